Context: an optimization exercise on an open-source flow, tuned for small area. The choices shown serve that exercise and are no tape-out recipe.
Only simulation tests tie the RTL to the original design; equivalence was not proved.
The runs stand in the order in which they began. Some may have run side by side, so a run need not build on the results above it, and the first need not be the original design.
Not every run is shown, and edits may drop behaviour that the tests do not exercise.
Power is estimated from default activity; no workload was simulated.

==> flow/run.sh <==
#!/bin/bash
# synth_recipe.tcl (not shown) runs the flow's synth.tcl, then flattens the netlist and writes it again
# the make line also repeats each setting of config.mk as NAME=value (left out here)
make -C /OpenROAD-flow-scripts/flow DESIGN_CONFIG=/design/flow/config.mk WORK_HOME=/design/flow/orfs CLKGATE_MAP_FILE= SYNTH_SCRIPT=/design/flow/synth_recipe.tcl finish
==> flow/config.mk <==
export PLATFORM = sky130hd
export DESIGN_NAME = fir_sym_top
export DESIGN_NICKNAME = fir_sym_top
export VERILOG_FILES = /design/flow/design.v
export SDC_FILE = /design/flow/constraint.sdc
export NUM_CORES = 4
export LEC_CHECK = 0
export CAP_MARGIN = 20
export CELL_PAD_IN_SITES_DETAIL_PLACEMENT = 2
export CELL_PAD_IN_SITES_GLOBAL_PLACEMENT = 2
export CORE_MARGIN = 2
export CORE_UTILIZATION = 20
export CTS_CLUSTER_DIAMETER = 70
export CTS_CLUSTER_SIZE = 25
export PLACE_DENSITY = 0.3
export SLEW_MARGIN = 20
export SYNTH_HIERARCHICAL = 1
==> flow/design.v <==
`default_nettype none
package fir_pkg;
  localparam int NUM_TAPS  = 15;
  localparam int NUM_COEF  = 8;    
  localparam int NUM_PAIRS = 7;
  localparam int SAMPLE_W    = 20;
  localparam int COEF_W      = 16;
  localparam int PAIR_W      = 21;
  localparam int ACC_W       = 40;
  localparam int COEF_ADDR_W = 3;
  typedef logic [SAMPLE_W-1:0]    sample_t;
  typedef logic [COEF_W-1:0]      coef_t;
  typedef logic [COEF_ADDR_W-1:0] coef_addr_t;
  typedef logic [PAIR_W-1:0]      pair_t;
  typedef logic [ACC_W-1:0]       acc_t;
endpackage
`default_nettype wire
`timescale 1ns/100ps
`default_nettype none
module fold_delay_line (
  input  logic                   clk,
  input  logic                   rst_n,
  input  logic                   in_valid,
  input  fir_pkg::sample_t       in_data,
  output fir_pkg::sample_t       ctr,         
  output fir_pkg::pair_t [6:0]   psum
);
  fir_pkg::sample_t tap [14];
  fir_pkg::pair_t [6:0] psum_d;
  wire take = rst_n & in_valid;
  wire keep = rst_n & ~in_valid;
  fir_pkg::sample_t tap_d [14];
  for (genvar k = 0; k < 14; k++) begin : g_tap
    hold_mux #(.W(20)) u_hold (
      .take(take), .keep(keep), .d(k == 0 ? in_data : tap[k == 0 ? 0 : k-1]),
      .q(tap[k]), .y(tap_d[k])
    );
    always_ff @(posedge clk) tap[k] <= tap_d[k];
  end
  assign ctr = tap[7];
  wire pa0_b0_s1, pa0_b0_c1;
  ha_cell u_pa0_b0_1 (.a(in_data[0]), .b(tap[13][0]), .s(pa0_b0_s1), .co(pa0_b0_c1));
  wire pa0_b0_s2, pa0_b0_c2;
  fa_cell u_pa0_b0_2 (.a(in_data[1]), .b(tap[13][1]), .c(pa0_b0_c1), .s(pa0_b0_s2), .co(pa0_b0_c2));
  wire pa0_b0_s3, pa0_b0_c3;
  fa_cell u_pa0_b0_3 (.a(in_data[2]), .b(tap[13][2]), .c(pa0_b0_c2), .s(pa0_b0_s3), .co(pa0_b0_c3));
  wire pa0_b0_s4, pa0_b0_c4;
  fa_cell u_pa0_b0_4 (.a(in_data[3]), .b(tap[13][3]), .c(pa0_b0_c3), .s(pa0_b0_s4), .co(pa0_b0_c4));
  wire pa0_b0_s5, pa0_b0_c5;
  fa_cell u_pa0_b0_5 (.a(in_data[4]), .b(tap[13][4]), .c(pa0_b0_c4), .s(pa0_b0_s5), .co(pa0_b0_c5));
  wire pa0_b0_s6, pa0_b0_c6;
  fa_cell u_pa0_b0_6 (.a(in_data[5]), .b(tap[13][5]), .c(pa0_b0_c5), .s(pa0_b0_s6), .co(pa0_b0_c6));
  wire pa0_b0_s7, pa0_b0_c7;
  fa_cell u_pa0_b0_7 (.a(in_data[6]), .b(tap[13][6]), .c(pa0_b0_c6), .s(pa0_b0_s7), .co(pa0_b0_c7));
  wire pa0_b0_s8, pa0_b0_c8;
  fa_cell u_pa0_b0_8 (.a(in_data[7]), .b(tap[13][7]), .c(pa0_b0_c7), .s(pa0_b0_s8), .co(pa0_b0_c8));
  wire pa0_b0_s9, pa0_b0_c9;
  fa_cell u_pa0_b0_9 (.a(in_data[8]), .b(tap[13][8]), .c(pa0_b0_c8), .s(pa0_b0_s9), .co(pa0_b0_c9));
  wire pa0_b0_s10, pa0_b0_c10;
  fa_cell u_pa0_b0_10 (.a(in_data[9]), .b(tap[13][9]), .c(pa0_b0_c9), .s(pa0_b0_s10), .co(pa0_b0_c10));
  wire pa0_b1z_s11, pa0_b1z_c11;
  ha_cell u_pa0_b1z_11 (.a(in_data[10]), .b(tap[13][10]), .s(pa0_b1z_s11), .co(pa0_b1z_c11));
  wire pa0_b1z_s12, pa0_b1z_c12;
  fa_cell u_pa0_b1z_12 (.a(in_data[11]), .b(tap[13][11]), .c(pa0_b1z_c11), .s(pa0_b1z_s12), .co(pa0_b1z_c12));
  wire pa0_b1z_s13, pa0_b1z_c13;
  fa_cell u_pa0_b1z_13 (.a(in_data[12]), .b(tap[13][12]), .c(pa0_b1z_c12), .s(pa0_b1z_s13), .co(pa0_b1z_c13));
  wire pa0_b1z_s14, pa0_b1z_c14;
  fa_cell u_pa0_b1z_14 (.a(in_data[13]), .b(tap[13][13]), .c(pa0_b1z_c13), .s(pa0_b1z_s14), .co(pa0_b1z_c14));
  wire pa0_b1z_s15, pa0_b1z_c15;
  fa_cell u_pa0_b1z_15 (.a(in_data[14]), .b(tap[13][14]), .c(pa0_b1z_c14), .s(pa0_b1z_s15), .co(pa0_b1z_c15));
  wire pa0_b1z_s16, pa0_b1z_c16;
  fa_cell u_pa0_b1z_16 (.a(in_data[15]), .b(tap[13][15]), .c(pa0_b1z_c15), .s(pa0_b1z_s16), .co(pa0_b1z_c16));
  wire pa0_b1z_s17, pa0_b1z_c17;
  fa_cell u_pa0_b1z_17 (.a(in_data[16]), .b(tap[13][16]), .c(pa0_b1z_c16), .s(pa0_b1z_s17), .co(pa0_b1z_c17));
  wire pa0_b1z_s18, pa0_b1z_c18;
  fa_cell u_pa0_b1z_18 (.a(in_data[17]), .b(tap[13][17]), .c(pa0_b1z_c17), .s(pa0_b1z_s18), .co(pa0_b1z_c18));
  wire pa0_b1z_s19, pa0_b1z_c19;
  fa_cell u_pa0_b1z_19 (.a(in_data[18]), .b(tap[13][18]), .c(pa0_b1z_c18), .s(pa0_b1z_s19), .co(pa0_b1z_c19));
  wire pa0_b1z_s20, pa0_b1z_c20;
  fa_cell u_pa0_b1z_20 (.a(in_data[19]), .b(tap[13][19]), .c(pa0_b1z_c19), .s(pa0_b1z_s20), .co(pa0_b1z_c20));
  wire pa0_b1o_s21, pa0_b1o_c21;
  hai_cell u_pa0_b1o_21 (.a(in_data[10]), .b(tap[13][10]), .s(pa0_b1o_s21), .co(pa0_b1o_c21));
  wire pa0_b1o_s22, pa0_b1o_c22;
  fa_cell u_pa0_b1o_22 (.a(in_data[11]), .b(tap[13][11]), .c(pa0_b1o_c21), .s(pa0_b1o_s22), .co(pa0_b1o_c22));
  wire pa0_b1o_s23, pa0_b1o_c23;
  fa_cell u_pa0_b1o_23 (.a(in_data[12]), .b(tap[13][12]), .c(pa0_b1o_c22), .s(pa0_b1o_s23), .co(pa0_b1o_c23));
  wire pa0_b1o_s24, pa0_b1o_c24;
  fa_cell u_pa0_b1o_24 (.a(in_data[13]), .b(tap[13][13]), .c(pa0_b1o_c23), .s(pa0_b1o_s24), .co(pa0_b1o_c24));
  wire pa0_b1o_s25, pa0_b1o_c25;
  fa_cell u_pa0_b1o_25 (.a(in_data[14]), .b(tap[13][14]), .c(pa0_b1o_c24), .s(pa0_b1o_s25), .co(pa0_b1o_c25));
  wire pa0_b1o_s26, pa0_b1o_c26;
  fa_cell u_pa0_b1o_26 (.a(in_data[15]), .b(tap[13][15]), .c(pa0_b1o_c25), .s(pa0_b1o_s26), .co(pa0_b1o_c26));
  wire pa0_b1o_s27, pa0_b1o_c27;
  fa_cell u_pa0_b1o_27 (.a(in_data[16]), .b(tap[13][16]), .c(pa0_b1o_c26), .s(pa0_b1o_s27), .co(pa0_b1o_c27));
  wire pa0_b1o_s28, pa0_b1o_c28;
  fa_cell u_pa0_b1o_28 (.a(in_data[17]), .b(tap[13][17]), .c(pa0_b1o_c27), .s(pa0_b1o_s28), .co(pa0_b1o_c28));
  wire pa0_b1o_s29, pa0_b1o_c29;
  fa_cell u_pa0_b1o_29 (.a(in_data[18]), .b(tap[13][18]), .c(pa0_b1o_c28), .s(pa0_b1o_s29), .co(pa0_b1o_c29));
  wire pa0_b1o_s30, pa0_b1o_c30;
  fa_cell u_pa0_b1o_30 (.a(in_data[19]), .b(tap[13][19]), .c(pa0_b1o_c29), .s(pa0_b1o_s30), .co(pa0_b1o_c30));
  wire pa0_m31 = pa0_b0_c10 ? pa0_b1o_s21 : pa0_b1z_s11;
  wire pa0_m32 = pa0_b0_c10 ? pa0_b1o_s22 : pa0_b1z_s12;
  wire pa0_m33 = pa0_b0_c10 ? pa0_b1o_s23 : pa0_b1z_s13;
  wire pa0_m34 = pa0_b0_c10 ? pa0_b1o_s24 : pa0_b1z_s14;
  wire pa0_m35 = pa0_b0_c10 ? pa0_b1o_s25 : pa0_b1z_s15;
  wire pa0_m36 = pa0_b0_c10 ? pa0_b1o_s26 : pa0_b1z_s16;
  wire pa0_m37 = pa0_b0_c10 ? pa0_b1o_s27 : pa0_b1z_s17;
  wire pa0_m38 = pa0_b0_c10 ? pa0_b1o_s28 : pa0_b1z_s18;
  wire pa0_m39 = pa0_b0_c10 ? pa0_b1o_s29 : pa0_b1z_s19;
  wire pa0_m40 = pa0_b0_c10 ? pa0_b1o_s30 : pa0_b1z_s20;
  wire pa0_m41 = pa0_b0_c10 ? pa0_b1o_c30 : pa0_b1z_c20;
  wire pa1_b0_s42, pa1_b0_c42;
  ha_cell u_pa1_b0_42 (.a(tap[0][0]), .b(tap[12][0]), .s(pa1_b0_s42), .co(pa1_b0_c42));
  wire pa1_b0_s43, pa1_b0_c43;
  fa_cell u_pa1_b0_43 (.a(tap[0][1]), .b(tap[12][1]), .c(pa1_b0_c42), .s(pa1_b0_s43), .co(pa1_b0_c43));
  wire pa1_b0_s44, pa1_b0_c44;
  fa_cell u_pa1_b0_44 (.a(tap[0][2]), .b(tap[12][2]), .c(pa1_b0_c43), .s(pa1_b0_s44), .co(pa1_b0_c44));
  wire pa1_b0_s45, pa1_b0_c45;
  fa_cell u_pa1_b0_45 (.a(tap[0][3]), .b(tap[12][3]), .c(pa1_b0_c44), .s(pa1_b0_s45), .co(pa1_b0_c45));
  wire pa1_b0_s46, pa1_b0_c46;
  fa_cell u_pa1_b0_46 (.a(tap[0][4]), .b(tap[12][4]), .c(pa1_b0_c45), .s(pa1_b0_s46), .co(pa1_b0_c46));
  wire pa1_b0_s47, pa1_b0_c47;
  fa_cell u_pa1_b0_47 (.a(tap[0][5]), .b(tap[12][5]), .c(pa1_b0_c46), .s(pa1_b0_s47), .co(pa1_b0_c47));
  wire pa1_b0_s48, pa1_b0_c48;
  fa_cell u_pa1_b0_48 (.a(tap[0][6]), .b(tap[12][6]), .c(pa1_b0_c47), .s(pa1_b0_s48), .co(pa1_b0_c48));
  wire pa1_b0_s49, pa1_b0_c49;
  fa_cell u_pa1_b0_49 (.a(tap[0][7]), .b(tap[12][7]), .c(pa1_b0_c48), .s(pa1_b0_s49), .co(pa1_b0_c49));
  wire pa1_b0_s50, pa1_b0_c50;
  fa_cell u_pa1_b0_50 (.a(tap[0][8]), .b(tap[12][8]), .c(pa1_b0_c49), .s(pa1_b0_s50), .co(pa1_b0_c50));
  wire pa1_b0_s51, pa1_b0_c51;
  fa_cell u_pa1_b0_51 (.a(tap[0][9]), .b(tap[12][9]), .c(pa1_b0_c50), .s(pa1_b0_s51), .co(pa1_b0_c51));
  wire pa1_b0_s52, pa1_b0_c52;
  fa_cell u_pa1_b0_52 (.a(tap[0][10]), .b(tap[12][10]), .c(pa1_b0_c51), .s(pa1_b0_s52), .co(pa1_b0_c52));
  wire pa1_b0_s53, pa1_b0_c53;
  fa_cell u_pa1_b0_53 (.a(tap[0][11]), .b(tap[12][11]), .c(pa1_b0_c52), .s(pa1_b0_s53), .co(pa1_b0_c53));
  wire pa1_b0_s54, pa1_b0_c54;
  fa_cell u_pa1_b0_54 (.a(tap[0][12]), .b(tap[12][12]), .c(pa1_b0_c53), .s(pa1_b0_s54), .co(pa1_b0_c54));
  wire pa1_b0_s55, pa1_b0_c55;
  fa_cell u_pa1_b0_55 (.a(tap[0][13]), .b(tap[12][13]), .c(pa1_b0_c54), .s(pa1_b0_s55), .co(pa1_b0_c55));
  wire pa1_b0_s56, pa1_b0_c56;
  fa_cell u_pa1_b0_56 (.a(tap[0][14]), .b(tap[12][14]), .c(pa1_b0_c55), .s(pa1_b0_s56), .co(pa1_b0_c56));
  wire pa1_b0_s57, pa1_b0_c57;
  fa_cell u_pa1_b0_57 (.a(tap[0][15]), .b(tap[12][15]), .c(pa1_b0_c56), .s(pa1_b0_s57), .co(pa1_b0_c57));
  wire pa1_b0_s58, pa1_b0_c58;
  fa_cell u_pa1_b0_58 (.a(tap[0][16]), .b(tap[12][16]), .c(pa1_b0_c57), .s(pa1_b0_s58), .co(pa1_b0_c58));
  wire pa1_b0_s59, pa1_b0_c59;
  fa_cell u_pa1_b0_59 (.a(tap[0][17]), .b(tap[12][17]), .c(pa1_b0_c58), .s(pa1_b0_s59), .co(pa1_b0_c59));
  wire pa1_b1z_s60, pa1_b1z_c60;
  ha_cell u_pa1_b1z_60 (.a(tap[0][18]), .b(tap[12][18]), .s(pa1_b1z_s60), .co(pa1_b1z_c60));
  wire pa1_b1z_s61, pa1_b1z_c61;
  fa_cell u_pa1_b1z_61 (.a(tap[0][19]), .b(tap[12][19]), .c(pa1_b1z_c60), .s(pa1_b1z_s61), .co(pa1_b1z_c61));
  wire pa1_b1o_s62, pa1_b1o_c62;
  hai_cell u_pa1_b1o_62 (.a(tap[0][18]), .b(tap[12][18]), .s(pa1_b1o_s62), .co(pa1_b1o_c62));
  wire pa1_b1o_s63, pa1_b1o_c63;
  fa_cell u_pa1_b1o_63 (.a(tap[0][19]), .b(tap[12][19]), .c(pa1_b1o_c62), .s(pa1_b1o_s63), .co(pa1_b1o_c63));
  wire pa1_m64 = pa1_b0_c59 ? pa1_b1o_s62 : pa1_b1z_s60;
  wire pa1_m65 = pa1_b0_c59 ? pa1_b1o_s63 : pa1_b1z_s61;
  wire pa1_m66 = pa1_b0_c59 ? pa1_b1o_c63 : pa1_b1z_c61;
  wire pa2_b0_s67, pa2_b0_c67;
  ha_cell u_pa2_b0_67 (.a(tap[1][0]), .b(tap[11][0]), .s(pa2_b0_s67), .co(pa2_b0_c67));
  wire pa2_b0_s68, pa2_b0_c68;
  fa_cell u_pa2_b0_68 (.a(tap[1][1]), .b(tap[11][1]), .c(pa2_b0_c67), .s(pa2_b0_s68), .co(pa2_b0_c68));
  wire pa2_b0_s69, pa2_b0_c69;
  fa_cell u_pa2_b0_69 (.a(tap[1][2]), .b(tap[11][2]), .c(pa2_b0_c68), .s(pa2_b0_s69), .co(pa2_b0_c69));
  wire pa2_b0_s70, pa2_b0_c70;
  fa_cell u_pa2_b0_70 (.a(tap[1][3]), .b(tap[11][3]), .c(pa2_b0_c69), .s(pa2_b0_s70), .co(pa2_b0_c70));
  wire pa2_b0_s71, pa2_b0_c71;
  fa_cell u_pa2_b0_71 (.a(tap[1][4]), .b(tap[11][4]), .c(pa2_b0_c70), .s(pa2_b0_s71), .co(pa2_b0_c71));
  wire pa2_b0_s72, pa2_b0_c72;
  fa_cell u_pa2_b0_72 (.a(tap[1][5]), .b(tap[11][5]), .c(pa2_b0_c71), .s(pa2_b0_s72), .co(pa2_b0_c72));
  wire pa2_b0_s73, pa2_b0_c73;
  fa_cell u_pa2_b0_73 (.a(tap[1][6]), .b(tap[11][6]), .c(pa2_b0_c72), .s(pa2_b0_s73), .co(pa2_b0_c73));
  wire pa2_b0_s74, pa2_b0_c74;
  fa_cell u_pa2_b0_74 (.a(tap[1][7]), .b(tap[11][7]), .c(pa2_b0_c73), .s(pa2_b0_s74), .co(pa2_b0_c74));
  wire pa2_b0_s75, pa2_b0_c75;
  fa_cell u_pa2_b0_75 (.a(tap[1][8]), .b(tap[11][8]), .c(pa2_b0_c74), .s(pa2_b0_s75), .co(pa2_b0_c75));
  wire pa2_b0_s76, pa2_b0_c76;
  fa_cell u_pa2_b0_76 (.a(tap[1][9]), .b(tap[11][9]), .c(pa2_b0_c75), .s(pa2_b0_s76), .co(pa2_b0_c76));
  wire pa2_b0_s77, pa2_b0_c77;
  fa_cell u_pa2_b0_77 (.a(tap[1][10]), .b(tap[11][10]), .c(pa2_b0_c76), .s(pa2_b0_s77), .co(pa2_b0_c77));
  wire pa2_b0_s78, pa2_b0_c78;
  fa_cell u_pa2_b0_78 (.a(tap[1][11]), .b(tap[11][11]), .c(pa2_b0_c77), .s(pa2_b0_s78), .co(pa2_b0_c78));
  wire pa2_b0_s79, pa2_b0_c79;
  fa_cell u_pa2_b0_79 (.a(tap[1][12]), .b(tap[11][12]), .c(pa2_b0_c78), .s(pa2_b0_s79), .co(pa2_b0_c79));
  wire pa2_b0_s80, pa2_b0_c80;
  fa_cell u_pa2_b0_80 (.a(tap[1][13]), .b(tap[11][13]), .c(pa2_b0_c79), .s(pa2_b0_s80), .co(pa2_b0_c80));
  wire pa2_b0_s81, pa2_b0_c81;
  fa_cell u_pa2_b0_81 (.a(tap[1][14]), .b(tap[11][14]), .c(pa2_b0_c80), .s(pa2_b0_s81), .co(pa2_b0_c81));
  wire pa2_b0_s82, pa2_b0_c82;
  fa_cell u_pa2_b0_82 (.a(tap[1][15]), .b(tap[11][15]), .c(pa2_b0_c81), .s(pa2_b0_s82), .co(pa2_b0_c82));
  wire pa2_b0_s83, pa2_b0_c83;
  fa_cell u_pa2_b0_83 (.a(tap[1][16]), .b(tap[11][16]), .c(pa2_b0_c82), .s(pa2_b0_s83), .co(pa2_b0_c83));
  wire pa2_b0_s84, pa2_b0_c84;
  fa_cell u_pa2_b0_84 (.a(tap[1][17]), .b(tap[11][17]), .c(pa2_b0_c83), .s(pa2_b0_s84), .co(pa2_b0_c84));
  wire pa2_b1z_s85, pa2_b1z_c85;
  ha_cell u_pa2_b1z_85 (.a(tap[1][18]), .b(tap[11][18]), .s(pa2_b1z_s85), .co(pa2_b1z_c85));
  wire pa2_b1z_s86, pa2_b1z_c86;
  fa_cell u_pa2_b1z_86 (.a(tap[1][19]), .b(tap[11][19]), .c(pa2_b1z_c85), .s(pa2_b1z_s86), .co(pa2_b1z_c86));
  wire pa2_b1o_s87, pa2_b1o_c87;
  hai_cell u_pa2_b1o_87 (.a(tap[1][18]), .b(tap[11][18]), .s(pa2_b1o_s87), .co(pa2_b1o_c87));
  wire pa2_b1o_s88, pa2_b1o_c88;
  fa_cell u_pa2_b1o_88 (.a(tap[1][19]), .b(tap[11][19]), .c(pa2_b1o_c87), .s(pa2_b1o_s88), .co(pa2_b1o_c88));
  wire pa2_m89 = pa2_b0_c84 ? pa2_b1o_s87 : pa2_b1z_s85;
  wire pa2_m90 = pa2_b0_c84 ? pa2_b1o_s88 : pa2_b1z_s86;
  wire pa2_m91 = pa2_b0_c84 ? pa2_b1o_c88 : pa2_b1z_c86;
  wire pa3_b0_s92, pa3_b0_c92;
  ha_cell u_pa3_b0_92 (.a(tap[2][0]), .b(tap[10][0]), .s(pa3_b0_s92), .co(pa3_b0_c92));
  wire pa3_b0_s93, pa3_b0_c93;
  fa_cell u_pa3_b0_93 (.a(tap[2][1]), .b(tap[10][1]), .c(pa3_b0_c92), .s(pa3_b0_s93), .co(pa3_b0_c93));
  wire pa3_b0_s94, pa3_b0_c94;
  fa_cell u_pa3_b0_94 (.a(tap[2][2]), .b(tap[10][2]), .c(pa3_b0_c93), .s(pa3_b0_s94), .co(pa3_b0_c94));
  wire pa3_b0_s95, pa3_b0_c95;
  fa_cell u_pa3_b0_95 (.a(tap[2][3]), .b(tap[10][3]), .c(pa3_b0_c94), .s(pa3_b0_s95), .co(pa3_b0_c95));
  wire pa3_b0_s96, pa3_b0_c96;
  fa_cell u_pa3_b0_96 (.a(tap[2][4]), .b(tap[10][4]), .c(pa3_b0_c95), .s(pa3_b0_s96), .co(pa3_b0_c96));
  wire pa3_b0_s97, pa3_b0_c97;
  fa_cell u_pa3_b0_97 (.a(tap[2][5]), .b(tap[10][5]), .c(pa3_b0_c96), .s(pa3_b0_s97), .co(pa3_b0_c97));
  wire pa3_b0_s98, pa3_b0_c98;
  fa_cell u_pa3_b0_98 (.a(tap[2][6]), .b(tap[10][6]), .c(pa3_b0_c97), .s(pa3_b0_s98), .co(pa3_b0_c98));
  wire pa3_b0_s99, pa3_b0_c99;
  fa_cell u_pa3_b0_99 (.a(tap[2][7]), .b(tap[10][7]), .c(pa3_b0_c98), .s(pa3_b0_s99), .co(pa3_b0_c99));
  wire pa3_b0_s100, pa3_b0_c100;
  fa_cell u_pa3_b0_100 (.a(tap[2][8]), .b(tap[10][8]), .c(pa3_b0_c99), .s(pa3_b0_s100), .co(pa3_b0_c100));
  wire pa3_b0_s101, pa3_b0_c101;
  fa_cell u_pa3_b0_101 (.a(tap[2][9]), .b(tap[10][9]), .c(pa3_b0_c100), .s(pa3_b0_s101), .co(pa3_b0_c101));
  wire pa3_b0_s102, pa3_b0_c102;
  fa_cell u_pa3_b0_102 (.a(tap[2][10]), .b(tap[10][10]), .c(pa3_b0_c101), .s(pa3_b0_s102), .co(pa3_b0_c102));
  wire pa3_b0_s103, pa3_b0_c103;
  fa_cell u_pa3_b0_103 (.a(tap[2][11]), .b(tap[10][11]), .c(pa3_b0_c102), .s(pa3_b0_s103), .co(pa3_b0_c103));
  wire pa3_b0_s104, pa3_b0_c104;
  fa_cell u_pa3_b0_104 (.a(tap[2][12]), .b(tap[10][12]), .c(pa3_b0_c103), .s(pa3_b0_s104), .co(pa3_b0_c104));
  wire pa3_b0_s105, pa3_b0_c105;
  fa_cell u_pa3_b0_105 (.a(tap[2][13]), .b(tap[10][13]), .c(pa3_b0_c104), .s(pa3_b0_s105), .co(pa3_b0_c105));
  wire pa3_b0_s106, pa3_b0_c106;
  fa_cell u_pa3_b0_106 (.a(tap[2][14]), .b(tap[10][14]), .c(pa3_b0_c105), .s(pa3_b0_s106), .co(pa3_b0_c106));
  wire pa3_b0_s107, pa3_b0_c107;
  fa_cell u_pa3_b0_107 (.a(tap[2][15]), .b(tap[10][15]), .c(pa3_b0_c106), .s(pa3_b0_s107), .co(pa3_b0_c107));
  wire pa3_b0_s108, pa3_b0_c108;
  fa_cell u_pa3_b0_108 (.a(tap[2][16]), .b(tap[10][16]), .c(pa3_b0_c107), .s(pa3_b0_s108), .co(pa3_b0_c108));
  wire pa3_b0_s109, pa3_b0_c109;
  fa_cell u_pa3_b0_109 (.a(tap[2][17]), .b(tap[10][17]), .c(pa3_b0_c108), .s(pa3_b0_s109), .co(pa3_b0_c109));
  wire pa3_b1z_s110, pa3_b1z_c110;
  ha_cell u_pa3_b1z_110 (.a(tap[2][18]), .b(tap[10][18]), .s(pa3_b1z_s110), .co(pa3_b1z_c110));
  wire pa3_b1z_s111, pa3_b1z_c111;
  fa_cell u_pa3_b1z_111 (.a(tap[2][19]), .b(tap[10][19]), .c(pa3_b1z_c110), .s(pa3_b1z_s111), .co(pa3_b1z_c111));
  wire pa3_b1o_s112, pa3_b1o_c112;
  hai_cell u_pa3_b1o_112 (.a(tap[2][18]), .b(tap[10][18]), .s(pa3_b1o_s112), .co(pa3_b1o_c112));
  wire pa3_b1o_s113, pa3_b1o_c113;
  fa_cell u_pa3_b1o_113 (.a(tap[2][19]), .b(tap[10][19]), .c(pa3_b1o_c112), .s(pa3_b1o_s113), .co(pa3_b1o_c113));
  wire pa3_m114 = pa3_b0_c109 ? pa3_b1o_s112 : pa3_b1z_s110;
  wire pa3_m115 = pa3_b0_c109 ? pa3_b1o_s113 : pa3_b1z_s111;
  wire pa3_m116 = pa3_b0_c109 ? pa3_b1o_c113 : pa3_b1z_c111;
  wire pa4_b0_s117, pa4_b0_c117;
  ha_cell u_pa4_b0_117 (.a(tap[3][0]), .b(tap[9][0]), .s(pa4_b0_s117), .co(pa4_b0_c117));
  wire pa4_b0_s118, pa4_b0_c118;
  fa_cell u_pa4_b0_118 (.a(tap[3][1]), .b(tap[9][1]), .c(pa4_b0_c117), .s(pa4_b0_s118), .co(pa4_b0_c118));
  wire pa4_b0_s119, pa4_b0_c119;
  fa_cell u_pa4_b0_119 (.a(tap[3][2]), .b(tap[9][2]), .c(pa4_b0_c118), .s(pa4_b0_s119), .co(pa4_b0_c119));
  wire pa4_b0_s120, pa4_b0_c120;
  fa_cell u_pa4_b0_120 (.a(tap[3][3]), .b(tap[9][3]), .c(pa4_b0_c119), .s(pa4_b0_s120), .co(pa4_b0_c120));
  wire pa4_b0_s121, pa4_b0_c121;
  fa_cell u_pa4_b0_121 (.a(tap[3][4]), .b(tap[9][4]), .c(pa4_b0_c120), .s(pa4_b0_s121), .co(pa4_b0_c121));
  wire pa4_b0_s122, pa4_b0_c122;
  fa_cell u_pa4_b0_122 (.a(tap[3][5]), .b(tap[9][5]), .c(pa4_b0_c121), .s(pa4_b0_s122), .co(pa4_b0_c122));
  wire pa4_b0_s123, pa4_b0_c123;
  fa_cell u_pa4_b0_123 (.a(tap[3][6]), .b(tap[9][6]), .c(pa4_b0_c122), .s(pa4_b0_s123), .co(pa4_b0_c123));
  wire pa4_b0_s124, pa4_b0_c124;
  fa_cell u_pa4_b0_124 (.a(tap[3][7]), .b(tap[9][7]), .c(pa4_b0_c123), .s(pa4_b0_s124), .co(pa4_b0_c124));
  wire pa4_b0_s125, pa4_b0_c125;
  fa_cell u_pa4_b0_125 (.a(tap[3][8]), .b(tap[9][8]), .c(pa4_b0_c124), .s(pa4_b0_s125), .co(pa4_b0_c125));
  wire pa4_b0_s126, pa4_b0_c126;
  fa_cell u_pa4_b0_126 (.a(tap[3][9]), .b(tap[9][9]), .c(pa4_b0_c125), .s(pa4_b0_s126), .co(pa4_b0_c126));
  wire pa4_b0_s127, pa4_b0_c127;
  fa_cell u_pa4_b0_127 (.a(tap[3][10]), .b(tap[9][10]), .c(pa4_b0_c126), .s(pa4_b0_s127), .co(pa4_b0_c127));
  wire pa4_b0_s128, pa4_b0_c128;
  fa_cell u_pa4_b0_128 (.a(tap[3][11]), .b(tap[9][11]), .c(pa4_b0_c127), .s(pa4_b0_s128), .co(pa4_b0_c128));
  wire pa4_b0_s129, pa4_b0_c129;
  fa_cell u_pa4_b0_129 (.a(tap[3][12]), .b(tap[9][12]), .c(pa4_b0_c128), .s(pa4_b0_s129), .co(pa4_b0_c129));
  wire pa4_b0_s130, pa4_b0_c130;
  fa_cell u_pa4_b0_130 (.a(tap[3][13]), .b(tap[9][13]), .c(pa4_b0_c129), .s(pa4_b0_s130), .co(pa4_b0_c130));
  wire pa4_b0_s131, pa4_b0_c131;
  fa_cell u_pa4_b0_131 (.a(tap[3][14]), .b(tap[9][14]), .c(pa4_b0_c130), .s(pa4_b0_s131), .co(pa4_b0_c131));
  wire pa4_b0_s132, pa4_b0_c132;
  fa_cell u_pa4_b0_132 (.a(tap[3][15]), .b(tap[9][15]), .c(pa4_b0_c131), .s(pa4_b0_s132), .co(pa4_b0_c132));
  wire pa4_b0_s133, pa4_b0_c133;
  fa_cell u_pa4_b0_133 (.a(tap[3][16]), .b(tap[9][16]), .c(pa4_b0_c132), .s(pa4_b0_s133), .co(pa4_b0_c133));
  wire pa4_b0_s134, pa4_b0_c134;
  fa_cell u_pa4_b0_134 (.a(tap[3][17]), .b(tap[9][17]), .c(pa4_b0_c133), .s(pa4_b0_s134), .co(pa4_b0_c134));
  wire pa4_b1z_s135, pa4_b1z_c135;
  ha_cell u_pa4_b1z_135 (.a(tap[3][18]), .b(tap[9][18]), .s(pa4_b1z_s135), .co(pa4_b1z_c135));
  wire pa4_b1z_s136, pa4_b1z_c136;
  fa_cell u_pa4_b1z_136 (.a(tap[3][19]), .b(tap[9][19]), .c(pa4_b1z_c135), .s(pa4_b1z_s136), .co(pa4_b1z_c136));
  wire pa4_b1o_s137, pa4_b1o_c137;
  hai_cell u_pa4_b1o_137 (.a(tap[3][18]), .b(tap[9][18]), .s(pa4_b1o_s137), .co(pa4_b1o_c137));
  wire pa4_b1o_s138, pa4_b1o_c138;
  fa_cell u_pa4_b1o_138 (.a(tap[3][19]), .b(tap[9][19]), .c(pa4_b1o_c137), .s(pa4_b1o_s138), .co(pa4_b1o_c138));
  wire pa4_m139 = pa4_b0_c134 ? pa4_b1o_s137 : pa4_b1z_s135;
  wire pa4_m140 = pa4_b0_c134 ? pa4_b1o_s138 : pa4_b1z_s136;
  wire pa4_m141 = pa4_b0_c134 ? pa4_b1o_c138 : pa4_b1z_c136;
  wire pa5_b0_s142, pa5_b0_c142;
  ha_cell u_pa5_b0_142 (.a(tap[4][0]), .b(tap[8][0]), .s(pa5_b0_s142), .co(pa5_b0_c142));
  wire pa5_b0_s143, pa5_b0_c143;
  fa_cell u_pa5_b0_143 (.a(tap[4][1]), .b(tap[8][1]), .c(pa5_b0_c142), .s(pa5_b0_s143), .co(pa5_b0_c143));
  wire pa5_b0_s144, pa5_b0_c144;
  fa_cell u_pa5_b0_144 (.a(tap[4][2]), .b(tap[8][2]), .c(pa5_b0_c143), .s(pa5_b0_s144), .co(pa5_b0_c144));
  wire pa5_b0_s145, pa5_b0_c145;
  fa_cell u_pa5_b0_145 (.a(tap[4][3]), .b(tap[8][3]), .c(pa5_b0_c144), .s(pa5_b0_s145), .co(pa5_b0_c145));
  wire pa5_b0_s146, pa5_b0_c146;
  fa_cell u_pa5_b0_146 (.a(tap[4][4]), .b(tap[8][4]), .c(pa5_b0_c145), .s(pa5_b0_s146), .co(pa5_b0_c146));
  wire pa5_b0_s147, pa5_b0_c147;
  fa_cell u_pa5_b0_147 (.a(tap[4][5]), .b(tap[8][5]), .c(pa5_b0_c146), .s(pa5_b0_s147), .co(pa5_b0_c147));
  wire pa5_b0_s148, pa5_b0_c148;
  fa_cell u_pa5_b0_148 (.a(tap[4][6]), .b(tap[8][6]), .c(pa5_b0_c147), .s(pa5_b0_s148), .co(pa5_b0_c148));
  wire pa5_b0_s149, pa5_b0_c149;
  fa_cell u_pa5_b0_149 (.a(tap[4][7]), .b(tap[8][7]), .c(pa5_b0_c148), .s(pa5_b0_s149), .co(pa5_b0_c149));
  wire pa5_b0_s150, pa5_b0_c150;
  fa_cell u_pa5_b0_150 (.a(tap[4][8]), .b(tap[8][8]), .c(pa5_b0_c149), .s(pa5_b0_s150), .co(pa5_b0_c150));
  wire pa5_b0_s151, pa5_b0_c151;
  fa_cell u_pa5_b0_151 (.a(tap[4][9]), .b(tap[8][9]), .c(pa5_b0_c150), .s(pa5_b0_s151), .co(pa5_b0_c151));
  wire pa5_b0_s152, pa5_b0_c152;
  fa_cell u_pa5_b0_152 (.a(tap[4][10]), .b(tap[8][10]), .c(pa5_b0_c151), .s(pa5_b0_s152), .co(pa5_b0_c152));
  wire pa5_b0_s153, pa5_b0_c153;
  fa_cell u_pa5_b0_153 (.a(tap[4][11]), .b(tap[8][11]), .c(pa5_b0_c152), .s(pa5_b0_s153), .co(pa5_b0_c153));
  wire pa5_b0_s154, pa5_b0_c154;
  fa_cell u_pa5_b0_154 (.a(tap[4][12]), .b(tap[8][12]), .c(pa5_b0_c153), .s(pa5_b0_s154), .co(pa5_b0_c154));
  wire pa5_b0_s155, pa5_b0_c155;
  fa_cell u_pa5_b0_155 (.a(tap[4][13]), .b(tap[8][13]), .c(pa5_b0_c154), .s(pa5_b0_s155), .co(pa5_b0_c155));
  wire pa5_b0_s156, pa5_b0_c156;
  fa_cell u_pa5_b0_156 (.a(tap[4][14]), .b(tap[8][14]), .c(pa5_b0_c155), .s(pa5_b0_s156), .co(pa5_b0_c156));
  wire pa5_b0_s157, pa5_b0_c157;
  fa_cell u_pa5_b0_157 (.a(tap[4][15]), .b(tap[8][15]), .c(pa5_b0_c156), .s(pa5_b0_s157), .co(pa5_b0_c157));
  wire pa5_b0_s158, pa5_b0_c158;
  fa_cell u_pa5_b0_158 (.a(tap[4][16]), .b(tap[8][16]), .c(pa5_b0_c157), .s(pa5_b0_s158), .co(pa5_b0_c158));
  wire pa5_b0_s159, pa5_b0_c159;
  fa_cell u_pa5_b0_159 (.a(tap[4][17]), .b(tap[8][17]), .c(pa5_b0_c158), .s(pa5_b0_s159), .co(pa5_b0_c159));
  wire pa5_b1z_s160, pa5_b1z_c160;
  ha_cell u_pa5_b1z_160 (.a(tap[4][18]), .b(tap[8][18]), .s(pa5_b1z_s160), .co(pa5_b1z_c160));
  wire pa5_b1z_s161, pa5_b1z_c161;
  fa_cell u_pa5_b1z_161 (.a(tap[4][19]), .b(tap[8][19]), .c(pa5_b1z_c160), .s(pa5_b1z_s161), .co(pa5_b1z_c161));
  wire pa5_b1o_s162, pa5_b1o_c162;
  hai_cell u_pa5_b1o_162 (.a(tap[4][18]), .b(tap[8][18]), .s(pa5_b1o_s162), .co(pa5_b1o_c162));
  wire pa5_b1o_s163, pa5_b1o_c163;
  fa_cell u_pa5_b1o_163 (.a(tap[4][19]), .b(tap[8][19]), .c(pa5_b1o_c162), .s(pa5_b1o_s163), .co(pa5_b1o_c163));
  wire pa5_m164 = pa5_b0_c159 ? pa5_b1o_s162 : pa5_b1z_s160;
  wire pa5_m165 = pa5_b0_c159 ? pa5_b1o_s163 : pa5_b1z_s161;
  wire pa5_m166 = pa5_b0_c159 ? pa5_b1o_c163 : pa5_b1z_c161;
  wire pa6_b0_s167, pa6_b0_c167;
  ha_cell u_pa6_b0_167 (.a(tap[5][0]), .b(tap[7][0]), .s(pa6_b0_s167), .co(pa6_b0_c167));
  wire pa6_b0_s168, pa6_b0_c168;
  fa_cell u_pa6_b0_168 (.a(tap[5][1]), .b(tap[7][1]), .c(pa6_b0_c167), .s(pa6_b0_s168), .co(pa6_b0_c168));
  wire pa6_b0_s169, pa6_b0_c169;
  fa_cell u_pa6_b0_169 (.a(tap[5][2]), .b(tap[7][2]), .c(pa6_b0_c168), .s(pa6_b0_s169), .co(pa6_b0_c169));
  wire pa6_b0_s170, pa6_b0_c170;
  fa_cell u_pa6_b0_170 (.a(tap[5][3]), .b(tap[7][3]), .c(pa6_b0_c169), .s(pa6_b0_s170), .co(pa6_b0_c170));
  wire pa6_b0_s171, pa6_b0_c171;
  fa_cell u_pa6_b0_171 (.a(tap[5][4]), .b(tap[7][4]), .c(pa6_b0_c170), .s(pa6_b0_s171), .co(pa6_b0_c171));
  wire pa6_b0_s172, pa6_b0_c172;
  fa_cell u_pa6_b0_172 (.a(tap[5][5]), .b(tap[7][5]), .c(pa6_b0_c171), .s(pa6_b0_s172), .co(pa6_b0_c172));
  wire pa6_b0_s173, pa6_b0_c173;
  fa_cell u_pa6_b0_173 (.a(tap[5][6]), .b(tap[7][6]), .c(pa6_b0_c172), .s(pa6_b0_s173), .co(pa6_b0_c173));
  wire pa6_b0_s174, pa6_b0_c174;
  fa_cell u_pa6_b0_174 (.a(tap[5][7]), .b(tap[7][7]), .c(pa6_b0_c173), .s(pa6_b0_s174), .co(pa6_b0_c174));
  wire pa6_b0_s175, pa6_b0_c175;
  fa_cell u_pa6_b0_175 (.a(tap[5][8]), .b(tap[7][8]), .c(pa6_b0_c174), .s(pa6_b0_s175), .co(pa6_b0_c175));
  wire pa6_b0_s176, pa6_b0_c176;
  fa_cell u_pa6_b0_176 (.a(tap[5][9]), .b(tap[7][9]), .c(pa6_b0_c175), .s(pa6_b0_s176), .co(pa6_b0_c176));
  wire pa6_b0_s177, pa6_b0_c177;
  fa_cell u_pa6_b0_177 (.a(tap[5][10]), .b(tap[7][10]), .c(pa6_b0_c176), .s(pa6_b0_s177), .co(pa6_b0_c177));
  wire pa6_b0_s178, pa6_b0_c178;
  fa_cell u_pa6_b0_178 (.a(tap[5][11]), .b(tap[7][11]), .c(pa6_b0_c177), .s(pa6_b0_s178), .co(pa6_b0_c178));
  wire pa6_b0_s179, pa6_b0_c179;
  fa_cell u_pa6_b0_179 (.a(tap[5][12]), .b(tap[7][12]), .c(pa6_b0_c178), .s(pa6_b0_s179), .co(pa6_b0_c179));
  wire pa6_b0_s180, pa6_b0_c180;
  fa_cell u_pa6_b0_180 (.a(tap[5][13]), .b(tap[7][13]), .c(pa6_b0_c179), .s(pa6_b0_s180), .co(pa6_b0_c180));
  wire pa6_b0_s181, pa6_b0_c181;
  fa_cell u_pa6_b0_181 (.a(tap[5][14]), .b(tap[7][14]), .c(pa6_b0_c180), .s(pa6_b0_s181), .co(pa6_b0_c181));
  wire pa6_b0_s182, pa6_b0_c182;
  fa_cell u_pa6_b0_182 (.a(tap[5][15]), .b(tap[7][15]), .c(pa6_b0_c181), .s(pa6_b0_s182), .co(pa6_b0_c182));
  wire pa6_b0_s183, pa6_b0_c183;
  fa_cell u_pa6_b0_183 (.a(tap[5][16]), .b(tap[7][16]), .c(pa6_b0_c182), .s(pa6_b0_s183), .co(pa6_b0_c183));
  wire pa6_b0_s184, pa6_b0_c184;
  fa_cell u_pa6_b0_184 (.a(tap[5][17]), .b(tap[7][17]), .c(pa6_b0_c183), .s(pa6_b0_s184), .co(pa6_b0_c184));
  wire pa6_b1z_s185, pa6_b1z_c185;
  ha_cell u_pa6_b1z_185 (.a(tap[5][18]), .b(tap[7][18]), .s(pa6_b1z_s185), .co(pa6_b1z_c185));
  wire pa6_b1z_s186, pa6_b1z_c186;
  fa_cell u_pa6_b1z_186 (.a(tap[5][19]), .b(tap[7][19]), .c(pa6_b1z_c185), .s(pa6_b1z_s186), .co(pa6_b1z_c186));
  wire pa6_b1o_s187, pa6_b1o_c187;
  hai_cell u_pa6_b1o_187 (.a(tap[5][18]), .b(tap[7][18]), .s(pa6_b1o_s187), .co(pa6_b1o_c187));
  wire pa6_b1o_s188, pa6_b1o_c188;
  fa_cell u_pa6_b1o_188 (.a(tap[5][19]), .b(tap[7][19]), .c(pa6_b1o_c187), .s(pa6_b1o_s188), .co(pa6_b1o_c188));
  wire pa6_m189 = pa6_b0_c184 ? pa6_b1o_s187 : pa6_b1z_s185;
  wire pa6_m190 = pa6_b0_c184 ? pa6_b1o_s188 : pa6_b1z_s186;
  wire pa6_m191 = pa6_b0_c184 ? pa6_b1o_c188 : pa6_b1z_c186;
  assign psum_d[0] = {pa0_m41, pa0_m40, pa0_m39, pa0_m38, pa0_m37, pa0_m36, pa0_m35, pa0_m34, pa0_m33, pa0_m32, pa0_m31, pa0_b0_s10, pa0_b0_s9, pa0_b0_s8, pa0_b0_s7, pa0_b0_s6, pa0_b0_s5, pa0_b0_s4, pa0_b0_s3, pa0_b0_s2, pa0_b0_s1};
  assign psum_d[1] = {pa1_m66, pa1_m65, pa1_m64, pa1_b0_s59, pa1_b0_s58, pa1_b0_s57, pa1_b0_s56, pa1_b0_s55, pa1_b0_s54, pa1_b0_s53, pa1_b0_s52, pa1_b0_s51, pa1_b0_s50, pa1_b0_s49, pa1_b0_s48, pa1_b0_s47, pa1_b0_s46, pa1_b0_s45, pa1_b0_s44, pa1_b0_s43, pa1_b0_s42};
  assign psum_d[2] = {pa2_m91, pa2_m90, pa2_m89, pa2_b0_s84, pa2_b0_s83, pa2_b0_s82, pa2_b0_s81, pa2_b0_s80, pa2_b0_s79, pa2_b0_s78, pa2_b0_s77, pa2_b0_s76, pa2_b0_s75, pa2_b0_s74, pa2_b0_s73, pa2_b0_s72, pa2_b0_s71, pa2_b0_s70, pa2_b0_s69, pa2_b0_s68, pa2_b0_s67};
  assign psum_d[3] = {pa3_m116, pa3_m115, pa3_m114, pa3_b0_s109, pa3_b0_s108, pa3_b0_s107, pa3_b0_s106, pa3_b0_s105, pa3_b0_s104, pa3_b0_s103, pa3_b0_s102, pa3_b0_s101, pa3_b0_s100, pa3_b0_s99, pa3_b0_s98, pa3_b0_s97, pa3_b0_s96, pa3_b0_s95, pa3_b0_s94, pa3_b0_s93, pa3_b0_s92};
  assign psum_d[4] = {pa4_m141, pa4_m140, pa4_m139, pa4_b0_s134, pa4_b0_s133, pa4_b0_s132, pa4_b0_s131, pa4_b0_s130, pa4_b0_s129, pa4_b0_s128, pa4_b0_s127, pa4_b0_s126, pa4_b0_s125, pa4_b0_s124, pa4_b0_s123, pa4_b0_s122, pa4_b0_s121, pa4_b0_s120, pa4_b0_s119, pa4_b0_s118, pa4_b0_s117};
  assign psum_d[5] = {pa5_m166, pa5_m165, pa5_m164, pa5_b0_s159, pa5_b0_s158, pa5_b0_s157, pa5_b0_s156, pa5_b0_s155, pa5_b0_s154, pa5_b0_s153, pa5_b0_s152, pa5_b0_s151, pa5_b0_s150, pa5_b0_s149, pa5_b0_s148, pa5_b0_s147, pa5_b0_s146, pa5_b0_s145, pa5_b0_s144, pa5_b0_s143, pa5_b0_s142};
  assign psum_d[6] = {pa6_m191, pa6_m190, pa6_m189, pa6_b0_s184, pa6_b0_s183, pa6_b0_s182, pa6_b0_s181, pa6_b0_s180, pa6_b0_s179, pa6_b0_s178, pa6_b0_s177, pa6_b0_s176, pa6_b0_s175, pa6_b0_s174, pa6_b0_s173, pa6_b0_s172, pa6_b0_s171, pa6_b0_s170, pa6_b0_s169, pa6_b0_s168, pa6_b0_s167};
  always_ff @(posedge clk) psum <= psum_d;
endmodule
`default_nettype wire
`timescale 1ns/100ps
`default_nettype none
module coef_bank (
  input  logic                 clk,
  input  logic                 rst_n,
  input  logic                 coef_wr,
  input  fir_pkg::coef_addr_t  coef_addr,
  input  fir_pkg::coef_t       coef_data,
  output fir_pkg::coef_t [7:0] coefs,
  output logic [3:0][16:0]     pair_coef      
);
  for (genvar k = 0; k < 8; k++) begin : g_coef
    wire sel  = coef_wr && coef_addr == 3'(k);
    wire take = rst_n & sel;
    wire keep = rst_n & ~sel;
    fir_pkg::coef_t coef_d;
    hold_mux #(.W(16)) u_hold (
      .take(take), .keep(keep), .d(coef_data), .q(coefs[k]), .y(coef_d)
    );
    always_ff @(posedge clk) coefs[k] <= coef_d;
  end
  logic [3:0][16:0] pair_coef_d;
  for (genvar g = 0; g < 4; g++) begin : g_pair
    logic [15:0] cy;
    ha_cell u_b0 (.a(coefs[2*g][0]), .b(coefs[2*g+1][0]), .s(pair_coef_d[g][0]), .co(cy[0]));
    for (genvar i = 1; i < 16; i++) begin : g_bit
      fa_cell u_b (.a(coefs[2*g][i]), .b(coefs[2*g+1][i]), .c(cy[i-1]),
                   .s(pair_coef_d[g][i]), .co(cy[i]));
    end
    assign pair_coef_d[g][16] = cy[15];
    always_ff @(posedge clk) pair_coef[g] <= pair_coef_d[g];
  end
endmodule
`default_nettype wire
`timescale 1ns/100ps
`default_nettype none
module fa_cell (input logic a, b, c, output logic s, co);
  assign s  = a ^ b ^ c;
  assign co = (a & b) | (a & c) | (b & c);
endmodule
module ha_cell (input logic a, b, output logic s, co);
  assign s  = a ^ b;
  assign co = a & b;
endmodule
module hai_cell (input logic a, b, output logic s, co);
  assign s  = ~(a ^ b);
  assign co = a | b;
endmodule
module hold_mux #(parameter int W = 1) (
  input  logic         take, keep,
  input  logic [W-1:0] d, q,
  output logic [W-1:0] y
);
  assign y = ({W{take}} & d) | ({W{keep}} & q);
endmodule
module dasel (
  input  logic        e1, e2, e3,
  input  logic [15:0] a, b,
  input  logic [16:0] ab,
  output logic [16:0] n
);
  assign n = ~(({17{e1}} & {1'b0, a}) | ({17{e2}} & {1'b0, b}) | ({17{e3}} & ab));
endmodule
module symmetric_mac (
  input  logic                   clk,
  input  fir_pkg::pair_t [6:0]   psum,
  input  fir_pkg::sample_t       ctr,
  input  fir_pkg::coef_t [7:0]   coefs,
  input  logic [3:0][16:0]       pair_coef,
  output fir_pkg::acc_t          out_data
);
  wire [15:0] ca0 = coefs[0];
  wire [15:0] cb0 = coefs[1];
  wire [16:0] cab0 = pair_coef[0];
  wire [15:0] ca1 = coefs[2];
  wire [15:0] cb1 = coefs[3];
  wire [16:0] cab1 = pair_coef[1];
  wire [15:0] ca2 = coefs[4];
  wire [15:0] cb2 = coefs[5];
  wire [16:0] cab2 = pair_coef[2];
  wire [15:0] ca3 = coefs[6];
  wire [15:0] cb3 = coefs[7];
  wire [16:0] cab3 = pair_coef[3];
  wire g0r0_e1 = psum[0][0] & ~psum[1][0];
  wire g0r0_e2 = ~psum[0][0] & psum[1][0];
  wire g0r0_e3 = psum[0][0] & psum[1][0];
  wire [16:0] g0r0_n;
  dasel u_g0r0 (.e1(g0r0_e1), .e2(g0r0_e2), .e3(g0r0_e3), .a(ca0), .b(cb0), .ab(cab0), .n(g0r0_n));
  wire g0r1_e1 = psum[0][1] & ~psum[1][1];
  wire g0r1_e2 = ~psum[0][1] & psum[1][1];
  wire g0r1_e3 = psum[0][1] & psum[1][1];
  wire [16:0] g0r1_n;
  dasel u_g0r1 (.e1(g0r1_e1), .e2(g0r1_e2), .e3(g0r1_e3), .a(ca0), .b(cb0), .ab(cab0), .n(g0r1_n));
  wire g0r2_e1 = psum[0][2] & ~psum[1][2];
  wire g0r2_e2 = ~psum[0][2] & psum[1][2];
  wire g0r2_e3 = psum[0][2] & psum[1][2];
  wire [16:0] g0r2_n;
  dasel u_g0r2 (.e1(g0r2_e1), .e2(g0r2_e2), .e3(g0r2_e3), .a(ca0), .b(cb0), .ab(cab0), .n(g0r2_n));
  wire g0r3_e1 = psum[0][3] & ~psum[1][3];
  wire g0r3_e2 = ~psum[0][3] & psum[1][3];
  wire g0r3_e3 = psum[0][3] & psum[1][3];
  wire [16:0] g0r3_n;
  dasel u_g0r3 (.e1(g0r3_e1), .e2(g0r3_e2), .e3(g0r3_e3), .a(ca0), .b(cb0), .ab(cab0), .n(g0r3_n));
  wire g0r4_e1 = psum[0][4] & ~psum[1][4];
  wire g0r4_e2 = ~psum[0][4] & psum[1][4];
  wire g0r4_e3 = psum[0][4] & psum[1][4];
  wire [16:0] g0r4_n;
  dasel u_g0r4 (.e1(g0r4_e1), .e2(g0r4_e2), .e3(g0r4_e3), .a(ca0), .b(cb0), .ab(cab0), .n(g0r4_n));
  wire g0r5_e1 = psum[0][5] & ~psum[1][5];
  wire g0r5_e2 = ~psum[0][5] & psum[1][5];
  wire g0r5_e3 = psum[0][5] & psum[1][5];
  wire [16:0] g0r5_n;
  dasel u_g0r5 (.e1(g0r5_e1), .e2(g0r5_e2), .e3(g0r5_e3), .a(ca0), .b(cb0), .ab(cab0), .n(g0r5_n));
  wire g0r6_e1 = psum[0][6] & ~psum[1][6];
  wire g0r6_e2 = ~psum[0][6] & psum[1][6];
  wire g0r6_e3 = psum[0][6] & psum[1][6];
  wire [16:0] g0r6_n;
  dasel u_g0r6 (.e1(g0r6_e1), .e2(g0r6_e2), .e3(g0r6_e3), .a(ca0), .b(cb0), .ab(cab0), .n(g0r6_n));
  wire g0r7_e1 = psum[0][7] & ~psum[1][7];
  wire g0r7_e2 = ~psum[0][7] & psum[1][7];
  wire g0r7_e3 = psum[0][7] & psum[1][7];
  wire [16:0] g0r7_n;
  dasel u_g0r7 (.e1(g0r7_e1), .e2(g0r7_e2), .e3(g0r7_e3), .a(ca0), .b(cb0), .ab(cab0), .n(g0r7_n));
  wire g0r8_e1 = psum[0][8] & ~psum[1][8];
  wire g0r8_e2 = ~psum[0][8] & psum[1][8];
  wire g0r8_e3 = psum[0][8] & psum[1][8];
  wire [16:0] g0r8_n;
  dasel u_g0r8 (.e1(g0r8_e1), .e2(g0r8_e2), .e3(g0r8_e3), .a(ca0), .b(cb0), .ab(cab0), .n(g0r8_n));
  wire g0r9_e1 = psum[0][9] & ~psum[1][9];
  wire g0r9_e2 = ~psum[0][9] & psum[1][9];
  wire g0r9_e3 = psum[0][9] & psum[1][9];
  wire [16:0] g0r9_n;
  dasel u_g0r9 (.e1(g0r9_e1), .e2(g0r9_e2), .e3(g0r9_e3), .a(ca0), .b(cb0), .ab(cab0), .n(g0r9_n));
  wire g0r10_e1 = psum[0][10] & ~psum[1][10];
  wire g0r10_e2 = ~psum[0][10] & psum[1][10];
  wire g0r10_e3 = psum[0][10] & psum[1][10];
  wire [16:0] g0r10_n;
  dasel u_g0r10 (.e1(g0r10_e1), .e2(g0r10_e2), .e3(g0r10_e3), .a(ca0), .b(cb0), .ab(cab0), .n(g0r10_n));
  wire g0r11_e1 = psum[0][11] & ~psum[1][11];
  wire g0r11_e2 = ~psum[0][11] & psum[1][11];
  wire g0r11_e3 = psum[0][11] & psum[1][11];
  wire [16:0] g0r11_n;
  dasel u_g0r11 (.e1(g0r11_e1), .e2(g0r11_e2), .e3(g0r11_e3), .a(ca0), .b(cb0), .ab(cab0), .n(g0r11_n));
  wire g0r12_e1 = psum[0][12] & ~psum[1][12];
  wire g0r12_e2 = ~psum[0][12] & psum[1][12];
  wire g0r12_e3 = psum[0][12] & psum[1][12];
  wire [16:0] g0r12_n;
  dasel u_g0r12 (.e1(g0r12_e1), .e2(g0r12_e2), .e3(g0r12_e3), .a(ca0), .b(cb0), .ab(cab0), .n(g0r12_n));
  wire g0r13_e1 = psum[0][13] & ~psum[1][13];
  wire g0r13_e2 = ~psum[0][13] & psum[1][13];
  wire g0r13_e3 = psum[0][13] & psum[1][13];
  wire [16:0] g0r13_n;
  dasel u_g0r13 (.e1(g0r13_e1), .e2(g0r13_e2), .e3(g0r13_e3), .a(ca0), .b(cb0), .ab(cab0), .n(g0r13_n));
  wire g0r14_e1 = psum[0][14] & ~psum[1][14];
  wire g0r14_e2 = ~psum[0][14] & psum[1][14];
  wire g0r14_e3 = psum[0][14] & psum[1][14];
  wire [16:0] g0r14_n;
  dasel u_g0r14 (.e1(g0r14_e1), .e2(g0r14_e2), .e3(g0r14_e3), .a(ca0), .b(cb0), .ab(cab0), .n(g0r14_n));
  wire g0r15_e1 = psum[0][15] & ~psum[1][15];
  wire g0r15_e2 = ~psum[0][15] & psum[1][15];
  wire g0r15_e3 = psum[0][15] & psum[1][15];
  wire [16:0] g0r15_n;
  dasel u_g0r15 (.e1(g0r15_e1), .e2(g0r15_e2), .e3(g0r15_e3), .a(ca0), .b(cb0), .ab(cab0), .n(g0r15_n));
  wire g0r16_e1 = psum[0][16] & ~psum[1][16];
  wire g0r16_e2 = ~psum[0][16] & psum[1][16];
  wire g0r16_e3 = psum[0][16] & psum[1][16];
  wire [16:0] g0r16_n;
  dasel u_g0r16 (.e1(g0r16_e1), .e2(g0r16_e2), .e3(g0r16_e3), .a(ca0), .b(cb0), .ab(cab0), .n(g0r16_n));
  wire g0r17_e1 = psum[0][17] & ~psum[1][17];
  wire g0r17_e2 = ~psum[0][17] & psum[1][17];
  wire g0r17_e3 = psum[0][17] & psum[1][17];
  wire [16:0] g0r17_n;
  dasel u_g0r17 (.e1(g0r17_e1), .e2(g0r17_e2), .e3(g0r17_e3), .a(ca0), .b(cb0), .ab(cab0), .n(g0r17_n));
  wire g0r18_e1 = psum[0][18] & ~psum[1][18];
  wire g0r18_e2 = ~psum[0][18] & psum[1][18];
  wire g0r18_e3 = psum[0][18] & psum[1][18];
  wire [16:0] g0r18_n;
  dasel u_g0r18 (.e1(g0r18_e1), .e2(g0r18_e2), .e3(g0r18_e3), .a(ca0), .b(cb0), .ab(cab0), .n(g0r18_n));
  wire g0r19_e1 = psum[0][19] & ~psum[1][19];
  wire g0r19_e2 = ~psum[0][19] & psum[1][19];
  wire g0r19_e3 = psum[0][19] & psum[1][19];
  wire [16:0] g0r19_n;
  dasel u_g0r19 (.e1(g0r19_e1), .e2(g0r19_e2), .e3(g0r19_e3), .a(ca0), .b(cb0), .ab(cab0), .n(g0r19_n));
  wire g0r20_e1 = psum[0][20] & ~psum[1][20];
  wire g0r20_e2 = ~psum[0][20] & psum[1][20];
  wire g0r20_e3 = psum[0][20] & psum[1][20];
  wire [16:0] g0r20_n;
  dasel u_g0r20 (.e1(g0r20_e1), .e2(g0r20_e2), .e3(g0r20_e3), .a(ca0), .b(cb0), .ab(cab0), .n(g0r20_n));
  wire g1r0_e1 = psum[2][0] & ~psum[3][0];
  wire g1r0_e2 = ~psum[2][0] & psum[3][0];
  wire g1r0_e3 = psum[2][0] & psum[3][0];
  wire [16:0] g1r0_n;
  dasel u_g1r0 (.e1(g1r0_e1), .e2(g1r0_e2), .e3(g1r0_e3), .a(ca1), .b(cb1), .ab(cab1), .n(g1r0_n));
  wire g1r1_e1 = psum[2][1] & ~psum[3][1];
  wire g1r1_e2 = ~psum[2][1] & psum[3][1];
  wire g1r1_e3 = psum[2][1] & psum[3][1];
  wire [16:0] g1r1_n;
  dasel u_g1r1 (.e1(g1r1_e1), .e2(g1r1_e2), .e3(g1r1_e3), .a(ca1), .b(cb1), .ab(cab1), .n(g1r1_n));
  wire g1r2_e1 = psum[2][2] & ~psum[3][2];
  wire g1r2_e2 = ~psum[2][2] & psum[3][2];
  wire g1r2_e3 = psum[2][2] & psum[3][2];
  wire [16:0] g1r2_n;
  dasel u_g1r2 (.e1(g1r2_e1), .e2(g1r2_e2), .e3(g1r2_e3), .a(ca1), .b(cb1), .ab(cab1), .n(g1r2_n));
  wire g1r3_e1 = psum[2][3] & ~psum[3][3];
  wire g1r3_e2 = ~psum[2][3] & psum[3][3];
  wire g1r3_e3 = psum[2][3] & psum[3][3];
  wire [16:0] g1r3_n;
  dasel u_g1r3 (.e1(g1r3_e1), .e2(g1r3_e2), .e3(g1r3_e3), .a(ca1), .b(cb1), .ab(cab1), .n(g1r3_n));
  wire g1r4_e1 = psum[2][4] & ~psum[3][4];
  wire g1r4_e2 = ~psum[2][4] & psum[3][4];
  wire g1r4_e3 = psum[2][4] & psum[3][4];
  wire [16:0] g1r4_n;
  dasel u_g1r4 (.e1(g1r4_e1), .e2(g1r4_e2), .e3(g1r4_e3), .a(ca1), .b(cb1), .ab(cab1), .n(g1r4_n));
  wire g1r5_e1 = psum[2][5] & ~psum[3][5];
  wire g1r5_e2 = ~psum[2][5] & psum[3][5];
  wire g1r5_e3 = psum[2][5] & psum[3][5];
  wire [16:0] g1r5_n;
  dasel u_g1r5 (.e1(g1r5_e1), .e2(g1r5_e2), .e3(g1r5_e3), .a(ca1), .b(cb1), .ab(cab1), .n(g1r5_n));
  wire g1r6_e1 = psum[2][6] & ~psum[3][6];
  wire g1r6_e2 = ~psum[2][6] & psum[3][6];
  wire g1r6_e3 = psum[2][6] & psum[3][6];
  wire [16:0] g1r6_n;
  dasel u_g1r6 (.e1(g1r6_e1), .e2(g1r6_e2), .e3(g1r6_e3), .a(ca1), .b(cb1), .ab(cab1), .n(g1r6_n));
  wire g1r7_e1 = psum[2][7] & ~psum[3][7];
  wire g1r7_e2 = ~psum[2][7] & psum[3][7];
  wire g1r7_e3 = psum[2][7] & psum[3][7];
  wire [16:0] g1r7_n;
  dasel u_g1r7 (.e1(g1r7_e1), .e2(g1r7_e2), .e3(g1r7_e3), .a(ca1), .b(cb1), .ab(cab1), .n(g1r7_n));
  wire g1r8_e1 = psum[2][8] & ~psum[3][8];
  wire g1r8_e2 = ~psum[2][8] & psum[3][8];
  wire g1r8_e3 = psum[2][8] & psum[3][8];
  wire [16:0] g1r8_n;
  dasel u_g1r8 (.e1(g1r8_e1), .e2(g1r8_e2), .e3(g1r8_e3), .a(ca1), .b(cb1), .ab(cab1), .n(g1r8_n));
  wire g1r9_e1 = psum[2][9] & ~psum[3][9];
  wire g1r9_e2 = ~psum[2][9] & psum[3][9];
  wire g1r9_e3 = psum[2][9] & psum[3][9];
  wire [16:0] g1r9_n;
  dasel u_g1r9 (.e1(g1r9_e1), .e2(g1r9_e2), .e3(g1r9_e3), .a(ca1), .b(cb1), .ab(cab1), .n(g1r9_n));
  wire g1r10_e1 = psum[2][10] & ~psum[3][10];
  wire g1r10_e2 = ~psum[2][10] & psum[3][10];
  wire g1r10_e3 = psum[2][10] & psum[3][10];
  wire [16:0] g1r10_n;
  dasel u_g1r10 (.e1(g1r10_e1), .e2(g1r10_e2), .e3(g1r10_e3), .a(ca1), .b(cb1), .ab(cab1), .n(g1r10_n));
  wire g1r11_e1 = psum[2][11] & ~psum[3][11];
  wire g1r11_e2 = ~psum[2][11] & psum[3][11];
  wire g1r11_e3 = psum[2][11] & psum[3][11];
  wire [16:0] g1r11_n;
  dasel u_g1r11 (.e1(g1r11_e1), .e2(g1r11_e2), .e3(g1r11_e3), .a(ca1), .b(cb1), .ab(cab1), .n(g1r11_n));
  wire g1r12_e1 = psum[2][12] & ~psum[3][12];
  wire g1r12_e2 = ~psum[2][12] & psum[3][12];
  wire g1r12_e3 = psum[2][12] & psum[3][12];
  wire [16:0] g1r12_n;
  dasel u_g1r12 (.e1(g1r12_e1), .e2(g1r12_e2), .e3(g1r12_e3), .a(ca1), .b(cb1), .ab(cab1), .n(g1r12_n));
  wire g1r13_e1 = psum[2][13] & ~psum[3][13];
  wire g1r13_e2 = ~psum[2][13] & psum[3][13];
  wire g1r13_e3 = psum[2][13] & psum[3][13];
  wire [16:0] g1r13_n;
  dasel u_g1r13 (.e1(g1r13_e1), .e2(g1r13_e2), .e3(g1r13_e3), .a(ca1), .b(cb1), .ab(cab1), .n(g1r13_n));
  wire g1r14_e1 = psum[2][14] & ~psum[3][14];
  wire g1r14_e2 = ~psum[2][14] & psum[3][14];
  wire g1r14_e3 = psum[2][14] & psum[3][14];
  wire [16:0] g1r14_n;
  dasel u_g1r14 (.e1(g1r14_e1), .e2(g1r14_e2), .e3(g1r14_e3), .a(ca1), .b(cb1), .ab(cab1), .n(g1r14_n));
  wire g1r15_e1 = psum[2][15] & ~psum[3][15];
  wire g1r15_e2 = ~psum[2][15] & psum[3][15];
  wire g1r15_e3 = psum[2][15] & psum[3][15];
  wire [16:0] g1r15_n;
  dasel u_g1r15 (.e1(g1r15_e1), .e2(g1r15_e2), .e3(g1r15_e3), .a(ca1), .b(cb1), .ab(cab1), .n(g1r15_n));
  wire g1r16_e1 = psum[2][16] & ~psum[3][16];
  wire g1r16_e2 = ~psum[2][16] & psum[3][16];
  wire g1r16_e3 = psum[2][16] & psum[3][16];
  wire [16:0] g1r16_n;
  dasel u_g1r16 (.e1(g1r16_e1), .e2(g1r16_e2), .e3(g1r16_e3), .a(ca1), .b(cb1), .ab(cab1), .n(g1r16_n));
  wire g1r17_e1 = psum[2][17] & ~psum[3][17];
  wire g1r17_e2 = ~psum[2][17] & psum[3][17];
  wire g1r17_e3 = psum[2][17] & psum[3][17];
  wire [16:0] g1r17_n;
  dasel u_g1r17 (.e1(g1r17_e1), .e2(g1r17_e2), .e3(g1r17_e3), .a(ca1), .b(cb1), .ab(cab1), .n(g1r17_n));
  wire g1r18_e1 = psum[2][18] & ~psum[3][18];
  wire g1r18_e2 = ~psum[2][18] & psum[3][18];
  wire g1r18_e3 = psum[2][18] & psum[3][18];
  wire [16:0] g1r18_n;
  dasel u_g1r18 (.e1(g1r18_e1), .e2(g1r18_e2), .e3(g1r18_e3), .a(ca1), .b(cb1), .ab(cab1), .n(g1r18_n));
  wire g1r19_e1 = psum[2][19] & ~psum[3][19];
  wire g1r19_e2 = ~psum[2][19] & psum[3][19];
  wire g1r19_e3 = psum[2][19] & psum[3][19];
  wire [16:0] g1r19_n;
  dasel u_g1r19 (.e1(g1r19_e1), .e2(g1r19_e2), .e3(g1r19_e3), .a(ca1), .b(cb1), .ab(cab1), .n(g1r19_n));
  wire g1r20_e1 = psum[2][20] & ~psum[3][20];
  wire g1r20_e2 = ~psum[2][20] & psum[3][20];
  wire g1r20_e3 = psum[2][20] & psum[3][20];
  wire [16:0] g1r20_n;
  dasel u_g1r20 (.e1(g1r20_e1), .e2(g1r20_e2), .e3(g1r20_e3), .a(ca1), .b(cb1), .ab(cab1), .n(g1r20_n));
  wire g2r0_e1 = psum[4][0] & ~psum[5][0];
  wire g2r0_e2 = ~psum[4][0] & psum[5][0];
  wire g2r0_e3 = psum[4][0] & psum[5][0];
  wire [16:0] g2r0_n;
  dasel u_g2r0 (.e1(g2r0_e1), .e2(g2r0_e2), .e3(g2r0_e3), .a(ca2), .b(cb2), .ab(cab2), .n(g2r0_n));
  wire g2r1_e1 = psum[4][1] & ~psum[5][1];
  wire g2r1_e2 = ~psum[4][1] & psum[5][1];
  wire g2r1_e3 = psum[4][1] & psum[5][1];
  wire [16:0] g2r1_n;
  dasel u_g2r1 (.e1(g2r1_e1), .e2(g2r1_e2), .e3(g2r1_e3), .a(ca2), .b(cb2), .ab(cab2), .n(g2r1_n));
  wire g2r2_e1 = psum[4][2] & ~psum[5][2];
  wire g2r2_e2 = ~psum[4][2] & psum[5][2];
  wire g2r2_e3 = psum[4][2] & psum[5][2];
  wire [16:0] g2r2_n;
  dasel u_g2r2 (.e1(g2r2_e1), .e2(g2r2_e2), .e3(g2r2_e3), .a(ca2), .b(cb2), .ab(cab2), .n(g2r2_n));
  wire g2r3_e1 = psum[4][3] & ~psum[5][3];
  wire g2r3_e2 = ~psum[4][3] & psum[5][3];
  wire g2r3_e3 = psum[4][3] & psum[5][3];
  wire [16:0] g2r3_n;
  dasel u_g2r3 (.e1(g2r3_e1), .e2(g2r3_e2), .e3(g2r3_e3), .a(ca2), .b(cb2), .ab(cab2), .n(g2r3_n));
  wire g2r4_e1 = psum[4][4] & ~psum[5][4];
  wire g2r4_e2 = ~psum[4][4] & psum[5][4];
  wire g2r4_e3 = psum[4][4] & psum[5][4];
  wire [16:0] g2r4_n;
  dasel u_g2r4 (.e1(g2r4_e1), .e2(g2r4_e2), .e3(g2r4_e3), .a(ca2), .b(cb2), .ab(cab2), .n(g2r4_n));
  wire g2r5_e1 = psum[4][5] & ~psum[5][5];
  wire g2r5_e2 = ~psum[4][5] & psum[5][5];
  wire g2r5_e3 = psum[4][5] & psum[5][5];
  wire [16:0] g2r5_n;
  dasel u_g2r5 (.e1(g2r5_e1), .e2(g2r5_e2), .e3(g2r5_e3), .a(ca2), .b(cb2), .ab(cab2), .n(g2r5_n));
  wire g2r6_e1 = psum[4][6] & ~psum[5][6];
  wire g2r6_e2 = ~psum[4][6] & psum[5][6];
  wire g2r6_e3 = psum[4][6] & psum[5][6];
  wire [16:0] g2r6_n;
  dasel u_g2r6 (.e1(g2r6_e1), .e2(g2r6_e2), .e3(g2r6_e3), .a(ca2), .b(cb2), .ab(cab2), .n(g2r6_n));
  wire g2r7_e1 = psum[4][7] & ~psum[5][7];
  wire g2r7_e2 = ~psum[4][7] & psum[5][7];
  wire g2r7_e3 = psum[4][7] & psum[5][7];
  wire [16:0] g2r7_n;
  dasel u_g2r7 (.e1(g2r7_e1), .e2(g2r7_e2), .e3(g2r7_e3), .a(ca2), .b(cb2), .ab(cab2), .n(g2r7_n));
  wire g2r8_e1 = psum[4][8] & ~psum[5][8];
  wire g2r8_e2 = ~psum[4][8] & psum[5][8];
  wire g2r8_e3 = psum[4][8] & psum[5][8];
  wire [16:0] g2r8_n;
  dasel u_g2r8 (.e1(g2r8_e1), .e2(g2r8_e2), .e3(g2r8_e3), .a(ca2), .b(cb2), .ab(cab2), .n(g2r8_n));
  wire g2r9_e1 = psum[4][9] & ~psum[5][9];
  wire g2r9_e2 = ~psum[4][9] & psum[5][9];
  wire g2r9_e3 = psum[4][9] & psum[5][9];
  wire [16:0] g2r9_n;
  dasel u_g2r9 (.e1(g2r9_e1), .e2(g2r9_e2), .e3(g2r9_e3), .a(ca2), .b(cb2), .ab(cab2), .n(g2r9_n));
  wire g2r10_e1 = psum[4][10] & ~psum[5][10];
  wire g2r10_e2 = ~psum[4][10] & psum[5][10];
  wire g2r10_e3 = psum[4][10] & psum[5][10];
  wire [16:0] g2r10_n;
  dasel u_g2r10 (.e1(g2r10_e1), .e2(g2r10_e2), .e3(g2r10_e3), .a(ca2), .b(cb2), .ab(cab2), .n(g2r10_n));
  wire g2r11_e1 = psum[4][11] & ~psum[5][11];
  wire g2r11_e2 = ~psum[4][11] & psum[5][11];
  wire g2r11_e3 = psum[4][11] & psum[5][11];
  wire [16:0] g2r11_n;
  dasel u_g2r11 (.e1(g2r11_e1), .e2(g2r11_e2), .e3(g2r11_e3), .a(ca2), .b(cb2), .ab(cab2), .n(g2r11_n));
  wire g2r12_e1 = psum[4][12] & ~psum[5][12];
  wire g2r12_e2 = ~psum[4][12] & psum[5][12];
  wire g2r12_e3 = psum[4][12] & psum[5][12];
  wire [16:0] g2r12_n;
  dasel u_g2r12 (.e1(g2r12_e1), .e2(g2r12_e2), .e3(g2r12_e3), .a(ca2), .b(cb2), .ab(cab2), .n(g2r12_n));
  wire g2r13_e1 = psum[4][13] & ~psum[5][13];
  wire g2r13_e2 = ~psum[4][13] & psum[5][13];
  wire g2r13_e3 = psum[4][13] & psum[5][13];
  wire [16:0] g2r13_n;
  dasel u_g2r13 (.e1(g2r13_e1), .e2(g2r13_e2), .e3(g2r13_e3), .a(ca2), .b(cb2), .ab(cab2), .n(g2r13_n));
  wire g2r14_e1 = psum[4][14] & ~psum[5][14];
  wire g2r14_e2 = ~psum[4][14] & psum[5][14];
  wire g2r14_e3 = psum[4][14] & psum[5][14];
  wire [16:0] g2r14_n;
  dasel u_g2r14 (.e1(g2r14_e1), .e2(g2r14_e2), .e3(g2r14_e3), .a(ca2), .b(cb2), .ab(cab2), .n(g2r14_n));
  wire g2r15_e1 = psum[4][15] & ~psum[5][15];
  wire g2r15_e2 = ~psum[4][15] & psum[5][15];
  wire g2r15_e3 = psum[4][15] & psum[5][15];
  wire [16:0] g2r15_n;
  dasel u_g2r15 (.e1(g2r15_e1), .e2(g2r15_e2), .e3(g2r15_e3), .a(ca2), .b(cb2), .ab(cab2), .n(g2r15_n));
  wire g2r16_e1 = psum[4][16] & ~psum[5][16];
  wire g2r16_e2 = ~psum[4][16] & psum[5][16];
  wire g2r16_e3 = psum[4][16] & psum[5][16];
  wire [16:0] g2r16_n;
  dasel u_g2r16 (.e1(g2r16_e1), .e2(g2r16_e2), .e3(g2r16_e3), .a(ca2), .b(cb2), .ab(cab2), .n(g2r16_n));
  wire g2r17_e1 = psum[4][17] & ~psum[5][17];
  wire g2r17_e2 = ~psum[4][17] & psum[5][17];
  wire g2r17_e3 = psum[4][17] & psum[5][17];
  wire [16:0] g2r17_n;
  dasel u_g2r17 (.e1(g2r17_e1), .e2(g2r17_e2), .e3(g2r17_e3), .a(ca2), .b(cb2), .ab(cab2), .n(g2r17_n));
  wire g2r18_e1 = psum[4][18] & ~psum[5][18];
  wire g2r18_e2 = ~psum[4][18] & psum[5][18];
  wire g2r18_e3 = psum[4][18] & psum[5][18];
  wire [16:0] g2r18_n;
  dasel u_g2r18 (.e1(g2r18_e1), .e2(g2r18_e2), .e3(g2r18_e3), .a(ca2), .b(cb2), .ab(cab2), .n(g2r18_n));
  wire g2r19_e1 = psum[4][19] & ~psum[5][19];
  wire g2r19_e2 = ~psum[4][19] & psum[5][19];
  wire g2r19_e3 = psum[4][19] & psum[5][19];
  wire [16:0] g2r19_n;
  dasel u_g2r19 (.e1(g2r19_e1), .e2(g2r19_e2), .e3(g2r19_e3), .a(ca2), .b(cb2), .ab(cab2), .n(g2r19_n));
  wire g2r20_e1 = psum[4][20] & ~psum[5][20];
  wire g2r20_e2 = ~psum[4][20] & psum[5][20];
  wire g2r20_e3 = psum[4][20] & psum[5][20];
  wire [16:0] g2r20_n;
  dasel u_g2r20 (.e1(g2r20_e1), .e2(g2r20_e2), .e3(g2r20_e3), .a(ca2), .b(cb2), .ab(cab2), .n(g2r20_n));
  wire g3r0_e1 = psum[6][0] & ~ctr[0];
  wire g3r0_e2 = ~psum[6][0] & ctr[0];
  wire g3r0_e3 = psum[6][0] & ctr[0];
  wire [16:0] g3r0_n;
  dasel u_g3r0 (.e1(g3r0_e1), .e2(g3r0_e2), .e3(g3r0_e3), .a(ca3), .b(cb3), .ab(cab3), .n(g3r0_n));
  wire g3r1_e1 = psum[6][1] & ~ctr[1];
  wire g3r1_e2 = ~psum[6][1] & ctr[1];
  wire g3r1_e3 = psum[6][1] & ctr[1];
  wire [16:0] g3r1_n;
  dasel u_g3r1 (.e1(g3r1_e1), .e2(g3r1_e2), .e3(g3r1_e3), .a(ca3), .b(cb3), .ab(cab3), .n(g3r1_n));
  wire g3r2_e1 = psum[6][2] & ~ctr[2];
  wire g3r2_e2 = ~psum[6][2] & ctr[2];
  wire g3r2_e3 = psum[6][2] & ctr[2];
  wire [16:0] g3r2_n;
  dasel u_g3r2 (.e1(g3r2_e1), .e2(g3r2_e2), .e3(g3r2_e3), .a(ca3), .b(cb3), .ab(cab3), .n(g3r2_n));
  wire g3r3_e1 = psum[6][3] & ~ctr[3];
  wire g3r3_e2 = ~psum[6][3] & ctr[3];
  wire g3r3_e3 = psum[6][3] & ctr[3];
  wire [16:0] g3r3_n;
  dasel u_g3r3 (.e1(g3r3_e1), .e2(g3r3_e2), .e3(g3r3_e3), .a(ca3), .b(cb3), .ab(cab3), .n(g3r3_n));
  wire g3r4_e1 = psum[6][4] & ~ctr[4];
  wire g3r4_e2 = ~psum[6][4] & ctr[4];
  wire g3r4_e3 = psum[6][4] & ctr[4];
  wire [16:0] g3r4_n;
  dasel u_g3r4 (.e1(g3r4_e1), .e2(g3r4_e2), .e3(g3r4_e3), .a(ca3), .b(cb3), .ab(cab3), .n(g3r4_n));
  wire g3r5_e1 = psum[6][5] & ~ctr[5];
  wire g3r5_e2 = ~psum[6][5] & ctr[5];
  wire g3r5_e3 = psum[6][5] & ctr[5];
  wire [16:0] g3r5_n;
  dasel u_g3r5 (.e1(g3r5_e1), .e2(g3r5_e2), .e3(g3r5_e3), .a(ca3), .b(cb3), .ab(cab3), .n(g3r5_n));
  wire g3r6_e1 = psum[6][6] & ~ctr[6];
  wire g3r6_e2 = ~psum[6][6] & ctr[6];
  wire g3r6_e3 = psum[6][6] & ctr[6];
  wire [16:0] g3r6_n;
  dasel u_g3r6 (.e1(g3r6_e1), .e2(g3r6_e2), .e3(g3r6_e3), .a(ca3), .b(cb3), .ab(cab3), .n(g3r6_n));
  wire g3r7_e1 = psum[6][7] & ~ctr[7];
  wire g3r7_e2 = ~psum[6][7] & ctr[7];
  wire g3r7_e3 = psum[6][7] & ctr[7];
  wire [16:0] g3r7_n;
  dasel u_g3r7 (.e1(g3r7_e1), .e2(g3r7_e2), .e3(g3r7_e3), .a(ca3), .b(cb3), .ab(cab3), .n(g3r7_n));
  wire g3r8_e1 = psum[6][8] & ~ctr[8];
  wire g3r8_e2 = ~psum[6][8] & ctr[8];
  wire g3r8_e3 = psum[6][8] & ctr[8];
  wire [16:0] g3r8_n;
  dasel u_g3r8 (.e1(g3r8_e1), .e2(g3r8_e2), .e3(g3r8_e3), .a(ca3), .b(cb3), .ab(cab3), .n(g3r8_n));
  wire g3r9_e1 = psum[6][9] & ~ctr[9];
  wire g3r9_e2 = ~psum[6][9] & ctr[9];
  wire g3r9_e3 = psum[6][9] & ctr[9];
  wire [16:0] g3r9_n;
  dasel u_g3r9 (.e1(g3r9_e1), .e2(g3r9_e2), .e3(g3r9_e3), .a(ca3), .b(cb3), .ab(cab3), .n(g3r9_n));
  wire g3r10_e1 = psum[6][10] & ~ctr[10];
  wire g3r10_e2 = ~psum[6][10] & ctr[10];
  wire g3r10_e3 = psum[6][10] & ctr[10];
  wire [16:0] g3r10_n;
  dasel u_g3r10 (.e1(g3r10_e1), .e2(g3r10_e2), .e3(g3r10_e3), .a(ca3), .b(cb3), .ab(cab3), .n(g3r10_n));
  wire g3r11_e1 = psum[6][11] & ~ctr[11];
  wire g3r11_e2 = ~psum[6][11] & ctr[11];
  wire g3r11_e3 = psum[6][11] & ctr[11];
  wire [16:0] g3r11_n;
  dasel u_g3r11 (.e1(g3r11_e1), .e2(g3r11_e2), .e3(g3r11_e3), .a(ca3), .b(cb3), .ab(cab3), .n(g3r11_n));
  wire g3r12_e1 = psum[6][12] & ~ctr[12];
  wire g3r12_e2 = ~psum[6][12] & ctr[12];
  wire g3r12_e3 = psum[6][12] & ctr[12];
  wire [16:0] g3r12_n;
  dasel u_g3r12 (.e1(g3r12_e1), .e2(g3r12_e2), .e3(g3r12_e3), .a(ca3), .b(cb3), .ab(cab3), .n(g3r12_n));
  wire g3r13_e1 = psum[6][13] & ~ctr[13];
  wire g3r13_e2 = ~psum[6][13] & ctr[13];
  wire g3r13_e3 = psum[6][13] & ctr[13];
  wire [16:0] g3r13_n;
  dasel u_g3r13 (.e1(g3r13_e1), .e2(g3r13_e2), .e3(g3r13_e3), .a(ca3), .b(cb3), .ab(cab3), .n(g3r13_n));
  wire g3r14_e1 = psum[6][14] & ~ctr[14];
  wire g3r14_e2 = ~psum[6][14] & ctr[14];
  wire g3r14_e3 = psum[6][14] & ctr[14];
  wire [16:0] g3r14_n;
  dasel u_g3r14 (.e1(g3r14_e1), .e2(g3r14_e2), .e3(g3r14_e3), .a(ca3), .b(cb3), .ab(cab3), .n(g3r14_n));
  wire g3r15_e1 = psum[6][15] & ~ctr[15];
  wire g3r15_e2 = ~psum[6][15] & ctr[15];
  wire g3r15_e3 = psum[6][15] & ctr[15];
  wire [16:0] g3r15_n;
  dasel u_g3r15 (.e1(g3r15_e1), .e2(g3r15_e2), .e3(g3r15_e3), .a(ca3), .b(cb3), .ab(cab3), .n(g3r15_n));
  wire g3r16_e1 = psum[6][16] & ~ctr[16];
  wire g3r16_e2 = ~psum[6][16] & ctr[16];
  wire g3r16_e3 = psum[6][16] & ctr[16];
  wire [16:0] g3r16_n;
  dasel u_g3r16 (.e1(g3r16_e1), .e2(g3r16_e2), .e3(g3r16_e3), .a(ca3), .b(cb3), .ab(cab3), .n(g3r16_n));
  wire g3r17_e1 = psum[6][17] & ~ctr[17];
  wire g3r17_e2 = ~psum[6][17] & ctr[17];
  wire g3r17_e3 = psum[6][17] & ctr[17];
  wire [16:0] g3r17_n;
  dasel u_g3r17 (.e1(g3r17_e1), .e2(g3r17_e2), .e3(g3r17_e3), .a(ca3), .b(cb3), .ab(cab3), .n(g3r17_n));
  wire g3r18_e1 = psum[6][18] & ~ctr[18];
  wire g3r18_e2 = ~psum[6][18] & ctr[18];
  wire g3r18_e3 = psum[6][18] & ctr[18];
  wire [16:0] g3r18_n;
  dasel u_g3r18 (.e1(g3r18_e1), .e2(g3r18_e2), .e3(g3r18_e3), .a(ca3), .b(cb3), .ab(cab3), .n(g3r18_n));
  wire g3r19_e1 = psum[6][19] & ~ctr[19];
  wire g3r19_e2 = ~psum[6][19] & ctr[19];
  wire g3r19_e3 = psum[6][19] & ctr[19];
  wire [16:0] g3r19_n;
  dasel u_g3r19 (.e1(g3r19_e1), .e2(g3r19_e2), .e3(g3r19_e3), .a(ca3), .b(cb3), .ab(cab3), .n(g3r19_n));
  wire g3r20_e1 = psum[6][20];
  wire [15:0] g3r20_n = ~({16{g3r20_e1}} & ca3);
  wire ts1, tc1;
  fa_cell u_t1 (.a(g0r0_n[0]), .b(g1r0_n[0]), .c(g2r0_n[0]), .s(ts1), .co(tc1));
  wire ts2, tc2;
  fa_cell u_t2 (.a(g0r0_n[1]), .b(g0r1_n[0]), .c(g1r0_n[1]), .s(ts2), .co(tc2));
  wire ts3, tc3;
  fa_cell u_t3 (.a(g1r1_n[0]), .b(g2r0_n[1]), .c(g2r1_n[0]), .s(ts3), .co(tc3));
  wire ts4, tc4;
  fa_cell u_t4 (.a(g3r0_n[1]), .b(g3r1_n[0]), .c(tc1), .s(ts4), .co(tc4));
  wire hs5, hc5;
  hai_cell u_h5 (.a(ts2), .b(ts3), .s(hs5), .co(hc5));
  wire ts6, tc6;
  fa_cell u_t6 (.a(g0r0_n[2]), .b(g0r1_n[1]), .c(g0r2_n[0]), .s(ts6), .co(tc6));
  wire ts7, tc7;
  fa_cell u_t7 (.a(g1r0_n[2]), .b(g1r1_n[1]), .c(g1r2_n[0]), .s(ts7), .co(tc7));
  wire ts8, tc8;
  fa_cell u_t8 (.a(g2r0_n[2]), .b(g2r1_n[1]), .c(g2r2_n[0]), .s(ts8), .co(tc8));
  wire ts9, tc9;
  fa_cell u_t9 (.a(g3r0_n[2]), .b(g3r1_n[1]), .c(g3r2_n[0]), .s(ts9), .co(tc9));
  wire ts10, tc10;
  fa_cell u_t10 (.a(tc2), .b(tc3), .c(ts6), .s(ts10), .co(tc10));
  wire ts11, tc11;
  fa_cell u_t11 (.a(ts7), .b(ts8), .c(ts9), .s(ts11), .co(tc11));
  wire ts12, tc12;
  fa_cell u_t12 (.a(tc4), .b(hc5), .c(ts10), .s(ts12), .co(tc12));
  wire ts13, tc13;
  fa_cell u_t13 (.a(g0r0_n[3]), .b(g0r1_n[2]), .c(g0r2_n[1]), .s(ts13), .co(tc13));
  wire ts14, tc14;
  fa_cell u_t14 (.a(g0r3_n[0]), .b(g1r0_n[3]), .c(g1r1_n[2]), .s(ts14), .co(tc14));
  wire ts15, tc15;
  fa_cell u_t15 (.a(g1r2_n[1]), .b(g1r3_n[0]), .c(g2r0_n[3]), .s(ts15), .co(tc15));
  wire ts16, tc16;
  fa_cell u_t16 (.a(g2r1_n[2]), .b(g2r2_n[1]), .c(g2r3_n[0]), .s(ts16), .co(tc16));
  wire ts17, tc17;
  fa_cell u_t17 (.a(g3r0_n[3]), .b(g3r1_n[2]), .c(g3r2_n[1]), .s(ts17), .co(tc17));
  wire ts18, tc18;
  fa_cell u_t18 (.a(g3r3_n[0]), .b(tc6), .c(tc7), .s(ts18), .co(tc18));
  wire ts19, tc19;
  fa_cell u_t19 (.a(tc8), .b(tc9), .c(ts13), .s(ts19), .co(tc19));
  wire ts20, tc20;
  fa_cell u_t20 (.a(ts14), .b(ts15), .c(ts16), .s(ts20), .co(tc20));
  wire ts21, tc21;
  fa_cell u_t21 (.a(ts17), .b(tc10), .c(tc11), .s(ts21), .co(tc21));
  wire ts22, tc22;
  fa_cell u_t22 (.a(ts18), .b(ts19), .c(ts20), .s(ts22), .co(tc22));
  wire ts23, tc23;
  fa_cell u_t23 (.a(tc12), .b(ts21), .c(ts22), .s(ts23), .co(tc23));
  wire ts24, tc24;
  fa_cell u_t24 (.a(g0r0_n[4]), .b(g0r1_n[3]), .c(g0r2_n[2]), .s(ts24), .co(tc24));
  wire ts25, tc25;
  fa_cell u_t25 (.a(g0r3_n[1]), .b(g0r4_n[0]), .c(g1r0_n[4]), .s(ts25), .co(tc25));
  wire ts26, tc26;
  fa_cell u_t26 (.a(g1r1_n[3]), .b(g1r2_n[2]), .c(g1r3_n[1]), .s(ts26), .co(tc26));
  wire ts27, tc27;
  fa_cell u_t27 (.a(g1r4_n[0]), .b(g2r0_n[4]), .c(g2r1_n[3]), .s(ts27), .co(tc27));
  wire ts28, tc28;
  fa_cell u_t28 (.a(g2r2_n[2]), .b(g2r3_n[1]), .c(g2r4_n[0]), .s(ts28), .co(tc28));
  wire ts29, tc29;
  fa_cell u_t29 (.a(g3r0_n[4]), .b(g3r1_n[3]), .c(g3r2_n[2]), .s(ts29), .co(tc29));
  wire ts30, tc30;
  fa_cell u_t30 (.a(g3r3_n[1]), .b(g3r4_n[0]), .c(tc13), .s(ts30), .co(tc30));
  wire ts31, tc31;
  fa_cell u_t31 (.a(tc14), .b(tc15), .c(tc16), .s(ts31), .co(tc31));
  wire ts32, tc32;
  fa_cell u_t32 (.a(tc17), .b(ts24), .c(ts25), .s(ts32), .co(tc32));
  wire ts33, tc33;
  fa_cell u_t33 (.a(ts26), .b(ts27), .c(ts28), .s(ts33), .co(tc33));
  wire ts34, tc34;
  fa_cell u_t34 (.a(ts29), .b(tc18), .c(tc19), .s(ts34), .co(tc34));
  wire ts35, tc35;
  fa_cell u_t35 (.a(tc20), .b(ts30), .c(ts31), .s(ts35), .co(tc35));
  wire ts36, tc36;
  fa_cell u_t36 (.a(ts32), .b(ts33), .c(tc21), .s(ts36), .co(tc36));
  wire ts37, tc37;
  fa_cell u_t37 (.a(tc22), .b(ts34), .c(ts35), .s(ts37), .co(tc37));
  wire ts38, tc38;
  fa_cell u_t38 (.a(ts36), .b(tc23), .c(ts37), .s(ts38), .co(tc38));
  wire ts39, tc39;
  fa_cell u_t39 (.a(g0r0_n[5]), .b(g0r1_n[4]), .c(g0r2_n[3]), .s(ts39), .co(tc39));
  wire ts40, tc40;
  fa_cell u_t40 (.a(g0r3_n[2]), .b(g0r4_n[1]), .c(g0r5_n[0]), .s(ts40), .co(tc40));
  wire ts41, tc41;
  fa_cell u_t41 (.a(g1r0_n[5]), .b(g1r1_n[4]), .c(g1r2_n[3]), .s(ts41), .co(tc41));
  wire ts42, tc42;
  fa_cell u_t42 (.a(g1r3_n[2]), .b(g1r4_n[1]), .c(g1r5_n[0]), .s(ts42), .co(tc42));
  wire ts43, tc43;
  fa_cell u_t43 (.a(g2r0_n[5]), .b(g2r1_n[4]), .c(g2r2_n[3]), .s(ts43), .co(tc43));
  wire ts44, tc44;
  fa_cell u_t44 (.a(g2r3_n[2]), .b(g2r4_n[1]), .c(g2r5_n[0]), .s(ts44), .co(tc44));
  wire ts45, tc45;
  fa_cell u_t45 (.a(g3r0_n[5]), .b(g3r1_n[4]), .c(g3r2_n[3]), .s(ts45), .co(tc45));
  wire ts46, tc46;
  fa_cell u_t46 (.a(g3r3_n[2]), .b(g3r4_n[1]), .c(g3r5_n[0]), .s(ts46), .co(tc46));
  wire ts47, tc47;
  fa_cell u_t47 (.a(tc24), .b(tc25), .c(tc26), .s(ts47), .co(tc47));
  wire ts48, tc48;
  fa_cell u_t48 (.a(tc27), .b(tc28), .c(tc29), .s(ts48), .co(tc48));
  wire ts49, tc49;
  fa_cell u_t49 (.a(ts39), .b(ts40), .c(ts41), .s(ts49), .co(tc49));
  wire ts50, tc50;
  fa_cell u_t50 (.a(ts42), .b(ts43), .c(ts44), .s(ts50), .co(tc50));
  wire ts51, tc51;
  fa_cell u_t51 (.a(ts45), .b(ts46), .c(tc30), .s(ts51), .co(tc51));
  wire ts52, tc52;
  fa_cell u_t52 (.a(tc31), .b(tc32), .c(tc33), .s(ts52), .co(tc52));
  wire ts53, tc53;
  fa_cell u_t53 (.a(ts47), .b(ts48), .c(ts49), .s(ts53), .co(tc53));
  wire ts54, tc54;
  fa_cell u_t54 (.a(ts50), .b(tc34), .c(tc35), .s(ts54), .co(tc54));
  wire ts55, tc55;
  fa_cell u_t55 (.a(ts51), .b(ts52), .c(ts53), .s(ts55), .co(tc55));
  wire ts56, tc56;
  fa_cell u_t56 (.a(tc36), .b(tc37), .c(ts54), .s(ts56), .co(tc56));
  wire ts57, tc57;
  fa_cell u_t57 (.a(ts55), .b(tc38), .c(ts56), .s(ts57), .co(tc57));
  wire ts58, tc58;
  fa_cell u_t58 (.a(g0r0_n[6]), .b(g0r1_n[5]), .c(g0r2_n[4]), .s(ts58), .co(tc58));
  wire ts59, tc59;
  fa_cell u_t59 (.a(g0r3_n[3]), .b(g0r4_n[2]), .c(g0r5_n[1]), .s(ts59), .co(tc59));
  wire ts60, tc60;
  fa_cell u_t60 (.a(g0r6_n[0]), .b(g1r0_n[6]), .c(g1r1_n[5]), .s(ts60), .co(tc60));
  wire ts61, tc61;
  fa_cell u_t61 (.a(g1r2_n[4]), .b(g1r3_n[3]), .c(g1r4_n[2]), .s(ts61), .co(tc61));
  wire ts62, tc62;
  fa_cell u_t62 (.a(g1r5_n[1]), .b(g1r6_n[0]), .c(g2r0_n[6]), .s(ts62), .co(tc62));
  wire ts63, tc63;
  fa_cell u_t63 (.a(g2r1_n[5]), .b(g2r2_n[4]), .c(g2r3_n[3]), .s(ts63), .co(tc63));
  wire ts64, tc64;
  fa_cell u_t64 (.a(g2r4_n[2]), .b(g2r5_n[1]), .c(g2r6_n[0]), .s(ts64), .co(tc64));
  wire ts65, tc65;
  fa_cell u_t65 (.a(g3r0_n[6]), .b(g3r1_n[5]), .c(g3r2_n[4]), .s(ts65), .co(tc65));
  wire ts66, tc66;
  fa_cell u_t66 (.a(g3r3_n[3]), .b(g3r4_n[2]), .c(g3r5_n[1]), .s(ts66), .co(tc66));
  wire ts67, tc67;
  fa_cell u_t67 (.a(g3r6_n[0]), .b(tc39), .c(tc40), .s(ts67), .co(tc67));
  wire ts68, tc68;
  fa_cell u_t68 (.a(tc41), .b(tc42), .c(tc43), .s(ts68), .co(tc68));
  wire ts69, tc69;
  fa_cell u_t69 (.a(tc44), .b(tc45), .c(tc46), .s(ts69), .co(tc69));
  wire ts70, tc70;
  fa_cell u_t70 (.a(ts58), .b(ts59), .c(ts60), .s(ts70), .co(tc70));
  wire ts71, tc71;
  fa_cell u_t71 (.a(ts61), .b(ts62), .c(ts63), .s(ts71), .co(tc71));
  wire ts72, tc72;
  fa_cell u_t72 (.a(ts64), .b(ts65), .c(ts66), .s(ts72), .co(tc72));
  wire ts73, tc73;
  fa_cell u_t73 (.a(tc47), .b(tc48), .c(tc49), .s(ts73), .co(tc73));
  wire ts74, tc74;
  fa_cell u_t74 (.a(tc50), .b(ts67), .c(ts68), .s(ts74), .co(tc74));
  wire ts75, tc75;
  fa_cell u_t75 (.a(ts69), .b(ts70), .c(ts71), .s(ts75), .co(tc75));
  wire ts76, tc76;
  fa_cell u_t76 (.a(ts72), .b(tc51), .c(tc52), .s(ts76), .co(tc76));
  wire ts77, tc77;
  fa_cell u_t77 (.a(tc53), .b(ts73), .c(ts74), .s(ts77), .co(tc77));
  wire ts78, tc78;
  fa_cell u_t78 (.a(ts75), .b(tc54), .c(ts76), .s(ts78), .co(tc78));
  wire ts79, tc79;
  fa_cell u_t79 (.a(tc55), .b(ts77), .c(tc56), .s(ts79), .co(tc79));
  wire ts80, tc80;
  fa_cell u_t80 (.a(ts78), .b(tc57), .c(ts79), .s(ts80), .co(tc80));
  wire ts81, tc81;
  fa_cell u_t81 (.a(g0r0_n[7]), .b(g0r1_n[6]), .c(g0r2_n[5]), .s(ts81), .co(tc81));
  wire ts82, tc82;
  fa_cell u_t82 (.a(g0r3_n[4]), .b(g0r4_n[3]), .c(g0r5_n[2]), .s(ts82), .co(tc82));
  wire ts83, tc83;
  fa_cell u_t83 (.a(g0r6_n[1]), .b(g0r7_n[0]), .c(g1r0_n[7]), .s(ts83), .co(tc83));
  wire ts84, tc84;
  fa_cell u_t84 (.a(g1r1_n[6]), .b(g1r2_n[5]), .c(g1r3_n[4]), .s(ts84), .co(tc84));
  wire ts85, tc85;
  fa_cell u_t85 (.a(g1r4_n[3]), .b(g1r5_n[2]), .c(g1r6_n[1]), .s(ts85), .co(tc85));
  wire ts86, tc86;
  fa_cell u_t86 (.a(g1r7_n[0]), .b(g2r0_n[7]), .c(g2r1_n[6]), .s(ts86), .co(tc86));
  wire ts87, tc87;
  fa_cell u_t87 (.a(g2r2_n[5]), .b(g2r3_n[4]), .c(g2r4_n[3]), .s(ts87), .co(tc87));
  wire ts88, tc88;
  fa_cell u_t88 (.a(g2r5_n[2]), .b(g2r6_n[1]), .c(g2r7_n[0]), .s(ts88), .co(tc88));
  wire ts89, tc89;
  fa_cell u_t89 (.a(g3r0_n[7]), .b(g3r1_n[6]), .c(g3r2_n[5]), .s(ts89), .co(tc89));
  wire ts90, tc90;
  fa_cell u_t90 (.a(g3r3_n[4]), .b(g3r4_n[3]), .c(g3r5_n[2]), .s(ts90), .co(tc90));
  wire ts91, tc91;
  fa_cell u_t91 (.a(g3r6_n[1]), .b(g3r7_n[0]), .c(tc58), .s(ts91), .co(tc91));
  wire ts92, tc92;
  fa_cell u_t92 (.a(tc59), .b(tc60), .c(tc61), .s(ts92), .co(tc92));
  wire ts93, tc93;
  fa_cell u_t93 (.a(tc62), .b(tc63), .c(tc64), .s(ts93), .co(tc93));
  wire ts94, tc94;
  fa_cell u_t94 (.a(tc65), .b(tc66), .c(ts81), .s(ts94), .co(tc94));
  wire ts95, tc95;
  fa_cell u_t95 (.a(ts82), .b(ts83), .c(ts84), .s(ts95), .co(tc95));
  wire ts96, tc96;
  fa_cell u_t96 (.a(ts85), .b(ts86), .c(ts87), .s(ts96), .co(tc96));
  wire ts97, tc97;
  fa_cell u_t97 (.a(ts88), .b(ts89), .c(ts90), .s(ts97), .co(tc97));
  wire ts98, tc98;
  fa_cell u_t98 (.a(tc67), .b(tc68), .c(tc69), .s(ts98), .co(tc98));
  wire ts99, tc99;
  fa_cell u_t99 (.a(tc70), .b(tc71), .c(tc72), .s(ts99), .co(tc99));
  wire ts100, tc100;
  fa_cell u_t100 (.a(ts91), .b(ts92), .c(ts93), .s(ts100), .co(tc100));
  wire ts101, tc101;
  fa_cell u_t101 (.a(ts94), .b(ts95), .c(ts96), .s(ts101), .co(tc101));
  wire ts102, tc102;
  fa_cell u_t102 (.a(ts97), .b(tc73), .c(tc74), .s(ts102), .co(tc102));
  wire ts103, tc103;
  fa_cell u_t103 (.a(ts98), .b(tc75), .c(ts99), .s(ts103), .co(tc103));
  wire ts104, tc104;
  fa_cell u_t104 (.a(ts100), .b(ts101), .c(tc76), .s(ts104), .co(tc104));
  wire ts105, tc105;
  fa_cell u_t105 (.a(tc77), .b(ts102), .c(ts103), .s(ts105), .co(tc105));
  wire ts106, tc106;
  fa_cell u_t106 (.a(tc78), .b(ts104), .c(ts105), .s(ts106), .co(tc106));
  wire hs107, hc107;
  hai_cell u_h107 (.a(tc79), .b(ts106), .s(hs107), .co(hc107));
  wire ts108, tc108;
  fa_cell u_t108 (.a(g0r0_n[8]), .b(g0r1_n[7]), .c(g0r2_n[6]), .s(ts108), .co(tc108));
  wire ts109, tc109;
  fa_cell u_t109 (.a(g0r3_n[5]), .b(g0r4_n[4]), .c(g0r5_n[3]), .s(ts109), .co(tc109));
  wire ts110, tc110;
  fa_cell u_t110 (.a(g0r6_n[2]), .b(g0r7_n[1]), .c(g0r8_n[0]), .s(ts110), .co(tc110));
  wire ts111, tc111;
  fa_cell u_t111 (.a(g1r0_n[8]), .b(g1r1_n[7]), .c(g1r2_n[6]), .s(ts111), .co(tc111));
  wire ts112, tc112;
  fa_cell u_t112 (.a(g1r3_n[5]), .b(g1r4_n[4]), .c(g1r5_n[3]), .s(ts112), .co(tc112));
  wire ts113, tc113;
  fa_cell u_t113 (.a(g1r6_n[2]), .b(g1r7_n[1]), .c(g1r8_n[0]), .s(ts113), .co(tc113));
  wire ts114, tc114;
  fa_cell u_t114 (.a(g2r0_n[8]), .b(g2r1_n[7]), .c(g2r2_n[6]), .s(ts114), .co(tc114));
  wire ts115, tc115;
  fa_cell u_t115 (.a(g2r3_n[5]), .b(g2r4_n[4]), .c(g2r5_n[3]), .s(ts115), .co(tc115));
  wire ts116, tc116;
  fa_cell u_t116 (.a(g2r6_n[2]), .b(g2r7_n[1]), .c(g2r8_n[0]), .s(ts116), .co(tc116));
  wire ts117, tc117;
  fa_cell u_t117 (.a(g3r0_n[8]), .b(g3r1_n[7]), .c(g3r2_n[6]), .s(ts117), .co(tc117));
  wire ts118, tc118;
  fa_cell u_t118 (.a(g3r3_n[5]), .b(g3r4_n[4]), .c(g3r5_n[3]), .s(ts118), .co(tc118));
  wire ts119, tc119;
  fa_cell u_t119 (.a(g3r6_n[2]), .b(g3r7_n[1]), .c(g3r8_n[0]), .s(ts119), .co(tc119));
  wire ts120, tc120;
  fa_cell u_t120 (.a(tc81), .b(tc82), .c(tc83), .s(ts120), .co(tc120));
  wire ts121, tc121;
  fa_cell u_t121 (.a(tc84), .b(tc85), .c(tc86), .s(ts121), .co(tc121));
  wire ts122, tc122;
  fa_cell u_t122 (.a(tc87), .b(tc88), .c(tc89), .s(ts122), .co(tc122));
  wire ts123, tc123;
  fa_cell u_t123 (.a(tc90), .b(ts108), .c(ts109), .s(ts123), .co(tc123));
  wire ts124, tc124;
  fa_cell u_t124 (.a(ts110), .b(ts111), .c(ts112), .s(ts124), .co(tc124));
  wire ts125, tc125;
  fa_cell u_t125 (.a(ts113), .b(ts114), .c(ts115), .s(ts125), .co(tc125));
  wire ts126, tc126;
  fa_cell u_t126 (.a(ts116), .b(ts117), .c(ts118), .s(ts126), .co(tc126));
  wire ts127, tc127;
  fa_cell u_t127 (.a(ts119), .b(tc91), .c(tc92), .s(ts127), .co(tc127));
  wire ts128, tc128;
  fa_cell u_t128 (.a(tc93), .b(tc94), .c(tc95), .s(ts128), .co(tc128));
  wire ts129, tc129;
  fa_cell u_t129 (.a(tc96), .b(tc97), .c(ts120), .s(ts129), .co(tc129));
  wire ts130, tc130;
  fa_cell u_t130 (.a(ts121), .b(ts122), .c(ts123), .s(ts130), .co(tc130));
  wire ts131, tc131;
  fa_cell u_t131 (.a(ts124), .b(ts125), .c(ts126), .s(ts131), .co(tc131));
  wire ts132, tc132;
  fa_cell u_t132 (.a(tc98), .b(tc99), .c(tc100), .s(ts132), .co(tc132));
  wire ts133, tc133;
  fa_cell u_t133 (.a(ts127), .b(tc101), .c(ts128), .s(ts133), .co(tc133));
  wire ts134, tc134;
  fa_cell u_t134 (.a(ts129), .b(ts130), .c(ts131), .s(ts134), .co(tc134));
  wire ts135, tc135;
  fa_cell u_t135 (.a(tc102), .b(tc103), .c(ts132), .s(ts135), .co(tc135));
  wire ts136, tc136;
  fa_cell u_t136 (.a(ts133), .b(ts134), .c(tc104), .s(ts136), .co(tc136));
  wire ts137, tc137;
  fa_cell u_t137 (.a(tc105), .b(ts135), .c(ts136), .s(ts137), .co(tc137));
  wire ts138, tc138;
  fa_cell u_t138 (.a(tc106), .b(ts137), .c(hc107), .s(ts138), .co(tc138));
  wire ts139, tc139;
  fa_cell u_t139 (.a(g0r0_n[9]), .b(g0r1_n[8]), .c(g0r2_n[7]), .s(ts139), .co(tc139));
  wire ts140, tc140;
  fa_cell u_t140 (.a(g0r3_n[6]), .b(g0r4_n[5]), .c(g0r5_n[4]), .s(ts140), .co(tc140));
  wire ts141, tc141;
  fa_cell u_t141 (.a(g0r6_n[3]), .b(g0r7_n[2]), .c(g0r8_n[1]), .s(ts141), .co(tc141));
  wire ts142, tc142;
  fa_cell u_t142 (.a(g0r9_n[0]), .b(g1r0_n[9]), .c(g1r1_n[8]), .s(ts142), .co(tc142));
  wire ts143, tc143;
  fa_cell u_t143 (.a(g1r2_n[7]), .b(g1r3_n[6]), .c(g1r4_n[5]), .s(ts143), .co(tc143));
  wire ts144, tc144;
  fa_cell u_t144 (.a(g1r5_n[4]), .b(g1r6_n[3]), .c(g1r7_n[2]), .s(ts144), .co(tc144));
  wire ts145, tc145;
  fa_cell u_t145 (.a(g1r8_n[1]), .b(g1r9_n[0]), .c(g2r0_n[9]), .s(ts145), .co(tc145));
  wire ts146, tc146;
  fa_cell u_t146 (.a(g2r1_n[8]), .b(g2r2_n[7]), .c(g2r3_n[6]), .s(ts146), .co(tc146));
  wire ts147, tc147;
  fa_cell u_t147 (.a(g2r4_n[5]), .b(g2r5_n[4]), .c(g2r6_n[3]), .s(ts147), .co(tc147));
  wire ts148, tc148;
  fa_cell u_t148 (.a(g2r7_n[2]), .b(g2r8_n[1]), .c(g2r9_n[0]), .s(ts148), .co(tc148));
  wire ts149, tc149;
  fa_cell u_t149 (.a(g3r0_n[9]), .b(g3r1_n[8]), .c(g3r2_n[7]), .s(ts149), .co(tc149));
  wire ts150, tc150;
  fa_cell u_t150 (.a(g3r3_n[6]), .b(g3r4_n[5]), .c(g3r5_n[4]), .s(ts150), .co(tc150));
  wire ts151, tc151;
  fa_cell u_t151 (.a(g3r6_n[3]), .b(g3r7_n[2]), .c(g3r8_n[1]), .s(ts151), .co(tc151));
  wire ts152, tc152;
  fa_cell u_t152 (.a(g3r9_n[0]), .b(tc108), .c(tc109), .s(ts152), .co(tc152));
  wire ts153, tc153;
  fa_cell u_t153 (.a(tc110), .b(tc111), .c(tc112), .s(ts153), .co(tc153));
  wire ts154, tc154;
  fa_cell u_t154 (.a(tc113), .b(tc114), .c(tc115), .s(ts154), .co(tc154));
  wire ts155, tc155;
  fa_cell u_t155 (.a(tc116), .b(tc117), .c(tc118), .s(ts155), .co(tc155));
  wire ts156, tc156;
  fa_cell u_t156 (.a(tc119), .b(ts139), .c(ts140), .s(ts156), .co(tc156));
  wire ts157, tc157;
  fa_cell u_t157 (.a(ts141), .b(ts142), .c(ts143), .s(ts157), .co(tc157));
  wire ts158, tc158;
  fa_cell u_t158 (.a(ts144), .b(ts145), .c(ts146), .s(ts158), .co(tc158));
  wire ts159, tc159;
  fa_cell u_t159 (.a(ts147), .b(ts148), .c(ts149), .s(ts159), .co(tc159));
  wire ts160, tc160;
  fa_cell u_t160 (.a(ts150), .b(ts151), .c(tc120), .s(ts160), .co(tc160));
  wire ts161, tc161;
  fa_cell u_t161 (.a(tc121), .b(tc122), .c(tc123), .s(ts161), .co(tc161));
  wire ts162, tc162;
  fa_cell u_t162 (.a(tc124), .b(tc125), .c(tc126), .s(ts162), .co(tc162));
  wire ts163, tc163;
  fa_cell u_t163 (.a(ts152), .b(ts153), .c(ts154), .s(ts163), .co(tc163));
  wire ts164, tc164;
  fa_cell u_t164 (.a(ts155), .b(ts156), .c(ts157), .s(ts164), .co(tc164));
  wire ts165, tc165;
  fa_cell u_t165 (.a(ts158), .b(ts159), .c(tc127), .s(ts165), .co(tc165));
  wire ts166, tc166;
  fa_cell u_t166 (.a(tc128), .b(tc129), .c(ts160), .s(ts166), .co(tc166));
  wire ts167, tc167;
  fa_cell u_t167 (.a(tc130), .b(tc131), .c(ts161), .s(ts167), .co(tc167));
  wire ts168, tc168;
  fa_cell u_t168 (.a(ts162), .b(ts163), .c(ts164), .s(ts168), .co(tc168));
  wire ts169, tc169;
  fa_cell u_t169 (.a(tc132), .b(ts165), .c(tc133), .s(ts169), .co(tc169));
  wire ts170, tc170;
  fa_cell u_t170 (.a(ts166), .b(tc134), .c(ts167), .s(ts170), .co(tc170));
  wire ts171, tc171;
  fa_cell u_t171 (.a(ts168), .b(tc135), .c(ts169), .s(ts171), .co(tc171));
  wire ts172, tc172;
  fa_cell u_t172 (.a(ts170), .b(tc136), .c(ts171), .s(ts172), .co(tc172));
  wire hs173, hc173;
  hai_cell u_h173 (.a(tc137), .b(ts172), .s(hs173), .co(hc173));
  wire ts174, tc174;
  fa_cell u_t174 (.a(g0r0_n[10]), .b(g0r10_n[0]), .c(g0r1_n[9]), .s(ts174), .co(tc174));
  wire ts175, tc175;
  fa_cell u_t175 (.a(g0r2_n[8]), .b(g0r3_n[7]), .c(g0r4_n[6]), .s(ts175), .co(tc175));
  wire ts176, tc176;
  fa_cell u_t176 (.a(g0r5_n[5]), .b(g0r6_n[4]), .c(g0r7_n[3]), .s(ts176), .co(tc176));
  wire ts177, tc177;
  fa_cell u_t177 (.a(g0r8_n[2]), .b(g0r9_n[1]), .c(g1r0_n[10]), .s(ts177), .co(tc177));
  wire ts178, tc178;
  fa_cell u_t178 (.a(g1r10_n[0]), .b(g1r1_n[9]), .c(g1r2_n[8]), .s(ts178), .co(tc178));
  wire ts179, tc179;
  fa_cell u_t179 (.a(g1r3_n[7]), .b(g1r4_n[6]), .c(g1r5_n[5]), .s(ts179), .co(tc179));
  wire ts180, tc180;
  fa_cell u_t180 (.a(g1r6_n[4]), .b(g1r7_n[3]), .c(g1r8_n[2]), .s(ts180), .co(tc180));
  wire ts181, tc181;
  fa_cell u_t181 (.a(g1r9_n[1]), .b(g2r0_n[10]), .c(g2r10_n[0]), .s(ts181), .co(tc181));
  wire ts182, tc182;
  fa_cell u_t182 (.a(g2r1_n[9]), .b(g2r2_n[8]), .c(g2r3_n[7]), .s(ts182), .co(tc182));
  wire ts183, tc183;
  fa_cell u_t183 (.a(g2r4_n[6]), .b(g2r5_n[5]), .c(g2r6_n[4]), .s(ts183), .co(tc183));
  wire ts184, tc184;
  fa_cell u_t184 (.a(g2r7_n[3]), .b(g2r8_n[2]), .c(g2r9_n[1]), .s(ts184), .co(tc184));
  wire ts185, tc185;
  fa_cell u_t185 (.a(g3r0_n[10]), .b(g3r10_n[0]), .c(g3r1_n[9]), .s(ts185), .co(tc185));
  wire ts186, tc186;
  fa_cell u_t186 (.a(g3r2_n[8]), .b(g3r3_n[7]), .c(g3r4_n[6]), .s(ts186), .co(tc186));
  wire ts187, tc187;
  fa_cell u_t187 (.a(g3r5_n[5]), .b(g3r6_n[4]), .c(g3r7_n[3]), .s(ts187), .co(tc187));
  wire ts188, tc188;
  fa_cell u_t188 (.a(g3r8_n[2]), .b(g3r9_n[1]), .c(tc139), .s(ts188), .co(tc188));
  wire ts189, tc189;
  fa_cell u_t189 (.a(tc140), .b(tc141), .c(tc142), .s(ts189), .co(tc189));
  wire ts190, tc190;
  fa_cell u_t190 (.a(tc143), .b(tc144), .c(tc145), .s(ts190), .co(tc190));
  wire ts191, tc191;
  fa_cell u_t191 (.a(tc146), .b(tc147), .c(tc148), .s(ts191), .co(tc191));
  wire ts192, tc192;
  fa_cell u_t192 (.a(tc149), .b(tc150), .c(tc151), .s(ts192), .co(tc192));
  wire ts193, tc193;
  fa_cell u_t193 (.a(ts174), .b(ts175), .c(ts176), .s(ts193), .co(tc193));
  wire ts194, tc194;
  fa_cell u_t194 (.a(ts177), .b(ts178), .c(ts179), .s(ts194), .co(tc194));
  wire ts195, tc195;
  fa_cell u_t195 (.a(ts180), .b(ts181), .c(ts182), .s(ts195), .co(tc195));
  wire ts196, tc196;
  fa_cell u_t196 (.a(ts183), .b(ts184), .c(ts185), .s(ts196), .co(tc196));
  wire ts197, tc197;
  fa_cell u_t197 (.a(ts186), .b(ts187), .c(tc152), .s(ts197), .co(tc197));
  wire ts198, tc198;
  fa_cell u_t198 (.a(tc153), .b(tc154), .c(tc155), .s(ts198), .co(tc198));
  wire ts199, tc199;
  fa_cell u_t199 (.a(tc156), .b(tc157), .c(tc158), .s(ts199), .co(tc199));
  wire ts200, tc200;
  fa_cell u_t200 (.a(tc159), .b(ts188), .c(ts189), .s(ts200), .co(tc200));
  wire ts201, tc201;
  fa_cell u_t201 (.a(ts190), .b(ts191), .c(ts192), .s(ts201), .co(tc201));
  wire ts202, tc202;
  fa_cell u_t202 (.a(ts193), .b(ts194), .c(ts195), .s(ts202), .co(tc202));
  wire ts203, tc203;
  fa_cell u_t203 (.a(ts196), .b(tc160), .c(tc161), .s(ts203), .co(tc203));
  wire ts204, tc204;
  fa_cell u_t204 (.a(tc162), .b(tc163), .c(ts197), .s(ts204), .co(tc204));
  wire ts205, tc205;
  fa_cell u_t205 (.a(ts198), .b(tc164), .c(ts199), .s(ts205), .co(tc205));
  wire ts206, tc206;
  fa_cell u_t206 (.a(ts200), .b(ts201), .c(ts202), .s(ts206), .co(tc206));
  wire ts207, tc207;
  fa_cell u_t207 (.a(tc165), .b(tc166), .c(tc167), .s(ts207), .co(tc207));
  wire ts208, tc208;
  fa_cell u_t208 (.a(ts203), .b(ts204), .c(tc168), .s(ts208), .co(tc208));
  wire ts209, tc209;
  fa_cell u_t209 (.a(ts205), .b(ts206), .c(tc169), .s(ts209), .co(tc209));
  wire ts210, tc210;
  fa_cell u_t210 (.a(tc170), .b(ts207), .c(ts208), .s(ts210), .co(tc210));
  wire ts211, tc211;
  fa_cell u_t211 (.a(tc171), .b(ts209), .c(ts210), .s(ts211), .co(tc211));
  wire hs212, hc212;
  hai_cell u_h212 (.a(tc172), .b(ts211), .s(hs212), .co(hc212));
  wire ts213, tc213;
  fa_cell u_t213 (.a(g0r0_n[11]), .b(g0r10_n[1]), .c(g0r11_n[0]), .s(ts213), .co(tc213));
  wire ts214, tc214;
  fa_cell u_t214 (.a(g0r1_n[10]), .b(g0r2_n[9]), .c(g0r3_n[8]), .s(ts214), .co(tc214));
  wire ts215, tc215;
  fa_cell u_t215 (.a(g0r4_n[7]), .b(g0r5_n[6]), .c(g0r6_n[5]), .s(ts215), .co(tc215));
  wire ts216, tc216;
  fa_cell u_t216 (.a(g0r7_n[4]), .b(g0r8_n[3]), .c(g0r9_n[2]), .s(ts216), .co(tc216));
  wire ts217, tc217;
  fa_cell u_t217 (.a(g1r0_n[11]), .b(g1r10_n[1]), .c(g1r11_n[0]), .s(ts217), .co(tc217));
  wire ts218, tc218;
  fa_cell u_t218 (.a(g1r1_n[10]), .b(g1r2_n[9]), .c(g1r3_n[8]), .s(ts218), .co(tc218));
  wire ts219, tc219;
  fa_cell u_t219 (.a(g1r4_n[7]), .b(g1r5_n[6]), .c(g1r6_n[5]), .s(ts219), .co(tc219));
  wire ts220, tc220;
  fa_cell u_t220 (.a(g1r7_n[4]), .b(g1r8_n[3]), .c(g1r9_n[2]), .s(ts220), .co(tc220));
  wire ts221, tc221;
  fa_cell u_t221 (.a(g2r0_n[11]), .b(g2r10_n[1]), .c(g2r11_n[0]), .s(ts221), .co(tc221));
  wire ts222, tc222;
  fa_cell u_t222 (.a(g2r1_n[10]), .b(g2r2_n[9]), .c(g2r3_n[8]), .s(ts222), .co(tc222));
  wire ts223, tc223;
  fa_cell u_t223 (.a(g2r4_n[7]), .b(g2r5_n[6]), .c(g2r6_n[5]), .s(ts223), .co(tc223));
  wire ts224, tc224;
  fa_cell u_t224 (.a(g2r7_n[4]), .b(g2r8_n[3]), .c(g2r9_n[2]), .s(ts224), .co(tc224));
  wire ts225, tc225;
  fa_cell u_t225 (.a(g3r0_n[11]), .b(g3r10_n[1]), .c(g3r11_n[0]), .s(ts225), .co(tc225));
  wire ts226, tc226;
  fa_cell u_t226 (.a(g3r1_n[10]), .b(g3r2_n[9]), .c(g3r3_n[8]), .s(ts226), .co(tc226));
  wire ts227, tc227;
  fa_cell u_t227 (.a(g3r4_n[7]), .b(g3r5_n[6]), .c(g3r6_n[5]), .s(ts227), .co(tc227));
  wire ts228, tc228;
  fa_cell u_t228 (.a(g3r7_n[4]), .b(g3r8_n[3]), .c(g3r9_n[2]), .s(ts228), .co(tc228));
  wire ts229, tc229;
  fa_cell u_t229 (.a(tc174), .b(tc175), .c(tc176), .s(ts229), .co(tc229));
  wire ts230, tc230;
  fa_cell u_t230 (.a(tc177), .b(tc178), .c(tc179), .s(ts230), .co(tc230));
  wire ts231, tc231;
  fa_cell u_t231 (.a(tc180), .b(tc181), .c(tc182), .s(ts231), .co(tc231));
  wire ts232, tc232;
  fa_cell u_t232 (.a(tc183), .b(tc184), .c(tc185), .s(ts232), .co(tc232));
  wire ts233, tc233;
  fa_cell u_t233 (.a(tc186), .b(tc187), .c(ts213), .s(ts233), .co(tc233));
  wire ts234, tc234;
  fa_cell u_t234 (.a(ts214), .b(ts215), .c(ts216), .s(ts234), .co(tc234));
  wire ts235, tc235;
  fa_cell u_t235 (.a(ts217), .b(ts218), .c(ts219), .s(ts235), .co(tc235));
  wire ts236, tc236;
  fa_cell u_t236 (.a(ts220), .b(ts221), .c(ts222), .s(ts236), .co(tc236));
  wire ts237, tc237;
  fa_cell u_t237 (.a(ts223), .b(ts224), .c(ts225), .s(ts237), .co(tc237));
  wire ts238, tc238;
  fa_cell u_t238 (.a(ts226), .b(ts227), .c(ts228), .s(ts238), .co(tc238));
  wire ts239, tc239;
  fa_cell u_t239 (.a(tc188), .b(tc189), .c(tc190), .s(ts239), .co(tc239));
  wire ts240, tc240;
  fa_cell u_t240 (.a(tc191), .b(tc192), .c(tc193), .s(ts240), .co(tc240));
  wire ts241, tc241;
  fa_cell u_t241 (.a(tc194), .b(tc195), .c(tc196), .s(ts241), .co(tc241));
  wire ts242, tc242;
  fa_cell u_t242 (.a(ts229), .b(ts230), .c(ts231), .s(ts242), .co(tc242));
  wire ts243, tc243;
  fa_cell u_t243 (.a(ts232), .b(ts233), .c(ts234), .s(ts243), .co(tc243));
  wire ts244, tc244;
  fa_cell u_t244 (.a(ts235), .b(ts236), .c(ts237), .s(ts244), .co(tc244));
  wire ts245, tc245;
  fa_cell u_t245 (.a(ts238), .b(tc197), .c(tc198), .s(ts245), .co(tc245));
  wire ts246, tc246;
  fa_cell u_t246 (.a(tc199), .b(tc200), .c(tc201), .s(ts246), .co(tc246));
  wire ts247, tc247;
  fa_cell u_t247 (.a(ts239), .b(tc202), .c(ts240), .s(ts247), .co(tc247));
  wire ts248, tc248;
  fa_cell u_t248 (.a(ts241), .b(ts242), .c(ts243), .s(ts248), .co(tc248));
  wire ts249, tc249;
  fa_cell u_t249 (.a(ts244), .b(tc203), .c(tc204), .s(ts249), .co(tc249));
  wire ts250, tc250;
  fa_cell u_t250 (.a(ts245), .b(tc205), .c(ts246), .s(ts250), .co(tc250));
  wire ts251, tc251;
  fa_cell u_t251 (.a(tc206), .b(ts247), .c(ts248), .s(ts251), .co(tc251));
  wire ts252, tc252;
  fa_cell u_t252 (.a(tc207), .b(ts249), .c(tc208), .s(ts252), .co(tc252));
  wire ts253, tc253;
  fa_cell u_t253 (.a(ts250), .b(ts251), .c(tc209), .s(ts253), .co(tc253));
  wire ts254, tc254;
  fa_cell u_t254 (.a(tc210), .b(ts252), .c(ts253), .s(ts254), .co(tc254));
  wire ts255, tc255;
  fa_cell u_t255 (.a(tc211), .b(ts254), .c(hc212), .s(ts255), .co(tc255));
  wire ts256, tc256;
  fa_cell u_t256 (.a(g0r0_n[12]), .b(g0r10_n[2]), .c(g0r11_n[1]), .s(ts256), .co(tc256));
  wire ts257, tc257;
  fa_cell u_t257 (.a(g0r12_n[0]), .b(g0r1_n[11]), .c(g0r2_n[10]), .s(ts257), .co(tc257));
  wire ts258, tc258;
  fa_cell u_t258 (.a(g0r3_n[9]), .b(g0r4_n[8]), .c(g0r5_n[7]), .s(ts258), .co(tc258));
  wire ts259, tc259;
  fa_cell u_t259 (.a(g0r6_n[6]), .b(g0r7_n[5]), .c(g0r8_n[4]), .s(ts259), .co(tc259));
  wire ts260, tc260;
  fa_cell u_t260 (.a(g0r9_n[3]), .b(g1r0_n[12]), .c(g1r10_n[2]), .s(ts260), .co(tc260));
  wire ts261, tc261;
  fa_cell u_t261 (.a(g1r11_n[1]), .b(g1r12_n[0]), .c(g1r1_n[11]), .s(ts261), .co(tc261));
  wire ts262, tc262;
  fa_cell u_t262 (.a(g1r2_n[10]), .b(g1r3_n[9]), .c(g1r4_n[8]), .s(ts262), .co(tc262));
  wire ts263, tc263;
  fa_cell u_t263 (.a(g1r5_n[7]), .b(g1r6_n[6]), .c(g1r7_n[5]), .s(ts263), .co(tc263));
  wire ts264, tc264;
  fa_cell u_t264 (.a(g1r8_n[4]), .b(g1r9_n[3]), .c(g2r0_n[12]), .s(ts264), .co(tc264));
  wire ts265, tc265;
  fa_cell u_t265 (.a(g2r10_n[2]), .b(g2r11_n[1]), .c(g2r12_n[0]), .s(ts265), .co(tc265));
  wire ts266, tc266;
  fa_cell u_t266 (.a(g2r1_n[11]), .b(g2r2_n[10]), .c(g2r3_n[9]), .s(ts266), .co(tc266));
  wire ts267, tc267;
  fa_cell u_t267 (.a(g2r4_n[8]), .b(g2r5_n[7]), .c(g2r6_n[6]), .s(ts267), .co(tc267));
  wire ts268, tc268;
  fa_cell u_t268 (.a(g2r7_n[5]), .b(g2r8_n[4]), .c(g2r9_n[3]), .s(ts268), .co(tc268));
  wire ts269, tc269;
  fa_cell u_t269 (.a(g3r0_n[12]), .b(g3r10_n[2]), .c(g3r11_n[1]), .s(ts269), .co(tc269));
  wire ts270, tc270;
  fa_cell u_t270 (.a(g3r12_n[0]), .b(g3r1_n[11]), .c(g3r2_n[10]), .s(ts270), .co(tc270));
  wire ts271, tc271;
  fa_cell u_t271 (.a(g3r3_n[9]), .b(g3r4_n[8]), .c(g3r5_n[7]), .s(ts271), .co(tc271));
  wire ts272, tc272;
  fa_cell u_t272 (.a(g3r6_n[6]), .b(g3r7_n[5]), .c(g3r8_n[4]), .s(ts272), .co(tc272));
  wire ts273, tc273;
  fa_cell u_t273 (.a(g3r9_n[3]), .b(tc213), .c(tc214), .s(ts273), .co(tc273));
  wire ts274, tc274;
  fa_cell u_t274 (.a(tc215), .b(tc216), .c(tc217), .s(ts274), .co(tc274));
  wire ts275, tc275;
  fa_cell u_t275 (.a(tc218), .b(tc219), .c(tc220), .s(ts275), .co(tc275));
  wire ts276, tc276;
  fa_cell u_t276 (.a(tc221), .b(tc222), .c(tc223), .s(ts276), .co(tc276));
  wire ts277, tc277;
  fa_cell u_t277 (.a(tc224), .b(tc225), .c(tc226), .s(ts277), .co(tc277));
  wire ts278, tc278;
  fa_cell u_t278 (.a(tc227), .b(tc228), .c(ts256), .s(ts278), .co(tc278));
  wire ts279, tc279;
  fa_cell u_t279 (.a(ts257), .b(ts258), .c(ts259), .s(ts279), .co(tc279));
  wire ts280, tc280;
  fa_cell u_t280 (.a(ts260), .b(ts261), .c(ts262), .s(ts280), .co(tc280));
  wire ts281, tc281;
  fa_cell u_t281 (.a(ts263), .b(ts264), .c(ts265), .s(ts281), .co(tc281));
  wire ts282, tc282;
  fa_cell u_t282 (.a(ts266), .b(ts267), .c(ts268), .s(ts282), .co(tc282));
  wire ts283, tc283;
  fa_cell u_t283 (.a(ts269), .b(ts270), .c(ts271), .s(ts283), .co(tc283));
  wire ts284, tc284;
  fa_cell u_t284 (.a(ts272), .b(tc229), .c(tc230), .s(ts284), .co(tc284));
  wire ts285, tc285;
  fa_cell u_t285 (.a(tc231), .b(tc232), .c(tc233), .s(ts285), .co(tc285));
  wire ts286, tc286;
  fa_cell u_t286 (.a(tc234), .b(tc235), .c(tc236), .s(ts286), .co(tc286));
  wire ts287, tc287;
  fa_cell u_t287 (.a(tc237), .b(tc238), .c(ts273), .s(ts287), .co(tc287));
  wire ts288, tc288;
  fa_cell u_t288 (.a(ts274), .b(ts275), .c(ts276), .s(ts288), .co(tc288));
  wire ts289, tc289;
  fa_cell u_t289 (.a(ts277), .b(ts278), .c(ts279), .s(ts289), .co(tc289));
  wire ts290, tc290;
  fa_cell u_t290 (.a(ts280), .b(ts281), .c(ts282), .s(ts290), .co(tc290));
  wire ts291, tc291;
  fa_cell u_t291 (.a(ts283), .b(tc239), .c(tc240), .s(ts291), .co(tc291));
  wire ts292, tc292;
  fa_cell u_t292 (.a(tc241), .b(tc242), .c(ts284), .s(ts292), .co(tc292));
  wire ts293, tc293;
  fa_cell u_t293 (.a(tc243), .b(tc244), .c(ts285), .s(ts293), .co(tc293));
  wire ts294, tc294;
  fa_cell u_t294 (.a(ts286), .b(ts287), .c(ts288), .s(ts294), .co(tc294));
  wire ts295, tc295;
  fa_cell u_t295 (.a(ts289), .b(ts290), .c(tc245), .s(ts295), .co(tc295));
  wire ts296, tc296;
  fa_cell u_t296 (.a(tc246), .b(tc247), .c(ts291), .s(ts296), .co(tc296));
  wire ts297, tc297;
  fa_cell u_t297 (.a(ts292), .b(tc248), .c(ts293), .s(ts297), .co(tc297));
  wire ts298, tc298;
  fa_cell u_t298 (.a(ts294), .b(tc249), .c(ts295), .s(ts298), .co(tc298));
  wire ts299, tc299;
  fa_cell u_t299 (.a(tc250), .b(ts296), .c(tc251), .s(ts299), .co(tc299));
  wire ts300, tc300;
  fa_cell u_t300 (.a(ts297), .b(ts298), .c(tc252), .s(ts300), .co(tc300));
  wire ts301, tc301;
  fa_cell u_t301 (.a(ts299), .b(tc253), .c(ts300), .s(ts301), .co(tc301));
  wire hs302, hc302;
  hai_cell u_h302 (.a(tc254), .b(ts301), .s(hs302), .co(hc302));
  wire ts303, tc303;
  fa_cell u_t303 (.a(g0r0_n[13]), .b(g0r10_n[3]), .c(g0r11_n[2]), .s(ts303), .co(tc303));
  wire ts304, tc304;
  fa_cell u_t304 (.a(g0r12_n[1]), .b(g0r13_n[0]), .c(g0r1_n[12]), .s(ts304), .co(tc304));
  wire ts305, tc305;
  fa_cell u_t305 (.a(g0r2_n[11]), .b(g0r3_n[10]), .c(g0r4_n[9]), .s(ts305), .co(tc305));
  wire ts306, tc306;
  fa_cell u_t306 (.a(g0r5_n[8]), .b(g0r6_n[7]), .c(g0r7_n[6]), .s(ts306), .co(tc306));
  wire ts307, tc307;
  fa_cell u_t307 (.a(g0r8_n[5]), .b(g0r9_n[4]), .c(g1r0_n[13]), .s(ts307), .co(tc307));
  wire ts308, tc308;
  fa_cell u_t308 (.a(g1r10_n[3]), .b(g1r11_n[2]), .c(g1r12_n[1]), .s(ts308), .co(tc308));
  wire ts309, tc309;
  fa_cell u_t309 (.a(g1r13_n[0]), .b(g1r1_n[12]), .c(g1r2_n[11]), .s(ts309), .co(tc309));
  wire ts310, tc310;
  fa_cell u_t310 (.a(g1r3_n[10]), .b(g1r4_n[9]), .c(g1r5_n[8]), .s(ts310), .co(tc310));
  wire ts311, tc311;
  fa_cell u_t311 (.a(g1r6_n[7]), .b(g1r7_n[6]), .c(g1r8_n[5]), .s(ts311), .co(tc311));
  wire ts312, tc312;
  fa_cell u_t312 (.a(g1r9_n[4]), .b(g2r0_n[13]), .c(g2r10_n[3]), .s(ts312), .co(tc312));
  wire ts313, tc313;
  fa_cell u_t313 (.a(g2r11_n[2]), .b(g2r12_n[1]), .c(g2r13_n[0]), .s(ts313), .co(tc313));
  wire ts314, tc314;
  fa_cell u_t314 (.a(g2r1_n[12]), .b(g2r2_n[11]), .c(g2r3_n[10]), .s(ts314), .co(tc314));
  wire ts315, tc315;
  fa_cell u_t315 (.a(g2r4_n[9]), .b(g2r5_n[8]), .c(g2r6_n[7]), .s(ts315), .co(tc315));
  wire ts316, tc316;
  fa_cell u_t316 (.a(g2r7_n[6]), .b(g2r8_n[5]), .c(g2r9_n[4]), .s(ts316), .co(tc316));
  wire ts317, tc317;
  fa_cell u_t317 (.a(g3r0_n[13]), .b(g3r10_n[3]), .c(g3r11_n[2]), .s(ts317), .co(tc317));
  wire ts318, tc318;
  fa_cell u_t318 (.a(g3r12_n[1]), .b(g3r13_n[0]), .c(g3r1_n[12]), .s(ts318), .co(tc318));
  wire ts319, tc319;
  fa_cell u_t319 (.a(g3r2_n[11]), .b(g3r3_n[10]), .c(g3r4_n[9]), .s(ts319), .co(tc319));
  wire ts320, tc320;
  fa_cell u_t320 (.a(g3r5_n[8]), .b(g3r6_n[7]), .c(g3r7_n[6]), .s(ts320), .co(tc320));
  wire ts321, tc321;
  fa_cell u_t321 (.a(g3r8_n[5]), .b(g3r9_n[4]), .c(tc256), .s(ts321), .co(tc321));
  wire ts322, tc322;
  fa_cell u_t322 (.a(tc257), .b(tc258), .c(tc259), .s(ts322), .co(tc322));
  wire ts323, tc323;
  fa_cell u_t323 (.a(tc260), .b(tc261), .c(tc262), .s(ts323), .co(tc323));
  wire ts324, tc324;
  fa_cell u_t324 (.a(tc263), .b(tc264), .c(tc265), .s(ts324), .co(tc324));
  wire ts325, tc325;
  fa_cell u_t325 (.a(tc266), .b(tc267), .c(tc268), .s(ts325), .co(tc325));
  wire ts326, tc326;
  fa_cell u_t326 (.a(tc269), .b(tc270), .c(tc271), .s(ts326), .co(tc326));
  wire ts327, tc327;
  fa_cell u_t327 (.a(tc272), .b(ts303), .c(ts304), .s(ts327), .co(tc327));
  wire ts328, tc328;
  fa_cell u_t328 (.a(ts305), .b(ts306), .c(ts307), .s(ts328), .co(tc328));
  wire ts329, tc329;
  fa_cell u_t329 (.a(ts308), .b(ts309), .c(ts310), .s(ts329), .co(tc329));
  wire ts330, tc330;
  fa_cell u_t330 (.a(ts311), .b(ts312), .c(ts313), .s(ts330), .co(tc330));
  wire ts331, tc331;
  fa_cell u_t331 (.a(ts314), .b(ts315), .c(ts316), .s(ts331), .co(tc331));
  wire ts332, tc332;
  fa_cell u_t332 (.a(ts317), .b(ts318), .c(ts319), .s(ts332), .co(tc332));
  wire ts333, tc333;
  fa_cell u_t333 (.a(ts320), .b(tc273), .c(tc274), .s(ts333), .co(tc333));
  wire ts334, tc334;
  fa_cell u_t334 (.a(tc275), .b(tc276), .c(tc277), .s(ts334), .co(tc334));
  wire ts335, tc335;
  fa_cell u_t335 (.a(tc278), .b(tc279), .c(tc280), .s(ts335), .co(tc335));
  wire ts336, tc336;
  fa_cell u_t336 (.a(tc281), .b(tc282), .c(tc283), .s(ts336), .co(tc336));
  wire ts337, tc337;
  fa_cell u_t337 (.a(ts321), .b(ts322), .c(ts323), .s(ts337), .co(tc337));
  wire ts338, tc338;
  fa_cell u_t338 (.a(ts324), .b(ts325), .c(ts326), .s(ts338), .co(tc338));
  wire ts339, tc339;
  fa_cell u_t339 (.a(ts327), .b(ts328), .c(ts329), .s(ts339), .co(tc339));
  wire ts340, tc340;
  fa_cell u_t340 (.a(ts330), .b(ts331), .c(ts332), .s(ts340), .co(tc340));
  wire ts341, tc341;
  fa_cell u_t341 (.a(tc284), .b(tc285), .c(tc286), .s(ts341), .co(tc341));
  wire ts342, tc342;
  fa_cell u_t342 (.a(tc287), .b(tc288), .c(ts333), .s(ts342), .co(tc342));
  wire ts343, tc343;
  fa_cell u_t343 (.a(ts334), .b(tc289), .c(tc290), .s(ts343), .co(tc343));
  wire ts344, tc344;
  fa_cell u_t344 (.a(ts335), .b(ts336), .c(ts337), .s(ts344), .co(tc344));
  wire ts345, tc345;
  fa_cell u_t345 (.a(ts338), .b(ts339), .c(ts340), .s(ts345), .co(tc345));
  wire ts346, tc346;
  fa_cell u_t346 (.a(tc291), .b(tc292), .c(tc293), .s(ts346), .co(tc346));
  wire ts347, tc347;
  fa_cell u_t347 (.a(ts341), .b(tc294), .c(ts342), .s(ts347), .co(tc347));
  wire ts348, tc348;
  fa_cell u_t348 (.a(ts343), .b(ts344), .c(ts345), .s(ts348), .co(tc348));
  wire ts349, tc349;
  fa_cell u_t349 (.a(tc295), .b(tc296), .c(tc297), .s(ts349), .co(tc349));
  wire ts350, tc350;
  fa_cell u_t350 (.a(ts346), .b(ts347), .c(ts348), .s(ts350), .co(tc350));
  wire ts351, tc351;
  fa_cell u_t351 (.a(tc298), .b(tc299), .c(ts349), .s(ts351), .co(tc351));
  wire ts352, tc352;
  fa_cell u_t352 (.a(ts350), .b(tc300), .c(ts351), .s(ts352), .co(tc352));
  wire hs353, hc353;
  hai_cell u_h353 (.a(tc301), .b(ts352), .s(hs353), .co(hc353));
  wire ts354, tc354;
  fa_cell u_t354 (.a(g0r0_n[14]), .b(g0r10_n[4]), .c(g0r11_n[3]), .s(ts354), .co(tc354));
  wire ts355, tc355;
  fa_cell u_t355 (.a(g0r12_n[2]), .b(g0r13_n[1]), .c(g0r14_n[0]), .s(ts355), .co(tc355));
  wire ts356, tc356;
  fa_cell u_t356 (.a(g0r1_n[13]), .b(g0r2_n[12]), .c(g0r3_n[11]), .s(ts356), .co(tc356));
  wire ts357, tc357;
  fa_cell u_t357 (.a(g0r4_n[10]), .b(g0r5_n[9]), .c(g0r6_n[8]), .s(ts357), .co(tc357));
  wire ts358, tc358;
  fa_cell u_t358 (.a(g0r7_n[7]), .b(g0r8_n[6]), .c(g0r9_n[5]), .s(ts358), .co(tc358));
  wire ts359, tc359;
  fa_cell u_t359 (.a(g1r0_n[14]), .b(g1r10_n[4]), .c(g1r11_n[3]), .s(ts359), .co(tc359));
  wire ts360, tc360;
  fa_cell u_t360 (.a(g1r12_n[2]), .b(g1r13_n[1]), .c(g1r14_n[0]), .s(ts360), .co(tc360));
  wire ts361, tc361;
  fa_cell u_t361 (.a(g1r1_n[13]), .b(g1r2_n[12]), .c(g1r3_n[11]), .s(ts361), .co(tc361));
  wire ts362, tc362;
  fa_cell u_t362 (.a(g1r4_n[10]), .b(g1r5_n[9]), .c(g1r6_n[8]), .s(ts362), .co(tc362));
  wire ts363, tc363;
  fa_cell u_t363 (.a(g1r7_n[7]), .b(g1r8_n[6]), .c(g1r9_n[5]), .s(ts363), .co(tc363));
  wire ts364, tc364;
  fa_cell u_t364 (.a(g2r0_n[14]), .b(g2r10_n[4]), .c(g2r11_n[3]), .s(ts364), .co(tc364));
  wire ts365, tc365;
  fa_cell u_t365 (.a(g2r12_n[2]), .b(g2r13_n[1]), .c(g2r14_n[0]), .s(ts365), .co(tc365));
  wire ts366, tc366;
  fa_cell u_t366 (.a(g2r1_n[13]), .b(g2r2_n[12]), .c(g2r3_n[11]), .s(ts366), .co(tc366));
  wire ts367, tc367;
  fa_cell u_t367 (.a(g2r4_n[10]), .b(g2r5_n[9]), .c(g2r6_n[8]), .s(ts367), .co(tc367));
  wire ts368, tc368;
  fa_cell u_t368 (.a(g2r7_n[7]), .b(g2r8_n[6]), .c(g2r9_n[5]), .s(ts368), .co(tc368));
  wire ts369, tc369;
  fa_cell u_t369 (.a(g3r0_n[14]), .b(g3r10_n[4]), .c(g3r11_n[3]), .s(ts369), .co(tc369));
  wire ts370, tc370;
  fa_cell u_t370 (.a(g3r12_n[2]), .b(g3r13_n[1]), .c(g3r14_n[0]), .s(ts370), .co(tc370));
  wire ts371, tc371;
  fa_cell u_t371 (.a(g3r1_n[13]), .b(g3r2_n[12]), .c(g3r3_n[11]), .s(ts371), .co(tc371));
  wire ts372, tc372;
  fa_cell u_t372 (.a(g3r4_n[10]), .b(g3r5_n[9]), .c(g3r6_n[8]), .s(ts372), .co(tc372));
  wire ts373, tc373;
  fa_cell u_t373 (.a(g3r7_n[7]), .b(g3r8_n[6]), .c(g3r9_n[5]), .s(ts373), .co(tc373));
  wire ts374, tc374;
  fa_cell u_t374 (.a(tc303), .b(tc304), .c(tc305), .s(ts374), .co(tc374));
  wire ts375, tc375;
  fa_cell u_t375 (.a(tc306), .b(tc307), .c(tc308), .s(ts375), .co(tc375));
  wire ts376, tc376;
  fa_cell u_t376 (.a(tc309), .b(tc310), .c(tc311), .s(ts376), .co(tc376));
  wire ts377, tc377;
  fa_cell u_t377 (.a(tc312), .b(tc313), .c(tc314), .s(ts377), .co(tc377));
  wire ts378, tc378;
  fa_cell u_t378 (.a(tc315), .b(tc316), .c(tc317), .s(ts378), .co(tc378));
  wire ts379, tc379;
  fa_cell u_t379 (.a(tc318), .b(tc319), .c(tc320), .s(ts379), .co(tc379));
  wire ts380, tc380;
  fa_cell u_t380 (.a(ts354), .b(ts355), .c(ts356), .s(ts380), .co(tc380));
  wire ts381, tc381;
  fa_cell u_t381 (.a(ts357), .b(ts358), .c(ts359), .s(ts381), .co(tc381));
  wire ts382, tc382;
  fa_cell u_t382 (.a(ts360), .b(ts361), .c(ts362), .s(ts382), .co(tc382));
  wire ts383, tc383;
  fa_cell u_t383 (.a(ts363), .b(ts364), .c(ts365), .s(ts383), .co(tc383));
  wire ts384, tc384;
  fa_cell u_t384 (.a(ts366), .b(ts367), .c(ts368), .s(ts384), .co(tc384));
  wire ts385, tc385;
  fa_cell u_t385 (.a(ts369), .b(ts370), .c(ts371), .s(ts385), .co(tc385));
  wire ts386, tc386;
  fa_cell u_t386 (.a(ts372), .b(ts373), .c(tc321), .s(ts386), .co(tc386));
  wire ts387, tc387;
  fa_cell u_t387 (.a(tc322), .b(tc323), .c(tc324), .s(ts387), .co(tc387));
  wire ts388, tc388;
  fa_cell u_t388 (.a(tc325), .b(tc326), .c(tc327), .s(ts388), .co(tc388));
  wire ts389, tc389;
  fa_cell u_t389 (.a(tc328), .b(tc329), .c(tc330), .s(ts389), .co(tc389));
  wire ts390, tc390;
  fa_cell u_t390 (.a(tc331), .b(tc332), .c(ts374), .s(ts390), .co(tc390));
  wire ts391, tc391;
  fa_cell u_t391 (.a(ts375), .b(ts376), .c(ts377), .s(ts391), .co(tc391));
  wire ts392, tc392;
  fa_cell u_t392 (.a(ts378), .b(ts379), .c(ts380), .s(ts392), .co(tc392));
  wire ts393, tc393;
  fa_cell u_t393 (.a(ts381), .b(ts382), .c(ts383), .s(ts393), .co(tc393));
  wire ts394, tc394;
  fa_cell u_t394 (.a(ts384), .b(ts385), .c(tc333), .s(ts394), .co(tc394));
  wire ts395, tc395;
  fa_cell u_t395 (.a(tc334), .b(tc335), .c(tc336), .s(ts395), .co(tc395));
  wire ts396, tc396;
  fa_cell u_t396 (.a(tc337), .b(tc338), .c(ts386), .s(ts396), .co(tc396));
  wire ts397, tc397;
  fa_cell u_t397 (.a(ts387), .b(tc339), .c(tc340), .s(ts397), .co(tc397));
  wire ts398, tc398;
  fa_cell u_t398 (.a(ts388), .b(ts389), .c(ts390), .s(ts398), .co(tc398));
  wire ts399, tc399;
  fa_cell u_t399 (.a(ts391), .b(ts392), .c(ts393), .s(ts399), .co(tc399));
  wire ts400, tc400;
  fa_cell u_t400 (.a(tc341), .b(tc342), .c(ts394), .s(ts400), .co(tc400));
  wire ts401, tc401;
  fa_cell u_t401 (.a(tc343), .b(ts395), .c(tc344), .s(ts401), .co(tc401));
  wire ts402, tc402;
  fa_cell u_t402 (.a(ts396), .b(tc345), .c(ts397), .s(ts402), .co(tc402));
  wire ts403, tc403;
  fa_cell u_t403 (.a(ts398), .b(ts399), .c(tc346), .s(ts403), .co(tc403));
  wire ts404, tc404;
  fa_cell u_t404 (.a(tc347), .b(ts400), .c(ts401), .s(ts404), .co(tc404));
  wire ts405, tc405;
  fa_cell u_t405 (.a(tc348), .b(ts402), .c(tc349), .s(ts405), .co(tc405));
  wire ts406, tc406;
  fa_cell u_t406 (.a(ts403), .b(ts404), .c(tc350), .s(ts406), .co(tc406));
  wire ts407, tc407;
  fa_cell u_t407 (.a(ts405), .b(tc351), .c(ts406), .s(ts407), .co(tc407));
  wire hs408, hc408;
  hai_cell u_h408 (.a(tc352), .b(ts407), .s(hs408), .co(hc408));
  wire ts409, tc409;
  fa_cell u_t409 (.a(g0r0_n[15]), .b(g0r10_n[5]), .c(g0r11_n[4]), .s(ts409), .co(tc409));
  wire ts410, tc410;
  fa_cell u_t410 (.a(g0r12_n[3]), .b(g0r13_n[2]), .c(g0r14_n[1]), .s(ts410), .co(tc410));
  wire ts411, tc411;
  fa_cell u_t411 (.a(g0r15_n[0]), .b(g0r1_n[14]), .c(g0r2_n[13]), .s(ts411), .co(tc411));
  wire ts412, tc412;
  fa_cell u_t412 (.a(g0r3_n[12]), .b(g0r4_n[11]), .c(g0r5_n[10]), .s(ts412), .co(tc412));
  wire ts413, tc413;
  fa_cell u_t413 (.a(g0r6_n[9]), .b(g0r7_n[8]), .c(g0r8_n[7]), .s(ts413), .co(tc413));
  wire ts414, tc414;
  fa_cell u_t414 (.a(g0r9_n[6]), .b(g1r0_n[15]), .c(g1r10_n[5]), .s(ts414), .co(tc414));
  wire ts415, tc415;
  fa_cell u_t415 (.a(g1r11_n[4]), .b(g1r12_n[3]), .c(g1r13_n[2]), .s(ts415), .co(tc415));
  wire ts416, tc416;
  fa_cell u_t416 (.a(g1r14_n[1]), .b(g1r15_n[0]), .c(g1r1_n[14]), .s(ts416), .co(tc416));
  wire ts417, tc417;
  fa_cell u_t417 (.a(g1r2_n[13]), .b(g1r3_n[12]), .c(g1r4_n[11]), .s(ts417), .co(tc417));
  wire ts418, tc418;
  fa_cell u_t418 (.a(g1r5_n[10]), .b(g1r6_n[9]), .c(g1r7_n[8]), .s(ts418), .co(tc418));
  wire ts419, tc419;
  fa_cell u_t419 (.a(g1r8_n[7]), .b(g1r9_n[6]), .c(g2r0_n[15]), .s(ts419), .co(tc419));
  wire ts420, tc420;
  fa_cell u_t420 (.a(g2r10_n[5]), .b(g2r11_n[4]), .c(g2r12_n[3]), .s(ts420), .co(tc420));
  wire ts421, tc421;
  fa_cell u_t421 (.a(g2r13_n[2]), .b(g2r14_n[1]), .c(g2r15_n[0]), .s(ts421), .co(tc421));
  wire ts422, tc422;
  fa_cell u_t422 (.a(g2r1_n[14]), .b(g2r2_n[13]), .c(g2r3_n[12]), .s(ts422), .co(tc422));
  wire ts423, tc423;
  fa_cell u_t423 (.a(g2r4_n[11]), .b(g2r5_n[10]), .c(g2r6_n[9]), .s(ts423), .co(tc423));
  wire ts424, tc424;
  fa_cell u_t424 (.a(g2r7_n[8]), .b(g2r8_n[7]), .c(g2r9_n[6]), .s(ts424), .co(tc424));
  wire ts425, tc425;
  fa_cell u_t425 (.a(g3r0_n[15]), .b(g3r10_n[5]), .c(g3r11_n[4]), .s(ts425), .co(tc425));
  wire ts426, tc426;
  fa_cell u_t426 (.a(g3r12_n[3]), .b(g3r13_n[2]), .c(g3r14_n[1]), .s(ts426), .co(tc426));
  wire ts427, tc427;
  fa_cell u_t427 (.a(g3r15_n[0]), .b(g3r1_n[14]), .c(g3r2_n[13]), .s(ts427), .co(tc427));
  wire ts428, tc428;
  fa_cell u_t428 (.a(g3r3_n[12]), .b(g3r4_n[11]), .c(g3r5_n[10]), .s(ts428), .co(tc428));
  wire ts429, tc429;
  fa_cell u_t429 (.a(g3r6_n[9]), .b(g3r7_n[8]), .c(g3r8_n[7]), .s(ts429), .co(tc429));
  wire ts430, tc430;
  fa_cell u_t430 (.a(g3r9_n[6]), .b(tc354), .c(tc355), .s(ts430), .co(tc430));
  wire ts431, tc431;
  fa_cell u_t431 (.a(tc356), .b(tc357), .c(tc358), .s(ts431), .co(tc431));
  wire ts432, tc432;
  fa_cell u_t432 (.a(tc359), .b(tc360), .c(tc361), .s(ts432), .co(tc432));
  wire ts433, tc433;
  fa_cell u_t433 (.a(tc362), .b(tc363), .c(tc364), .s(ts433), .co(tc433));
  wire ts434, tc434;
  fa_cell u_t434 (.a(tc365), .b(tc366), .c(tc367), .s(ts434), .co(tc434));
  wire ts435, tc435;
  fa_cell u_t435 (.a(tc368), .b(tc369), .c(tc370), .s(ts435), .co(tc435));
  wire ts436, tc436;
  fa_cell u_t436 (.a(tc371), .b(tc372), .c(tc373), .s(ts436), .co(tc436));
  wire ts437, tc437;
  fa_cell u_t437 (.a(ts409), .b(ts410), .c(ts411), .s(ts437), .co(tc437));
  wire ts438, tc438;
  fa_cell u_t438 (.a(ts412), .b(ts413), .c(ts414), .s(ts438), .co(tc438));
  wire ts439, tc439;
  fa_cell u_t439 (.a(ts415), .b(ts416), .c(ts417), .s(ts439), .co(tc439));
  wire ts440, tc440;
  fa_cell u_t440 (.a(ts418), .b(ts419), .c(ts420), .s(ts440), .co(tc440));
  wire ts441, tc441;
  fa_cell u_t441 (.a(ts421), .b(ts422), .c(ts423), .s(ts441), .co(tc441));
  wire ts442, tc442;
  fa_cell u_t442 (.a(ts424), .b(ts425), .c(ts426), .s(ts442), .co(tc442));
  wire ts443, tc443;
  fa_cell u_t443 (.a(ts427), .b(ts428), .c(ts429), .s(ts443), .co(tc443));
  wire ts444, tc444;
  fa_cell u_t444 (.a(tc374), .b(tc375), .c(tc376), .s(ts444), .co(tc444));
  wire ts445, tc445;
  fa_cell u_t445 (.a(tc377), .b(tc378), .c(tc379), .s(ts445), .co(tc445));
  wire ts446, tc446;
  fa_cell u_t446 (.a(tc380), .b(tc381), .c(tc382), .s(ts446), .co(tc446));
  wire ts447, tc447;
  fa_cell u_t447 (.a(tc383), .b(tc384), .c(tc385), .s(ts447), .co(tc447));
  wire ts448, tc448;
  fa_cell u_t448 (.a(ts430), .b(ts431), .c(ts432), .s(ts448), .co(tc448));
  wire ts449, tc449;
  fa_cell u_t449 (.a(ts433), .b(ts434), .c(ts435), .s(ts449), .co(tc449));
  wire ts450, tc450;
  fa_cell u_t450 (.a(ts436), .b(ts437), .c(ts438), .s(ts450), .co(tc450));
  wire ts451, tc451;
  fa_cell u_t451 (.a(ts439), .b(ts440), .c(ts441), .s(ts451), .co(tc451));
  wire ts452, tc452;
  fa_cell u_t452 (.a(ts442), .b(ts443), .c(tc386), .s(ts452), .co(tc452));
  wire ts453, tc453;
  fa_cell u_t453 (.a(tc387), .b(tc388), .c(tc389), .s(ts453), .co(tc453));
  wire ts454, tc454;
  fa_cell u_t454 (.a(tc390), .b(tc391), .c(ts444), .s(ts454), .co(tc454));
  wire ts455, tc455;
  fa_cell u_t455 (.a(ts445), .b(tc392), .c(tc393), .s(ts455), .co(tc455));
  wire ts456, tc456;
  fa_cell u_t456 (.a(ts446), .b(ts447), .c(ts448), .s(ts456), .co(tc456));
  wire ts457, tc457;
  fa_cell u_t457 (.a(ts449), .b(ts450), .c(ts451), .s(ts457), .co(tc457));
  wire ts458, tc458;
  fa_cell u_t458 (.a(tc394), .b(tc395), .c(tc396), .s(ts458), .co(tc458));
  wire ts459, tc459;
  fa_cell u_t459 (.a(ts452), .b(tc397), .c(ts453), .s(ts459), .co(tc459));
  wire ts460, tc460;
  fa_cell u_t460 (.a(tc398), .b(ts454), .c(tc399), .s(ts460), .co(tc460));
  wire ts461, tc461;
  fa_cell u_t461 (.a(ts455), .b(ts456), .c(ts457), .s(ts461), .co(tc461));
  wire ts462, tc462;
  fa_cell u_t462 (.a(tc400), .b(tc401), .c(ts458), .s(ts462), .co(tc462));
  wire ts463, tc463;
  fa_cell u_t463 (.a(tc402), .b(ts459), .c(ts460), .s(ts463), .co(tc463));
  wire ts464, tc464;
  fa_cell u_t464 (.a(ts461), .b(tc403), .c(tc404), .s(ts464), .co(tc464));
  wire ts465, tc465;
  fa_cell u_t465 (.a(ts462), .b(ts463), .c(tc405), .s(ts465), .co(tc465));
  wire ts466, tc466;
  fa_cell u_t466 (.a(ts464), .b(tc406), .c(ts465), .s(ts466), .co(tc466));
  wire ts467, tc467;
  fa_cell u_t467 (.a(tc407), .b(ts466), .c(hc408), .s(ts467), .co(tc467));
  wire ts468, tc468;
  fa_cell u_t468 (.a(g0r0_n[16]), .b(g0r10_n[6]), .c(g0r11_n[5]), .s(ts468), .co(tc468));
  wire ts469, tc469;
  fa_cell u_t469 (.a(g0r12_n[4]), .b(g0r13_n[3]), .c(g0r14_n[2]), .s(ts469), .co(tc469));
  wire ts470, tc470;
  fa_cell u_t470 (.a(g0r15_n[1]), .b(g0r16_n[0]), .c(g0r1_n[15]), .s(ts470), .co(tc470));
  wire ts471, tc471;
  fa_cell u_t471 (.a(g0r2_n[14]), .b(g0r3_n[13]), .c(g0r4_n[12]), .s(ts471), .co(tc471));
  wire ts472, tc472;
  fa_cell u_t472 (.a(g0r5_n[11]), .b(g0r6_n[10]), .c(g0r7_n[9]), .s(ts472), .co(tc472));
  wire ts473, tc473;
  fa_cell u_t473 (.a(g0r8_n[8]), .b(g0r9_n[7]), .c(g1r0_n[16]), .s(ts473), .co(tc473));
  wire ts474, tc474;
  fa_cell u_t474 (.a(g1r10_n[6]), .b(g1r11_n[5]), .c(g1r12_n[4]), .s(ts474), .co(tc474));
  wire ts475, tc475;
  fa_cell u_t475 (.a(g1r13_n[3]), .b(g1r14_n[2]), .c(g1r15_n[1]), .s(ts475), .co(tc475));
  wire ts476, tc476;
  fa_cell u_t476 (.a(g1r16_n[0]), .b(g1r1_n[15]), .c(g1r2_n[14]), .s(ts476), .co(tc476));
  wire ts477, tc477;
  fa_cell u_t477 (.a(g1r3_n[13]), .b(g1r4_n[12]), .c(g1r5_n[11]), .s(ts477), .co(tc477));
  wire ts478, tc478;
  fa_cell u_t478 (.a(g1r6_n[10]), .b(g1r7_n[9]), .c(g1r8_n[8]), .s(ts478), .co(tc478));
  wire ts479, tc479;
  fa_cell u_t479 (.a(g1r9_n[7]), .b(g2r0_n[16]), .c(g2r10_n[6]), .s(ts479), .co(tc479));
  wire ts480, tc480;
  fa_cell u_t480 (.a(g2r11_n[5]), .b(g2r12_n[4]), .c(g2r13_n[3]), .s(ts480), .co(tc480));
  wire ts481, tc481;
  fa_cell u_t481 (.a(g2r14_n[2]), .b(g2r15_n[1]), .c(g2r16_n[0]), .s(ts481), .co(tc481));
  wire ts482, tc482;
  fa_cell u_t482 (.a(g2r1_n[15]), .b(g2r2_n[14]), .c(g2r3_n[13]), .s(ts482), .co(tc482));
  wire ts483, tc483;
  fa_cell u_t483 (.a(g2r4_n[12]), .b(g2r5_n[11]), .c(g2r6_n[10]), .s(ts483), .co(tc483));
  wire ts484, tc484;
  fa_cell u_t484 (.a(g2r7_n[9]), .b(g2r8_n[8]), .c(g2r9_n[7]), .s(ts484), .co(tc484));
  wire ts485, tc485;
  fa_cell u_t485 (.a(g3r0_n[16]), .b(g3r10_n[6]), .c(g3r11_n[5]), .s(ts485), .co(tc485));
  wire ts486, tc486;
  fa_cell u_t486 (.a(g3r12_n[4]), .b(g3r13_n[3]), .c(g3r14_n[2]), .s(ts486), .co(tc486));
  wire ts487, tc487;
  fa_cell u_t487 (.a(g3r15_n[1]), .b(g3r16_n[0]), .c(g3r1_n[15]), .s(ts487), .co(tc487));
  wire ts488, tc488;
  fa_cell u_t488 (.a(g3r2_n[14]), .b(g3r3_n[13]), .c(g3r4_n[12]), .s(ts488), .co(tc488));
  wire ts489, tc489;
  fa_cell u_t489 (.a(g3r5_n[11]), .b(g3r6_n[10]), .c(g3r7_n[9]), .s(ts489), .co(tc489));
  wire ts490, tc490;
  fa_cell u_t490 (.a(g3r8_n[8]), .b(g3r9_n[7]), .c(tc409), .s(ts490), .co(tc490));
  wire ts491, tc491;
  fa_cell u_t491 (.a(tc410), .b(tc411), .c(tc412), .s(ts491), .co(tc491));
  wire ts492, tc492;
  fa_cell u_t492 (.a(tc413), .b(tc414), .c(tc415), .s(ts492), .co(tc492));
  wire ts493, tc493;
  fa_cell u_t493 (.a(tc416), .b(tc417), .c(tc418), .s(ts493), .co(tc493));
  wire ts494, tc494;
  fa_cell u_t494 (.a(tc419), .b(tc420), .c(tc421), .s(ts494), .co(tc494));
  wire ts495, tc495;
  fa_cell u_t495 (.a(tc422), .b(tc423), .c(tc424), .s(ts495), .co(tc495));
  wire ts496, tc496;
  fa_cell u_t496 (.a(tc425), .b(tc426), .c(tc427), .s(ts496), .co(tc496));
  wire ts497, tc497;
  fa_cell u_t497 (.a(tc428), .b(tc429), .c(ts468), .s(ts497), .co(tc497));
  wire ts498, tc498;
  fa_cell u_t498 (.a(ts469), .b(ts470), .c(ts471), .s(ts498), .co(tc498));
  wire ts499, tc499;
  fa_cell u_t499 (.a(ts472), .b(ts473), .c(ts474), .s(ts499), .co(tc499));
  wire ts500, tc500;
  fa_cell u_t500 (.a(ts475), .b(ts476), .c(ts477), .s(ts500), .co(tc500));
  wire ts501, tc501;
  fa_cell u_t501 (.a(ts478), .b(ts479), .c(ts480), .s(ts501), .co(tc501));
  wire ts502, tc502;
  fa_cell u_t502 (.a(ts481), .b(ts482), .c(ts483), .s(ts502), .co(tc502));
  wire ts503, tc503;
  fa_cell u_t503 (.a(ts484), .b(ts485), .c(ts486), .s(ts503), .co(tc503));
  wire ts504, tc504;
  fa_cell u_t504 (.a(ts487), .b(ts488), .c(ts489), .s(ts504), .co(tc504));
  wire ts505, tc505;
  fa_cell u_t505 (.a(tc430), .b(tc431), .c(tc432), .s(ts505), .co(tc505));
  wire ts506, tc506;
  fa_cell u_t506 (.a(tc433), .b(tc434), .c(tc435), .s(ts506), .co(tc506));
  wire ts507, tc507;
  fa_cell u_t507 (.a(tc436), .b(tc437), .c(tc438), .s(ts507), .co(tc507));
  wire ts508, tc508;
  fa_cell u_t508 (.a(tc439), .b(tc440), .c(tc441), .s(ts508), .co(tc508));
  wire ts509, tc509;
  fa_cell u_t509 (.a(tc442), .b(tc443), .c(ts490), .s(ts509), .co(tc509));
  wire ts510, tc510;
  fa_cell u_t510 (.a(ts491), .b(ts492), .c(ts493), .s(ts510), .co(tc510));
  wire ts511, tc511;
  fa_cell u_t511 (.a(ts494), .b(ts495), .c(ts496), .s(ts511), .co(tc511));
  wire ts512, tc512;
  fa_cell u_t512 (.a(ts497), .b(ts498), .c(ts499), .s(ts512), .co(tc512));
  wire ts513, tc513;
  fa_cell u_t513 (.a(ts500), .b(ts501), .c(ts502), .s(ts513), .co(tc513));
  wire ts514, tc514;
  fa_cell u_t514 (.a(ts503), .b(ts504), .c(tc444), .s(ts514), .co(tc514));
  wire ts515, tc515;
  fa_cell u_t515 (.a(tc445), .b(tc446), .c(tc447), .s(ts515), .co(tc515));
  wire ts516, tc516;
  fa_cell u_t516 (.a(tc448), .b(tc449), .c(ts505), .s(ts516), .co(tc516));
  wire ts517, tc517;
  fa_cell u_t517 (.a(ts506), .b(tc450), .c(tc451), .s(ts517), .co(tc517));
  wire ts518, tc518;
  fa_cell u_t518 (.a(ts507), .b(ts508), .c(ts509), .s(ts518), .co(tc518));
  wire ts519, tc519;
  fa_cell u_t519 (.a(ts510), .b(ts511), .c(ts512), .s(ts519), .co(tc519));
  wire ts520, tc520;
  fa_cell u_t520 (.a(ts513), .b(tc452), .c(tc453), .s(ts520), .co(tc520));
  wire ts521, tc521;
  fa_cell u_t521 (.a(tc454), .b(ts514), .c(tc455), .s(ts521), .co(tc521));
  wire ts522, tc522;
  fa_cell u_t522 (.a(ts515), .b(tc456), .c(ts516), .s(ts522), .co(tc522));
  wire ts523, tc523;
  fa_cell u_t523 (.a(tc457), .b(ts517), .c(ts518), .s(ts523), .co(tc523));
  wire ts524, tc524;
  fa_cell u_t524 (.a(ts519), .b(tc458), .c(tc459), .s(ts524), .co(tc524));
  wire ts525, tc525;
  fa_cell u_t525 (.a(ts520), .b(tc460), .c(ts521), .s(ts525), .co(tc525));
  wire ts526, tc526;
  fa_cell u_t526 (.a(ts522), .b(tc461), .c(ts523), .s(ts526), .co(tc526));
  wire ts527, tc527;
  fa_cell u_t527 (.a(tc462), .b(ts524), .c(tc463), .s(ts527), .co(tc527));
  wire ts528, tc528;
  fa_cell u_t528 (.a(ts525), .b(ts526), .c(tc464), .s(ts528), .co(tc528));
  wire ts529, tc529;
  fa_cell u_t529 (.a(ts527), .b(tc465), .c(ts528), .s(ts529), .co(tc529));
  wire hs530, hc530;
  hai_cell u_h530 (.a(tc466), .b(ts529), .s(hs530), .co(hc530));
  wire ts531, tc531;
  fa_cell u_t531 (.a(g0r10_n[7]), .b(g0r11_n[6]), .c(g0r12_n[5]), .s(ts531), .co(tc531));
  wire ts532, tc532;
  fa_cell u_t532 (.a(g0r13_n[4]), .b(g0r14_n[3]), .c(g0r15_n[2]), .s(ts532), .co(tc532));
  wire ts533, tc533;
  fa_cell u_t533 (.a(g0r16_n[1]), .b(g0r17_n[0]), .c(g0r1_n[16]), .s(ts533), .co(tc533));
  wire ts534, tc534;
  fa_cell u_t534 (.a(g0r2_n[15]), .b(g0r3_n[14]), .c(g0r4_n[13]), .s(ts534), .co(tc534));
  wire ts535, tc535;
  fa_cell u_t535 (.a(g0r5_n[12]), .b(g0r6_n[11]), .c(g0r7_n[10]), .s(ts535), .co(tc535));
  wire ts536, tc536;
  fa_cell u_t536 (.a(g0r8_n[9]), .b(g0r9_n[8]), .c(g1r10_n[7]), .s(ts536), .co(tc536));
  wire ts537, tc537;
  fa_cell u_t537 (.a(g1r11_n[6]), .b(g1r12_n[5]), .c(g1r13_n[4]), .s(ts537), .co(tc537));
  wire ts538, tc538;
  fa_cell u_t538 (.a(g1r14_n[3]), .b(g1r15_n[2]), .c(g1r16_n[1]), .s(ts538), .co(tc538));
  wire ts539, tc539;
  fa_cell u_t539 (.a(g1r17_n[0]), .b(g1r1_n[16]), .c(g1r2_n[15]), .s(ts539), .co(tc539));
  wire ts540, tc540;
  fa_cell u_t540 (.a(g1r3_n[14]), .b(g1r4_n[13]), .c(g1r5_n[12]), .s(ts540), .co(tc540));
  wire ts541, tc541;
  fa_cell u_t541 (.a(g1r6_n[11]), .b(g1r7_n[10]), .c(g1r8_n[9]), .s(ts541), .co(tc541));
  wire ts542, tc542;
  fa_cell u_t542 (.a(g1r9_n[8]), .b(g2r10_n[7]), .c(g2r11_n[6]), .s(ts542), .co(tc542));
  wire ts543, tc543;
  fa_cell u_t543 (.a(g2r12_n[5]), .b(g2r13_n[4]), .c(g2r14_n[3]), .s(ts543), .co(tc543));
  wire ts544, tc544;
  fa_cell u_t544 (.a(g2r15_n[2]), .b(g2r16_n[1]), .c(g2r17_n[0]), .s(ts544), .co(tc544));
  wire ts545, tc545;
  fa_cell u_t545 (.a(g2r1_n[16]), .b(g2r2_n[15]), .c(g2r3_n[14]), .s(ts545), .co(tc545));
  wire ts546, tc546;
  fa_cell u_t546 (.a(g2r4_n[13]), .b(g2r5_n[12]), .c(g2r6_n[11]), .s(ts546), .co(tc546));
  wire ts547, tc547;
  fa_cell u_t547 (.a(g2r7_n[10]), .b(g2r8_n[9]), .c(g2r9_n[8]), .s(ts547), .co(tc547));
  wire ts548, tc548;
  fa_cell u_t548 (.a(g3r10_n[7]), .b(g3r11_n[6]), .c(g3r12_n[5]), .s(ts548), .co(tc548));
  wire ts549, tc549;
  fa_cell u_t549 (.a(g3r13_n[4]), .b(g3r14_n[3]), .c(g3r15_n[2]), .s(ts549), .co(tc549));
  wire ts550, tc550;
  fa_cell u_t550 (.a(g3r16_n[1]), .b(g3r17_n[0]), .c(g3r1_n[16]), .s(ts550), .co(tc550));
  wire ts551, tc551;
  fa_cell u_t551 (.a(g3r2_n[15]), .b(g3r3_n[14]), .c(g3r4_n[13]), .s(ts551), .co(tc551));
  wire ts552, tc552;
  fa_cell u_t552 (.a(g3r5_n[12]), .b(g3r6_n[11]), .c(g3r7_n[10]), .s(ts552), .co(tc552));
  wire ts553, tc553;
  fa_cell u_t553 (.a(g3r8_n[9]), .b(g3r9_n[8]), .c(tc468), .s(ts553), .co(tc553));
  wire ts554, tc554;
  fa_cell u_t554 (.a(tc469), .b(tc470), .c(tc471), .s(ts554), .co(tc554));
  wire ts555, tc555;
  fa_cell u_t555 (.a(tc472), .b(tc473), .c(tc474), .s(ts555), .co(tc555));
  wire ts556, tc556;
  fa_cell u_t556 (.a(tc475), .b(tc476), .c(tc477), .s(ts556), .co(tc556));
  wire ts557, tc557;
  fa_cell u_t557 (.a(tc478), .b(tc479), .c(tc480), .s(ts557), .co(tc557));
  wire ts558, tc558;
  fa_cell u_t558 (.a(tc481), .b(tc482), .c(tc483), .s(ts558), .co(tc558));
  wire ts559, tc559;
  fa_cell u_t559 (.a(tc484), .b(tc485), .c(tc486), .s(ts559), .co(tc559));
  wire ts560, tc560;
  fa_cell u_t560 (.a(tc487), .b(tc488), .c(tc489), .s(ts560), .co(tc560));
  wire ts561, tc561;
  fa_cell u_t561 (.a(ts531), .b(ts532), .c(ts533), .s(ts561), .co(tc561));
  wire ts562, tc562;
  fa_cell u_t562 (.a(ts534), .b(ts535), .c(ts536), .s(ts562), .co(tc562));
  wire ts563, tc563;
  fa_cell u_t563 (.a(ts537), .b(ts538), .c(ts539), .s(ts563), .co(tc563));
  wire ts564, tc564;
  fa_cell u_t564 (.a(ts540), .b(ts541), .c(ts542), .s(ts564), .co(tc564));
  wire ts565, tc565;
  fa_cell u_t565 (.a(ts543), .b(ts544), .c(ts545), .s(ts565), .co(tc565));
  wire ts566, tc566;
  fa_cell u_t566 (.a(ts546), .b(ts547), .c(ts548), .s(ts566), .co(tc566));
  wire ts567, tc567;
  fa_cell u_t567 (.a(ts549), .b(ts550), .c(ts551), .s(ts567), .co(tc567));
  wire ts568, tc568;
  fa_cell u_t568 (.a(ts552), .b(tc490), .c(tc491), .s(ts568), .co(tc568));
  wire ts569, tc569;
  fa_cell u_t569 (.a(tc492), .b(tc493), .c(tc494), .s(ts569), .co(tc569));
  wire ts570, tc570;
  fa_cell u_t570 (.a(tc495), .b(tc496), .c(tc497), .s(ts570), .co(tc570));
  wire ts571, tc571;
  fa_cell u_t571 (.a(tc498), .b(tc499), .c(tc500), .s(ts571), .co(tc571));
  wire ts572, tc572;
  fa_cell u_t572 (.a(tc501), .b(tc502), .c(tc503), .s(ts572), .co(tc572));
  wire ts573, tc573;
  fa_cell u_t573 (.a(tc504), .b(ts553), .c(ts554), .s(ts573), .co(tc573));
  wire ts574, tc574;
  fa_cell u_t574 (.a(ts555), .b(ts556), .c(ts557), .s(ts574), .co(tc574));
  wire ts575, tc575;
  fa_cell u_t575 (.a(ts558), .b(ts559), .c(ts560), .s(ts575), .co(tc575));
  wire ts576, tc576;
  fa_cell u_t576 (.a(ts561), .b(ts562), .c(ts563), .s(ts576), .co(tc576));
  wire ts577, tc577;
  fa_cell u_t577 (.a(ts564), .b(ts565), .c(ts566), .s(ts577), .co(tc577));
  wire ts578, tc578;
  fa_cell u_t578 (.a(ts567), .b(tc505), .c(tc506), .s(ts578), .co(tc578));
  wire ts579, tc579;
  fa_cell u_t579 (.a(tc507), .b(tc508), .c(tc509), .s(ts579), .co(tc579));
  wire ts580, tc580;
  fa_cell u_t580 (.a(tc510), .b(tc511), .c(ts568), .s(ts580), .co(tc580));
  wire ts581, tc581;
  fa_cell u_t581 (.a(ts569), .b(tc512), .c(tc513), .s(ts581), .co(tc581));
  wire ts582, tc582;
  fa_cell u_t582 (.a(ts570), .b(ts571), .c(ts572), .s(ts582), .co(tc582));
  wire ts583, tc583;
  fa_cell u_t583 (.a(ts573), .b(ts574), .c(ts575), .s(ts583), .co(tc583));
  wire ts584, tc584;
  fa_cell u_t584 (.a(ts576), .b(ts577), .c(tc514), .s(ts584), .co(tc584));
  wire ts585, tc585;
  fa_cell u_t585 (.a(tc515), .b(tc516), .c(ts578), .s(ts585), .co(tc585));
  wire ts586, tc586;
  fa_cell u_t586 (.a(tc517), .b(tc518), .c(ts579), .s(ts586), .co(tc586));
  wire ts587, tc587;
  fa_cell u_t587 (.a(ts580), .b(tc519), .c(ts581), .s(ts587), .co(tc587));
  wire ts588, tc588;
  fa_cell u_t588 (.a(ts582), .b(ts583), .c(tc520), .s(ts588), .co(tc588));
  wire ts589, tc589;
  fa_cell u_t589 (.a(ts584), .b(tc521), .c(tc522), .s(ts589), .co(tc589));
  wire ts590, tc590;
  fa_cell u_t590 (.a(ts585), .b(tc523), .c(ts586), .s(ts590), .co(tc590));
  wire ts591, tc591;
  fa_cell u_t591 (.a(ts587), .b(tc524), .c(ts588), .s(ts591), .co(tc591));
  wire ts592, tc592;
  fa_cell u_t592 (.a(tc525), .b(ts589), .c(tc526), .s(ts592), .co(tc592));
  wire ts593, tc593;
  fa_cell u_t593 (.a(ts590), .b(ts591), .c(tc527), .s(ts593), .co(tc593));
  wire ts594, tc594;
  fa_cell u_t594 (.a(ts592), .b(tc528), .c(ts593), .s(ts594), .co(tc594));
  wire hs595, hc595;
  hai_cell u_h595 (.a(tc529), .b(ts594), .s(hs595), .co(hc595));
  wire ts596, tc596;
  fa_cell u_t596 (.a(g0r10_n[8]), .b(g0r11_n[7]), .c(g0r12_n[6]), .s(ts596), .co(tc596));
  wire ts597, tc597;
  fa_cell u_t597 (.a(g0r13_n[5]), .b(g0r14_n[4]), .c(g0r15_n[3]), .s(ts597), .co(tc597));
  wire ts598, tc598;
  fa_cell u_t598 (.a(g0r16_n[2]), .b(g0r17_n[1]), .c(g0r18_n[0]), .s(ts598), .co(tc598));
  wire ts599, tc599;
  fa_cell u_t599 (.a(g0r2_n[16]), .b(g0r3_n[15]), .c(g0r4_n[14]), .s(ts599), .co(tc599));
  wire ts600, tc600;
  fa_cell u_t600 (.a(g0r5_n[13]), .b(g0r6_n[12]), .c(g0r7_n[11]), .s(ts600), .co(tc600));
  wire ts601, tc601;
  fa_cell u_t601 (.a(g0r8_n[10]), .b(g0r9_n[9]), .c(g1r10_n[8]), .s(ts601), .co(tc601));
  wire ts602, tc602;
  fa_cell u_t602 (.a(g1r11_n[7]), .b(g1r12_n[6]), .c(g1r13_n[5]), .s(ts602), .co(tc602));
  wire ts603, tc603;
  fa_cell u_t603 (.a(g1r14_n[4]), .b(g1r15_n[3]), .c(g1r16_n[2]), .s(ts603), .co(tc603));
  wire ts604, tc604;
  fa_cell u_t604 (.a(g1r17_n[1]), .b(g1r18_n[0]), .c(g1r2_n[16]), .s(ts604), .co(tc604));
  wire ts605, tc605;
  fa_cell u_t605 (.a(g1r3_n[15]), .b(g1r4_n[14]), .c(g1r5_n[13]), .s(ts605), .co(tc605));
  wire ts606, tc606;
  fa_cell u_t606 (.a(g1r6_n[12]), .b(g1r7_n[11]), .c(g1r8_n[10]), .s(ts606), .co(tc606));
  wire ts607, tc607;
  fa_cell u_t607 (.a(g1r9_n[9]), .b(g2r10_n[8]), .c(g2r11_n[7]), .s(ts607), .co(tc607));
  wire ts608, tc608;
  fa_cell u_t608 (.a(g2r12_n[6]), .b(g2r13_n[5]), .c(g2r14_n[4]), .s(ts608), .co(tc608));
  wire ts609, tc609;
  fa_cell u_t609 (.a(g2r15_n[3]), .b(g2r16_n[2]), .c(g2r17_n[1]), .s(ts609), .co(tc609));
  wire ts610, tc610;
  fa_cell u_t610 (.a(g2r18_n[0]), .b(g2r2_n[16]), .c(g2r3_n[15]), .s(ts610), .co(tc610));
  wire ts611, tc611;
  fa_cell u_t611 (.a(g2r4_n[14]), .b(g2r5_n[13]), .c(g2r6_n[12]), .s(ts611), .co(tc611));
  wire ts612, tc612;
  fa_cell u_t612 (.a(g2r7_n[11]), .b(g2r8_n[10]), .c(g2r9_n[9]), .s(ts612), .co(tc612));
  wire ts613, tc613;
  fa_cell u_t613 (.a(g3r10_n[8]), .b(g3r11_n[7]), .c(g3r12_n[6]), .s(ts613), .co(tc613));
  wire ts614, tc614;
  fa_cell u_t614 (.a(g3r13_n[5]), .b(g3r14_n[4]), .c(g3r15_n[3]), .s(ts614), .co(tc614));
  wire ts615, tc615;
  fa_cell u_t615 (.a(g3r16_n[2]), .b(g3r17_n[1]), .c(g3r18_n[0]), .s(ts615), .co(tc615));
  wire ts616, tc616;
  fa_cell u_t616 (.a(g3r2_n[16]), .b(g3r3_n[15]), .c(g3r4_n[14]), .s(ts616), .co(tc616));
  wire ts617, tc617;
  fa_cell u_t617 (.a(g3r5_n[13]), .b(g3r6_n[12]), .c(g3r7_n[11]), .s(ts617), .co(tc617));
  wire ts618, tc618;
  fa_cell u_t618 (.a(g3r8_n[10]), .b(g3r9_n[9]), .c(tc531), .s(ts618), .co(tc618));
  wire ts619, tc619;
  fa_cell u_t619 (.a(tc532), .b(tc533), .c(tc534), .s(ts619), .co(tc619));
  wire ts620, tc620;
  fa_cell u_t620 (.a(tc535), .b(tc536), .c(tc537), .s(ts620), .co(tc620));
  wire ts621, tc621;
  fa_cell u_t621 (.a(tc538), .b(tc539), .c(tc540), .s(ts621), .co(tc621));
  wire ts622, tc622;
  fa_cell u_t622 (.a(tc541), .b(tc542), .c(tc543), .s(ts622), .co(tc622));
  wire ts623, tc623;
  fa_cell u_t623 (.a(tc544), .b(tc545), .c(tc546), .s(ts623), .co(tc623));
  wire ts624, tc624;
  fa_cell u_t624 (.a(tc547), .b(tc548), .c(tc549), .s(ts624), .co(tc624));
  wire ts625, tc625;
  fa_cell u_t625 (.a(tc550), .b(tc551), .c(tc552), .s(ts625), .co(tc625));
  wire ts626, tc626;
  fa_cell u_t626 (.a(ts596), .b(ts597), .c(ts598), .s(ts626), .co(tc626));
  wire ts627, tc627;
  fa_cell u_t627 (.a(ts599), .b(ts600), .c(ts601), .s(ts627), .co(tc627));
  wire ts628, tc628;
  fa_cell u_t628 (.a(ts602), .b(ts603), .c(ts604), .s(ts628), .co(tc628));
  wire ts629, tc629;
  fa_cell u_t629 (.a(ts605), .b(ts606), .c(ts607), .s(ts629), .co(tc629));
  wire ts630, tc630;
  fa_cell u_t630 (.a(ts608), .b(ts609), .c(ts610), .s(ts630), .co(tc630));
  wire ts631, tc631;
  fa_cell u_t631 (.a(ts611), .b(ts612), .c(ts613), .s(ts631), .co(tc631));
  wire ts632, tc632;
  fa_cell u_t632 (.a(ts614), .b(ts615), .c(ts616), .s(ts632), .co(tc632));
  wire ts633, tc633;
  fa_cell u_t633 (.a(ts617), .b(tc553), .c(tc554), .s(ts633), .co(tc633));
  wire ts634, tc634;
  fa_cell u_t634 (.a(tc555), .b(tc556), .c(tc557), .s(ts634), .co(tc634));
  wire ts635, tc635;
  fa_cell u_t635 (.a(tc558), .b(tc559), .c(tc560), .s(ts635), .co(tc635));
  wire ts636, tc636;
  fa_cell u_t636 (.a(tc561), .b(tc562), .c(tc563), .s(ts636), .co(tc636));
  wire ts637, tc637;
  fa_cell u_t637 (.a(tc564), .b(tc565), .c(tc566), .s(ts637), .co(tc637));
  wire ts638, tc638;
  fa_cell u_t638 (.a(tc567), .b(ts618), .c(ts619), .s(ts638), .co(tc638));
  wire ts639, tc639;
  fa_cell u_t639 (.a(ts620), .b(ts621), .c(ts622), .s(ts639), .co(tc639));
  wire ts640, tc640;
  fa_cell u_t640 (.a(ts623), .b(ts624), .c(ts625), .s(ts640), .co(tc640));
  wire ts641, tc641;
  fa_cell u_t641 (.a(ts626), .b(ts627), .c(ts628), .s(ts641), .co(tc641));
  wire ts642, tc642;
  fa_cell u_t642 (.a(ts629), .b(ts630), .c(ts631), .s(ts642), .co(tc642));
  wire ts643, tc643;
  fa_cell u_t643 (.a(ts632), .b(tc568), .c(tc569), .s(ts643), .co(tc643));
  wire ts644, tc644;
  fa_cell u_t644 (.a(tc570), .b(tc571), .c(tc572), .s(ts644), .co(tc644));
  wire ts645, tc645;
  fa_cell u_t645 (.a(tc573), .b(tc574), .c(tc575), .s(ts645), .co(tc645));
  wire ts646, tc646;
  fa_cell u_t646 (.a(ts633), .b(ts634), .c(ts635), .s(ts646), .co(tc646));
  wire ts647, tc647;
  fa_cell u_t647 (.a(tc576), .b(tc577), .c(ts636), .s(ts647), .co(tc647));
  wire ts648, tc648;
  fa_cell u_t648 (.a(ts637), .b(ts638), .c(ts639), .s(ts648), .co(tc648));
  wire ts649, tc649;
  fa_cell u_t649 (.a(ts640), .b(ts641), .c(ts642), .s(ts649), .co(tc649));
  wire ts650, tc650;
  fa_cell u_t650 (.a(tc578), .b(tc579), .c(tc580), .s(ts650), .co(tc650));
  wire ts651, tc651;
  fa_cell u_t651 (.a(ts643), .b(tc581), .c(tc582), .s(ts651), .co(tc651));
  wire ts652, tc652;
  fa_cell u_t652 (.a(ts644), .b(tc583), .c(ts645), .s(ts652), .co(tc652));
  wire ts653, tc653;
  fa_cell u_t653 (.a(ts646), .b(ts647), .c(ts648), .s(ts653), .co(tc653));
  wire ts654, tc654;
  fa_cell u_t654 (.a(ts649), .b(tc584), .c(tc585), .s(ts654), .co(tc654));
  wire ts655, tc655;
  fa_cell u_t655 (.a(tc586), .b(ts650), .c(tc587), .s(ts655), .co(tc655));
  wire ts656, tc656;
  fa_cell u_t656 (.a(ts651), .b(ts652), .c(ts653), .s(ts656), .co(tc656));
  wire ts657, tc657;
  fa_cell u_t657 (.a(tc588), .b(tc589), .c(ts654), .s(ts657), .co(tc657));
  wire ts658, tc658;
  fa_cell u_t658 (.a(tc590), .b(ts655), .c(ts656), .s(ts658), .co(tc658));
  wire ts659, tc659;
  fa_cell u_t659 (.a(tc591), .b(ts657), .c(tc592), .s(ts659), .co(tc659));
  wire ts660, tc660;
  fa_cell u_t660 (.a(ts658), .b(tc593), .c(ts659), .s(ts660), .co(tc660));
  wire hs661, hc661;
  hai_cell u_h661 (.a(tc594), .b(ts660), .s(hs661), .co(hc661));
  wire ts662, tc662;
  fa_cell u_t662 (.a(g0r10_n[9]), .b(g0r11_n[8]), .c(g0r12_n[7]), .s(ts662), .co(tc662));
  wire ts663, tc663;
  fa_cell u_t663 (.a(g0r13_n[6]), .b(g0r14_n[5]), .c(g0r15_n[4]), .s(ts663), .co(tc663));
  wire ts664, tc664;
  fa_cell u_t664 (.a(g0r16_n[3]), .b(g0r17_n[2]), .c(g0r18_n[1]), .s(ts664), .co(tc664));
  wire ts665, tc665;
  fa_cell u_t665 (.a(g0r19_n[0]), .b(g0r3_n[16]), .c(g0r4_n[15]), .s(ts665), .co(tc665));
  wire ts666, tc666;
  fa_cell u_t666 (.a(g0r5_n[14]), .b(g0r6_n[13]), .c(g0r7_n[12]), .s(ts666), .co(tc666));
  wire ts667, tc667;
  fa_cell u_t667 (.a(g0r8_n[11]), .b(g0r9_n[10]), .c(g1r10_n[9]), .s(ts667), .co(tc667));
  wire ts668, tc668;
  fa_cell u_t668 (.a(g1r11_n[8]), .b(g1r12_n[7]), .c(g1r13_n[6]), .s(ts668), .co(tc668));
  wire ts669, tc669;
  fa_cell u_t669 (.a(g1r14_n[5]), .b(g1r15_n[4]), .c(g1r16_n[3]), .s(ts669), .co(tc669));
  wire ts670, tc670;
  fa_cell u_t670 (.a(g1r17_n[2]), .b(g1r18_n[1]), .c(g1r19_n[0]), .s(ts670), .co(tc670));
  wire ts671, tc671;
  fa_cell u_t671 (.a(g1r3_n[16]), .b(g1r4_n[15]), .c(g1r5_n[14]), .s(ts671), .co(tc671));
  wire ts672, tc672;
  fa_cell u_t672 (.a(g1r6_n[13]), .b(g1r7_n[12]), .c(g1r8_n[11]), .s(ts672), .co(tc672));
  wire ts673, tc673;
  fa_cell u_t673 (.a(g1r9_n[10]), .b(g2r10_n[9]), .c(g2r11_n[8]), .s(ts673), .co(tc673));
  wire ts674, tc674;
  fa_cell u_t674 (.a(g2r12_n[7]), .b(g2r13_n[6]), .c(g2r14_n[5]), .s(ts674), .co(tc674));
  wire ts675, tc675;
  fa_cell u_t675 (.a(g2r15_n[4]), .b(g2r16_n[3]), .c(g2r17_n[2]), .s(ts675), .co(tc675));
  wire ts676, tc676;
  fa_cell u_t676 (.a(g2r18_n[1]), .b(g2r19_n[0]), .c(g2r3_n[16]), .s(ts676), .co(tc676));
  wire ts677, tc677;
  fa_cell u_t677 (.a(g2r4_n[15]), .b(g2r5_n[14]), .c(g2r6_n[13]), .s(ts677), .co(tc677));
  wire ts678, tc678;
  fa_cell u_t678 (.a(g2r7_n[12]), .b(g2r8_n[11]), .c(g2r9_n[10]), .s(ts678), .co(tc678));
  wire ts679, tc679;
  fa_cell u_t679 (.a(g3r10_n[9]), .b(g3r11_n[8]), .c(g3r12_n[7]), .s(ts679), .co(tc679));
  wire ts680, tc680;
  fa_cell u_t680 (.a(g3r13_n[6]), .b(g3r14_n[5]), .c(g3r15_n[4]), .s(ts680), .co(tc680));
  wire ts681, tc681;
  fa_cell u_t681 (.a(g3r16_n[3]), .b(g3r17_n[2]), .c(g3r18_n[1]), .s(ts681), .co(tc681));
  wire ts682, tc682;
  fa_cell u_t682 (.a(g3r19_n[0]), .b(g3r3_n[16]), .c(g3r4_n[15]), .s(ts682), .co(tc682));
  wire ts683, tc683;
  fa_cell u_t683 (.a(g3r5_n[14]), .b(g3r6_n[13]), .c(g3r7_n[12]), .s(ts683), .co(tc683));
  wire ts684, tc684;
  fa_cell u_t684 (.a(g3r8_n[11]), .b(g3r9_n[10]), .c(tc596), .s(ts684), .co(tc684));
  wire ts685, tc685;
  fa_cell u_t685 (.a(tc597), .b(tc598), .c(tc599), .s(ts685), .co(tc685));
  wire ts686, tc686;
  fa_cell u_t686 (.a(tc600), .b(tc601), .c(tc602), .s(ts686), .co(tc686));
  wire ts687, tc687;
  fa_cell u_t687 (.a(tc603), .b(tc604), .c(tc605), .s(ts687), .co(tc687));
  wire ts688, tc688;
  fa_cell u_t688 (.a(tc606), .b(tc607), .c(tc608), .s(ts688), .co(tc688));
  wire ts689, tc689;
  fa_cell u_t689 (.a(tc609), .b(tc610), .c(tc611), .s(ts689), .co(tc689));
  wire ts690, tc690;
  fa_cell u_t690 (.a(tc612), .b(tc613), .c(tc614), .s(ts690), .co(tc690));
  wire ts691, tc691;
  fa_cell u_t691 (.a(tc615), .b(tc616), .c(tc617), .s(ts691), .co(tc691));
  wire ts692, tc692;
  fa_cell u_t692 (.a(ts662), .b(ts663), .c(ts664), .s(ts692), .co(tc692));
  wire ts693, tc693;
  fa_cell u_t693 (.a(ts665), .b(ts666), .c(ts667), .s(ts693), .co(tc693));
  wire ts694, tc694;
  fa_cell u_t694 (.a(ts668), .b(ts669), .c(ts670), .s(ts694), .co(tc694));
  wire ts695, tc695;
  fa_cell u_t695 (.a(ts671), .b(ts672), .c(ts673), .s(ts695), .co(tc695));
  wire ts696, tc696;
  fa_cell u_t696 (.a(ts674), .b(ts675), .c(ts676), .s(ts696), .co(tc696));
  wire ts697, tc697;
  fa_cell u_t697 (.a(ts677), .b(ts678), .c(ts679), .s(ts697), .co(tc697));
  wire ts698, tc698;
  fa_cell u_t698 (.a(ts680), .b(ts681), .c(ts682), .s(ts698), .co(tc698));
  wire ts699, tc699;
  fa_cell u_t699 (.a(ts683), .b(tc618), .c(tc619), .s(ts699), .co(tc699));
  wire ts700, tc700;
  fa_cell u_t700 (.a(tc620), .b(tc621), .c(tc622), .s(ts700), .co(tc700));
  wire ts701, tc701;
  fa_cell u_t701 (.a(tc623), .b(tc624), .c(tc625), .s(ts701), .co(tc701));
  wire ts702, tc702;
  fa_cell u_t702 (.a(tc626), .b(tc627), .c(tc628), .s(ts702), .co(tc702));
  wire ts703, tc703;
  fa_cell u_t703 (.a(tc629), .b(tc630), .c(tc631), .s(ts703), .co(tc703));
  wire ts704, tc704;
  fa_cell u_t704 (.a(tc632), .b(ts684), .c(ts685), .s(ts704), .co(tc704));
  wire ts705, tc705;
  fa_cell u_t705 (.a(ts686), .b(ts687), .c(ts688), .s(ts705), .co(tc705));
  wire ts706, tc706;
  fa_cell u_t706 (.a(ts689), .b(ts690), .c(ts691), .s(ts706), .co(tc706));
  wire ts707, tc707;
  fa_cell u_t707 (.a(ts692), .b(ts693), .c(ts694), .s(ts707), .co(tc707));
  wire ts708, tc708;
  fa_cell u_t708 (.a(ts695), .b(ts696), .c(ts697), .s(ts708), .co(tc708));
  wire ts709, tc709;
  fa_cell u_t709 (.a(ts698), .b(tc633), .c(tc634), .s(ts709), .co(tc709));
  wire ts710, tc710;
  fa_cell u_t710 (.a(tc635), .b(tc636), .c(tc637), .s(ts710), .co(tc710));
  wire ts711, tc711;
  fa_cell u_t711 (.a(tc638), .b(tc639), .c(tc640), .s(ts711), .co(tc711));
  wire ts712, tc712;
  fa_cell u_t712 (.a(ts699), .b(ts700), .c(ts701), .s(ts712), .co(tc712));
  wire ts713, tc713;
  fa_cell u_t713 (.a(tc641), .b(tc642), .c(ts702), .s(ts713), .co(tc713));
  wire ts714, tc714;
  fa_cell u_t714 (.a(ts703), .b(ts704), .c(ts705), .s(ts714), .co(tc714));
  wire ts715, tc715;
  fa_cell u_t715 (.a(ts706), .b(ts707), .c(ts708), .s(ts715), .co(tc715));
  wire ts716, tc716;
  fa_cell u_t716 (.a(tc643), .b(tc644), .c(tc645), .s(ts716), .co(tc716));
  wire ts717, tc717;
  fa_cell u_t717 (.a(tc646), .b(ts709), .c(tc647), .s(ts717), .co(tc717));
  wire ts718, tc718;
  fa_cell u_t718 (.a(ts710), .b(tc648), .c(ts711), .s(ts718), .co(tc718));
  wire ts719, tc719;
  fa_cell u_t719 (.a(ts712), .b(tc649), .c(ts713), .s(ts719), .co(tc719));
  wire ts720, tc720;
  fa_cell u_t720 (.a(ts714), .b(ts715), .c(tc650), .s(ts720), .co(tc720));
  wire ts721, tc721;
  fa_cell u_t721 (.a(tc651), .b(tc652), .c(ts716), .s(ts721), .co(tc721));
  wire ts722, tc722;
  fa_cell u_t722 (.a(ts717), .b(tc653), .c(ts718), .s(ts722), .co(tc722));
  wire ts723, tc723;
  fa_cell u_t723 (.a(ts719), .b(tc654), .c(ts720), .s(ts723), .co(tc723));
  wire ts724, tc724;
  fa_cell u_t724 (.a(tc655), .b(ts721), .c(tc656), .s(ts724), .co(tc724));
  wire ts725, tc725;
  fa_cell u_t725 (.a(ts722), .b(tc657), .c(ts723), .s(ts725), .co(tc725));
  wire ts726, tc726;
  fa_cell u_t726 (.a(ts724), .b(tc658), .c(ts725), .s(ts726), .co(tc726));
  wire ts727, tc727;
  fa_cell u_t727 (.a(tc659), .b(ts726), .c(tc660), .s(ts727), .co(tc727));
  wire ts728, tc728;
  fa_cell u_t728 (.a(g0r10_n[10]), .b(g0r11_n[9]), .c(g0r12_n[8]), .s(ts728), .co(tc728));
  wire ts729, tc729;
  fa_cell u_t729 (.a(g0r13_n[7]), .b(g0r14_n[6]), .c(g0r15_n[5]), .s(ts729), .co(tc729));
  wire ts730, tc730;
  fa_cell u_t730 (.a(g0r16_n[4]), .b(g0r17_n[3]), .c(g0r18_n[2]), .s(ts730), .co(tc730));
  wire ts731, tc731;
  fa_cell u_t731 (.a(g0r19_n[1]), .b(g0r20_n[0]), .c(g0r4_n[16]), .s(ts731), .co(tc731));
  wire ts732, tc732;
  fa_cell u_t732 (.a(g0r5_n[15]), .b(g0r6_n[14]), .c(g0r7_n[13]), .s(ts732), .co(tc732));
  wire ts733, tc733;
  fa_cell u_t733 (.a(g0r8_n[12]), .b(g0r9_n[11]), .c(g1r10_n[10]), .s(ts733), .co(tc733));
  wire ts734, tc734;
  fa_cell u_t734 (.a(g1r11_n[9]), .b(g1r12_n[8]), .c(g1r13_n[7]), .s(ts734), .co(tc734));
  wire ts735, tc735;
  fa_cell u_t735 (.a(g1r14_n[6]), .b(g1r15_n[5]), .c(g1r16_n[4]), .s(ts735), .co(tc735));
  wire ts736, tc736;
  fa_cell u_t736 (.a(g1r17_n[3]), .b(g1r18_n[2]), .c(g1r19_n[1]), .s(ts736), .co(tc736));
  wire ts737, tc737;
  fa_cell u_t737 (.a(g1r20_n[0]), .b(g1r4_n[16]), .c(g1r5_n[15]), .s(ts737), .co(tc737));
  wire ts738, tc738;
  fa_cell u_t738 (.a(g1r6_n[14]), .b(g1r7_n[13]), .c(g1r8_n[12]), .s(ts738), .co(tc738));
  wire ts739, tc739;
  fa_cell u_t739 (.a(g1r9_n[11]), .b(g2r10_n[10]), .c(g2r11_n[9]), .s(ts739), .co(tc739));
  wire ts740, tc740;
  fa_cell u_t740 (.a(g2r12_n[8]), .b(g2r13_n[7]), .c(g2r14_n[6]), .s(ts740), .co(tc740));
  wire ts741, tc741;
  fa_cell u_t741 (.a(g2r15_n[5]), .b(g2r16_n[4]), .c(g2r17_n[3]), .s(ts741), .co(tc741));
  wire ts742, tc742;
  fa_cell u_t742 (.a(g2r18_n[2]), .b(g2r19_n[1]), .c(g2r20_n[0]), .s(ts742), .co(tc742));
  wire ts743, tc743;
  fa_cell u_t743 (.a(g2r4_n[16]), .b(g2r5_n[15]), .c(g2r6_n[14]), .s(ts743), .co(tc743));
  wire ts744, tc744;
  fa_cell u_t744 (.a(g2r7_n[13]), .b(g2r8_n[12]), .c(g2r9_n[11]), .s(ts744), .co(tc744));
  wire ts745, tc745;
  fa_cell u_t745 (.a(g3r10_n[10]), .b(g3r11_n[9]), .c(g3r12_n[8]), .s(ts745), .co(tc745));
  wire ts746, tc746;
  fa_cell u_t746 (.a(g3r13_n[7]), .b(g3r14_n[6]), .c(g3r15_n[5]), .s(ts746), .co(tc746));
  wire ts747, tc747;
  fa_cell u_t747 (.a(g3r16_n[4]), .b(g3r17_n[3]), .c(g3r18_n[2]), .s(ts747), .co(tc747));
  wire ts748, tc748;
  fa_cell u_t748 (.a(g3r19_n[1]), .b(g3r20_n[0]), .c(g3r4_n[16]), .s(ts748), .co(tc748));
  wire ts749, tc749;
  fa_cell u_t749 (.a(g3r5_n[15]), .b(g3r6_n[14]), .c(g3r7_n[13]), .s(ts749), .co(tc749));
  wire ts750, tc750;
  fa_cell u_t750 (.a(g3r8_n[12]), .b(g3r9_n[11]), .c(tc662), .s(ts750), .co(tc750));
  wire ts751, tc751;
  fa_cell u_t751 (.a(tc663), .b(tc664), .c(tc665), .s(ts751), .co(tc751));
  wire ts752, tc752;
  fa_cell u_t752 (.a(tc666), .b(tc667), .c(tc668), .s(ts752), .co(tc752));
  wire ts753, tc753;
  fa_cell u_t753 (.a(tc669), .b(tc670), .c(tc671), .s(ts753), .co(tc753));
  wire ts754, tc754;
  fa_cell u_t754 (.a(tc672), .b(tc673), .c(tc674), .s(ts754), .co(tc754));
  wire ts755, tc755;
  fa_cell u_t755 (.a(tc675), .b(tc676), .c(tc677), .s(ts755), .co(tc755));
  wire ts756, tc756;
  fa_cell u_t756 (.a(tc678), .b(tc679), .c(tc680), .s(ts756), .co(tc756));
  wire ts757, tc757;
  fa_cell u_t757 (.a(tc681), .b(tc682), .c(tc683), .s(ts757), .co(tc757));
  wire ts758, tc758;
  fa_cell u_t758 (.a(ts728), .b(ts729), .c(ts730), .s(ts758), .co(tc758));
  wire ts759, tc759;
  fa_cell u_t759 (.a(ts731), .b(ts732), .c(ts733), .s(ts759), .co(tc759));
  wire ts760, tc760;
  fa_cell u_t760 (.a(ts734), .b(ts735), .c(ts736), .s(ts760), .co(tc760));
  wire ts761, tc761;
  fa_cell u_t761 (.a(ts737), .b(ts738), .c(ts739), .s(ts761), .co(tc761));
  wire ts762, tc762;
  fa_cell u_t762 (.a(ts740), .b(ts741), .c(ts742), .s(ts762), .co(tc762));
  wire ts763, tc763;
  fa_cell u_t763 (.a(ts743), .b(ts744), .c(ts745), .s(ts763), .co(tc763));
  wire ts764, tc764;
  fa_cell u_t764 (.a(ts746), .b(ts747), .c(ts748), .s(ts764), .co(tc764));
  wire ts765, tc765;
  fa_cell u_t765 (.a(ts749), .b(tc684), .c(tc685), .s(ts765), .co(tc765));
  wire ts766, tc766;
  fa_cell u_t766 (.a(tc686), .b(tc687), .c(tc688), .s(ts766), .co(tc766));
  wire ts767, tc767;
  fa_cell u_t767 (.a(tc689), .b(tc690), .c(tc691), .s(ts767), .co(tc767));
  wire ts768, tc768;
  fa_cell u_t768 (.a(tc692), .b(tc693), .c(tc694), .s(ts768), .co(tc768));
  wire ts769, tc769;
  fa_cell u_t769 (.a(tc695), .b(tc696), .c(tc697), .s(ts769), .co(tc769));
  wire ts770, tc770;
  fa_cell u_t770 (.a(tc698), .b(ts750), .c(ts751), .s(ts770), .co(tc770));
  wire ts771, tc771;
  fa_cell u_t771 (.a(ts752), .b(ts753), .c(ts754), .s(ts771), .co(tc771));
  wire ts772, tc772;
  fa_cell u_t772 (.a(ts755), .b(ts756), .c(ts757), .s(ts772), .co(tc772));
  wire ts773, tc773;
  fa_cell u_t773 (.a(ts758), .b(ts759), .c(ts760), .s(ts773), .co(tc773));
  wire ts774, tc774;
  fa_cell u_t774 (.a(ts761), .b(ts762), .c(ts763), .s(ts774), .co(tc774));
  wire ts775, tc775;
  fa_cell u_t775 (.a(ts764), .b(tc699), .c(tc700), .s(ts775), .co(tc775));
  wire ts776, tc776;
  fa_cell u_t776 (.a(tc701), .b(tc702), .c(tc703), .s(ts776), .co(tc776));
  wire ts777, tc777;
  fa_cell u_t777 (.a(tc704), .b(tc705), .c(tc706), .s(ts777), .co(tc777));
  wire ts778, tc778;
  fa_cell u_t778 (.a(ts765), .b(ts766), .c(ts767), .s(ts778), .co(tc778));
  wire ts779, tc779;
  fa_cell u_t779 (.a(tc707), .b(tc708), .c(ts768), .s(ts779), .co(tc779));
  wire ts780, tc780;
  fa_cell u_t780 (.a(ts769), .b(ts770), .c(ts771), .s(ts780), .co(tc780));
  wire ts781, tc781;
  fa_cell u_t781 (.a(ts772), .b(ts773), .c(ts774), .s(ts781), .co(tc781));
  wire ts782, tc782;
  fa_cell u_t782 (.a(tc709), .b(tc710), .c(tc711), .s(ts782), .co(tc782));
  wire ts783, tc783;
  fa_cell u_t783 (.a(tc712), .b(ts775), .c(tc713), .s(ts783), .co(tc783));
  wire ts784, tc784;
  fa_cell u_t784 (.a(ts776), .b(tc714), .c(ts777), .s(ts784), .co(tc784));
  wire ts785, tc785;
  fa_cell u_t785 (.a(ts778), .b(tc715), .c(ts779), .s(ts785), .co(tc785));
  wire ts786, tc786;
  fa_cell u_t786 (.a(ts780), .b(ts781), .c(tc716), .s(ts786), .co(tc786));
  wire ts787, tc787;
  fa_cell u_t787 (.a(tc717), .b(tc718), .c(ts782), .s(ts787), .co(tc787));
  wire ts788, tc788;
  fa_cell u_t788 (.a(tc719), .b(ts783), .c(ts784), .s(ts788), .co(tc788));
  wire ts789, tc789;
  fa_cell u_t789 (.a(ts785), .b(tc720), .c(tc721), .s(ts789), .co(tc789));
  wire ts790, tc790;
  fa_cell u_t790 (.a(ts786), .b(tc722), .c(ts787), .s(ts790), .co(tc790));
  wire ts791, tc791;
  fa_cell u_t791 (.a(ts788), .b(tc723), .c(ts789), .s(ts791), .co(tc791));
  wire ts792, tc792;
  fa_cell u_t792 (.a(tc724), .b(ts790), .c(tc725), .s(ts792), .co(tc792));
  wire ts793, tc793;
  fa_cell u_t793 (.a(ts791), .b(tc726), .c(ts792), .s(ts793), .co(tc793));
  wire ts794, tc794;
  fa_cell u_t794 (.a(g0r10_n[11]), .b(g0r11_n[10]), .c(g0r12_n[9]), .s(ts794), .co(tc794));
  wire ts795, tc795;
  fa_cell u_t795 (.a(g0r13_n[8]), .b(g0r14_n[7]), .c(g0r15_n[6]), .s(ts795), .co(tc795));
  wire ts796, tc796;
  fa_cell u_t796 (.a(g0r16_n[5]), .b(g0r17_n[4]), .c(g0r18_n[3]), .s(ts796), .co(tc796));
  wire ts797, tc797;
  fa_cell u_t797 (.a(g0r19_n[2]), .b(g0r20_n[1]), .c(g0r5_n[16]), .s(ts797), .co(tc797));
  wire ts798, tc798;
  fa_cell u_t798 (.a(g0r6_n[15]), .b(g0r7_n[14]), .c(g0r8_n[13]), .s(ts798), .co(tc798));
  wire ts799, tc799;
  fa_cell u_t799 (.a(g0r9_n[12]), .b(g1r10_n[11]), .c(g1r11_n[10]), .s(ts799), .co(tc799));
  wire ts800, tc800;
  fa_cell u_t800 (.a(g1r12_n[9]), .b(g1r13_n[8]), .c(g1r14_n[7]), .s(ts800), .co(tc800));
  wire ts801, tc801;
  fa_cell u_t801 (.a(g1r15_n[6]), .b(g1r16_n[5]), .c(g1r17_n[4]), .s(ts801), .co(tc801));
  wire ts802, tc802;
  fa_cell u_t802 (.a(g1r18_n[3]), .b(g1r19_n[2]), .c(g1r20_n[1]), .s(ts802), .co(tc802));
  wire ts803, tc803;
  fa_cell u_t803 (.a(g1r5_n[16]), .b(g1r6_n[15]), .c(g1r7_n[14]), .s(ts803), .co(tc803));
  wire ts804, tc804;
  fa_cell u_t804 (.a(g1r8_n[13]), .b(g1r9_n[12]), .c(g2r10_n[11]), .s(ts804), .co(tc804));
  wire ts805, tc805;
  fa_cell u_t805 (.a(g2r11_n[10]), .b(g2r12_n[9]), .c(g2r13_n[8]), .s(ts805), .co(tc805));
  wire ts806, tc806;
  fa_cell u_t806 (.a(g2r14_n[7]), .b(g2r15_n[6]), .c(g2r16_n[5]), .s(ts806), .co(tc806));
  wire ts807, tc807;
  fa_cell u_t807 (.a(g2r17_n[4]), .b(g2r18_n[3]), .c(g2r19_n[2]), .s(ts807), .co(tc807));
  wire ts808, tc808;
  fa_cell u_t808 (.a(g2r20_n[1]), .b(g2r5_n[16]), .c(g2r6_n[15]), .s(ts808), .co(tc808));
  wire ts809, tc809;
  fa_cell u_t809 (.a(g2r7_n[14]), .b(g2r8_n[13]), .c(g2r9_n[12]), .s(ts809), .co(tc809));
  wire ts810, tc810;
  fa_cell u_t810 (.a(g3r10_n[11]), .b(g3r11_n[10]), .c(g3r12_n[9]), .s(ts810), .co(tc810));
  wire ts811, tc811;
  fa_cell u_t811 (.a(g3r13_n[8]), .b(g3r14_n[7]), .c(g3r15_n[6]), .s(ts811), .co(tc811));
  wire ts812, tc812;
  fa_cell u_t812 (.a(g3r16_n[5]), .b(g3r17_n[4]), .c(g3r18_n[3]), .s(ts812), .co(tc812));
  wire ts813, tc813;
  fa_cell u_t813 (.a(g3r19_n[2]), .b(g3r20_n[1]), .c(g3r5_n[16]), .s(ts813), .co(tc813));
  wire ts814, tc814;
  fa_cell u_t814 (.a(g3r6_n[15]), .b(g3r7_n[14]), .c(g3r8_n[13]), .s(ts814), .co(tc814));
  wire ts815, tc815;
  fa_cell u_t815 (.a(g3r9_n[12]), .b(tc728), .c(tc729), .s(ts815), .co(tc815));
  wire ts816, tc816;
  fa_cell u_t816 (.a(tc730), .b(tc731), .c(tc732), .s(ts816), .co(tc816));
  wire ts817, tc817;
  fa_cell u_t817 (.a(tc733), .b(tc734), .c(tc735), .s(ts817), .co(tc817));
  wire ts818, tc818;
  fa_cell u_t818 (.a(tc736), .b(tc737), .c(tc738), .s(ts818), .co(tc818));
  wire ts819, tc819;
  fa_cell u_t819 (.a(tc739), .b(tc740), .c(tc741), .s(ts819), .co(tc819));
  wire ts820, tc820;
  fa_cell u_t820 (.a(tc742), .b(tc743), .c(tc744), .s(ts820), .co(tc820));
  wire ts821, tc821;
  fa_cell u_t821 (.a(tc745), .b(tc746), .c(tc747), .s(ts821), .co(tc821));
  wire ts822, tc822;
  fa_cell u_t822 (.a(tc748), .b(tc749), .c(ts794), .s(ts822), .co(tc822));
  wire ts823, tc823;
  fa_cell u_t823 (.a(ts795), .b(ts796), .c(ts797), .s(ts823), .co(tc823));
  wire ts824, tc824;
  fa_cell u_t824 (.a(ts798), .b(ts799), .c(ts800), .s(ts824), .co(tc824));
  wire ts825, tc825;
  fa_cell u_t825 (.a(ts801), .b(ts802), .c(ts803), .s(ts825), .co(tc825));
  wire ts826, tc826;
  fa_cell u_t826 (.a(ts804), .b(ts805), .c(ts806), .s(ts826), .co(tc826));
  wire ts827, tc827;
  fa_cell u_t827 (.a(ts807), .b(ts808), .c(ts809), .s(ts827), .co(tc827));
  wire ts828, tc828;
  fa_cell u_t828 (.a(ts810), .b(ts811), .c(ts812), .s(ts828), .co(tc828));
  wire ts829, tc829;
  fa_cell u_t829 (.a(ts813), .b(ts814), .c(tc750), .s(ts829), .co(tc829));
  wire ts830, tc830;
  fa_cell u_t830 (.a(tc751), .b(tc752), .c(tc753), .s(ts830), .co(tc830));
  wire ts831, tc831;
  fa_cell u_t831 (.a(tc754), .b(tc755), .c(tc756), .s(ts831), .co(tc831));
  wire ts832, tc832;
  fa_cell u_t832 (.a(tc757), .b(tc758), .c(tc759), .s(ts832), .co(tc832));
  wire ts833, tc833;
  fa_cell u_t833 (.a(tc760), .b(tc761), .c(tc762), .s(ts833), .co(tc833));
  wire ts834, tc834;
  fa_cell u_t834 (.a(tc763), .b(tc764), .c(ts815), .s(ts834), .co(tc834));
  wire ts835, tc835;
  fa_cell u_t835 (.a(ts816), .b(ts817), .c(ts818), .s(ts835), .co(tc835));
  wire ts836, tc836;
  fa_cell u_t836 (.a(ts819), .b(ts820), .c(ts821), .s(ts836), .co(tc836));
  wire ts837, tc837;
  fa_cell u_t837 (.a(ts822), .b(ts823), .c(ts824), .s(ts837), .co(tc837));
  wire ts838, tc838;
  fa_cell u_t838 (.a(ts825), .b(ts826), .c(ts827), .s(ts838), .co(tc838));
  wire ts839, tc839;
  fa_cell u_t839 (.a(ts828), .b(tc765), .c(tc766), .s(ts839), .co(tc839));
  wire ts840, tc840;
  fa_cell u_t840 (.a(tc767), .b(tc768), .c(tc769), .s(ts840), .co(tc840));
  wire ts841, tc841;
  fa_cell u_t841 (.a(tc770), .b(tc771), .c(tc772), .s(ts841), .co(tc841));
  wire ts842, tc842;
  fa_cell u_t842 (.a(ts829), .b(ts830), .c(ts831), .s(ts842), .co(tc842));
  wire ts843, tc843;
  fa_cell u_t843 (.a(tc773), .b(tc774), .c(ts832), .s(ts843), .co(tc843));
  wire ts844, tc844;
  fa_cell u_t844 (.a(ts833), .b(ts834), .c(ts835), .s(ts844), .co(tc844));
  wire ts845, tc845;
  fa_cell u_t845 (.a(ts836), .b(ts837), .c(ts838), .s(ts845), .co(tc845));
  wire ts846, tc846;
  fa_cell u_t846 (.a(tc775), .b(tc776), .c(tc777), .s(ts846), .co(tc846));
  wire ts847, tc847;
  fa_cell u_t847 (.a(tc778), .b(ts839), .c(tc779), .s(ts847), .co(tc847));
  wire ts848, tc848;
  fa_cell u_t848 (.a(ts840), .b(tc780), .c(ts841), .s(ts848), .co(tc848));
  wire ts849, tc849;
  fa_cell u_t849 (.a(ts842), .b(tc781), .c(ts843), .s(ts849), .co(tc849));
  wire ts850, tc850;
  fa_cell u_t850 (.a(ts844), .b(ts845), .c(tc782), .s(ts850), .co(tc850));
  wire ts851, tc851;
  fa_cell u_t851 (.a(tc783), .b(tc784), .c(ts846), .s(ts851), .co(tc851));
  wire ts852, tc852;
  fa_cell u_t852 (.a(tc785), .b(ts847), .c(ts848), .s(ts852), .co(tc852));
  wire ts853, tc853;
  fa_cell u_t853 (.a(ts849), .b(tc786), .c(tc787), .s(ts853), .co(tc853));
  wire ts854, tc854;
  fa_cell u_t854 (.a(ts850), .b(tc788), .c(ts851), .s(ts854), .co(tc854));
  wire ts855, tc855;
  fa_cell u_t855 (.a(ts852), .b(tc789), .c(ts853), .s(ts855), .co(tc855));
  wire ts856, tc856;
  fa_cell u_t856 (.a(tc790), .b(ts854), .c(tc791), .s(ts856), .co(tc856));
  wire ts857, tc857;
  fa_cell u_t857 (.a(ts855), .b(tc792), .c(ts856), .s(ts857), .co(tc857));
  wire ts858, tc858;
  fa_cell u_t858 (.a(g0r10_n[12]), .b(g0r11_n[11]), .c(g0r12_n[10]), .s(ts858), .co(tc858));
  wire ts859, tc859;
  fa_cell u_t859 (.a(g0r13_n[9]), .b(g0r14_n[8]), .c(g0r15_n[7]), .s(ts859), .co(tc859));
  wire ts860, tc860;
  fa_cell u_t860 (.a(g0r16_n[6]), .b(g0r17_n[5]), .c(g0r18_n[4]), .s(ts860), .co(tc860));
  wire ts861, tc861;
  fa_cell u_t861 (.a(g0r19_n[3]), .b(g0r20_n[2]), .c(g0r6_n[16]), .s(ts861), .co(tc861));
  wire ts862, tc862;
  fa_cell u_t862 (.a(g0r7_n[15]), .b(g0r8_n[14]), .c(g0r9_n[13]), .s(ts862), .co(tc862));
  wire ts863, tc863;
  fa_cell u_t863 (.a(g1r10_n[12]), .b(g1r11_n[11]), .c(g1r12_n[10]), .s(ts863), .co(tc863));
  wire ts864, tc864;
  fa_cell u_t864 (.a(g1r13_n[9]), .b(g1r14_n[8]), .c(g1r15_n[7]), .s(ts864), .co(tc864));
  wire ts865, tc865;
  fa_cell u_t865 (.a(g1r16_n[6]), .b(g1r17_n[5]), .c(g1r18_n[4]), .s(ts865), .co(tc865));
  wire ts866, tc866;
  fa_cell u_t866 (.a(g1r19_n[3]), .b(g1r20_n[2]), .c(g1r6_n[16]), .s(ts866), .co(tc866));
  wire ts867, tc867;
  fa_cell u_t867 (.a(g1r7_n[15]), .b(g1r8_n[14]), .c(g1r9_n[13]), .s(ts867), .co(tc867));
  wire ts868, tc868;
  fa_cell u_t868 (.a(g2r10_n[12]), .b(g2r11_n[11]), .c(g2r12_n[10]), .s(ts868), .co(tc868));
  wire ts869, tc869;
  fa_cell u_t869 (.a(g2r13_n[9]), .b(g2r14_n[8]), .c(g2r15_n[7]), .s(ts869), .co(tc869));
  wire ts870, tc870;
  fa_cell u_t870 (.a(g2r16_n[6]), .b(g2r17_n[5]), .c(g2r18_n[4]), .s(ts870), .co(tc870));
  wire ts871, tc871;
  fa_cell u_t871 (.a(g2r19_n[3]), .b(g2r20_n[2]), .c(g2r6_n[16]), .s(ts871), .co(tc871));
  wire ts872, tc872;
  fa_cell u_t872 (.a(g2r7_n[15]), .b(g2r8_n[14]), .c(g2r9_n[13]), .s(ts872), .co(tc872));
  wire ts873, tc873;
  fa_cell u_t873 (.a(g3r10_n[12]), .b(g3r11_n[11]), .c(g3r12_n[10]), .s(ts873), .co(tc873));
  wire ts874, tc874;
  fa_cell u_t874 (.a(g3r13_n[9]), .b(g3r14_n[8]), .c(g3r15_n[7]), .s(ts874), .co(tc874));
  wire ts875, tc875;
  fa_cell u_t875 (.a(g3r16_n[6]), .b(g3r17_n[5]), .c(g3r18_n[4]), .s(ts875), .co(tc875));
  wire ts876, tc876;
  fa_cell u_t876 (.a(g3r19_n[3]), .b(g3r20_n[2]), .c(g3r6_n[16]), .s(ts876), .co(tc876));
  wire ts877, tc877;
  fa_cell u_t877 (.a(g3r7_n[15]), .b(g3r8_n[14]), .c(g3r9_n[13]), .s(ts877), .co(tc877));
  wire ts878, tc878;
  fa_cell u_t878 (.a(tc794), .b(tc795), .c(tc796), .s(ts878), .co(tc878));
  wire ts879, tc879;
  fa_cell u_t879 (.a(tc797), .b(tc798), .c(tc799), .s(ts879), .co(tc879));
  wire ts880, tc880;
  fa_cell u_t880 (.a(tc800), .b(tc801), .c(tc802), .s(ts880), .co(tc880));
  wire ts881, tc881;
  fa_cell u_t881 (.a(tc803), .b(tc804), .c(tc805), .s(ts881), .co(tc881));
  wire ts882, tc882;
  fa_cell u_t882 (.a(tc806), .b(tc807), .c(tc808), .s(ts882), .co(tc882));
  wire ts883, tc883;
  fa_cell u_t883 (.a(tc809), .b(tc810), .c(tc811), .s(ts883), .co(tc883));
  wire ts884, tc884;
  fa_cell u_t884 (.a(tc812), .b(tc813), .c(tc814), .s(ts884), .co(tc884));
  wire ts885, tc885;
  fa_cell u_t885 (.a(ts858), .b(ts859), .c(ts860), .s(ts885), .co(tc885));
  wire ts886, tc886;
  fa_cell u_t886 (.a(ts861), .b(ts862), .c(ts863), .s(ts886), .co(tc886));
  wire ts887, tc887;
  fa_cell u_t887 (.a(ts864), .b(ts865), .c(ts866), .s(ts887), .co(tc887));
  wire ts888, tc888;
  fa_cell u_t888 (.a(ts867), .b(ts868), .c(ts869), .s(ts888), .co(tc888));
  wire ts889, tc889;
  fa_cell u_t889 (.a(ts870), .b(ts871), .c(ts872), .s(ts889), .co(tc889));
  wire ts890, tc890;
  fa_cell u_t890 (.a(ts873), .b(ts874), .c(ts875), .s(ts890), .co(tc890));
  wire ts891, tc891;
  fa_cell u_t891 (.a(ts876), .b(ts877), .c(tc815), .s(ts891), .co(tc891));
  wire ts892, tc892;
  fa_cell u_t892 (.a(tc816), .b(tc817), .c(tc818), .s(ts892), .co(tc892));
  wire ts893, tc893;
  fa_cell u_t893 (.a(tc819), .b(tc820), .c(tc821), .s(ts893), .co(tc893));
  wire ts894, tc894;
  fa_cell u_t894 (.a(tc822), .b(tc823), .c(tc824), .s(ts894), .co(tc894));
  wire ts895, tc895;
  fa_cell u_t895 (.a(tc825), .b(tc826), .c(tc827), .s(ts895), .co(tc895));
  wire ts896, tc896;
  fa_cell u_t896 (.a(tc828), .b(ts878), .c(ts879), .s(ts896), .co(tc896));
  wire ts897, tc897;
  fa_cell u_t897 (.a(ts880), .b(ts881), .c(ts882), .s(ts897), .co(tc897));
  wire ts898, tc898;
  fa_cell u_t898 (.a(ts883), .b(ts884), .c(ts885), .s(ts898), .co(tc898));
  wire ts899, tc899;
  fa_cell u_t899 (.a(ts886), .b(ts887), .c(ts888), .s(ts899), .co(tc899));
  wire ts900, tc900;
  fa_cell u_t900 (.a(ts889), .b(ts890), .c(tc829), .s(ts900), .co(tc900));
  wire ts901, tc901;
  fa_cell u_t901 (.a(tc830), .b(tc831), .c(tc832), .s(ts901), .co(tc901));
  wire ts902, tc902;
  fa_cell u_t902 (.a(tc833), .b(tc834), .c(tc835), .s(ts902), .co(tc902));
  wire ts903, tc903;
  fa_cell u_t903 (.a(tc836), .b(ts891), .c(ts892), .s(ts903), .co(tc903));
  wire ts904, tc904;
  fa_cell u_t904 (.a(ts893), .b(tc837), .c(tc838), .s(ts904), .co(tc904));
  wire ts905, tc905;
  fa_cell u_t905 (.a(ts894), .b(ts895), .c(ts896), .s(ts905), .co(tc905));
  wire ts906, tc906;
  fa_cell u_t906 (.a(ts897), .b(ts898), .c(ts899), .s(ts906), .co(tc906));
  wire ts907, tc907;
  fa_cell u_t907 (.a(tc839), .b(tc840), .c(tc841), .s(ts907), .co(tc907));
  wire ts908, tc908;
  fa_cell u_t908 (.a(tc842), .b(ts900), .c(tc843), .s(ts908), .co(tc908));
  wire ts909, tc909;
  fa_cell u_t909 (.a(ts901), .b(tc844), .c(ts902), .s(ts909), .co(tc909));
  wire ts910, tc910;
  fa_cell u_t910 (.a(ts903), .b(tc845), .c(ts904), .s(ts910), .co(tc910));
  wire ts911, tc911;
  fa_cell u_t911 (.a(ts905), .b(ts906), .c(tc846), .s(ts911), .co(tc911));
  wire ts912, tc912;
  fa_cell u_t912 (.a(tc847), .b(tc848), .c(ts907), .s(ts912), .co(tc912));
  wire ts913, tc913;
  fa_cell u_t913 (.a(tc849), .b(ts908), .c(ts909), .s(ts913), .co(tc913));
  wire ts914, tc914;
  fa_cell u_t914 (.a(ts910), .b(tc850), .c(tc851), .s(ts914), .co(tc914));
  wire ts915, tc915;
  fa_cell u_t915 (.a(ts911), .b(tc852), .c(ts912), .s(ts915), .co(tc915));
  wire ts916, tc916;
  fa_cell u_t916 (.a(ts913), .b(tc853), .c(ts914), .s(ts916), .co(tc916));
  wire ts917, tc917;
  fa_cell u_t917 (.a(tc854), .b(ts915), .c(tc855), .s(ts917), .co(tc917));
  wire ts918, tc918;
  fa_cell u_t918 (.a(ts916), .b(tc856), .c(ts917), .s(ts918), .co(tc918));
  wire ts919, tc919;
  fa_cell u_t919 (.a(g0r10_n[13]), .b(g0r11_n[12]), .c(g0r12_n[11]), .s(ts919), .co(tc919));
  wire ts920, tc920;
  fa_cell u_t920 (.a(g0r13_n[10]), .b(g0r14_n[9]), .c(g0r15_n[8]), .s(ts920), .co(tc920));
  wire ts921, tc921;
  fa_cell u_t921 (.a(g0r16_n[7]), .b(g0r17_n[6]), .c(g0r18_n[5]), .s(ts921), .co(tc921));
  wire ts922, tc922;
  fa_cell u_t922 (.a(g0r19_n[4]), .b(g0r20_n[3]), .c(g0r7_n[16]), .s(ts922), .co(tc922));
  wire ts923, tc923;
  fa_cell u_t923 (.a(g0r8_n[15]), .b(g0r9_n[14]), .c(g1r10_n[13]), .s(ts923), .co(tc923));
  wire ts924, tc924;
  fa_cell u_t924 (.a(g1r11_n[12]), .b(g1r12_n[11]), .c(g1r13_n[10]), .s(ts924), .co(tc924));
  wire ts925, tc925;
  fa_cell u_t925 (.a(g1r14_n[9]), .b(g1r15_n[8]), .c(g1r16_n[7]), .s(ts925), .co(tc925));
  wire ts926, tc926;
  fa_cell u_t926 (.a(g1r17_n[6]), .b(g1r18_n[5]), .c(g1r19_n[4]), .s(ts926), .co(tc926));
  wire ts927, tc927;
  fa_cell u_t927 (.a(g1r20_n[3]), .b(g1r7_n[16]), .c(g1r8_n[15]), .s(ts927), .co(tc927));
  wire ts928, tc928;
  fa_cell u_t928 (.a(g1r9_n[14]), .b(g2r10_n[13]), .c(g2r11_n[12]), .s(ts928), .co(tc928));
  wire ts929, tc929;
  fa_cell u_t929 (.a(g2r12_n[11]), .b(g2r13_n[10]), .c(g2r14_n[9]), .s(ts929), .co(tc929));
  wire ts930, tc930;
  fa_cell u_t930 (.a(g2r15_n[8]), .b(g2r16_n[7]), .c(g2r17_n[6]), .s(ts930), .co(tc930));
  wire ts931, tc931;
  fa_cell u_t931 (.a(g2r18_n[5]), .b(g2r19_n[4]), .c(g2r20_n[3]), .s(ts931), .co(tc931));
  wire ts932, tc932;
  fa_cell u_t932 (.a(g2r7_n[16]), .b(g2r8_n[15]), .c(g2r9_n[14]), .s(ts932), .co(tc932));
  wire ts933, tc933;
  fa_cell u_t933 (.a(g3r10_n[13]), .b(g3r11_n[12]), .c(g3r12_n[11]), .s(ts933), .co(tc933));
  wire ts934, tc934;
  fa_cell u_t934 (.a(g3r13_n[10]), .b(g3r14_n[9]), .c(g3r15_n[8]), .s(ts934), .co(tc934));
  wire ts935, tc935;
  fa_cell u_t935 (.a(g3r16_n[7]), .b(g3r17_n[6]), .c(g3r18_n[5]), .s(ts935), .co(tc935));
  wire ts936, tc936;
  fa_cell u_t936 (.a(g3r19_n[4]), .b(g3r20_n[3]), .c(g3r7_n[16]), .s(ts936), .co(tc936));
  wire ts937, tc937;
  fa_cell u_t937 (.a(g3r8_n[15]), .b(g3r9_n[14]), .c(tc858), .s(ts937), .co(tc937));
  wire ts938, tc938;
  fa_cell u_t938 (.a(tc859), .b(tc860), .c(tc861), .s(ts938), .co(tc938));
  wire ts939, tc939;
  fa_cell u_t939 (.a(tc862), .b(tc863), .c(tc864), .s(ts939), .co(tc939));
  wire ts940, tc940;
  fa_cell u_t940 (.a(tc865), .b(tc866), .c(tc867), .s(ts940), .co(tc940));
  wire ts941, tc941;
  fa_cell u_t941 (.a(tc868), .b(tc869), .c(tc870), .s(ts941), .co(tc941));
  wire ts942, tc942;
  fa_cell u_t942 (.a(tc871), .b(tc872), .c(tc873), .s(ts942), .co(tc942));
  wire ts943, tc943;
  fa_cell u_t943 (.a(tc874), .b(tc875), .c(tc876), .s(ts943), .co(tc943));
  wire ts944, tc944;
  fa_cell u_t944 (.a(tc877), .b(ts919), .c(ts920), .s(ts944), .co(tc944));
  wire ts945, tc945;
  fa_cell u_t945 (.a(ts921), .b(ts922), .c(ts923), .s(ts945), .co(tc945));
  wire ts946, tc946;
  fa_cell u_t946 (.a(ts924), .b(ts925), .c(ts926), .s(ts946), .co(tc946));
  wire ts947, tc947;
  fa_cell u_t947 (.a(ts927), .b(ts928), .c(ts929), .s(ts947), .co(tc947));
  wire ts948, tc948;
  fa_cell u_t948 (.a(ts930), .b(ts931), .c(ts932), .s(ts948), .co(tc948));
  wire ts949, tc949;
  fa_cell u_t949 (.a(ts933), .b(ts934), .c(ts935), .s(ts949), .co(tc949));
  wire ts950, tc950;
  fa_cell u_t950 (.a(ts936), .b(tc878), .c(tc879), .s(ts950), .co(tc950));
  wire ts951, tc951;
  fa_cell u_t951 (.a(tc880), .b(tc881), .c(tc882), .s(ts951), .co(tc951));
  wire ts952, tc952;
  fa_cell u_t952 (.a(tc883), .b(tc884), .c(tc885), .s(ts952), .co(tc952));
  wire ts953, tc953;
  fa_cell u_t953 (.a(tc886), .b(tc887), .c(tc888), .s(ts953), .co(tc953));
  wire ts954, tc954;
  fa_cell u_t954 (.a(tc889), .b(tc890), .c(ts937), .s(ts954), .co(tc954));
  wire ts955, tc955;
  fa_cell u_t955 (.a(ts938), .b(ts939), .c(ts940), .s(ts955), .co(tc955));
  wire ts956, tc956;
  fa_cell u_t956 (.a(ts941), .b(ts942), .c(ts943), .s(ts956), .co(tc956));
  wire ts957, tc957;
  fa_cell u_t957 (.a(ts944), .b(ts945), .c(ts946), .s(ts957), .co(tc957));
  wire ts958, tc958;
  fa_cell u_t958 (.a(ts947), .b(ts948), .c(ts949), .s(ts958), .co(tc958));
  wire ts959, tc959;
  fa_cell u_t959 (.a(tc891), .b(tc892), .c(tc893), .s(ts959), .co(tc959));
  wire ts960, tc960;
  fa_cell u_t960 (.a(tc894), .b(tc895), .c(tc896), .s(ts960), .co(tc960));
  wire ts961, tc961;
  fa_cell u_t961 (.a(tc897), .b(ts950), .c(ts951), .s(ts961), .co(tc961));
  wire ts962, tc962;
  fa_cell u_t962 (.a(tc898), .b(tc899), .c(ts952), .s(ts962), .co(tc962));
  wire ts963, tc963;
  fa_cell u_t963 (.a(ts953), .b(ts954), .c(ts955), .s(ts963), .co(tc963));
  wire ts964, tc964;
  fa_cell u_t964 (.a(ts956), .b(ts957), .c(ts958), .s(ts964), .co(tc964));
  wire ts965, tc965;
  fa_cell u_t965 (.a(tc900), .b(tc901), .c(tc902), .s(ts965), .co(tc965));
  wire ts966, tc966;
  fa_cell u_t966 (.a(tc903), .b(ts959), .c(tc904), .s(ts966), .co(tc966));
  wire ts967, tc967;
  fa_cell u_t967 (.a(tc905), .b(ts960), .c(ts961), .s(ts967), .co(tc967));
  wire ts968, tc968;
  fa_cell u_t968 (.a(tc906), .b(ts962), .c(ts963), .s(ts968), .co(tc968));
  wire ts969, tc969;
  fa_cell u_t969 (.a(ts964), .b(tc907), .c(tc908), .s(ts969), .co(tc969));
  wire ts970, tc970;
  fa_cell u_t970 (.a(tc909), .b(ts965), .c(tc910), .s(ts970), .co(tc970));
  wire ts971, tc971;
  fa_cell u_t971 (.a(ts966), .b(ts967), .c(ts968), .s(ts971), .co(tc971));
  wire ts972, tc972;
  fa_cell u_t972 (.a(tc911), .b(tc912), .c(ts969), .s(ts972), .co(tc972));
  wire ts973, tc973;
  fa_cell u_t973 (.a(tc913), .b(ts970), .c(ts971), .s(ts973), .co(tc973));
  wire ts974, tc974;
  fa_cell u_t974 (.a(tc914), .b(tc915), .c(ts972), .s(ts974), .co(tc974));
  wire ts975, tc975;
  fa_cell u_t975 (.a(ts973), .b(tc916), .c(ts974), .s(ts975), .co(tc975));
  wire hs976, hc976;
  hai_cell u_h976 (.a(tc917), .b(ts975), .s(hs976), .co(hc976));
  wire ts977, tc977;
  fa_cell u_t977 (.a(g0r10_n[14]), .b(g0r11_n[13]), .c(g0r12_n[12]), .s(ts977), .co(tc977));
  wire ts978, tc978;
  fa_cell u_t978 (.a(g0r13_n[11]), .b(g0r14_n[10]), .c(g0r15_n[9]), .s(ts978), .co(tc978));
  wire ts979, tc979;
  fa_cell u_t979 (.a(g0r16_n[8]), .b(g0r17_n[7]), .c(g0r18_n[6]), .s(ts979), .co(tc979));
  wire ts980, tc980;
  fa_cell u_t980 (.a(g0r19_n[5]), .b(g0r20_n[4]), .c(g0r8_n[16]), .s(ts980), .co(tc980));
  wire ts981, tc981;
  fa_cell u_t981 (.a(g0r9_n[15]), .b(g1r10_n[14]), .c(g1r11_n[13]), .s(ts981), .co(tc981));
  wire ts982, tc982;
  fa_cell u_t982 (.a(g1r12_n[12]), .b(g1r13_n[11]), .c(g1r14_n[10]), .s(ts982), .co(tc982));
  wire ts983, tc983;
  fa_cell u_t983 (.a(g1r15_n[9]), .b(g1r16_n[8]), .c(g1r17_n[7]), .s(ts983), .co(tc983));
  wire ts984, tc984;
  fa_cell u_t984 (.a(g1r18_n[6]), .b(g1r19_n[5]), .c(g1r20_n[4]), .s(ts984), .co(tc984));
  wire ts985, tc985;
  fa_cell u_t985 (.a(g1r8_n[16]), .b(g1r9_n[15]), .c(g2r10_n[14]), .s(ts985), .co(tc985));
  wire ts986, tc986;
  fa_cell u_t986 (.a(g2r11_n[13]), .b(g2r12_n[12]), .c(g2r13_n[11]), .s(ts986), .co(tc986));
  wire ts987, tc987;
  fa_cell u_t987 (.a(g2r14_n[10]), .b(g2r15_n[9]), .c(g2r16_n[8]), .s(ts987), .co(tc987));
  wire ts988, tc988;
  fa_cell u_t988 (.a(g2r17_n[7]), .b(g2r18_n[6]), .c(g2r19_n[5]), .s(ts988), .co(tc988));
  wire ts989, tc989;
  fa_cell u_t989 (.a(g2r20_n[4]), .b(g2r8_n[16]), .c(g2r9_n[15]), .s(ts989), .co(tc989));
  wire ts990, tc990;
  fa_cell u_t990 (.a(g3r10_n[14]), .b(g3r11_n[13]), .c(g3r12_n[12]), .s(ts990), .co(tc990));
  wire ts991, tc991;
  fa_cell u_t991 (.a(g3r13_n[11]), .b(g3r14_n[10]), .c(g3r15_n[9]), .s(ts991), .co(tc991));
  wire ts992, tc992;
  fa_cell u_t992 (.a(g3r16_n[8]), .b(g3r17_n[7]), .c(g3r18_n[6]), .s(ts992), .co(tc992));
  wire ts993, tc993;
  fa_cell u_t993 (.a(g3r19_n[5]), .b(g3r20_n[4]), .c(g3r8_n[16]), .s(ts993), .co(tc993));
  wire ts994, tc994;
  fa_cell u_t994 (.a(g3r9_n[15]), .b(tc919), .c(tc920), .s(ts994), .co(tc994));
  wire ts995, tc995;
  fa_cell u_t995 (.a(tc921), .b(tc922), .c(tc923), .s(ts995), .co(tc995));
  wire ts996, tc996;
  fa_cell u_t996 (.a(tc924), .b(tc925), .c(tc926), .s(ts996), .co(tc996));
  wire ts997, tc997;
  fa_cell u_t997 (.a(tc927), .b(tc928), .c(tc929), .s(ts997), .co(tc997));
  wire ts998, tc998;
  fa_cell u_t998 (.a(tc930), .b(tc931), .c(tc932), .s(ts998), .co(tc998));
  wire ts999, tc999;
  fa_cell u_t999 (.a(tc933), .b(tc934), .c(tc935), .s(ts999), .co(tc999));
  wire ts1000, tc1000;
  fa_cell u_t1000 (.a(tc936), .b(ts977), .c(ts978), .s(ts1000), .co(tc1000));
  wire ts1001, tc1001;
  fa_cell u_t1001 (.a(ts979), .b(ts980), .c(ts981), .s(ts1001), .co(tc1001));
  wire ts1002, tc1002;
  fa_cell u_t1002 (.a(ts982), .b(ts983), .c(ts984), .s(ts1002), .co(tc1002));
  wire ts1003, tc1003;
  fa_cell u_t1003 (.a(ts985), .b(ts986), .c(ts987), .s(ts1003), .co(tc1003));
  wire ts1004, tc1004;
  fa_cell u_t1004 (.a(ts988), .b(ts989), .c(ts990), .s(ts1004), .co(tc1004));
  wire ts1005, tc1005;
  fa_cell u_t1005 (.a(ts991), .b(ts992), .c(ts993), .s(ts1005), .co(tc1005));
  wire ts1006, tc1006;
  fa_cell u_t1006 (.a(tc937), .b(tc938), .c(tc939), .s(ts1006), .co(tc1006));
  wire ts1007, tc1007;
  fa_cell u_t1007 (.a(tc940), .b(tc941), .c(tc942), .s(ts1007), .co(tc1007));
  wire ts1008, tc1008;
  fa_cell u_t1008 (.a(tc943), .b(tc944), .c(tc945), .s(ts1008), .co(tc1008));
  wire ts1009, tc1009;
  fa_cell u_t1009 (.a(tc946), .b(tc947), .c(tc948), .s(ts1009), .co(tc1009));
  wire ts1010, tc1010;
  fa_cell u_t1010 (.a(tc949), .b(ts994), .c(ts995), .s(ts1010), .co(tc1010));
  wire ts1011, tc1011;
  fa_cell u_t1011 (.a(ts996), .b(ts997), .c(ts998), .s(ts1011), .co(tc1011));
  wire ts1012, tc1012;
  fa_cell u_t1012 (.a(ts999), .b(ts1000), .c(ts1001), .s(ts1012), .co(tc1012));
  wire ts1013, tc1013;
  fa_cell u_t1013 (.a(ts1002), .b(ts1003), .c(ts1004), .s(ts1013), .co(tc1013));
  wire ts1014, tc1014;
  fa_cell u_t1014 (.a(ts1005), .b(tc950), .c(tc951), .s(ts1014), .co(tc1014));
  wire ts1015, tc1015;
  fa_cell u_t1015 (.a(tc952), .b(tc953), .c(tc954), .s(ts1015), .co(tc1015));
  wire ts1016, tc1016;
  fa_cell u_t1016 (.a(tc955), .b(tc956), .c(ts1006), .s(ts1016), .co(tc1016));
  wire ts1017, tc1017;
  fa_cell u_t1017 (.a(ts1007), .b(tc957), .c(tc958), .s(ts1017), .co(tc1017));
  wire ts1018, tc1018;
  fa_cell u_t1018 (.a(ts1008), .b(ts1009), .c(ts1010), .s(ts1018), .co(tc1018));
  wire ts1019, tc1019;
  fa_cell u_t1019 (.a(ts1011), .b(ts1012), .c(ts1013), .s(ts1019), .co(tc1019));
  wire ts1020, tc1020;
  fa_cell u_t1020 (.a(tc959), .b(tc960), .c(tc961), .s(ts1020), .co(tc1020));
  wire ts1021, tc1021;
  fa_cell u_t1021 (.a(ts1014), .b(tc962), .c(tc963), .s(ts1021), .co(tc1021));
  wire ts1022, tc1022;
  fa_cell u_t1022 (.a(ts1015), .b(ts1016), .c(tc964), .s(ts1022), .co(tc1022));
  wire ts1023, tc1023;
  fa_cell u_t1023 (.a(ts1017), .b(ts1018), .c(ts1019), .s(ts1023), .co(tc1023));
  wire ts1024, tc1024;
  fa_cell u_t1024 (.a(tc965), .b(tc966), .c(tc967), .s(ts1024), .co(tc1024));
  wire ts1025, tc1025;
  fa_cell u_t1025 (.a(ts1020), .b(tc968), .c(ts1021), .s(ts1025), .co(tc1025));
  wire ts1026, tc1026;
  fa_cell u_t1026 (.a(ts1022), .b(ts1023), .c(tc969), .s(ts1026), .co(tc1026));
  wire ts1027, tc1027;
  fa_cell u_t1027 (.a(tc970), .b(ts1024), .c(tc971), .s(ts1027), .co(tc1027));
  wire ts1028, tc1028;
  fa_cell u_t1028 (.a(ts1025), .b(tc972), .c(ts1026), .s(ts1028), .co(tc1028));
  wire ts1029, tc1029;
  fa_cell u_t1029 (.a(ts1027), .b(tc973), .c(tc974), .s(ts1029), .co(tc1029));
  wire ts1030, tc1030;
  fa_cell u_t1030 (.a(ts1028), .b(tc975), .c(ts1029), .s(ts1030), .co(tc1030));
  wire ts1031, tc1031;
  fa_cell u_t1031 (.a(g0r10_n[15]), .b(g0r11_n[14]), .c(g0r12_n[13]), .s(ts1031), .co(tc1031));
  wire ts1032, tc1032;
  fa_cell u_t1032 (.a(g0r13_n[12]), .b(g0r14_n[11]), .c(g0r15_n[10]), .s(ts1032), .co(tc1032));
  wire ts1033, tc1033;
  fa_cell u_t1033 (.a(g0r16_n[9]), .b(g0r17_n[8]), .c(g0r18_n[7]), .s(ts1033), .co(tc1033));
  wire ts1034, tc1034;
  fa_cell u_t1034 (.a(g0r19_n[6]), .b(g0r20_n[5]), .c(g0r9_n[16]), .s(ts1034), .co(tc1034));
  wire ts1035, tc1035;
  fa_cell u_t1035 (.a(g1r10_n[15]), .b(g1r11_n[14]), .c(g1r12_n[13]), .s(ts1035), .co(tc1035));
  wire ts1036, tc1036;
  fa_cell u_t1036 (.a(g1r13_n[12]), .b(g1r14_n[11]), .c(g1r15_n[10]), .s(ts1036), .co(tc1036));
  wire ts1037, tc1037;
  fa_cell u_t1037 (.a(g1r16_n[9]), .b(g1r17_n[8]), .c(g1r18_n[7]), .s(ts1037), .co(tc1037));
  wire ts1038, tc1038;
  fa_cell u_t1038 (.a(g1r19_n[6]), .b(g1r20_n[5]), .c(g1r9_n[16]), .s(ts1038), .co(tc1038));
  wire ts1039, tc1039;
  fa_cell u_t1039 (.a(g2r10_n[15]), .b(g2r11_n[14]), .c(g2r12_n[13]), .s(ts1039), .co(tc1039));
  wire ts1040, tc1040;
  fa_cell u_t1040 (.a(g2r13_n[12]), .b(g2r14_n[11]), .c(g2r15_n[10]), .s(ts1040), .co(tc1040));
  wire ts1041, tc1041;
  fa_cell u_t1041 (.a(g2r16_n[9]), .b(g2r17_n[8]), .c(g2r18_n[7]), .s(ts1041), .co(tc1041));
  wire ts1042, tc1042;
  fa_cell u_t1042 (.a(g2r19_n[6]), .b(g2r20_n[5]), .c(g2r9_n[16]), .s(ts1042), .co(tc1042));
  wire ts1043, tc1043;
  fa_cell u_t1043 (.a(g3r10_n[15]), .b(g3r11_n[14]), .c(g3r12_n[13]), .s(ts1043), .co(tc1043));
  wire ts1044, tc1044;
  fa_cell u_t1044 (.a(g3r13_n[12]), .b(g3r14_n[11]), .c(g3r15_n[10]), .s(ts1044), .co(tc1044));
  wire ts1045, tc1045;
  fa_cell u_t1045 (.a(g3r16_n[9]), .b(g3r17_n[8]), .c(g3r18_n[7]), .s(ts1045), .co(tc1045));
  wire ts1046, tc1046;
  fa_cell u_t1046 (.a(g3r19_n[6]), .b(g3r20_n[5]), .c(g3r9_n[16]), .s(ts1046), .co(tc1046));
  wire ts1047, tc1047;
  fa_cell u_t1047 (.a(tc977), .b(tc978), .c(tc979), .s(ts1047), .co(tc1047));
  wire ts1048, tc1048;
  fa_cell u_t1048 (.a(tc980), .b(tc981), .c(tc982), .s(ts1048), .co(tc1048));
  wire ts1049, tc1049;
  fa_cell u_t1049 (.a(tc983), .b(tc984), .c(tc985), .s(ts1049), .co(tc1049));
  wire ts1050, tc1050;
  fa_cell u_t1050 (.a(tc986), .b(tc987), .c(tc988), .s(ts1050), .co(tc1050));
  wire ts1051, tc1051;
  fa_cell u_t1051 (.a(tc989), .b(tc990), .c(tc991), .s(ts1051), .co(tc1051));
  wire ts1052, tc1052;
  fa_cell u_t1052 (.a(tc992), .b(tc993), .c(ts1031), .s(ts1052), .co(tc1052));
  wire ts1053, tc1053;
  fa_cell u_t1053 (.a(ts1032), .b(ts1033), .c(ts1034), .s(ts1053), .co(tc1053));
  wire ts1054, tc1054;
  fa_cell u_t1054 (.a(ts1035), .b(ts1036), .c(ts1037), .s(ts1054), .co(tc1054));
  wire ts1055, tc1055;
  fa_cell u_t1055 (.a(ts1038), .b(ts1039), .c(ts1040), .s(ts1055), .co(tc1055));
  wire ts1056, tc1056;
  fa_cell u_t1056 (.a(ts1041), .b(ts1042), .c(ts1043), .s(ts1056), .co(tc1056));
  wire ts1057, tc1057;
  fa_cell u_t1057 (.a(ts1044), .b(ts1045), .c(ts1046), .s(ts1057), .co(tc1057));
  wire ts1058, tc1058;
  fa_cell u_t1058 (.a(tc994), .b(tc995), .c(tc996), .s(ts1058), .co(tc1058));
  wire ts1059, tc1059;
  fa_cell u_t1059 (.a(tc997), .b(tc998), .c(tc999), .s(ts1059), .co(tc1059));
  wire ts1060, tc1060;
  fa_cell u_t1060 (.a(tc1000), .b(tc1001), .c(tc1002), .s(ts1060), .co(tc1060));
  wire ts1061, tc1061;
  fa_cell u_t1061 (.a(tc1003), .b(tc1004), .c(tc1005), .s(ts1061), .co(tc1061));
  wire ts1062, tc1062;
  fa_cell u_t1062 (.a(ts1047), .b(ts1048), .c(ts1049), .s(ts1062), .co(tc1062));
  wire ts1063, tc1063;
  fa_cell u_t1063 (.a(ts1050), .b(ts1051), .c(ts1052), .s(ts1063), .co(tc1063));
  wire ts1064, tc1064;
  fa_cell u_t1064 (.a(ts1053), .b(ts1054), .c(ts1055), .s(ts1064), .co(tc1064));
  wire ts1065, tc1065;
  fa_cell u_t1065 (.a(ts1056), .b(ts1057), .c(tc1006), .s(ts1065), .co(tc1065));
  wire ts1066, tc1066;
  fa_cell u_t1066 (.a(tc1007), .b(tc1008), .c(tc1009), .s(ts1066), .co(tc1066));
  wire ts1067, tc1067;
  fa_cell u_t1067 (.a(tc1010), .b(tc1011), .c(ts1058), .s(ts1067), .co(tc1067));
  wire ts1068, tc1068;
  fa_cell u_t1068 (.a(ts1059), .b(tc1012), .c(tc1013), .s(ts1068), .co(tc1068));
  wire ts1069, tc1069;
  fa_cell u_t1069 (.a(ts1060), .b(ts1061), .c(ts1062), .s(ts1069), .co(tc1069));
  wire ts1070, tc1070;
  fa_cell u_t1070 (.a(ts1063), .b(ts1064), .c(tc1014), .s(ts1070), .co(tc1070));
  wire ts1071, tc1071;
  fa_cell u_t1071 (.a(tc1015), .b(tc1016), .c(ts1065), .s(ts1071), .co(tc1071));
  wire ts1072, tc1072;
  fa_cell u_t1072 (.a(tc1017), .b(ts1066), .c(tc1018), .s(ts1072), .co(tc1072));
  wire ts1073, tc1073;
  fa_cell u_t1073 (.a(ts1067), .b(tc1019), .c(ts1068), .s(ts1073), .co(tc1073));
  wire ts1074, tc1074;
  fa_cell u_t1074 (.a(ts1069), .b(tc1020), .c(ts1070), .s(ts1074), .co(tc1074));
  wire ts1075, tc1075;
  fa_cell u_t1075 (.a(tc1021), .b(ts1071), .c(tc1022), .s(ts1075), .co(tc1075));
  wire ts1076, tc1076;
  fa_cell u_t1076 (.a(ts1072), .b(tc1023), .c(ts1073), .s(ts1076), .co(tc1076));
  wire ts1077, tc1077;
  fa_cell u_t1077 (.a(tc1024), .b(ts1074), .c(tc1025), .s(ts1077), .co(tc1077));
  wire ts1078, tc1078;
  fa_cell u_t1078 (.a(ts1075), .b(ts1076), .c(tc1026), .s(ts1078), .co(tc1078));
  wire ts1079, tc1079;
  fa_cell u_t1079 (.a(tc1027), .b(ts1077), .c(tc1028), .s(ts1079), .co(tc1079));
  wire ts1080, tc1080;
  fa_cell u_t1080 (.a(ts1078), .b(tc1029), .c(ts1079), .s(ts1080), .co(tc1080));
  wire ts1081, tc1081;
  fa_cell u_t1081 (.a(g0r10_n[16]), .b(g0r11_n[15]), .c(g0r12_n[14]), .s(ts1081), .co(tc1081));
  wire ts1082, tc1082;
  fa_cell u_t1082 (.a(g0r13_n[13]), .b(g0r14_n[12]), .c(g0r15_n[11]), .s(ts1082), .co(tc1082));
  wire ts1083, tc1083;
  fa_cell u_t1083 (.a(g0r16_n[10]), .b(g0r17_n[9]), .c(g0r18_n[8]), .s(ts1083), .co(tc1083));
  wire ts1084, tc1084;
  fa_cell u_t1084 (.a(g0r19_n[7]), .b(g0r20_n[6]), .c(g1r10_n[16]), .s(ts1084), .co(tc1084));
  wire ts1085, tc1085;
  fa_cell u_t1085 (.a(g1r11_n[15]), .b(g1r12_n[14]), .c(g1r13_n[13]), .s(ts1085), .co(tc1085));
  wire ts1086, tc1086;
  fa_cell u_t1086 (.a(g1r14_n[12]), .b(g1r15_n[11]), .c(g1r16_n[10]), .s(ts1086), .co(tc1086));
  wire ts1087, tc1087;
  fa_cell u_t1087 (.a(g1r17_n[9]), .b(g1r18_n[8]), .c(g1r19_n[7]), .s(ts1087), .co(tc1087));
  wire ts1088, tc1088;
  fa_cell u_t1088 (.a(g1r20_n[6]), .b(g2r10_n[16]), .c(g2r11_n[15]), .s(ts1088), .co(tc1088));
  wire ts1089, tc1089;
  fa_cell u_t1089 (.a(g2r12_n[14]), .b(g2r13_n[13]), .c(g2r14_n[12]), .s(ts1089), .co(tc1089));
  wire ts1090, tc1090;
  fa_cell u_t1090 (.a(g2r15_n[11]), .b(g2r16_n[10]), .c(g2r17_n[9]), .s(ts1090), .co(tc1090));
  wire ts1091, tc1091;
  fa_cell u_t1091 (.a(g2r18_n[8]), .b(g2r19_n[7]), .c(g2r20_n[6]), .s(ts1091), .co(tc1091));
  wire ts1092, tc1092;
  fa_cell u_t1092 (.a(g3r10_n[16]), .b(g3r11_n[15]), .c(g3r12_n[14]), .s(ts1092), .co(tc1092));
  wire ts1093, tc1093;
  fa_cell u_t1093 (.a(g3r13_n[13]), .b(g3r14_n[12]), .c(g3r15_n[11]), .s(ts1093), .co(tc1093));
  wire ts1094, tc1094;
  fa_cell u_t1094 (.a(g3r16_n[10]), .b(g3r17_n[9]), .c(g3r18_n[8]), .s(ts1094), .co(tc1094));
  wire ts1095, tc1095;
  fa_cell u_t1095 (.a(g3r19_n[7]), .b(g3r20_n[6]), .c(tc1031), .s(ts1095), .co(tc1095));
  wire ts1096, tc1096;
  fa_cell u_t1096 (.a(tc1032), .b(tc1033), .c(tc1034), .s(ts1096), .co(tc1096));
  wire ts1097, tc1097;
  fa_cell u_t1097 (.a(tc1035), .b(tc1036), .c(tc1037), .s(ts1097), .co(tc1097));
  wire ts1098, tc1098;
  fa_cell u_t1098 (.a(tc1038), .b(tc1039), .c(tc1040), .s(ts1098), .co(tc1098));
  wire ts1099, tc1099;
  fa_cell u_t1099 (.a(tc1041), .b(tc1042), .c(tc1043), .s(ts1099), .co(tc1099));
  wire ts1100, tc1100;
  fa_cell u_t1100 (.a(tc1044), .b(tc1045), .c(tc1046), .s(ts1100), .co(tc1100));
  wire ts1101, tc1101;
  fa_cell u_t1101 (.a(ts1081), .b(ts1082), .c(ts1083), .s(ts1101), .co(tc1101));
  wire ts1102, tc1102;
  fa_cell u_t1102 (.a(ts1084), .b(ts1085), .c(ts1086), .s(ts1102), .co(tc1102));
  wire ts1103, tc1103;
  fa_cell u_t1103 (.a(ts1087), .b(ts1088), .c(ts1089), .s(ts1103), .co(tc1103));
  wire ts1104, tc1104;
  fa_cell u_t1104 (.a(ts1090), .b(ts1091), .c(ts1092), .s(ts1104), .co(tc1104));
  wire ts1105, tc1105;
  fa_cell u_t1105 (.a(ts1093), .b(ts1094), .c(tc1047), .s(ts1105), .co(tc1105));
  wire ts1106, tc1106;
  fa_cell u_t1106 (.a(tc1048), .b(tc1049), .c(tc1050), .s(ts1106), .co(tc1106));
  wire ts1107, tc1107;
  fa_cell u_t1107 (.a(tc1051), .b(tc1052), .c(tc1053), .s(ts1107), .co(tc1107));
  wire ts1108, tc1108;
  fa_cell u_t1108 (.a(tc1054), .b(tc1055), .c(tc1056), .s(ts1108), .co(tc1108));
  wire ts1109, tc1109;
  fa_cell u_t1109 (.a(tc1057), .b(ts1095), .c(ts1096), .s(ts1109), .co(tc1109));
  wire ts1110, tc1110;
  fa_cell u_t1110 (.a(ts1097), .b(ts1098), .c(ts1099), .s(ts1110), .co(tc1110));
  wire ts1111, tc1111;
  fa_cell u_t1111 (.a(ts1100), .b(ts1101), .c(ts1102), .s(ts1111), .co(tc1111));
  wire ts1112, tc1112;
  fa_cell u_t1112 (.a(ts1103), .b(ts1104), .c(tc1058), .s(ts1112), .co(tc1112));
  wire ts1113, tc1113;
  fa_cell u_t1113 (.a(tc1059), .b(tc1060), .c(tc1061), .s(ts1113), .co(tc1113));
  wire ts1114, tc1114;
  fa_cell u_t1114 (.a(tc1062), .b(ts1105), .c(ts1106), .s(ts1114), .co(tc1114));
  wire ts1115, tc1115;
  fa_cell u_t1115 (.a(tc1063), .b(tc1064), .c(ts1107), .s(ts1115), .co(tc1115));
  wire ts1116, tc1116;
  fa_cell u_t1116 (.a(ts1108), .b(ts1109), .c(ts1110), .s(ts1116), .co(tc1116));
  wire ts1117, tc1117;
  fa_cell u_t1117 (.a(ts1111), .b(tc1065), .c(tc1066), .s(ts1117), .co(tc1117));
  wire ts1118, tc1118;
  fa_cell u_t1118 (.a(tc1067), .b(ts1112), .c(tc1068), .s(ts1118), .co(tc1118));
  wire ts1119, tc1119;
  fa_cell u_t1119 (.a(ts1113), .b(tc1069), .c(ts1114), .s(ts1119), .co(tc1119));
  wire ts1120, tc1120;
  fa_cell u_t1120 (.a(ts1115), .b(ts1116), .c(tc1070), .s(ts1120), .co(tc1120));
  wire ts1121, tc1121;
  fa_cell u_t1121 (.a(tc1071), .b(ts1117), .c(tc1072), .s(ts1121), .co(tc1121));
  wire ts1122, tc1122;
  fa_cell u_t1122 (.a(tc1073), .b(ts1118), .c(ts1119), .s(ts1122), .co(tc1122));
  wire ts1123, tc1123;
  fa_cell u_t1123 (.a(tc1074), .b(ts1120), .c(tc1075), .s(ts1123), .co(tc1123));
  wire ts1124, tc1124;
  fa_cell u_t1124 (.a(ts1121), .b(tc1076), .c(ts1122), .s(ts1124), .co(tc1124));
  wire ts1125, tc1125;
  fa_cell u_t1125 (.a(tc1077), .b(ts1123), .c(ts1124), .s(ts1125), .co(tc1125));
  wire ts1126, tc1126;
  fa_cell u_t1126 (.a(tc1078), .b(ts1125), .c(tc1079), .s(ts1126), .co(tc1126));
  wire ts1127, tc1127;
  fa_cell u_t1127 (.a(g0r11_n[16]), .b(g0r12_n[15]), .c(g0r13_n[14]), .s(ts1127), .co(tc1127));
  wire ts1128, tc1128;
  fa_cell u_t1128 (.a(g0r14_n[13]), .b(g0r15_n[12]), .c(g0r16_n[11]), .s(ts1128), .co(tc1128));
  wire ts1129, tc1129;
  fa_cell u_t1129 (.a(g0r17_n[10]), .b(g0r18_n[9]), .c(g0r19_n[8]), .s(ts1129), .co(tc1129));
  wire ts1130, tc1130;
  fa_cell u_t1130 (.a(g0r20_n[7]), .b(g1r11_n[16]), .c(g1r12_n[15]), .s(ts1130), .co(tc1130));
  wire ts1131, tc1131;
  fa_cell u_t1131 (.a(g1r13_n[14]), .b(g1r14_n[13]), .c(g1r15_n[12]), .s(ts1131), .co(tc1131));
  wire ts1132, tc1132;
  fa_cell u_t1132 (.a(g1r16_n[11]), .b(g1r17_n[10]), .c(g1r18_n[9]), .s(ts1132), .co(tc1132));
  wire ts1133, tc1133;
  fa_cell u_t1133 (.a(g1r19_n[8]), .b(g1r20_n[7]), .c(g2r11_n[16]), .s(ts1133), .co(tc1133));
  wire ts1134, tc1134;
  fa_cell u_t1134 (.a(g2r12_n[15]), .b(g2r13_n[14]), .c(g2r14_n[13]), .s(ts1134), .co(tc1134));
  wire ts1135, tc1135;
  fa_cell u_t1135 (.a(g2r15_n[12]), .b(g2r16_n[11]), .c(g2r17_n[10]), .s(ts1135), .co(tc1135));
  wire ts1136, tc1136;
  fa_cell u_t1136 (.a(g2r18_n[9]), .b(g2r19_n[8]), .c(g2r20_n[7]), .s(ts1136), .co(tc1136));
  wire ts1137, tc1137;
  fa_cell u_t1137 (.a(g3r11_n[16]), .b(g3r12_n[15]), .c(g3r13_n[14]), .s(ts1137), .co(tc1137));
  wire ts1138, tc1138;
  fa_cell u_t1138 (.a(g3r14_n[13]), .b(g3r15_n[12]), .c(g3r16_n[11]), .s(ts1138), .co(tc1138));
  wire ts1139, tc1139;
  fa_cell u_t1139 (.a(g3r17_n[10]), .b(g3r18_n[9]), .c(g3r19_n[8]), .s(ts1139), .co(tc1139));
  wire ts1140, tc1140;
  fa_cell u_t1140 (.a(g3r20_n[7]), .b(tc1081), .c(tc1082), .s(ts1140), .co(tc1140));
  wire ts1141, tc1141;
  fa_cell u_t1141 (.a(tc1083), .b(tc1084), .c(tc1085), .s(ts1141), .co(tc1141));
  wire ts1142, tc1142;
  fa_cell u_t1142 (.a(tc1086), .b(tc1087), .c(tc1088), .s(ts1142), .co(tc1142));
  wire ts1143, tc1143;
  fa_cell u_t1143 (.a(tc1089), .b(tc1090), .c(tc1091), .s(ts1143), .co(tc1143));
  wire ts1144, tc1144;
  fa_cell u_t1144 (.a(tc1092), .b(tc1093), .c(tc1094), .s(ts1144), .co(tc1144));
  wire ts1145, tc1145;
  fa_cell u_t1145 (.a(ts1127), .b(ts1128), .c(ts1129), .s(ts1145), .co(tc1145));
  wire ts1146, tc1146;
  fa_cell u_t1146 (.a(ts1130), .b(ts1131), .c(ts1132), .s(ts1146), .co(tc1146));
  wire ts1147, tc1147;
  fa_cell u_t1147 (.a(ts1133), .b(ts1134), .c(ts1135), .s(ts1147), .co(tc1147));
  wire ts1148, tc1148;
  fa_cell u_t1148 (.a(ts1136), .b(ts1137), .c(ts1138), .s(ts1148), .co(tc1148));
  wire ts1149, tc1149;
  fa_cell u_t1149 (.a(ts1139), .b(tc1095), .c(tc1096), .s(ts1149), .co(tc1149));
  wire ts1150, tc1150;
  fa_cell u_t1150 (.a(tc1097), .b(tc1098), .c(tc1099), .s(ts1150), .co(tc1150));
  wire ts1151, tc1151;
  fa_cell u_t1151 (.a(tc1100), .b(tc1101), .c(tc1102), .s(ts1151), .co(tc1151));
  wire ts1152, tc1152;
  fa_cell u_t1152 (.a(tc1103), .b(tc1104), .c(ts1140), .s(ts1152), .co(tc1152));
  wire ts1153, tc1153;
  fa_cell u_t1153 (.a(ts1141), .b(ts1142), .c(ts1143), .s(ts1153), .co(tc1153));
  wire ts1154, tc1154;
  fa_cell u_t1154 (.a(ts1144), .b(ts1145), .c(ts1146), .s(ts1154), .co(tc1154));
  wire ts1155, tc1155;
  fa_cell u_t1155 (.a(ts1147), .b(ts1148), .c(tc1105), .s(ts1155), .co(tc1155));
  wire ts1156, tc1156;
  fa_cell u_t1156 (.a(tc1106), .b(tc1107), .c(tc1108), .s(ts1156), .co(tc1156));
  wire ts1157, tc1157;
  fa_cell u_t1157 (.a(tc1109), .b(tc1110), .c(ts1149), .s(ts1157), .co(tc1157));
  wire ts1158, tc1158;
  fa_cell u_t1158 (.a(ts1150), .b(tc1111), .c(ts1151), .s(ts1158), .co(tc1158));
  wire ts1159, tc1159;
  fa_cell u_t1159 (.a(ts1152), .b(ts1153), .c(ts1154), .s(ts1159), .co(tc1159));
  wire ts1160, tc1160;
  fa_cell u_t1160 (.a(tc1112), .b(tc1113), .c(tc1114), .s(ts1160), .co(tc1160));
  wire ts1161, tc1161;
  fa_cell u_t1161 (.a(ts1155), .b(tc1115), .c(ts1156), .s(ts1161), .co(tc1161));
  wire ts1162, tc1162;
  fa_cell u_t1162 (.a(tc1116), .b(ts1157), .c(ts1158), .s(ts1162), .co(tc1162));
  wire ts1163, tc1163;
  fa_cell u_t1163 (.a(ts1159), .b(tc1117), .c(tc1118), .s(ts1163), .co(tc1163));
  wire ts1164, tc1164;
  fa_cell u_t1164 (.a(tc1119), .b(ts1160), .c(ts1161), .s(ts1164), .co(tc1164));
  wire ts1165, tc1165;
  fa_cell u_t1165 (.a(ts1162), .b(tc1120), .c(tc1121), .s(ts1165), .co(tc1165));
  wire ts1166, tc1166;
  fa_cell u_t1166 (.a(ts1163), .b(tc1122), .c(ts1164), .s(ts1166), .co(tc1166));
  wire ts1167, tc1167;
  fa_cell u_t1167 (.a(tc1123), .b(ts1165), .c(tc1124), .s(ts1167), .co(tc1167));
  wire ts1168, tc1168;
  fa_cell u_t1168 (.a(ts1166), .b(tc1125), .c(ts1167), .s(ts1168), .co(tc1168));
  wire ts1169, tc1169;
  fa_cell u_t1169 (.a(g0r12_n[16]), .b(g0r13_n[15]), .c(g0r14_n[14]), .s(ts1169), .co(tc1169));
  wire ts1170, tc1170;
  fa_cell u_t1170 (.a(g0r15_n[13]), .b(g0r16_n[12]), .c(g0r17_n[11]), .s(ts1170), .co(tc1170));
  wire ts1171, tc1171;
  fa_cell u_t1171 (.a(g0r18_n[10]), .b(g0r19_n[9]), .c(g0r20_n[8]), .s(ts1171), .co(tc1171));
  wire ts1172, tc1172;
  fa_cell u_t1172 (.a(g1r12_n[16]), .b(g1r13_n[15]), .c(g1r14_n[14]), .s(ts1172), .co(tc1172));
  wire ts1173, tc1173;
  fa_cell u_t1173 (.a(g1r15_n[13]), .b(g1r16_n[12]), .c(g1r17_n[11]), .s(ts1173), .co(tc1173));
  wire ts1174, tc1174;
  fa_cell u_t1174 (.a(g1r18_n[10]), .b(g1r19_n[9]), .c(g1r20_n[8]), .s(ts1174), .co(tc1174));
  wire ts1175, tc1175;
  fa_cell u_t1175 (.a(g2r12_n[16]), .b(g2r13_n[15]), .c(g2r14_n[14]), .s(ts1175), .co(tc1175));
  wire ts1176, tc1176;
  fa_cell u_t1176 (.a(g2r15_n[13]), .b(g2r16_n[12]), .c(g2r17_n[11]), .s(ts1176), .co(tc1176));
  wire ts1177, tc1177;
  fa_cell u_t1177 (.a(g2r18_n[10]), .b(g2r19_n[9]), .c(g2r20_n[8]), .s(ts1177), .co(tc1177));
  wire ts1178, tc1178;
  fa_cell u_t1178 (.a(g3r12_n[16]), .b(g3r13_n[15]), .c(g3r14_n[14]), .s(ts1178), .co(tc1178));
  wire ts1179, tc1179;
  fa_cell u_t1179 (.a(g3r15_n[13]), .b(g3r16_n[12]), .c(g3r17_n[11]), .s(ts1179), .co(tc1179));
  wire ts1180, tc1180;
  fa_cell u_t1180 (.a(g3r18_n[10]), .b(g3r19_n[9]), .c(g3r20_n[8]), .s(ts1180), .co(tc1180));
  wire ts1181, tc1181;
  fa_cell u_t1181 (.a(tc1127), .b(tc1128), .c(tc1129), .s(ts1181), .co(tc1181));
  wire ts1182, tc1182;
  fa_cell u_t1182 (.a(tc1130), .b(tc1131), .c(tc1132), .s(ts1182), .co(tc1182));
  wire ts1183, tc1183;
  fa_cell u_t1183 (.a(tc1133), .b(tc1134), .c(tc1135), .s(ts1183), .co(tc1183));
  wire ts1184, tc1184;
  fa_cell u_t1184 (.a(tc1136), .b(tc1137), .c(tc1138), .s(ts1184), .co(tc1184));
  wire ts1185, tc1185;
  fa_cell u_t1185 (.a(tc1139), .b(ts1169), .c(ts1170), .s(ts1185), .co(tc1185));
  wire ts1186, tc1186;
  fa_cell u_t1186 (.a(ts1171), .b(ts1172), .c(ts1173), .s(ts1186), .co(tc1186));
  wire ts1187, tc1187;
  fa_cell u_t1187 (.a(ts1174), .b(ts1175), .c(ts1176), .s(ts1187), .co(tc1187));
  wire ts1188, tc1188;
  fa_cell u_t1188 (.a(ts1177), .b(ts1178), .c(ts1179), .s(ts1188), .co(tc1188));
  wire ts1189, tc1189;
  fa_cell u_t1189 (.a(ts1180), .b(tc1140), .c(tc1141), .s(ts1189), .co(tc1189));
  wire ts1190, tc1190;
  fa_cell u_t1190 (.a(tc1142), .b(tc1143), .c(tc1144), .s(ts1190), .co(tc1190));
  wire ts1191, tc1191;
  fa_cell u_t1191 (.a(tc1145), .b(tc1146), .c(tc1147), .s(ts1191), .co(tc1191));
  wire ts1192, tc1192;
  fa_cell u_t1192 (.a(tc1148), .b(ts1181), .c(ts1182), .s(ts1192), .co(tc1192));
  wire ts1193, tc1193;
  fa_cell u_t1193 (.a(ts1183), .b(ts1184), .c(ts1185), .s(ts1193), .co(tc1193));
  wire ts1194, tc1194;
  fa_cell u_t1194 (.a(ts1186), .b(ts1187), .c(ts1188), .s(ts1194), .co(tc1194));
  wire ts1195, tc1195;
  fa_cell u_t1195 (.a(tc1149), .b(tc1150), .c(tc1151), .s(ts1195), .co(tc1195));
  wire ts1196, tc1196;
  fa_cell u_t1196 (.a(tc1152), .b(tc1153), .c(ts1189), .s(ts1196), .co(tc1196));
  wire ts1197, tc1197;
  fa_cell u_t1197 (.a(ts1190), .b(tc1154), .c(ts1191), .s(ts1197), .co(tc1197));
  wire ts1198, tc1198;
  fa_cell u_t1198 (.a(ts1192), .b(ts1193), .c(ts1194), .s(ts1198), .co(tc1198));
  wire ts1199, tc1199;
  fa_cell u_t1199 (.a(tc1155), .b(tc1156), .c(tc1157), .s(ts1199), .co(tc1199));
  wire ts1200, tc1200;
  fa_cell u_t1200 (.a(tc1158), .b(ts1195), .c(ts1196), .s(ts1200), .co(tc1200));
  wire ts1201, tc1201;
  fa_cell u_t1201 (.a(tc1159), .b(ts1197), .c(ts1198), .s(ts1201), .co(tc1201));
  wire ts1202, tc1202;
  fa_cell u_t1202 (.a(tc1160), .b(tc1161), .c(ts1199), .s(ts1202), .co(tc1202));
  wire ts1203, tc1203;
  fa_cell u_t1203 (.a(tc1162), .b(ts1200), .c(ts1201), .s(ts1203), .co(tc1203));
  wire ts1204, tc1204;
  fa_cell u_t1204 (.a(tc1163), .b(tc1164), .c(ts1202), .s(ts1204), .co(tc1204));
  wire ts1205, tc1205;
  fa_cell u_t1205 (.a(ts1203), .b(tc1165), .c(tc1166), .s(ts1205), .co(tc1205));
  wire ts1206, tc1206;
  fa_cell u_t1206 (.a(ts1204), .b(tc1167), .c(ts1205), .s(ts1206), .co(tc1206));
  wire ts1207, tc1207;
  fa_cell u_t1207 (.a(g0r13_n[16]), .b(g0r14_n[15]), .c(g0r15_n[14]), .s(ts1207), .co(tc1207));
  wire ts1208, tc1208;
  fa_cell u_t1208 (.a(g0r16_n[13]), .b(g0r17_n[12]), .c(g0r18_n[11]), .s(ts1208), .co(tc1208));
  wire ts1209, tc1209;
  fa_cell u_t1209 (.a(g0r19_n[10]), .b(g0r20_n[9]), .c(g1r13_n[16]), .s(ts1209), .co(tc1209));
  wire ts1210, tc1210;
  fa_cell u_t1210 (.a(g1r14_n[15]), .b(g1r15_n[14]), .c(g1r16_n[13]), .s(ts1210), .co(tc1210));
  wire ts1211, tc1211;
  fa_cell u_t1211 (.a(g1r17_n[12]), .b(g1r18_n[11]), .c(g1r19_n[10]), .s(ts1211), .co(tc1211));
  wire ts1212, tc1212;
  fa_cell u_t1212 (.a(g1r20_n[9]), .b(g2r13_n[16]), .c(g2r14_n[15]), .s(ts1212), .co(tc1212));
  wire ts1213, tc1213;
  fa_cell u_t1213 (.a(g2r15_n[14]), .b(g2r16_n[13]), .c(g2r17_n[12]), .s(ts1213), .co(tc1213));
  wire ts1214, tc1214;
  fa_cell u_t1214 (.a(g2r18_n[11]), .b(g2r19_n[10]), .c(g2r20_n[9]), .s(ts1214), .co(tc1214));
  wire ts1215, tc1215;
  fa_cell u_t1215 (.a(g3r13_n[16]), .b(g3r14_n[15]), .c(g3r15_n[14]), .s(ts1215), .co(tc1215));
  wire ts1216, tc1216;
  fa_cell u_t1216 (.a(g3r16_n[13]), .b(g3r17_n[12]), .c(g3r18_n[11]), .s(ts1216), .co(tc1216));
  wire ts1217, tc1217;
  fa_cell u_t1217 (.a(g3r19_n[10]), .b(g3r20_n[9]), .c(tc1169), .s(ts1217), .co(tc1217));
  wire ts1218, tc1218;
  fa_cell u_t1218 (.a(tc1170), .b(tc1171), .c(tc1172), .s(ts1218), .co(tc1218));
  wire ts1219, tc1219;
  fa_cell u_t1219 (.a(tc1173), .b(tc1174), .c(tc1175), .s(ts1219), .co(tc1219));
  wire ts1220, tc1220;
  fa_cell u_t1220 (.a(tc1176), .b(tc1177), .c(tc1178), .s(ts1220), .co(tc1220));
  wire ts1221, tc1221;
  fa_cell u_t1221 (.a(tc1179), .b(tc1180), .c(ts1207), .s(ts1221), .co(tc1221));
  wire ts1222, tc1222;
  fa_cell u_t1222 (.a(ts1208), .b(ts1209), .c(ts1210), .s(ts1222), .co(tc1222));
  wire ts1223, tc1223;
  fa_cell u_t1223 (.a(ts1211), .b(ts1212), .c(ts1213), .s(ts1223), .co(tc1223));
  wire ts1224, tc1224;
  fa_cell u_t1224 (.a(ts1214), .b(ts1215), .c(ts1216), .s(ts1224), .co(tc1224));
  wire ts1225, tc1225;
  fa_cell u_t1225 (.a(tc1181), .b(tc1182), .c(tc1183), .s(ts1225), .co(tc1225));
  wire ts1226, tc1226;
  fa_cell u_t1226 (.a(tc1184), .b(tc1185), .c(tc1186), .s(ts1226), .co(tc1226));
  wire ts1227, tc1227;
  fa_cell u_t1227 (.a(tc1187), .b(tc1188), .c(ts1217), .s(ts1227), .co(tc1227));
  wire ts1228, tc1228;
  fa_cell u_t1228 (.a(ts1218), .b(ts1219), .c(ts1220), .s(ts1228), .co(tc1228));
  wire ts1229, tc1229;
  fa_cell u_t1229 (.a(ts1221), .b(ts1222), .c(ts1223), .s(ts1229), .co(tc1229));
  wire ts1230, tc1230;
  fa_cell u_t1230 (.a(ts1224), .b(tc1189), .c(tc1190), .s(ts1230), .co(tc1230));
  wire ts1231, tc1231;
  fa_cell u_t1231 (.a(tc1191), .b(tc1192), .c(ts1225), .s(ts1231), .co(tc1231));
  wire ts1232, tc1232;
  fa_cell u_t1232 (.a(tc1193), .b(tc1194), .c(ts1226), .s(ts1232), .co(tc1232));
  wire ts1233, tc1233;
  fa_cell u_t1233 (.a(ts1227), .b(ts1228), .c(ts1229), .s(ts1233), .co(tc1233));
  wire ts1234, tc1234;
  fa_cell u_t1234 (.a(tc1195), .b(tc1196), .c(ts1230), .s(ts1234), .co(tc1234));
  wire ts1235, tc1235;
  fa_cell u_t1235 (.a(tc1197), .b(ts1231), .c(tc1198), .s(ts1235), .co(tc1235));
  wire ts1236, tc1236;
  fa_cell u_t1236 (.a(ts1232), .b(ts1233), .c(tc1199), .s(ts1236), .co(tc1236));
  wire ts1237, tc1237;
  fa_cell u_t1237 (.a(tc1200), .b(ts1234), .c(tc1201), .s(ts1237), .co(tc1237));
  wire ts1238, tc1238;
  fa_cell u_t1238 (.a(ts1235), .b(tc1202), .c(ts1236), .s(ts1238), .co(tc1238));
  wire ts1239, tc1239;
  fa_cell u_t1239 (.a(tc1203), .b(ts1237), .c(ts1238), .s(ts1239), .co(tc1239));
  wire ts1240, tc1240;
  fa_cell u_t1240 (.a(tc1204), .b(ts1239), .c(tc1205), .s(ts1240), .co(tc1240));
  wire ts1241, tc1241;
  fa_cell u_t1241 (.a(g0r14_n[16]), .b(g0r15_n[15]), .c(g0r16_n[14]), .s(ts1241), .co(tc1241));
  wire ts1242, tc1242;
  fa_cell u_t1242 (.a(g0r17_n[13]), .b(g0r18_n[12]), .c(g0r19_n[11]), .s(ts1242), .co(tc1242));
  wire ts1243, tc1243;
  fa_cell u_t1243 (.a(g0r20_n[10]), .b(g1r14_n[16]), .c(g1r15_n[15]), .s(ts1243), .co(tc1243));
  wire ts1244, tc1244;
  fa_cell u_t1244 (.a(g1r16_n[14]), .b(g1r17_n[13]), .c(g1r18_n[12]), .s(ts1244), .co(tc1244));
  wire ts1245, tc1245;
  fa_cell u_t1245 (.a(g1r19_n[11]), .b(g1r20_n[10]), .c(g2r14_n[16]), .s(ts1245), .co(tc1245));
  wire ts1246, tc1246;
  fa_cell u_t1246 (.a(g2r15_n[15]), .b(g2r16_n[14]), .c(g2r17_n[13]), .s(ts1246), .co(tc1246));
  wire ts1247, tc1247;
  fa_cell u_t1247 (.a(g2r18_n[12]), .b(g2r19_n[11]), .c(g2r20_n[10]), .s(ts1247), .co(tc1247));
  wire ts1248, tc1248;
  fa_cell u_t1248 (.a(g3r14_n[16]), .b(g3r15_n[15]), .c(g3r16_n[14]), .s(ts1248), .co(tc1248));
  wire ts1249, tc1249;
  fa_cell u_t1249 (.a(g3r17_n[13]), .b(g3r18_n[12]), .c(g3r19_n[11]), .s(ts1249), .co(tc1249));
  wire ts1250, tc1250;
  fa_cell u_t1250 (.a(g3r20_n[10]), .b(tc1207), .c(tc1208), .s(ts1250), .co(tc1250));
  wire ts1251, tc1251;
  fa_cell u_t1251 (.a(tc1209), .b(tc1210), .c(tc1211), .s(ts1251), .co(tc1251));
  wire ts1252, tc1252;
  fa_cell u_t1252 (.a(tc1212), .b(tc1213), .c(tc1214), .s(ts1252), .co(tc1252));
  wire ts1253, tc1253;
  fa_cell u_t1253 (.a(tc1215), .b(tc1216), .c(ts1241), .s(ts1253), .co(tc1253));
  wire ts1254, tc1254;
  fa_cell u_t1254 (.a(ts1242), .b(ts1243), .c(ts1244), .s(ts1254), .co(tc1254));
  wire ts1255, tc1255;
  fa_cell u_t1255 (.a(ts1245), .b(ts1246), .c(ts1247), .s(ts1255), .co(tc1255));
  wire ts1256, tc1256;
  fa_cell u_t1256 (.a(ts1248), .b(ts1249), .c(tc1217), .s(ts1256), .co(tc1256));
  wire ts1257, tc1257;
  fa_cell u_t1257 (.a(tc1218), .b(tc1219), .c(tc1220), .s(ts1257), .co(tc1257));
  wire ts1258, tc1258;
  fa_cell u_t1258 (.a(tc1221), .b(tc1222), .c(tc1223), .s(ts1258), .co(tc1258));
  wire ts1259, tc1259;
  fa_cell u_t1259 (.a(tc1224), .b(ts1250), .c(ts1251), .s(ts1259), .co(tc1259));
  wire ts1260, tc1260;
  fa_cell u_t1260 (.a(ts1252), .b(ts1253), .c(ts1254), .s(ts1260), .co(tc1260));
  wire ts1261, tc1261;
  fa_cell u_t1261 (.a(ts1255), .b(tc1225), .c(tc1226), .s(ts1261), .co(tc1261));
  wire ts1262, tc1262;
  fa_cell u_t1262 (.a(tc1227), .b(tc1228), .c(ts1256), .s(ts1262), .co(tc1262));
  wire ts1263, tc1263;
  fa_cell u_t1263 (.a(ts1257), .b(tc1229), .c(ts1258), .s(ts1263), .co(tc1263));
  wire ts1264, tc1264;
  fa_cell u_t1264 (.a(ts1259), .b(ts1260), .c(tc1230), .s(ts1264), .co(tc1264));
  wire ts1265, tc1265;
  fa_cell u_t1265 (.a(tc1231), .b(tc1232), .c(ts1261), .s(ts1265), .co(tc1265));
  wire ts1266, tc1266;
  fa_cell u_t1266 (.a(ts1262), .b(tc1233), .c(ts1263), .s(ts1266), .co(tc1266));
  wire ts1267, tc1267;
  fa_cell u_t1267 (.a(tc1234), .b(ts1264), .c(tc1235), .s(ts1267), .co(tc1267));
  wire ts1268, tc1268;
  fa_cell u_t1268 (.a(ts1265), .b(ts1266), .c(tc1236), .s(ts1268), .co(tc1268));
  wire ts1269, tc1269;
  fa_cell u_t1269 (.a(tc1237), .b(ts1267), .c(tc1238), .s(ts1269), .co(tc1269));
  wire ts1270, tc1270;
  fa_cell u_t1270 (.a(ts1268), .b(tc1239), .c(ts1269), .s(ts1270), .co(tc1270));
  wire ts1271, tc1271;
  fa_cell u_t1271 (.a(g0r15_n[16]), .b(g0r16_n[15]), .c(g0r17_n[14]), .s(ts1271), .co(tc1271));
  wire ts1272, tc1272;
  fa_cell u_t1272 (.a(g0r18_n[13]), .b(g0r19_n[12]), .c(g0r20_n[11]), .s(ts1272), .co(tc1272));
  wire ts1273, tc1273;
  fa_cell u_t1273 (.a(g1r15_n[16]), .b(g1r16_n[15]), .c(g1r17_n[14]), .s(ts1273), .co(tc1273));
  wire ts1274, tc1274;
  fa_cell u_t1274 (.a(g1r18_n[13]), .b(g1r19_n[12]), .c(g1r20_n[11]), .s(ts1274), .co(tc1274));
  wire ts1275, tc1275;
  fa_cell u_t1275 (.a(g2r15_n[16]), .b(g2r16_n[15]), .c(g2r17_n[14]), .s(ts1275), .co(tc1275));
  wire ts1276, tc1276;
  fa_cell u_t1276 (.a(g2r18_n[13]), .b(g2r19_n[12]), .c(g2r20_n[11]), .s(ts1276), .co(tc1276));
  wire ts1277, tc1277;
  fa_cell u_t1277 (.a(g3r15_n[16]), .b(g3r16_n[15]), .c(g3r17_n[14]), .s(ts1277), .co(tc1277));
  wire ts1278, tc1278;
  fa_cell u_t1278 (.a(g3r18_n[13]), .b(g3r19_n[12]), .c(g3r20_n[11]), .s(ts1278), .co(tc1278));
  wire ts1279, tc1279;
  fa_cell u_t1279 (.a(tc1241), .b(tc1242), .c(tc1243), .s(ts1279), .co(tc1279));
  wire ts1280, tc1280;
  fa_cell u_t1280 (.a(tc1244), .b(tc1245), .c(tc1246), .s(ts1280), .co(tc1280));
  wire ts1281, tc1281;
  fa_cell u_t1281 (.a(tc1247), .b(tc1248), .c(tc1249), .s(ts1281), .co(tc1281));
  wire ts1282, tc1282;
  fa_cell u_t1282 (.a(ts1271), .b(ts1272), .c(ts1273), .s(ts1282), .co(tc1282));
  wire ts1283, tc1283;
  fa_cell u_t1283 (.a(ts1274), .b(ts1275), .c(ts1276), .s(ts1283), .co(tc1283));
  wire ts1284, tc1284;
  fa_cell u_t1284 (.a(ts1277), .b(ts1278), .c(tc1250), .s(ts1284), .co(tc1284));
  wire ts1285, tc1285;
  fa_cell u_t1285 (.a(tc1251), .b(tc1252), .c(tc1253), .s(ts1285), .co(tc1285));
  wire ts1286, tc1286;
  fa_cell u_t1286 (.a(tc1254), .b(tc1255), .c(ts1279), .s(ts1286), .co(tc1286));
  wire ts1287, tc1287;
  fa_cell u_t1287 (.a(ts1280), .b(ts1281), .c(ts1282), .s(ts1287), .co(tc1287));
  wire ts1288, tc1288;
  fa_cell u_t1288 (.a(ts1283), .b(tc1256), .c(tc1257), .s(ts1288), .co(tc1288));
  wire ts1289, tc1289;
  fa_cell u_t1289 (.a(tc1258), .b(tc1259), .c(ts1284), .s(ts1289), .co(tc1289));
  wire ts1290, tc1290;
  fa_cell u_t1290 (.a(tc1260), .b(ts1285), .c(ts1286), .s(ts1290), .co(tc1290));
  wire ts1291, tc1291;
  fa_cell u_t1291 (.a(ts1287), .b(tc1261), .c(tc1262), .s(ts1291), .co(tc1291));
  wire ts1292, tc1292;
  fa_cell u_t1292 (.a(ts1288), .b(tc1263), .c(ts1289), .s(ts1292), .co(tc1292));
  wire ts1293, tc1293;
  fa_cell u_t1293 (.a(ts1290), .b(tc1264), .c(tc1265), .s(ts1293), .co(tc1293));
  wire ts1294, tc1294;
  fa_cell u_t1294 (.a(ts1291), .b(tc1266), .c(ts1292), .s(ts1294), .co(tc1294));
  wire ts1295, tc1295;
  fa_cell u_t1295 (.a(tc1267), .b(ts1293), .c(ts1294), .s(ts1295), .co(tc1295));
  wire ts1296, tc1296;
  fa_cell u_t1296 (.a(tc1268), .b(ts1295), .c(tc1269), .s(ts1296), .co(tc1296));
  wire ts1297, tc1297;
  fa_cell u_t1297 (.a(g0r16_n[16]), .b(g0r17_n[15]), .c(g0r18_n[14]), .s(ts1297), .co(tc1297));
  wire ts1298, tc1298;
  fa_cell u_t1298 (.a(g0r19_n[13]), .b(g0r20_n[12]), .c(g1r16_n[16]), .s(ts1298), .co(tc1298));
  wire ts1299, tc1299;
  fa_cell u_t1299 (.a(g1r17_n[15]), .b(g1r18_n[14]), .c(g1r19_n[13]), .s(ts1299), .co(tc1299));
  wire ts1300, tc1300;
  fa_cell u_t1300 (.a(g1r20_n[12]), .b(g2r16_n[16]), .c(g2r17_n[15]), .s(ts1300), .co(tc1300));
  wire ts1301, tc1301;
  fa_cell u_t1301 (.a(g2r18_n[14]), .b(g2r19_n[13]), .c(g2r20_n[12]), .s(ts1301), .co(tc1301));
  wire ts1302, tc1302;
  fa_cell u_t1302 (.a(g3r16_n[16]), .b(g3r17_n[15]), .c(g3r18_n[14]), .s(ts1302), .co(tc1302));
  wire ts1303, tc1303;
  fa_cell u_t1303 (.a(g3r19_n[13]), .b(g3r20_n[12]), .c(tc1271), .s(ts1303), .co(tc1303));
  wire ts1304, tc1304;
  fa_cell u_t1304 (.a(tc1272), .b(tc1273), .c(tc1274), .s(ts1304), .co(tc1304));
  wire ts1305, tc1305;
  fa_cell u_t1305 (.a(tc1275), .b(tc1276), .c(tc1277), .s(ts1305), .co(tc1305));
  wire ts1306, tc1306;
  fa_cell u_t1306 (.a(tc1278), .b(ts1297), .c(ts1298), .s(ts1306), .co(tc1306));
  wire ts1307, tc1307;
  fa_cell u_t1307 (.a(ts1299), .b(ts1300), .c(ts1301), .s(ts1307), .co(tc1307));
  wire ts1308, tc1308;
  fa_cell u_t1308 (.a(ts1302), .b(tc1279), .c(tc1280), .s(ts1308), .co(tc1308));
  wire ts1309, tc1309;
  fa_cell u_t1309 (.a(tc1281), .b(tc1282), .c(tc1283), .s(ts1309), .co(tc1309));
  wire ts1310, tc1310;
  fa_cell u_t1310 (.a(ts1303), .b(ts1304), .c(ts1305), .s(ts1310), .co(tc1310));
  wire ts1311, tc1311;
  fa_cell u_t1311 (.a(ts1306), .b(ts1307), .c(tc1284), .s(ts1311), .co(tc1311));
  wire ts1312, tc1312;
  fa_cell u_t1312 (.a(tc1285), .b(tc1286), .c(ts1308), .s(ts1312), .co(tc1312));
  wire ts1313, tc1313;
  fa_cell u_t1313 (.a(tc1287), .b(ts1309), .c(ts1310), .s(ts1313), .co(tc1313));
  wire ts1314, tc1314;
  fa_cell u_t1314 (.a(tc1288), .b(tc1289), .c(ts1311), .s(ts1314), .co(tc1314));
  wire ts1315, tc1315;
  fa_cell u_t1315 (.a(tc1290), .b(ts1312), .c(ts1313), .s(ts1315), .co(tc1315));
  wire ts1316, tc1316;
  fa_cell u_t1316 (.a(tc1291), .b(tc1292), .c(ts1314), .s(ts1316), .co(tc1316));
  wire ts1317, tc1317;
  fa_cell u_t1317 (.a(ts1315), .b(tc1293), .c(tc1294), .s(ts1317), .co(tc1317));
  wire ts1318, tc1318;
  fa_cell u_t1318 (.a(ts1316), .b(tc1295), .c(ts1317), .s(ts1318), .co(tc1318));
  wire ts1319, tc1319;
  fa_cell u_t1319 (.a(g0r17_n[16]), .b(g0r18_n[15]), .c(g0r19_n[14]), .s(ts1319), .co(tc1319));
  wire ts1320, tc1320;
  fa_cell u_t1320 (.a(g0r20_n[13]), .b(g1r17_n[16]), .c(g1r18_n[15]), .s(ts1320), .co(tc1320));
  wire ts1321, tc1321;
  fa_cell u_t1321 (.a(g1r19_n[14]), .b(g1r20_n[13]), .c(g2r17_n[16]), .s(ts1321), .co(tc1321));
  wire ts1322, tc1322;
  fa_cell u_t1322 (.a(g2r18_n[15]), .b(g2r19_n[14]), .c(g2r20_n[13]), .s(ts1322), .co(tc1322));
  wire ts1323, tc1323;
  fa_cell u_t1323 (.a(g3r17_n[16]), .b(g3r18_n[15]), .c(g3r19_n[14]), .s(ts1323), .co(tc1323));
  wire ts1324, tc1324;
  fa_cell u_t1324 (.a(g3r20_n[13]), .b(tc1297), .c(tc1298), .s(ts1324), .co(tc1324));
  wire ts1325, tc1325;
  fa_cell u_t1325 (.a(tc1299), .b(tc1300), .c(tc1301), .s(ts1325), .co(tc1325));
  wire ts1326, tc1326;
  fa_cell u_t1326 (.a(tc1302), .b(ts1319), .c(ts1320), .s(ts1326), .co(tc1326));
  wire ts1327, tc1327;
  fa_cell u_t1327 (.a(ts1321), .b(ts1322), .c(ts1323), .s(ts1327), .co(tc1327));
  wire ts1328, tc1328;
  fa_cell u_t1328 (.a(tc1303), .b(tc1304), .c(tc1305), .s(ts1328), .co(tc1328));
  wire ts1329, tc1329;
  fa_cell u_t1329 (.a(tc1306), .b(tc1307), .c(ts1324), .s(ts1329), .co(tc1329));
  wire ts1330, tc1330;
  fa_cell u_t1330 (.a(ts1325), .b(ts1326), .c(ts1327), .s(ts1330), .co(tc1330));
  wire ts1331, tc1331;
  fa_cell u_t1331 (.a(tc1308), .b(tc1309), .c(tc1310), .s(ts1331), .co(tc1331));
  wire ts1332, tc1332;
  fa_cell u_t1332 (.a(ts1328), .b(ts1329), .c(ts1330), .s(ts1332), .co(tc1332));
  wire ts1333, tc1333;
  fa_cell u_t1333 (.a(tc1311), .b(tc1312), .c(tc1313), .s(ts1333), .co(tc1333));
  wire ts1334, tc1334;
  fa_cell u_t1334 (.a(ts1331), .b(ts1332), .c(tc1314), .s(ts1334), .co(tc1334));
  wire ts1335, tc1335;
  fa_cell u_t1335 (.a(tc1315), .b(ts1333), .c(tc1316), .s(ts1335), .co(tc1335));
  wire ts1336, tc1336;
  fa_cell u_t1336 (.a(ts1334), .b(ts1335), .c(tc1317), .s(ts1336), .co(tc1336));
  wire ts1337, tc1337;
  fa_cell u_t1337 (.a(g0r18_n[16]), .b(g0r19_n[15]), .c(g0r20_n[14]), .s(ts1337), .co(tc1337));
  wire ts1338, tc1338;
  fa_cell u_t1338 (.a(g1r18_n[16]), .b(g1r19_n[15]), .c(g1r20_n[14]), .s(ts1338), .co(tc1338));
  wire ts1339, tc1339;
  fa_cell u_t1339 (.a(g2r18_n[16]), .b(g2r19_n[15]), .c(g2r20_n[14]), .s(ts1339), .co(tc1339));
  wire ts1340, tc1340;
  fa_cell u_t1340 (.a(g3r18_n[16]), .b(g3r19_n[15]), .c(g3r20_n[14]), .s(ts1340), .co(tc1340));
  wire ts1341, tc1341;
  fa_cell u_t1341 (.a(tc1319), .b(tc1320), .c(tc1321), .s(ts1341), .co(tc1341));
  wire ts1342, tc1342;
  fa_cell u_t1342 (.a(tc1322), .b(tc1323), .c(ts1337), .s(ts1342), .co(tc1342));
  wire ts1343, tc1343;
  fa_cell u_t1343 (.a(ts1338), .b(ts1339), .c(ts1340), .s(ts1343), .co(tc1343));
  wire ts1344, tc1344;
  fa_cell u_t1344 (.a(tc1324), .b(tc1325), .c(tc1326), .s(ts1344), .co(tc1344));
  wire ts1345, tc1345;
  fa_cell u_t1345 (.a(tc1327), .b(ts1341), .c(ts1342), .s(ts1345), .co(tc1345));
  wire ts1346, tc1346;
  fa_cell u_t1346 (.a(ts1343), .b(tc1328), .c(tc1329), .s(ts1346), .co(tc1346));
  wire ts1347, tc1347;
  fa_cell u_t1347 (.a(tc1330), .b(ts1344), .c(ts1345), .s(ts1347), .co(tc1347));
  wire ts1348, tc1348;
  fa_cell u_t1348 (.a(tc1331), .b(ts1346), .c(tc1332), .s(ts1348), .co(tc1348));
  wire ts1349, tc1349;
  fa_cell u_t1349 (.a(ts1347), .b(tc1333), .c(ts1348), .s(ts1349), .co(tc1349));
  wire ts1350, tc1350;
  fa_cell u_t1350 (.a(tc1334), .b(ts1349), .c(tc1335), .s(ts1350), .co(tc1350));
  wire ts1351, tc1351;
  fa_cell u_t1351 (.a(g0r19_n[16]), .b(g0r20_n[15]), .c(g1r19_n[16]), .s(ts1351), .co(tc1351));
  wire ts1352, tc1352;
  fa_cell u_t1352 (.a(g1r20_n[15]), .b(g2r19_n[16]), .c(g2r20_n[15]), .s(ts1352), .co(tc1352));
  wire ts1353, tc1353;
  fa_cell u_t1353 (.a(g3r19_n[16]), .b(g3r20_n[15]), .c(tc1337), .s(ts1353), .co(tc1353));
  wire ts1354, tc1354;
  fa_cell u_t1354 (.a(tc1338), .b(tc1339), .c(tc1340), .s(ts1354), .co(tc1354));
  wire ts1355, tc1355;
  fa_cell u_t1355 (.a(ts1351), .b(ts1352), .c(tc1341), .s(ts1355), .co(tc1355));
  wire ts1356, tc1356;
  fa_cell u_t1356 (.a(tc1342), .b(tc1343), .c(ts1353), .s(ts1356), .co(tc1356));
  wire ts1357, tc1357;
  fa_cell u_t1357 (.a(ts1354), .b(tc1344), .c(ts1355), .s(ts1357), .co(tc1357));
  wire ts1358, tc1358;
  fa_cell u_t1358 (.a(tc1345), .b(ts1356), .c(tc1346), .s(ts1358), .co(tc1358));
  wire ts1359, tc1359;
  fa_cell u_t1359 (.a(ts1357), .b(tc1347), .c(ts1358), .s(ts1359), .co(tc1359));
  wire ts1360, tc1360;
  fa_cell u_t1360 (.a(tc1348), .b(ts1359), .c(tc1349), .s(ts1360), .co(tc1360));
  wire ts1361, tc1361;
  fa_cell u_t1361 (.a(g0r20_n[16]), .b(g1r20_n[16]), .c(g2r20_n[16]), .s(ts1361), .co(tc1361));
  wire ts1362, tc1362;
  fa_cell u_t1362 (.a(tc1351), .b(tc1352), .c(ts1361), .s(ts1362), .co(tc1362));
  wire ts1363, tc1363;
  fa_cell u_t1363 (.a(tc1353), .b(tc1354), .c(ts1362), .s(ts1363), .co(tc1363));
  wire ts1364, tc1364;
  fa_cell u_t1364 (.a(tc1355), .b(tc1356), .c(ts1363), .s(ts1364), .co(tc1364));
  wire ts1365, tc1365;
  fa_cell u_t1365 (.a(tc1357), .b(ts1364), .c(tc1358), .s(ts1365), .co(tc1365));
  wire hs1366, hc1366;
  hai_cell u_h1366 (.a(tc1359), .b(ts1365), .s(hs1366), .co(hc1366));
  wire ts1367, tc1367;
  fa_cell u_t1367 (.a(tc1361), .b(tc1362), .c(tc1363), .s(ts1367), .co(tc1367));
  wire ts1368, tc1368;
  fa_cell u_t1368 (.a(tc1364), .b(ts1367), .c(tc1365), .s(ts1368), .co(tc1368));
  wire rs1369, rc1369;
  hai_cell u_r1369 (.a(g3r0_n[0]), .b(ts1), .s(rs1369), .co(rc1369));
  wire rs1370, rc1370;
  fa_cell u_r1370 (.a(rc1369), .b(ts4), .c(hs5), .s(rs1370), .co(rc1370));
  wire rs1371, rc1371;
  fa_cell u_r1371 (.a(ts11), .b(rc1370), .c(ts12), .s(rs1371), .co(rc1371));
  wire rs1372, rc1372;
  hai_cell u_r1372 (.a(rc1371), .b(ts23), .s(rs1372), .co(rc1372));
  wire rs1373, rc1373;
  hai_cell u_r1373 (.a(rc1372), .b(ts38), .s(rs1373), .co(rc1373));
  wire rs1374, rc1374;
  hai_cell u_r1374 (.a(rc1373), .b(ts57), .s(rs1374), .co(rc1374));
  wire rs1375, rc1375;
  hai_cell u_r1375 (.a(rc1374), .b(ts80), .s(rs1375), .co(rc1375));
  wire rs1376, rc1376;
  fa_cell u_r1376 (.a(tc80), .b(hs107), .c(rc1375), .s(rs1376), .co(rc1376));
  wire rs1377, rc1377;
  hai_cell u_r1377 (.a(ts138), .b(rc1376), .s(rs1377), .co(rc1377));
  wire rs1378, rc1378;
  fa_cell u_r1378 (.a(tc138), .b(hs173), .c(rc1377), .s(rs1378), .co(rc1378));
  wire rs1379, rc1379;
  fa_cell u_r1379 (.a(hc173), .b(hs212), .c(rc1378), .s(rs1379), .co(rc1379));
  wire rs1380, rc1380;
  hai_cell u_r1380 (.a(ts255), .b(rc1379), .s(rs1380), .co(rc1380));
  wire rs1381, rc1381;
  fa_cell u_r1381 (.a(hs302), .b(tc255), .c(rc1380), .s(rs1381), .co(rc1381));
  wire rs1382, rc1382;
  fa_cell u_r1382 (.a(hc302), .b(hs353), .c(rc1381), .s(rs1382), .co(rc1382));
  wire rs1383, rc1383;
  fa_cell u_r1383 (.a(hc353), .b(hs408), .c(rc1382), .s(rs1383), .co(rc1383));
  wire rs1384, rc1384;
  hai_cell u_r1384 (.a(ts467), .b(rc1383), .s(rs1384), .co(rc1384));
  logic [62:0] cs_q;
  always_ff @(posedge clk) cs_q <= {tc1368, tc1367, ts1368, hc1366, tc1360, hs1366, tc1350, ts1360, tc1336, ts1350, ts1336, tc1318, tc1296, ts1318, ts1296, tc1270, tc1240, ts1270, ts1240, tc1206, ts1206, tc1168, tc1126, ts1168, ts1126, tc1080, ts1080, tc1030, ts1030, hc976, hs976, tc918, ts918, tc857, ts857, tc793, tc727, ts793, ts727, hc661, hs661, hc595, hs595, hc530, rc1384, tc467, hs530, rs1384, rs1383, rs1382, rs1381, rs1380, rs1379, rs1378, rs1377, rs1376, rs1375, rs1374, rs1373, rs1372, rs1371, rs1370, rs1369};
  wire q0_s1, q0_c1;
  fa_cell u_q0_1 (.a(cs_q[16]), .b(cs_q[17]), .c(cs_q[18]), .s(q0_s1), .co(q0_c1));
  wire q0_s2, q0_c2;
  fa_cell u_q0_2 (.a(cs_q[19]), .b(cs_q[20]), .c(q0_c1), .s(q0_s2), .co(q0_c2));
  wire q0_s3, q0_c3;
  fa_cell u_q0_3 (.a(cs_q[21]), .b(cs_q[22]), .c(q0_c2), .s(q0_s3), .co(q0_c3));
  wire q0_s4, q0_c4;
  fa_cell u_q0_4 (.a(cs_q[23]), .b(cs_q[24]), .c(q0_c3), .s(q0_s4), .co(q0_c4));
  wire q0_s5, q0_c5;
  fa_cell u_q0_5 (.a(cs_q[25]), .b(cs_q[26]), .c(q0_c4), .s(q0_s5), .co(q0_c5));
  wire q0_s6, q0_c6;
  fa_cell u_q0_6 (.a(cs_q[27]), .b(cs_q[28]), .c(q0_c5), .s(q0_s6), .co(q0_c6));
  wire q0_s7, q0_c7;
  fa_cell u_q0_7 (.a(cs_q[29]), .b(cs_q[30]), .c(q0_c6), .s(q0_s7), .co(q0_c7));
  wire q0_s8, q0_c8;
  fa_cell u_q0_8 (.a(cs_q[31]), .b(cs_q[32]), .c(q0_c7), .s(q0_s8), .co(q0_c8));
  wire q0_s9, q0_c9;
  fa_cell u_q0_9 (.a(cs_q[33]), .b(cs_q[34]), .c(q0_c8), .s(q0_s9), .co(q0_c9));
  wire q0_s10, q0_c10;
  fa_cell u_q0_10 (.a(cs_q[35]), .b(cs_q[36]), .c(q0_c9), .s(q0_s10), .co(q0_c10));
  wire q0_s11, q0_c11;
  fa_cell u_q0_11 (.a(cs_q[37]), .b(cs_q[38]), .c(q0_c10), .s(q0_s11), .co(q0_c11));
  wire q0_s12, q0_c12;
  fa_cell u_q0_12 (.a(cs_q[39]), .b(cs_q[40]), .c(q0_c11), .s(q0_s12), .co(q0_c12));
  wire q0_s13, q0_c13;
  fa_cell u_q0_13 (.a(cs_q[41]), .b(cs_q[42]), .c(q0_c12), .s(q0_s13), .co(q0_c13));
  wire q0_s14, q0_c14;
  fa_cell u_q0_14 (.a(cs_q[43]), .b(cs_q[44]), .c(q0_c13), .s(q0_s14), .co(q0_c14));
  wire q1z_s15, q1z_c15;
  hai_cell u_q1z_15 (.a(cs_q[45]), .b(cs_q[46]), .s(q1z_s15), .co(q1z_c15));
  wire q1z_s16, q1z_c16;
  fa_cell u_q1z_16 (.a(cs_q[47]), .b(cs_q[48]), .c(q1z_c15), .s(q1z_s16), .co(q1z_c16));
  wire q1z_s17, q1z_c17;
  fa_cell u_q1z_17 (.a(cs_q[49]), .b(cs_q[50]), .c(q1z_c16), .s(q1z_s17), .co(q1z_c17));
  wire q1z_s18, q1z_c18;
  fa_cell u_q1z_18 (.a(cs_q[51]), .b(cs_q[52]), .c(q1z_c17), .s(q1z_s18), .co(q1z_c18));
  wire q1z_s19, q1z_c19;
  fa_cell u_q1z_19 (.a(cs_q[53]), .b(cs_q[54]), .c(q1z_c18), .s(q1z_s19), .co(q1z_c19));
  wire q1z_s20, q1z_c20;
  fa_cell u_q1z_20 (.a(cs_q[55]), .b(cs_q[56]), .c(q1z_c19), .s(q1z_s20), .co(q1z_c20));
  wire q1z_s21, q1z_c21;
  fa_cell u_q1z_21 (.a(cs_q[57]), .b(cs_q[58]), .c(q1z_c20), .s(q1z_s21), .co(q1z_c21));
  wire q1z_s22, q1z_c22;
  fa_cell u_q1z_22 (.a(cs_q[59]), .b(cs_q[60]), .c(q1z_c21), .s(q1z_s22), .co(q1z_c22));
  wire q1z_s23, q1z_c23;
  fa_cell u_q1z_23 (.a(cs_q[61]), .b(cs_q[62]), .c(q1z_c22), .s(q1z_s23), .co(q1z_c23));
  wire q1z_s24, q1z_c24;
  fa_cell u_q1z_24 (.a(1'b1), .b(1'b1), .c(q1z_c23), .s(q1z_s24), .co(q1z_c24));
  wire q1o_s25, q1o_c25;
  ha_cell u_q1o_25 (.a(cs_q[45]), .b(cs_q[46]), .s(q1o_s25), .co(q1o_c25));
  wire q1o_s26, q1o_c26;
  fa_cell u_q1o_26 (.a(cs_q[47]), .b(cs_q[48]), .c(q1o_c25), .s(q1o_s26), .co(q1o_c26));
  wire q1o_s27, q1o_c27;
  fa_cell u_q1o_27 (.a(cs_q[49]), .b(cs_q[50]), .c(q1o_c26), .s(q1o_s27), .co(q1o_c27));
  wire q1o_s28, q1o_c28;
  fa_cell u_q1o_28 (.a(cs_q[51]), .b(cs_q[52]), .c(q1o_c27), .s(q1o_s28), .co(q1o_c28));
  wire q1o_s29, q1o_c29;
  fa_cell u_q1o_29 (.a(cs_q[53]), .b(cs_q[54]), .c(q1o_c28), .s(q1o_s29), .co(q1o_c29));
  wire q1o_s30, q1o_c30;
  fa_cell u_q1o_30 (.a(cs_q[55]), .b(cs_q[56]), .c(q1o_c29), .s(q1o_s30), .co(q1o_c30));
  wire q1o_s31, q1o_c31;
  fa_cell u_q1o_31 (.a(cs_q[57]), .b(cs_q[58]), .c(q1o_c30), .s(q1o_s31), .co(q1o_c31));
  wire q1o_s32, q1o_c32;
  fa_cell u_q1o_32 (.a(cs_q[59]), .b(cs_q[60]), .c(q1o_c31), .s(q1o_s32), .co(q1o_c32));
  wire q1o_s33, q1o_c33;
  fa_cell u_q1o_33 (.a(cs_q[61]), .b(cs_q[62]), .c(q1o_c32), .s(q1o_s33), .co(q1o_c33));
  wire q1o_s34, q1o_c34;
  fa_cell u_q1o_34 (.a(1'b1), .b(1'b1), .c(q1o_c33), .s(q1o_s34), .co(q1o_c34));
  wire qm35 = q0_c14 ? q1z_s15 : q1o_s25;
  wire qm36 = q0_c14 ? q1z_s16 : q1o_s26;
  wire qm37 = q0_c14 ? q1z_s17 : q1o_s27;
  wire qm38 = q0_c14 ? q1z_s18 : q1o_s28;
  wire qm39 = q0_c14 ? q1z_s19 : q1o_s29;
  wire qm40 = q0_c14 ? q1z_s20 : q1o_s30;
  wire qm41 = q0_c14 ? q1z_s21 : q1o_s31;
  wire qm42 = q0_c14 ? q1z_s22 : q1o_s32;
  wire qm43 = q0_c14 ? q1z_s23 : q1o_s33;
  wire qm44 = q0_c14 ? q1z_s24 : q1o_s34;
  wire qm45 = q0_c14 ? q1z_c24 : q1o_c34;
  always_ff @(posedge clk) out_data <= ~{qm44, qm43, qm42, qm41, qm40, qm39, qm38, qm37, qm36, qm35, q0_s14, q0_s13, q0_s12, q0_s11, q0_s10, q0_s9, q0_s8, q0_s7, q0_s6, q0_s5, q0_s4, q0_s3, q0_s2, q0_s1, cs_q[15], cs_q[14], cs_q[13], cs_q[12], cs_q[11], cs_q[10], cs_q[9], cs_q[8], cs_q[7], cs_q[6], cs_q[5], cs_q[4], cs_q[3], cs_q[2], cs_q[1], cs_q[0]};
endmodule
`default_nettype wire
`timescale 1ns/100ps
`default_nettype none
module fir_sym_top (
  input  logic                 clk,
  input  logic                 rst_n,
  input  logic                 in_valid,
  input  fir_pkg::sample_t     in_data,
  input  logic                 coef_wr,
  input  fir_pkg::coef_addr_t  coef_addr,
  input  fir_pkg::coef_t       coef_data,
  output logic                 out_valid,
  output fir_pkg::acc_t        out_data
);
  fir_pkg::sample_t        ctr;
  fir_pkg::pair_t [6:0]    psum;
  fir_pkg::coef_t [7:0]    coefs;
  logic [3:0][16:0]        pair_coef;
  logic v1, v2;
  always_ff @(posedge clk) begin
    if (!rst_n) begin
      v1 <= 1'b0;
      v2 <= 1'b0;
      out_valid <= 1'b0;
    end else begin
      v1 <= in_valid;
      v2 <= v1;
      out_valid <= v2;
    end
  end
  fold_delay_line i_fold_delay_line (
    .clk(clk), .rst_n(rst_n), .in_valid(in_valid), .in_data(in_data),
    .ctr(ctr), .psum(psum)
  );
  coef_bank i_coef_bank (
    .clk(clk), .rst_n(rst_n), .coef_wr(coef_wr), .coef_addr(coef_addr),
    .coef_data(coef_data), .coefs(coefs), .pair_coef(pair_coef)
  );
  symmetric_mac i_symmetric_mac (
    .clk(clk), .psum(psum), .ctr(ctr), .coefs(coefs), .pair_coef(pair_coef),
    .out_data(out_data)
  );
endmodule
`default_nettype wire
==> flow/constraint.sdc <==
create_clock -name core_clock -period 9.0 [get_ports {clk}]
set_input_delay 1.8000 -clock core_clock [delete_from_list [all_inputs] [get_ports {clk}]]
set_output_delay 1.8000 -clock core_clock [all_outputs]
set_load 0.01 [all_outputs]
==> flow_metrics.py, run 1 <==
metrics = {
    "yosys": {
        "ys_ff_latch": 729,
        "ys_seq_area_frac": 0.205,
        "ys_types": 27,
        "ys_warn_count": 13,
        "avgSynthCellArea_um2": 14.0,
        "netlist_area_um2": 71300,
        "synth_cells": 5095,
    },
    "routing": {
        "routed_wl_um": 563000,
        "vias": 62100,
        "drtAntennaViolNets": 0,
        "drtPass1Iterations": 12,
        "vias_per_cell": 6.05,
        "wl_per_cell_um": 54.8,
        "drtIter0Drc": 15400,
        "drc": 0,
    },
    "floorplan": {
        "core-area_um2": 355000,
        "die_h_um": 601,
        "ios": 84,
        "die_area_um2": 361000,
        "die_w_um": 601,
        "floorplan.rows": 219,
        "initial_core_util": 0.201,
    },
    "power_and_ir_drop": {
        "power.leakage_nw": 20.1,
        "p_total_mw": 9.42,
        "p_per_area_nw_per_um2": 115,
        "max-vdd-ir-drop_mv": 0.134,
    },
    "sta": {
        "max_freq_mhz": 116,
        "rsz0062_at_grt": "no",
        "min_period_ps": 8650,
        "tns_ps": 0,
        "finalHoldViolations": 0,
        "worst_clock_skew_ps": 55.4,
        "relSlewSlack": 0.222,
        "setup_slack_ps": 354,
        "finalMaxSlewViolations": 0,
        "worstMarginPinSlew_ps": 1170,
        "setup_viol": 0,
        "fin_crit_sh": 0.961,
    },
    "cells_and_area": {
        "final_area_um2": 81900,
        "num-fill-cells": 38600,
        "multi_input_area_um2": 52200,
        "final_nets": 7104,
        "drive_gt1_frac": 0.157,
        "stdcell_count": 10300,
        "synthToLayoutAreaGrowth_pct": 14.9,
        "regArea_um2": 14600,
    },
    "critical_path": {
        "worstPathRequired_ps": 9820,
        "critPathKind": "reg -> reg",
        "arrival_ps": 9460,
        "end_kind": "flip-flop",
        "worst-path-max-fanout": 16,
        "start_kind": "flip-flop",
    },
    "clock_tree": {
        "clockBufferDepth": 4,
        "numCtsBuffers": 102,
        "cts_tree": "built",
        "clk_pin_slew_worst_paths_ps": 70,
        "cts_root_buf": "clkbuf_16",
        "clock-sinks": 729,
        "cts_hold_buffers": 0,
        "cts_resized": 0,
        "cts_setup_buffers": 0,
        "clk-insertion-delay-late_ps": 890,
        "htree_levels": 3,
    },
    "placed_design": {
        "port_buffers": 83,
        "hpwl_um": 445000,
        "dp_cells": 10100,
        "place_congestion": 0.929,
        "placed_area_um2": 78400,
        "place_ws_ps": 268,
    },
    "global_routing": {
        "antenna_found_initial": 42,
        "grt_max_degree": 156,
        "grt_pass1_vias": 65300,
        "grt_pass1_wl_um": 723000,
        "grt.overflow.total": 0,
        "grt_use_total": 0.303,
    },
    "flow_run": {
        "maxCapViolations": 0,
    },
    "run_status": {
        "outcome": "timing/DRC/antenna clean",
    },
    "worst_hold_path": {
        "hp-class": "reg -> reg",
    },
}
cell usage in the layout, fill, tap and decap left out, drive strengths merged, types with 87 or more instances in the layout:
| cell type | synthesis | layout |
|---|---|---|
| a222oi | 1328 | 1328 |
| dfxtp | 729 | 729 |
| nand2 | 101 | 101 |
| clkbuf | 0 | 112 |
| and2 | 87 | 87 |
| nor2b | 168 | 168 |
| inv | 144 | 168 |
| fa | 1597 | 1597 |
| buf | 425 | 565 |
| a22o | 408 | 408 |
per-stage QoR:
stage / hold WS [ps] / utilization
2_1_floorplan: 338 / -
3_3_place_gp: 341 / 0.220
3_5_place_dp: 346 / 0.220
4_1_cts: 354 / 0.230
5_1_grt: 374 / 0.230
6_report: 355 / 0.231
per-module statistics from Yosys (local to each module, per instance), a selection:
module	flip-flops and latches	copies in the design	cell area, um^2
coef_bank	196	1	4080
fold_delay_line	427	1	8940
fa_cell	0	1597	20.0
fir_sym_top	3	1	78.8
hai_cell	0	28	27.5
ha_cell	0	19	12.5
routing by layer:
metal	wire (um)	vias up	track usage
met3	49700	871	0.0697
met5	95	-	0
met1	229000	35000	0.392
li1	-	21800	-
met2	247000	4446	0.465
met4	36800	14	0.167
synthesized netlist by cell type:
library cell | number | area [um^2]
fa_1 | 1597 | 32000
a222oi_1 | 1328 | 13300
dfxtp_1 | 729 | 14600
a22o_1 | 360 | 3150
buf_6 | 304 | 3420
nor2b_1 | 168 | 1050
inv_1 | 144 | 541
buf_2 | 112 | 561
nand2_1 | 101 | 379
and2_1 | 87 | 544
a22o_2 | 48 | 480
ha_1 | 47 | 588
mux2_2 | 19 | 214
mux2_4 | 10 | 150
mux2i_1 | 10 | 100
buf_8 | 8 | 120
nor2_1 | 7 | 26.3
o21a_1 | 3 | 22.5
a31oi_1 | 2 | 12.5
nand2b_4 | 2 | 27.5
nor3_1 | 2 | 10.0
o31a_1 | 2 | 17.5
a21oi_1 | 1 | 5.00
buf_4 | 1 | 7.51
conb_1 | 1 | 3.75
nand3_1 | 1 | 5.00
nand3b_1 | 1 | 7.51
cells by family after synthesis:
kind of cell / share of synthesized area
other: 0.0000526
buffers and inverters: 0.0652
AO/OA/AOI/OAI: 0.238
flip-flops: 0.205
AND/OR/NAND/NOR: 0.0288
adder cells (fa/ha/maj): 0.457
multiplexers: 0.00651
state kept, by name (all words and copies together) (netlist names):
signal                    cells
v2                            1
out_valid                     1
i_coef_bank.coefs           128
i_symmetric_mac.cs_q         63
i_fold_delay_line.tap       280
i_symmetric_mac.out_data     40
i_fold_delay_line.psum      147
i_coef_bank.pair_coef        68
v1                            1
worst max-delay path, stage by stage (launching register included):
cell and delay (ps):
dfxtp_1 430, nor2b_1 70, buf_4 230, a222oi_1 930, fa_1 620, fa_1 510, fa_1 540, fa_1 430
fa_1 480, fa_1 510, inv_1 50, ha_1 280, inv_1 60, fa_1 400, inv_1 80, ha_1 140
inv_1 50, fa_1 480, fa_1 400, inv_1 80, ha_1 150, inv_1 50, fa_1 420, fa_1 410
fa_1 380, inv_1 80, ha_1 230, inv_1 50
path summary, 6_finish.rpt:
| kind | from | to | slack (ps) | cells past startpoint |
|---|---|---|---|---|
| hold reg to reg | i_symmetric_mac.cs_q[10]$_DFF_P_ | i_symmetric_mac.out_data[10]$_DFF_P_ | 350 | 1 |
| hold / removal | i_symmetric_mac.cs_q[10]$_DFF_P_ | i_symmetric_mac.out_data[10]$_DFF_P_ | 350 | 1 |
| setup reg to reg | i_fold_delay_line.tap[7][0]$_DFF_P_ | i_symmetric_mac.cs_q[15]$_DFF_P_ | 350 | 27 |
| setup / recovery | i_fold_delay_line.tap[7][0]$_DFF_P_ | i_symmetric_mac.cs_q[15]$_DFF_P_ | 350 | 27 |
where the power goes:
part / leakage (nW) / internal, mW / switching (mW)
logic: 12.5 / 0.438 / 1.05
clock network: 1.69 / 2.49 / 1.94
registers: 5.92 / 3.36 / 0.148
layout make-up:
type	instances	area share
clock inverters	70	0.0106
diodes	23	0.000702
inverters	144	0.00660
clock buffers	112	0.0326
multi-input cells	3800	0.637
well taps	4751	0.0725
repair buffers	640	0.0619
flip-flops and latches	729	0.178
==> run 2: too many edits to list; what changed since run 1 <==
flow/design.v: 3798 -> 3803 lines; modules unchanged: 5
  fold_delay_line: edited, 383 -> 374 lines, not shown
  dasel: edited, 8 -> 11 lines
  dabit: new, 8 lines
  symmetric_mac: edited, 3288 -> 3295 lines, shown in part
  removed: hai_cell
==> module dasel as of run 2 <==
module dasel (
  input  logic        ne1, ne2, e3,
  input  logic [15:0] na, nb,
  input  logic [16:0] ab,
  output logic [16:0] n
);
  for (genvar i = 0; i < 16; i++) begin : g_bit
    dabit u_bit (.ne1(ne1), .ne2(ne2), .e3(e3), .na(na[i]), .nb(nb[i]), .ab(ab[i]), .n(n[i]));
  end
  assign n[16] = ~(e3 & ab[16]);
endmodule
==> module dabit as of run 2 <==
module dabit (
  input  logic ne1, ne2, e3, na, nb, ab,
  output logic n
);
  logic x;
  assign x = ~((na | ne1) & (nb | ne2));
  assign n = ~((e3 & ab) | x);
endmodule
==> module symmetric_mac, changes in run 2, first 42 of 974 lines <==
@@ -7,432 +7,436 @@
   output fir_pkg::acc_t          out_data
 );
   wire [15:0] ca0 = coefs[0];
-  wire [15:0] cb0 = coefs[1];
+  wire [15:0] nca0 = ~coefs[0];
+  wire [15:0] ncb0 = ~coefs[1];
   wire [16:0] cab0 = pair_coef[0];
   wire [15:0] ca1 = coefs[2];
-  wire [15:0] cb1 = coefs[3];
+  wire [15:0] nca1 = ~coefs[2];
+  wire [15:0] ncb1 = ~coefs[3];
   wire [16:0] cab1 = pair_coef[1];
   wire [15:0] ca2 = coefs[4];
-  wire [15:0] cb2 = coefs[5];
+  wire [15:0] nca2 = ~coefs[4];
+  wire [15:0] ncb2 = ~coefs[5];
   wire [16:0] cab2 = pair_coef[2];
   wire [15:0] ca3 = coefs[6];
-  wire [15:0] cb3 = coefs[7];
+  wire [15:0] nca3 = ~coefs[6];
+  wire [15:0] ncb3 = ~coefs[7];
   wire [16:0] cab3 = pair_coef[3];
-  wire g0r0_e1 = psum[0][0] & ~psum[1][0];
-  wire g0r0_e2 = ~psum[0][0] & psum[1][0];
+  wire g0r0_ne1 = ~(psum[0][0] & ~psum[1][0]);
+  wire g0r0_ne2 = ~(~psum[0][0] & psum[1][0]);
   wire g0r0_e3 = psum[0][0] & psum[1][0];
   wire [16:0] g0r0_n;
-  dasel u_g0r0 (.e1(g0r0_e1), .e2(g0r0_e2), .e3(g0r0_e3), .a(ca0), .b(cb0), .ab(cab0), .n(g0r0_n));
-  wire g0r1_e1 = psum[0][1] & ~psum[1][1];
-  wire g0r1_e2 = ~psum[0][1] & psum[1][1];
+  dasel u_g0r0 (.ne1(g0r0_ne1), .ne2(g0r0_ne2), .e3(g0r0_e3), .na(nca0), .nb(ncb0), .ab(cab0), .n(g0r0_n));
+  wire g0r1_ne1 = ~(psum[0][1] & ~psum[1][1]);
+  wire g0r1_ne2 = ~(~psum[0][1] & psum[1][1]);
   wire g0r1_e3 = psum[0][1] & psum[1][1];
   wire [16:0] g0r1_n;
-  dasel u_g0r1 (.e1(g0r1_e1), .e2(g0r1_e2), .e3(g0r1_e3), .a(ca0), .b(cb0), .ab(cab0), .n(g0r1_n));
-  wire g0r2_e1 = psum[0][2] & ~psum[1][2];
-  wire g0r2_e2 = ~psum[0][2] & psum[1][2];
+  dasel u_g0r1 (.ne1(g0r1_ne1), .ne2(g0r1_ne2), .e3(g0r1_e3), .na(nca0), .nb(ncb0), .ab(cab0), .n(g0r1_n));
+  wire g0r2_ne1 = ~(psum[0][2] & ~psum[1][2]);
==> flow/config.mk (replaced) <==
export PLATFORM = sky130hd
export DESIGN_NAME = fir_sym_top
export DESIGN_NICKNAME = fir_sym_top
export VERILOG_FILES = /design/flow/design.v
export SDC_FILE = /design/flow/constraint.sdc
export NUM_CORES = 4
export LEC_CHECK = 0
export CAP_MARGIN = 20
export CELL_PAD_IN_SITES_DETAIL_PLACEMENT = 1
export CELL_PAD_IN_SITES_GLOBAL_PLACEMENT = 1
export CORE_MARGIN = 2
export CORE_UTILIZATION = 30
export CTS_CLUSTER_DIAMETER = 70
export CTS_CLUSTER_SIZE = 25
export PLACE_DENSITY = 0.45
export SLEW_MARGIN = 20
export SYNTH_HIERARCHICAL = 1
==> run 2 against run 1 <==
Effect of this change:
- count of clock-buffer cells in the layout fell by 33
- highest routed layer unchanged
- non-clock buffer count down 84
- sequential share of layout area is 0.41 points higher
- clock power down 24%
- critical path type unchanged
==> flow_metrics.py, run 2 <==
metrics = {
    "flow_run": {
        "maxCapViolations": 0,
    },
    "cells_and_area": {
        "final_nets": 8355,
        "largest_reg_flops": 280,
        "mostFrequentLayoutCells": "fa_1 (1,623), a21oi_1 (1,329), o22ai_1 (1,328)",
        "final_common_cell": "fa_1",
        "final_util": 0.345,
        "multi_input_area_um2": 54100,
        "regArea_um2": 14600,
        "drive_gt1_frac": 0.104,
        "reg_top3": "i_fold_delay_line.tap: 280 flops, i_fold_delay_line.psum: 147 flops, i_coef_bank.coefs: 128 flops",
        "num-fill-cells": 25300,
        "synthToLayoutAreaGrowth_pct": 14.4,
        "top_register": "i_fold_delay_line.tap",
    },
    "floorplan": {
        "floorplan.rows": 177,
        "initial_core_util": 0.301,
        "die_w_um": 487,
        "die_h_um": 487,
        "ios": 84,
        "core-area_um2": 232000,
        "die_area_um2": 237000,
    },
    "critical_path": {
        "start_kind": "flip-flop",
        "rr_worst_depth": 18,
        "worst-path-max-fanout": 12,
        "end_kind": "flip-flop",
        "r2r_start": "i_fold_delay_line.psum[84]$_DFF_P_",
        "reg2reg_to": "i_symmetric_mac.cs_q[14]$_DFF_P_",
        "rrSetupSlack_ps": 350,
        "arrival_ps": 9280,
        "critPathKind": "reg -> reg",
        "worstPathRequired_ps": 9630,
    },
    "yosys": {
        "avgSynthCellArea_um2": 11.5,
        "yosys.area.top_type_share": 0.465,
        "synth_ff_type": "dfxtp_1",
        "netlist_area_um2": 69900,
        "ys_warn_count": 13,
        "synth_common_cells": "fa_1 (1,623), a21oi_1 (1,329), o22ai_1 (1,328)",
        "yosys-top-cells-area": "fa_1 (46%), dfxtp_1 (21%), o22ai_1 (12%), a21oi_1 (9.5%), a22o_1 (4.5%)",
        "ys_types": 28,
        "synth_edf_count": 0,
        "synth_top_area_cell": "fa_1",
        "yosysMostFrequentCell": "fa_1",
        "ys_ff_latch": 729,
        "synth_cells": 6103,
        "async_flop_share": 0,
        "ys_seq_area_frac": 0.209,
    },
    "clock_tree": {
        "clockBufferDepth": 3,
        "cts_hold_buffers": 0,
        "cts_tree": "built",
        "clk_pin_slew_worst_paths_ps": 80,
        "cts_resized": 0,
        "htree_levels": 3,
        "cts_root_buf": "clkbuf_16",
        "cts_setup_buffers": 0,
        "clock-sinks": 729,
        "clk-insertion-delay-late_ps": 770,
        "numCtsBuffers": 72,
    },
    "placed_design": {
        "hpwl_um": 360000,
        "port_buffers": 83,
        "place_ws_ps": 414,
        "place_congestion": 1.10,
    },
    "routing": {
        "drtIter0Drc": 8490,
        "drc": 0,
        "drtAntennaViolNets": 0,
        "vias": 64100,
        "vias_per_cell": 6.56,
        "wl_per_cell_um": 45.7,
        "drtPass1Iterations": 8,
        "routed_wl_um": 447000,
    },
    "run_status": {
        "outcome": "timing/DRC/antenna clean",
    },
    "worst_hold_path": {
        "hp-class": "reg -> reg",
        "whs_path_depth": 1,
        "min_delay_worst_endpoint": "i_symmetric_mac.out_data[11]$_DFF_P_",
        "worstHoldStart": "i_symmetric_mac.cs_q[11]$_DFF_P_",
    },
    "sta": {
        "finalMaxSlewViolations": 0,
        "worst_clock_skew_ps": 44.9,
        "fin_crit_sh": 0.961,
        "max_freq_mhz": 116,
        "rsz0062_at_grt": "no",
        "finalHoldViolations": 0,
        "setup_slack_ps": 352,
        "tns_ps": 0,
        "relSlewSlack": 0.184,
        "worstMarginPinSlew_ps": 1220,
        "min_period_ps": 8650,
        "setup_viol": 0,
    },
    "global_routing": {
        "antenna_found_initial": 33,
        "grt_pass1_vias": 65700,
        "grt.overflow.total": 0,
        "grt_use_total": 0.373,
        "grt_max_degree": 150,
        "grt_pass1_wl_um": 604000,
    },
    "power_and_ir_drop": {
        "power.leakage_nw": 18.6,
        "p_per_area_nw_per_um2": 105,
        "max-vdd-ir-drop_mv": 0.177,
    },
}
[run 2: changes by cell type after synthesis, sizes merged]
cell	before	now
a21oi	1	1329
a222oi	1328	0
mux2i	10	11
clkbuf	0	1
buf	425	92
inv	144	159
nor2b	168	2
ha	47	19
o22ai	0	1328
mux2	29	26
nand2b	2	168
fa	1597	1623
conb	1	2
[run 2: cells by family after synthesis]
| logic type | Yosys count | share of synthesized area |
|---|---|---|
| AOI/OAI and AO/OA | 3072 | 0.267 |
| adders and majority gates | 1642 | 0.468 |
| DFF | 729 | 0.209 |
| and+or+nand+nor | 369 | 0.0293 |
| buffers and inverters | 252 | 0.0213 |
| muxes | 37 | 0.00619 |
| other | 2 | 0.000107 |
[run 2: how the worst max path moves through the flow]
stage / slack, ps / depth (start not counted) / end / startpoint
2_1_floorplan: 1060 / 19 / i_symmetric_mac.cs_q[14]$_DFF_P_ / i_fold_delay_line.psum[63]$_DFF_P_
3_3_place_gp: 470 / 19 / i_symmetric_mac.cs_q[14]$_DFF_P_ / i_fold_delay_line.psum[0]$_DFF_P_
3_5_place_dp: 410 / 20 / i_symmetric_mac.cs_q[14]$_DFF_P_ / i_fold_delay_line.psum[64]$_DFF_P_
4_1_cts: 400 / 19 / i_symmetric_mac.cs_q[14]$_DFF_P_ / i_fold_delay_line.psum[21]$_DFF_P_
5_1_grt: 100 / 18 / i_symmetric_mac.cs_q[14]$_DFF_P_ / i_fold_delay_line.psum[84]$_DFF_P_
6_report: 350 / 18 / i_symmetric_mac.cs_q[14]$_DFF_P_ / i_fold_delay_line.psum[84]$_DFF_P_
[run 2: power breakdown]
group	internal [mW]	switching, mW
combinational	0.495	1.02
clock	1.67	1.71
sequential	3.39	0.125
total	5.56	2.85
[run 2: cell type report]
| class | instances | share of cell area |
|---|---|---|
| clock buffer | 79 | 0.0235 |
| antenna | 4 | 0.000125 |
| timing repair buffer | 556 | 0.0546 |
| clock inverter | 53 | 0.00907 |
| inverter | 159 | 0.00746 |
| sequential | 729 | 0.182 |
| multi-input combinational | 5152 | 0.675 |
| tap | 3043 | 0.0476 |
[run 2: critical path: stages, from the launching register on]
cell	delay, ps
dfxtp_1	340
nand2b_1	200
buf_4	280
o22ai_1	130
a21oi_1	780
fa_1	580
fa_1	430
fa_1	510
fa_1	530
fa_1	550
fa_1	450
fa_1	510
fa_1	560
fa_1	450
fa_1	510
fa_1	440
fa_1	390
fa_1	400
fa_1	440
[run 2: layer usage]
layer	share of wire	up-vias	wire length, um	global-route usage
li1	-	24300	-	-
met1	0.41	34700	185000	0.498
met2	0.40	4310	179000	0.520
met3	0.14	810	64200	0.184
met4	0.041	10	18300	0.120
met5	0.00053	-	235	0.00572
[run 2: metrics by stage]
stage	cells	power (mW)	hold slack [ps]	instance area (um^2)
2_1_floorplan	6133	4.22	338	70100
3_3_place_gp	9639	5.05	345	77400
3_5_place_dp	9639	5.07	345	77400
4_1_cts	9771	8.48	362	80000
5_1_grt	9772	8.71	374	80000
6_report	9775	8.41	359	80000
[run 2: modules after synthesis, one instance, submodules excluded, excerpt]
| module | flip-flops and latches | copies in the design |
|---|---|---|
| ha_cell | 0 | 19 |
| coef_bank | 196 | 1 |
| symmetric_mac | 103 | 1 |
| fir_sym_top | 3 | 1 |
| dasel | 0 | 83 |
| fold_delay_line | 427 | 1 |
| fa_cell | 0 | 1623 |
| dabit | 0 | 1328 |
==> run 3: changes to the inputs <==
--- a/flow/config.mk
+++ b/flow/config.mk
@@ -9,9 +9,9 @@
 export CELL_PAD_IN_SITES_DETAIL_PLACEMENT = 1
 export CELL_PAD_IN_SITES_GLOBAL_PLACEMENT = 1
 export CORE_MARGIN = 2
-export CORE_UTILIZATION = 30
-export CTS_CLUSTER_DIAMETER = 70
-export CTS_CLUSTER_SIZE = 25
-export PLACE_DENSITY = 0.45
+export CORE_UTILIZATION = 40
+export CTS_CLUSTER_DIAMETER = 80
+export CTS_CLUSTER_SIZE = 30
+export PLACE_DENSITY = 0.5
 export SLEW_MARGIN = 20
 export SYNTH_HIERARCHICAL = 1
==> run 3 against run 2 <==
Effect of this change:
- cell area is 1.6% lower
- critical path depth is 1 higher
- critical endpoint unchanged
- sequential power hardly changed
- worst hold slack better by 5.9 ps
- synthesized cell count stayed put
- register-to-register slack worse by 50 ps
- largest cell class unchanged
- combinational power hardly changed
- flip-flop and latch count stayed put
- maximum frequency is 0.61% lower
- clock skew is 7.7 ps higher
- die area is 25% lower
- wire length is 6.8% lower
==> flow_metrics.py, run 3 <==
metrics = {
    "placed_design": {
        "place_congestion": 1.07,
        "port_buffers": 83,
        "hpwl_um": 331000,
        "place_ws_ps": 395,
        "dp_cells": 8918,
    },
    "yosys": {
        "yosys.area.top_type_share": 0.465,
        "ys_ff_latch": 729,
        "synth_common_cells": "fa_1 (1,623), a21oi_1 (1,329), o22ai_1 (1,328)",
        "synth_ff_type": "dfxtp_1",
        "synth_cells": 6103,
        "netlist_area_um2": 69900,
        "avgSynthCellArea_um2": 11.5,
        "ys_warn_count": 13,
        "async_flop_share": 0,
        "synth_edf_count": 0,
        "synth_top_area_cell": "fa_1",
        "ys_types": 28,
        "ys_seq_area_frac": 0.209,
        "yosysMostFrequentCell": "fa_1",
        "yosys-top-cells-area": "fa_1 (46%), dfxtp_1 (21%), o22ai_1 (12%), a21oi_1 (9.5%), a22o_1 (4.5%)",
    },
    "global_routing": {
        "grt_pass1_wl_um": 570000,
        "grt_max_degree": 159,
        "antenna_found_initial": 30,
        "grt_pass1_vias": 66200,
        "grt_use_total": 0.460,
        "grt.overflow.total": 0,
    },
    "critical_path": {
        "r2r_start": "i_fold_delay_line.psum[84]$_DFF_P_",
        "arrival_ps": 9340,
        "worst-path-max-fanout": 5,
        "critPathKind": "reg -> reg",
        "start_kind": "flip-flop",
        "rr_worst_depth": 19,
        "rrSetupSlack_ps": 300,
        "end_kind": "flip-flop",
        "reg2reg_to": "i_symmetric_mac.cs_q[14]$_DFF_P_",
        "worstPathRequired_ps": 9640,
    },
    "cells_and_area": {
        "mostFrequentLayoutCells": "fa_1 (1,623), o22ai_1 (1,328), a21oi_1 (1,328)",
        "top_register": "i_fold_delay_line.tap",
        "largest_reg_flops": 280,
        "drive_gt1_frac": 0.0993,
        "final_common_cell": "fa_1",
        "stdcell_count": 9030,
        "reg_top3": "i_fold_delay_line.tap: 280 flops, i_fold_delay_line.psum: 147 flops, i_coef_bank.coefs: 128 flops",
        "synthToLayoutAreaGrowth_pct": 12.6,
        "final_nets": 8335,
    },
    "floorplan": {
        "floorplan.rows": 153,
        "die_h_um": 422,
        "die_w_um": 422,
        "die_area_um2": 178000,
        "ios": 84,
        "core-area_um2": 174000,
        "initial_core_util": 0.402,
    },
    "worst_hold_path": {
        "worstHoldStart": "i_symmetric_mac.cs_q[4]$_DFF_P_",
        "whs_path_depth": 1,
        "min_delay_worst_endpoint": "i_symmetric_mac.out_data[4]$_DFF_P_",
        "hp-class": "reg -> reg",
    },
    "power_and_ir_drop": {
        "p_per_area_nw_per_um2": 102,
        "power.leakage_nw": 18.4,
        "max-vdd-ir-drop_mv": 0.216,
        "p_total_mw": 8.04,
    },
    "clock_tree": {
        "cts_setup_buffers": 0,
        "cts_tree": "built",
        "numCtsBuffers": 55,
        "clock-sinks": 729,
        "clk-insertion-delay-late_ps": 780,
        "cts_hold_buffers": 0,
        "htree_levels": 2,
        "cts_resized": 0,
        "clockBufferDepth": 3,
        "cts_root_buf": "clkbuf_16",
        "clk_pin_slew_worst_paths_ps": 100,
    },
    "sta": {
        "fin_hold_ws_ps": 365,
        "finalMaxSlewViolations": 0,
        "min_period_ps": 8700,
        "relSlewSlack": 0.150,
        "setup_slack_ps": 299,
        "finalHoldViolations": 0,
        "fin_crit_sh": 0.967,
        "tns_ps": 0,
        "setup_viol": 0,
        "max_freq_mhz": 115,
        "worstMarginPinSlew_ps": 1270,
        "rsz0062_at_grt": "no",
        "worst_clock_skew_ps": 52.6,
    },
    "routing": {
        "wl_per_cell_um": 46.1,
        "vias": 65700,
        "drc": 0,
        "drtAntennaViolNets": 0,
        "routed_wl_um": 416000,
        "vias_per_cell": 7.27,
        "drtPass1Iterations": 8,
        "drtIter0Drc": 10700,
    },
    "run_status": {
        "outcome": "timing/DRC/antenna clean",
    },
    "flow_run": {
        "maxCapViolations": 0,
    },
}
## run 3: critical path, stage by stage, from the launching register on
cell      delay (ps)
dfxtp_1          360
nand2b_1         270
o22ai_1          140
a21oi_1          540
fa_1             560
fa_1             430
fa_1             450
fa_1             430
fa_1             480
fa_1             470
fa_1             460
fa_1             470
fa_1             400
fa_1             530
fa_1             430
fa_1             410
fa_1             440
fa_1             430
fa_1             400
fa_1             450
## run 3: layer usage
layer	global-route usage	up-vias	share of wire
met1	0.599	34700	0.38
met3	0.270	1238	0.17
met4	0.170	30	0.052
met5	0.0234	-	0.0023
li1	-	24200	-
met2	0.623	5466	0.39
## run 3: modules after synthesis, one instance, submodules excluded, excerpt
| module | flops+latches | area [um^2] |
|---|---|---|
| fold_delay_line | 427 | 8900 |
| coef_bank | 196 | 4080 |
| fa_cell | 0 | 20.0 |
| symmetric_mac | 103 | 4410 |
| dasel | 0 | 3.75 |
| ha_cell | 0 | 12.5 |
| dabit | 0 | 11.3 |
| fir_sym_top | 3 | 78.8 |
## run 3: logic make-up (layout without fill, tap and decap cells)
family / count (synthesis) / count (layout) / share of synthesized area
flops: 729 / 729 / 0.209
compound gates: 3072 / 3072 / 0.267
simple gates: 369 / 369 / 0.0293
other cells: 2 / 41 / 0.000107
mux: 37 / 37 / 0.00619
fa+ha+maj: 1642 / 1642 / 0.468
buf+inv: 252 / 815 / 0.0213
## run 3: worst max-delay path by stage
stage / startpoint / endpoint / slack [ps]
detailed placement: i_fold_delay_line.psum[84]$_DFF_P_ / i_symmetric_mac.cs_q[14]$_DFF_P_ / 400
floorplan: i_fold_delay_line.psum[63]$_DFF_P_ / i_symmetric_mac.cs_q[14]$_DFF_P_ / 1060
global placement: i_fold_delay_line.tap[4][0]$_DFF_P_ / i_fold_delay_line.psum[123]$_DFF_P_ / 520
global route: i_fold_delay_line.psum[84]$_DFF_P_ / i_symmetric_mac.cs_q[14]$_DFF_P_ / 150
finish: i_fold_delay_line.psum[84]$_DFF_P_ / i_symmetric_mac.cs_q[14]$_DFF_P_ / 300
CTS: i_fold_delay_line.psum[84]$_DFF_P_ / i_symmetric_mac.cs_q[14]$_DFF_P_ / 350
## run 3: metrics by stage
stage          utilization  cell area, um^2
2_1_floorplan            -            70100
3_3_place_gp         0.440            76500
3_5_place_dp         0.440            76500
4_1_cts              0.453            78800
5_1_grt              0.453            78800
6_report             0.453            78800
## run 3: final cells by class
class	count	area, um^2
clock buffers	57	1380
multi-input cells	5152	54100
inverters	159	597
flip-flops and latches	729	14600
clock inverters	46	848
fillers	18700	95000
diodes	9	22.5
repair buffers	553	4360
well taps	2325	2910
## run 3: power breakdown
part | switching, mW | total (mW) | leakage [nW] | internal (mW)
clock network | 1.69 | 3.00 | 1.04 | 1.30
logic | 1.02 | 1.52 | 11.4 | 0.503
registers | 0.125 | 3.52 | 5.92 | 3.39
total | 2.84 | 8.04 | 18.4 | 5.20
==> run 4: changes to the inputs <==
--- a/flow/design.v
+++ b/flow/design.v
@@ -441,7 +441,15 @@
   input  logic [W-1:0] d, q,
   output logic [W-1:0] y
 );
-  assign y = ({W{take}} & d) | ({W{keep}} & q);
+  for (genvar i = 0; i < W; i++) begin : g_bit
+    hold_bit u_bit (.take(take), .keep(keep), .d(d[i]), .q(q[i]), .y(y[i]));
+  end
+endmodule
+module hold_bit (
+  input  logic take, keep, d, q,
+  output logic y
+);
+  assign y = (take & d) | (keep & q);
 endmodule
 module dasel (
   input  logic        ne1, ne2, e3,
@@ -3699,12 +3707,12 @@
   fa_cell u_q0_13 (.a(cs_q[39]), .b(cs_q[40]), .c(q0_c12), .s(q0_s13), .co(q0_c13));
   wire q0_s14, q0_c14;
   fa_cell u_q0_14 (.a(cs_q[41]), .b(cs_q[42]), .c(q0_c13), .s(q0_s14), .co(q0_c14));
-  wire q1z_s15, q1z_c15;
-  fa_cell u_q1z_15 (.a(cs_q[43]), .b(cs_q[44]), .c(1'b1), .s(q1z_s15), .co(q1z_c15));
-  wire q1z_s16, q1z_c16;
-  fa_cell u_q1z_16 (.a(cs_q[45]), .b(cs_q[46]), .c(q1z_c15), .s(q1z_s16), .co(q1z_c16));
+  wire q0_s15, q0_c15;
+  fa_cell u_q0_15 (.a(cs_q[43]), .b(cs_q[44]), .c(q0_c14), .s(q0_s15), .co(q0_c15));
+  wire q0_s16, q0_c16;
+  fa_cell u_q0_16 (.a(cs_q[45]), .b(cs_q[46]), .c(q0_c15), .s(q0_s16), .co(q0_c16));
   wire q1z_s17, q1z_c17;
-  fa_cell u_q1z_17 (.a(cs_q[47]), .b(cs_q[48]), .c(q1z_c16), .s(q1z_s17), .co(q1z_c17));
+  fa_cell u_q1z_17 (.a(cs_q[47]), .b(cs_q[48]), .c(1'b1), .s(q1z_s17), .co(q1z_c17));
   wire q1z_s18, q1z_c18;
   fa_cell u_q1z_18 (.a(cs_q[49]), .b(cs_q[50]), .c(q1z_c17), .s(q1z_s18), .co(q1z_c18));
   wire q1z_s19, q1z_c19;
@@ -3722,40 +3730,34 @@
   wire q1z_s25, q1z_c25;
   fa_cell u_q1z_25 (.a(1'b1), .b(1'b1), .c(q1z_c24), .s(q1z_s25), .co(q1z_c25));
   wire q1o_s26, q1o_c26;
-  ha_cell u_q1o_26 (.a(cs_q[43]), .b(cs_q[44]), .s(q1o_s26), .co(q1o_c26));
+  ha_cell u_q1o_26 (.a(cs_q[47]), .b(cs_q[48]), .s(q1o_s26), .co(q1o_c26));
   wire q1o_s27, q1o_c27;
-  fa_cell u_q1o_27 (.a(cs_q[45]), .b(cs_q[46]), .c(q1o_c26), .s(q1o_s27), .co(q1o_c27));
+  fa_cell u_q1o_27 (.a(cs_q[49]), .b(cs_q[50]), .c(q1o_c26), .s(q1o_s27), .co(q1o_c27));
   wire q1o_s28, q1o_c28;
-  fa_cell u_q1o_28 (.a(cs_q[47]), .b(cs_q[48]), .c(q1o_c27), .s(q1o_s28), .co(q1o_c28));
+  fa_cell u_q1o_28 (.a(cs_q[51]), .b(cs_q[52]), .c(q1o_c27), .s(q1o_s28), .co(q1o_c28));
   wire q1o_s29, q1o_c29;
-  fa_cell u_q1o_29 (.a(cs_q[49]), .b(cs_q[50]), .c(q1o_c28), .s(q1o_s29), .co(q1o_c29));
+  fa_cell u_q1o_29 (.a(cs_q[53]), .b(cs_q[54]), .c(q1o_c28), .s(q1o_s29), .co(q1o_c29));
   wire q1o_s30, q1o_c30;
-  fa_cell u_q1o_30 (.a(cs_q[51]), .b(cs_q[52]), .c(q1o_c29), .s(q1o_s30), .co(q1o_c30));
+  fa_cell u_q1o_30 (.a(cs_q[55]), .b(cs_q[56]), .c(q1o_c29), .s(q1o_s30), .co(q1o_c30));
   wire q1o_s31, q1o_c31;
-  fa_cell u_q1o_31 (.a(cs_q[53]), .b(cs_q[54]), .c(q1o_c30), .s(q1o_s31), .co(q1o_c31));
+  fa_cell u_q1o_31 (.a(cs_q[57]), .b(cs_q[58]), .c(q1o_c30), .s(q1o_s31), .co(q1o_c31));
   wire q1o_s32, q1o_c32;
-  fa_cell u_q1o_32 (.a(cs_q[55]), .b(cs_q[56]), .c(q1o_c31), .s(q1o_s32), .co(q1o_c32));
+  fa_cell u_q1o_32 (.a(cs_q[59]), .b(cs_q[60]), .c(q1o_c31), .s(q1o_s32), .co(q1o_c32));
   wire q1o_s33, q1o_c33;
-  fa_cell u_q1o_33 (.a(cs_q[57]), .b(cs_q[58]), .c(q1o_c32), .s(q1o_s33), .co(q1o_c33));
+  fa_cell u_q1o_33 (.a(cs_q[61]), .b(cs_q[62]), .c(q1o_c32), .s(q1o_s33), .co(q1o_c33));
   wire q1o_s34, q1o_c34;
-  fa_cell u_q1o_34 (.a(cs_q[59]), .b(cs_q[60]), .c(q1o_c33), .s(q1o_s34), .co(q1o_c34));
-  wire q1o_s35, q1o_c35;
-  fa_cell u_q1o_35 (.a(cs_q[61]), .b(cs_q[62]), .c(q1o_c34), .s(q1o_s35), .co(q1o_c35));
-  wire q1o_s36, q1o_c36;
-  fa_cell u_q1o_36 (.a(1'b1), .b(1'b1), .c(q1o_c35), .s(q1o_s36), .co(q1o_c36));
-  wire qm37 = q0_c14 ? q1z_s15 : q1o_s26;
-  wire qm38 = q0_c14 ? q1z_s16 : q1o_s27;
-  wire qm39 = q0_c14 ? q1z_s17 : q1o_s28;
-  wire qm40 = q0_c14 ? q1z_s18 : q1o_s29;
-  wire qm41 = q0_c14 ? q1z_s19 : q1o_s30;
-  wire qm42 = q0_c14 ? q1z_s20 : q1o_s31;
-  wire qm43 = q0_c14 ? q1z_s21 : q1o_s32;
-  wire qm44 = q0_c14 ? q1z_s22 : q1o_s33;
-  wire qm45 = q0_c14 ? q1z_s23 : q1o_s34;
-  wire qm46 = q0_c14 ? q1z_s24 : q1o_s35;
-  wire qm47 = q0_c14 ? q1z_s25 : q1o_s36;
-  wire qm48 = q0_c14 ? q1z_c25 : q1o_c36;
-  always_ff @(posedge clk) out_data <= ~{qm47, qm46, qm45, qm44, qm43, qm42, qm41, qm40, qm39, qm38, qm37, q0_s14, q0_s13, q0_s12, q0_s11, q0_s10, q0_s9, q0_s8, q0_s7, q0_s6, q0_s5, q0_s4, q0_s3, q0_s2, q0_s1, cs_q[14], cs_q[13], cs_q[12], cs_q[11], cs_q[10], cs_q[9], cs_q[8], cs_q[7], cs_q[6], cs_q[5], cs_q[4], cs_q[3], cs_q[2], cs_q[1], cs_q[0]};
+  fa_cell u_q1o_34 (.a(1'b1), .b(1'b1), .c(q1o_c33), .s(q1o_s34), .co(q1o_c34));
+  wire qm35 = q0_c16 ? q1z_s17 : q1o_s26;
+  wire qm36 = q0_c16 ? q1z_s18 : q1o_s27;
+  wire qm37 = q0_c16 ? q1z_s19 : q1o_s28;
+  wire qm38 = q0_c16 ? q1z_s20 : q1o_s29;
+  wire qm39 = q0_c16 ? q1z_s21 : q1o_s30;
+  wire qm40 = q0_c16 ? q1z_s22 : q1o_s31;
+  wire qm41 = q0_c16 ? q1z_s23 : q1o_s32;
+  wire qm42 = q0_c16 ? q1z_s24 : q1o_s33;
+  wire qm43 = q0_c16 ? q1z_s25 : q1o_s34;
+  wire qm44 = q0_c16 ? q1z_c25 : q1o_c34;
+  always_ff @(posedge clk) out_data <= ~{qm43, qm42, qm41, qm40, qm39, qm38, qm37, qm36, qm35, q0_s16, q0_s15, q0_s14, q0_s13, q0_s12, q0_s11, q0_s10, q0_s9, q0_s8, q0_s7, q0_s6, q0_s5, q0_s4, q0_s3, q0_s2, q0_s1, cs_q[14], cs_q[13], cs_q[12], cs_q[11], cs_q[10], cs_q[9], cs_q[8], cs_q[7], cs_q[6], cs_q[5], cs_q[4], cs_q[3], cs_q[2], cs_q[1], cs_q[0]};
 endmodule
 `default_nettype wire
 `timescale 1ns/100ps
--- a/flow/config.mk
+++ b/flow/config.mk
@@ -9,7 +9,7 @@
 export CELL_PAD_IN_SITES_DETAIL_PLACEMENT = 1
 export CELL_PAD_IN_SITES_GLOBAL_PLACEMENT = 1
 export CORE_MARGIN = 2
-export CORE_UTILIZATION = 40
+export CORE_UTILIZATION = 35
 export CTS_CLUSTER_DIAMETER = 80
 export CTS_CLUSTER_SIZE = 30
 export PLACE_DENSITY = 0.5
==> run 4 against run 3 <==
Effect of this change:
- highest routed layer unchanged
- count of clock-buffer cells in the layout up 1
- critical path depth unchanged
- critical path type unchanged
- worst setup slack better by 78 ps
- utilization down 4.8 points
==> flow_metrics.py, run 4 <==
metrics = {
    "sta": {
        "max_freq_mhz": 116,
        "worstMarginPinSlew_ps": 1220,
        "worst_clock_skew_ps": 116,
        "min_period_ps": 8620,
        "fin_hold_ws_ps": 355,
        "finalHoldViolations": 0,
        "rsz0062_at_grt": "no",
        "setup_slack_ps": 378,
        "relSlewSlack": 0.182,
        "fin_crit_sh": 0.958,
        "setup_viol": 0,
        "finalMaxSlewViolations": 0,
        "tns_ps": 0,
    },
    "yosys": {
        "synth_ff_type": "dfxtp_1",
        "ys_seq_area_frac": 0.212,
        "synth_xor_area_frac": 0,
        "synth_fa_ha_area_frac": 0.474,
        "yosys-mux-area-fraction": 0.00598,
        "yosys-top-cells-area": "fa_1 (47%), dfxtp_1 (21%), o22ai_1 (12%), a21oi_1 (9.6%), a22o_1 (5.2%)",
        "yosys.area.top_type_share": 0.470,
        "ys_types": 26,
        "synth_edf_count": 0,
        "netlist_area_um2": 69000,
        "synth_common_cells": "fa_1 (1,621), a21oi_1 (1,329), o22ai_1 (1,328)",
        "async_flop_share": 0,
        "ys_ff_latch": 729,
        "yosysMostFrequentCell": "fa_1",
        "synth_top_area_cell": "fa_1",
        "synth_comb_area_leader": "adder cells",
        "synthSimpleGateAreaFrac": 0.0297,
        "synth_cells": 6013,
        "avgSynthCellArea_um2": 11.5,
        "synth_compound_area_frac": 0.269,
        "ys_warn_count": 13,
    },
    "placed_design": {
        "dp_cells": 9215,
        "port_buffers": 83,
        "place_ws_ps": 538,
        "place_congestion": 1.08,
        "hpwl_um": 342000,
    },
    "clock_tree": {
        "cts_setup_buffers": 0,
        "cts_resized": 0,
        "clk-insertion-delay-late_ps": 830,
        "clk_pin_slew_worst_paths_ps": 100,
        "clock-sinks": 729,
        "cts_root_buf": "clkbuf_16",
        "cts_tree": "built",
        "cts_hold_buffers": 0,
        "htree_levels": 2,
        "numCtsBuffers": 57,
        "clockBufferDepth": 3,
    },
    "routing": {
        "wl_met1_um": 169000,
        "vias": 64500,
        "drtIter0Drc": 9117,
        "drc": 0,
        "routed_wl_um": 426000,
        "vias_per_cell": 6.90,
        "met3_length_um": 69100,
        "wl_met2_um": 169000,
        "highest_layer": "met5",
        "wl_per_cell_um": 45.6,
        "drtAntennaViolNets": 0,
        "drtPass1Iterations": 9,
    },
    "cells_and_area": {
        "drive_gt1_frac": 0.0928,
        "mostFrequentLayoutCells": "fa_1 (1,621), a21oi_1 (1,328), o22ai_1 (1,328)",
        "synthToLayoutAreaGrowth_pct": 14.8,
        "final_nets": 8333,
        "largest_reg_flops": 280,
        "stdcell_count": 9348,
        "reg_top3": "i_fold_delay_line.tap: 280 flops, i_fold_delay_line.psum: 147 flops, i_coef_bank.coefs: 128 flops",
        "top_register": "i_fold_delay_line.tap",
        "final_common_cell": "fa_1",
        "num-fill-cells": 21200,
    },
    "floorplan": {
        "die_area_um2": 201000,
        "ios": 84,
        "die_h_um": 448,
        "die_w_um": 448,
        "floorplan.rows": 162,
        "initial_core_util": 0.353,
        "core-area_um2": 195000,
    },
    "run_status": {
        "outcome": "timing/DRC/antenna clean",
    },
    "flow_run": {
        "maxCapViolations": 0,
    },
    "critical_path": {
        "arrival_ps": 9320,
        "critPathKind": "reg -> reg",
        "worstPathRequired_ps": 9700,
        "worst-path-max-fanout": 20,
        "start_kind": "flip-flop",
        "end_kind": "flip-flop",
    },
    "worst_hold_path": {
        "hp-class": "reg -> reg",
    },
    "global_routing": {
        "antenna_found_initial": 38,
        "grt_use_total": 0.422,
        "grt_pass1_wl_um": 580000,
        "grt_max_degree": 140,
        "grt.overflow.total": 0,
        "grt_pass1_vias": 65000,
    },
    "power_and_ir_drop": {
        "max-vdd-ir-drop_mv": 0.167,
        "p_per_area_nw_per_um2": 103,
        "power.leakage_nw": 18.5,
        "p_total_mw": 8.19,
    },
}
## run 4: cell types whose count changed in the layout (fill, tap and decap cells not counted), sizes merged
cell      delta
bufinv       +3
inv          +7
fa           -2
clkinvlp     -2
clkbuf       +1
mux2i        -2
diode       +16
clkinv       -2
## run 4: cell families after synthesis
family / Yosys count
compound gates: 3072
fa+ha+maj: 1640
flops: 729
simple gates: 369
buf+inv: 166
mux: 35
other cells: 2
## run 4: critical path: stages, from the launching register on
cell and delay [ps]:
dfxtp_1 350, inv_1 100, buf_4 330, o22ai_1 130, a21oi_1 570, fa_1 580
fa_1 510, fa_1 510, fa_1 520, fa_1 440, fa_1 470, fa_1 480
fa_1 420, fa_1 440, fa_1 440, fa_1 500, fa_1 460, fa_1 410
fa_1 390, fa_1 440
## run 4: power by group
group          internal [mW]  switching (mW)  total [mW]  leakage (nW)
sequential              3.39           0.127        3.52          5.92
combinational          0.500            1.02        1.52          11.4
clock                   1.44            1.71        3.15          1.12
## run 4: Yosys stat by module, one instance, submodules excluded, a selection
module,cells inside,copies in the design
hold_bit,1,408
dasel,1,83
fold_delay_line,457,1
coef_bank,223,1
symmetric_mac,540,1
fir_sym_top,6,1
dabit,2,1328
ha_cell,1,19
fa_cell,1,1621
## run 4: metrics by stage
step	utilization	area [um^2]
final	0.405	79200
after floorplan	-	69100
after global placement	0.393	76700
after CTS	0.405	79100
after detailed placement	0.393	76700
after global routing	0.405	79100
## run 4: layer usage
| layer | vias to the layer above | track usage |
|---|---|---|
| li1 | 24200 | - |
| met1 | 34500 | 0.551 |
| met2 | 4779 | 0.579 |
| met3 | 957 | 0.239 |
| met4 | 30 | 0.142 |
| met5 | - | 0.0106 |
## run 4: final cells by class
cell class,count,area [um^2],area share
multi-input cells,5148,53900,0.681
flip-flops and latches,729,14600,0.184
repair buffers,553,4360,0.0551
well taps,2624,3280,0.0415
clock buffers,58,1450,0.0183
clock inverters,50,920,0.0116
inverters,161,604,0.00763
diodes,25,62.6,0.000790
## run 4: final timing paths
check / startpoint / end / slack [ps] / depth (start not counted)
hold / removal: i_symmetric_mac.cs_q[3]$_DFF_P_ / i_symmetric_mac.out_data[3]$_DFF_P_ / 360 / 1
hold reg to reg: i_symmetric_mac.cs_q[3]$_DFF_P_ / i_symmetric_mac.out_data[3]$_DFF_P_ / 360 / 1
setup reg to reg: i_coef_bank.coefs[83]$_DFF_P_ / i_symmetric_mac.cs_q[14]$_DFF_P_ / 380 / 19
setup / recovery: i_coef_bank.coefs[83]$_DFF_P_ / i_symmetric_mac.cs_q[14]$_DFF_P_ / 380 / 19
==> run 5: changes to the inputs <==
--- a/flow/design.v
+++ b/flow/design.v
@@ -452,23 +452,21 @@
   assign y = (take & d) | (keep & q);
 endmodule
 module dasel (
-  input  logic        ne1, ne2, e3,
-  input  logic [15:0] na, nb,
+  input  logic        e1, e2, e3,
+  input  logic [15:0] a, b,
   input  logic [16:0] ab,
   output logic [16:0] n
 );
   for (genvar i = 0; i < 16; i++) begin : g_bit
-    dabit u_bit (.ne1(ne1), .ne2(ne2), .e3(e3), .na(na[i]), .nb(nb[i]), .ab(ab[i]), .n(n[i]));
+    dabit u_bit (.e1(e1), .e2(e2), .e3(e3), .a(a[i]), .b(b[i]), .ab(ab[i]), .n(n[i]));
   end
   assign n[16] = ~(e3 & ab[16]);
 endmodule
 module dabit (
-  input  logic ne1, ne2, e3, na, nb, ab,
+  input  logic e1, e2, e3, a, b, ab,
   output logic n
 );
-  logic x;
-  assign x = ~((na | ne1) & (nb | ne2));
-  assign n = ~((e3 & ab) | x);
+  assign n = ~((e1 & a) | (e2 & b) | (e3 & ab));
 endmodule
 module symmetric_mac (
   input  logic                   clk,
@@ -479,436 +477,432 @@
   output fir_pkg::acc_t          out_data
 );
   wire [15:0] ca0 = coefs[0];
-  wire [15:0] nca0 = ~coefs[0];
-  wire [15:0] ncb0 = ~coefs[1];
+  wire [15:0] cb0 = coefs[1];
   wire [16:0] cab0 = pair_coef[0];
   wire [15:0] ca1 = coefs[2];
-  wire [15:0] nca1 = ~coefs[2];
-  wire [15:0] ncb1 = ~coefs[3];
+  wire [15:0] cb1 = coefs[3];
   wire [16:0] cab1 = pair_coef[1];
   wire [15:0] ca2 = coefs[4];
-  wire [15:0] nca2 = ~coefs[4];
-  wire [15:0] ncb2 = ~coefs[5];
+  wire [15:0] cb2 = coefs[5];
   wire [16:0] cab2 = pair_coef[2];
   wire [15:0] ca3 = coefs[6];
-  wire [15:0] nca3 = ~coefs[6];
-  wire [15:0] ncb3 = ~coefs[7];
+  wire [15:0] cb3 = coefs[7];
   wire [16:0] cab3 = pair_coef[3];
-  wire g0r0_ne1 = ~(psum[0][0] & ~psum[1][0]);
-  wire g0r0_ne2 = ~(~psum[0][0] & psum[1][0]);
+  wire g0r0_e1 = psum[0][0] & ~psum[1][0];
+  wire g0r0_e2 = ~psum[0][0] & psum[1][0];
   wire g0r0_e3 = psum[0][0] & psum[1][0];
   wire [16:0] g0r0_n;
-  dasel u_g0r0 (.ne1(g0r0_ne1), .ne2(g0r0_ne2), .e3(g0r0_e3), .na(nca0), .nb(ncb0), .ab(cab0), .n(g0r0_n));
-  wire g0r1_ne1 = ~(psum[0][1] & ~psum[1][1]);
-  wire g0r1_ne2 = ~(~psum[0][1] & psum[1][1]);
+  dasel u_g0r0 (.e1(g0r0_e1), .e2(g0r0_e2), .e3(g0r0_e3), .a(ca0), .b(cb0), .ab(cab0), .n(g0r0_n));
+  wire g0r1_e1 = psum[0][1] & ~psum[1][1];
+  wire g0r1_e2 = ~psum[0][1] & psum[1][1];
   wire g0r1_e3 = psum[0][1] & psum[1][1];
   wire [16:0] g0r1_n;
-  dasel u_g0r1 (.ne1(g0r1_ne1), .ne2(g0r1_ne2), .e3(g0r1_e3), .na(nca0), .nb(ncb0), .ab(cab0), .n(g0r1_n));
-  wire g0r2_ne1 = ~(psum[0][2] & ~psum[1][2]);
-  wire g0r2_ne2 = ~(~psum[0][2] & psum[1][2]);
+  dasel u_g0r1 (.e1(g0r1_e1), .e2(g0r1_e2), .e3(g0r1_e3), .a(ca0), .b(cb0), .ab(cab0), .n(g0r1_n));
+  wire g0r2_e1 = psum[0][2] & ~psum[1][2];
+  wire g0r2_e2 = ~psum[0][2] & psum[1][2];
   wire g0r2_e3 = psum[0][2] & psum[1][2];
   wire [16:0] g0r2_n;
-  dasel u_g0r2 (.ne1(g0r2_ne1), .ne2(g0r2_ne2), .e3(g0r2_e3), .na(nca0), .nb(ncb0), .ab(cab0), .n(g0r2_n));
-  wire g0r3_ne1 = ~(psum[0][3] & ~psum[1][3]);
-  wire g0r3_ne2 = ~(~psum[0][3] & psum[1][3]);
+  dasel u_g0r2 (.e1(g0r2_e1), .e2(g0r2_e2), .e3(g0r2_e3), .a(ca0), .b(cb0), .ab(cab0), .n(g0r2_n));
+  wire g0r3_e1 = psum[0][3] & ~psum[1][3];
+  wire g0r3_e2 = ~psum[0][3] & psum[1][3];
   wire g0r3_e3 = psum[0][3] & psum[1][3];
   wire [16:0] g0r3_n;
-  dasel u_g0r3 (.ne1(g0r3_ne1), .ne2(g0r3_ne2), .e3(g0r3_e3), .na(nca0), .nb(ncb0), .ab(cab0), .n(g0r3_n));
-  wire g0r4_ne1 = ~(psum[0][4] & ~psum[1][4]);
-  wire g0r4_ne2 = ~(~psum[0][4] & psum[1][4]);
+  dasel u_g0r3 (.e1(g0r3_e1), .e2(g0r3_e2), .e3(g0r3_e3), .a(ca0), .b(cb0), .ab(cab0), .n(g0r3_n));
+  wire g0r4_e1 = psum[0][4] & ~psum[1][4];
+  wire g0r4_e2 = ~psum[0][4] & psum[1][4];
   wire g0r4_e3 = psum[0][4] & psum[1][4];
   wire [16:0] g0r4_n;
-  dasel u_g0r4 (.ne1(g0r4_ne1), .ne2(g0r4_ne2), .e3(g0r4_e3), .na(nca0), .nb(ncb0), .ab(cab0), .n(g0r4_n));
-  wire g0r5_ne1 = ~(psum[0][5] & ~psum[1][5]);
-  wire g0r5_ne2 = ~(~psum[0][5] & psum[1][5]);
+  dasel u_g0r4 (.e1(g0r4_e1), .e2(g0r4_e2), .e3(g0r4_e3), .a(ca0), .b(cb0), .ab(cab0), .n(g0r4_n));
+  wire g0r5_e1 = psum[0][5] & ~psum[1][5];
+  wire g0r5_e2 = ~psum[0][5] & psum[1][5];
   wire g0r5_e3 = psum[0][5] & psum[1][5];
   wire [16:0] g0r5_n;
-  dasel u_g0r5 (.ne1(g0r5_ne1), .ne2(g0r5_ne2), .e3(g0r5_e3), .na(nca0), .nb(ncb0), .ab(cab0), .n(g0r5_n));
-  wire g0r6_ne1 = ~(psum[0][6] & ~psum[1][6]);
-  wire g0r6_ne2 = ~(~psum[0][6] & psum[1][6]);
+  dasel u_g0r5 (.e1(g0r5_e1), .e2(g0r5_e2), .e3(g0r5_e3), .a(ca0), .b(cb0), .ab(cab0), .n(g0r5_n));
+  wire g0r6_e1 = psum[0][6] & ~psum[1][6];
+  wire g0r6_e2 = ~psum[0][6] & psum[1][6];
   wire g0r6_e3 = psum[0][6] & psum[1][6];
   wire [16:0] g0r6_n;
-  dasel u_g0r6 (.ne1(g0r6_ne1), .ne2(g0r6_ne2), .e3(g0r6_e3), .na(nca0), .nb(ncb0), .ab(cab0), .n(g0r6_n));
-  wire g0r7_ne1 = ~(psum[0][7] & ~psum[1][7]);
-  wire g0r7_ne2 = ~(~psum[0][7] & psum[1][7]);
+  dasel u_g0r6 (.e1(g0r6_e1), .e2(g0r6_e2), .e3(g0r6_e3), .a(ca0), .b(cb0), .ab(cab0), .n(g0r6_n));
+  wire g0r7_e1 = psum[0][7] & ~psum[1][7];
+  wire g0r7_e2 = ~psum[0][7] & psum[1][7];
   wire g0r7_e3 = psum[0][7] & psum[1][7];
   wire [16:0] g0r7_n;
-  dasel u_g0r7 (.ne1(g0r7_ne1), .ne2(g0r7_ne2), .e3(g0r7_e3), .na(nca0), .nb(ncb0), .ab(cab0), .n(g0r7_n));
-  wire g0r8_ne1 = ~(psum[0][8] & ~psum[1][8]);
-  wire g0r8_ne2 = ~(~psum[0][8] & psum[1][8]);
+  dasel u_g0r7 (.e1(g0r7_e1), .e2(g0r7_e2), .e3(g0r7_e3), .a(ca0), .b(cb0), .ab(cab0), .n(g0r7_n));
+  wire g0r8_e1 = psum[0][8] & ~psum[1][8];
+  wire g0r8_e2 = ~psum[0][8] & psum[1][8];
   wire g0r8_e3 = psum[0][8] & psum[1][8];
   wire [16:0] g0r8_n;
-  dasel u_g0r8 (.ne1(g0r8_ne1), .ne2(g0r8_ne2), .e3(g0r8_e3), .na(nca0), .nb(ncb0), .ab(cab0), .n(g0r8_n));
-  wire g0r9_ne1 = ~(psum[0][9] & ~psum[1][9]);
-  wire g0r9_ne2 = ~(~psum[0][9] & psum[1][9]);
+  dasel u_g0r8 (.e1(g0r8_e1), .e2(g0r8_e2), .e3(g0r8_e3), .a(ca0), .b(cb0), .ab(cab0), .n(g0r8_n));
+  wire g0r9_e1 = psum[0][9] & ~psum[1][9];
+  wire g0r9_e2 = ~psum[0][9] & psum[1][9];
   wire g0r9_e3 = psum[0][9] & psum[1][9];
   wire [16:0] g0r9_n;
-  dasel u_g0r9 (.ne1(g0r9_ne1), .ne2(g0r9_ne2), .e3(g0r9_e3), .na(nca0), .nb(ncb0), .ab(cab0), .n(g0r9_n));
-  wire g0r10_ne1 = ~(psum[0][10] & ~psum[1][10]);
-  wire g0r10_ne2 = ~(~psum[0][10] & psum[1][10]);
+  dasel u_g0r9 (.e1(g0r9_e1), .e2(g0r9_e2), .e3(g0r9_e3), .a(ca0), .b(cb0), .ab(cab0), .n(g0r9_n));
+  wire g0r10_e1 = psum[0][10] & ~psum[1][10];
+  wire g0r10_e2 = ~psum[0][10] & psum[1][10];
   wire g0r10_e3 = psum[0][10] & psum[1][10];
   wire [16:0] g0r10_n;
-  dasel u_g0r10 (.ne1(g0r10_ne1), .ne2(g0r10_ne2), .e3(g0r10_e3), .na(nca0), .nb(ncb0), .ab(cab0), .n(g0r10_n));
-  wire g0r11_ne1 = ~(psum[0][11] & ~psum[1][11]);
-  wire g0r11_ne2 = ~(~psum[0][11] & psum[1][11]);
+  dasel u_g0r10 (.e1(g0r10_e1), .e2(g0r10_e2), .e3(g0r10_e3), .a(ca0), .b(cb0), .ab(cab0), .n(g0r10_n));
+  wire g0r11_e1 = psum[0][11] & ~psum[1][11];
+  wire g0r11_e2 = ~psum[0][11] & psum[1][11];
   wire g0r11_e3 = psum[0][11] & psum[1][11];
   wire [16:0] g0r11_n;
-  dasel u_g0r11 (.ne1(g0r11_ne1), .ne2(g0r11_ne2), .e3(g0r11_e3), .na(nca0), .nb(ncb0), .ab(cab0), .n(g0r11_n));
-  wire g0r12_ne1 = ~(psum[0][12] & ~psum[1][12]);
-  wire g0r12_ne2 = ~(~psum[0][12] & psum[1][12]);
+  dasel u_g0r11 (.e1(g0r11_e1), .e2(g0r11_e2), .e3(g0r11_e3), .a(ca0), .b(cb0), .ab(cab0), .n(g0r11_n));
+  wire g0r12_e1 = psum[0][12] & ~psum[1][12];
+  wire g0r12_e2 = ~psum[0][12] & psum[1][12];
   wire g0r12_e3 = psum[0][12] & psum[1][12];
   wire [16:0] g0r12_n;
-  dasel u_g0r12 (.ne1(g0r12_ne1), .ne2(g0r12_ne2), .e3(g0r12_e3), .na(nca0), .nb(ncb0), .ab(cab0), .n(g0r12_n));
-  wire g0r13_ne1 = ~(psum[0][13] & ~psum[1][13]);
-  wire g0r13_ne2 = ~(~psum[0][13] & psum[1][13]);
+  dasel u_g0r12 (.e1(g0r12_e1), .e2(g0r12_e2), .e3(g0r12_e3), .a(ca0), .b(cb0), .ab(cab0), .n(g0r12_n));
+  wire g0r13_e1 = psum[0][13] & ~psum[1][13];
+  wire g0r13_e2 = ~psum[0][13] & psum[1][13];
   wire g0r13_e3 = psum[0][13] & psum[1][13];
   wire [16:0] g0r13_n;
-  dasel u_g0r13 (.ne1(g0r13_ne1), .ne2(g0r13_ne2), .e3(g0r13_e3), .na(nca0), .nb(ncb0), .ab(cab0), .n(g0r13_n));
-  wire g0r14_ne1 = ~(psum[0][14] & ~psum[1][14]);
-  wire g0r14_ne2 = ~(~psum[0][14] & psum[1][14]);
+  dasel u_g0r13 (.e1(g0r13_e1), .e2(g0r13_e2), .e3(g0r13_e3), .a(ca0), .b(cb0), .ab(cab0), .n(g0r13_n));
+  wire g0r14_e1 = psum[0][14] & ~psum[1][14];
+  wire g0r14_e2 = ~psum[0][14] & psum[1][14];
   wire g0r14_e3 = psum[0][14] & psum[1][14];
   wire [16:0] g0r14_n;
-  dasel u_g0r14 (.ne1(g0r14_ne1), .ne2(g0r14_ne2), .e3(g0r14_e3), .na(nca0), .nb(ncb0), .ab(cab0), .n(g0r14_n));
-  wire g0r15_ne1 = ~(psum[0][15] & ~psum[1][15]);
-  wire g0r15_ne2 = ~(~psum[0][15] & psum[1][15]);
+  dasel u_g0r14 (.e1(g0r14_e1), .e2(g0r14_e2), .e3(g0r14_e3), .a(ca0), .b(cb0), .ab(cab0), .n(g0r14_n));
+  wire g0r15_e1 = psum[0][15] & ~psum[1][15];
+  wire g0r15_e2 = ~psum[0][15] & psum[1][15];
   wire g0r15_e3 = psum[0][15] & psum[1][15];
   wire [16:0] g0r15_n;
-  dasel u_g0r15 (.ne1(g0r15_ne1), .ne2(g0r15_ne2), .e3(g0r15_e3), .na(nca0), .nb(ncb0), .ab(cab0), .n(g0r15_n));
-  wire g0r16_ne1 = ~(psum[0][16] & ~psum[1][16]);
-  wire g0r16_ne2 = ~(~psum[0][16] & psum[1][16]);
+  dasel u_g0r15 (.e1(g0r15_e1), .e2(g0r15_e2), .e3(g0r15_e3), .a(ca0), .b(cb0), .ab(cab0), .n(g0r15_n));
+  wire g0r16_e1 = psum[0][16] & ~psum[1][16];
+  wire g0r16_e2 = ~psum[0][16] & psum[1][16];
   wire g0r16_e3 = psum[0][16] & psum[1][16];
   wire [16:0] g0r16_n;
-  dasel u_g0r16 (.ne1(g0r16_ne1), .ne2(g0r16_ne2), .e3(g0r16_e3), .na(nca0), .nb(ncb0), .ab(cab0), .n(g0r16_n));
-  wire g0r17_ne1 = ~(psum[0][17] & ~psum[1][17]);
-  wire g0r17_ne2 = ~(~psum[0][17] & psum[1][17]);
+  dasel u_g0r16 (.e1(g0r16_e1), .e2(g0r16_e2), .e3(g0r16_e3), .a(ca0), .b(cb0), .ab(cab0), .n(g0r16_n));
+  wire g0r17_e1 = psum[0][17] & ~psum[1][17];
+  wire g0r17_e2 = ~psum[0][17] & psum[1][17];
   wire g0r17_e3 = psum[0][17] & psum[1][17];
   wire [16:0] g0r17_n;
-  dasel u_g0r17 (.ne1(g0r17_ne1), .ne2(g0r17_ne2), .e3(g0r17_e3), .na(nca0), .nb(ncb0), .ab(cab0), .n(g0r17_n));
-  wire g0r18_ne1 = ~(psum[0][18] & ~psum[1][18]);
-  wire g0r18_ne2 = ~(~psum[0][18] & psum[1][18]);
+  dasel u_g0r17 (.e1(g0r17_e1), .e2(g0r17_e2), .e3(g0r17_e3), .a(ca0), .b(cb0), .ab(cab0), .n(g0r17_n));
+  wire g0r18_e1 = psum[0][18] & ~psum[1][18];
+  wire g0r18_e2 = ~psum[0][18] & psum[1][18];
   wire g0r18_e3 = psum[0][18] & psum[1][18];
   wire [16:0] g0r18_n;
-  dasel u_g0r18 (.ne1(g0r18_ne1), .ne2(g0r18_ne2), .e3(g0r18_e3), .na(nca0), .nb(ncb0), .ab(cab0), .n(g0r18_n));
-  wire g0r19_ne1 = ~(psum[0][19] & ~psum[1][19]);
-  wire g0r19_ne2 = ~(~psum[0][19] & psum[1][19]);
+  dasel u_g0r18 (.e1(g0r18_e1), .e2(g0r18_e2), .e3(g0r18_e3), .a(ca0), .b(cb0), .ab(cab0), .n(g0r18_n));
+  wire g0r19_e1 = psum[0][19] & ~psum[1][19];
+  wire g0r19_e2 = ~psum[0][19] & psum[1][19];
   wire g0r19_e3 = psum[0][19] & psum[1][19];
   wire [16:0] g0r19_n;
-  dasel u_g0r19 (.ne1(g0r19_ne1), .ne2(g0r19_ne2), .e3(g0r19_e3), .na(nca0), .nb(ncb0), .ab(cab0), .n(g0r19_n));
-  wire g0r20_ne1 = ~(psum[0][20] & ~psum[1][20]);
-  wire g0r20_ne2 = ~(~psum[0][20] & psum[1][20]);
+  dasel u_g0r19 (.e1(g0r19_e1), .e2(g0r19_e2), .e3(g0r19_e3), .a(ca0), .b(cb0), .ab(cab0), .n(g0r19_n));
+  wire g0r20_e1 = psum[0][20] & ~psum[1][20];
+  wire g0r20_e2 = ~psum[0][20] & psum[1][20];
   wire g0r20_e3 = psum[0][20] & psum[1][20];
   wire [16:0] g0r20_n;
-  dasel u_g0r20 (.ne1(g0r20_ne1), .ne2(g0r20_ne2), .e3(g0r20_e3), .na(nca0), .nb(ncb0), .ab(cab0), .n(g0r20_n));
-  wire g1r0_ne1 = ~(psum[2][0] & ~psum[3][0]);
-  wire g1r0_ne2 = ~(~psum[2][0] & psum[3][0]);
+  dasel u_g0r20 (.e1(g0r20_e1), .e2(g0r20_e2), .e3(g0r20_e3), .a(ca0), .b(cb0), .ab(cab0), .n(g0r20_n));
+  wire g1r0_e1 = psum[2][0] & ~psum[3][0];
+  wire g1r0_e2 = ~psum[2][0] & psum[3][0];
   wire g1r0_e3 = psum[2][0] & psum[3][0];
   wire [16:0] g1r0_n;
-  dasel u_g1r0 (.ne1(g1r0_ne1), .ne2(g1r0_ne2), .e3(g1r0_e3), .na(nca1), .nb(ncb1), .ab(cab1), .n(g1r0_n));
-  wire g1r1_ne1 = ~(psum[2][1] & ~psum[3][1]);
-  wire g1r1_ne2 = ~(~psum[2][1] & psum[3][1]);
+  dasel u_g1r0 (.e1(g1r0_e1), .e2(g1r0_e2), .e3(g1r0_e3), .a(ca1), .b(cb1), .ab(cab1), .n(g1r0_n));
+  wire g1r1_e1 = psum[2][1] & ~psum[3][1];
+  wire g1r1_e2 = ~psum[2][1] & psum[3][1];
   wire g1r1_e3 = psum[2][1] & psum[3][1];
   wire [16:0] g1r1_n;
-  dasel u_g1r1 (.ne1(g1r1_ne1), .ne2(g1r1_ne2), .e3(g1r1_e3), .na(nca1), .nb(ncb1), .ab(cab1), .n(g1r1_n));
-  wire g1r2_ne1 = ~(psum[2][2] & ~psum[3][2]);
-  wire g1r2_ne2 = ~(~psum[2][2] & psum[3][2]);
+  dasel u_g1r1 (.e1(g1r1_e1), .e2(g1r1_e2), .e3(g1r1_e3), .a(ca1), .b(cb1), .ab(cab1), .n(g1r1_n));
+  wire g1r2_e1 = psum[2][2] & ~psum[3][2];
+  wire g1r2_e2 = ~psum[2][2] & psum[3][2];
   wire g1r2_e3 = psum[2][2] & psum[3][2];
   wire [16:0] g1r2_n;
-  dasel u_g1r2 (.ne1(g1r2_ne1), .ne2(g1r2_ne2), .e3(g1r2_e3), .na(nca1), .nb(ncb1), .ab(cab1), .n(g1r2_n));
-  wire g1r3_ne1 = ~(psum[2][3] & ~psum[3][3]);
-  wire g1r3_ne2 = ~(~psum[2][3] & psum[3][3]);
+  dasel u_g1r2 (.e1(g1r2_e1), .e2(g1r2_e2), .e3(g1r2_e3), .a(ca1), .b(cb1), .ab(cab1), .n(g1r2_n));
+  wire g1r3_e1 = psum[2][3] & ~psum[3][3];
+  wire g1r3_e2 = ~psum[2][3] & psum[3][3];
   wire g1r3_e3 = psum[2][3] & psum[3][3];
   wire [16:0] g1r3_n;
-  dasel u_g1r3 (.ne1(g1r3_ne1), .ne2(g1r3_ne2), .e3(g1r3_e3), .na(nca1), .nb(ncb1), .ab(cab1), .n(g1r3_n));
-  wire g1r4_ne1 = ~(psum[2][4] & ~psum[3][4]);
-  wire g1r4_ne2 = ~(~psum[2][4] & psum[3][4]);
+  dasel u_g1r3 (.e1(g1r3_e1), .e2(g1r3_e2), .e3(g1r3_e3), .a(ca1), .b(cb1), .ab(cab1), .n(g1r3_n));
+  wire g1r4_e1 = psum[2][4] & ~psum[3][4];
+  wire g1r4_e2 = ~psum[2][4] & psum[3][4];
   wire g1r4_e3 = psum[2][4] & psum[3][4];
   wire [16:0] g1r4_n;
-  dasel u_g1r4 (.ne1(g1r4_ne1), .ne2(g1r4_ne2), .e3(g1r4_e3), .na(nca1), .nb(ncb1), .ab(cab1), .n(g1r4_n));
-  wire g1r5_ne1 = ~(psum[2][5] & ~psum[3][5]);
-  wire g1r5_ne2 = ~(~psum[2][5] & psum[3][5]);
+  dasel u_g1r4 (.e1(g1r4_e1), .e2(g1r4_e2), .e3(g1r4_e3), .a(ca1), .b(cb1), .ab(cab1), .n(g1r4_n));
+  wire g1r5_e1 = psum[2][5] & ~psum[3][5];
+  wire g1r5_e2 = ~psum[2][5] & psum[3][5];
   wire g1r5_e3 = psum[2][5] & psum[3][5];
   wire [16:0] g1r5_n;
-  dasel u_g1r5 (.ne1(g1r5_ne1), .ne2(g1r5_ne2), .e3(g1r5_e3), .na(nca1), .nb(ncb1), .ab(cab1), .n(g1r5_n));
-  wire g1r6_ne1 = ~(psum[2][6] & ~psum[3][6]);
-  wire g1r6_ne2 = ~(~psum[2][6] & psum[3][6]);
+  dasel u_g1r5 (.e1(g1r5_e1), .e2(g1r5_e2), .e3(g1r5_e3), .a(ca1), .b(cb1), .ab(cab1), .n(g1r5_n));
+  wire g1r6_e1 = psum[2][6] & ~psum[3][6];
+  wire g1r6_e2 = ~psum[2][6] & psum[3][6];
   wire g1r6_e3 = psum[2][6] & psum[3][6];
   wire [16:0] g1r6_n;
-  dasel u_g1r6 (.ne1(g1r6_ne1), .ne2(g1r6_ne2), .e3(g1r6_e3), .na(nca1), .nb(ncb1), .ab(cab1), .n(g1r6_n));
-  wire g1r7_ne1 = ~(psum[2][7] & ~psum[3][7]);
-  wire g1r7_ne2 = ~(~psum[2][7] & psum[3][7]);
+  dasel u_g1r6 (.e1(g1r6_e1), .e2(g1r6_e2), .e3(g1r6_e3), .a(ca1), .b(cb1), .ab(cab1), .n(g1r6_n));
+  wire g1r7_e1 = psum[2][7] & ~psum[3][7];
+  wire g1r7_e2 = ~psum[2][7] & psum[3][7];
   wire g1r7_e3 = psum[2][7] & psum[3][7];
   wire [16:0] g1r7_n;
-  dasel u_g1r7 (.ne1(g1r7_ne1), .ne2(g1r7_ne2), .e3(g1r7_e3), .na(nca1), .nb(ncb1), .ab(cab1), .n(g1r7_n));
-  wire g1r8_ne1 = ~(psum[2][8] & ~psum[3][8]);
-  wire g1r8_ne2 = ~(~psum[2][8] & psum[3][8]);
+  dasel u_g1r7 (.e1(g1r7_e1), .e2(g1r7_e2), .e3(g1r7_e3), .a(ca1), .b(cb1), .ab(cab1), .n(g1r7_n));
+  wire g1r8_e1 = psum[2][8] & ~psum[3][8];
+  wire g1r8_e2 = ~psum[2][8] & psum[3][8];
   wire g1r8_e3 = psum[2][8] & psum[3][8];
   wire [16:0] g1r8_n;
-  dasel u_g1r8 (.ne1(g1r8_ne1), .ne2(g1r8_ne2), .e3(g1r8_e3), .na(nca1), .nb(ncb1), .ab(cab1), .n(g1r8_n));
-  wire g1r9_ne1 = ~(psum[2][9] & ~psum[3][9]);
-  wire g1r9_ne2 = ~(~psum[2][9] & psum[3][9]);
+  dasel u_g1r8 (.e1(g1r8_e1), .e2(g1r8_e2), .e3(g1r8_e3), .a(ca1), .b(cb1), .ab(cab1), .n(g1r8_n));
+  wire g1r9_e1 = psum[2][9] & ~psum[3][9];
+  wire g1r9_e2 = ~psum[2][9] & psum[3][9];
   wire g1r9_e3 = psum[2][9] & psum[3][9];
   wire [16:0] g1r9_n;
-  dasel u_g1r9 (.ne1(g1r9_ne1), .ne2(g1r9_ne2), .e3(g1r9_e3), .na(nca1), .nb(ncb1), .ab(cab1), .n(g1r9_n));
-  wire g1r10_ne1 = ~(psum[2][10] & ~psum[3][10]);
-  wire g1r10_ne2 = ~(~psum[2][10] & psum[3][10]);
+  dasel u_g1r9 (.e1(g1r9_e1), .e2(g1r9_e2), .e3(g1r9_e3), .a(ca1), .b(cb1), .ab(cab1), .n(g1r9_n));
+  wire g1r10_e1 = psum[2][10] & ~psum[3][10];
+  wire g1r10_e2 = ~psum[2][10] & psum[3][10];
   wire g1r10_e3 = psum[2][10] & psum[3][10];
   wire [16:0] g1r10_n;
-  dasel u_g1r10 (.ne1(g1r10_ne1), .ne2(g1r10_ne2), .e3(g1r10_e3), .na(nca1), .nb(ncb1), .ab(cab1), .n(g1r10_n));
-  wire g1r11_ne1 = ~(psum[2][11] & ~psum[3][11]);
-  wire g1r11_ne2 = ~(~psum[2][11] & psum[3][11]);
+  dasel u_g1r10 (.e1(g1r10_e1), .e2(g1r10_e2), .e3(g1r10_e3), .a(ca1), .b(cb1), .ab(cab1), .n(g1r10_n));
+  wire g1r11_e1 = psum[2][11] & ~psum[3][11];
+  wire g1r11_e2 = ~psum[2][11] & psum[3][11];
   wire g1r11_e3 = psum[2][11] & psum[3][11];
   wire [16:0] g1r11_n;
-  dasel u_g1r11 (.ne1(g1r11_ne1), .ne2(g1r11_ne2), .e3(g1r11_e3), .na(nca1), .nb(ncb1), .ab(cab1), .n(g1r11_n));
-  wire g1r12_ne1 = ~(psum[2][12] & ~psum[3][12]);
-  wire g1r12_ne2 = ~(~psum[2][12] & psum[3][12]);
+  dasel u_g1r11 (.e1(g1r11_e1), .e2(g1r11_e2), .e3(g1r11_e3), .a(ca1), .b(cb1), .ab(cab1), .n(g1r11_n));
+  wire g1r12_e1 = psum[2][12] & ~psum[3][12];
+  wire g1r12_e2 = ~psum[2][12] & psum[3][12];
   wire g1r12_e3 = psum[2][12] & psum[3][12];
   wire [16:0] g1r12_n;
-  dasel u_g1r12 (.ne1(g1r12_ne1), .ne2(g1r12_ne2), .e3(g1r12_e3), .na(nca1), .nb(ncb1), .ab(cab1), .n(g1r12_n));
-  wire g1r13_ne1 = ~(psum[2][13] & ~psum[3][13]);
-  wire g1r13_ne2 = ~(~psum[2][13] & psum[3][13]);
+  dasel u_g1r12 (.e1(g1r12_e1), .e2(g1r12_e2), .e3(g1r12_e3), .a(ca1), .b(cb1), .ab(cab1), .n(g1r12_n));
+  wire g1r13_e1 = psum[2][13] & ~psum[3][13];
+  wire g1r13_e2 = ~psum[2][13] & psum[3][13];
   wire g1r13_e3 = psum[2][13] & psum[3][13];
   wire [16:0] g1r13_n;
-  dasel u_g1r13 (.ne1(g1r13_ne1), .ne2(g1r13_ne2), .e3(g1r13_e3), .na(nca1), .nb(ncb1), .ab(cab1), .n(g1r13_n));
-  wire g1r14_ne1 = ~(psum[2][14] & ~psum[3][14]);
-  wire g1r14_ne2 = ~(~psum[2][14] & psum[3][14]);
+  dasel u_g1r13 (.e1(g1r13_e1), .e2(g1r13_e2), .e3(g1r13_e3), .a(ca1), .b(cb1), .ab(cab1), .n(g1r13_n));
+  wire g1r14_e1 = psum[2][14] & ~psum[3][14];
+  wire g1r14_e2 = ~psum[2][14] & psum[3][14];
   wire g1r14_e3 = psum[2][14] & psum[3][14];
   wire [16:0] g1r14_n;
-  dasel u_g1r14 (.ne1(g1r14_ne1), .ne2(g1r14_ne2), .e3(g1r14_e3), .na(nca1), .nb(ncb1), .ab(cab1), .n(g1r14_n));
-  wire g1r15_ne1 = ~(psum[2][15] & ~psum[3][15]);
-  wire g1r15_ne2 = ~(~psum[2][15] & psum[3][15]);
+  dasel u_g1r14 (.e1(g1r14_e1), .e2(g1r14_e2), .e3(g1r14_e3), .a(ca1), .b(cb1), .ab(cab1), .n(g1r14_n));
+  wire g1r15_e1 = psum[2][15] & ~psum[3][15];
+  wire g1r15_e2 = ~psum[2][15] & psum[3][15];
   wire g1r15_e3 = psum[2][15] & psum[3][15];
   wire [16:0] g1r15_n;
-  dasel u_g1r15 (.ne1(g1r15_ne1), .ne2(g1r15_ne2), .e3(g1r15_e3), .na(nca1), .nb(ncb1), .ab(cab1), .n(g1r15_n));
-  wire g1r16_ne1 = ~(psum[2][16] & ~psum[3][16]);
-  wire g1r16_ne2 = ~(~psum[2][16] & psum[3][16]);
+  dasel u_g1r15 (.e1(g1r15_e1), .e2(g1r15_e2), .e3(g1r15_e3), .a(ca1), .b(cb1), .ab(cab1), .n(g1r15_n));
+  wire g1r16_e1 = psum[2][16] & ~psum[3][16];
+  wire g1r16_e2 = ~psum[2][16] & psum[3][16];
   wire g1r16_e3 = psum[2][16] & psum[3][16];
   wire [16:0] g1r16_n;
-  dasel u_g1r16 (.ne1(g1r16_ne1), .ne2(g1r16_ne2), .e3(g1r16_e3), .na(nca1), .nb(ncb1), .ab(cab1), .n(g1r16_n));
-  wire g1r17_ne1 = ~(psum[2][17] & ~psum[3][17]);
-  wire g1r17_ne2 = ~(~psum[2][17] & psum[3][17]);
+  dasel u_g1r16 (.e1(g1r16_e1), .e2(g1r16_e2), .e3(g1r16_e3), .a(ca1), .b(cb1), .ab(cab1), .n(g1r16_n));
+  wire g1r17_e1 = psum[2][17] & ~psum[3][17];
+  wire g1r17_e2 = ~psum[2][17] & psum[3][17];
   wire g1r17_e3 = psum[2][17] & psum[3][17];
   wire [16:0] g1r17_n;
-  dasel u_g1r17 (.ne1(g1r17_ne1), .ne2(g1r17_ne2), .e3(g1r17_e3), .na(nca1), .nb(ncb1), .ab(cab1), .n(g1r17_n));
-  wire g1r18_ne1 = ~(psum[2][18] & ~psum[3][18]);
-  wire g1r18_ne2 = ~(~psum[2][18] & psum[3][18]);
+  dasel u_g1r17 (.e1(g1r17_e1), .e2(g1r17_e2), .e3(g1r17_e3), .a(ca1), .b(cb1), .ab(cab1), .n(g1r17_n));
+  wire g1r18_e1 = psum[2][18] & ~psum[3][18];
+  wire g1r18_e2 = ~psum[2][18] & psum[3][18];
   wire g1r18_e3 = psum[2][18] & psum[3][18];
   wire [16:0] g1r18_n;
-  dasel u_g1r18 (.ne1(g1r18_ne1), .ne2(g1r18_ne2), .e3(g1r18_e3), .na(nca1), .nb(ncb1), .ab(cab1), .n(g1r18_n));
-  wire g1r19_ne1 = ~(psum[2][19] & ~psum[3][19]);
-  wire g1r19_ne2 = ~(~psum[2][19] & psum[3][19]);
+  dasel u_g1r18 (.e1(g1r18_e1), .e2(g1r18_e2), .e3(g1r18_e3), .a(ca1), .b(cb1), .ab(cab1), .n(g1r18_n));
+  wire g1r19_e1 = psum[2][19] & ~psum[3][19];
+  wire g1r19_e2 = ~psum[2][19] & psum[3][19];
   wire g1r19_e3 = psum[2][19] & psum[3][19];
   wire [16:0] g1r19_n;
-  dasel u_g1r19 (.ne1(g1r19_ne1), .ne2(g1r19_ne2), .e3(g1r19_e3), .na(nca1), .nb(ncb1), .ab(cab1), .n(g1r19_n));
-  wire g1r20_ne1 = ~(psum[2][20] & ~psum[3][20]);
-  wire g1r20_ne2 = ~(~psum[2][20] & psum[3][20]);
+  dasel u_g1r19 (.e1(g1r19_e1), .e2(g1r19_e2), .e3(g1r19_e3), .a(ca1), .b(cb1), .ab(cab1), .n(g1r19_n));
+  wire g1r20_e1 = psum[2][20] & ~psum[3][20];
+  wire g1r20_e2 = ~psum[2][20] & psum[3][20];
   wire g1r20_e3 = psum[2][20] & psum[3][20];
   wire [16:0] g1r20_n;
-  dasel u_g1r20 (.ne1(g1r20_ne1), .ne2(g1r20_ne2), .e3(g1r20_e3), .na(nca1), .nb(ncb1), .ab(cab1), .n(g1r20_n));
-  wire g2r0_ne1 = ~(psum[4][0] & ~psum[5][0]);
-  wire g2r0_ne2 = ~(~psum[4][0] & psum[5][0]);
+  dasel u_g1r20 (.e1(g1r20_e1), .e2(g1r20_e2), .e3(g1r20_e3), .a(ca1), .b(cb1), .ab(cab1), .n(g1r20_n));
+  wire g2r0_e1 = psum[4][0] & ~psum[5][0];
+  wire g2r0_e2 = ~psum[4][0] & psum[5][0];
   wire g2r0_e3 = psum[4][0] & psum[5][0];
   wire [16:0] g2r0_n;
-  dasel u_g2r0 (.ne1(g2r0_ne1), .ne2(g2r0_ne2), .e3(g2r0_e3), .na(nca2), .nb(ncb2), .ab(cab2), .n(g2r0_n));
-  wire g2r1_ne1 = ~(psum[4][1] & ~psum[5][1]);
-  wire g2r1_ne2 = ~(~psum[4][1] & psum[5][1]);
+  dasel u_g2r0 (.e1(g2r0_e1), .e2(g2r0_e2), .e3(g2r0_e3), .a(ca2), .b(cb2), .ab(cab2), .n(g2r0_n));
+  wire g2r1_e1 = psum[4][1] & ~psum[5][1];
+  wire g2r1_e2 = ~psum[4][1] & psum[5][1];
   wire g2r1_e3 = psum[4][1] & psum[5][1];
   wire [16:0] g2r1_n;
-  dasel u_g2r1 (.ne1(g2r1_ne1), .ne2(g2r1_ne2), .e3(g2r1_e3), .na(nca2), .nb(ncb2), .ab(cab2), .n(g2r1_n));
-  wire g2r2_ne1 = ~(psum[4][2] & ~psum[5][2]);
-  wire g2r2_ne2 = ~(~psum[4][2] & psum[5][2]);
+  dasel u_g2r1 (.e1(g2r1_e1), .e2(g2r1_e2), .e3(g2r1_e3), .a(ca2), .b(cb2), .ab(cab2), .n(g2r1_n));
+  wire g2r2_e1 = psum[4][2] & ~psum[5][2];
+  wire g2r2_e2 = ~psum[4][2] & psum[5][2];
   wire g2r2_e3 = psum[4][2] & psum[5][2];
   wire [16:0] g2r2_n;
-  dasel u_g2r2 (.ne1(g2r2_ne1), .ne2(g2r2_ne2), .e3(g2r2_e3), .na(nca2), .nb(ncb2), .ab(cab2), .n(g2r2_n));
-  wire g2r3_ne1 = ~(psum[4][3] & ~psum[5][3]);
-  wire g2r3_ne2 = ~(~psum[4][3] & psum[5][3]);
+  dasel u_g2r2 (.e1(g2r2_e1), .e2(g2r2_e2), .e3(g2r2_e3), .a(ca2), .b(cb2), .ab(cab2), .n(g2r2_n));
+  wire g2r3_e1 = psum[4][3] & ~psum[5][3];
+  wire g2r3_e2 = ~psum[4][3] & psum[5][3];
   wire g2r3_e3 = psum[4][3] & psum[5][3];
   wire [16:0] g2r3_n;
-  dasel u_g2r3 (.ne1(g2r3_ne1), .ne2(g2r3_ne2), .e3(g2r3_e3), .na(nca2), .nb(ncb2), .ab(cab2), .n(g2r3_n));
-  wire g2r4_ne1 = ~(psum[4][4] & ~psum[5][4]);
-  wire g2r4_ne2 = ~(~psum[4][4] & psum[5][4]);
+  dasel u_g2r3 (.e1(g2r3_e1), .e2(g2r3_e2), .e3(g2r3_e3), .a(ca2), .b(cb2), .ab(cab2), .n(g2r3_n));
+  wire g2r4_e1 = psum[4][4] & ~psum[5][4];
+  wire g2r4_e2 = ~psum[4][4] & psum[5][4];
   wire g2r4_e3 = psum[4][4] & psum[5][4];
   wire [16:0] g2r4_n;
-  dasel u_g2r4 (.ne1(g2r4_ne1), .ne2(g2r4_ne2), .e3(g2r4_e3), .na(nca2), .nb(ncb2), .ab(cab2), .n(g2r4_n));
-  wire g2r5_ne1 = ~(psum[4][5] & ~psum[5][5]);
-  wire g2r5_ne2 = ~(~psum[4][5] & psum[5][5]);
+  dasel u_g2r4 (.e1(g2r4_e1), .e2(g2r4_e2), .e3(g2r4_e3), .a(ca2), .b(cb2), .ab(cab2), .n(g2r4_n));
+  wire g2r5_e1 = psum[4][5] & ~psum[5][5];
+  wire g2r5_e2 = ~psum[4][5] & psum[5][5];
   wire g2r5_e3 = psum[4][5] & psum[5][5];
   wire [16:0] g2r5_n;
-  dasel u_g2r5 (.ne1(g2r5_ne1), .ne2(g2r5_ne2), .e3(g2r5_e3), .na(nca2), .nb(ncb2), .ab(cab2), .n(g2r5_n));
-  wire g2r6_ne1 = ~(psum[4][6] & ~psum[5][6]);
-  wire g2r6_ne2 = ~(~psum[4][6] & psum[5][6]);
+  dasel u_g2r5 (.e1(g2r5_e1), .e2(g2r5_e2), .e3(g2r5_e3), .a(ca2), .b(cb2), .ab(cab2), .n(g2r5_n));
+  wire g2r6_e1 = psum[4][6] & ~psum[5][6];
+  wire g2r6_e2 = ~psum[4][6] & psum[5][6];
   wire g2r6_e3 = psum[4][6] & psum[5][6];
   wire [16:0] g2r6_n;
-  dasel u_g2r6 (.ne1(g2r6_ne1), .ne2(g2r6_ne2), .e3(g2r6_e3), .na(nca2), .nb(ncb2), .ab(cab2), .n(g2r6_n));
-  wire g2r7_ne1 = ~(psum[4][7] & ~psum[5][7]);
-  wire g2r7_ne2 = ~(~psum[4][7] & psum[5][7]);
+  dasel u_g2r6 (.e1(g2r6_e1), .e2(g2r6_e2), .e3(g2r6_e3), .a(ca2), .b(cb2), .ab(cab2), .n(g2r6_n));
+  wire g2r7_e1 = psum[4][7] & ~psum[5][7];
+  wire g2r7_e2 = ~psum[4][7] & psum[5][7];
   wire g2r7_e3 = psum[4][7] & psum[5][7];
   wire [16:0] g2r7_n;
-  dasel u_g2r7 (.ne1(g2r7_ne1), .ne2(g2r7_ne2), .e3(g2r7_e3), .na(nca2), .nb(ncb2), .ab(cab2), .n(g2r7_n));
-  wire g2r8_ne1 = ~(psum[4][8] & ~psum[5][8]);
-  wire g2r8_ne2 = ~(~psum[4][8] & psum[5][8]);
+  dasel u_g2r7 (.e1(g2r7_e1), .e2(g2r7_e2), .e3(g2r7_e3), .a(ca2), .b(cb2), .ab(cab2), .n(g2r7_n));
+  wire g2r8_e1 = psum[4][8] & ~psum[5][8];
+  wire g2r8_e2 = ~psum[4][8] & psum[5][8];
   wire g2r8_e3 = psum[4][8] & psum[5][8];
   wire [16:0] g2r8_n;
-  dasel u_g2r8 (.ne1(g2r8_ne1), .ne2(g2r8_ne2), .e3(g2r8_e3), .na(nca2), .nb(ncb2), .ab(cab2), .n(g2r8_n));
-  wire g2r9_ne1 = ~(psum[4][9] & ~psum[5][9]);
-  wire g2r9_ne2 = ~(~psum[4][9] & psum[5][9]);
+  dasel u_g2r8 (.e1(g2r8_e1), .e2(g2r8_e2), .e3(g2r8_e3), .a(ca2), .b(cb2), .ab(cab2), .n(g2r8_n));
+  wire g2r9_e1 = psum[4][9] & ~psum[5][9];
+  wire g2r9_e2 = ~psum[4][9] & psum[5][9];
   wire g2r9_e3 = psum[4][9] & psum[5][9];
   wire [16:0] g2r9_n;
-  dasel u_g2r9 (.ne1(g2r9_ne1), .ne2(g2r9_ne2), .e3(g2r9_e3), .na(nca2), .nb(ncb2), .ab(cab2), .n(g2r9_n));
-  wire g2r10_ne1 = ~(psum[4][10] & ~psum[5][10]);
-  wire g2r10_ne2 = ~(~psum[4][10] & psum[5][10]);
+  dasel u_g2r9 (.e1(g2r9_e1), .e2(g2r9_e2), .e3(g2r9_e3), .a(ca2), .b(cb2), .ab(cab2), .n(g2r9_n));
+  wire g2r10_e1 = psum[4][10] & ~psum[5][10];
+  wire g2r10_e2 = ~psum[4][10] & psum[5][10];
   wire g2r10_e3 = psum[4][10] & psum[5][10];
   wire [16:0] g2r10_n;
-  dasel u_g2r10 (.ne1(g2r10_ne1), .ne2(g2r10_ne2), .e3(g2r10_e3), .na(nca2), .nb(ncb2), .ab(cab2), .n(g2r10_n));
-  wire g2r11_ne1 = ~(psum[4][11] & ~psum[5][11]);
-  wire g2r11_ne2 = ~(~psum[4][11] & psum[5][11]);
+  dasel u_g2r10 (.e1(g2r10_e1), .e2(g2r10_e2), .e3(g2r10_e3), .a(ca2), .b(cb2), .ab(cab2), .n(g2r10_n));
+  wire g2r11_e1 = psum[4][11] & ~psum[5][11];
+  wire g2r11_e2 = ~psum[4][11] & psum[5][11];
   wire g2r11_e3 = psum[4][11] & psum[5][11];
   wire [16:0] g2r11_n;
-  dasel u_g2r11 (.ne1(g2r11_ne1), .ne2(g2r11_ne2), .e3(g2r11_e3), .na(nca2), .nb(ncb2), .ab(cab2), .n(g2r11_n));
-  wire g2r12_ne1 = ~(psum[4][12] & ~psum[5][12]);
-  wire g2r12_ne2 = ~(~psum[4][12] & psum[5][12]);
+  dasel u_g2r11 (.e1(g2r11_e1), .e2(g2r11_e2), .e3(g2r11_e3), .a(ca2), .b(cb2), .ab(cab2), .n(g2r11_n));
+  wire g2r12_e1 = psum[4][12] & ~psum[5][12];
+  wire g2r12_e2 = ~psum[4][12] & psum[5][12];
   wire g2r12_e3 = psum[4][12] & psum[5][12];
   wire [16:0] g2r12_n;
-  dasel u_g2r12 (.ne1(g2r12_ne1), .ne2(g2r12_ne2), .e3(g2r12_e3), .na(nca2), .nb(ncb2), .ab(cab2), .n(g2r12_n));
-  wire g2r13_ne1 = ~(psum[4][13] & ~psum[5][13]);
-  wire g2r13_ne2 = ~(~psum[4][13] & psum[5][13]);
+  dasel u_g2r12 (.e1(g2r12_e1), .e2(g2r12_e2), .e3(g2r12_e3), .a(ca2), .b(cb2), .ab(cab2), .n(g2r12_n));
+  wire g2r13_e1 = psum[4][13] & ~psum[5][13];
+  wire g2r13_e2 = ~psum[4][13] & psum[5][13];
   wire g2r13_e3 = psum[4][13] & psum[5][13];
   wire [16:0] g2r13_n;
-  dasel u_g2r13 (.ne1(g2r13_ne1), .ne2(g2r13_ne2), .e3(g2r13_e3), .na(nca2), .nb(ncb2), .ab(cab2), .n(g2r13_n));
-  wire g2r14_ne1 = ~(psum[4][14] & ~psum[5][14]);
-  wire g2r14_ne2 = ~(~psum[4][14] & psum[5][14]);
+  dasel u_g2r13 (.e1(g2r13_e1), .e2(g2r13_e2), .e3(g2r13_e3), .a(ca2), .b(cb2), .ab(cab2), .n(g2r13_n));
+  wire g2r14_e1 = psum[4][14] & ~psum[5][14];
+  wire g2r14_e2 = ~psum[4][14] & psum[5][14];
   wire g2r14_e3 = psum[4][14] & psum[5][14];
   wire [16:0] g2r14_n;
-  dasel u_g2r14 (.ne1(g2r14_ne1), .ne2(g2r14_ne2), .e3(g2r14_e3), .na(nca2), .nb(ncb2), .ab(cab2), .n(g2r14_n));
-  wire g2r15_ne1 = ~(psum[4][15] & ~psum[5][15]);
-  wire g2r15_ne2 = ~(~psum[4][15] & psum[5][15]);
+  dasel u_g2r14 (.e1(g2r14_e1), .e2(g2r14_e2), .e3(g2r14_e3), .a(ca2), .b(cb2), .ab(cab2), .n(g2r14_n));
+  wire g2r15_e1 = psum[4][15] & ~psum[5][15];
+  wire g2r15_e2 = ~psum[4][15] & psum[5][15];
   wire g2r15_e3 = psum[4][15] & psum[5][15];
   wire [16:0] g2r15_n;
-  dasel u_g2r15 (.ne1(g2r15_ne1), .ne2(g2r15_ne2), .e3(g2r15_e3), .na(nca2), .nb(ncb2), .ab(cab2), .n(g2r15_n));
-  wire g2r16_ne1 = ~(psum[4][16] & ~psum[5][16]);
-  wire g2r16_ne2 = ~(~psum[4][16] & psum[5][16]);
+  dasel u_g2r15 (.e1(g2r15_e1), .e2(g2r15_e2), .e3(g2r15_e3), .a(ca2), .b(cb2), .ab(cab2), .n(g2r15_n));
+  wire g2r16_e1 = psum[4][16] & ~psum[5][16];
+  wire g2r16_e2 = ~psum[4][16] & psum[5][16];
   wire g2r16_e3 = psum[4][16] & psum[5][16];
   wire [16:0] g2r16_n;
-  dasel u_g2r16 (.ne1(g2r16_ne1), .ne2(g2r16_ne2), .e3(g2r16_e3), .na(nca2), .nb(ncb2), .ab(cab2), .n(g2r16_n));
-  wire g2r17_ne1 = ~(psum[4][17] & ~psum[5][17]);
-  wire g2r17_ne2 = ~(~psum[4][17] & psum[5][17]);
+  dasel u_g2r16 (.e1(g2r16_e1), .e2(g2r16_e2), .e3(g2r16_e3), .a(ca2), .b(cb2), .ab(cab2), .n(g2r16_n));
+  wire g2r17_e1 = psum[4][17] & ~psum[5][17];
+  wire g2r17_e2 = ~psum[4][17] & psum[5][17];
   wire g2r17_e3 = psum[4][17] & psum[5][17];
   wire [16:0] g2r17_n;
-  dasel u_g2r17 (.ne1(g2r17_ne1), .ne2(g2r17_ne2), .e3(g2r17_e3), .na(nca2), .nb(ncb2), .ab(cab2), .n(g2r17_n));
-  wire g2r18_ne1 = ~(psum[4][18] & ~psum[5][18]);
-  wire g2r18_ne2 = ~(~psum[4][18] & psum[5][18]);
+  dasel u_g2r17 (.e1(g2r17_e1), .e2(g2r17_e2), .e3(g2r17_e3), .a(ca2), .b(cb2), .ab(cab2), .n(g2r17_n));
+  wire g2r18_e1 = psum[4][18] & ~psum[5][18];
+  wire g2r18_e2 = ~psum[4][18] & psum[5][18];
   wire g2r18_e3 = psum[4][18] & psum[5][18];
   wire [16:0] g2r18_n;
-  dasel u_g2r18 (.ne1(g2r18_ne1), .ne2(g2r18_ne2), .e3(g2r18_e3), .na(nca2), .nb(ncb2), .ab(cab2), .n(g2r18_n));
-  wire g2r19_ne1 = ~(psum[4][19] & ~psum[5][19]);
-  wire g2r19_ne2 = ~(~psum[4][19] & psum[5][19]);
+  dasel u_g2r18 (.e1(g2r18_e1), .e2(g2r18_e2), .e3(g2r18_e3), .a(ca2), .b(cb2), .ab(cab2), .n(g2r18_n));
+  wire g2r19_e1 = psum[4][19] & ~psum[5][19];
+  wire g2r19_e2 = ~psum[4][19] & psum[5][19];
   wire g2r19_e3 = psum[4][19] & psum[5][19];
   wire [16:0] g2r19_n;
-  dasel u_g2r19 (.ne1(g2r19_ne1), .ne2(g2r19_ne2), .e3(g2r19_e3), .na(nca2), .nb(ncb2), .ab(cab2), .n(g2r19_n));
-  wire g2r20_ne1 = ~(psum[4][20] & ~psum[5][20]);
-  wire g2r20_ne2 = ~(~psum[4][20] & psum[5][20]);
+  dasel u_g2r19 (.e1(g2r19_e1), .e2(g2r19_e2), .e3(g2r19_e3), .a(ca2), .b(cb2), .ab(cab2), .n(g2r19_n));
+  wire g2r20_e1 = psum[4][20] & ~psum[5][20];
+  wire g2r20_e2 = ~psum[4][20] & psum[5][20];
   wire g2r20_e3 = psum[4][20] & psum[5][20];
   wire [16:0] g2r20_n;
-  dasel u_g2r20 (.ne1(g2r20_ne1), .ne2(g2r20_ne2), .e3(g2r20_e3), .na(nca2), .nb(ncb2), .ab(cab2), .n(g2r20_n));
-  wire g3r0_ne1 = ~(psum[6][0] & ~ctr[0]);
-  wire g3r0_ne2 = ~(~psum[6][0] & ctr[0]);
+  dasel u_g2r20 (.e1(g2r20_e1), .e2(g2r20_e2), .e3(g2r20_e3), .a(ca2), .b(cb2), .ab(cab2), .n(g2r20_n));
+  wire g3r0_e1 = psum[6][0] & ~ctr[0];
+  wire g3r0_e2 = ~psum[6][0] & ctr[0];
   wire g3r0_e3 = psum[6][0] & ctr[0];
   wire [16:0] g3r0_n;
-  dasel u_g3r0 (.ne1(g3r0_ne1), .ne2(g3r0_ne2), .e3(g3r0_e3), .na(nca3), .nb(ncb3), .ab(cab3), .n(g3r0_n));
-  wire g3r1_ne1 = ~(psum[6][1] & ~ctr[1]);
-  wire g3r1_ne2 = ~(~psum[6][1] & ctr[1]);
+  dasel u_g3r0 (.e1(g3r0_e1), .e2(g3r0_e2), .e3(g3r0_e3), .a(ca3), .b(cb3), .ab(cab3), .n(g3r0_n));
+  wire g3r1_e1 = psum[6][1] & ~ctr[1];
+  wire g3r1_e2 = ~psum[6][1] & ctr[1];
   wire g3r1_e3 = psum[6][1] & ctr[1];
   wire [16:0] g3r1_n;
-  dasel u_g3r1 (.ne1(g3r1_ne1), .ne2(g3r1_ne2), .e3(g3r1_e3), .na(nca3), .nb(ncb3), .ab(cab3), .n(g3r1_n));
-  wire g3r2_ne1 = ~(psum[6][2] & ~ctr[2]);
-  wire g3r2_ne2 = ~(~psum[6][2] & ctr[2]);
+  dasel u_g3r1 (.e1(g3r1_e1), .e2(g3r1_e2), .e3(g3r1_e3), .a(ca3), .b(cb3), .ab(cab3), .n(g3r1_n));
+  wire g3r2_e1 = psum[6][2] & ~ctr[2];
+  wire g3r2_e2 = ~psum[6][2] & ctr[2];
   wire g3r2_e3 = psum[6][2] & ctr[2];
   wire [16:0] g3r2_n;
-  dasel u_g3r2 (.ne1(g3r2_ne1), .ne2(g3r2_ne2), .e3(g3r2_e3), .na(nca3), .nb(ncb3), .ab(cab3), .n(g3r2_n));
-  wire g3r3_ne1 = ~(psum[6][3] & ~ctr[3]);
-  wire g3r3_ne2 = ~(~psum[6][3] & ctr[3]);
+  dasel u_g3r2 (.e1(g3r2_e1), .e2(g3r2_e2), .e3(g3r2_e3), .a(ca3), .b(cb3), .ab(cab3), .n(g3r2_n));
+  wire g3r3_e1 = psum[6][3] & ~ctr[3];
+  wire g3r3_e2 = ~psum[6][3] & ctr[3];
   wire g3r3_e3 = psum[6][3] & ctr[3];
   wire [16:0] g3r3_n;
-  dasel u_g3r3 (.ne1(g3r3_ne1), .ne2(g3r3_ne2), .e3(g3r3_e3), .na(nca3), .nb(ncb3), .ab(cab3), .n(g3r3_n));
-  wire g3r4_ne1 = ~(psum[6][4] & ~ctr[4]);
-  wire g3r4_ne2 = ~(~psum[6][4] & ctr[4]);
+  dasel u_g3r3 (.e1(g3r3_e1), .e2(g3r3_e2), .e3(g3r3_e3), .a(ca3), .b(cb3), .ab(cab3), .n(g3r3_n));
+  wire g3r4_e1 = psum[6][4] & ~ctr[4];
+  wire g3r4_e2 = ~psum[6][4] & ctr[4];
   wire g3r4_e3 = psum[6][4] & ctr[4];
   wire [16:0] g3r4_n;
-  dasel u_g3r4 (.ne1(g3r4_ne1), .ne2(g3r4_ne2), .e3(g3r4_e3), .na(nca3), .nb(ncb3), .ab(cab3), .n(g3r4_n));
-  wire g3r5_ne1 = ~(psum[6][5] & ~ctr[5]);
-  wire g3r5_ne2 = ~(~psum[6][5] & ctr[5]);
+  dasel u_g3r4 (.e1(g3r4_e1), .e2(g3r4_e2), .e3(g3r4_e3), .a(ca3), .b(cb3), .ab(cab3), .n(g3r4_n));
+  wire g3r5_e1 = psum[6][5] & ~ctr[5];
+  wire g3r5_e2 = ~psum[6][5] & ctr[5];
   wire g3r5_e3 = psum[6][5] & ctr[5];
   wire [16:0] g3r5_n;
-  dasel u_g3r5 (.ne1(g3r5_ne1), .ne2(g3r5_ne2), .e3(g3r5_e3), .na(nca3), .nb(ncb3), .ab(cab3), .n(g3r5_n));
-  wire g3r6_ne1 = ~(psum[6][6] & ~ctr[6]);
-  wire g3r6_ne2 = ~(~psum[6][6] & ctr[6]);
+  dasel u_g3r5 (.e1(g3r5_e1), .e2(g3r5_e2), .e3(g3r5_e3), .a(ca3), .b(cb3), .ab(cab3), .n(g3r5_n));
+  wire g3r6_e1 = psum[6][6] & ~ctr[6];
+  wire g3r6_e2 = ~psum[6][6] & ctr[6];
   wire g3r6_e3 = psum[6][6] & ctr[6];
   wire [16:0] g3r6_n;
-  dasel u_g3r6 (.ne1(g3r6_ne1), .ne2(g3r6_ne2), .e3(g3r6_e3), .na(nca3), .nb(ncb3), .ab(cab3), .n(g3r6_n));
-  wire g3r7_ne1 = ~(psum[6][7] & ~ctr[7]);
-  wire g3r7_ne2 = ~(~psum[6][7] & ctr[7]);
+  dasel u_g3r6 (.e1(g3r6_e1), .e2(g3r6_e2), .e3(g3r6_e3), .a(ca3), .b(cb3), .ab(cab3), .n(g3r6_n));
+  wire g3r7_e1 = psum[6][7] & ~ctr[7];
+  wire g3r7_e2 = ~psum[6][7] & ctr[7];
   wire g3r7_e3 = psum[6][7] & ctr[7];
   wire [16:0] g3r7_n;
-  dasel u_g3r7 (.ne1(g3r7_ne1), .ne2(g3r7_ne2), .e3(g3r7_e3), .na(nca3), .nb(ncb3), .ab(cab3), .n(g3r7_n));
-  wire g3r8_ne1 = ~(psum[6][8] & ~ctr[8]);
-  wire g3r8_ne2 = ~(~psum[6][8] & ctr[8]);
+  dasel u_g3r7 (.e1(g3r7_e1), .e2(g3r7_e2), .e3(g3r7_e3), .a(ca3), .b(cb3), .ab(cab3), .n(g3r7_n));
+  wire g3r8_e1 = psum[6][8] & ~ctr[8];
+  wire g3r8_e2 = ~psum[6][8] & ctr[8];
   wire g3r8_e3 = psum[6][8] & ctr[8];
   wire [16:0] g3r8_n;
-  dasel u_g3r8 (.ne1(g3r8_ne1), .ne2(g3r8_ne2), .e3(g3r8_e3), .na(nca3), .nb(ncb3), .ab(cab3), .n(g3r8_n));
-  wire g3r9_ne1 = ~(psum[6][9] & ~ctr[9]);
-  wire g3r9_ne2 = ~(~psum[6][9] & ctr[9]);
+  dasel u_g3r8 (.e1(g3r8_e1), .e2(g3r8_e2), .e3(g3r8_e3), .a(ca3), .b(cb3), .ab(cab3), .n(g3r8_n));
+  wire g3r9_e1 = psum[6][9] & ~ctr[9];
+  wire g3r9_e2 = ~psum[6][9] & ctr[9];
   wire g3r9_e3 = psum[6][9] & ctr[9];
   wire [16:0] g3r9_n;
-  dasel u_g3r9 (.ne1(g3r9_ne1), .ne2(g3r9_ne2), .e3(g3r9_e3), .na(nca3), .nb(ncb3), .ab(cab3), .n(g3r9_n));
-  wire g3r10_ne1 = ~(psum[6][10] & ~ctr[10]);
-  wire g3r10_ne2 = ~(~psum[6][10] & ctr[10]);
+  dasel u_g3r9 (.e1(g3r9_e1), .e2(g3r9_e2), .e3(g3r9_e3), .a(ca3), .b(cb3), .ab(cab3), .n(g3r9_n));
+  wire g3r10_e1 = psum[6][10] & ~ctr[10];
+  wire g3r10_e2 = ~psum[6][10] & ctr[10];
   wire g3r10_e3 = psum[6][10] & ctr[10];
   wire [16:0] g3r10_n;
-  dasel u_g3r10 (.ne1(g3r10_ne1), .ne2(g3r10_ne2), .e3(g3r10_e3), .na(nca3), .nb(ncb3), .ab(cab3), .n(g3r10_n));
-  wire g3r11_ne1 = ~(psum[6][11] & ~ctr[11]);
-  wire g3r11_ne2 = ~(~psum[6][11] & ctr[11]);
+  dasel u_g3r10 (.e1(g3r10_e1), .e2(g3r10_e2), .e3(g3r10_e3), .a(ca3), .b(cb3), .ab(cab3), .n(g3r10_n));
+  wire g3r11_e1 = psum[6][11] & ~ctr[11];
+  wire g3r11_e2 = ~psum[6][11] & ctr[11];
   wire g3r11_e3 = psum[6][11] & ctr[11];
   wire [16:0] g3r11_n;
-  dasel u_g3r11 (.ne1(g3r11_ne1), .ne2(g3r11_ne2), .e3(g3r11_e3), .na(nca3), .nb(ncb3), .ab(cab3), .n(g3r11_n));
-  wire g3r12_ne1 = ~(psum[6][12] & ~ctr[12]);
-  wire g3r12_ne2 = ~(~psum[6][12] & ctr[12]);
+  dasel u_g3r11 (.e1(g3r11_e1), .e2(g3r11_e2), .e3(g3r11_e3), .a(ca3), .b(cb3), .ab(cab3), .n(g3r11_n));
+  wire g3r12_e1 = psum[6][12] & ~ctr[12];
+  wire g3r12_e2 = ~psum[6][12] & ctr[12];
   wire g3r12_e3 = psum[6][12] & ctr[12];
   wire [16:0] g3r12_n;
-  dasel u_g3r12 (.ne1(g3r12_ne1), .ne2(g3r12_ne2), .e3(g3r12_e3), .na(nca3), .nb(ncb3), .ab(cab3), .n(g3r12_n));
-  wire g3r13_ne1 = ~(psum[6][13] & ~ctr[13]);
-  wire g3r13_ne2 = ~(~psum[6][13] & ctr[13]);
+  dasel u_g3r12 (.e1(g3r12_e1), .e2(g3r12_e2), .e3(g3r12_e3), .a(ca3), .b(cb3), .ab(cab3), .n(g3r12_n));
+  wire g3r13_e1 = psum[6][13] & ~ctr[13];
+  wire g3r13_e2 = ~psum[6][13] & ctr[13];
   wire g3r13_e3 = psum[6][13] & ctr[13];
   wire [16:0] g3r13_n;
-  dasel u_g3r13 (.ne1(g3r13_ne1), .ne2(g3r13_ne2), .e3(g3r13_e3), .na(nca3), .nb(ncb3), .ab(cab3), .n(g3r13_n));
-  wire g3r14_ne1 = ~(psum[6][14] & ~ctr[14]);
-  wire g3r14_ne2 = ~(~psum[6][14] & ctr[14]);
+  dasel u_g3r13 (.e1(g3r13_e1), .e2(g3r13_e2), .e3(g3r13_e3), .a(ca3), .b(cb3), .ab(cab3), .n(g3r13_n));
+  wire g3r14_e1 = psum[6][14] & ~ctr[14];
+  wire g3r14_e2 = ~psum[6][14] & ctr[14];
   wire g3r14_e3 = psum[6][14] & ctr[14];
   wire [16:0] g3r14_n;
-  dasel u_g3r14 (.ne1(g3r14_ne1), .ne2(g3r14_ne2), .e3(g3r14_e3), .na(nca3), .nb(ncb3), .ab(cab3), .n(g3r14_n));
-  wire g3r15_ne1 = ~(psum[6][15] & ~ctr[15]);
-  wire g3r15_ne2 = ~(~psum[6][15] & ctr[15]);
+  dasel u_g3r14 (.e1(g3r14_e1), .e2(g3r14_e2), .e3(g3r14_e3), .a(ca3), .b(cb3), .ab(cab3), .n(g3r14_n));
+  wire g3r15_e1 = psum[6][15] & ~ctr[15];
+  wire g3r15_e2 = ~psum[6][15] & ctr[15];
   wire g3r15_e3 = psum[6][15] & ctr[15];
   wire [16:0] g3r15_n;
-  dasel u_g3r15 (.ne1(g3r15_ne1), .ne2(g3r15_ne2), .e3(g3r15_e3), .na(nca3), .nb(ncb3), .ab(cab3), .n(g3r15_n));
-  wire g3r16_ne1 = ~(psum[6][16] & ~ctr[16]);
-  wire g3r16_ne2 = ~(~psum[6][16] & ctr[16]);
+  dasel u_g3r15 (.e1(g3r15_e1), .e2(g3r15_e2), .e3(g3r15_e3), .a(ca3), .b(cb3), .ab(cab3), .n(g3r15_n));
+  wire g3r16_e1 = psum[6][16] & ~ctr[16];
+  wire g3r16_e2 = ~psum[6][16] & ctr[16];
   wire g3r16_e3 = psum[6][16] & ctr[16];
   wire [16:0] g3r16_n;
-  dasel u_g3r16 (.ne1(g3r16_ne1), .ne2(g3r16_ne2), .e3(g3r16_e3), .na(nca3), .nb(ncb3), .ab(cab3), .n(g3r16_n));
-  wire g3r17_ne1 = ~(psum[6][17] & ~ctr[17]);
-  wire g3r17_ne2 = ~(~psum[6][17] & ctr[17]);
+  dasel u_g3r16 (.e1(g3r16_e1), .e2(g3r16_e2), .e3(g3r16_e3), .a(ca3), .b(cb3), .ab(cab3), .n(g3r16_n));
+  wire g3r17_e1 = psum[6][17] & ~ctr[17];
+  wire g3r17_e2 = ~psum[6][17] & ctr[17];
   wire g3r17_e3 = psum[6][17] & ctr[17];
   wire [16:0] g3r17_n;
-  dasel u_g3r17 (.ne1(g3r17_ne1), .ne2(g3r17_ne2), .e3(g3r17_e3), .na(nca3), .nb(ncb3), .ab(cab3), .n(g3r17_n));
-  wire g3r18_ne1 = ~(psum[6][18] & ~ctr[18]);
-  wire g3r18_ne2 = ~(~psum[6][18] & ctr[18]);
+  dasel u_g3r17 (.e1(g3r17_e1), .e2(g3r17_e2), .e3(g3r17_e3), .a(ca3), .b(cb3), .ab(cab3), .n(g3r17_n));
+  wire g3r18_e1 = psum[6][18] & ~ctr[18];
+  wire g3r18_e2 = ~psum[6][18] & ctr[18];
   wire g3r18_e3 = psum[6][18] & ctr[18];
   wire [16:0] g3r18_n;
-  dasel u_g3r18 (.ne1(g3r18_ne1), .ne2(g3r18_ne2), .e3(g3r18_e3), .na(nca3), .nb(ncb3), .ab(cab3), .n(g3r18_n));
-  wire g3r19_ne1 = ~(psum[6][19] & ~ctr[19]);
-  wire g3r19_ne2 = ~(~psum[6][19] & ctr[19]);
+  dasel u_g3r18 (.e1(g3r18_e1), .e2(g3r18_e2), .e3(g3r18_e3), .a(ca3), .b(cb3), .ab(cab3), .n(g3r18_n));
+  wire g3r19_e1 = psum[6][19] & ~ctr[19];
+  wire g3r19_e2 = ~psum[6][19] & ctr[19];
   wire g3r19_e3 = psum[6][19] & ctr[19];
   wire [16:0] g3r19_n;
-  dasel u_g3r19 (.ne1(g3r19_ne1), .ne2(g3r19_ne2), .e3(g3r19_e3), .na(nca3), .nb(ncb3), .ab(cab3), .n(g3r19_n));
+  dasel u_g3r19 (.e1(g3r19_e1), .e2(g3r19_e2), .e3(g3r19_e3), .a(ca3), .b(cb3), .ab(cab3), .n(g3r19_n));
   wire g3r20_e1 = psum[6][20];
   wire [15:0] g3r20_n = ~({16{g3r20_e1}} & ca3);
   wire ts1, tc1;
==> flow/config.mk (replaced) <==
export PLATFORM = sky130hd
export DESIGN_NAME = fir_sym_top
export DESIGN_NICKNAME = fir_sym_top
export VERILOG_FILES = /design/flow/design.v
export SDC_FILE = /design/flow/constraint.sdc
export NUM_CORES = 4
export LEC_CHECK = 0
export CAP_MARGIN = 20
export CELL_PAD_IN_SITES_DETAIL_PLACEMENT = 2
export CELL_PAD_IN_SITES_GLOBAL_PLACEMENT = 2
export CORE_MARGIN = 2
export CORE_UTILIZATION = 20
export CTS_CLUSTER_DIAMETER = 80
export CTS_CLUSTER_SIZE = 30
export PLACE_DENSITY = 0.3
export SLEW_MARGIN = 20
export SYNTH_HIERARCHICAL = 1
==> run 5 against run 4 <==
Effect of this change:
- cell area rose by 1.4%
- utilization fell by 16 points
- critical path depth fell by 1
- wire length rose by 19%
- sequential power rose by 1%
- non-clock buffer count rose by 63
- critical endpoint unchanged
- largest power group is now clock
- highest routed layer unchanged
==> flow_metrics.py, run 5 <==
metrics = {
    "sta": {
        "worstMarginPinSlew_ps": 1250,
        "setup_slack_ps": 298,
        "relSlewSlack": 0.166,
        "finalMaxSlewViolations": 0,
        "fin_crit_sh": 0.967,
        "worst_clock_skew_ps": 67.2,
        "setup_viol": 0,
        "rsz0062_at_grt": "no",
        "fin_hold_ws_ps": 363,
        "min_period_ps": 8700,
        "finalHoldViolations": 0,
        "max_freq_mhz": 115,
    },
    "cells_and_area": {
        "num-fill-cells": 35800,
        "final_nets": 6967,
        "mostFrequentLayoutCells": "fa_1 (1,615), a222oi_1 (1,328), dfxtp_1 (704)",
        "final_area_um2": 80300,
        "top_register": "i_fold_delay_line.tap",
        "synthToLayoutAreaGrowth_pct": 20.1,
        "final_common_cell": "fa_1",
        "drive_gt1_frac": 0.142,
        "largest_reg_flops": 280,
        "reg_top3": "i_fold_delay_line.tap: 280 flops, i_fold_delay_line.psum: 147 flops, i_coef_bank.coefs: 128 flops",
    },
    "critical_path": {
        "rr_worst_depth": 18,
        "reg2reg_to": "i_symmetric_mac.cs_q[14]$_DFF_P_",
        "worstPathRequired_ps": 9690,
        "rrSetupSlack_ps": 300,
        "start_kind": "flip-flop",
        "critPathKind": "reg -> reg",
        "end_kind": "flip-flop",
        "worst-path-max-fanout": 5,
        "arrival_ps": 9400,
        "r2r_start": "i_fold_delay_line.psum[63]$_DFF_P_",
    },
    "routing": {
        "wl_met2_um": 203000,
        "met3_length_um": 54500,
        "wl_per_cell_um": 51.9,
        "highest_layer": "met5",
        "vias_per_cell": 6.14,
        "wl_met1_um": 239000,
        "drtIter0Drc": 14400,
        "vias": 59900,
        "routed_wl_um": 507000,
        "drtPass1Iterations": 12,
        "drc": 0,
        "drtAntennaViolNets": 0,
    },
    "global_routing": {
        "grt.overflow.total": 0,
        "antenna_found_initial": 38,
        "grt_max_degree": 130,
        "grt_pass1_vias": 61500,
        "grt_pass1_wl_um": 664000,
        "grt_use_total": 0.293,
    },
    "placed_design": {
        "hpwl_um": 408000,
        "place_ws_ps": -260,
        "port_buffers": 83,
        "place_congestion": 0.909,
        "placed_area_um2": 77400,
    },
    "yosys": {
        "synth_ff_type": "dfxtp_1",
        "synth_edf_count": 0,
        "yosysMostFrequentCell": "fa_1",
        "ys_types": 25,
        "netlist_area_um2": 66800,
        "ys_warn_count": 13,
        "synth_cells": 4557,
        "async_flop_share": 0,
        "ys_seq_area_frac": 0.218,
        "yosys.area.top_type_share": 0.485,
        "synth_common_cells": "fa_1 (1,621), a222oi_1 (1,328), dfxtp_1 (729)",
        "yosys-top-cells-area": "fa_1 (49%), dfxtp_1 (22%), a222oi_1 (20%), a22o_1 (5.3%), nor2b_1 (1.6%)",
        "ys_ff_latch": 729,
        "avgSynthCellArea_um2": 14.7,
        "synth_top_area_cell": "fa_1",
    },
    "power_and_ir_drop": {
        "switching_share": 0.342,
        "max-vdd-ir-drop_mv": 0.137,
        "p_int_mw": 5.82,
        "p_sw_mw": 3.02,
        "p_per_area_nw_per_um2": 110,
        "p_comb_frac": 0.175,
        "power.share.sequential": 0.402,
        "power.leakage_nw": 19.0,
        "clkPwrFrac": 0.422,
        "p_total_mw": 8.84,
    },
    "floorplan": {
        "die_area_um2": 339000,
        "floorplan.rows": 212,
        "initial_core_util": 0.201,
        "die_h_um": 582,
        "die_w_um": 582,
        "ios": 84,
        "core-area_um2": 333000,
    },
    "run_status": {
        "outcome": "timing/DRC/antenna clean",
    },
    "clock_tree": {
        "htree_levels": 3,
        "numCtsBuffers": 84,
        "clockBufferDepth": 4,
        "cts_setup_buffers": 0,
        "clk-insertion-delay-late_ps": 870,
        "clk_pin_slew_worst_paths_ps": 80,
        "cts_hold_buffers": 0,
        "clock-sinks": 729,
        "cts_root_buf": "clkbuf_16",
        "cts_tree": "built",
    },
    "worst_hold_path": {
        "min_delay_worst_endpoint": "i_symmetric_mac.out_data[2]$_DFF_P_",
        "hp-class": "reg -> reg",
        "worstHoldStart": "i_symmetric_mac.cs_q[2]$_DFF_P_",
        "whs_path_depth": 1,
    },
    "flow_run": {
        "maxCapViolations": 0,
    },
}
[run 5: power groups by stage]
stage          clock network [mW]  registers (mW)  logic (mW)
2_1_floorplan                   0            3.65       0.506
3_3_place_gp                    0            3.63        1.53
3_5_place_dp                    0            3.63        1.54
4_1_cts                      3.92            3.56        1.54
5_1_grt                      4.03            3.57        1.63
6_report                     3.73            3.56        1.55
[run 5: routing by layer]
metal,track usage,vias up
li1,-,21400
met1,0.441,34200
met2,0.408,3766
met3,0.0917,467
met4,0.0473,22
met5,0,-
[run 5: worst max path at each step]
stage / start / end / depth (start not counted)
2_1_floorplan: i_fold_delay_line.psum[3]$_DFF_P_ / i_symmetric_mac.cs_q[14]$_DFF_P_ / 18
4_1_cts: i_fold_delay_line.psum[43]$_DFF_P_ / i_symmetric_mac.cs_q[14]$_DFF_P_ / 19
3_3_place_gp: i_fold_delay_line.psum[85]$_DFF_P_ / i_symmetric_mac.cs_q[14]$_DFF_P_ / 18
5_1_grt: i_fold_delay_line.psum[43]$_DFF_P_ / i_symmetric_mac.cs_q[14]$_DFF_P_ / 19
6_report: i_fold_delay_line.psum[63]$_DFF_P_ / i_symmetric_mac.cs_q[14]$_DFF_P_ / 18
3_5_place_dp: i_fold_delay_line.psum[85]$_DFF_P_ / i_symmetric_mac.cs_q[14]$_DFF_P_ / 18
[run 5: critical path, cell delays in order, from the launching register on]
cell      delay [ps]
dfxtp_1          340
and2_1           230
a222oi_1         700
fa_1             670
fa_1             490
fa_1             410
fa_1             490
fa_1             460
fa_1             430
fa_1             500
fa_1             440
fa_2             360
fa_1             420
fa_1             410
fa_2             460
fa_1             440
fa_1             400
fa_1             420
fa_1             450
[run 5: final cells by class]
cell class                      instances  area (um^2)  share of cell area
Tap cell                             4387         5490              0.0684
Multi-Input combinational cell       3820        52300               0.652
Clock inverter                         56          632             0.00787
Antenna cell                           18         45.0            0.000561
Sequential cell                       729        14600               0.182
Clock buffer                           92         2200              0.0274
Inverter                               33          124             0.00154
Timing Repair Buffer                  616         4850              0.0604
[run 5: kinds of logic after synthesis]
logic type | Yosys count | synth area share
compound gates | 1744 | 0.253
fa+ha+maj | 1640 | 0.489
buf+inv | 38 | 0.00255
flops | 729 | 0.218
mux | 35 | 0.00618
other cells | 2 | 0.000112
simple gates | 369 | 0.0307
[run 5: per-module statistics from Yosys, one instance, submodules excluded, a selection]
module | cells inside | flops+latches | area [um^2] | copies in the design
dasel | 1 | 0 | 3.75 | 83
fir_sym_top | 6 | 3 | 78.8 | 1
fold_delay_line | 457 | 427 | 8900 | 1
dabit | 1 | 0 | 10.0 | 1328
ha_cell | 1 | 0 | 12.5 | 19
hold_bit | 1 | 0 | 8.76 | 408
fa_cell | 1 | 0 | 20.0 | 1621
[run 5: what timing repair did]
action,CTS,global route
setup endpoints to repair,2,2
pin swaps,0,4
hold endpoints to repair,0,0
gates resized for setup,2,11
[run 5: per-stage QoR]
step,setup TNS [ps],util,instances
final,0,0.241,9751
after global routing,0,0.241,9735
after CTS,0,0.241,9732
after detailed placement,-459,0.232,9584
after global placement,-325,0.232,9581
after floorplan,0,-,4587
==> run 6: changes to the inputs <==
--- a/flow/config.mk
+++ b/flow/config.mk
@@ -9,9 +9,9 @@
 export CELL_PAD_IN_SITES_DETAIL_PLACEMENT = 2
 export CELL_PAD_IN_SITES_GLOBAL_PLACEMENT = 2
 export CORE_MARGIN = 2
-export CORE_UTILIZATION = 20
+export CORE_UTILIZATION = 27
 export CTS_CLUSTER_DIAMETER = 80
 export CTS_CLUSTER_SIZE = 30
-export PLACE_DENSITY = 0.3
+export PLACE_DENSITY = 0.38
 export SLEW_MARGIN = 20
 export SYNTH_HIERARCHICAL = 1
==> run 6 against run 5 <==
Effect of this change:
- utilization grew 7.7 points
- non-clock buffer count shrank 45
- clock power shrank 6.7%
- cell area shrank 2.4%
- global-route usage grew 6.1 points
- critical path depth is the same
- critical endpoint unchanged
- largest cell class unchanged
==> flow_metrics.py, run 6 <==
metrics = {
    "critical_path": {
        "end_kind": "flip-flop",
        "critical-path-top-delay-family": "adder cells",
        "crit_chain": "and2_1 -> a222oi_1 -> fa_1 -> fa_1 -> fa_1 -> fa_1 -> fa_1 -> fa_1 -> fa_1 -> fa_1 -> fa_1 -> fa_1 -> fa_1 -> fa_1 -> fa_1 -> fa_1 -> fa_1 -> fa_1",
        "r2r_start": "i_fold_delay_line.psum[66]$_DFF_P_",
        "path_depth": 18,
        "cpMostUsedCell": "fa_1",
        "critPathKind": "reg -> reg",
        "crit_path_end": "i_symmetric_mac.cs_q[14]$_DFF_P_",
        "slowest_delay_ps": 930,
        "start_kind": "flip-flop",
        "worst-path-max-fanout": 3,
        "rr_worst_depth": 18,
        "reg2reg_to": "i_symmetric_mac.cs_q[14]$_DFF_P_",
        "worst_path_max_delay_cell": "a222oi_1",
        "crit_start": "i_fold_delay_line.psum[66]$_DFF_P_",
        "rrSetupSlack_ps": 140,
        "worstPathRequired_ps": 9680,
        "arrival_ps": 9540,
        "crit_buf_inv": 0,
    },
    "placed_design": {
        "dp_cells": 8463,
        "port_buffers": 83,
        "hpwl_um": 356000,
        "place_congestion": 0.975,
        "placed_area_um2": 75700,
    },
    "power_and_ir_drop": {
        "max-vdd-ir-drop_mv": 0.140,
        "p_comb_frac": 0.176,
        "power.leakage_nw": 18.7,
        "switching_share": 0.349,
        "p_sw_mw": 2.98,
        "clkPwrFrac": 0.408,
        "p_int_mw": 5.56,
        "power.share.sequential": 0.416,
        "p_per_area_nw_per_um2": 109,
    },
    "yosys": {
        "netlist_area_um2": 66800,
        "synth_common_cells": "fa_1 (1,621), a222oi_1 (1,328), dfxtp_1 (729)",
        "synthSimpleGateAreaFrac": 0.0307,
        "ys_ff_latch": 729,
        "yosys.area.top_type_share": 0.485,
        "synth_cells": 4557,
        "synth_comb_area_leader": "adder cells",
        "synth_compound_area_frac": 0.253,
        "ys_seq_area_frac": 0.218,
        "yosysMostFrequentCell": "fa_1",
        "synth_xor_area_frac": 0,
        "synth_fa_ha_area_frac": 0.489,
        "ys_types": 25,
        "async_flop_share": 0,
        "yosys-mux-area-fraction": 0.00618,
        "synth_top_area_cell": "fa_1",
        "synth_ff_type": "dfxtp_1",
        "avgSynthCellArea_um2": 14.7,
        "ys_warn_count": 13,
        "synth_edf_count": 0,
        "yosys-top-cells-area": "fa_1 (49%), dfxtp_1 (22%), a222oi_1 (20%), a22o_1 (5.3%), nor2b_1 (1.6%)",
    },
    "cells_and_area": {
        "final_common_cell": "fa_1",
        "largest_reg_flops": 280,
        "num-fill-cells": 25400,
        "top_register": "i_fold_delay_line.tap",
        "reg_top3": "i_fold_delay_line.tap: 280 flops, i_fold_delay_line.psum: 147 flops, i_coef_bank.coefs: 128 flops",
        "synthToLayoutAreaGrowth_pct": 17.2,
        "mostFrequentLayoutCells": "fa_1 (1,621), a222oi_1 (1,328), dfxtp_1 (703)",
        "stdcell_count": 8606,
        "final_util": 0.318,
        "final_nets": 6910,
        "drive_gt1_frac": 0.131,
        "final_area_um2": 78400,
    },
    "clock_tree": {
        "cts_setup_buffers": 0,
        "clk_pin_slew_worst_paths_ps": 100,
        "clk-insertion-delay-late_ps": 800,
        "cts_root_buf": "clkbuf_16",
        "cts_hold_buffers": 0,
        "clockBufferDepth": 3,
        "clock-sinks": 729,
        "numCtsBuffers": 72,
        "htree_levels": 3,
        "cts_resized": 0,
        "cts_tree": "built",
    },
    "sta": {
        "worst_clock_skew_ps": 111,
        "rsz0062_at_grt": "no",
        "setup_viol": 0,
        "fin_crit_sh": 0.984,
        "fin_hold_ws_ps": 364,
        "relSlewSlack": 0.217,
        "finalMaxSlewViolations": 0,
        "worstMarginPinSlew_ps": 1170,
        "max_freq_mhz": 113,
        "finalHoldViolations": 0,
        "min_period_ps": 8860,
    },
    "worst_hold_path": {
        "hp-class": "reg -> reg",
        "whs_path_depth": 1,
        "worstHoldStart": "i_symmetric_mac.cs_q[11]$_DFF_P_",
    },
    "routing": {
        "vias_per_cell": 7.03,
        "met3_length_um": 65600,
        "wl_met2_um": 179000,
        "highest_layer": "met5",
        "routed_wl_um": 453000,
        "drtPass1Iterations": 13,
        "wl_met1_um": 197000,
        "drtAntennaViolNets": 0,
        "wl_per_cell_um": 52.6,
        "drc": 0,
        "drtIter0Drc": 16200,
        "vias": 60500,
    },
    "global_routing": {
        "grt_pass1_vias": 61500,
        "grt_use_total": 0.354,
        "grt.overflow.total": 0,
        "antenna_found_initial": 24,
        "grt_pass1_wl_um": 605000,
        "grt_max_degree": 154,
    },
    "floorplan": {
        "initial_core_util": 0.272,
        "die_area_um2": 252000,
        "core-area_um2": 246000,
        "die_h_um": 502,
        "floorplan.rows": 182,
        "die_w_um": 502,
        "ios": 84,
    },
    "run_status": {
        "outcome": "timing/DRC/antenna clean",
    },
    "flow_run": {
        "maxCapViolations": 0,
    },
}
-- run 6: cell counts after synthesis --
No cell type changed its count.
-- run 6: final cells by class --
class                           instances  area (um^2)  area share
Timing Repair Buffer                  571         4500      0.0575
Inverter                               33          124     0.00158
Tap cell                             3312         4140      0.0529
Clock inverter                         54          779     0.00995
Multi-Input combinational cell       3820        52300       0.667
Antenna cell                            8         20.0    0.000255
Clock buffer                           79         1900      0.0242
Sequential cell                       729        14600       0.187
-- run 6: worst reg2reg max path: stages, from the launching register on --
cell      delay [ps]
dfxtp_1          330
and2_1           180
a222oi_1         930
fa_1             600
fa_1             460
fa_1             580
fa_1             440
fa_1             490
fa_1             450
fa_1             460
fa_1             440
fa_1             400
fa_1             440
fa_1             440
fa_1             450
fa_1             430
fa_1             400
fa_1             400
fa_1             450
-- run 6: modules after synthesis (local to each module, per instance), excerpt --
module / copies in the design / flip-flops and latches / cells inside
symmetric_mac: 1 / 103 / 412
fir_sym_top: 1 / 3 / 6
fold_delay_line: 1 / 427 / 457
dasel: 83 / 0 / 1
coef_bank: 1 / 196 / 223
hold_bit: 408 / 0 / 1
ha_cell: 19 / 0 / 1
dabit: 1328 / 0 / 1
fa_cell: 1621 / 0 / 1
-- run 6: how the worst min path moves through the flow --
stage / to / slack [ps]
floorplan: i_symmetric_mac.out_data[0]$_DFF_P_ / 340
global placement: i_symmetric_mac.out_data[3]$_DFF_P_ / 340
detailed placement: i_symmetric_mac.out_data[10]$_DFF_P_ / 350
CTS: i_symmetric_mac.out_data[11]$_DFF_P_ / 370
global route: i_symmetric_mac.out_data[8]$_DFF_P_ / 380
finish: i_symmetric_mac.out_data[11]$_DFF_P_ / 360
-- run 6: power groups by stage --
stage	logic [mW]	registers, mW	clock network (mW)
final	1.51	3.55	3.48
after global routing	1.56	3.57	3.75
after CTS	1.47	3.55	3.63
after detailed placement	1.47	3.63	0
after global placement	1.46	3.62	0
after floorplan	0.506	3.65	0
-- run 6: layer usage --
metal | up-vias | GRT usage
li1 | 21300 | -
met1 | 34000 | 0.516
met2 | 4645 | 0.484
met3 | 584 | 0.146
met4 | 4 | 0.0703
met5 | - | 0
-- run 6: stage by stage --
step / TNS (ps) / total power, mW / setup WS (ps)
final: 0 / 8.55 / 142
after global routing: 0 / 8.87 / 9.96
after CTS: 0 / 8.66 / 210
after detailed placement: 0 / 5.10 / 199
after global placement: -92.6 / 5.08 / -79.0
after floorplan: 0 / 4.15 / 825
-- run 6: cells by family (layout without fill, tap and decap cells) --
kind of cell,count (synthesis),after routing
mux,35,35
flops,729,729
compound gates,1744,1744
simple gates,369,369
buf+inv,38,737
fa+ha+maj,1640,1640
other cells,2,40

[static timing again, ports no longer ideal]
The results above use ideal ports. As a check the final layouts listed here were re-extracted and re-timed, cells and wires unchanged.
Step 1 assumes that a clkbuf_16 drives the clock port and a buf_2 every other input.
Step 2 adds t to the input delays and takes it off the output delays; t is the mean of the earliest and latest rising clock arrival at the registers after step 1. Input paths then give back, and output paths get back, about the clock's delay inside the block.
Slacks: ideal ports / drivers / drivers and shift; pairs: ideal ports / drivers.
| run | t, ns | slack for setup (ns) | latest minus earliest clock arrival (ns) |
|---|---|---|---|
| run 1 | 0.964 | 0.354 / 0.354 / 0.354 | 0.059 / 0.059 |
| run 2 | 0.845 | 0.352 / 0.352 / 0.352 | 0.054 / 0.054 |
| run 3 | 0.852 | 0.299 / 0.299 / 0.299 | 0.053 / 0.052 |
| run 4 | 0.874 | 0.378 / 0.378 / 0.378 | 0.118 / 0.118 |
| run 5 | 0.930 | 0.298 / 0.298 / 0.298 | 0.076 / 0.076 |
| run 6 | 0.833 | 0.142 / 0.142 / 0.142 | 0.111 / 0.112 |
After both steps setup and hold are still met in every run listed.
